Context: an optimization exercise on an open-source flow, tuned for small area, a short achievable clock period and few clock cycles per item. The choices shown serve that exercise and are no tape-out recipe.
At most, simulation tests tie the RTL to the original design; equivalence was not proved.
The runs stand in the order in which they began. Some may have run side by side, so a run need not build on the results above it, and the first need not be the original design.
The series may have gaps, and a smaller design here may also do less where the tests do not look.
Only the layout flow was run in runs 4 to 6, 9, 20 and 21; the RTL was not checked for function there.
Power figures rest on the tool's default switching activity, not on a simulated workload.

### design/flow/config.mk
export PLATFORM = sky130hd
export DESIGN_NAME = shader_cache_entry_validator_unit
export DESIGN_NICKNAME = shader_cache_entry_validator_unit
export VERILOG_FILES = /design/flow/design.v
export SDC_FILE = /design/flow/constraint.sdc
export NUM_CORES = 4
export LEC_CHECK = 0
export CAP_MARGIN = 20
export CORE_MARGIN = 2
export CORE_UTILIZATION = 40
export SLEW_MARGIN = 20
### design/flow/design.v
package scev_pkg;
   localparam int unsigned HdrBytes = 40;
   localparam int unsigned MinWords = 5;
   localparam logic [31:0] HdrMagic   = 32'h3256_5053;
   localparam logic [31:0] HdrVersion = 32'd2;
   localparam logic [31:0] SpvMagic   = 32'h0723_0203;
   localparam logic [63:0] FnvBasis   = 64'hCBF2_9CE4_8422_2325;
   localparam logic [31:0] PosMax     = 32'hFFFF_FFFF;
   localparam logic [31:0] CountMax   = 32'hFFFF_FFFF;
   localparam logic [63:0] MaxBytesReset = 64'd67108864;
   localparam logic [1:0] CsrStageCode      = 2'd0;
   localparam logic [1:0] CsrContractLength = 2'd1;
   localparam logic [1:0] CsrSourceLength   = 2'd2;
   localparam logic [1:0] CsrMaxEntryBytes  = 2'd3;
   localparam logic [2:0] VerdictOk     = 3'd0;
   localparam logic [2:0] VerdictSize   = 3'd1;
   localparam logic [2:0] VerdictHeader = 3'd2;
   localparam logic [2:0] VerdictLength = 3'd3;
   localparam logic [2:0] VerdictHash   = 3'd4;
   localparam logic [2:0] VerdictPrefix = 3'd5;
   localparam logic [2:0] VerdictSpirv  = 3'd6;
   typedef struct packed {
      logic       advance;    
      logic       clear;      
      logic       payload;    
      logic       in_prefix;  
      logic [1:0] lane;       
   } step_ctl_type;
   typedef struct packed {
      logic malformed;
      logic too_few_words;
      logic overrun;
   } walk_status_type;
   function automatic logic [63:0] fnv_step(input logic [63:0] hash, input logic [7:0] data);
      logic [63:0] x;
      begin
         x = hash ^ {56'd0, data};
         fnv_step = (x << 40) + (x << 8) + (x << 7) + (x << 5) + (x << 4) + (x << 1) + x;
      end
   endfunction
endpackage
module scev_fnv_hash (
   input  logic                 clock,
   input  logic                 reset,
   input  scev_pkg::step_ctl_type ctl,
   input  logic [7:0]           data_byte,
   output logic [63:0]          hash_next
);
   logic [63:0] hash_ff;
   logic [63:0] hash_in;
   always_comb begin
      hash_next = ctl.payload ? scev_pkg::fnv_step(hash_ff, data_byte) : hash_ff;
      hash_in   = ctl.clear ? scev_pkg::FnvBasis : hash_next;
   end
   always_ff @(posedge clock) begin
      if (reset) begin
         hash_ff <= scev_pkg::FnvBasis;
      end else if (ctl.advance) begin
         hash_ff <= hash_in;
      end
   end
endmodule
module scev_spirv_walk (
   input  logic                    clock,
   input  logic                    reset,
   input  scev_pkg::step_ctl_type  ctl,
   input  logic [7:0]              data_byte,
   output scev_pkg::walk_status_type status
);
   logic [23:0] asm_ff, asm_in;
   logic [31:0] word_idx_ff, word_idx_in;
   logic [31:0] next_instr_ff, next_instr_in;
   logic        malformed_ff, malformed_in;
   logic [31:0] word;
   logic [15:0] instr_len;
   always_comb begin
      word          = {data_byte, asm_ff};
      instr_len     = word[31:16];
      asm_in        = asm_ff;
      word_idx_in   = word_idx_ff;
      next_instr_in = next_instr_ff;
      malformed_in  = malformed_ff;
      if (ctl.payload && !ctl.in_prefix) begin
         case (ctl.lane)
            2'd0: asm_in[7:0]   = data_byte;
            2'd1: asm_in[15:8]  = data_byte;
            2'd2: asm_in[23:16] = data_byte;
            default: begin
               asm_in = '0;
               if ((word_idx_ff == 32'd0 && word != scev_pkg::SpvMagic) ||
                   (word_idx_ff == 32'd3 && word == 32'd0) ||
                   (word_idx_ff == 32'd4 && word != 32'd0)) begin
                  malformed_in = 1'b1;
               end
               if (!malformed_ff && word_idx_ff >= 32'(scev_pkg::MinWords) &&
                   word_idx_ff == next_instr_ff) begin
                  if (instr_len == 16'd0) begin
                     malformed_in = 1'b1;
                  end else begin
                     next_instr_in = next_instr_ff + {16'd0, instr_len};
                  end
               end
               word_idx_in = word_idx_ff + 32'd1;
            end
         endcase
      end
      status.malformed     = malformed_in;
      status.too_few_words = word_idx_in < 32'(scev_pkg::MinWords);
      status.overrun       = next_instr_in > word_idx_in;
   end
   always_ff @(posedge clock) begin
      if (reset) begin
         asm_ff        <= '0;
         word_idx_ff   <= '0;
         next_instr_ff <= 32'(scev_pkg::MinWords);
         malformed_ff  <= 1'b0;
      end else if (ctl.advance) begin
         if (ctl.clear) begin
            asm_ff        <= '0;
            word_idx_ff   <= '0;
            next_instr_ff <= 32'(scev_pkg::MinWords);
            malformed_ff  <= 1'b0;
         end else begin
            asm_ff        <= asm_in;
            word_idx_ff   <= word_idx_in;
            next_instr_ff <= next_instr_in;
            malformed_ff  <= malformed_in;
         end
      end
   end
endmodule
module shader_cache_entry_validator_unit (
   input  logic        clock,
   input  logic        reset,
   input  logic        req_tvalid,
   output logic        req_tready,
   input  logic [15:0] req_tdata,   
   input  logic        req_tlast,   
   output logic        rsp_tvalid,
   input  logic        rsp_tready,
   output logic [39:0] rsp_tdata,   
   input  logic        csr_valid,
   output logic        csr_ready,
   input  logic [1:0]  csr_index,
   input  logic [31:0] csr_data
);
   logic [31:0] stage_code_ff;
   logic [23:0] contract_len_ff;
   logic [23:0] source_len_ff;
   logic [31:0] max_bytes_ff;
   logic        in_valid_ff;
   logic [7:0]  in_file_ff;
   logic [7:0]  in_expect_ff;
   logic        in_last_ff;
   logic [31:0] pos_ff;
   logic [scev_pkg::HdrBytes-1:0][7:0] header_ff;
   logic [scev_pkg::HdrBytes-1:0][7:0] header_in;
   logic        prefix_bad_ff, prefix_bad_in;
   logic [31:0] rejected_ff, rejected_in;
   logic        rsp_valid_ff;
   logic [39:0] rsp_data_ff;
   logic            advance;
   scev_pkg::step_ctl_type    ctl;
   logic [31:0]     offset;
   logic [24:0]     prefix_len;
   logic [63:0]     hash_next;
   scev_pkg::walk_status_type walk;
   logic [31:0]     plen;
   logic [34:0]     len_sum;
   logic [31:0]     word_count;
   logic [2:0]      verdict;
   assign csr_ready  = 1'b1;
   assign advance    = in_valid_ff && (!in_last_ff || !rsp_valid_ff || rsp_tready);
   assign req_tready = !in_valid_ff || advance;
   assign rsp_tvalid = rsp_valid_ff;
   assign rsp_tdata  = rsp_data_ff;
   always_ff @(posedge clock) begin
      if (reset) begin
         stage_code_ff   <= '0;
         contract_len_ff <= '0;
         source_len_ff   <= '0;
         max_bytes_ff    <= scev_pkg::MaxBytesReset[31:0];
      end else if (csr_valid) begin
         case (csr_index)
            scev_pkg::CsrStageCode:      stage_code_ff   <= csr_data;
            scev_pkg::CsrContractLength: contract_len_ff <= csr_data[23:0];
            scev_pkg::CsrSourceLength:   source_len_ff   <= csr_data[23:0];
            scev_pkg::CsrMaxEntryBytes:  max_bytes_ff    <= csr_data;
            default: ;
         endcase
      end
   end
   always_comb begin
      offset        = pos_ff - 32'(scev_pkg::HdrBytes);
      prefix_len    = {1'b0, contract_len_ff} + {1'b0, source_len_ff};
      ctl.advance   = advance;
      ctl.clear     = in_last_ff;
      ctl.payload   = pos_ff >= 32'(scev_pkg::HdrBytes) && pos_ff != scev_pkg::PosMax;
      ctl.in_prefix = offset < {7'd0, prefix_len};
      ctl.lane      = offset[1:0] - prefix_len[1:0];
   end
   always_comb begin
      header_in = header_ff;
      if (pos_ff < 32'(scev_pkg::HdrBytes)) begin
         header_in[pos_ff[5:0]] = in_file_ff;
      end
      prefix_bad_in = prefix_bad_ff ||
                      (ctl.payload && ctl.in_prefix && in_file_ff != in_expect_ff);
   end
   scev_fnv_hash u_hash (
      .clock     (clock),
      .reset     (reset),
      .ctl       (ctl),
      .data_byte (in_file_ff),
      .hash_next (hash_next)
   );
   scev_spirv_walk u_walk (
      .clock     (clock),
      .reset     (reset),
      .ctl       (ctl),
      .data_byte (in_file_ff),
      .status    (walk)
   );
   always_comb begin
      word_count = header_in[23:20];
      plen       = pos_ff - 32'(scev_pkg::HdrBytes - 1);
      len_sum    = 35'(contract_len_ff) + 35'(source_len_ff) + {1'b0, word_count, 2'b00};
      if (pos_ff < 32'(scev_pkg::HdrBytes - 1) || pos_ff >= max_bytes_ff) begin
         verdict = scev_pkg::VerdictSize;
      end else if (header_in[3:0] != scev_pkg::HdrMagic || header_in[7:4] != scev_pkg::HdrVersion ||
                   header_in[11:8] != stage_code_ff ||
                   header_in[15:12] != {8'd0, contract_len_ff} ||
                   header_in[19:16] != {8'd0, source_len_ff} ||
                   word_count < 32'(scev_pkg::MinWords)) begin
         verdict = scev_pkg::VerdictHeader;
      end else if (header_in[31:24] != {32'd0, plen} || len_sum != {3'd0, plen}) begin
         verdict = scev_pkg::VerdictLength;
      end else if (header_in[39:32] != hash_next) begin
         verdict = scev_pkg::VerdictHash;
      end else if (prefix_bad_in) begin
         verdict = scev_pkg::VerdictPrefix;
      end else if (walk.malformed || walk.too_few_words || walk.overrun) begin
         verdict = scev_pkg::VerdictSpirv;
      end else begin
         verdict = scev_pkg::VerdictOk;
      end
      rejected_in = rejected_ff;
      if (verdict != scev_pkg::VerdictOk && rejected_ff != scev_pkg::CountMax) begin
         rejected_in = rejected_ff + 32'd1;
      end
   end
   always_ff @(posedge clock) begin
      if (reset) begin
         in_valid_ff <= 1'b0;
      end else if (req_tvalid && req_tready) begin
         in_valid_ff <= 1'b1;
      end else if (advance) begin
         in_valid_ff <= 1'b0;
      end
   end
   always_ff @(posedge clock) begin
      if (req_tvalid && req_tready) begin
         in_file_ff   <= req_tdata[7:0];
         in_expect_ff <= req_tdata[15:8];
         in_last_ff   <= req_tlast;
      end
   end
   always_ff @(posedge clock) begin
      if (advance) begin
         header_ff <= header_in;
      end
   end
   always_ff @(posedge clock) begin
      if (reset) begin
         pos_ff        <= '0;
         prefix_bad_ff <= 1'b0;
         rejected_ff   <= '0;
      end else if (advance) begin
         if (in_last_ff) begin
            pos_ff        <= '0;
            prefix_bad_ff <= 1'b0;
            rejected_ff   <= rejected_in;
         end else begin
            if (pos_ff != scev_pkg::PosMax) begin
               pos_ff <= pos_ff + 32'd1;
            end
            prefix_bad_ff <= prefix_bad_in;
         end
      end
   end
   always_ff @(posedge clock) begin
      if (reset) begin
         rsp_valid_ff <= 1'b0;
      end else if (advance && in_last_ff) begin
         rsp_valid_ff <= 1'b1;
      end else if (rsp_tready) begin
         rsp_valid_ff <= 1'b0;
      end
   end
   always_ff @(posedge clock) begin
      if (advance && in_last_ff) begin
         rsp_data_ff <= {5'd0, rejected_in, verdict};
      end
   end
endmodule
### design/flow/run.sh
#!/bin/bash
# synth_recipe.tcl (not shown) runs the flow's synth.tcl, then flattens the netlist and writes it again
# the make line also repeats each setting of config.mk as NAME=value (left out here)
make -C /OpenROAD-flow-scripts/flow DESIGN_CONFIG=/design/flow/config.mk WORK_HOME=/design/flow/orfs CLKGATE_MAP_FILE= SYNTH_SCRIPT=/design/flow/synth_recipe.tcl finish
### design/flow/constraint.sdc
create_clock -name core_clock -period 10.0 [get_ports {clock}]
set_input_delay 2.0000 -clock core_clock [delete_from_list [all_inputs] [get_ports {clock}]]
set_output_delay 2.0000 -clock core_clock [all_outputs]
set_load 0.01 [all_outputs]
==> out/results.ini, run 1 <==
[clock_network]
cts_buffer_depth = 3
htreeDepth = 3
cts.sinks = 704
cts_hold_repair.buffers = 0
clkTransAtPathRegs_ps = 60
root_buffer = clkbuf_16
tritoncts = done
cts_buffers = 82
insertion_delay_ps = 720

[global_route]
grt.total_usage_pct = 25.77
antenna_found_initial = 2
grt_pass1_wl_um = 270900
grt_pass1_vias = 42460
grt_overflow = 0
grt_max_degree = 167

[timing]
maxSlewViolCount = 0
max_freq_ghz = 0.1050
timing.slew.headroom_pct = 22.31
worst-slew-pin-transition_ps = 1156
finalHoldViolCount = 0
fin_crit_sh_pct = 95.27
fin_crit_ps = 9527
setup_violations = 0
finClkSkew_ps = 37.37

[die]
ios = 99
core_area_sq_um = 133300
die_w_um = 370.2
die-height_um = 370.2
floorplan.initialDensity_pct = 40.24
std_cell_rows = 134
die_area_sq_um = 137000

[detailed_routing]
dr.pass1.iters = 6
drt_iter0_markers = 4604
num_vias = 44420
wl_per_cell_um = 23.98
drc = 0
ant_nets = 0
viasPerCell = 5.934
wirelength_um = 179500

[critical_path]
r2r_start = contract_len_ff[0]$_SDFFE_PP0P_
crit_start = contract_len_ff[0]$_SDFFE_PP0P_
cpMostUsedCell = a21o_1
cp_max_fo = 20
cp_data_arrival_time_ps = 9960
cpPeakStageDelay_ps = 400
cp-start-kind = flop
worstPathRequired_ps = 10440
slowest_stage = a2111oi_2
worstSetupPathType = flop to flop
endpoint_kind = flop

[power]
p_leak_nw = 22.93
vdd_ir_drop_max_uv = 123.5
power-per-cell-area_nw_per_um2 = 126.7

[logic_synthesis]
async_flop_share_pct = 0
yosysTopAreaCell = edfxtp_1
synth_ff_type = edfxtp_1
synth-seq-cells = 704
synthCells = 5640
postSynthAreaPerCell_sq_um = 9.509
synth_edf_count = 372
yosys-top-cells-count = 593 x nand2_1, 376 x nor2_1, 374 x a21oi_1
ys_seq_area_share_pct = 33.22
ys_warn_count = 3
synth.top_cells.by_area = edfxtp_1 21%, dfxtp_1 12%, fa_1 10%
synth.distinct_cells = 100
synth_top_cell_area_share_pct = 20.83
syn_area_sq_um = 53630
synth.most_common_cell = nand2_1

[layout]
drive_gt1_share_pct = 10.37
multi_input_area_sq_um = 33720
fillers = 12840
final_cell_count_no_fill = 7486
fin_util_pct = 44.82
antenna_cells = 0
seqCellArea_sq_um = 17820
final_nets = 6254
area_delta_synth_final_pct = 11.39

[placement]
port_buffers = 92
dpl.hpwl_um = 132000
place_congestion = 0.9428
placed_cells = 7325

[flow_run]
max_cap_violations = 0

[hold_path]
min_path_type = flop to flop
hold_path_startpoint = max_bytes_ff[18]$_SDFFE_PP0P_

[outcome]
status = no timing/DRC/antenna violations

==> kinds of logic (layout without fill, tap and decap cells) <==
kind of cell	count (synthesis)	count (layout)	synth area share (%)
AND/OR/NAND/NOR	1886	1886	17.77
buffers and inverters	589	663	4.307
other	2	6	0.01400
AO/OA/AOI/OAI	1067	1067	12.81
adder cells (fa/ha/maj)	550	550	16.71
multiplexers	338	338	6.833
flip-flops	704	704	33.22
XOR/XNOR	504	504	8.333
==> power breakdown <==
group          total [mW]  switching [mW]  internal (mW)  leakage (nW)
clock                3.18            1.37           1.81          1.36
sequential           3.17          0.0493           3.12          6.21
combinational        1.22           0.769          0.450          15.4
==> state kept, by name, summed over array words and instances, names as in the netlist, 32 cells and up <==
register / count
u_walk.word_idx_ff: 32
max_bytes_ff: 32
u_hash.hash_ff: 64
rejected_ff: 32
u_walk.next_instr_ff: 32
header_ff: 320
rsp_data_ff: 35
stage_code_ff: 32
pos_ff: 32
==> layout make-up <==
type,count,area share [%]
Timing Repair Buffer,240,3.607
Inverter,269,1.703
Clock buffer,113,3.818
Clock inverter,41,0.8964
Sequential cell,704,29.82
Tap cell,1768,3.703
Multi-Input combinational cell,4351,56.45
==> layer usage <==
| layer | GRT usage [%] | vias to the layer above | part of all wire (%) |
|---|---|---|---|
| met2 | 39.26 | 1795 | 44 |
| met1 | 37.21 | 22010 | 45 |
| met3 | 3.552 | 323 | 7.5 |
| met4 | 9.139 | 2 | 4.0 |
| met5 | 0 | - | 0.0072 |
| li1 | - | 20300 | - |
==> per-stage QoR <==
step	setup TNS, ps	setup slack (ps)	cell area [sq um]	hold slack (ps)	total power [mW]
after floorplan	0	785.7	53650	431.6	4.050
after detailed placement	-342.5	-57.96	56680	447.4	4.426
after global routing	-125.4	-17.29	59740	475.3	7.842
final	0	473.3	59740	454.2	7.568
after global placement	0	60.38	56660	440.8	4.412
after CTS	0	20.11	59520	455.5	7.591
==> worst paths after layout <==
| kind | slack [ps] | cells after the start | endpoint |
|---|---|---|---|
| worst max-delay path | 470 | 50 | rsp_data_ff[33]$_DFFE_PP_ |
| worst min-delay path | 450 | 2 | max_bytes_ff[18]$_SDFFE_PP0P_ |
| worst max register to register | 470 | 50 | rsp_data_ff[33]$_DFFE_PP_ |
| worst min register to register | 450 | 2 | max_bytes_ff[18]$_SDFFE_PP0P_ |
==> layout by cell type, fill, tap and decap left out, types with 145 or more instances in the layout <==
cell type / n
edfxtp_1: 372
a21oi_1: 365
inv_1: 265
nand2_1: 590
o21ai_0: 166
xor2_1: 200
nor2_1: 371
nand3_1: 173
ha_1: 272
fa_1: 276
dfxtp_1: 332
mux2_2: 214
xnor2_1: 299
nand4_1: 145
==> what timing repair did <==
item / in CTS / in global routing
cloned: 0 / 3
resized for setup: 6 / 26
pin swaps: 1 / 8
endpoints found under the setup margin: 38 / 64
endpoints found under the hold margin: 0 / 0
setup buffers: 0 / 4
==> critical path: cells and delay by family, from the launching register on <==
family / cells / cell delay, ps
AOI/OAI and AO/OA: 29 / 5100
and+or+nand+nor: 9 / 1480
adders and majority gates: 4 / 1100
buffers and inverters: 6 / 1000
DFF: 1 / 320
xor gates and xnor gates: 2 / 220
Testbench counts, summed over its fixed seeds: cycles 74,912, bytes 74,896.
==> inputs of run 2 (changes only) <==
==> design/flow/design.v (replaced) <==
package scev_pkg;
   localparam logic [31:0] HdrMagic   = 32'h3256_5053;
   localparam logic [31:0] SpvMagic   = 32'h0723_0203;
   localparam logic [63:0] FnvBasis   = 64'hCBF2_9CE4_8422_2325;
   localparam logic [31:0] MaxBytesReset = 32'd67108864;
   localparam logic [2:0] VerdictOk     = 3'd0;
   localparam logic [2:0] VerdictSize   = 3'd1;
   localparam logic [2:0] VerdictHeader = 3'd2;
   localparam logic [2:0] VerdictLength = 3'd3;
   localparam logic [2:0] VerdictHash   = 3'd4;
   localparam logic [2:0] VerdictPrefix = 3'd5;
   localparam logic [2:0] VerdictSpirv  = 3'd6;
   function automatic logic [63:0] fnv_step(input logic [63:0] hash, input logic [7:0] data);
      logic [63:0] x;
      begin
         x = hash ^ {56'd0, data};
         fnv_step = (x << 40) + (x << 8) + (x << 7) + (x << 5) + (x << 4) + (x << 1) + x;
      end
   endfunction
endpackage
module scev_fnv_hash (
   input  logic        clock,
   input  logic        step,       
   input  logic        payload,    
   input  logic [7:0]  data_byte,
   output logic [63:0] hash
);
   always_ff @(posedge clock) begin
      if (step) begin
         hash <= payload ? scev_pkg::fnv_step(hash, data_byte) : scev_pkg::FnvBasis;
      end
   end
endmodule
module scev_spirv_walk (
   input  logic       clock,
   input  logic       reset,
   input  logic       step,       
   input  logic       header,     
   input  logic       word,       
   input  logic [7:0] data_byte,
   output logic       bad         
);
   logic [1:0]  lane_ff;    
   logic [2:0]  widx_ff;    
   logic [15:0] skip_ff;    
   logic [7:0]  b2_ff;      
   logic        zero_ff;    
   logic        bad_ff;
   logic [15:0] len;
   logic [7:0]  magic_byte;
   logic        byte_zero;
   logic        bad_now;
   always_comb begin
      len        = {data_byte, b2_ff};
      byte_zero  = data_byte == 8'd0;
      magic_byte = scev_pkg::SpvMagic[8 * lane_ff +: 8];
      bad_now    = 1'b0;
      case (widx_ff)
         3'd0: bad_now = data_byte != magic_byte;
         3'd3: bad_now = lane_ff == 2'd3 && zero_ff && byte_zero;
         3'd4: bad_now = !byte_zero;
         3'd5: bad_now = lane_ff == 2'd3 && skip_ff == 16'd0 && len == 16'd0;
         default: ;
      endcase
   end
   always_ff @(posedge clock) begin
      if (reset) begin
         lane_ff <= '0;
         widx_ff <= '0;
         bad_ff  <= 1'b0;
      end else if (step && header) begin
         lane_ff <= '0;
         widx_ff <= '0;
         bad_ff  <= 1'b0;
      end else if (step && word) begin
         lane_ff <= lane_ff + 2'd1;
         if (bad_now) bad_ff <= 1'b1;
         if (lane_ff == 2'd3 && widx_ff != 3'd5) widx_ff <= widx_ff + 3'd1;
      end
   end
   always_ff @(posedge clock) begin
      if (step && word) begin
         zero_ff <= (lane_ff == 2'd0 || zero_ff) && byte_zero;
         if (lane_ff == 2'd2) b2_ff <= data_byte;
         if (lane_ff == 2'd3) begin
            if (widx_ff != 3'd5) skip_ff <= '0;
            else if (skip_ff == 16'd0) skip_ff <= len - 16'd1;
            else skip_ff <= skip_ff - 16'd1;
         end
      end
   end
   assign bad = bad_ff || widx_ff != 3'd5 || skip_ff != 16'd0;
endmodule
module shader_cache_entry_validator_unit (
   input  logic        clock,
   input  logic        reset,
   input  logic        req_tvalid,
   output logic        req_tready,
   input  logic [15:0] req_tdata,   
   input  logic        req_tlast,   
   output logic        rsp_tvalid,
   input  logic        rsp_tready,
   output logic [39:0] rsp_tdata,   
   input  logic        csr_valid,
   output logic        csr_ready,
   input  logic [1:0]  csr_index,
   input  logic [31:0] csr_data
);
   logic [31:0] stage_code_ff;
   logic [23:0] contract_len_ff;
   logic [23:0] source_len_ff;
   logic [31:0] max_bytes_ff;
   logic        in_valid_ff;
   logic [7:0]  in_file_ff;
   logic        in_differs_ff;   
   logic        in_last_ff;
   logic [1:0]  owed_ff;         
   logic        ready_ff;
   logic [31:0] pos_ff;          
   logic        payload_ff;      
   logic        words_ff;        
   logic        over_ff;         
   logic        header_bad_ff;
   logic [31:0] word_count_ff;
   logic [31:0] len_left_ff;     
   logic        len_high_ff;     
   logic        len_sum_ok_ff;   
   logic [63:0] hash_field_ff;
   logic        prefix_bad_ff;
   logic        vp_valid_ff;
   logic [2:0]  vp_code_ff;      
   logic        rsp_valid_ff;
   logic [2:0]  rsp_code_ff;
   logic [31:0] rejected_ff;
   logic        take, consume, last, header, prefix, word;
   logic [5:0]  hpos;
   logic [7:0]  expect_byte;
   logic        check_byte;
   logic [63:0] hash;
   logic        walk_bad;
   logic [25:0] prefix_end;
   logic        at_prefix_end;
   logic        at_max;
   logic [2:0]  pre_code;
   logic [2:0]  code;
   logic        load_rsp;
   logic [1:0]  owed_next;
   assign csr_ready  = 1'b1;
   assign req_tready = ready_ff;
   assign rsp_tvalid = rsp_valid_ff;
   assign rsp_tdata  = {5'd0, rejected_ff, rsp_code_ff};
   always_ff @(posedge clock) begin
      if (reset) begin
         stage_code_ff   <= '0;
         contract_len_ff <= '0;
         source_len_ff   <= '0;
         max_bytes_ff    <= scev_pkg::MaxBytesReset;
      end else if (csr_valid) begin
         case (csr_index)
            2'd0: stage_code_ff   <= csr_data;
            2'd1: contract_len_ff <= csr_data[23:0];
            2'd2: source_len_ff   <= csr_data[23:0];
            default: max_bytes_ff <= csr_data;
         endcase
      end
   end
   assign take = req_tvalid && ready_ff;
   always_ff @(posedge clock) begin
      in_valid_ff   <= take && !reset;
      in_file_ff    <= req_tdata[7:0];
      in_differs_ff <= req_tdata[7:0] != req_tdata[15:8];
      in_last_ff    <= req_tlast;
   end
   always_comb begin
      owed_next = owed_ff;
      if (take && req_tlast) owed_next = owed_next + 2'd1;
      if (rsp_valid_ff && rsp_tready) owed_next = owed_next - 2'd1;
   end
   always_ff @(posedge clock) begin
      if (reset) begin
         owed_ff  <= '0;
         ready_ff <= 1'b1;
      end else begin
         owed_ff  <= owed_next;
         ready_ff <= !owed_next[1];
      end
   end
   assign consume = in_valid_ff;
   assign last    = in_last_ff;
   assign header  = !payload_ff;
   assign prefix  = payload_ff && !words_ff;
   assign word    = words_ff;
   assign hpos    = pos_ff[5:0];
   assign prefix_end = {2'd0, contract_len_ff} + {2'd0, source_len_ff} + 26'd39;
   assign at_max  = pos_ff == max_bytes_ff;
   assign at_prefix_end = pos_ff == {6'd0, prefix_end};
   always_comb begin
      check_byte  = header && hpos < 6'd20;
      expect_byte = 8'd0;
      case (hpos[4:0])
         5'd0:  expect_byte = scev_pkg::HdrMagic[7:0];
         5'd1:  expect_byte = scev_pkg::HdrMagic[15:8];
         5'd2:  expect_byte = scev_pkg::HdrMagic[23:16];
         5'd3:  expect_byte = scev_pkg::HdrMagic[31:24];
         5'd4:  expect_byte = 8'd2;
         5'd8:  expect_byte = stage_code_ff[7:0];
         5'd9:  expect_byte = stage_code_ff[15:8];
         5'd10: expect_byte = stage_code_ff[23:16];
         5'd11: expect_byte = stage_code_ff[31:24];
         5'd12: expect_byte = contract_len_ff[7:0];
         5'd13: expect_byte = contract_len_ff[15:8];
         5'd14: expect_byte = contract_len_ff[23:16];
         5'd16: expect_byte = source_len_ff[7:0];
         5'd17: expect_byte = source_len_ff[15:8];
         5'd18: expect_byte = source_len_ff[23:16];
         default: expect_byte = 8'd0;
      endcase
   end
   always_ff @(posedge clock) begin
      if (reset) begin
         pos_ff        <= '0;
         payload_ff    <= 1'b0;
         words_ff      <= 1'b0;
         over_ff       <= 1'b0;
         header_bad_ff <= 1'b0;
         len_high_ff   <= 1'b0;
         len_sum_ok_ff <= 1'b0;
      end else if (consume) begin
         if (last) begin
            pos_ff        <= '0;
            payload_ff    <= 1'b0;
            words_ff      <= 1'b0;
            over_ff       <= 1'b0;
            header_bad_ff <= 1'b0;
            len_high_ff   <= 1'b0;
            len_sum_ok_ff <= 1'b0;
         end else begin
            pos_ff <= pos_ff + 32'd1;
            if (header && hpos == 6'd39) payload_ff <= 1'b1;
            if (at_max) over_ff <= 1'b1;
            if (check_byte && in_file_ff != expect_byte) header_bad_ff <= 1'b1;
            if (header && hpos[5:2] == 4'd7 && in_file_ff != 8'd0) len_high_ff <= 1'b1;
            if (at_prefix_end) begin
               words_ff <= 1'b1;
               if (len_left_ff == {word_count_ff[29:0], 1'b0, payload_ff} &&
                   word_count_ff[31:30] == 2'd0) len_sum_ok_ff <= 1'b1;
            end
         end
      end
   end
   always_ff @(posedge clock) begin
      if (consume) begin
         if (header) begin
            case (hpos)
               6'd20: word_count_ff[7:0]   <= in_file_ff;
               6'd21: word_count_ff[15:8]  <= in_file_ff;
               6'd22: word_count_ff[23:16] <= in_file_ff;
               6'd23: word_count_ff[31:24] <= in_file_ff;
               6'd24: len_left_ff[7:0]     <= in_file_ff;
               6'd25: len_left_ff[15:8]    <= in_file_ff;
               6'd26: len_left_ff[23:16]   <= in_file_ff;
               6'd27: len_left_ff[31:24]   <= in_file_ff;
               6'd32: hash_field_ff[7:0]   <= in_file_ff;
               6'd33: hash_field_ff[15:8]  <= in_file_ff;
               6'd34: hash_field_ff[23:16] <= in_file_ff;
               6'd35: hash_field_ff[31:24] <= in_file_ff;
               6'd36: hash_field_ff[39:32] <= in_file_ff;
               6'd37: hash_field_ff[47:40] <= in_file_ff;
               6'd38: hash_field_ff[55:48] <= in_file_ff;
               6'd39: hash_field_ff[63:56] <= in_file_ff;
               default: ;
            endcase
         end else begin
            len_left_ff <= len_left_ff - 32'd1;
         end
      end
   end
   always_ff @(posedge clock) begin
      if (reset) begin
         prefix_bad_ff <= 1'b0;
      end else if (consume) begin
         if (header) prefix_bad_ff <= 1'b0;
         else if (prefix && in_differs_ff) prefix_bad_ff <= 1'b1;
      end
   end
   scev_fnv_hash u_hash (
      .clock     (clock),
      .step      (consume),
      .payload   (payload_ff),
      .data_byte (in_file_ff),
      .hash      (hash)
   );
   scev_spirv_walk u_walk (
      .clock     (clock),
      .reset     (reset),
      .step      (consume),
      .header    (header),
      .word      (word),
      .data_byte (in_file_ff),
      .bad       (walk_bad)
   );
   always_comb begin
      if (over_ff || at_max || (header && hpos != 6'd39)) begin
         pre_code = scev_pkg::VerdictSize;
      end else if (header_bad_ff || (word_count_ff[31:3] == 29'd0 && word_count_ff[2:0] < 3'd5)) begin
         pre_code = scev_pkg::VerdictHeader;
      end else if (!(payload_ff && len_left_ff == 32'd1 && !len_high_ff && len_sum_ok_ff)) begin
         pre_code = scev_pkg::VerdictLength;
      end else begin
         pre_code = scev_pkg::VerdictOk;
      end
   end
   always_comb begin
      if (vp_code_ff != scev_pkg::VerdictOk) code = vp_code_ff;
      else if (hash != hash_field_ff) code = scev_pkg::VerdictHash;
      else if (prefix_bad_ff) code = scev_pkg::VerdictPrefix;
      else if (walk_bad) code = scev_pkg::VerdictSpirv;
      else code = scev_pkg::VerdictOk;
   end
   assign load_rsp = vp_valid_ff && !rsp_valid_ff;
   always_ff @(posedge clock) begin
      if (reset) begin
         vp_valid_ff  <= 1'b0;
         rsp_valid_ff <= 1'b0;
         rejected_ff  <= '0;
      end else begin
         if (consume && last) vp_valid_ff <= 1'b1;
         else if (load_rsp) vp_valid_ff <= 1'b0;
         if (load_rsp) begin
            rsp_valid_ff <= 1'b1;
            if (code != scev_pkg::VerdictOk && rejected_ff != 32'hFFFF_FFFF)
               rejected_ff <= rejected_ff + 32'd1;
         end else if (rsp_tready) begin
            rsp_valid_ff <= 1'b0;
         end
      end
   end
   always_ff @(posedge clock) begin
      if (consume && last) vp_code_ff <= pre_code;
      if (load_rsp) rsp_code_ff <= code;
   end
endmodule
==> out/results.ini, run 2 <==
[layout]
area_delta_synth_final_pct = 11.20
fin_util_pct = 44.94  ; +0.12 points
final_common_cell = inv_1
reg_top3 = hash_field_ff: 64 flops, u_hash.hash: 64 flops
final_cell_count_no_fill = 4434  ; -41%
drive_gt1_share_pct = 3.919  ; -6.5 points
layout_common_cells = 445 x inv_1, 346 x nand2_1, 262 x a21oi_1
final_nets = 3825  ; -39%
fillers = 7665  ; -40%
antenna_cells = 0  ; unchanged

[clock_network]
tritoncts = done
insertion_delay_ps = 620  ; -100 ps
cts_buffer_depth = 3  ; unchanged
cts_hold_repair.buffers = 0  ; unchanged
cts_buffers = 48  ; -41%
htreeDepth = 2  ; -1
cts.sinks = 427  ; -39%
cts_resized = 0  ; -6
clkTransAtPathRegs_ps = 60  ; about the same
root_buffer = clkbuf_16
post_cts_buffers = 0  ; unchanged

[global_route]
antenna_found_initial = 0  ; -2
grt_max_degree = 92  ; -45%
grt.total_usage_pct = 22.48  ; -3.3 points
grt_overflow = 0  ; unchanged
grt_pass1_vias = 23230  ; -45%
grt_pass1_wl_um = 140700  ; -48%

[critical_path]
cp_data_arrival_time_ps = 7010  ; -2950 ps
r2r_start = in_file_ff[4]$_DFF_P_
cp-start-kind = flop
worstPathRequired_ps = 10280  ; -160 ps
worstSetupPathType = flop to flop
r2r_end = u_hash.hash[34]$_SDFFCE_PN1P_
worstRegToRegCells = 20  ; -60%
r2r_setup_slack_ps = 3270  ; +2800 ps
worstSetupEndpoint = u_hash.hash[34]$_SDFFCE_PN1P_
crit_start = in_file_ff[4]$_DFF_P_
cp_max_fo = 19  ; -5.0%
endpoint_kind = flop

[outcome]
status = no timing/DRC/antenna violations

[detailed_routing]
wl_per_cell_um = 20.63  ; -14%
num_vias = 23820  ; -46%
drt_iter0_markers = 2057  ; -55%
viasPerCell = 5.372  ; -9.5%
wirelength_um = 91480  ; -49%
dr.pass1.iters = 6  ; unchanged
ant_nets = 0  ; unchanged
drc = 0  ; unchanged

[timing]
fin_crit_sh_pct = 67.26  ; -28 points
rsz0062_at_grt = false
finClkSkew_ps = 59.79  ; +22.42 ps
fin_crit_ps = 6726  ; -2801 ps
max_freq_ghz = 0.1487  ; +42%
timing.slew.headroom_pct = 24.92  ; +2.6 points
maxSlewViolCount = 0  ; unchanged
worst-slew-pin-transition_ps = 1118  ; -38.81 ps
finalHoldViolCount = 0  ; unchanged
whs_ps = 451.1  ; -3.090 ps
setup_violations = 0  ; unchanged
tns_ps = 0  ; unchanged

[flow_run]
max_cap_violations = 0  ; unchanged

[power]
total_power_mw = 6.106  ; -19%
p_leak_nw = 14.02  ; -39%
vdd_ir_drop_max_uv = 122.6  ; -0.74%
power-per-cell-area_nw_per_um2 = 175.1  ; +38%

[die]
std_cell_rows = 102  ; -24%
core_area_sq_um = 77590  ; -42%
floorplan.initialDensity_pct = 40.41  ; +0.18 points
die_w_um = 284.0  ; -23%
ios = 99  ; unchanged
die-height_um = 284.0  ; -23%
die_area_sq_um = 80650  ; -41%

[hold_path]
min_path_type = flop to flop

[logic_synthesis]
postSynthAreaPerCell_sq_um = 9.468  ; -0.43%
ys_warn_count = 3  ; unchanged
ys_seq_area_share_pct = 34.35  ; +1.1 points
synth_ff_type = edfxtp_1
synthCells = 3312  ; -41%
synth_top_cell_area_share_pct = 21.26  ; +0.43 points
synth_edf_count = 222  ; -40%
synth.distinct_cells = 84  ; -16%
synth-seq-cells = 427  ; -39%
synth.top_cells.by_area = edfxtp_1 21%, fa_1 15%, dfxtp_1 13%
async_flop_share_pct = 0  ; unchanged
synth.most_common_cell = inv_1
yosysTopAreaCell = edfxtp_1
syn_area_sq_um = 31360  ; -42%
yosys-top-cells-count = 445 x inv_1, 346 x nand2_1, 262 x a21oi_1

[placement]
place_congestion = 0.9522  ; +1.0%
port_buffers = 92  ; unchanged
dpl.hpwl_um = 70350  ; -47%
placed_cells = 4343  ; -41%

[run 2: cell types whose count changed after synthesis, moves of 105 or more]
cell and change:
a21oi_1 -112, clkbuf_1 -130, dfxtp_1 -127, edfxtp_1 -150, inv_1 +180, mux2_2 -213, mux2i_1 -108, nand2_1 -247
nand3_1 -112, nor2_1 -186, o21ai_0 -105, xnor2_1 -124
[run 2: power breakdown]
group	switching [mW]	internal [mW]	total (mW)	leakage (nW)
Sequential	0.0338	1.86	1.90	3.57
Combinational	1.47	0.937	2.41	9.67
Clock	0.780	1.02	1.80	0.779
Total	2.29	3.82	6.11	14.0
[run 2: metal layers]
metal  share of wire, %  routed length (um)  up-vias  track usage, %
met5                  0                   0        -               0
met4                3.7                3348        0           7.816
met3                6.6                6046      152           3.553
met2                 45               41270      829           35.24
met1                 45               40810    11620           31.53
li1                   -                   -    11220               -
[run 2: through the flow]
step	area [sq um]	setup slack (ps)
after floorplan	31370	4090
after global placement	33280	3456
after detailed placement	33280	3356
after CTS	34860	3311
after global routing	34870	2881
final	34870	3275
[run 2: critical path, stage by stage (launching register included)]
cell and delay, ps:
dfxtp_1 310, buf_4 260, xor2_1 770, xor2_1 150, ha_1 360, fa_1 530
inv_1 50, fa_1 520, inv_1 40, ha_1 290, ha_1 390, a21oi_1 260
o21ai_1 120, and3_1 200, a211oi_1 820, o21ai_0 470, a21o_1 300, a21oi_1 240
o21ai_1 120, xnor2_1 130, nand2_1 60
[run 2: worst min-delay path by stage]
stage                     depth (start not counted)                             end                           start
after global routing                              2             in_valid_ff$_DFF_P_             ready_ff$_SDFF_PP1_
after floorplan                                   2      header_bad_ff$_SDFFE_PP0P_      header_bad_ff$_SDFFE_PP0P_
after detailed placement                          2             in_valid_ff$_DFF_P_             ready_ff$_SDFF_PP1_
after global placement                            2  stage_code_ff[12]$_SDFFE_PP0P_  stage_code_ff[12]$_SDFFE_PP0P_
final                                             2             in_valid_ff$_DFF_P_             ready_ff$_SDFF_PP1_
after CTS                                         2             in_valid_ff$_DFF_P_             ready_ff$_SDFF_PP1_
[run 2: area by class of cell]
class	instances	area, sq um	share of cell area [%]
Clock inverter	27	266.5	0.7643
Tap cell	1040	1301	3.732
Inverter	445	1670	4.790
Clock buffer	63	1319	3.782
Sequential cell	427	10780	30.91
Multi-Input combinational cell	2313	18420	52.81
Timing Repair Buffer	119	1119	3.208
[run 2: kinds of logic after synthesis]
family / Yosys count / share of synthesized area (%)
compound gates: 567 / 11.21
simple gates: 965 / 14.94
mux: 13 / 0.4349
xor+xnor: 346 / 9.664
fa+ha+maj: 416 / 22.38
flops: 427 / 34.35
buf+inv: 576 / 6.995
other cells: 2 / 0.02395
Testbench counts for the RTL of run 2, summed over its fixed seeds: cycles 74,921, bytes 74,896.
==> inputs of run 3 (changes only) <==
--- a/design/flow/config.mk
+++ b/design/flow/config.mk
@@ -10,2 +10,3 @@
 export CORE_UTILIZATION = 40
+export SETUP_SLACK_MARGIN = 5
 export SLEW_MARGIN = 20
==> out/results.ini, run 3 <==
[layout]
fillers = 7206  ; -6.0%
drive_gt1_share_pct = 14.27  ; +10 points
antenna_cells = 0  ; unchanged
design_area_sq_um = 37940  ; +8.8%
area_delta_synth_final_pct = 20.98
final_common_cell = inv_1
multi_input_area_sq_um = 19910  ; +8.1%
layout_common_cells = 407 x inv_1, 343 x nand2_1, 242 x a21oi_1
reg_top3 = hash_field_ff: 64 flops, u_hash.hash: 64 flops
final_nets = 3983  ; +4.1%
seqCellArea_sq_um = 10810  ; +0.28%

[detailed_routing]
dr.pass1.iters = 6  ; unchanged
wl_met3_um = 5611  ; -7.2%
drc = 0  ; unchanged
drt_iter0_markers = 2177  ; +5.8%
dr_wl_met2_um = 44920  ; +8.8%
wl_met1_um = 40850  ; +0.10%
num_vias = 24880  ; +4.4%
dr.max_layer_used = met4
viasPerCell = 5.415  ; +0.80%
wl_per_cell_um = 20.67  ; +0.20%
ant_nets = 0  ; unchanged
wirelength_um = 94970  ; +3.8%

[timing]
max_freq_ghz = 0.1805  ; +21%
setup_violations = 0  ; unchanged
fin_crit_sh_pct = 55.40  ; -12 points
fin_crit_ps = 5540  ; -1186 ps
rsz0062_at_grt = true
timing.slew.headroom_pct = 23.88  ; -1.0 points
setup_ws_ps = 4460  ; +1186 ps
tns_ps = 0  ; unchanged
maxSlewViolCount = 0  ; unchanged
worst-slew-pin-transition_ps = 1142  ; +24.22 ps
finalHoldViolCount = 0  ; unchanged
whs_ps = 456.6  ; +5.437 ps
finClkSkew_ps = 41.74  ; -18.05 ps

[critical_path]
slowest_stage = fa_1
cp-start-kind = flop
cp_max_fo = 4  ; -15
cpPeakStageDelay_ps = 500  ; -320 ps
worstPathRequired_ps = 10330  ; +50 ps
cp_data_arrival_time_ps = 5870  ; -1140 ps
crit_chain = xor2_4 > buf_6 > buf_6 > fa_1 > inv_1 > fa_1 > inv_2 > ha_4 > ha_4 > ha_4 > inv_2 > fa_2 > nand2b_4 > a21o_4 > a311o_1 > nand4_1 > buf_6 > a211oi_4 > o31a_1 > o31ai_4 > buf_4 > a221o_1 > a21oi_2 > mux2i_1
endpoint_kind = flop
worstSetupPathType = flop to flop

[logic_synthesis]
ys_seq_area_share_pct = 34.35  ; unchanged
synth_top_cell_area_share_pct = 21.26  ; unchanged
synth.most_common_cell = inv_1
synthSimpleGateAreaFrac_pct = 14.94  ; unchanged
yosysTopAreaCell = edfxtp_1
synthCells = 3312  ; unchanged
synth_comb_area_leader = adder cells
synth_xor_xnor_area_share_pct = 9.664  ; unchanged
synth_compound_area_share_pct = 11.21  ; unchanged
syn_area_sq_um = 31360  ; unchanged
synth_edf_count = 222  ; unchanged
yosys-top-cells-count = 445 x inv_1, 346 x nand2_1, 262 x a21oi_1
synth.distinct_cells = 84  ; unchanged
ys_warn_count = 3  ; unchanged
synth_ff_type = edfxtp_1
synth-seq-cells = 427  ; unchanged
synthMuxAreaShare_pct = 0.4349  ; unchanged
async_flop_share_pct = 0  ; unchanged
synth-adder-area-share_pct = 22.38  ; unchanged
postSynthAreaPerCell_sq_um = 9.468  ; unchanged
synth.top_cells.by_area = edfxtp_1 21%, fa_1 15%, dfxtp_1 13%

[power]
vdd_ir_drop_max_uv = 144.1  ; +18%
p_leak_nw = 15.01  ; +7.1%
power-per-cell-area_nw_per_um2 = 196.0  ; +12%

[clock_network]
cts.sinks = 427  ; unchanged
cts_buffers = 50  ; +4.2%
insertion_delay_ps = 610  ; about the same
clkTransAtPathRegs_ps = 60  ; about the same
cts_hold_repair.buffers = 0  ; unchanged
root_buffer = clkbuf_16
htreeDepth = 2  ; unchanged
cts_buffer_depth = 3  ; unchanged
tritoncts = done

[die]
die_w_um = 284.0  ; unchanged
core_area_sq_um = 77590  ; unchanged
ios = 99  ; unchanged
die_area_sq_um = 80650  ; unchanged
std_cell_rows = 102  ; unchanged
die-height_um = 284.0  ; unchanged
floorplan.initialDensity_pct = 40.41  ; unchanged

[global_route]
antenna_found_initial = 0  ; unchanged
grt_pass1_vias = 24340  ; +4.8%
grt.total_usage_pct = 22.91  ; +0.44 points
grt_overflow = 0  ; unchanged
grt_pass1_wl_um = 144800  ; +2.9%
grt_max_degree = 110  ; +20%

[placement]
place_congestion = 0.9445  ; -0.81%
placed_cell_area_sq_um = 33640  ; +1.1%
dp_slack_ps = 3826  ; +470.9 ps
dpl.hpwl_um = 68630  ; -2.4%
port_buffers = 92  ; unchanged

[outcome]
status = no timing/DRC/antenna violations

[hold_path]
min_path_type = flop to flop

[flow_run]
max_cap_violations = 0  ; unchanged

[run 3: changes by cell type in the layout (fill, tap and decap cells not counted), moves of 23 or more]
cell | before | now
ha_1 | 173 | 120
ha_4 | 0 | 42
inv_2 | 0 | 23
buf_6 | 0 | 34
buf_4 | 27 | 145
inv_1 | 445 | 407
[run 3: worst max-delay path: cells and delay by family (launching register included)]
family	cells	cell delay (ps)
XOR/XNOR	1	200
buffers and inverters	7	720
AO/OA/AOI/OAI	7	1550
flip-flops	1	470
AND/OR/NAND/NOR	2	290
adder cells (fa/ha/maj)	6	1910
multiplexers	1	110
[run 3: worst paths after layout]
kind	from	end	slack [ps]	cells after the start
max	u_hash.hash[0]$_SDFFCE_PN1P_	u_hash.hash[41]$_SDFFCE_PN0P_	4460	24
min	stage_code_ff[8]$_SDFFE_PP0P_	stage_code_ff[8]$_SDFFE_PP0P_	460	2
max reg2reg	u_hash.hash[0]$_SDFFCE_PN1P_	u_hash.hash[41]$_SDFFCE_PN0P_	4460	24
min reg2reg	stage_code_ff[8]$_SDFFE_PP0P_	stage_code_ff[8]$_SDFFE_PP0P_	460	2
[run 3: timing repair]
action / 4_1_cts / 5_1_grt
resized for setup: 146 / 91
setup endpoints to repair: 45 / 43
pin swaps: 83 / 51
setup buffers: 122 / 49
[run 3: kinds of logic after synthesis]
kind of cell	Yosys count
flip-flops	427
other	2
AO/OA/AOI/OAI	567
XOR/XNOR	346
adder cells (fa/ha/maj)	416
multiplexers	13
AND/OR/NAND/NOR	965
buffers and inverters	576
[run 3: stage by stage]
stage	util, %	std cells	power [mW]
after floorplan	-	3316	3.853
after global placement	43.35	4329	4.510
after detailed placement	43.35	4329	4.496
after CTS	47.78	4545	7.017
after global routing	48.89	4594	7.823
final	48.89	4594	7.437
[run 3: final cells by class]
| class | instances | area share, % |
|---|---|---|
| multi-input combinational | 2313 | 52.47 |
| sequential | 427 | 28.49 |
| timing repair buffer | 275 | 6.543 |
| inverter | 445 | 4.518 |
| clock buffer | 68 | 3.859 |
| tap | 1040 | 3.430 |
| clock inverter | 26 | 0.6926 |
[run 3: layer usage]
layer  vias up  global-route usage, %
met5         -                      0
met1     12280                  30.94
met3       182                  2.974
li1      11550                      -
met2       863                  38.12
met4         0                  7.421
[run 3: power by group]
part | total [mW] | switching [mW] | internal, mW
clock network | 1.91 | 0.795 | 1.11
logic | 3.63 | 1.96 | 1.67
registers | 1.90 | 0.0343 | 1.86
==> inputs of run 4 (changes only) <==
--- a/design/flow/design.v
+++ b/design/flow/design.v
@@ -16,3 +16,3 @@
          x = hash ^ {56'd0, data};
-         fnv_step = (x << 40) + (x << 8) + (x << 7) + (x << 5) + (x << 4) + (x << 1) + x;
+         fnv_step = (x << 40) + (x << 9) - (x << 6) - (x << 4) + (x << 1) + x;
       end
@@ -27,5 +27,619 @@
 );
+   logic [63:0] x, xn, row0, row1, next;
+   logic t1;
+   logic t2;
+   logic t3;
+   logic t4;
+   logic t5;
+   logic t6;
+   logic t7;
+   logic t8;
+   logic t9;
+   logic t10;
+   logic t11;
+   logic t12;
+   logic t13;
+   logic t14;
+   logic t15;
+   logic t16;
+   logic t17;
+   logic t18;
+   logic t19;
+   logic t20;
+   logic t21;
+   logic t22;
+   logic t23;
+   logic t24;
+   logic t25;
+   logic t26;
+   logic t27;
+   logic t28;
+   logic t29;
+   logic t30;
+   logic t31;
+   logic t32;
+   logic t33;
+   logic t34;
+   logic t35;
+   logic t36;
+   logic t37;
+   logic t38;
+   logic t39;
+   logic t40;
+   logic t41;
+   logic t42;
+   logic t43;
+   logic t44;
+   logic t45;
+   logic t46;
+   logic t47;
+   logic t48;
+   logic t49;
+   logic t50;
+   logic t51;
+   logic t52;
+   logic t53;
+   logic t54;
+   logic t55;
+   logic t56;
+   logic t57;
+   logic t58;
+   logic t59;
+   logic t60;
+   logic t61;
+   logic t62;
+   logic t63;
+   logic t64;
+   logic t65;
+   logic t66;
+   logic t67;
+   logic t68;
+   logic t69;
+   logic t70;
+   logic t71;
+   logic t72;
+   logic t73;
+   logic t74;
+   logic t75;
+   logic t76;
+   logic t77;
+   logic t78;
+   logic t79;
+   logic t80;
+   logic t81;
+   logic t82;
+   logic t83;
+   logic t84;
+   logic t85;
+   logic t86;
+   logic t87;
+   logic t88;
+   logic t89;
+   logic t90;
+   logic t91;
+   logic t92;
+   logic t93;
+   logic t94;
+   logic t95;
+   logic t96;
+   logic t97;
+   logic t98;
+   logic t99;
+   logic t100;
+   logic t101;
+   logic t102;
+   logic t103;
+   logic t104;
+   logic t105;
+   logic t106;
+   logic t107;
+   logic t108;
+   logic t109;
+   logic t110;
+   logic t111;
+   logic t112;
+   logic t113;
+   logic t114;
+   logic t115;
+   logic t116;
+   logic t117;
+   logic t118;
+   logic t119;
+   logic t120;
+   logic t121;
+   logic t122;
+   logic t123;
+   logic t124;
+   logic t125;
+   logic t126;
+   logic t127;
+   logic t128;
+   logic t129;
+   logic t130;
+   logic t131;
+   logic t132;
+   logic t133;
+   logic t134;
+   logic t135;
+   logic t136;
+   logic t137;
+   logic t138;
+   logic t139;
+   logic t140;
+   logic t141;
+   logic t142;
+   logic t143;
+   logic t144;
+   logic t145;
+   logic t146;
+   logic t147;
+   logic t148;
+   logic t149;
+   logic t150;
+   logic t151;
+   logic t152;
+   logic t153;
+   logic t154;
+   logic t155;
+   logic t156;
+   logic t157;
+   logic t158;
+   logic t159;
+   logic t160;
+   logic t161;
+   logic t162;
+   logic t163;
+   logic t164;
+   logic t165;
+   logic t166;
+   logic t167;
+   logic t168;
+   logic t169;
+   logic t170;
+   logic t171;
+   logic t172;
+   logic t173;
+   logic t174;
+   logic t175;
+   logic t176;
+   logic t177;
+   logic t178;
+   logic t179;
+   logic t180;
+   logic t181;
+   logic t182;
+   logic t183;
+   logic t184;
+   logic t185;
+   logic t186;
+   logic t187;
+   logic t188;
+   logic t189;
+   logic t190;
+   logic t191;
+   logic t192;
+   logic t193;
+   logic t194;
+   logic t195;
+   logic t196;
+   logic t197;
+   logic t198;
+   logic t199;
+   logic t200;
+   logic t201;
+   logic t202;
+   logic t203;
+   logic t204;
+   logic t205;
+   logic t206;
+   logic t207;
+   logic t208;
+   logic t209;
+   logic t210;
+   logic t211;
+   logic t212;
+   logic t213;
+   logic t214;
+   logic t215;
+   logic t216;
+   logic t217;
+   logic t218;
+   logic t219;
+   logic t220;
+   logic t221;
+   logic t222;
+   logic t223;
+   logic t224;
+   logic t225;
+   logic t226;
+   logic t227;
+   logic t228;
+   logic t229;
+   logic t230;
+   logic t231;
+   logic t232;
+   logic t233;
+   logic t234;
+   logic t235;
+   logic t236;
+   logic t237;
+   logic t238;
+   logic t239;
+   logic t240;
+   logic t241;
+   logic t242;
+   logic t243;
+   logic t244;
+   logic t245;
+   logic t246;
+   logic t247;
+   logic t248;
+   logic t249;
+   logic t250;
+   logic t251;
+   logic t252;
+   logic t253;
+   logic t254;
+   logic t255;
+   logic t256;
+   logic t257;
+   logic t258;
+   logic t259;
+   logic t260;
+   logic t261;
+   logic t262;
+   logic t263;
+   logic t264;
+   logic t265;
+   logic t266;
+   logic t267;
+   logic t268;
+   logic t269;
+   logic t270;
+   logic t271;
+   logic t272;
+   logic t273;
+   logic t274;
+   logic t275;
+   logic t276;
+   logic t277;
+   logic t278;
+   logic t279;
+   logic t280;
+   logic t281;
+   logic t282;
+   logic t283;
+   logic t284;
+   logic t285;
+   logic t286;
+   logic t287;
+   logic t288;
+   logic t289;
+   logic t290;
+   logic t291;
+   logic t292;
+   logic t293;
+   logic t294;
+   logic t295;
+   logic t296;
+   logic t297;
+   logic t298;
+   logic t299;
+   logic t300;
+   logic t301;
+   logic t302;
+   logic t303;
+   logic t304;
+   logic t305;
+   logic t306;
+   logic t307;
+   logic t308;
+   logic t309;
+   logic t310;
+   logic t311;
+   logic t312;
+   logic t313;
+   logic t314;
+   logic t315;
+   logic t316;
+   logic t317;
+   logic t318;
+   logic t319;
+   logic t320;
+   logic t321;
+   logic t322;
+   logic t323;
+   logic t324;
+   logic t325;
+   logic t326;
+   logic t327;
+   logic t328;
+   logic t329;
+   logic t330;
+   logic t331;
+   logic t332;
+   logic t333;
+   logic t334;
+   logic t335;
+   logic t336;
+   logic t337;
+   logic t338;
+   logic t339;
+   logic t340;
+   logic t341;
+   logic t342;
+   logic t343;
+   logic t344;
+   logic t345;
+   logic t346;
+   logic t347;
+   logic t348;
+   logic t349;
+   logic t350;
+   logic t351;
+   logic t352;
+   logic t353;
+   logic t354;
+   logic t355;
+   logic t356;
+   logic t357;
+   logic t358;
+   logic t359;
+   logic t360;
+   logic t361;
+   logic t362;
+   logic t363;
+   logic t364;
+   logic t365;
+   logic t366;
+   logic t367;
+   logic t368;
+   logic t369;
+   logic t370;
+   logic t371;
+   logic t372;
+   logic t373;
+   logic t374;
+   logic t375;
+   logic t376;
+   logic t377;
+   logic t378;
+   logic t379;
+   logic t380;
+   logic t381;
+   logic t382;
+   logic t383;
+   logic t384;
+   logic t385;
+   logic t386;
+   logic t387;
+   logic t388;
+   logic t389;
+   logic t390;
+   logic t391;
+   logic t392;
+   logic t393;
+   logic t394;
+   logic t395;
+   logic t396;
+   logic t397;
+   logic t398;
+   logic t399;
+   logic t400;
+   logic t401;
+   logic t402;
+   logic t403;
+   logic t404;
+   assign x  = hash ^ {56'd0, data_byte};
+   assign xn = ~x;
+   assign {t2, t1} = xn[0] + xn[2];
+   assign {t4, t3} = xn[1] + xn[3];
+   assign {t6, t5} = xn[2] + xn[4];
+   assign {t8, t7} = x[0] + xn[3] + xn[5];
+   assign {t10, t9} = x[1] + xn[4] + xn[6];
+   assign {t12, t11} = x[2] + xn[5] + xn[7];
+   assign {t14, t13} = x[3] + xn[6] + xn[8];
+   assign {t16, t15} = x[4] + xn[7] + xn[9];
+   assign {t18, t17} = x[5] + xn[8] + xn[10];
+   assign {t20, t19} = x[6] + xn[9] + xn[11];
+   assign {t22, t21} = x[7] + xn[10] + xn[12];
+   assign {t24, t23} = x[8] + xn[11] + xn[13];
+   assign {t26, t25} = x[9] + xn[12] + xn[14];
+   assign {t28, t27} = x[10] + xn[13] + xn[15];
+   assign {t30, t29} = x[11] + xn[14] + xn[16];
+   assign {t32, t31} = x[12] + xn[15] + xn[17];
+   assign {t34, t33} = x[13] + xn[16] + xn[18];
+   assign {t36, t35} = x[14] + xn[17] + xn[19];
+   assign {t38, t37} = x[15] + xn[18] + xn[20];
+   assign {t40, t39} = x[16] + xn[19] + xn[21];
+   assign {t42, t41} = x[17] + xn[20] + xn[22];
+   assign {t44, t43} = x[18] + xn[21] + xn[23];
+   assign {t46, t45} = x[19] + xn[22] + xn[24];
+   assign {t48, t47} = x[20] + xn[23] + xn[25];
+   assign {t50, t49} = x[21] + xn[24] + xn[26];
+   assign {t52, t51} = x[22] + xn[25] + xn[27];
+   assign {t54, t53} = x[23] + xn[26] + xn[28];
+   assign {t56, t55} = x[24] + xn[27] + xn[29];
+   assign {t58, t57} = x[25] + xn[28] + xn[30];
+   assign {t60, t59} = x[26] + xn[29] + xn[31];
+   assign {t62, t61} = x[27] + xn[30] + xn[32];
+   assign {t64, t63} = x[28] + xn[31] + xn[33];
+   assign {t66, t65} = x[29] + xn[32] + xn[34];
+   assign {t68, t67} = x[30] + xn[33] + xn[35];
+   assign {t70, t69} = x[0] + x[31] + xn[34];
+   assign {t72, t71} = xn[36] + x[39];
+   assign {t74, t73} = x[1] + x[32] + xn[35];
+   assign {t76, t75} = xn[37] + x[40] + x[41];
+   assign {t78, t77} = x[2] + x[33] + xn[36];
+   assign {t80, t79} = xn[38] + x[41] + x[42];
+   assign {t82, t81} = x[3] + x[34] + xn[37];
+   assign {t84, t83} = xn[39] + x[42] + x[43];
+   assign {t86, t85} = x[4] + x[35] + xn[38];
+   assign {t88, t87} = xn[40] + x[43] + x[44];
+   assign {t90, t89} = x[5] + x[36] + xn[39];
+   assign {t92, t91} = xn[41] + x[44] + x[45];
+   assign {t94, t93} = x[6] + x[37] + xn[40];
+   assign {t96, t95} = xn[42] + x[45] + x[46];
+   assign {t98, t97} = x[7] + x[38] + xn[41];
+   assign {t100, t99} = xn[43] + x[46] + x[47];
+   assign {t102, t101} = x[8] + x[39] + xn[42];
+   assign {t104, t103} = xn[44] + x[47] + x[48];
+   assign {t106, t105} = x[9] + x[40] + xn[43];
+   assign {t108, t107} = xn[45] + x[48] + x[49];
+   assign {t110, t109} = x[10] + x[41] + xn[44];
+   assign {t112, t111} = xn[46] + x[49] + x[50];
+   assign {t114, t113} = x[11] + x[42] + xn[45];
+   assign {t116, t115} = xn[47] + x[50] + x[51];
+   assign {t118, t117} = x[12] + x[43] + xn[46];
+   assign {t120, t119} = xn[48] + x[51] + x[52];
+   assign {t122, t121} = x[13] + x[44] + xn[47];
+   assign {t124, t123} = xn[49] + x[52] + x[53];
+   assign {t126, t125} = x[14] + x[45] + xn[48];
+   assign {t128, t127} = xn[50] + x[53] + x[54];
+   assign {t130, t129} = x[15] + x[46] + xn[49];
+   assign {t132, t131} = xn[51] + x[54] + x[55];
+   assign {t134, t133} = x[16] + x[47] + xn[50];
+   assign {t136, t135} = xn[52] + x[55] + x[56];
+   assign {t138, t137} = x[17] + x[48] + xn[51];
+   assign {t140, t139} = xn[53] + x[56] + x[57];
+   assign {t142, t141} = x[18] + x[49] + xn[52];
+   assign {t144, t143} = xn[54] + x[57] + x[58];
+   assign {t146, t145} = x[19] + x[50] + xn[53];
+   assign {t148, t147} = xn[55] + x[58] + x[59];
+   assign {t150, t149} = x[20] + x[51] + xn[54];
+   assign {t152, t151} = xn[56] + x[59] + x[60];
+   assign {t154, t153} = x[21] + x[52] + xn[55];
+   assign {t156, t155} = xn[57] + x[60] + x[61];
+   assign {t158, t157} = x[22] + x[53] + xn[56];
+   assign {t160, t159} = xn[58] + x[61] + x[62];
+   assign {t162, t161} = x[23] + x[54] + xn[57];
+   assign {t164, t163} = xn[59] + x[62] + x[63];
+   assign {t166, t165} = xn[0] + x[3];
+   assign {t168, t167} = xn[1] + x[4];
+   assign t169 = ~(x[5] ^ x[6]);
+   assign t170 = x[5] | x[6];
+   assign {t172, t171} = x[6] + x[7] + t3;
+   assign {t174, t173} = x[7] + x[8] + t5;
+   assign {t176, t175} = x[8] + x[9] + t7;
+   assign {t178, t177} = x[9] + x[10] + t9;
+   assign {t180, t179} = x[10] + x[11] + t11;
+   assign {t182, t181} = x[11] + x[12] + t13;
+   assign {t184, t183} = x[12] + x[13] + t15;
+   assign {t186, t185} = x[13] + x[14] + t17;
+   assign {t188, t187} = x[14] + x[15] + t19;
+   assign {t190, t189} = x[15] + x[16] + t21;
+   assign {t192, t191} = x[16] + x[17] + t23;
+   assign {t194, t193} = x[17] + x[18] + t25;
+   assign {t196, t195} = x[18] + x[19] + t27;
+   assign {t198, t197} = x[19] + x[20] + t29;
+   assign {t200, t199} = x[20] + x[21] + t31;
+   assign {t202, t201} = x[21] + x[22] + t33;
+   assign {t204, t203} = x[22] + x[23] + t35;
+   assign {t206, t205} = x[23] + x[24] + t37;
+   assign {t208, t207} = x[24] + x[25] + t39;
+   assign {t210, t209} = x[25] + x[26] + t41;
+   assign {t212, t211} = x[26] + x[27] + t43;
+   assign {t214, t213} = x[27] + x[28] + t45;
+   assign {t216, t215} = x[28] + x[29] + t47;
+   assign {t218, t217} = x[29] + x[30] + t49;
+   assign {t220, t219} = x[30] + x[31] + t51;
+   assign {t222, t221} = x[31] + x[32] + t53;
+   assign {t224, t223} = x[32] + x[33] + t55;
+   assign {t226, t225} = x[33] + x[34] + t57;
+   assign {t228, t227} = x[34] + x[35] + t59;
+   assign {t230, t229} = x[35] + x[36] + t61;
+   assign {t232, t231} = x[36] + x[37] + t63;
+   assign {t234, t233} = x[37] + x[38] + t65;
+   assign {t236, t235} = x[38] + x[39] + t67;
+   assign {t238, t237} = x[40] + t69 + t71;
+   assign {t240, t239} = t73 + t75 + t70;
+   assign {t242, t241} = t77 + t79 + t74;
+   assign {t244, t243} = t81 + t83 + t78;
+   assign {t246, t245} = t85 + t87 + t82;
+   assign {t248, t247} = t89 + t91 + t86;
+   assign {t250, t249} = t93 + t95 + t90;
+   assign {t252, t251} = t97 + t99 + t94;
+   assign {t254, t253} = t101 + t103 + t98;
+   assign {t256, t255} = t105 + t107 + t102;
+   assign {t258, t257} = t109 + t111 + t106;
+   assign {t260, t259} = t113 + t115 + t110;
+   assign {t262, t261} = t117 + t119 + t114;
+   assign {t264, t263} = t121 + t123 + t118;
+   assign {t266, t265} = t125 + t127 + t122;
+   assign {t268, t267} = t129 + t131 + t126;
+   assign {t270, t269} = t133 + t135 + t130;
+   assign {t272, t271} = t137 + t139 + t134;
+   assign {t274, t273} = t141 + t143 + t138;
+   assign {t276, t275} = t145 + t147 + t142;
+   assign {t278, t277} = t149 + t151 + t146;
+   assign {t280, t279} = t153 + t155 + t150;
+   assign {t282, t281} = t157 + t159 + t154;
+   assign {t284, t283} = t161 + t163 + t158;
+   assign t285 = ~x[4];
+   assign t286 = x[4];
+   assign {t288, t287} = x[5] + t167 + t166;
+   assign {t290, t289} = t1 + t169 + t168;
+   assign {t292, t291} = t2 + t171 + t170;
+   assign {t294, t293} = t4 + t173 + t172;
+   assign {t296, t295} = t6 + t175 + t174;
+   assign {t298, t297} = t8 + t177 + t176;
+   assign {t300, t299} = t10 + t179 + t178;
+   assign {t302, t301} = t12 + t181 + t180;
+   assign {t304, t303} = t14 + t183 + t182;
+   assign {t306, t305} = t16 + t185 + t184;
+   assign {t308, t307} = t18 + t187 + t186;
+   assign {t310, t309} = t20 + t189 + t188;
+   assign {t312, t311} = t22 + t191 + t190;
+   assign {t314, t313} = t24 + t193 + t192;
+   assign {t316, t315} = t26 + t195 + t194;
+   assign {t318, t317} = t28 + t197 + t196;
+   assign {t320, t319} = t30 + t199 + t198;
+   assign {t322, t321} = t32 + t201 + t200;
+   assign {t324, t323} = t34 + t203 + t202;
+   assign {t326, t325} = t36 + t205 + t204;
+   assign {t328, t327} = t38 + t207 + t206;
+   assign {t330, t329} = t40 + t209 + t208;
+   assign {t332, t331} = t42 + t211 + t210;
+   assign {t334, t333} = t44 + t213 + t212;
+   assign {t336, t335} = t46 + t215 + t214;
+   assign {t338, t337} = t48 + t217 + t216;
+   assign {t340, t339} = t50 + t219 + t218;
+   assign {t342, t341} = t52 + t221 + t220;
+   assign {t344, t343} = t54 + t223 + t222;
+   assign {t346, t345} = t56 + t225 + t224;
+   assign {t348, t347} = t58 + t227 + t226;
+   assign {t350, t349} = t60 + t229 + t228;
+   assign {t352, t351} = t62 + t231 + t230;
+   assign {t354, t353} = t64 + t233 + t232;
+   assign {t356, t355} = t66 + t235 + t234;
+   assign {t358, t357} = t68 + t237 + t236;
+   assign {t360, t359} = t72 + t239 + t238;
+   assign {t362, t361} = t76 + t241 + t240;
+   assign {t364, t363} = t80 + t243 + t242;
+   assign {t366, t365} = t84 + t245 + t244;
+   assign {t368, t367} = t88 + t247 + t246;
+   assign {t370, t369} = t92 + t249 + t248;
+   assign {t372, t371} = t96 + t251 + t250;
+   assign {t374, t373} = t100 + t253 + t252;
+   assign {t376, t375} = t104 + t255 + t254;
+   assign {t378, t377} = t108 + t257 + t256;
+   assign {t380, t379} = t112 + t259 + t258;
+   assign {t382, t381} = t116 + t261 + t260;
+   assign {t384, t383} = t120 + t263 + t262;
+   assign {t386, t385} = t124 + t265 + t264;
+   assign {t388, t387} = t128 + t267 + t266;
+   assign {t390, t389} = t132 + t269 + t268;
+   assign {t392, t391} = t136 + t271 + t270;
+   assign {t394, t393} = t140 + t273 + t272;
+   assign {t396, t395} = t144 + t275 + t274;
+   assign {t398, t397} = t148 + t277 + t276;
+   assign {t400, t399} = t152 + t279 + t278;
+   assign {t402, t401} = t156 + t281 + t280;
+   assign {t404, t403} = t160 + t283 + t282;
+   assign row0 = {t403, t401, t399, t397, t395, t393, t391, t389, t387, t385, t383, t381, t379, t377, t375, t373, t371, t369, t367, t365, t363, t361, t359, t357, t355, t353, t351, t349, t347, t345, t343, t341, t339, t337, t335, t333, t331, t329, t327, t325, t323, t321, t319, t317, t315, t313, t311, t309, t307, t305, t303, t301, t299, t297, t295, t293, t291, t289, t287, t165, x[2], x[1], x[0], x[0]};
+   assign row1 = {t402, t400, t398, t396, t394, t392, t390, t388, t386, t384, t382, t380, t378, t376, t374, t372, t370, t368, t366, t364, t362, t360, t358, t356, t354, t352, t350, t348, t346, t344, t342, t340, t338, t336, t334, t332, t330, t328, t326, t324, t322, t320, t318, t316, t314, t312, t310, t308, t306, t304, t302, t300, t298, t296, t294, t292, t290, t288, t286, t285, x[3], x[2], x[1], 1'b0};
+   assign next = row0 + row1;
    always_ff @(posedge clock) begin
       if (step) begin
-         hash <= payload ? scev_pkg::fnv_step(hash, data_byte) : scev_pkg::FnvBasis;
+         hash <= payload ? next : scev_pkg::FnvBasis;
       end
==> out/results.ini, run 4 <==
[logic_synthesis]
synth_comb_area_leader = adder cells
synth_top_cell_area_share_pct = 22.51  ; +1.3 points
yosys-top-cells-count = 384 x nand2_1, 284 x a21oi_1, 274 x inv_1
async_flop_share_pct = 0  ; unchanged
synth_ff_type = edfxtp_1
synth.distinct_cells = 89  ; +6.0%
syn_area_sq_um = 29610  ; -5.6%
synthMuxAreaShare_pct = 0.7056  ; +0.27 points
synth_edf_count = 222  ; unchanged
synth_xor_xnor_area_share_pct = 9.899  ; +0.23 points
synth_compound_area_share_pct = 13.02  ; +1.8 points
synth-adder-area-share_pct = 18.38  ; -4.0 points
postSynthAreaPerCell_sq_um = 9.416  ; -0.54%
ys_seq_area_share_pct = 36.37  ; +2.0 points
ys_warn_count = 3  ; unchanged
synth-seq-cells = 427  ; unchanged
yosysTopAreaCell = edfxtp_1
synthCells = 3145  ; -5.0%
synth.most_common_cell = nand2_1
synth.top_cells.by_area = edfxtp_1 23%, dfxtp_1 14%, fa_1 13%
synthSimpleGateAreaFrac_pct = 16.31  ; +1.4 points

[timing]
setup_ws_ps = 4898  ; +437.7 ps
finalHoldViolCount = 0  ; unchanged
setup_violations = 0  ; unchanged
timing.slew.headroom_pct = 24.47  ; +0.60 points
tns_ps = 0  ; unchanged
maxSlewViolCount = 0  ; unchanged
fin_crit_ps = 5102  ; -437.7 ps
rsz0062_at_grt = true
max_freq_ghz = 0.1960  ; +8.6%
finClkSkew_ps = 64.07  ; +22.33 ps
fin_crit_sh_pct = 51.02  ; -4.4 points
worst-slew-pin-transition_ps = 1133  ; -8.968 ps

[detailed_routing]
dr.pass1.iters = 8  ; +2
drc = 0  ; unchanged
viasPerCell = 5.542  ; +2.4%
wirelength_um = 92520  ; -2.6%
wl_per_cell_um = 21.48  ; +3.9%
ant_nets = 0  ; unchanged
drt_iter0_markers = 2304  ; +5.8%
num_vias = 23880  ; -4.0%

[global_route]
grt_pass1_vias = 23010  ; -5.5%
grt_max_degree = 65  ; -41%
grt.total_usage_pct = 23.64  ; +0.73 points
grt_pass1_wl_um = 140700  ; -2.8%
grt_overflow = 0  ; unchanged
antenna_found_initial = 0  ; unchanged

[die]
ios = 99  ; unchanged
floorplan.initialDensity_pct = 40.52  ; +0.11 points
die-height_um = 276.1  ; -2.8%
core_area_sq_um = 73080  ; -5.8%
std_cell_rows = 99  ; -2.9%
die_area_sq_um = 76230  ; -5.5%
die_w_um = 276.1  ; -2.8%

[power]
power-per-cell-area_nw_per_um2 = 182.6  ; -6.8%
p_leak_nw = 13.28  ; -12%
vdd_ir_drop_max_uv = 140.4  ; -2.6%

[clock_network]
cts.sinks = 427  ; unchanged
htreeDepth = 2  ; unchanged
insertion_delay_ps = 640  ; +30 ps
cts_buffers = 50  ; unchanged
cts_buffer_depth = 3  ; unchanged
root_buffer = clkbuf_16
tritoncts = done
clkTransAtPathRegs_ps = 60  ; about the same

[critical_path]
cp-start-kind = flop
cp_data_arrival_time_ps = 5490  ; -380 ps
endpoint_kind = flop
cp_max_fo = 5  ; +1
cpMostUsedCell = fa_1
crit_buf_inv = 3  ; -4
worstSetupPathType = flop to flop
cpPeakStageDelay_ps = 570  ; +70 ps
slowest_stage = fa_1
cp_top_family = adder cells
crit_chain = xor2_4 > inv_2 > fa_1 > fa_1 > fa_1 > inv_2 > ha_4 > buf_4 > nand4_1 > o21bai_2 > a2111oi_4 > o21ai_2 > a31o_4 > a2111oi_4 > o31ai_4 > a31oi_1 > mux2_2
worstPathRequired_ps = 10390  ; +60 ps

[layout]
layout_common_cells = 384 x nand2_1, 279 x a21oi_1, 254 x inv_1
fillers = 6932  ; -3.8%
drive_gt1_share_pct = 10.54  ; -3.7 points
antenna_cells = 0  ; unchanged
area_delta_synth_final_pct = 17.48
final_nets = 3685  ; -7.5%
final_common_cell = nand2_1
reg_top3 = hash_field_ff: 64 flops, u_hash.hash: 64 flops

[placement]
dp_slack_ps = 3867  ; +40.16 ps
port_buffers = 92  ; unchanged
place_congestion = 0.9373  ; -0.76%
dpl.hpwl_um = 68250  ; -0.54%

[flow_run]
max_cap_violations = 0  ; unchanged

[outcome]
status = no timing/DRC/antenna violations

[hold_path]
min_path_type = flop to flop

run 4: cell types whose count changed after synthesis, sizes merged, moves of 8 or more:
cell | before | now
and2 | 48 | 24
xnor2 | 176 | 157
a21oi | 262 | 285
nor2 | 191 | 216
ha | 173 | 135
a31oi | 16 | 25
fa | 242 | 187
nand2 | 346 | 384
inv | 445 | 276
mux2 | 5 | 15
nor2b | 16 | 29
a221oi | 16 | 8
run 4: final timing paths:
| path | startpoint | endpoint | slack (ps) | cells after the start |
|---|---|---|---|---|
| max | u_hash.hash[1]$_SDFFCE_PN0P_ | u_hash.hash[57]$_SDFFCE_PN1P_ | 4900 | 17 |
| max reg2reg | u_hash.hash[1]$_SDFFCE_PN0P_ | u_hash.hash[57]$_SDFFCE_PN1P_ | 4900 | 17 |
| min reg2reg | ready_ff$_SDFF_PP1_ | in_valid_ff$_DFF_P_ | 440 | 2 |
| min | ready_ff$_SDFF_PP1_ | in_valid_ff$_DFF_P_ | 440 | 2 |
run 4: cell type report:
cell class                      count  area, sq um  area share, %
Inverter                          279         1110          3.190
Sequential cell                   427        10790          31.02
Clock buffer                       67         1398          4.017
Tap cell                          959         1200          3.449
Timing Repair Buffer              236         2127          6.114
Clock inverter                     27        382.9          1.100
Multi-Input combinational cell   2313        17780          51.11
run 4: metrics by stage:
step	std cells	total power [mW]	util [%]	instance area [sq um]	hold slack (ps)
3_3_place_gp	4094	4.092	43.12	31510	427.0
6_report	4308	6.354	47.61	34790	438.5
3_5_place_dp	4095	4.086	43.14	31530	433.4
2_1_floorplan	3149	3.545	-	29740	425.3
5_1_grt	4308	6.701	47.61	34790	456.1
4_1_cts	4239	6.215	46.57	34030	441.4
run 4: logic make-up after synthesis:
kind of cell / Yosys count
adders and majority gates: 323
AOI/OAI and AO/OA: 614
buffers and inverters: 409
other: 2
and+or+nand+nor: 1018
xor gates and xnor gates: 333
muxes: 19
DFF: 427
run 4: worst min-delay path, cell delays in order (launching register included):
cell	delay, ps
dfxtp_1	320
nand2_1	60
nor2_1	30
run 4: repair_timing:
item	in CTS	in global routing
setup buffers	50	67
gates cloned	0	2
gates resized for setup	66	46
setup endpoints to repair	40	29
pin swaps	26	31
hold buffers	0	0
run 4: layer usage:
metal | track usage, % | vias up | share of wire, %
li1 | - | 11160 | -
met2 | 38.76 | 958 | 47
met1 | 32.31 | 11600 | 43
met4 | 6.333 | 0 | 2.8
met5 | 0 | - | 0
met3 | 4.048 | 161 | 7.9
run 4: power breakdown:
part / total, mW / switching, mW / internal (mW)
sequential: 1.91 / 0.0434 / 1.87
combinational: 2.46 / 1.44 / 1.02
clock: 1.99 / 0.811 / 1.18
==> inputs of run 5 (changes only) <==
--- a/design/flow/design.v
+++ b/design/flow/design.v
@@ -12,2 +12,27 @@
    localparam logic [2:0] VerdictSpirv  = 3'd6;
+   function automatic logic [31:0] inc32(input logic [31:0] v);
+      logic [4:0] blk;
+      logic       c;
+      begin
+         blk[0] = 1'b1;
+         for (int b = 0; b < 4; b++) blk[b + 1] = blk[b] & (&v[8 * b +: 8]);
+         for (int b = 0; b < 4; b++) begin
+            c = blk[b];
+            for (int i = 0; i < 8; i++) begin
+               inc32[8 * b + i] = v[8 * b + i] ^ c;
+               c = c & v[8 * b + i];
+            end
+         end
+      end
+   endfunction
+   function automatic logic [31:0] dec32(input logic [31:0] v);
+      dec32 = ~inc32(~v);
+   endfunction
+   function automatic logic [15:0] dec16(input logic [15:0] v);
+      logic [31:0] w;
+      begin
+         w = dec32({16'hFFFF, v});
+         dec16 = w[15:0];
+      end
+   endfunction
    function automatic logic [63:0] fnv_step(input logic [63:0] hash, input logic [7:0] data);
@@ -22,413 +47,56 @@
    input  logic        clock,
-   input  logic        step,       
+   input  logic        consume,    
    input  logic        payload,    
-   input  logic [7:0]  data_byte,
+   input  logic        load,       
+   input  logic [7:0]  port_byte,
    output logic [63:0] hash
 );
-   logic [63:0] x, xn, row0, row1, next;
-   logic t1;
-   logic t2;
-   logic t3;
-   logic t4;
-   logic t5;
-   logic t6;
-   logic t7;
-   logic t8;
-   logic t9;
-   logic t10;
-   logic t11;
-   logic t12;
-   logic t13;
-   logic t14;
-   logic t15;
-   logic t16;
-   logic t17;
-   logic t18;
-   logic t19;
-   logic t20;
-   logic t21;
-   logic t22;
-   logic t23;
-   logic t24;
-   logic t25;
-   logic t26;
-   logic t27;
-   logic t28;
-   logic t29;
-   logic t30;
-   logic t31;
-   logic t32;
-   logic t33;
-   logic t34;
-   logic t35;
-   logic t36;
-   logic t37;
-   logic t38;
-   logic t39;
-   logic t40;
-   logic t41;
-   logic t42;
-   logic t43;
-   logic t44;
-   logic t45;
-   logic t46;
-   logic t47;
-   logic t48;
-   logic t49;
-   logic t50;
-   logic t51;
-   logic t52;
-   logic t53;
-   logic t54;
-   logic t55;
-   logic t56;
-   logic t57;
-   logic t58;
-   logic t59;
-   logic t60;
-   logic t61;
-   logic t62;
-   logic t63;
-   logic t64;
-   logic t65;
-   logic t66;
-   logic t67;
-   logic t68;
-   logic t69;
-   logic t70;
-   logic t71;
-   logic t72;
-   logic t73;
-   logic t74;
-   logic t75;
-   logic t76;
-   logic t77;
-   logic t78;
-   logic t79;
-   logic t80;
-   logic t81;
-   logic t82;
-   logic t83;
-   logic t84;
-   logic t85;
-   logic t86;
-   logic t87;
-   logic t88;
-   logic t89;
-   logic t90;
-   logic t91;
-   logic t92;
-   logic t93;
-   logic t94;
-   logic t95;
-   logic t96;
-   logic t97;
-   logic t98;
-   logic t99;
-   logic t100;
-   logic t101;
-   logic t102;
-   logic t103;
-   logic t104;
-   logic t105;
-   logic t106;
-   logic t107;
-   logic t108;
-   logic t109;
-   logic t110;
-   logic t111;
-   logic t112;
-   logic t113;
-   logic t114;
-   logic t115;
-   logic t116;
-   logic t117;
-   logic t118;
-   logic t119;
-   logic t120;
-   logic t121;
-   logic t122;
-   logic t123;
-   logic t124;
-   logic t125;
-   logic t126;
-   logic t127;
-   logic t128;
-   logic t129;
-   logic t130;
-   logic t131;
-   logic t132;
-   logic t133;
-   logic t134;
-   logic t135;
-   logic t136;
-   logic t137;
-   logic t138;
-   logic t139;
-   logic t140;
-   logic t141;
-   logic t142;
-   logic t143;
-   logic t144;
-   logic t145;
-   logic t146;
-   logic t147;
-   logic t148;
-   logic t149;
-   logic t150;
-   logic t151;
-   logic t152;
-   logic t153;
-   logic t154;
-   logic t155;
-   logic t156;
-   logic t157;
-   logic t158;
-   logic t159;
-   logic t160;
-   logic t161;
-   logic t162;
-   logic t163;
-   logic t164;
-   logic t165;
-   logic t166;
-   logic t167;
-   logic t168;
-   logic t169;
-   logic t170;
-   logic t171;
-   logic t172;
-   logic t173;
-   logic t174;
-   logic t175;
-   logic t176;
-   logic t177;
-   logic t178;
-   logic t179;
-   logic t180;
-   logic t181;
-   logic t182;
-   logic t183;
-   logic t184;
-   logic t185;
-   logic t186;
-   logic t187;
-   logic t188;
-   logic t189;
-   logic t190;
-   logic t191;
-   logic t192;
-   logic t193;
-   logic t194;
-   logic t195;
-   logic t196;
-   logic t197;
-   logic t198;
-   logic t199;
-   logic t200;
-   logic t201;
-   logic t202;
-   logic t203;
-   logic t204;
-   logic t205;
-   logic t206;
-   logic t207;
-   logic t208;
-   logic t209;
-   logic t210;
-   logic t211;
-   logic t212;
-   logic t213;
-   logic t214;
-   logic t215;
-   logic t216;
-   logic t217;
-   logic t218;
-   logic t219;
-   logic t220;
-   logic t221;
-   logic t222;
-   logic t223;
-   logic t224;
-   logic t225;
-   logic t226;
-   logic t227;
-   logic t228;
-   logic t229;
-   logic t230;
-   logic t231;
-   logic t232;
-   logic t233;
-   logic t234;
-   logic t235;
-   logic t236;
-   logic t237;
-   logic t238;
-   logic t239;
-   logic t240;
-   logic t241;
-   logic t242;
-   logic t243;
-   logic t244;
-   logic t245;
-   logic t246;
-   logic t247;
-   logic t248;
-   logic t249;
-   logic t250;
-   logic t251;
-   logic t252;
-   logic t253;
-   logic t254;
-   logic t255;
-   logic t256;
-   logic t257;
-   logic t258;
-   logic t259;
-   logic t260;
-   logic t261;
-   logic t262;
-   logic t263;
-   logic t264;
-   logic t265;
-   logic t266;
-   logic t267;
-   logic t268;
-   logic t269;
-   logic t270;
-   logic t271;
-   logic t272;
-   logic t273;
-   logic t274;
-   logic t275;
-   logic t276;
-   logic t277;
-   logic t278;
-   logic t279;
-   logic t280;
-   logic t281;
-   logic t282;
-   logic t283;
-   logic t284;
-   logic t285;
-   logic t286;
-   logic t287;
-   logic t288;
-   logic t289;
-   logic t290;
-   logic t291;
-   logic t292;
-   logic t293;
-   logic t294;
-   logic t295;
-   logic t296;
-   logic t297;
-   logic t298;
-   logic t299;
-   logic t300;
-   logic t301;
-   logic t302;
-   logic t303;
-   logic t304;
-   logic t305;
-   logic t306;
-   logic t307;
-   logic t308;
-   logic t309;
-   logic t310;
-   logic t311;
-   logic t312;
-   logic t313;
-   logic t314;
-   logic t315;
-   logic t316;
-   logic t317;
-   logic t318;
-   logic t319;
-   logic t320;
-   logic t321;
-   logic t322;
-   logic t323;
-   logic t324;
-   logic t325;
-   logic t326;
-   logic t327;
-   logic t328;
-   logic t329;
-   logic t330;
-   logic t331;
-   logic t332;
-   logic t333;
-   logic t334;
-   logic t335;
-   logic t336;
-   logic t337;
-   logic t338;
-   logic t339;
-   logic t340;
-   logic t341;
-   logic t342;
-   logic t343;
-   logic t344;
-   logic t345;
-   logic t346;
-   logic t347;
-   logic t348;
-   logic t349;
-   logic t350;
-   logic t351;
-   logic t352;
-   logic t353;
-   logic t354;
-   logic t355;
-   logic t356;
-   logic t357;
-   logic t358;
-   logic t359;
-   logic t360;
-   logic t361;
-   logic t362;
-   logic t363;
-   logic t364;
-   logic t365;
-   logic t366;
-   logic t367;
-   logic t368;
-   logic t369;
-   logic t370;
-   logic t371;
-   logic t372;
-   logic t373;
-   logic t374;
-   logic t375;
-   logic t376;
-   logic t377;
-   logic t378;
-   logic t379;
-   logic t380;
-   logic t381;
-   logic t382;
-   logic t383;
-   logic t384;
-   logic t385;
-   logic t386;
-   logic t387;
-   logic t388;
-   logic t389;
-   logic t390;
-   logic t391;
-   logic t392;
-   logic t393;
-   logic t394;
-   logic t395;
-   logic t396;
-   logic t397;
-   logic t398;
-   logic t399;
-   logic t400;
-   logic t401;
-   logic t402;
-   logic t403;
-   logic t404;
-   assign x  = hash ^ {56'd0, data_byte};
+   logic [63:0] x, xn, row0, row1, pg_p, pg_g, next, base;
+   logic t1, t2, t3, t4, t5, t6, t7, t8, t9, t10, t11, t12, t13, t14, t15, t16;
+   logic t17, t18, t19, t20, t21, t22, t23, t24, t25, t26, t27, t28, t29, t30, t31, t32;
+   logic t33, t34, t35, t36, t37, t38, t39, t40, t41, t42, t43, t44, t45, t46, t47, t48;
+   logic t49, t50, t51, t52, t53, t54, t55, t56, t57, t58, t59, t60, t61, t62, t63, t64;
+   logic t65, t66, t67, t68, t69, t70, t71, t72, t73, t74, t75, t76, t77, t78, t79, t80;
+   logic t81, t82, t83, t84, t85, t86, t87, t88, t89, t90, t91, t92, t93, t94, t95, t96;
+   logic t97, t98, t99, t100, t101, t102, t103, t104, t105, t106, t107, t108, t109, t110, t111, t112;
+   logic t113, t114, t115, t116, t117, t118, t119, t120, t121, t122, t123, t124, t125, t126, t127, t128;
+   logic t129, t130, t131, t132, t133, t134, t135, t136, t137, t138, t139, t140, t141, t142, t143, t144;
+   logic t145, t146, t147, t148, t149, t150, t151, t152, t153, t154, t155, t156, t157, t158, t159, t160;
+   logic t161, t162, t163, t164, t165, t166, t167, t168, t169, t170, t171, t172, t173, t174, t175, t176;
+   logic t177, t178, t179, t180, t181, t182, t183, t184, t185, t186, t187, t188, t189, t190, t191, t192;
+   logic t193, t194, t195, t196, t197, t198, t199, t200, t201, t202, t203, t204, t205, t206, t207, t208;
+   logic t209, t210, t211, t212, t213, t214, t215, t216, t217, t218, t219, t220, t221, t222, t223, t224;
+   logic t225, t226, t227, t228, t229, t230, t231, t232, t233, t234, t235, t236, t237, t238, t239, t240;
+   logic t241, t242, t243, t244, t245, t246, t247, t248, t249, t250, t251, t252, t253, t254, t255, t256;
+   logic t257, t258, t259, t260, t261, t262, t263, t264, t265, t266, t267, t268, t269, t270, t271, t272;
+   logic t273, t274, t275, t276, t277, t278, t279, t280, t281, t282, t283, t284, t285, t286, t287, t288;
+   logic t289, t290, t291, t292, t293, t294, t295, t296, t297, t298, t299, t300, t301, t302, t303, t304;
+   logic t305, t306, t307, t308, t309, t310, t311, t312, t313, t314, t315, t316, t317, t318, t319, t320;
+   logic t321, t322, t323, t324, t325, t326, t327, t328, t329, t330, t331, t332, t333, t334, t335, t336;
+   logic t337, t338, t339, t340, t341, t342, t343, t344, t345, t346, t347, t348, t349, t350, t351, t352;
+   logic t353, t354, t355, t356, t357, t358, t359, t360, t361, t362, t363, t364, t365, t366, t367, t368;
+   logic t369, t370, t371, t372, t373, t374, t375, t376, t377, t378, t379, t380, t381, t382, t383, t384;
+   logic t385, t386, t387, t388, t389, t390, t391, t392, t393, t394, t395, t396, t397, t398, t399, t400;
+   logic t401, t402, t403, t404, c1g, c2g, c2p, c3g, c3p, c4g, c4p, c5g, c5p, c6g, c6p, c7g;
+   logic c7p, c8g, c8p, c9g, c9p, c10g, c10p, c11g, c11p, c12g, c12p, c13g, c13p, c14g, c14p, c15g;
+   logic c15p, c16g, c16p, c17g, c17p, c18g, c18p, c19g, c19p, c20g, c20p, c21g, c21p, c22g, c22p, c23g;
+   logic c23p, c24g, c24p, c25g, c25p, c26g, c26p, c27g, c27p, c28g, c28p, c29g, c29p, c30g, c30p, c31g;
+   logic c31p, c32g, c32p, c33g, c34g, c35g, c35p, c36g, c36p, c37g, c37p, c38g, c38p, c39g, c39p, c40g;
+   logic c40p, c41g, c41p, c42g, c42p, c43g, c43p, c44g, c44p, c45g, c45p, c46g, c46p, c47g, c47p, c48g;
+   logic c48p, c49g, c49p, c50g, c50p, c51g, c51p, c52g, c52p, c53g, c53p, c54g, c54p, c55g, c55p, c56g;
+   logic c56p, c57g, c57p, c58g, c58p, c59g, c59p, c60g, c60p, c61g, c61p, c62g, c62p, c63g, c63p, c64g;
+   logic c64p, c65g, c66g, c67g, c68g, c69g, c69p, c70g, c70p, c71g, c71p, c72g, c72p, c73g, c73p, c74g;
+   logic c74p, c75g, c75p, c76g, c76p, c77g, c77p, c78g, c78p, c79g, c79p, c80g, c80p, c81g, c81p, c82g;
+   logic c82p, c83g, c83p, c84g, c84p, c85g, c85p, c86g, c86p, c87g, c87p, c88g, c88p, c89g, c89p, c90g;
+   logic c90p, c91g, c91p, c92g, c92p, c93g, c93p, c94g, c94p, c95g, c95p, c96g, c96p, c97g, c98g, c99g;
+   logic c100g, c101g, c102g, c103g, c104g, c105g, c105p, c106g, c106p, c107g, c107p, c108g, c108p, c109g, c109p, c110g;
+   logic c110p, c111g, c111p, c112g, c112p, c113g, c113p, c114g, c114p, c115g, c115p, c116g, c116p, c117g, c117p, c118g;
+   logic c118p, c119g, c119p, c120g, c120p, c121g, c121p, c122g, c122p, c123g, c123p, c124g, c124p, c125g, c125p, c126g;
+   logic c126p, c127g, c127p, c128g, c128p, c129g, c130g, c131g, c132g, c133g, c134g, c135g, c136g, c137g, c138g, c139g;
+   logic c140g, c141g, c142g, c143g, c144g, c145g, c145p, c146g, c146p, c147g, c147p, c148g, c148p, c149g, c149p, c150g;
+   logic c150p, c151g, c151p, c152g, c152p, c153g, c153p, c154g, c154p, c155g, c155p, c156g, c156p, c157g, c157p, c158g;
+   logic c158p, c159g, c159p, c160g, c160p, c161g, c162g, c163g, c164g, c165g, c166g, c167g, c168g, c169g, c170g, c171g;
+   logic c172g, c173g, c174g, c175g, c176g, c177g, c178g, c179g, c180g, c181g, c182g, c183g, c184g, c185g, c186g, c187g;
+   logic c188g, c189g, c190g, c191g, c192g;
+   assign x  = hash;
    assign xn = ~x;
@@ -640,6 +308,393 @@
    assign row1 = {t402, t400, t398, t396, t394, t392, t390, t388, t386, t384, t382, t380, t378, t376, t374, t372, t370, t368, t366, t364, t362, t360, t358, t356, t354, t352, t350, t348, t346, t344, t342, t340, t338, t336, t334, t332, t330, t328, t326, t324, t322, t320, t318, t316, t314, t312, t310, t308, t306, t304, t302, t300, t298, t296, t294, t292, t290, t288, t286, t285, x[3], x[2], x[1], 1'b0};
-   assign next = row0 + row1;
+   assign pg_p = row0 ^ row1;
+   assign pg_g = row0 & row1;
+   assign c1g = pg_g[1] | (pg_p[1] & pg_g[0]);
+   assign c2g = pg_g[3] | (pg_p[3] & pg_g[2]);
+   assign c2p = pg_p[3] & pg_p[2];
+   assign c3g = pg_g[5] | (pg_p[5] & pg_g[4]);
+   assign c3p = pg_p[5] & pg_p[4];
+   assign c4g = pg_g[7] | (pg_p[7] & pg_g[6]);
+   assign c4p = pg_p[7] & pg_p[6];
+   assign c5g = pg_g[9] | (pg_p[9] & pg_g[8]);
+   assign c5p = pg_p[9] & pg_p[8];
+   assign c6g = pg_g[11] | (pg_p[11] & pg_g[10]);
+   assign c6p = pg_p[11] & pg_p[10];
+   assign c7g = pg_g[13] | (pg_p[13] & pg_g[12]);
+   assign c7p = pg_p[13] & pg_p[12];
+   assign c8g = pg_g[15] | (pg_p[15] & pg_g[14]);
+   assign c8p = pg_p[15] & pg_p[14];
+   assign c9g = pg_g[17] | (pg_p[17] & pg_g[16]);
+   assign c9p = pg_p[17] & pg_p[16];
+   assign c10g = pg_g[19] | (pg_p[19] & pg_g[18]);
+   assign c10p = pg_p[19] & pg_p[18];
+   assign c11g = pg_g[21] | (pg_p[21] & pg_g[20]);
+   assign c11p = pg_p[21] & pg_p[20];
+   assign c12g = pg_g[23] | (pg_p[23] & pg_g[22]);
+   assign c12p = pg_p[23] & pg_p[22];
+   assign c13g = pg_g[25] | (pg_p[25] & pg_g[24]);
+   assign c13p = pg_p[25] & pg_p[24];
+   assign c14g = pg_g[27] | (pg_p[27] & pg_g[26]);
+   assign c14p = pg_p[27] & pg_p[26];
+   assign c15g = pg_g[29] | (pg_p[29] & pg_g[28]);
+   assign c15p = pg_p[29] & pg_p[28];
+   assign c16g = pg_g[31] | (pg_p[31] & pg_g[30]);
+   assign c16p = pg_p[31] & pg_p[30];
+   assign c17g = pg_g[33] | (pg_p[33] & pg_g[32]);
+   assign c17p = pg_p[33] & pg_p[32];
+   assign c18g = pg_g[35] | (pg_p[35] & pg_g[34]);
+   assign c18p = pg_p[35] & pg_p[34];
+   assign c19g = pg_g[37] | (pg_p[37] & pg_g[36]);
+   assign c19p = pg_p[37] & pg_p[36];
+   assign c20g = pg_g[39] | (pg_p[39] & pg_g[38]);
+   assign c20p = pg_p[39] & pg_p[38];
+   assign c21g = pg_g[41] | (pg_p[41] & pg_g[40]);
+   assign c21p = pg_p[41] & pg_p[40];
+   assign c22g = pg_g[43] | (pg_p[43] & pg_g[42]);
+   assign c22p = pg_p[43] & pg_p[42];
+   assign c23g = pg_g[45] | (pg_p[45] & pg_g[44]);
+   assign c23p = pg_p[45] & pg_p[44];
+   assign c24g = pg_g[47] | (pg_p[47] & pg_g[46]);
+   assign c24p = pg_p[47] & pg_p[46];
+   assign c25g = pg_g[49] | (pg_p[49] & pg_g[48]);
+   assign c25p = pg_p[49] & pg_p[48];
+   assign c26g = pg_g[51] | (pg_p[51] & pg_g[50]);
+   assign c26p = pg_p[51] & pg_p[50];
+   assign c27g = pg_g[53] | (pg_p[53] & pg_g[52]);
+   assign c27p = pg_p[53] & pg_p[52];
+   assign c28g = pg_g[55] | (pg_p[55] & pg_g[54]);
+   assign c28p = pg_p[55] & pg_p[54];
+   assign c29g = pg_g[57] | (pg_p[57] & pg_g[56]);
+   assign c29p = pg_p[57] & pg_p[56];
+   assign c30g = pg_g[59] | (pg_p[59] & pg_g[58]);
+   assign c30p = pg_p[59] & pg_p[58];
+   assign c31g = pg_g[61] | (pg_p[61] & pg_g[60]);
+   assign c31p = pg_p[61] & pg_p[60];
+   assign c32g = pg_g[63] | (pg_p[63] & pg_g[62]);
+   assign c32p = pg_p[63] & pg_p[62];
+   assign c33g = pg_g[2] | (pg_p[2] & c1g);
+   assign c34g = c2g | (c2p & c1g);
+   assign c35g = pg_g[6] | (pg_p[6] & c3g);
+   assign c35p = pg_p[6] & c3p;
+   assign c36g = c4g | (c4p & c3g);
+   assign c36p = c4p & c3p;
+   assign c37g = pg_g[10] | (pg_p[10] & c5g);
+   assign c37p = pg_p[10] & c5p;
+   assign c38g = c6g | (c6p & c5g);
+   assign c38p = c6p & c5p;
+   assign c39g = pg_g[14] | (pg_p[14] & c7g);
+   assign c39p = pg_p[14] & c7p;
+   assign c40g = c8g | (c8p & c7g);
+   assign c40p = c8p & c7p;
+   assign c41g = pg_g[18] | (pg_p[18] & c9g);
+   assign c41p = pg_p[18] & c9p;
+   assign c42g = c10g | (c10p & c9g);
+   assign c42p = c10p & c9p;
+   assign c43g = pg_g[22] | (pg_p[22] & c11g);
+   assign c43p = pg_p[22] & c11p;
+   assign c44g = c12g | (c12p & c11g);
+   assign c44p = c12p & c11p;
+   assign c45g = pg_g[26] | (pg_p[26] & c13g);
+   assign c45p = pg_p[26] & c13p;
+   assign c46g = c14g | (c14p & c13g);
+   assign c46p = c14p & c13p;
+   assign c47g = pg_g[30] | (pg_p[30] & c15g);
+   assign c47p = pg_p[30] & c15p;
+   assign c48g = c16g | (c16p & c15g);
+   assign c48p = c16p & c15p;
+   assign c49g = pg_g[34] | (pg_p[34] & c17g);
+   assign c49p = pg_p[34] & c17p;
+   assign c50g = c18g | (c18p & c17g);
+   assign c50p = c18p & c17p;
+   assign c51g = pg_g[38] | (pg_p[38] & c19g);
+   assign c51p = pg_p[38] & c19p;
+   assign c52g = c20g | (c20p & c19g);
+   assign c52p = c20p & c19p;
+   assign c53g = pg_g[42] | (pg_p[42] & c21g);
+   assign c53p = pg_p[42] & c21p;
+   assign c54g = c22g | (c22p & c21g);
+   assign c54p = c22p & c21p;
+   assign c55g = pg_g[46] | (pg_p[46] & c23g);
+   assign c55p = pg_p[46] & c23p;
+   assign c56g = c24g | (c24p & c23g);
+   assign c56p = c24p & c23p;
+   assign c57g = pg_g[50] | (pg_p[50] & c25g);
+   assign c57p = pg_p[50] & c25p;
+   assign c58g = c26g | (c26p & c25g);
+   assign c58p = c26p & c25p;
+   assign c59g = pg_g[54] | (pg_p[54] & c27g);
+   assign c59p = pg_p[54] & c27p;
+   assign c60g = c28g | (c28p & c27g);
+   assign c60p = c28p & c27p;
+   assign c61g = pg_g[58] | (pg_p[58] & c29g);
+   assign c61p = pg_p[58] & c29p;
+   assign c62g = c30g | (c30p & c29g);
+   assign c62p = c30p & c29p;
+   assign c63g = pg_g[62] | (pg_p[62] & c31g);
+   assign c63p = pg_p[62] & c31p;
+   assign c64g = c32g | (c32p & c31g);
+   assign c64p = c32p & c31p;
+   assign c65g = pg_g[4] | (pg_p[4] & c34g);
+   assign c66g = c3g | (c3p & c34g);
+   assign c67g = c35g | (c35p & c34g);
+   assign c68g = c36g | (c36p & c34g);
+   assign c69g = pg_g[12] | (pg_p[12] & c38g);
+   assign c69p = pg_p[12] & c38p;
+   assign c70g = c7g | (c7p & c38g);
+   assign c70p = c7p & c38p;
+   assign c71g = c39g | (c39p & c38g);
+   assign c71p = c39p & c38p;
+   assign c72g = c40g | (c40p & c38g);
+   assign c72p = c40p & c38p;
+   assign c73g = pg_g[20] | (pg_p[20] & c42g);
+   assign c73p = pg_p[20] & c42p;
+   assign c74g = c11g | (c11p & c42g);
+   assign c74p = c11p & c42p;
+   assign c75g = c43g | (c43p & c42g);
+   assign c75p = c43p & c42p;
+   assign c76g = c44g | (c44p & c42g);
+   assign c76p = c44p & c42p;
+   assign c77g = pg_g[28] | (pg_p[28] & c46g);
+   assign c77p = pg_p[28] & c46p;
+   assign c78g = c15g | (c15p & c46g);
+   assign c78p = c15p & c46p;
+   assign c79g = c47g | (c47p & c46g);
+   assign c79p = c47p & c46p;
+   assign c80g = c48g | (c48p & c46g);
+   assign c80p = c48p & c46p;
+   assign c81g = pg_g[36] | (pg_p[36] & c50g);
+   assign c81p = pg_p[36] & c50p;
+   assign c82g = c19g | (c19p & c50g);
+   assign c82p = c19p & c50p;
+   assign c83g = c51g | (c51p & c50g);
+   assign c83p = c51p & c50p;
+   assign c84g = c52g | (c52p & c50g);
+   assign c84p = c52p & c50p;
+   assign c85g = pg_g[44] | (pg_p[44] & c54g);
+   assign c85p = pg_p[44] & c54p;
+   assign c86g = c23g | (c23p & c54g);
+   assign c86p = c23p & c54p;
+   assign c87g = c55g | (c55p & c54g);
+   assign c87p = c55p & c54p;
+   assign c88g = c56g | (c56p & c54g);
+   assign c88p = c56p & c54p;
+   assign c89g = pg_g[52] | (pg_p[52] & c58g);
+   assign c89p = pg_p[52] & c58p;
+   assign c90g = c27g | (c27p & c58g);
+   assign c90p = c27p & c58p;
+   assign c91g = c59g | (c59p & c58g);
+   assign c91p = c59p & c58p;
+   assign c92g = c60g | (c60p & c58g);
+   assign c92p = c60p & c58p;
+   assign c93g = pg_g[60] | (pg_p[60] & c62g);
+   assign c93p = pg_p[60] & c62p;
+   assign c94g = c31g | (c31p & c62g);
+   assign c94p = c31p & c62p;
+   assign c95g = c63g | (c63p & c62g);
+   assign c95p = c63p & c62p;
+   assign c96g = c64g | (c64p & c62g);
+   assign c96p = c64p & c62p;
+   assign c97g = pg_g[8] | (pg_p[8] & c68g);
+   assign c98g = c5g | (c5p & c68g);
+   assign c99g = c37g | (c37p & c68g);
+   assign c100g = c38g | (c38p & c68g);
+   assign c101g = c69g | (c69p & c68g);
+   assign c102g = c70g | (c70p & c68g);
+   assign c103g = c71g | (c71p & c68g);
+   assign c104g = c72g | (c72p & c68g);
+   assign c105g = pg_g[24] | (pg_p[24] & c76g);
+   assign c105p = pg_p[24] & c76p;
+   assign c106g = c13g | (c13p & c76g);
+   assign c106p = c13p & c76p;
+   assign c107g = c45g | (c45p & c76g);
+   assign c107p = c45p & c76p;
+   assign c108g = c46g | (c46p & c76g);
+   assign c108p = c46p & c76p;
+   assign c109g = c77g | (c77p & c76g);
+   assign c109p = c77p & c76p;
+   assign c110g = c78g | (c78p & c76g);
+   assign c110p = c78p & c76p;
+   assign c111g = c79g | (c79p & c76g);
+   assign c111p = c79p & c76p;
+   assign c112g = c80g | (c80p & c76g);
+   assign c112p = c80p & c76p;
+   assign c113g = pg_g[40] | (pg_p[40] & c84g);
+   assign c113p = pg_p[40] & c84p;
+   assign c114g = c21g | (c21p & c84g);
+   assign c114p = c21p & c84p;
+   assign c115g = c53g | (c53p & c84g);
+   assign c115p = c53p & c84p;
+   assign c116g = c54g | (c54p & c84g);
+   assign c116p = c54p & c84p;
+   assign c117g = c85g | (c85p & c84g);
+   assign c117p = c85p & c84p;
+   assign c118g = c86g | (c86p & c84g);
+   assign c118p = c86p & c84p;
+   assign c119g = c87g | (c87p & c84g);
+   assign c119p = c87p & c84p;
+   assign c120g = c88g | (c88p & c84g);
+   assign c120p = c88p & c84p;
+   assign c121g = pg_g[56] | (pg_p[56] & c92g);
+   assign c121p = pg_p[56] & c92p;
+   assign c122g = c29g | (c29p & c92g);
+   assign c122p = c29p & c92p;
+   assign c123g = c61g | (c61p & c92g);
+   assign c123p = c61p & c92p;
+   assign c124g = c62g | (c62p & c92g);
+   assign c124p = c62p & c92p;
+   assign c125g = c93g | (c93p & c92g);
+   assign c125p = c93p & c92p;
+   assign c126g = c94g | (c94p & c92g);
+   assign c126p = c94p & c92p;
+   assign c127g = c95g | (c95p & c92g);
+   assign c127p = c95p & c92p;
+   assign c128g = c96g | (c96p & c92g);
+   assign c128p = c96p & c92p;
+   assign c129g = pg_g[16] | (pg_p[16] & c104g);
+   assign c130g = c9g | (c9p & c104g);
+   assign c131g = c41g | (c41p & c104g);
+   assign c132g = c42g | (c42p & c104g);
+   assign c133g = c73g | (c73p & c104g);
+   assign c134g = c74g | (c74p & c104g);
+   assign c135g = c75g | (c75p & c104g);
+   assign c136g = c76g | (c76p & c104g);
+   assign c137g = c105g | (c105p & c104g);
+   assign c138g = c106g | (c106p & c104g);
+   assign c139g = c107g | (c107p & c104g);
+   assign c140g = c108g | (c108p & c104g);
+   assign c141g = c109g | (c109p & c104g);
+   assign c142g = c110g | (c110p & c104g);
+   assign c143g = c111g | (c111p & c104g);
+   assign c144g = c112g | (c112p & c104g);
+   assign c145g = pg_g[48] | (pg_p[48] & c120g);
+   assign c145p = pg_p[48] & c120p;
+   assign c146g = c25g | (c25p & c120g);
+   assign c146p = c25p & c120p;
+   assign c147g = c57g | (c57p & c120g);
+   assign c147p = c57p & c120p;
+   assign c148g = c58g | (c58p & c120g);
+   assign c148p = c58p & c120p;
+   assign c149g = c89g | (c89p & c120g);
+   assign c149p = c89p & c120p;
+   assign c150g = c90g | (c90p & c120g);
+   assign c150p = c90p & c120p;
+   assign c151g = c91g | (c91p & c120g);
+   assign c151p = c91p & c120p;
+   assign c152g = c92g | (c92p & c120g);
+   assign c152p = c92p & c120p;
+   assign c153g = c121g | (c121p & c120g);
+   assign c153p = c121p & c120p;
+   assign c154g = c122g | (c122p & c120g);
+   assign c154p = c122p & c120p;
+   assign c155g = c123g | (c123p & c120g);
+   assign c155p = c123p & c120p;
+   assign c156g = c124g | (c124p & c120g);
+   assign c156p = c124p & c120p;
+   assign c157g = c125g | (c125p & c120g);
+   assign c157p = c125p & c120p;
+   assign c158g = c126g | (c126p & c120g);
+   assign c158p = c126p & c120p;
+   assign c159g = c127g | (c127p & c120g);
+   assign c159p = c127p & c120p;
+   assign c160g = c128g | (c128p & c120g);
+   assign c160p = c128p & c120p;
+   assign c161g = pg_g[32] | (pg_p[32] & c144g);
+   assign c162g = c17g | (c17p & c144g);
+   assign c163g = c49g | (c49p & c144g);
+   assign c164g = c50g | (c50p & c144g);
+   assign c165g = c81g | (c81p & c144g);
+   assign c166g = c82g | (c82p & c144g);
+   assign c167g = c83g | (c83p & c144g);
+   assign c168g = c84g | (c84p & c144g);
+   assign c169g = c113g | (c113p & c144g);
+   assign c170g = c114g | (c114p & c144g);
+   assign c171g = c115g | (c115p & c144g);
+   assign c172g = c116g | (c116p & c144g);
+   assign c173g = c117g | (c117p & c144g);
+   assign c174g = c118g | (c118p & c144g);
+   assign c175g = c119g | (c119p & c144g);
+   assign c176g = c120g | (c120p & c144g);
+   assign c177g = c145g | (c145p & c144g);
+   assign c178g = c146g | (c146p & c144g);
+   assign c179g = c147g | (c147p & c144g);
+   assign c180g = c148g | (c148p & c144g);
+   assign c181g = c149g | (c149p & c144g);
+   assign c182g = c150g | (c150p & c144g);
+   assign c183g = c151g | (c151p & c144g);
+   assign c184g = c152g | (c152p & c144g);
+   assign c185g = c153g | (c153p & c144g);
+   assign c186g = c154g | (c154p & c144g);
+   assign c187g = c155g | (c155p & c144g);
+   assign c188g = c156g | (c156p & c144g);
+   assign c189g = c157g | (c157p & c144g);
+   assign c190g = c158g | (c158p & c144g);
+   assign c191g = c159g | (c159p & c144g);
+   assign c192g = c160g | (c160p & c144g);
+   assign next[0] = pg_p[0];
+   assign next[1] = pg_p[1] ^ pg_g[0];
+   assign next[2] = pg_p[2] ^ c1g;
+   assign next[3] = pg_p[3] ^ c33g;
+   assign next[4] = pg_p[4] ^ c34g;
+   assign next[5] = pg_p[5] ^ c65g;
+   assign next[6] = pg_p[6] ^ c66g;
+   assign next[7] = pg_p[7] ^ c67g;
+   assign next[8] = pg_p[8] ^ c68g;
+   assign next[9] = pg_p[9] ^ c97g;
+   assign next[10] = pg_p[10] ^ c98g;
+   assign next[11] = pg_p[11] ^ c99g;
+   assign next[12] = pg_p[12] ^ c100g;
+   assign next[13] = pg_p[13] ^ c101g;
+   assign next[14] = pg_p[14] ^ c102g;
+   assign next[15] = pg_p[15] ^ c103g;
+   assign next[16] = pg_p[16] ^ c104g;
+   assign next[17] = pg_p[17] ^ c129g;
+   assign next[18] = pg_p[18] ^ c130g;
+   assign next[19] = pg_p[19] ^ c131g;
+   assign next[20] = pg_p[20] ^ c132g;
+   assign next[21] = pg_p[21] ^ c133g;
+   assign next[22] = pg_p[22] ^ c134g;
+   assign next[23] = pg_p[23] ^ c135g;
+   assign next[24] = pg_p[24] ^ c136g;
+   assign next[25] = pg_p[25] ^ c137g;
+   assign next[26] = pg_p[26] ^ c138g;
+   assign next[27] = pg_p[27] ^ c139g;
+   assign next[28] = pg_p[28] ^ c140g;
+   assign next[29] = pg_p[29] ^ c141g;
+   assign next[30] = pg_p[30] ^ c142g;
+   assign next[31] = pg_p[31] ^ c143g;
+   assign next[32] = pg_p[32] ^ c144g;
+   assign next[33] = pg_p[33] ^ c161g;
+   assign next[34] = pg_p[34] ^ c162g;
+   assign next[35] = pg_p[35] ^ c163g;
+   assign next[36] = pg_p[36] ^ c164g;
+   assign next[37] = pg_p[37] ^ c165g;
+   assign next[38] = pg_p[38] ^ c166g;
+   assign next[39] = pg_p[39] ^ c167g;
+   assign next[40] = pg_p[40] ^ c168g;
+   assign next[41] = pg_p[41] ^ c169g;
+   assign next[42] = pg_p[42] ^ c170g;
+   assign next[43] = pg_p[43] ^ c171g;
+   assign next[44] = pg_p[44] ^ c172g;
+   assign next[45] = pg_p[45] ^ c173g;
+   assign next[46] = pg_p[46] ^ c174g;
+   assign next[47] = pg_p[47] ^ c175g;
+   assign next[48] = pg_p[48] ^ c176g;
+   assign next[49] = pg_p[49] ^ c177g;
+   assign next[50] = pg_p[50] ^ c178g;
+   assign next[51] = pg_p[51] ^ c179g;
+   assign next[52] = pg_p[52] ^ c180g;
+   assign next[53] = pg_p[53] ^ c181g;
+   assign next[54] = pg_p[54] ^ c182g;
+   assign next[55] = pg_p[55] ^ c183g;
+   assign next[56] = pg_p[56] ^ c184g;
+   assign next[57] = pg_p[57] ^ c185g;
+   assign next[58] = pg_p[58] ^ c186g;
+   assign next[59] = pg_p[59] ^ c187g;
+   assign next[60] = pg_p[60] ^ c188g;
+   assign next[61] = pg_p[61] ^ c189g;
+   assign next[62] = pg_p[62] ^ c190g;
+   assign next[63] = pg_p[63] ^ c191g;
+   assign base = consume ? (payload ? next : scev_pkg::FnvBasis) : hash;
    always_ff @(posedge clock) begin
-      if (step) begin
-         hash <= payload ? next : scev_pkg::FnvBasis;
+      if (consume || load) begin
+         hash <= base ^ {56'd0, load ? port_byte : 8'd0};
       end
@@ -700,4 +755,3 @@
             if (widx_ff != 3'd5) skip_ff <= '0;
-            else if (skip_ff == 16'd0) skip_ff <= len - 16'd1;
-            else skip_ff <= skip_ff - 16'd1;
+            else skip_ff <= scev_pkg::dec16(skip_ff == 16'd0 ? len : skip_ff);
          end
@@ -748,3 +802,3 @@
    logic [31:0] rejected_ff;
-   logic        take, consume, last, header, prefix, word;
+   logic        take, take_payload, consume, last, header, prefix, word;
    logic [5:0]  hpos;
@@ -851,3 +905,3 @@
          end else begin
-            pos_ff <= pos_ff + 32'd1;
+            pos_ff <= scev_pkg::inc32(pos_ff);
             if (header && hpos == 6'd39) payload_ff <= 1'b1;
@@ -887,3 +941,3 @@
          end else begin
-            len_left_ff <= len_left_ff - 32'd1;
+            len_left_ff <= scev_pkg::dec32(len_left_ff);
          end
@@ -899,7 +953,9 @@
    end
+   assign take_payload = take && (consume ? !last && (payload_ff || hpos == 6'd39) : payload_ff);
    scev_fnv_hash u_hash (
       .clock     (clock),
-      .step      (consume),
+      .consume   (consume),
       .payload   (payload_ff),
-      .data_byte (in_file_ff),
+      .load      (take_payload),
+      .port_byte (req_tdata[7:0]),
       .hash      (hash)
@@ -944,4 +1000,4 @@
             rsp_valid_ff <= 1'b1;
-            if (code != scev_pkg::VerdictOk && rejected_ff != 32'hFFFF_FFFF)
-               rejected_ff <= rejected_ff + 32'd1;
+            if (code != scev_pkg::VerdictOk)
+               rejected_ff <= scev_pkg::inc32(rejected_ff) | {32{&rejected_ff}};
          end else if (rsp_tready) begin
--- a/design/flow/config.mk
+++ b/design/flow/config.mk
@@ -7,2 +7,3 @@
 export LEC_CHECK = 0
+export ABC_CLOCK_PERIOD_IN_PS = 4000
 export CAP_MARGIN = 20
==> out/results.ini, run 5 <==
[outcome]
status = no timing/DRC/antenna violations

[timing]
tns_ps = 0  ; unchanged
timing.slew.headroom_pct = 20.44  ; -4.0 points
setup_violations = 0  ; unchanged
rsz0062_at_grt = true
fin_crit_ps = 4905  ; -197.0 ps
max_freq_ghz = 0.2039  ; +4.0%
maxSlewViolCount = 0  ; unchanged
finalHoldViolCount = 0  ; unchanged
fin_crit_sh_pct = 49.05  ; -2.0 points
finClkSkew_ps = 37.19  ; -26.88 ps
worst-slew-pin-transition_ps = 1192  ; +58.96 ps

[logic_synthesis]
synth.top_cells.by_area = edfxtp_1 23%, dfxtp_1 14%, fa_1 14%
postSynthAreaPerCell_sq_um = 9.885  ; +5.0%
synth_ff_type = edfxtp_1
synth_edf_count = 222  ; unchanged
ys_warn_count = 3  ; unchanged
yosysTopAreaCell = edfxtp_1
synth.most_common_cell = nand2_1
synth.distinct_cells = 73  ; -18%
synth_top_cell_area_share_pct = 23.31  ; +0.80 points
ys_seq_area_share_pct = 37.66  ; +1.3 points
async_flop_share_pct = 0  ; unchanged
syn_area_sq_um = 28600  ; -3.4%
synth-seq-cells = 427  ; unchanged
yosys-top-cells-count = 327 x nand2_1, 294 x inv_1, 252 x a21oi_1
synthCells = 2893  ; -8.0%

[layout]
area_delta_synth_final_pct = 16.13
antenna_cells = 0  ; unchanged
final_nets = 3497  ; -5.1%
reg_top3 = hash_field_ff: 64 flops, u_hash.hash: 64 flops
final_common_cell = nand2_1
fin_util_pct = 46.70  ; -0.91 points
drive_gt1_share_pct = 8.676  ; -1.9 points
layout_common_cells = 325 x nand2_1, 272 x inv_1, 245 x a21oi_1

[detailed_routing]
wl_per_cell_um = 21.87  ; +1.8%
ant_nets = 0  ; unchanged
dr.pass1.iters = 6  ; -2
wirelength_um = 87840  ; -5.1%
drt_iter0_markers = 1926  ; -16%
num_vias = 22330  ; -6.5%
viasPerCell = 5.561  ; +0.33%
drc = 0  ; unchanged

[critical_path]
worstPathRequired_ps = 10360  ; -30 ps
endpoint_kind = flop
cp-start-kind = flop
slowest_stage = fa_1
cpPeakStageDelay_ps = 540  ; -30 ps
crit_chain = clkinvlp_4 > fa_1 > fa_1 > inv_1 > fa_1 > ha_1 > a21o_1 > a21o_1 > a21o_1 > nor3_4 > o31ai_4 > a22oi_2 > a21o_4 > a21oi_2 > mux2_1
cp_max_fo = 6  ; +1
worstSetupPathType = flop to flop
cp_data_arrival_time_ps = 5260  ; -230 ps

[power]
seqPwrFrac_pct = 37.6  ; +7.5 points
vdd_ir_drop_max_uv = 130.8  ; -6.8%
swShare_pct = 30.43  ; -5.6 points
p_leak_nw = 13.34  ; +0.42%
p_comb_share_pct = 23.3  ; -15 points
power-per-cell-area_nw_per_um2 = 153.2  ; -16%
p_int_mw = 3.540  ; -13%
power.switching_mw = 1.548  ; -32%
p_clk_share_pct = 39.1  ; +7.8 points

[flow_run]
max_cap_violations = 0  ; unchanged

[global_route]
grt_max_degree = 108  ; +66%
grt_overflow = 0  ; unchanged
grt_pass1_wl_um = 133300  ; -5.3%
antenna_found_initial = 0  ; unchanged
grt.total_usage_pct = 23.44  ; -0.21 points
grt_pass1_vias = 22020  ; -4.3%

[placement]
dpl.hpwl_um = 65050  ; -4.7%
place_congestion = 0.9610  ; +2.5%
port_buffers = 92  ; unchanged

[clock_network]
clkTransAtPathRegs_ps = 60  ; about the same
cts_buffer_depth = 3  ; unchanged
root_buffer = clkbuf_16
htreeDepth = 2  ; unchanged
cts.sinks = 427  ; unchanged
cts_buffers = 52  ; +4.0%
insertion_delay_ps = 630  ; about the same
tritoncts = done
cts_hold_repair.buffers = 0  ; unchanged

[die]
std_cell_rows = 98  ; -1.0%
die-height_um = 271.4  ; -1.7%
core_area_sq_um = 71120  ; -2.7%
ios = 99  ; unchanged
die_w_um = 271.4  ; -1.7%
floorplan.initialDensity_pct = 40.21  ; -0.31 points
die_area_sq_um = 73650  ; -3.4%

[hold_path]
min_path_type = flop to flop

[run 5: area by class of cell]
| class | count | area (sq um) |
|---|---|---|
| well taps | 950 | 1189 |
| repair buffers | 188 | 1668 |
| flip-flops and latches | 427 | 10780 |
| clock inverters | 25 | 350.3 |
| multi-input cells | 2059 | 16610 |
| clock buffers | 72 | 1448 |
| inverters | 295 | 1174 |
| fillers | 6559 | 37910 |
[run 5: cells by family (layout without fill, tap and decap cells)]
group / count (synthesis) / in the layout / synth area share [%]
DFF: 427 / 427 / 37.66
other: 2 / 6 / 0.02626
adders and majority gates: 418 / 418 / 23.43
and+or+nand+nor: 836 / 836 / 13.64
buffers and inverters: 411 / 580 / 5.513
AOI/OAI and AO/OA: 547 / 547 / 11.90
xor gates and xnor gates: 237 / 237 / 7.258
muxes: 15 / 15 / 0.5644
[run 5: routing by layer]
metal / routed length, um / track usage [%]
met1: 37340 / 31.91
met2: 40790 / 38.20
met3: 6635 / 3.653
met4: 3072 / 7.634
met5: 0 / 0
[run 5: worst paths after layout]
kind / from / endpoint / slack [ps] / cells past startpoint
max: u_hash.hash[1]$_DFFE_PN_ / u_hash.hash[63]$_SDFFCE_PN1P_ / 5100 / 15
min: stage_code_ff[9]$_SDFFE_PP0P_ / stage_code_ff[9]$_SDFFE_PP0P_ / 460 / 2
max reg2reg: u_hash.hash[1]$_DFFE_PN_ / u_hash.hash[63]$_SDFFCE_PN1P_ / 5100 / 15
min reg2reg: stage_code_ff[9]$_SDFFE_PP0P_ / stage_code_ff[9]$_SDFFE_PP0P_ / 460 / 2
[run 5: critical path: cells and delay by family, from the launching register on]
family,cells,cell delay [ps]
AO/OA/AOI/OAI,7,1480
adder cells (fa/ha/maj),4,1900
buffers and inverters,2,290
flip-flops,1,450
multiplexers,1,320
AND/OR/NAND/NOR,1,200
[run 5: power groups by stage]
stage	sequential (mW)	combinational, mW	clock [mW]
after floorplan	1.94	0.777	0
after global placement	1.95	1.05	0
after detailed placement	1.95	1.07	0
after CTS	1.91	1.11	2.01
after global routing	1.92	1.31	2.08
final	1.91	1.18	1.99
[run 5: timing repair]
item	in CTS	in global routing
setup endpoints to repair	27	26
resized for setup	27	41
setup buffers	26	37
pin swaps	3	12
[run 5: stage by stage]
step	cell area (sq um)	hold WS, ps	setup slack [ps]	power (mW)	cells
4_1_cts	32700	456.5	5007	5.036	3978
5_1_grt	33210	469.7	4958	5.312	4016
3_5_place_dp	30580	447.7	4636	3.019	3855
3_3_place_gp	30550	441.8	4682	2.994	3855
2_1_floorplan	28610	425.6	5467	2.714	2897
6_report	33210	458.6	5095	5.089	4016
==> inputs of run 6 (changes only) <==
--- a/design/flow/config.mk
+++ b/design/flow/config.mk
@@ -7,3 +7,2 @@
 export LEC_CHECK = 0
-export ABC_CLOCK_PERIOD_IN_PS = 4000
 export CAP_MARGIN = 20
==> out/results.ini, run 6 <==
[outcome]
status = no timing/DRC/antenna violations

[die]
ios = 99  ; unchanged
floorplan.initialDensity_pct = 40.21  ; unchanged
core_area_sq_um = 71120  ; unchanged
std_cell_rows = 98  ; unchanged
die_w_um = 271.4  ; unchanged
die_area_sq_um = 73650  ; unchanged
die-height_um = 271.4  ; unchanged

[logic_synthesis]
synth.most_common_cell = nand2_1
synth-seq-cells = 427  ; unchanged
postSynthAreaPerCell_sq_um = 9.885  ; unchanged
synth_edf_count = 222  ; unchanged
syn_area_sq_um = 28600  ; unchanged
synth.top_cells.by_area = edfxtp_1 23%, dfxtp_1 14%, fa_1 14%
synthCells = 2893  ; unchanged
ys_seq_area_share_pct = 37.66  ; unchanged
ys_warn_count = 3  ; unchanged
synth_top_cell_area_share_pct = 23.31  ; unchanged
yosysTopAreaCell = edfxtp_1
synth.distinct_cells = 73  ; unchanged
async_flop_share_pct = 0  ; unchanged
yosys-top-cells-count = 327 x nand2_1, 294 x inv_1, 252 x a21oi_1
synth_ff_type = edfxtp_1

[placement]
placed_cells = 3855  ; unchanged
dp_slack_ps = 4636  ; unchanged
port_buffers = 92  ; unchanged
place_congestion = 0.9610  ; unchanged
dpl.hpwl_um = 65050  ; unchanged

[layout]
drive_gt1_share_pct = 8.676  ; unchanged
final_common_cell = nand2_1
final_nets = 3497  ; unchanged
fin_util_pct = 46.70  ; unchanged
antenna_cells = 0  ; unchanged
layout_common_cells = 325 x nand2_1, 272 x inv_1, 245 x a21oi_1
area_delta_synth_final_pct = 16.13  ; unchanged
fillers = 6559  ; unchanged
final_cell_count_no_fill = 4016  ; unchanged
reg_top3 = hash_field_ff: 64 flops, u_hash.hash: 64 flops

[timing]
finClkSkew_ps = 37.19  ; unchanged
maxSlewViolCount = 0  ; unchanged
finalHoldViolCount = 0  ; unchanged
tns_ps = 0  ; unchanged
worst-slew-pin-transition_ps = 1192  ; unchanged
fin_crit_sh_pct = 49.05  ; unchanged
setup_violations = 0  ; unchanged
setup_ws_ps = 5095  ; unchanged
max_freq_ghz = 0.2039  ; unchanged
timing.slew.headroom_pct = 20.44  ; unchanged
fin_crit_ps = 4905  ; unchanged
rsz0062_at_grt = true

[detailed_routing]
wl_per_cell_um = 21.87  ; unchanged
ant_nets = 0  ; unchanged
num_vias = 22330  ; unchanged
wirelength_um = 87840  ; unchanged
drc = 0  ; unchanged
drt_iter0_markers = 1926  ; unchanged
viasPerCell = 5.561  ; unchanged
dr.pass1.iters = 6  ; unchanged

[power]
vdd_ir_drop_max_uv = 130.8  ; unchanged
p_leak_nw = 13.34  ; unchanged
power-per-cell-area_nw_per_um2 = 153.2  ; unchanged

[clock_network]
cts_buffer_depth = 3  ; unchanged
cts_hold_repair.buffers = 0  ; unchanged
cts.sinks = 427  ; unchanged
cts_buffers = 52  ; unchanged
insertion_delay_ps = 630  ; about the same
root_buffer = clkbuf_16
htreeDepth = 2  ; unchanged
tritoncts = done
clkTransAtPathRegs_ps = 60  ; about the same

[critical_path]
worstSetupPathType = flop to flop
r2r_start = u_hash.hash[1]$_DFFE_PN_
cp_max_fo = 6  ; unchanged
r2r_end = u_hash.hash[63]$_SDFFCE_PN1P_
cp_data_arrival_time_ps = 5260  ; about the same
cp-start-kind = flop
endpoint_kind = flop
worstRegToRegCells = 15  ; unchanged
r2r_setup_slack_ps = 5100  ; about the same
crit_start = u_hash.hash[1]$_DFFE_PN_
worstSetupEndpoint = u_hash.hash[63]$_SDFFCE_PN1P_
worstPathRequired_ps = 10360  ; about the same

[global_route]
grt_pass1_wl_um = 133300  ; unchanged
grt_max_degree = 108  ; unchanged
grt_overflow = 0  ; unchanged
grt_pass1_vias = 22020  ; unchanged
grt.total_usage_pct = 23.44  ; unchanged
antenna_found_initial = 0  ; unchanged

[flow_run]
max_cap_violations = 0  ; unchanged

[hold_path]
min_path_type = flop to flop

## run 6: metrics by stage
step | hold slack (ps) | area, sq um | power [mW]
6_report | 458.6 | 33210 | 5.089
5_1_grt | 469.7 | 33210 | 5.312
4_1_cts | 456.5 | 32700 | 5.036
3_5_place_dp | 447.7 | 30580 | 3.019
3_3_place_gp | 441.8 | 30550 | 2.994
2_1_floorplan | 425.6 | 28610 | 2.714
## run 6: repair_timing
item / 4_1_cts / 5_1_grt
setup endpoints to repair: 27 / 26
resized for setup: 27 / 41
setup buffers: 26 / 37
pin swaps: 3 / 12
## run 6: per-layer routing
metal	wire length [um]	share of wire [%]	global-route usage, %	vias up
met5	0	0	0	-
met4	3072	3.5	7.634	0
met3	6635	7.6	3.653	154
met2	40790	46	38.20	904
met1	37340	43	31.91	11060
li1	-	-	-	10210
## run 6: kinds of logic (layout without fill, tap and decap cells)
family                   after synthesis  in the layout  share of synthesized area, %
adder cells (fa/ha/maj)              418            418                         23.43
AND/OR/NAND/NOR                      836            836                         13.64
other                                  2              6                       0.02626
multiplexers                          15             15                        0.5644
buffers and inverters                411            580                         5.513
XOR/XNOR                             237            237                         7.258
flip-flops                           427            427                         37.66
AO/OA/AOI/OAI                        547            547                         11.90
## run 6: how the worst min path moves through the flow
stage                                    from                             end  slack, ps  cells past startpoint
5_1_grt        stage_code_ff[14]$_SDFFE_PP0P_  stage_code_ff[14]$_SDFFE_PP0P_        470                      2
4_1_cts        stage_code_ff[14]$_SDFFE_PP0P_  stage_code_ff[14]$_SDFFE_PP0P_        460                      2
2_1_floorplan      header_bad_ff$_SDFFE_PP0P_      header_bad_ff$_SDFFE_PP0P_        430                      2
3_3_place_gp    stage_code_ff[7]$_SDFFE_PP0P_   stage_code_ff[7]$_SDFFE_PP0P_        440                      2
3_5_place_dp   stage_code_ff[14]$_SDFFE_PP0P_  stage_code_ff[14]$_SDFFE_PP0P_        450                      2
6_report        stage_code_ff[9]$_SDFFE_PP0P_   stage_code_ff[9]$_SDFFE_PP0P_        460                      2
## run 6: layout make-up
| class | count | area, sq um | area share (%) |
|---|---|---|---|
| Tap cell | 950 | 1189 | 3.579 |
| Multi-Input combinational cell | 2059 | 16610 | 50.00 |
| Clock buffer | 72 | 1448 | 4.359 |
| Inverter | 295 | 1174 | 3.534 |
| Clock inverter | 25 | 350.3 | 1.055 |
| Sequential cell | 427 | 10780 | 32.45 |
| Timing Repair Buffer | 188 | 1668 | 5.022 |
## run 6: power by group
part           switching (mW)  internal (mW)  leakage (nW)
logic                   0.692          0.492          8.90
clock network           0.814           1.18         0.865
registers              0.0421           1.87          3.58
## run 6: worst max-delay path: stages, from the launching register on
cell and delay [ps]:
edfxtp_1 450, clkinvlp_4 240, fa_1 540, fa_1 540
inv_1 50, fa_1 450, ha_1 370, a21o_1 220
a21o_1 180, a21o_1 220, nor3_4 200, o31ai_4 150
a22oi_2 440, a21o_4 220, a21oi_2 50, mux2_1 320
==> inputs of run 7 (changes only) <==
--- a/design/flow/design.v
+++ b/design/flow/design.v
@@ -102,208 +102,208 @@
    assign xn = ~x;
-   assign {t2, t1} = xn[0] + xn[2];
-   assign {t4, t3} = xn[1] + xn[3];
-   assign {t6, t5} = xn[2] + xn[4];
-   assign {t8, t7} = x[0] + xn[3] + xn[5];
-   assign {t10, t9} = x[1] + xn[4] + xn[6];
-   assign {t12, t11} = x[2] + xn[5] + xn[7];
-   assign {t14, t13} = x[3] + xn[6] + xn[8];
-   assign {t16, t15} = x[4] + xn[7] + xn[9];
-   assign {t18, t17} = x[5] + xn[8] + xn[10];
-   assign {t20, t19} = x[6] + xn[9] + xn[11];
-   assign {t22, t21} = x[7] + xn[10] + xn[12];
-   assign {t24, t23} = x[8] + xn[11] + xn[13];
-   assign {t26, t25} = x[9] + xn[12] + xn[14];
-   assign {t28, t27} = x[10] + xn[13] + xn[15];
-   assign {t30, t29} = x[11] + xn[14] + xn[16];
-   assign {t32, t31} = x[12] + xn[15] + xn[17];
-   assign {t34, t33} = x[13] + xn[16] + xn[18];
-   assign {t36, t35} = x[14] + xn[17] + xn[19];
-   assign {t38, t37} = x[15] + xn[18] + xn[20];
-   assign {t40, t39} = x[16] + xn[19] + xn[21];
-   assign {t42, t41} = x[17] + xn[20] + xn[22];
-   assign {t44, t43} = x[18] + xn[21] + xn[23];
-   assign {t46, t45} = x[19] + xn[22] + xn[24];
-   assign {t48, t47} = x[20] + xn[23] + xn[25];
-   assign {t50, t49} = x[21] + xn[24] + xn[26];
-   assign {t52, t51} = x[22] + xn[25] + xn[27];
-   assign {t54, t53} = x[23] + xn[26] + xn[28];
-   assign {t56, t55} = x[24] + xn[27] + xn[29];
-   assign {t58, t57} = x[25] + xn[28] + xn[30];
-   assign {t60, t59} = x[26] + xn[29] + xn[31];
-   assign {t62, t61} = x[27] + xn[30] + xn[32];
-   assign {t64, t63} = x[28] + xn[31] + xn[33];
-   assign {t66, t65} = x[29] + xn[32] + xn[34];
-   assign {t68, t67} = x[30] + xn[33] + xn[35];
-   assign {t70, t69} = x[0] + x[31] + xn[34];
-   assign {t72, t71} = xn[36] + x[39];
-   assign {t74, t73} = x[1] + x[32] + xn[35];
-   assign {t76, t75} = xn[37] + x[40] + x[41];
-   assign {t78, t77} = x[2] + x[33] + xn[36];
-   assign {t80, t79} = xn[38] + x[41] + x[42];
-   assign {t82, t81} = x[3] + x[34] + xn[37];
-   assign {t84, t83} = xn[39] + x[42] + x[43];
-   assign {t86, t85} = x[4] + x[35] + xn[38];
-   assign {t88, t87} = xn[40] + x[43] + x[44];
-   assign {t90, t89} = x[5] + x[36] + xn[39];
-   assign {t92, t91} = xn[41] + x[44] + x[45];
-   assign {t94, t93} = x[6] + x[37] + xn[40];
-   assign {t96, t95} = xn[42] + x[45] + x[46];
-   assign {t98, t97} = x[7] + x[38] + xn[41];
-   assign {t100, t99} = xn[43] + x[46] + x[47];
-   assign {t102, t101} = x[8] + x[39] + xn[42];
-   assign {t104, t103} = xn[44] + x[47] + x[48];
-   assign {t106, t105} = x[9] + x[40] + xn[43];
-   assign {t108, t107} = xn[45] + x[48] + x[49];
-   assign {t110, t109} = x[10] + x[41] + xn[44];
-   assign {t112, t111} = xn[46] + x[49] + x[50];
-   assign {t114, t113} = x[11] + x[42] + xn[45];
-   assign {t116, t115} = xn[47] + x[50] + x[51];
-   assign {t118, t117} = x[12] + x[43] + xn[46];
-   assign {t120, t119} = xn[48] + x[51] + x[52];
-   assign {t122, t121} = x[13] + x[44] + xn[47];
-   assign {t124, t123} = xn[49] + x[52] + x[53];
-   assign {t126, t125} = x[14] + x[45] + xn[48];
-   assign {t128, t127} = xn[50] + x[53] + x[54];
-   assign {t130, t129} = x[15] + x[46] + xn[49];
-   assign {t132, t131} = xn[51] + x[54] + x[55];
-   assign {t134, t133} = x[16] + x[47] + xn[50];
-   assign {t136, t135} = xn[52] + x[55] + x[56];
-   assign {t138, t137} = x[17] + x[48] + xn[51];
-   assign {t140, t139} = xn[53] + x[56] + x[57];
-   assign {t142, t141} = x[18] + x[49] + xn[52];
-   assign {t144, t143} = xn[54] + x[57] + x[58];
-   assign {t146, t145} = x[19] + x[50] + xn[53];
-   assign {t148, t147} = xn[55] + x[58] + x[59];
-   assign {t150, t149} = x[20] + x[51] + xn[54];
-   assign {t152, t151} = xn[56] + x[59] + x[60];
-   assign {t154, t153} = x[21] + x[52] + xn[55];
-   assign {t156, t155} = xn[57] + x[60] + x[61];
-   assign {t158, t157} = x[22] + x[53] + xn[56];
-   assign {t160, t159} = xn[58] + x[61] + x[62];
-   assign {t162, t161} = x[23] + x[54] + xn[57];
-   assign {t164, t163} = xn[59] + x[62] + x[63];
-   assign {t166, t165} = xn[0] + x[3];
-   assign {t168, t167} = xn[1] + x[4];
-   assign t169 = ~(x[5] ^ x[6]);
-   assign t170 = x[5] | x[6];
-   assign {t172, t171} = x[6] + x[7] + t3;
-   assign {t174, t173} = x[7] + x[8] + t5;
-   assign {t176, t175} = x[8] + x[9] + t7;
-   assign {t178, t177} = x[9] + x[10] + t9;
-   assign {t180, t179} = x[10] + x[11] + t11;
-   assign {t182, t181} = x[11] + x[12] + t13;
-   assign {t184, t183} = x[12] + x[13] + t15;
-   assign {t186, t185} = x[13] + x[14] + t17;
-   assign {t188, t187} = x[14] + x[15] + t19;
-   assign {t190, t189} = x[15] + x[16] + t21;
-   assign {t192, t191} = x[16] + x[17] + t23;
-   assign {t194, t193} = x[17] + x[18] + t25;
-   assign {t196, t195} = x[18] + x[19] + t27;
-   assign {t198, t197} = x[19] + x[20] + t29;
-   assign {t200, t199} = x[20] + x[21] + t31;
-   assign {t202, t201} = x[21] + x[22] + t33;
-   assign {t204, t203} = x[22] + x[23] + t35;
-   assign {t206, t205} = x[23] + x[24] + t37;
-   assign {t208, t207} = x[24] + x[25] + t39;
-   assign {t210, t209} = x[25] + x[26] + t41;
-   assign {t212, t211} = x[26] + x[27] + t43;
-   assign {t214, t213} = x[27] + x[28] + t45;
-   assign {t216, t215} = x[28] + x[29] + t47;
-   assign {t218, t217} = x[29] + x[30] + t49;
-   assign {t220, t219} = x[30] + x[31] + t51;
-   assign {t222, t221} = x[31] + x[32] + t53;
-   assign {t224, t223} = x[32] + x[33] + t55;
-   assign {t226, t225} = x[33] + x[34] + t57;
-   assign {t228, t227} = x[34] + x[35] + t59;
-   assign {t230, t229} = x[35] + x[36] + t61;
-   assign {t232, t231} = x[36] + x[37] + t63;
-   assign {t234, t233} = x[37] + x[38] + t65;
-   assign {t236, t235} = x[38] + x[39] + t67;
-   assign {t238, t237} = x[40] + t69 + t71;
-   assign {t240, t239} = t73 + t75 + t70;
-   assign {t242, t241} = t77 + t79 + t74;
-   assign {t244, t243} = t81 + t83 + t78;
-   assign {t246, t245} = t85 + t87 + t82;
-   assign {t248, t247} = t89 + t91 + t86;
-   assign {t250, t249} = t93 + t95 + t90;
-   assign {t252, t251} = t97 + t99 + t94;
-   assign {t254, t253} = t101 + t103 + t98;
-   assign {t256, t255} = t105 + t107 + t102;
-   assign {t258, t257} = t109 + t111 + t106;
-   assign {t260, t259} = t113 + t115 + t110;
-   assign {t262, t261} = t117 + t119 + t114;
-   assign {t264, t263} = t121 + t123 + t118;
-   assign {t266, t265} = t125 + t127 + t122;
-   assign {t268, t267} = t129 + t131 + t126;
-   assign {t270, t269} = t133 + t135 + t130;
-   assign {t272, t271} = t137 + t139 + t134;
-   assign {t274, t273} = t141 + t143 + t138;
-   assign {t276, t275} = t145 + t147 + t142;
-   assign {t278, t277} = t149 + t151 + t146;
-   assign {t280, t279} = t153 + t155 + t150;
-   assign {t282, t281} = t157 + t159 + t154;
-   assign {t284, t283} = t161 + t163 + t158;
-   assign t285 = ~x[4];
-   assign t286 = x[4];
-   assign {t288, t287} = x[5] + t167 + t166;
-   assign {t290, t289} = t1 + t169 + t168;
-   assign {t292, t291} = t2 + t171 + t170;
-   assign {t294, t293} = t4 + t173 + t172;
-   assign {t296, t295} = t6 + t175 + t174;
-   assign {t298, t297} = t8 + t177 + t176;
-   assign {t300, t299} = t10 + t179 + t178;
-   assign {t302, t301} = t12 + t181 + t180;
-   assign {t304, t303} = t14 + t183 + t182;
-   assign {t306, t305} = t16 + t185 + t184;
-   assign {t308, t307} = t18 + t187 + t186;
-   assign {t310, t309} = t20 + t189 + t188;
-   assign {t312, t311} = t22 + t191 + t190;
-   assign {t314, t313} = t24 + t193 + t192;
-   assign {t316, t315} = t26 + t195 + t194;
-   assign {t318, t317} = t28 + t197 + t196;
-   assign {t320, t319} = t30 + t199 + t198;
-   assign {t322, t321} = t32 + t201 + t200;
-   assign {t324, t323} = t34 + t203 + t202;
-   assign {t326, t325} = t36 + t205 + t204;
-   assign {t328, t327} = t38 + t207 + t206;
-   assign {t330, t329} = t40 + t209 + t208;
-   assign {t332, t331} = t42 + t211 + t210;
-   assign {t334, t333} = t44 + t213 + t212;
-   assign {t336, t335} = t46 + t215 + t214;
-   assign {t338, t337} = t48 + t217 + t216;
-   assign {t340, t339} = t50 + t219 + t218;
-   assign {t342, t341} = t52 + t221 + t220;
-   assign {t344, t343} = t54 + t223 + t222;
-   assign {t346, t345} = t56 + t225 + t224;
-   assign {t348, t347} = t58 + t227 + t226;
-   assign {t350, t349} = t60 + t229 + t228;
-   assign {t352, t351} = t62 + t231 + t230;
-   assign {t354, t353} = t64 + t233 + t232;
-   assign {t356, t355} = t66 + t235 + t234;
-   assign {t358, t357} = t68 + t237 + t236;
-   assign {t360, t359} = t72 + t239 + t238;
-   assign {t362, t361} = t76 + t241 + t240;
-   assign {t364, t363} = t80 + t243 + t242;
-   assign {t366, t365} = t84 + t245 + t244;
-   assign {t368, t367} = t88 + t247 + t246;
-   assign {t370, t369} = t92 + t249 + t248;
-   assign {t372, t371} = t96 + t251 + t250;
-   assign {t374, t373} = t100 + t253 + t252;
-   assign {t376, t375} = t104 + t255 + t254;
-   assign {t378, t377} = t108 + t257 + t256;
-   assign {t380, t379} = t112 + t259 + t258;
-   assign {t382, t381} = t116 + t261 + t260;
-   assign {t384, t383} = t120 + t263 + t262;
-   assign {t386, t385} = t124 + t265 + t264;
-   assign {t388, t387} = t128 + t267 + t266;
-   assign {t390, t389} = t132 + t269 + t268;
-   assign {t392, t391} = t136 + t271 + t270;
-   assign {t394, t393} = t140 + t273 + t272;
-   assign {t396, t395} = t144 + t275 + t274;
-   assign {t398, t397} = t148 + t277 + t276;
-   assign {t400, t399} = t152 + t279 + t278;
-   assign {t402, t401} = t156 + t281 + t280;
-   assign {t404, t403} = t160 + t283 + t282;
-   assign row0 = {t403, t401, t399, t397, t395, t393, t391, t389, t387, t385, t383, t381, t379, t377, t375, t373, t371, t369, t367, t365, t363, t361, t359, t357, t355, t353, t351, t349, t347, t345, t343, t341, t339, t337, t335, t333, t331, t329, t327, t325, t323, t321, t319, t317, t315, t313, t311, t309, t307, t305, t303, t301, t299, t297, t295, t293, t291, t289, t287, t165, x[2], x[1], x[0], x[0]};
-   assign row1 = {t402, t400, t398, t396, t394, t392, t390, t388, t386, t384, t382, t380, t378, t376, t374, t372, t370, t368, t366, t364, t362, t360, t358, t356, t354, t352, t350, t348, t346, t344, t342, t340, t338, t336, t334, t332, t330, t328, t326, t324, t322, t320, t318, t316, t314, t312, t310, t308, t306, t304, t302, t300, t298, t296, t294, t292, t290, t288, t286, t285, x[3], x[2], x[1], 1'b0};
+   assign t1 = ~x[5];
+   assign t2 = x[5];
+   assign {t4, t3} = x[6] + x[7];
+   assign {t6, t5} = x[7] + x[8];
+   assign {t8, t7} = x[0] + x[8] + x[9];
+   assign {t10, t9} = x[1] + x[9] + x[10];
+   assign {t12, t11} = x[2] + x[10] + x[11];
+   assign {t14, t13} = x[3] + x[11] + x[12];
+   assign {t16, t15} = x[4] + x[12] + x[13];
+   assign {t18, t17} = x[5] + x[13] + x[14];
+   assign {t20, t19} = x[6] + x[14] + x[15];
+   assign {t22, t21} = x[7] + x[15] + x[16];
+   assign {t24, t23} = x[8] + x[16] + x[17];
+   assign {t26, t25} = x[9] + x[17] + x[18];
+   assign {t28, t27} = x[10] + x[18] + x[19];
+   assign {t30, t29} = x[11] + x[19] + x[20];
+   assign {t32, t31} = x[12] + x[20] + x[21];
+   assign {t34, t33} = x[13] + x[21] + x[22];
+   assign {t36, t35} = x[14] + x[22] + x[23];
+   assign {t38, t37} = x[15] + x[23] + x[24];
+   assign {t40, t39} = x[16] + x[24] + x[25];
+   assign {t42, t41} = x[17] + x[25] + x[26];
+   assign {t44, t43} = x[18] + x[26] + x[27];
+   assign {t46, t45} = x[19] + x[27] + x[28];
+   assign {t48, t47} = x[20] + x[28] + x[29];
+   assign {t50, t49} = x[21] + x[29] + x[30];
+   assign {t52, t51} = x[22] + x[30] + x[31];
+   assign {t54, t53} = x[23] + x[31] + x[32];
+   assign {t56, t55} = x[24] + x[32] + x[33];
+   assign {t58, t57} = x[25] + x[33] + x[34];
+   assign {t60, t59} = x[26] + x[34] + x[35];
+   assign {t62, t61} = x[27] + x[35] + x[36];
+   assign {t64, t63} = x[28] + x[36] + x[37];
+   assign {t66, t65} = x[29] + x[37] + x[38];
+   assign {t68, t67} = x[30] + x[38] + x[39];
+   assign {t70, t69} = x[0] + x[31] + x[39];
+   assign {t72, t71} = x[40] + xn[34];
+   assign {t74, t73} = x[1] + x[32] + x[40];
+   assign {t76, t75} = x[41] + xn[35] + xn[37];
+   assign {t78, t77} = x[2] + x[33] + x[41];
+   assign {t80, t79} = x[42] + xn[36] + xn[38];
+   assign {t82, t81} = x[3] + x[34] + x[42];
+   assign {t84, t83} = x[43] + xn[37] + xn[39];
+   assign {t86, t85} = x[4] + x[35] + x[43];
+   assign {t88, t87} = x[44] + xn[38] + xn[40];
+   assign {t90, t89} = x[5] + x[36] + x[44];
+   assign {t92, t91} = x[45] + xn[39] + xn[41];
+   assign {t94, t93} = x[6] + x[37] + x[45];
+   assign {t96, t95} = x[46] + xn[40] + xn[42];
+   assign {t98, t97} = x[7] + x[38] + x[46];
+   assign {t100, t99} = x[47] + xn[41] + xn[43];
+   assign {t102, t101} = x[8] + x[39] + x[47];
+   assign {t104, t103} = x[48] + xn[42] + xn[44];
+   assign {t106, t105} = x[9] + x[40] + x[48];
+   assign {t108, t107} = x[49] + xn[43] + xn[45];
+   assign {t110, t109} = x[10] + x[41] + x[49];
+   assign {t112, t111} = x[50] + xn[44] + xn[46];
+   assign {t114, t113} = x[11] + x[42] + x[50];
+   assign {t116, t115} = x[51] + xn[45] + xn[47];
+   assign {t118, t117} = x[12] + x[43] + x[51];
+   assign {t120, t119} = x[52] + xn[46] + xn[48];
+   assign {t122, t121} = x[13] + x[44] + x[52];
+   assign {t124, t123} = x[53] + xn[47] + xn[49];
+   assign {t126, t125} = x[14] + x[45] + x[53];
+   assign {t128, t127} = x[54] + xn[48] + xn[50];
+   assign {t130, t129} = x[15] + x[46] + x[54];
+   assign {t132, t131} = x[55] + xn[49] + xn[51];
+   assign {t134, t133} = x[16] + x[47] + x[55];
+   assign {t136, t135} = x[56] + xn[50] + xn[52];
+   assign {t138, t137} = x[17] + x[48] + x[56];
+   assign {t140, t139} = x[57] + xn[51] + xn[53];
+   assign {t142, t141} = x[18] + x[49] + x[57];
+   assign {t144, t143} = x[58] + xn[52] + xn[54];
+   assign {t146, t145} = x[19] + x[50] + x[58];
+   assign {t148, t147} = x[59] + xn[53] + xn[55];
+   assign {t150, t149} = x[20] + x[51] + x[59];
+   assign {t152, t151} = x[60] + xn[54] + xn[56];
+   assign {t154, t153} = x[21] + x[52] + x[60];
+   assign {t156, t155} = x[61] + xn[55] + xn[57];
+   assign {t158, t157} = x[22] + x[53] + x[61];
+   assign {t160, t159} = x[62] + xn[56] + xn[58];
+   assign {t162, t161} = x[23] + x[54] + x[62];
+   assign {t164, t163} = x[63] + xn[57] + xn[59];
+   assign t165 = ~x[3];
+   assign t166 = x[3];
+   assign {t168, t167} = x[4] + x[5];
+   assign {t170, t169} = x[6] + xn[0] + xn[2];
+   assign {t172, t171} = xn[1] + xn[3] + t2;
+   assign {t174, t173} = xn[2] + xn[4] + t4;
+   assign {t176, t175} = xn[3] + xn[5] + t6;
+   assign {t178, t177} = xn[4] + xn[6] + t8;
+   assign {t180, t179} = xn[5] + xn[7] + t10;
+   assign {t182, t181} = xn[6] + xn[8] + t12;
+   assign {t184, t183} = xn[7] + xn[9] + t14;
+   assign {t186, t185} = xn[8] + xn[10] + t16;
+   assign {t188, t187} = xn[9] + xn[11] + t18;
+   assign {t190, t189} = xn[10] + xn[12] + t20;
+   assign {t192, t191} = xn[11] + xn[13] + t22;
+   assign {t194, t193} = xn[12] + xn[14] + t24;
+   assign {t196, t195} = xn[13] + xn[15] + t26;
+   assign {t198, t197} = xn[14] + xn[16] + t28;
+   assign {t200, t199} = xn[15] + xn[17] + t30;
+   assign {t202, t201} = xn[16] + xn[18] + t32;
+   assign {t204, t203} = xn[17] + xn[19] + t34;
+   assign {t206, t205} = xn[18] + xn[20] + t36;
+   assign {t208, t207} = xn[19] + xn[21] + t38;
+   assign {t210, t209} = xn[20] + xn[22] + t40;
+   assign {t212, t211} = xn[21] + xn[23] + t42;
+   assign {t214, t213} = xn[22] + xn[24] + t44;
+   assign {t216, t215} = xn[23] + xn[25] + t46;
+   assign {t218, t217} = xn[24] + xn[26] + t48;
+   assign {t220, t219} = xn[25] + xn[27] + t50;
+   assign {t222, t221} = xn[26] + xn[28] + t52;
+   assign {t224, t223} = xn[27] + xn[29] + t54;
+   assign {t226, t225} = xn[28] + xn[30] + t56;
+   assign {t228, t227} = xn[29] + xn[31] + t58;
+   assign {t230, t229} = xn[30] + xn[32] + t60;
+   assign {t232, t231} = xn[31] + xn[33] + t62;
+   assign {t234, t233} = xn[32] + xn[34] + t64;
+   assign {t236, t235} = xn[33] + xn[35] + t66;
+   assign {t238, t237} = xn[36] + t68 + t69;
+   assign {t240, t239} = t70 + t73 + t72;
+   assign {t242, t241} = t74 + t77 + t76;
+   assign {t244, t243} = t78 + t81 + t80;
+   assign {t246, t245} = t82 + t85 + t84;
+   assign {t248, t247} = t86 + t89 + t88;
+   assign {t250, t249} = t90 + t93 + t92;
+   assign {t252, t251} = t94 + t97 + t96;
+   assign {t254, t253} = t98 + t101 + t100;
+   assign {t256, t255} = t102 + t105 + t104;
+   assign {t258, t257} = t106 + t109 + t108;
+   assign {t260, t259} = t110 + t113 + t112;
+   assign {t262, t261} = t114 + t117 + t116;
+   assign {t264, t263} = t118 + t121 + t120;
+   assign {t266, t265} = t122 + t125 + t124;
+   assign {t268, t267} = t126 + t129 + t128;
+   assign {t270, t269} = t130 + t133 + t132;
+   assign {t272, t271} = t134 + t137 + t136;
+   assign {t274, t273} = t138 + t141 + t140;
+   assign {t276, t275} = t142 + t145 + t144;
+   assign {t278, t277} = t146 + t149 + t148;
+   assign {t280, t279} = t150 + t153 + t152;
+   assign {t282, t281} = t154 + t157 + t156;
+   assign {t284, t283} = t158 + t161 + t160;
+   assign {t286, t285} = x[4] + xn[0];
+   assign {t288, t287} = xn[1] + t166 + t167;
+   assign {t290, t289} = t168 + t1 + t169;
+   assign {t292, t291} = t3 + t170 + t171;
+   assign {t294, t293} = t5 + t172 + t173;
+   assign {t296, t295} = t7 + t174 + t175;
+   assign {t298, t297} = t9 + t176 + t177;
+   assign {t300, t299} = t11 + t178 + t179;
+   assign {t302, t301} = t13 + t180 + t181;
+   assign {t304, t303} = t15 + t182 + t183;
+   assign {t306, t305} = t17 + t184 + t185;
+   assign {t308, t307} = t19 + t186 + t187;
+   assign {t310, t309} = t21 + t188 + t189;
+   assign {t312, t311} = t23 + t190 + t191;
+   assign {t314, t313} = t25 + t192 + t193;
+   assign {t316, t315} = t27 + t194 + t195;
+   assign {t318, t317} = t29 + t196 + t197;
+   assign {t320, t319} = t31 + t198 + t199;
+   assign {t322, t321} = t33 + t200 + t201;
+   assign {t324, t323} = t35 + t202 + t203;
+   assign {t326, t325} = t37 + t204 + t205;
+   assign {t328, t327} = t39 + t206 + t207;
+   assign {t330, t329} = t41 + t208 + t209;
+   assign {t332, t331} = t43 + t210 + t211;
+   assign {t334, t333} = t45 + t212 + t213;
+   assign {t336, t335} = t47 + t214 + t215;
+   assign {t338, t337} = t49 + t216 + t217;
+   assign {t340, t339} = t51 + t218 + t219;
+   assign {t342, t341} = t53 + t220 + t221;
+   assign {t344, t343} = t55 + t222 + t223;
+   assign {t346, t345} = t57 + t224 + t225;
+   assign {t348, t347} = t59 + t226 + t227;
+   assign {t350, t349} = t61 + t228 + t229;
+   assign {t352, t351} = t63 + t230 + t231;
+   assign {t354, t353} = t65 + t232 + t233;
+   assign {t356, t355} = t67 + t234 + t235;
+   assign {t358, t357} = t71 + t236 + t237;
+   assign {t360, t359} = t75 + t238 + t239;
+   assign {t362, t361} = t79 + t240 + t241;
+   assign {t364, t363} = t83 + t242 + t243;
+   assign {t366, t365} = t87 + t244 + t245;
+   assign {t368, t367} = t91 + t246 + t247;
+   assign {t370, t369} = t95 + t248 + t249;
+   assign {t372, t371} = t99 + t250 + t251;
+   assign {t374, t373} = t103 + t252 + t253;
+   assign {t376, t375} = t107 + t254 + t255;
+   assign {t378, t377} = t111 + t256 + t257;
+   assign {t380, t379} = t115 + t258 + t259;
+   assign {t382, t381} = t119 + t260 + t261;
+   assign {t384, t383} = t123 + t262 + t263;
+   assign {t386, t385} = t127 + t264 + t265;
+   assign {t388, t387} = t131 + t266 + t267;
+   assign {t390, t389} = t135 + t268 + t269;
+   assign {t392, t391} = t139 + t270 + t271;
+   assign {t394, t393} = t143 + t272 + t273;
+   assign {t396, t395} = t147 + t274 + t275;
+   assign {t398, t397} = t151 + t276 + t277;
+   assign {t400, t399} = t155 + t278 + t279;
+   assign {t402, t401} = t159 + t280 + t281;
+   assign {t404, t403} = t163 + t282 + t283;
+   assign row0 = {t402, t400, t398, t396, t394, t392, t390, t388, t386, t384, t382, t380, t378, t376, t374, t372, t370, t368, t366, t364, t362, t360, t358, t356, t354, t352, t350, t348, t346, t344, t342, t340, t338, t336, t334, t332, t330, t328, t326, t324, t322, t320, t318, t316, t314, t312, t310, t308, t306, t304, t302, t300, t298, t296, t294, t292, t290, t288, t286, t165, x[2], x[1], x[0], x[0]};
+   assign row1 = {t403, t401, t399, t397, t395, t393, t391, t389, t387, t385, t383, t381, t379, t377, t375, t373, t371, t369, t367, t365, t363, t361, t359, t357, t355, t353, t351, t349, t347, t345, t343, t341, t339, t337, t335, t333, t331, t329, t327, t325, t323, t321, t319, t317, t315, t313, t311, t309, t307, t305, t303, t301, t299, t297, t295, t293, t291, t289, t287, t285, x[3], x[2], x[1], 1'b0};
    assign pg_p = row0 ^ row1;
@@ -695,6 +695,9 @@
    assign next[63] = pg_p[63] ^ c191g;
-   assign base = consume ? (payload ? next : scev_pkg::FnvBasis) : hash;
+   assign base = payload ? next : scev_pkg::FnvBasis;
    always_ff @(posedge clock) begin
+      if (consume) begin
+         hash[63:8] <= base[63:8];
+      end
       if (consume || load) begin
-         hash <= base ^ {56'd0, load ? port_byte : 8'd0};
+         hash[7:0] <= (consume ? base[7:0] : hash[7:0]) ^ (load ? port_byte : 8'd0);
       end
==> design/flow/flow/run.sh (new file) <==
#!/bin/bash
# Own layout flow: the standard flow (standard.sh, standard synthesis unchanged) with
# different port buffers, clock tree and timing-repair settings passed to ORFS through
# its environment variables. Each run's full output goes to a log file in this folder.
set -euo pipefail
cd "$(dirname "$0")/.."
# Port buffers: the smallest plain buffer instead of the default choice.
export BUFFER_PORTS_ARGS="-buffer_cell sky130_fd_sc_hd__buf_1"
# Clock tree: smaller clock buffers, no dummy loads.
export CTS_ARGS="-sink_clustering_enable -repair_clock_nets -dont_use_dummy_load -buf_list {sky130_fd_sc_hd__clkbuf_4 sky130_fd_sc_hd__clkbuf_8}"
# Timing repair aims past the clock period's slack, as SETUP_SLACK_MARGIN does.
export SETUP_SLACK_MARGIN=6
bash standard.sh > flow_orfs.log 2>&1
==> design/flow/standard.sh (new file) <==
#!/bin/bash
# synth_recipe.tcl (not shown) runs the flow's synth.tcl, then flattens the netlist and writes it again
# the make line also repeats each setting of config.mk as NAME=value (left out here)
make -C /OpenROAD-flow-scripts/flow DESIGN_CONFIG=/design/flow/config.mk WORK_HOME=/design/flow/orfs CLKGATE_MAP_FILE= SYNTH_SCRIPT=/design/flow/synth_recipe.tcl "${@:-finish}"
--- a/design/flow/config.mk
+++ b/design/flow/config.mk
@@ -10,3 +10,2 @@
 export CORE_UTILIZATION = 40
-export SETUP_SLACK_MARGIN = 5
 export SLEW_MARGIN = 20
removed: design/flow/run.sh
==> out/results.ini, run 7 <==
[global_route]
grt_pass1_vias = 22650  ; +2.9%
grt.total_usage_pct = 23.84  ; +0.41 points
antenna_found_initial = 3  ; +3
grt_pass1_wl_um = 135700  ; +1.8%
grt_overflow = 0  ; unchanged
grt_max_degree = 95  ; -12%

[timing]
fin_crit_ps = 4679  ; -225.7 ps
rsz0062_at_grt = true
timing.slew.headroom_pct = 26.12  ; +5.7 points
worst-slew-pin-transition_ps = 1108  ; -83.60 ps
finalHoldViolCount = 0  ; unchanged
finClkSkew_ps = 126.8  ; +89.61 ps
tns_ps = 0  ; unchanged
fin_crit_sh_pct = 46.79  ; -2.3 points
max_freq_ghz = 0.2137  ; +4.8%
maxSlewViolCount = 0  ; unchanged
setup_violations = 0  ; unchanged

[critical_path]
cp_max_fo = 4  ; -2
slowest_stage = fa_2
endpoint_kind = flop
worstSetupEndpoint = u_hash.hash[38]$_SDFFCE_PN1P_
crit_chain = buf_6 > fa_2 > fa_1 > inv_1 > fa_2 > inv_2 > ha_4 > a21oi_4 > nor2b_4 > nor4bb_4 > buf_6 > o211ai_1 > o21ai_4 > buf_6 > o21bai_4 > a21o_1 > a21oi_2 > mux2_4
r2r_start = u_hash.hash[6]$_DFFE_PP_
r2r_end = u_hash.hash[38]$_SDFFCE_PN1P_
cp_data_arrival_time_ps = 5050  ; -210 ps
cp_top_family = adder cells
cp-start-kind = flop
crit_start = u_hash.hash[6]$_DFFE_PP_
worstRegToRegCells = 18  ; +3
cpMostUsedCell = buf_6
crit_buf_inv = 5  ; +3
worstPathRequired_ps = 10370  ; about the same
cpPeakStageDelay_ps = 560  ; +20 ps
worstSetupPathType = flop to flop
r2r_setup_slack_ps = 5320  ; +230 ps
cp.depth = 18  ; +3

[clock_network]
cts_buffer_depth = 3  ; unchanged
cts_buffers = 80  ; +54%
clkTransAtPathRegs_ps = 60  ; about the same
insertion_delay_ps = 700  ; +70 ps
tritoncts = done
htreeDepth = 3  ; +1
cts.sinks = 427  ; unchanged
root_buffer = clkbuf_8
cts_hold_repair.buffers = 0  ; unchanged

[layout]
area_delta_synth_final_pct = 21.01
reg_top3 = hash_field_ff: 64 flops, u_hash.hash: 64 flops
final_common_cell = inv_1
final_nets = 3743  ; +7.0%
layout_common_cells = 342 x inv_1, 316 x nand2_1, 240 x a21oi_1
drive_gt1_share_pct = 18.57  ; +9.9 points
design_area_sq_um = 34800  ; +4.8%

[detailed_routing]
ant_nets = 0  ; unchanged
drc = 0  ; unchanged
drt_iter0_markers = 1997  ; +3.7%
wirelength_um = 89160  ; +1.5%
num_vias = 22800  ; +2.1%
viasPerCell = 5.402  ; -2.9%
dr.pass1.iters = 6  ; unchanged
wl_per_cell_um = 21.12  ; -3.4%

[die]
die_area_sq_um = 74050  ; +0.55%
ios = 99  ; unchanged
die-height_um = 272.1  ; +0.27%
core_area_sq_um = 71360  ; +0.34%
floorplan.initialDensity_pct = 40.30  ; +0.084 points
die_w_um = 272.1  ; +0.27%
std_cell_rows = 98  ; unchanged

[flow_run]
max_cap_violations = 0  ; unchanged

[logic_synthesis]
ys_warn_count = 3  ; unchanged
yosys-top-cells-count = 365 x inv_1, 319 x nand2_1, 263 x a21oi_1
syn_area_sq_um = 28760  ; +0.56%
synth.distinct_cells = 81  ; +11%
async_flop_share_pct = 0  ; unchanged
synth_ff_type = edfxtp_1
ys_seq_area_share_pct = 37.45  ; -0.21 points
yosysTopAreaCell = edfxtp_1
synth_edf_count = 222  ; unchanged
synthCells = 2935  ; +1.5%
synth-seq-cells = 427  ; unchanged
synth_top_cell_area_share_pct = 23.18  ; -0.13 points
postSynthAreaPerCell_sq_um = 9.798  ; -0.88%
synth.top_cells.by_area = edfxtp_1 23%, dfxtp_1 14%, fa_1 14%
synth.most_common_cell = inv_1

[outcome]
status = no timing/DRC/antenna violations

[power]
p_leak_nw = 14.10  ; +5.7%
power-per-cell-area_nw_per_um2 = 141.2  ; -7.8%
vdd_ir_drop_max_uv = 97.23  ; -26%

[placement]
place_congestion = 0.9679  ; +0.72%
placed_cell_area_sq_um = 30500  ; -0.25%
dpl.hpwl_um = 63130  ; -2.9%
port_buffers = 92  ; unchanged

[hold_path]
min_path_type = flop to flop

[run 7: repair_timing]
item | in CTS | in global routing
setup buffers | 178 | 51
pin swaps | 134 | 94
endpoints found under the hold margin | 0 | 0
gates resized for setup | 198 | 84
setup endpoints to repair | 51 | 57
[run 7: kinds of logic (layout without fill, tap and decap cells)]
logic type      count (synthesis)  in the layout  share of synthesized area (%)
compound gates                516            516                          11.20
xor+xnor                      250            250                          7.614
buf+inv                       468            797                          6.200
flops                         427            427                          37.45
fa+ha+maj                     417            417                          23.29
simple gates                  846            846                          13.88
other cells                     2              9                        0.02612
mux                             9              9                         0.3394
[run 7: layout make-up]
class / count / area (sq um)
Tap cell: 950 / 1189
Sequential cell: 427 / 10790
Fill cell: 6577 / 36570
Clock buffer: 80 / 1101
Timing Repair Buffer: 352 / 2459
Multi-Input combinational cell: 2044 / 17880
Antenna cell: 3 / 7.507
Inverter: 365 / 1374
[run 7: power breakdown]
| part | internal (mW) | total (mW) | switching (mW) |
|---|---|---|---|
| clock network | 0.700 | 1.40 | 0.697 |
| logic | 0.767 | 1.60 | 0.835 |
| registers | 1.87 | 1.92 | 0.0421 |
| total | 3.34 | 4.91 | 1.57 |
[run 7: worst min-delay path by stage]
| stage | from | to | slack (ps) | cells after the start |
|---|---|---|---|---|
| 6_report | stage_code_ff[16]$_SDFFE_PP0P_ | stage_code_ff[16]$_SDFFE_PP0P_ | 450 | 2 |
| 5_1_grt | stage_code_ff[17]$_SDFFE_PP0P_ | stage_code_ff[17]$_SDFFE_PP0P_ | 480 | 2 |
| 4_1_cts | stage_code_ff[16]$_SDFFE_PP0P_ | stage_code_ff[16]$_SDFFE_PP0P_ | 450 | 2 |
| 3_5_place_dp | stage_code_ff[16]$_SDFFE_PP0P_ | stage_code_ff[16]$_SDFFE_PP0P_ | 450 | 2 |
| 3_3_place_gp | stage_code_ff[29]$_SDFFE_PP0P_ | stage_code_ff[29]$_SDFFE_PP0P_ | 440 | 2 |
| 2_1_floorplan | header_bad_ff$_SDFFE_PP0P_ | header_bad_ff$_SDFFE_PP0P_ | 430 | 2 |
[run 7: worst reg2reg max path, stage by stage (launching register included)]
cell and delay, ps:
edfxtp_1 540, buf_6 200, fa_2 350, fa_1 480, inv_1 50, fa_2 560, inv_2 60, ha_4 170
a21oi_4 180, nor2b_4 60, nor4bb_4 280, buf_6 170, o211ai_1 130, o21ai_4 270, buf_6 140, o21bai_4 60
a21o_1 220, a21oi_2 180, mux2_4 310
[run 7: layer usage]
layer  vias up  part of all wire [%]  wire length [um]  GRT usage, %
met5         -                     0                 0             0
met3       167                   8.5              7560         5.801
met1     11120                    44             38850         32.77
met4         0                   3.0              2643         7.143
met2       883                    45             40110         37.24
li1      10630                     -                 -             -
[run 7: through the flow]
step	utilization [%]	setup slack [ps]	total power, mW	std cells	hold slack (ps)
6_report	48.76	5321	4.914	4221	452.0
5_1_grt	48.76	5202	5.143	4219	475.8
4_1_cts	47.66	5430	4.734	4166	451.6
3_5_place_dp	42.74	5051	2.982	3908	448.9
3_3_place_gp	42.71	5111	2.981	3908	444.6
2_1_floorplan	-	5526	2.716	2939	425.6
Testbench counts for the RTL of run 7, summed over its fixed seeds: cycles 74,921, bytes 74,896.
==> inputs of run 8 (changes only) <==
==> design/flow/run.sh (new file) <==
#!/bin/bash
# synth_recipe.tcl (not shown) runs the flow's synth.tcl, then flattens the netlist and writes it again
# the make line also repeats each setting of config.mk as NAME=value (left out here)
make -C /OpenROAD-flow-scripts/flow DESIGN_CONFIG=/design/flow/config.mk WORK_HOME=/design/flow/orfs CLKGATE_MAP_FILE= SYNTH_SCRIPT=/design/flow/synth_recipe.tcl finish
--- a/design/flow/config.mk
+++ b/design/flow/config.mk
@@ -10,2 +10,3 @@
 export CORE_UTILIZATION = 40
+export SETUP_SLACK_MARGIN = 5
 export SLEW_MARGIN = 20
removed: design/flow/flow/run.sh
removed: design/flow/standard.sh
==> out/results.ini, run 8 <==
[detailed_routing]
num_vias = 22260  ; -2.4%
dr.pass1.iters = 6  ; unchanged
ant_nets = 0  ; unchanged
drt_iter0_markers = 1885  ; -5.6%
wl_per_cell_um = 21.23  ; +0.52%
wirelength_um = 86690  ; -2.8%
drc = 0  ; unchanged
viasPerCell = 5.451  ; +0.91%

[global_route]
grt.total_usage_pct = 23.13  ; -0.71 points
antenna_found_initial = 3  ; unchanged
grt_pass1_wl_um = 131500  ; -3.1%
grt_max_degree = 113  ; +19%
grt_pass1_vias = 22020  ; -2.8%
grt_overflow = 0  ; unchanged

[logic_synthesis]
yosysTopAreaCell = edfxtp_1
synth.distinct_cells = 81  ; unchanged
synth.most_common_cell = inv_1
synth_ff_type = edfxtp_1
postSynthAreaPerCell_sq_um = 9.798  ; unchanged
synth_top_cell_area_share_pct = 23.18  ; unchanged
yosys-top-cells-count = 365 x inv_1, 319 x nand2_1, 263 x a21oi_1
synth_edf_count = 222  ; unchanged
ys_warn_count = 3  ; unchanged
synthCells = 2935  ; unchanged
synth-seq-cells = 427  ; unchanged
syn_area_sq_um = 28760  ; unchanged
synth.top_cells.by_area = edfxtp_1 23%, dfxtp_1 14%, fa_1 14%
async_flop_share_pct = 0  ; unchanged
ys_seq_area_share_pct = 37.45  ; unchanged

[power]
vdd_ir_drop_max_uv = 126.8  ; +30%
power-per-cell-area_nw_per_um2 = 147.5  ; +4.4%
p_leak_nw = 13.70  ; -2.8%

[outcome]
status = no timing/DRC/antenna violations

[die]
die-height_um = 272.1  ; unchanged
std_cell_rows = 98  ; unchanged
floorplan.initialDensity_pct = 40.30  ; unchanged
die_area_sq_um = 74050  ; unchanged
die_w_um = 272.1  ; unchanged
ios = 99  ; unchanged
core_area_sq_um = 71360  ; unchanged

[hold_path]
min_path_type = flop to flop
min_path_cells = 2  ; unchanged

[layout]
final_nets = 3565  ; -4.8%
area_delta_synth_final_pct = 15.94
fillers = 6674  ; +1.5%
reg_top3 = hash_field_ff: 64 flops, u_hash.hash: 64 flops
drive_gt1_share_pct = 8.589  ; -10 points
final_cell_count_no_fill = 4083  ; -3.3%
layout_common_cells = 365 x inv_1, 318 x nand2_1, 260 x a21oi_1
fin_util_pct = 46.72  ; -2.0 points
final_common_cell = inv_1
multi_input_area_sq_um = 16500  ; -7.7%
design_area_sq_um = 33340  ; -4.2%
seqCellArea_sq_um = 10780  ; -0.15%

[clock_network]
cts_buffer_depth = 3  ; unchanged
tritoncts = done
htreeDepth = 2  ; -1
clkTransAtPathRegs_ps = 70  ; about the same
cts.sinks = 427  ; unchanged
insertion_delay_ps = 620  ; -80 ps
cts_hold_repair.buffers = 0  ; unchanged
cts_buffers = 49  ; -39%
root_buffer = clkbuf_16

[placement]
dp_slack_ps = 4238  ; -813.3 ps
dpl.hpwl_um = 64800  ; +2.6%
placed_cell_area_sq_um = 30760  ; +0.85%
placed_cells = 3906  ; -0.051%
place_congestion = 0.9498  ; -1.9%
port_buffers = 92  ; unchanged

[timing]
fin_crit_ps = 4873  ; +193.5 ps
worst-slew-pin-transition_ps = 1062  ; -46.66 ps
max_freq_ghz = 0.2052  ; -4.0%
tns_ps = 0  ; unchanged
setup_violations = 0  ; unchanged
maxSlewViolCount = 0  ; unchanged
finalHoldViolCount = 0  ; unchanged
rsz0062_at_grt = true
finClkSkew_ps = 54.02  ; -72.78 ps
setup_ws_ps = 5127  ; -193.5 ps
fin_crit_sh_pct = 48.73  ; +1.9 points
timing.slew.headroom_pct = 28.68  ; +2.6 points

[critical_path]
worstRegToRegCells = 14  ; -4
cp_max_fo = 6  ; +2
worstSetupPathType = flop to flop
cp-start-kind = flop
cp_data_arrival_time_ps = 5230  ; +180 ps
endpoint_kind = flop
worstPathRequired_ps = 10360  ; about the same
r2r_setup_slack_ps = 5130  ; -190 ps

[flow_run]
max_cap_violations = 0  ; unchanged

-- run 8: routing by layer --
layer / vias to the layer above / share of wire, % / GRT usage, %
met4: 4 / 3.6 / 8.213
met1: 10930 / 44 / 31.50
met3: 178 / 7.3 / 4.073
met5: - / 0.031 / 0
li1: 10330 / - / -
met2: 824 / 45 / 37.08
-- run 8: critical path: stages (launching register included) --
cell      delay, ps
edfxtp_1        550
fa_1            610
inv_1            50
fa_1            470
inv_1            50
fa_1            470
ha_1            340
and3_1          250
a221o_1         400
o22ai_2         160
o221a_2         240
a31oi_2         100
o21a_2          250
o41ai_1         280
mux2_2          370
-- run 8: stage by stage --
stage	hold WS (ps)	total power, mW
2_1_floorplan	425.6	2.658
3_3_place_gp	443.0	2.923
3_5_place_dp	449.9	2.943
4_1_cts	456.9	4.888
5_1_grt	479.1	5.136
6_report	456.5	4.917
-- run 8: what timing repair did --
| item | CTS | global route |
|---|---|---|
| setup buffers | 52 | 32 |
| pin swaps | 2 | 7 |
| resized for setup | 15 | 26 |
| endpoints found under the setup margin | 36 | 26 |
-- run 8: area by class of cell --
type                            instances  area share [%]
Inverter                              365           4.109
Clock inverter                         28           1.051
Timing Repair Buffer                  205           5.344
Clock buffer                           63           4.113
Sequential cell                       427           32.32
Multi-Input combinational cell       2044           49.49
Antenna cell                            1        0.007506
Tap cell                              950           3.565
-- run 8: worst paths after layout --
kind	startpoint	to
worst max-delay path	u_hash.hash[2]$_DFFE_PP_	u_hash.hash[52]$_SDFFCE_PN1P_
worst min-delay path	stage_code_ff[23]$_SDFFE_PP0P_	stage_code_ff[23]$_SDFFE_PP0P_
worst max register to register	u_hash.hash[2]$_DFFE_PP_	u_hash.hash[52]$_SDFFCE_PN1P_
worst min register to register	stage_code_ff[23]$_SDFFE_PP0P_	stage_code_ff[23]$_SDFFE_PP0P_
-- run 8: where the power goes --
part           switching [mW]  internal (mW)
Sequential             0.0458           1.87
Clock                   0.784           1.13
Combinational           0.628          0.454
Total                    1.46           3.46
-- run 8: cell families (layout without fill, tap and decap cells) --
family	after synthesis	after routing	synth area share, %
other	2	7	0.02612
multiplexers	9	9	0.3394
buffers and inverters	468	661	6.200
AND/OR/NAND/NOR	846	846	13.88
XOR/XNOR	250	250	7.614
flip-flops	427	427	37.45
adder cells (fa/ha/maj)	417	417	23.29
AO/OA/AOI/OAI	516	516	11.20
==> inputs of run 9 (changes only) <==
--- a/design/flow/design.v
+++ b/design/flow/design.v
@@ -802,2 +802,4 @@
    logic [2:0]  vp_code_ff;      
+   logic        fin_valid_ff;
+   logic [2:0]  fin_code_ff;     
    logic        rsp_valid_ff;
@@ -812,3 +814,3 @@
    logic [25:0] prefix_end;
-   logic        at_prefix_end;
+   logic        at_prefix_end_ff;   
    logic        at_max;
@@ -864,5 +866,4 @@
    assign hpos    = pos_ff[5:0];
-   assign prefix_end = {2'd0, contract_len_ff} + {2'd0, source_len_ff} + 26'd39;
+   assign prefix_end = {2'd0, contract_len_ff} + {2'd0, source_len_ff} + 26'd38;
    assign at_max  = pos_ff == max_bytes_ff;
-   assign at_prefix_end = pos_ff == {6'd0, prefix_end};
    always_comb begin
@@ -894,2 +895,3 @@
          words_ff      <= 1'b0;
+         at_prefix_end_ff <= 1'b0;
          over_ff       <= 1'b0;
@@ -903,2 +905,3 @@
             words_ff      <= 1'b0;
+            at_prefix_end_ff <= 1'b0;
             over_ff       <= 1'b0;
@@ -909,2 +912,3 @@
             pos_ff <= scev_pkg::inc32(pos_ff);
+            at_prefix_end_ff <= pos_ff == {6'd0, prefix_end};
             if (header && hpos == 6'd39) payload_ff <= 1'b1;
@@ -913,3 +917,3 @@
             if (header && hpos[5:2] == 4'd7 && in_file_ff != 8'd0) len_high_ff <= 1'b1;
-            if (at_prefix_end) begin
+            if (at_prefix_end_ff) begin
                words_ff <= 1'b1;
@@ -992,3 +996,3 @@
    end
-   assign load_rsp = vp_valid_ff && !rsp_valid_ff;
+   assign load_rsp = fin_valid_ff && !rsp_valid_ff;
    always_ff @(posedge clock) begin
@@ -996,2 +1000,3 @@
          vp_valid_ff  <= 1'b0;
+         fin_valid_ff <= 1'b0;
          rsp_valid_ff <= 1'b0;
@@ -999,7 +1004,8 @@
       end else begin
-         if (consume && last) vp_valid_ff <= 1'b1;
-         else if (load_rsp) vp_valid_ff <= 1'b0;
+         vp_valid_ff <= consume && last;
+         if (vp_valid_ff) fin_valid_ff <= 1'b1;
+         else if (load_rsp) fin_valid_ff <= 1'b0;
          if (load_rsp) begin
             rsp_valid_ff <= 1'b1;
-            if (code != scev_pkg::VerdictOk)
+            if (fin_code_ff != scev_pkg::VerdictOk)
                rejected_ff <= scev_pkg::inc32(rejected_ff) | {32{&rejected_ff}};
@@ -1012,3 +1018,4 @@
       if (consume && last) vp_code_ff <= pre_code;
-      if (load_rsp) rsp_code_ff <= code;
+      if (vp_valid_ff) fin_code_ff <= code;
+      if (load_rsp) rsp_code_ff <= fin_code_ff;
    end
==> design/flow/flow/run.sh (new file) <==
#!/bin/bash
# Own layout flow: the standard flow (standard.sh, standard synthesis unchanged) with
# smaller port buffers and a clock tree without dummy loads, set through ORFS's environment
# variables. The flow's full output goes to flow_orfs.log in this folder.
set -euo pipefail
cd "$(dirname "$0")/.."
export BUFFER_PORTS_ARGS="-buffer_cell sky130_fd_sc_hd__buf_1"
export CTS_ARGS="-sink_clustering_enable -repair_clock_nets -dont_use_dummy_load -sink_clustering_size 15 -sink_clustering_max_diameter 50 -buf_list {sky130_fd_sc_hd__clkbuf_4 sky130_fd_sc_hd__clkbuf_8}"
bash standard.sh > flow_orfs.log 2>&1
==> design/flow/standard.sh (new file) <==
#!/bin/bash
# synth_recipe.tcl (not shown) runs the flow's synth.tcl, then flattens the netlist and writes it again
# the make line also repeats each setting of config.mk as NAME=value (left out here)
make -C /OpenROAD-flow-scripts/flow DESIGN_CONFIG=/design/flow/config.mk WORK_HOME=/design/flow/orfs CLKGATE_MAP_FILE= SYNTH_SCRIPT=/design/flow/synth_recipe.tcl "${@:-finish}"
removed: design/flow/run.sh
==> out/results.ini, run 9 <==
[detailed_routing]
drc = 0  ; unchanged
num_vias = 22190  ; -0.31%
viasPerCell = 5.370  ; -1.5%
wirelength_um = 84830  ; -2.2%
drt_iter0_markers = 2236  ; +19%
ant_nets = 0  ; unchanged
wl_per_cell_um = 20.53  ; -3.3%
dr.pass1.iters = 6  ; unchanged

[clock_network]
cts_hold_repair.buffers = 0  ; unchanged
clkTransAtPathRegs_ps = 90  ; +20 ps
cts_buffers = 54  ; +10%
root_buffer = clkbuf_8
cts_buffer_depth = 3  ; unchanged
htreeDepth = 2  ; unchanged
tritoncts = done
cts.sinks = 432  ; +1.2%
insertion_delay_ps = 710  ; +90 ps

[global_route]
grt_max_degree = 81  ; -28%
grt_pass1_wl_um = 128000  ; -2.6%
grt.total_usage_pct = 22.40  ; -0.73 points
met1_usage_pct = 30.99  ; -0.51 points
grt_pass1_vias = 21290  ; -3.3%
gr-usage-met3_pct = 4.623  ; +0.55 points
use_met2_pct = 35.22  ; -1.9 points
busiest_layer = met2
grt_overflow = 0  ; unchanged
antenna_found_initial = 1  ; -2

[outcome]
status = no timing/DRC/antenna violations

[critical_path]
cp-start-kind = flop
cp_top_family = adder cells
slowest_stage = fa_1
worstSetupPathType = flop to flop
cp_max_fo = 4  ; -2
cpPeakStageDelay_ps = 540  ; -70 ps
cp_data_arrival_time_ps = 5330  ; +100 ps
crit_buf_inv = 4  ; +2
cpMostUsedCell = buf_4
worstPathRequired_ps = 10340  ; -20 ps
crit_chain = buf_4 > buf_4 > buf_4 > fa_1 > fa_1 > fa_1 > ha_4 > nand2_1 > nor2_2 > or4b_4 > a2111oi_4 > buf_4 > o211ai_4 > a21boi_2 > or2_4 > a21boi_2 > mux2_4
endpoint_kind = flop

[timing]
fin_crit_sh_pct = 49.89  ; +1.2 points
max_freq_ghz = 0.2004  ; -2.3%
maxSlewViolCount = 0  ; unchanged
finalHoldViolCount = 0  ; unchanged
worst-slew-pin-transition_ps = 1104  ; +42.70 ps
timing.slew.headroom_pct = 25.70  ; -3.0 points
finClkSkew_ps = 140.4  ; +86.35 ps
setup_violations = 0  ; unchanged
tns_ps = 0  ; unchanged
rsz0062_at_grt = true
setup_ws_ps = 5011  ; -116.4 ps
fin_crit_ps = 4989  ; +116.4 ps

[placement]
port_buffers = 92  ; unchanged
dpl.hpwl_um = 62010  ; -4.3%
place_congestion = 0.9170  ; -3.5%
dp_slack_ps = 4663  ; +424.8 ps
placed_cell_area_sq_um = 30540  ; -0.70%

[logic_synthesis]
synth_top_cell_area_share_pct = 23.27  ; +0.086 points
synth-seq-cells = 432  ; +1.2%
yosysTopAreaCell = edfxtp_1
synth_edf_count = 225  ; +1.4%
async_flop_share_pct = 0  ; unchanged
synth_ff_type = edfxtp_1
yosys-top-cells-count = 359 x inv_1, 328 x nand2_1, 249 x a21oi_1
syn_area_sq_um = 29040  ; +0.97%
synth.top_cells.by_area = edfxtp_1 23%, dfxtp_1 14%, fa_1 14%
ys_seq_area_share_pct = 37.54  ; +0.087 points
postSynthAreaPerCell_sq_um = 9.820  ; +0.22%
ys_warn_count = 3  ; unchanged
synthCells = 2957  ; +0.75%
synth.distinct_cells = 98  ; +21%
synth.most_common_cell = inv_1

[layout]
area_delta_synth_final_pct = 12.19
drive_gt1_share_pct = 10.06  ; +1.5 points
design_area_sq_um = 32580  ; -2.3%
final_common_cell = inv_1
final_nets = 3655  ; +2.5%
reg_top3 = hash_field_ff: 64 flops, u_hash.hash: 64 flops
layout_common_cells = 355 x inv_1, 328 x nand2_1, 245 x a21oi_1

[power]
p_leak_nw = 13.46  ; -1.7%
power-per-cell-area_nw_per_um2 = 126.6  ; -14%
vdd_ir_drop_max_uv = 95.95  ; -24%

[die]
floorplan.initialDensity_pct = 40.48  ; +0.18 points
core_area_sq_um = 71730  ; +0.52%
ios = 99  ; unchanged
die-height_um = 273.4  ; +0.48%
std_cell_rows = 98  ; unchanged
die_area_sq_um = 74760  ; +0.96%
die_w_um = 273.4  ; +0.48%

[flow_run]
max_cap_violations = 0  ; unchanged

[hold_path]
min_path_type = flop to flop

==> run 9: area by class of cell <==
type / count / area [sq um]
fillers: 6923 / 39150
multi-input cells: 2064 / 16670
flip-flops and latches: 432 / 10910
repair buffers: 270 / 1709
inverters: 360 / 1351
well taps: 950 / 1189
clock buffers: 54 / 743.2
diodes: 2 / 5.005
==> run 9: repair_timing <==
item,CTS,global route
endpoints found under the hold margin,0,0
pin swaps,6,34
gates resized for setup,11,39
setup buffers,45,90
endpoints found under the setup margin,19,24
==> run 9: path summary, 6_finish.rpt <==
check / slack [ps] / end / cells past startpoint / from
worst min register to register: 460 / at_prefix_end_ff$_SDFFE_PP0P_ / 2 / at_prefix_end_ff$_SDFFE_PP0P_
worst max-delay path: 5010 / u_hash.hash[59]$_SDFFCE_PN1P_ / 17 / u_hash.hash[13]$_SDFFCE_PN1P_
worst max register to register: 5010 / u_hash.hash[59]$_SDFFCE_PN1P_ / 17 / u_hash.hash[13]$_SDFFCE_PN1P_
worst min-delay path: 460 / at_prefix_end_ff$_SDFFE_PP0P_ / 2 / at_prefix_end_ff$_SDFFE_PP0P_
==> run 9: kinds of logic (layout without fill, tap and decap cells) <==
family,after synthesis,in the layout,synth area share (%)
other cells,2,8,0.02586
simple gates,897,897,14.69
flops,432,432,37.54
fa+ha+maj,417,417,23.06
xor+xnor,247,247,7.450
mux,13,13,0.4697
compound gates,484,484,10.62
buf+inv,465,684,6.140
==> run 9: metrics by stage <==
step / hold WS, ps / cells / util [%] / total power, mW
2_1_floorplan: 415.4 / 2961 / - / 2.687
3_3_place_gp: 429.1 / 3939 / 42.56 / 2.929
3_5_place_dp: 440.9 / 3940 / 42.58 / 2.933
4_1_cts: 455.0 / 4039 / 44.18 / 4.061
5_1_grt: 485.0 / 4132 / 45.42 / 4.334
6_report: 455.1 / 4132 / 45.42 / 4.124
==> run 9: power by group <==
part           switching, mW  total [mW]  internal [mW]
clock                  0.633        1.11          0.474
combinational          0.630        1.09          0.458
sequential            0.0396        1.93           1.89
==> run 9: tightest hold or removal path: stages, from the launching register on <==
cell and delay [ps]:
dfxtp_1 320, nand2_1 60, nand2_1 40
==> run 9: layer usage <==
layer	vias up	part of all wire, %
li1	10490	-
met1	10800	44
met2	748	46
met3	146	7.4
met4	0	2.8
met5	-	0
==> inputs of run 10 (changes only) <==
--- a/design/flow/design.v
+++ b/design/flow/design.v
@@ -802,4 +802,2 @@
    logic [2:0]  vp_code_ff;      
-   logic        fin_valid_ff;
-   logic [2:0]  fin_code_ff;     
    logic        rsp_valid_ff;
@@ -814,3 +812,3 @@
    logic [25:0] prefix_end;
-   logic        at_prefix_end_ff;   
+   logic        at_prefix_end;
    logic        at_max;
@@ -866,4 +864,5 @@
    assign hpos    = pos_ff[5:0];
-   assign prefix_end = {2'd0, contract_len_ff} + {2'd0, source_len_ff} + 26'd38;
+   assign prefix_end = {2'd0, contract_len_ff} + {2'd0, source_len_ff} + 26'd39;
    assign at_max  = pos_ff == max_bytes_ff;
+   assign at_prefix_end = pos_ff == {6'd0, prefix_end};
    always_comb begin
@@ -895,3 +894,2 @@
          words_ff      <= 1'b0;
-         at_prefix_end_ff <= 1'b0;
          over_ff       <= 1'b0;
@@ -905,3 +903,2 @@
             words_ff      <= 1'b0;
-            at_prefix_end_ff <= 1'b0;
             over_ff       <= 1'b0;
@@ -912,3 +909,2 @@
             pos_ff <= scev_pkg::inc32(pos_ff);
-            at_prefix_end_ff <= pos_ff == {6'd0, prefix_end};
             if (header && hpos == 6'd39) payload_ff <= 1'b1;
@@ -917,3 +913,3 @@
             if (header && hpos[5:2] == 4'd7 && in_file_ff != 8'd0) len_high_ff <= 1'b1;
-            if (at_prefix_end_ff) begin
+            if (at_prefix_end) begin
                words_ff <= 1'b1;
@@ -996,3 +992,3 @@
    end
-   assign load_rsp = fin_valid_ff && !rsp_valid_ff;
+   assign load_rsp = vp_valid_ff && !rsp_valid_ff;
    always_ff @(posedge clock) begin
@@ -1000,3 +996,2 @@
          vp_valid_ff  <= 1'b0;
-         fin_valid_ff <= 1'b0;
          rsp_valid_ff <= 1'b0;
@@ -1004,8 +999,7 @@
       end else begin
-         vp_valid_ff <= consume && last;
-         if (vp_valid_ff) fin_valid_ff <= 1'b1;
-         else if (load_rsp) fin_valid_ff <= 1'b0;
+         if (consume && last) vp_valid_ff <= 1'b1;
+         else if (load_rsp) vp_valid_ff <= 1'b0;
          if (load_rsp) begin
             rsp_valid_ff <= 1'b1;
-            if (fin_code_ff != scev_pkg::VerdictOk)
+            if (code != scev_pkg::VerdictOk)
                rejected_ff <= scev_pkg::inc32(rejected_ff) | {32{&rejected_ff}};
@@ -1018,4 +1012,3 @@
       if (consume && last) vp_code_ff <= pre_code;
-      if (vp_valid_ff) fin_code_ff <= code;
-      if (load_rsp) rsp_code_ff <= fin_code_ff;
+      if (load_rsp) rsp_code_ff <= code;
    end
==> design/flow/run.sh (new file) <==
#!/bin/bash
# synth_recipe.tcl (not shown) runs the flow's synth.tcl, then flattens the netlist and writes it again
# the make line also repeats each setting of config.mk as NAME=value (left out here)
make -C /OpenROAD-flow-scripts/flow DESIGN_CONFIG=/design/flow/config.mk WORK_HOME=/design/flow/orfs CLKGATE_MAP_FILE= SYNTH_SCRIPT=/design/flow/synth_recipe.tcl finish
--- a/design/flow/config.mk
+++ b/design/flow/config.mk
@@ -10,2 +10,5 @@
 export CORE_UTILIZATION = 40
+export CTS_BUF_LIST = sky130_fd_sc_hd__clkbuf_8
+export CTS_CLUSTER_DIAMETER = 50
+export CTS_CLUSTER_SIZE = 15
 export SETUP_SLACK_MARGIN = 5
removed: design/flow/flow/run.sh
removed: design/flow/standard.sh
==> out/results.ini, run 10 <==
[critical_path]
endpoint_kind = flop
r2r_end = u_hash.hash[52]$_SDFFCE_PN1P_
cp_max_fo = 6  ; +2
cp_data_arrival_time_ps = 5330  ; about the same
cp-start-kind = flop
r2r_setup_slack_ps = 5130  ; +120 ps
worstSetupPathType = flop to flop
r2r_start = u_hash.hash[25]$_SDFFCE_PN0P_
worstPathRequired_ps = 10470  ; +130 ps
worstRegToRegCells = 14  ; -3

[power]
power.switching_mw = 1.539  ; +18%
p_comb_share_pct = 23.8  ; -2.6 points
vdd_ir_drop_max_uv = 97.98  ; +2.1%
seqPwrFrac_pct = 42.0  ; -4.8 points
power-per-cell-area_nw_per_um2 = 138.0  ; +9.0%
p_leak_nw = 13.53  ; +0.51%
p_clk_share_pct = 34.2  ; +7.3 points
p_int_mw = 3.013  ; +6.8%
swShare_pct = 33.82  ; +2.2 points

[clock_network]
tritoncts = done
root_buffer = clkbuf_8
clkTransAtPathRegs_ps = 80  ; about the same
cts_hold_repair.buffers = 0  ; unchanged
insertion_delay_ps = 740  ; +30 ps
htreeDepth = 2  ; unchanged
cts_buffers = 58  ; +7.4%
cts.sinks = 427  ; -1.2%
cts_buffer_depth = 3  ; unchanged

[detailed_routing]
drt_iter0_markers = 1793  ; -20%
num_vias = 22280  ; +0.41%
viasPerCell = 5.435  ; +1.2%
wirelength_um = 86630  ; +2.1%
ant_nets = 0  ; unchanged
wl_per_cell_um = 21.13  ; +2.9%
dr.pass1.iters = 6  ; unchanged
drc = 0  ; unchanged

[die]
die-height_um = 272.1  ; -0.48%
std_cell_rows = 98  ; unchanged
ios = 99  ; unchanged
die_area_sq_um = 74050  ; -0.95%
core_area_sq_um = 71360  ; -0.51%
die_w_um = 272.1  ; -0.48%
floorplan.initialDensity_pct = 40.30  ; -0.18 points

[global_route]
grt.total_usage_pct = 23.14  ; +0.73 points
antenna_found_initial = 3  ; +2
grt_overflow = 0  ; unchanged
grt_pass1_vias = 22180  ; +4.2%
grt_max_degree = 113  ; +40%
grt_pass1_wl_um = 131600  ; +2.8%

[hold_path]
hold_path_startpoint = stage_code_ff[22]$_SDFFE_PP0P_
min_path_cells = 2  ; unchanged
hold_end = stage_code_ff[22]$_SDFFE_PP0P_
min_path_type = flop to flop

[logic_synthesis]
synth_top_cell_area_share_pct = 23.18  ; -0.086 points
ys_seq_area_share_pct = 37.45  ; -0.087 points
synthCells = 2935  ; -0.74%
yosysTopAreaCell = edfxtp_1
synth.most_common_cell = inv_1
yosys-top-cells-count = 365 x inv_1, 319 x nand2_1, 263 x a21oi_1
synth_ff_type = edfxtp_1
synth.top_cells.by_area = edfxtp_1 23%, dfxtp_1 14%, fa_1 14%
async_flop_share_pct = 0  ; unchanged
synth.distinct_cells = 81  ; -17%
postSynthAreaPerCell_sq_um = 9.798  ; -0.22%
synth_edf_count = 222  ; -1.3%
syn_area_sq_um = 28760  ; -0.97%
ys_warn_count = 3  ; unchanged
synth-seq-cells = 427  ; -1.2%

[layout]
multi_input_area_sq_um = 16510  ; -1.0%
antenna_cells = 0  ; -2
drive_gt1_share_pct = 9.305  ; -0.76 points
layout_common_cells = 367 x inv_1, 318 x nand2_1, 259 x a21oi_1
fillers = 6713  ; -3.0%
final_common_cell = inv_1
final_nets = 3573  ; -2.2%
area_delta_synth_final_pct = 14.74
seqCellArea_sq_um = 10780  ; -1.2%
reg_top3 = hash_field_ff: 64 flops, u_hash.hash: 64 flops

[timing]
fin_crit_sh_pct = 48.66  ; -1.2 points
tns_ps = 0  ; unchanged
setup_violations = 0  ; unchanged
maxSlewViolCount = 0  ; unchanged
finClkSkew_ps = 64.95  ; -75.41 ps
timing.slew.headroom_pct = 27.38  ; +1.7 points
rsz0062_at_grt = true
setup_ws_ps = 5134  ; +123.1 ps
fin_crit_ps = 4866  ; -123.1 ps
max_freq_ghz = 0.2055  ; +2.5%
worst-slew-pin-transition_ps = 1081  ; -23.28 ps
finalHoldViolCount = 0  ; unchanged

[placement]
dpl.hpwl_um = 64800  ; +4.5%
place_congestion = 0.9498  ; +3.6%
port_buffers = 92  ; unchanged
dp_slack_ps = 4238  ; -424.8 ps

[outcome]
status = no timing/DRC/antenna violations

[flow_run]
max_cap_violations = 0  ; unchanged

run 10: changes by cell type in the layout (fill, tap and decap cells not counted), moves of 14 or more:
cell             previous run  this run
buf_4                     170       108
clkdlybuf4s50_1             0        91
a21oi_1                   245       259
buf_1                      91         0
xnor2_1                   126       141
nor3_1                     86        33
a211oi_1                   10        34
run 10: worst max-delay path: stages, from the launching register on:
cell,delay (ps)
edfxtp_1,570
buf_4,220
fa_1,390
fa_1,480
fa_1,490
ha_1,380
nand3_1,150
or3_4,440
nor4_4,320
nor3b_4,280
nor2_1,110
a31oi_2,240
o21a_2,220
o41ai_2,70
mux2_2,270
run 10: final cells by class:
cell class                 count  share of cell area [%]
tap                          950                   3.603
timing repair buffer         204                   5.389
multi-input combinational   2044                   50.03
inverter                     365                   4.152
clock inverter                49                   1.669
sequential                   427                   32.66
clock buffer                  60                   2.503
run 10: power groups by stage:
stage,Combinational (mW),Clock [mW],Sequential (mW)
floorplan,0.710,0,1.95
global placement,0.960,0,1.96
detailed placement,0.979,0,1.96
CTS,1.02,1.59,1.91
global route,1.20,1.66,1.92
finish,1.08,1.56,1.91
run 10: timing repair:
item                       in CTS  in global routing
pin swaps                       2                  5
gates resized for setup        14                 29
setup endpoints to repair      37                 25
setup buffers                  48                 35
run 10: metrics by stage:
| step | cells | utilization, % | power [mW] | hold WS, ps | instance area (sq um) |
|---|---|---|---|---|---|
| 2_1_floorplan | 2939 | - | 2.658 | 425.6 | 28770 |
| 3_3_place_gp | 3906 | 43.07 | 2.923 | 443.0 | 30740 |
| 3_5_place_dp | 3906 | 43.10 | 2.943 | 449.9 | 30760 |
| 4_1_cts | 4063 | 45.63 | 4.532 | 461.7 | 32560 |
| 5_1_grt | 4099 | 46.23 | 4.776 | 484.5 | 32990 |
| 6_report | 4099 | 46.23 | 4.552 | 462.2 | 32990 |
run 10: worst max path at each step:
stage                                    endpoint  cells after the start                     startpoint  slack, ps
floorplan           u_hash.hash[46]$_SDFFCE_PN0P_                     15  u_hash.hash[15]$_SDFFCE_PN0P_       5290
global placement    u_hash.hash[46]$_SDFFCE_PN0P_                     15       u_hash.hash[3]$_DFFE_PP_       4350
detailed placement  u_hash.hash[46]$_SDFFCE_PN0P_                     15       u_hash.hash[7]$_DFFE_PP_       4240
CTS                 u_hash.hash[46]$_SDFFCE_PN0P_                     15   u_hash.hash[9]$_SDFFCE_PN1P_       4870
global route        u_hash.hash[59]$_SDFFCE_PN1P_                     15       u_hash.hash[2]$_DFFE_PP_       4970
finish              u_hash.hash[52]$_SDFFCE_PN1P_                     14  u_hash.hash[25]$_SDFFCE_PN0P_       5130
run 10: kinds of logic after synthesis:
group	synth area share, %
AO/OA/AOI/OAI	11.20
XOR/XNOR	7.614
adder cells (fa/ha/maj)	23.29
buffers and inverters	6.200
flip-flops	37.45
multiplexers	0.3394
other	0.02612
AND/OR/NAND/NOR	13.88
run 10: layer usage:
layer	wire, um	vias up	GRT usage [%]
li1	-	10350	-
met5	27	-	0
met4	3666	4	9.558
met2	38800	805	36.30
met3	6377	195	4.831
met1	37760	10930	31.16
Testbench counts for the RTL of run 10, summed over its fixed seeds: cycles 74,921, bytes 74,896.
==> inputs of run 11 (changes only) <==
==> design/flow/flow/run.sh (new file) <==
#!/bin/bash
# Own layout flow: the standard flow (standard.sh, standard synthesis unchanged) with
# smaller port buffers and a clock tree without dummy loads, set through ORFS's environment
# variables. The flow's full output goes to flow_orfs.log in this folder.
set -euo pipefail
cd "$(dirname "$0")/.."
export BUFFER_PORTS_ARGS="-buffer_cell sky130_fd_sc_hd__buf_1"
export CTS_ARGS="-sink_clustering_enable -repair_clock_nets -dont_use_dummy_load -sink_clustering_size 15 -sink_clustering_max_diameter 50 -buf_list {sky130_fd_sc_hd__clkbuf_4 sky130_fd_sc_hd__clkbuf_8}"
bash standard.sh > flow_orfs.log 2>&1
==> design/flow/standard.sh (new file) <==
#!/bin/bash
# synth_recipe.tcl (not shown) runs the flow's synth.tcl, then flattens the netlist and writes it again
# the make line also repeats each setting of config.mk as NAME=value (left out here)
make -C /OpenROAD-flow-scripts/flow DESIGN_CONFIG=/design/flow/config.mk WORK_HOME=/design/flow/orfs CLKGATE_MAP_FILE= SYNTH_SCRIPT=/design/flow/synth_recipe.tcl "${@:-finish}"
--- a/design/flow/config.mk
+++ b/design/flow/config.mk
@@ -10,5 +10,2 @@
 export CORE_UTILIZATION = 40
-export CTS_BUF_LIST = sky130_fd_sc_hd__clkbuf_8
-export CTS_CLUSTER_DIAMETER = 50
-export CTS_CLUSTER_SIZE = 15
 export SETUP_SLACK_MARGIN = 5
removed: design/flow/run.sh
==> out/results.ini, run 11 <==
[outcome]
status = no timing/DRC/antenna violations

[layout]
fin_util_pct = 44.57  ; -1.7 points
final_nets = 3577  ; +0.11%
reg_top3 = hash_field_ff: 64 flops, u_hash.hash: 64 flops
layout_common_cells = 365 x inv_1, 318 x nand2_1, 261 x a21oi_1
fillers = 6942  ; +3.4%
final_common_cell = inv_1
area_delta_synth_final_pct = 10.61
drive_gt1_share_pct = 7.834  ; -1.5 points
antenna_cells = 0  ; unchanged

[timing]
finalHoldViolCount = 0  ; unchanged
fin_crit_sh_pct = 49.05  ; +0.39 points
rsz0062_at_grt = true
fin_crit_ps = 4905  ; +38.59 ps
maxSlewViolCount = 0  ; unchanged
timing.slew.headroom_pct = 28.64  ; +1.3 points
max_freq_ghz = 0.2039  ; -0.79%
setup_violations = 0  ; unchanged
tns_ps = 0  ; unchanged
whs_ps = 458.0  ; -4.189 ps
setup_ws_ps = 5095  ; -38.59 ps
finClkSkew_ps = 102.2  ; +37.24 ps
worst-slew-pin-transition_ps = 1062  ; -18.81 ps

[global_route]
grt_max_degree = 70  ; -38%
grt_pass1_wl_um = 126700  ; -3.7%
antenna_found_initial = 4  ; +1
grt_pass1_vias = 21040  ; -5.1%
grt.total_usage_pct = 22.29  ; -0.84 points
grt_overflow = 0  ; unchanged

[critical_path]
r2r_setup_slack_ps = 5100  ; -40 ps
cp_max_fo = 6  ; unchanged
cp_data_arrival_time_ps = 5310  ; -20 ps
crit_start = u_hash.hash[15]$_SDFFCE_PN0P_
worstPathRequired_ps = 10410  ; -60 ps
r2r_end = u_hash.hash[46]$_SDFFCE_PN0P_
worstSetupEndpoint = u_hash.hash[46]$_SDFFCE_PN0P_
cp-start-kind = flop
worstRegToRegCells = 16  ; +2
endpoint_kind = flop
worstSetupPathType = flop to flop
r2r_start = u_hash.hash[15]$_SDFFCE_PN0P_

[logic_synthesis]
ys_warn_count = 3  ; unchanged
synth.most_common_cell = inv_1
synth-seq-cells = 427  ; unchanged
postSynthAreaPerCell_sq_um = 9.798  ; unchanged
syn_area_sq_um = 28760  ; unchanged
synth.top_cells.by_area = edfxtp_1 23%, dfxtp_1 14%, fa_1 14%
synth_edf_count = 222  ; unchanged
ys_seq_area_share_pct = 37.45  ; unchanged
async_flop_share_pct = 0  ; unchanged
synth_top_cell_area_share_pct = 23.18  ; unchanged
synth.distinct_cells = 81  ; unchanged
synthCells = 2935  ; unchanged
yosysTopAreaCell = edfxtp_1
synth_ff_type = edfxtp_1
yosys-top-cells-count = 365 x inv_1, 319 x nand2_1, 263 x a21oi_1

[placement]
place_congestion = 0.9259  ; -2.5%
port_buffers = 92  ; unchanged
dpl.hpwl_um = 62450  ; -3.6%
dp_slack_ps = 4289  ; +50.80 ps

[detailed_routing]
drt_iter0_markers = 1938  ; +8.1%
wl_per_cell_um = 20.53  ; -2.9%
ant_nets = 0  ; unchanged
num_vias = 21670  ; -2.7%
wirelength_um = 83200  ; -4.0%
dr.pass1.iters = 6  ; unchanged
viasPerCell = 5.349  ; -1.6%
drc = 0  ; unchanged

[power]
power-per-cell-area_nw_per_um2 = 128.1  ; -7.1%
vdd_ir_drop_max_uv = 101.2  ; +3.3%
p_leak_nw = 13.02  ; -3.8%
total_power_mw = 4.075  ; -10%

[clock_network]
cts_buffer_depth = 3  ; unchanged
root_buffer = clkbuf_8
clkTransAtPathRegs_ps = 70  ; about the same
htreeDepth = 2  ; unchanged
insertion_delay_ps = 700  ; -40 ps
cts.sinks = 427  ; unchanged
cts_buffers = 55  ; -5.2%
tritoncts = done

[die]
ios = 99  ; unchanged
std_cell_rows = 98  ; unchanged
die-height_um = 272.1  ; unchanged
die_area_sq_um = 74050  ; unchanged
die_w_um = 272.1  ; unchanged
core_area_sq_um = 71360  ; unchanged
floorplan.initialDensity_pct = 40.30  ; unchanged

[hold_path]
min_path_type = flop to flop

[flow_run]
max_cap_violations = 0  ; unchanged

==> run 11: cell counts after synthesis <==
No cell type changed its count.
==> run 11: layer usage <==
metal  track usage (%)  up-vias  wire length [um]
met4             7.996        6              3204
met3             4.752      173              6273
met5                 0        -                40
met1             30.85    10460             37250
li1                  -    10290                 -
met2             34.47      743             36420
==> run 11: power by group <==
part           leakage, nW  internal (mW)  switching (mW)
Sequential            3.66           1.87          0.0405
Combinational         8.97          0.428           0.623
Clock                0.395          0.482           0.632
Total                 13.0           2.78            1.30
==> run 11: what timing repair did <==
item                       CTS  global route
setup endpoints to repair   32            18
setup buffers               49            38
pin swaps                    0             7
hold buffers                 0             0
hold endpoints to repair     0             0
resized for setup           14            23
==> run 11: worst max-delay path, stage by stage, from the launching register on <==
cell,delay [ps]
edfxtp_1,450
buf_4,180
fa_1,400
fa_1,490
inv_1,60
fa_1,530
inv_1,40
ha_1,340
a21oi_1,110
nor2b_1,340
o22ai_2,250
o211ai_1,260
o21ai_2,150
o21ai_2,320
a41oi_2,200
and4b_1,220
or3_1,330
==> run 11: final cells by class <==
type	count	area (sq um)	share of cell area, %
sequential	427	10780	33.89
timing repair buffer	211	1255	3.946
tap	950	1189	3.737
multi-input combinational	2044	16460	51.74
inverter	365	1370	4.307
clock buffer	55	757.0	2.380
==> run 11: cells by family after synthesis <==
group	after synthesis	share of synthesized area [%]
adder cells (fa/ha/maj)	417	23.29
AO/OA/AOI/OAI	516	11.20
XOR/XNOR	250	7.614
AND/OR/NAND/NOR	846	13.88
flip-flops	427	37.45
other	2	0.02612
buffers and inverters	468	6.200
multiplexers	9	0.3394
==> run 11: worst min path at each step <==
stage	end	startpoint	cells past startpoint
floorplan	header_bad_ff$_SDFFE_PP0P_	header_bad_ff$_SDFFE_PP0P_	2
global placement	stage_code_ff[22]$_SDFFE_PP0P_	stage_code_ff[22]$_SDFFE_PP0P_	2
detailed placement	stage_code_ff[21]$_SDFFE_PP0P_	stage_code_ff[21]$_SDFFE_PP0P_	2
CTS	stage_code_ff[17]$_SDFFE_PP0P_	stage_code_ff[17]$_SDFFE_PP0P_	2
global route	stage_code_ff[22]$_SDFFE_PP0P_	stage_code_ff[22]$_SDFFE_PP0P_	2
finish	stage_code_ff[17]$_SDFFE_PP0P_	stage_code_ff[17]$_SDFFE_PP0P_	2
==> run 11: through the flow <==
stage          area (sq um)  instances
2_1_floorplan         28770       2939
3_3_place_gp          30200       3910
3_5_place_dp          30200       3910
4_1_cts               31390       4014
5_1_grt               31810       4052
6_report              31810       4052
==> inputs of run 12 (changes only) <==
--- a/design/flow/config.mk
+++ b/design/flow/config.mk
@@ -9,3 +9,4 @@
 export CORE_MARGIN = 2
-export CORE_UTILIZATION = 40
+export CORE_UTILIZATION = 65
+export PLACE_DENSITY = 0.8
 export SETUP_SLACK_MARGIN = 5
==> out/results.ini, run 12 <==
[outcome]
status = no timing/DRC/antenna violations

[die]
floorplan.initialDensity_pct = 65.46  ; +25 points
die_area_sq_um = 45940  ; -38%
die-height_um = 214.3  ; -21%
std_cell_rows = 77  ; -21%
ios = 99  ; unchanged
die_w_um = 214.3  ; -21%
core_area_sq_um = 43930  ; -38%

[logic_synthesis]
synth.top_cells.by_area = edfxtp_1 23%, dfxtp_1 14%, fa_1 14%
synthCells = 2935  ; unchanged
synth_top_cell_area_share_pct = 23.18  ; unchanged
synth.most_common_cell = inv_1
ys_seq_area_share_pct = 37.45  ; unchanged
synth-seq-cells = 427  ; unchanged
syn_area_sq_um = 28760  ; unchanged
yosys-top-cells-count = 365 x inv_1, 319 x nand2_1, 263 x a21oi_1
postSynthAreaPerCell_sq_um = 9.798  ; unchanged
synth_ff_type = edfxtp_1
yosysTopAreaCell = edfxtp_1
synth.distinct_cells = 81  ; unchanged
async_flop_share_pct = 0  ; unchanged
synth_edf_count = 222  ; unchanged
ys_warn_count = 3  ; unchanged

[placement]
placed_cells = 3549  ; -9.2%
port_buffers = 92  ; unchanged
dpl.hpwl_um = 60950  ; -2.4%
dp_slack_ps = 4430  ; +141.0 ps
place_congestion = 1.005  ; +8.5%

[power]
vdd_ir_drop_max_uv = 121.2  ; +20%
swShare_pct = 31.77  ; about the same
p_comb_share_pct = 26.4  ; +0.6 points
p_int_mw = 2.745  ; -1.2%
power-per-cell-area_nw_per_um2 = 129.0  ; +0.66%
power.switching_mw = 1.279  ; -1.3%
p_clk_share_pct = 26.0  ; -1.3 points
seqPwrFrac_pct = 47.6  ; +0.7 points
p_leak_nw = 12.95  ; -0.54%

[timing]
whs_ps = 458.1  ; +0.06900 ps
finalHoldViolCount = 0  ; unchanged
worst-slew-pin-transition_ps = 1091  ; +29.27 ps
timing.slew.headroom_pct = 27.24  ; -1.4 points
maxSlewViolCount = 0  ; unchanged
rsz0062_at_grt = true
tns_ps = 0  ; unchanged
fin_crit_sh_pct = 49.78  ; +0.74 points
finClkSkew_ps = 64.04  ; -38.15 ps
max_freq_ghz = 0.2009  ; -1.5%
setup_violations = 0  ; unchanged
setup_ws_ps = 5022  ; -73.65 ps
fin_crit_ps = 4978  ; +73.65 ps

[critical_path]
worstSetupPathType = flop to flop
cp_max_fo = 6  ; unchanged
endpoint_kind = flop
worstPathRequired_ps = 10370  ; -40 ps
cp-start-kind = flop
cp_data_arrival_time_ps = 5350  ; +40 ps

[global_route]
grt.total_usage_pct = 35.50  ; +13 points
grt_max_degree = 91  ; +30%
grt_overflow = 0  ; unchanged
antenna_found_initial = 0  ; -4
grt_pass1_vias = 22620  ; +7.5%
grt_pass1_wl_um = 126600  ; -0.10%

[clock_network]
htreeDepth = 2  ; unchanged
cts_buffers = 50  ; -9.1%
insertion_delay_ps = 660  ; -40 ps
cts_buffer_depth = 3  ; unchanged
clkTransAtPathRegs_ps = 80  ; about the same
root_buffer = clkbuf_8
tritoncts = done
cts.sinks = 427  ; unchanged

[detailed_routing]
ant_nets = 0  ; unchanged
wirelength_um = 82030  ; -1.4%
viasPerCell = 6.148  ; +15%
wl_per_cell_um = 22.29  ; +8.6%
drc = 0  ; unchanged
dr.pass1.iters = 6  ; unchanged
num_vias = 22620  ; +4.4%
drt_iter0_markers = 2381  ; +23%

[layout]
final_common_cell = inv_1
fillers = 3310  ; -52%
reg_top3 = hash_field_ff: 64 flops, u_hash.hash: 64 flops
antenna_cells = 0  ; unchanged
area_delta_synth_final_pct = 8.506
drive_gt1_share_pct = 7.351  ; -0.48 points
final_nets = 3563  ; -0.39%
final_cell_count_no_fill = 3680  ; -9.2%
layout_common_cells = 365 x inv_1, 318 x nand2_1, 260 x a21oi_1

[flow_run]
max_cap_violations = 0  ; unchanged

[hold_path]
min_path_type = flop to flop

run 12: layer usage:
| metal | global-route usage [%] | wire length (um) | vias up |
|---|---|---|---|
| met3 | 4.610 | 6658 | 245 |
| met5 | 0 | 0 | - |
| met1 | 46.48 | 32310 | 10990 |
| li1 | - | - | 10250 |
| met4 | 17.59 | 4348 | 0 |
| met2 | 58.67 | 38720 | 1142 |
run 12: worst max-delay path, stage by stage (launching register included):
cell      delay, ps
edfxtp_1        520
buf_4           210
fa_1            450
fa_1            500
inv_1            50
fa_1            520
inv_1            40
ha_1            320
nand4_1         330
and2_1          310
o21ai_0         240
o21ai_2         150
o21ai_4         270
a41oi_2         210
and4b_1         230
or3_1           350
run 12: power by group through the flow:
stage	Clock [mW]	Sequential (mW)	Combinational, mW
6_report	1.05	1.92	1.06
5_1_grt	1.12	1.92	1.17
4_1_cts	1.05	1.92	0.987
3_5_place_dp	0	1.96	0.950
3_3_place_gp	0	1.96	0.918
2_1_floorplan	0	1.95	0.710
run 12: area by class of cell:
class	instances	area, sq um	area share [%]
Clock buffer	50	688.2	2.205
Inverter	365	1370	4.391
Multi-Input combinational cell	2044	16450	52.72
Sequential cell	427	10780	34.53
Tap cell	592	740.7	2.374
Timing Repair Buffer	202	1179	3.777
run 12: what timing repair did:
item,in CTS,in global routing
hold buffers,0,0
setup buffers,47,33
gates resized for setup,10,28
pin swaps,0,7
setup endpoints to repair,28,20
run 12: cells by family (layout without fill, tap and decap cells):
kind of cell | count (synthesis) | count (layout) | synth area share (%)
compound gates | 516 | 516 | 11.20
xor+xnor | 250 | 250 | 7.614
fa+ha+maj | 417 | 417 | 23.29
buf+inv | 468 | 617 | 6.200
flops | 427 | 427 | 37.45
mux | 9 | 9 | 0.3394
other cells | 2 | 6 | 0.02612
simple gates | 846 | 846 | 13.88
run 12: stage by stage:
step                power [mW]  instance area (sq um)  utilization, %
floorplan                2.658                  28770               -
global placement         2.880                  29710           67.62
detailed placement       2.914                  29720           67.64
CTS                      3.957                  30800           70.12
global route             4.205                  31200           71.02
finish                   4.024                  31200           71.02
run 12: worst paths after layout:
path                            depth (start not counted)                             end  slack (ps)                           start
worst max-delay path                                   15   u_hash.hash[46]$_SDFFCE_PN0P_        5020   u_hash.hash[10]$_SDFFCE_PN0P_
worst min-delay path                                    2  stage_code_ff[25]$_SDFFE_PP0P_         460  stage_code_ff[25]$_SDFFE_PP0P_
worst max register to register                         15   u_hash.hash[46]$_SDFFCE_PN0P_        5020   u_hash.hash[10]$_SDFFCE_PN0P_
worst min register to register                          2  stage_code_ff[25]$_SDFFE_PP0P_         460  stage_code_ff[25]$_SDFFE_PP0P_
==> inputs of run 13 (changes only) <==
--- a/design/flow/flow/run.sh
+++ b/design/flow/flow/run.sh
@@ -8,2 +8,3 @@
 export CTS_ARGS="-sink_clustering_enable -repair_clock_nets -dont_use_dummy_load -sink_clustering_size 15 -sink_clustering_max_diameter 50 -buf_list {sky130_fd_sc_hd__clkbuf_4 sky130_fd_sc_hd__clkbuf_8}"
+export SETUP_MOVE_SEQUENCE="unbuffer,sizeup,swap"
 bash standard.sh > flow_orfs.log 2>&1
--- a/design/flow/config.mk
+++ b/design/flow/config.mk
@@ -9,4 +9,3 @@
 export CORE_MARGIN = 2
-export CORE_UTILIZATION = 65
-export PLACE_DENSITY = 0.8
+export CORE_UTILIZATION = 40
 export SETUP_SLACK_MARGIN = 5
==> out/results.ini, run 13 <==
[timing]
timing.slew.headroom_pct = 23.60  ; -3.6 points
finClkSkew_ps = 107.9  ; +43.84 ps
setup_violations = 0  ; unchanged
rsz0062_at_grt = true
setup_ws_ps = 4929  ; -92.44 ps
maxSlewViolCount = 0  ; unchanged
fin_crit_ps = 5071  ; +92.44 ps
fin_crit_sh_pct = 50.71  ; +0.92 points
tns_ps = 0  ; unchanged
finalHoldViolCount = 0  ; unchanged
worst-slew-pin-transition_ps = 1137  ; +45.15 ps
max_freq_ghz = 0.1972  ; -1.8%

[logic_synthesis]
synth.top_cells.by_area = edfxtp_1 23%, dfxtp_1 14%, fa_1 14%
ys_warn_count = 3  ; unchanged
synth.most_common_cell = inv_1
synth_edf_count = 222  ; unchanged
synthCells = 2935  ; unchanged
synth-seq-cells = 427  ; unchanged
synth.distinct_cells = 81  ; unchanged
syn_area_sq_um = 28760  ; unchanged
synth_ff_type = edfxtp_1
synth_top_cell_area_share_pct = 23.18  ; unchanged
postSynthAreaPerCell_sq_um = 9.798  ; unchanged
yosysTopAreaCell = edfxtp_1
ys_seq_area_share_pct = 37.45  ; unchanged
yosys-top-cells-count = 365 x inv_1, 319 x nand2_1, 263 x a21oi_1
async_flop_share_pct = 0  ; unchanged

[placement]
port_buffers = 92  ; unchanged
dp_slack_ps = 4289  ; -141.0 ps
place_congestion = 0.9259  ; -7.8%
dpl.hpwl_um = 62450  ; +2.5%

[die]
die_w_um = 272.1  ; +27%
ios = 99  ; unchanged
floorplan.initialDensity_pct = 40.30  ; -25 points
die-height_um = 272.1  ; +27%
std_cell_rows = 98  ; +27%
die_area_sq_um = 74050  ; +61%
core_area_sq_um = 71360  ; +62%

[layout]
area_delta_synth_final_pct = 9.163
final_common_cell = inv_1
final_nets = 3490  ; -2.0%
fin_util_pct = 43.99  ; -27 points
layout_common_cells = 361 x inv_1, 318 x nand2_1, 256 x a21oi_1
drive_gt1_share_pct = 6.136  ; -1.2 points
reg_top3 = hash_field_ff: 64 flops, u_hash.hash: 64 flops
antenna_cells = 0  ; unchanged

[global_route]
grt_pass1_wl_um = 125900  ; -0.52%
antenna_found_initial = 4  ; +4
grt_overflow = 0  ; unchanged
grt.total_usage_pct = 22.16  ; -13 points
grt_pass1_vias = 20870  ; -7.8%
grt_max_degree = 70  ; -23%

[clock_network]
clkTransAtPathRegs_ps = 90  ; about the same
htreeDepth = 2  ; unchanged
cts_buffer_depth = 3  ; unchanged
root_buffer = clkbuf_8
cts_buffers = 55  ; +10%
cts.sinks = 427  ; unchanged
insertion_delay_ps = 710  ; +50 ps
tritoncts = done
cts_hold_repair.buffers = 0  ; unchanged

[power]
power-per-cell-area_nw_per_um2 = 131.3  ; +1.8%
vdd_ir_drop_max_uv = 101.2  ; -17%
p_leak_nw = 12.64  ; -2.4%

[critical_path]
worstRegToRegCells = 14  ; -1
cp-start-kind = flop
crit_buf_inv = 2  ; -1
slowest_stage = edfxtp_1
worstPathRequired_ps = 10380  ; about the same
cp_top_family = adder cells
crit_chain = fa_2 > inv_2 > fa_1 > fa_1 > inv_2 > ha_4 > and3_4 > nand4_1 > or2_4 > o221a_4 > a31oi_4 > o21a_4 > o41ai_2 > mux2_2
cp_max_fo = 8  ; +2
cpPeakStageDelay_ps = 680  ; +160 ps
cp_data_arrival_time_ps = 5450  ; +100 ps
r2r_end = u_hash.hash[52]$_SDFFCE_PN1P_
r2r_setup_slack_ps = 4930  ; -90 ps
worstSetupPathType = flop to flop
r2r_start = u_hash.hash[3]$_DFFE_PP_
endpoint_kind = flop

[outcome]
status = no timing/DRC/antenna violations

[detailed_routing]
dr.pass1.iters = 6  ; unchanged
wirelength_um = 82730  ; +0.84%
ant_nets = 0  ; unchanged
wl_per_cell_um = 20.86  ; -6.4%
viasPerCell = 5.427  ; -12%
drc = 0  ; unchanged
drt_iter0_markers = 1953  ; -18%
num_vias = 21520  ; -4.9%

[hold_path]
min_path_cells = 2  ; unchanged
min_path_type = flop to flop
hold_path_startpoint = stage_code_ff[17]$_SDFFE_PP0P_
hold_end = stage_code_ff[17]$_SDFFE_PP0P_

[flow_run]
max_cap_violations = 0  ; unchanged

run 13: layout make-up:
type | instances | area, sq um
repair buffers | 124 | 589.3
well taps | 950 | 1189
fillers | 6951 | 39970
inverters | 365 | 1370
flip-flops and latches | 427 | 10780
multi-input cells | 2044 | 16710
clock buffers | 55 | 757.0
run 13: tightest hold or removal path, stage by stage (launching register included):
cell	delay, ps
dfxtp_1	300
nand2_1	50
a21oi_1	50
run 13: report_power, final:
group          internal (mW)  switching (mW)  total, mW
registers               1.87          0.0530       1.92
logic                  0.448           0.637       1.09
clock network          0.482           0.634       1.12
total                   2.80            1.32       4.12
run 13: stage by stage:
step           power (mW)  instances  hold slack (ps)  instance area [sq um]
2_1_floorplan       2.658       2939            425.6                  28770
3_3_place_gp        2.916       3910            441.9                  30200
6_report            4.123       3965            456.6                  31390
5_1_grt             4.337       3965            468.2                  31390
3_5_place_dp        2.920       3910            449.9                  30200
4_1_cts             4.072       3965            456.9                  31110
run 13: kinds of logic after synthesis:
logic type                 synth area share [%]
xor gates and xnor gates                  7.614
AOI/OAI and AO/OA                         11.20
buffers and inverters                     6.200
and+or+nand+nor                           13.88
adders and majority gates                 23.29
DFF                                       37.45
other                                   0.02612
muxes                                    0.3394
run 13: worst max path at each step:
stage / slack, ps / depth (start not counted) / end / from
after floorplan: 5290 / 15 / u_hash.hash[46]$_SDFFCE_PN0P_ / u_hash.hash[15]$_SDFFCE_PN0P_
after global placement: 4420 / 15 / u_hash.hash[46]$_SDFFCE_PN0P_ / u_hash.hash[3]$_DFFE_PP_
after detailed placement: 4290 / 15 / u_hash.hash[46]$_SDFFCE_PN0P_ / u_hash.hash[7]$_DFFE_PP_
after CTS: 4990 / 15 / u_hash.hash[46]$_SDFFCE_PN0P_ / u_hash.hash[15]$_SDFFCE_PN0P_
after global routing: 4860 / 15 / u_hash.hash[52]$_SDFFCE_PN1P_ / u_hash.hash[3]$_DFFE_PP_
final: 4930 / 14 / u_hash.hash[52]$_SDFFCE_PN1P_ / u_hash.hash[3]$_DFFE_PP_
run 13: repair_timing:
item	CTS	global route
pin swaps	7	30
setup endpoints to repair	32	22
gates resized for setup	31	51
setup buffers	0	0
run 13: layer usage:
metal	GRT usage [%]	part of all wire, %
met1	30.79	44
met2	34.36	44
met3	4.523	7.9
met4	7.750	3.6
met5	0	0.048
==> inputs of run 14 (changes only) <==
--- a/design/flow/flow/run.sh
+++ b/design/flow/flow/run.sh
@@ -8,3 +8,2 @@
 export CTS_ARGS="-sink_clustering_enable -repair_clock_nets -dont_use_dummy_load -sink_clustering_size 15 -sink_clustering_max_diameter 50 -buf_list {sky130_fd_sc_hd__clkbuf_4 sky130_fd_sc_hd__clkbuf_8}"
-export SETUP_MOVE_SEQUENCE="unbuffer,sizeup,swap"
 bash standard.sh > flow_orfs.log 2>&1
--- a/design/flow/config.mk
+++ b/design/flow/config.mk
@@ -7,3 +7,3 @@
 export LEC_CHECK = 0
-export CAP_MARGIN = 20
+export CAP_MARGIN = 0
 export CORE_MARGIN = 2
@@ -11,2 +11,2 @@
 export SETUP_SLACK_MARGIN = 5
-export SLEW_MARGIN = 20
+export SLEW_MARGIN = 0
==> out/results.ini, run 14 <==
[outcome]
status = no timing/DRC/antenna violations

[logic_synthesis]
synth.distinct_cells = 81  ; unchanged
synth_top_cell_area_share_pct = 23.18  ; unchanged
synth.top_cells.by_area = edfxtp_1 23%, dfxtp_1 14%, fa_1 14%
async_flop_share_pct = 0  ; unchanged
ys_warn_count = 3  ; unchanged
synth.most_common_cell = inv_1
synth-seq-cells = 427  ; unchanged
synthCells = 2935  ; unchanged
synth_edf_count = 222  ; unchanged
synth_ff_type = edfxtp_1
yosysTopAreaCell = edfxtp_1
syn_area_sq_um = 28760  ; unchanged
ys_seq_area_share_pct = 37.45  ; unchanged
yosys-top-cells-count = 365 x inv_1, 319 x nand2_1, 263 x a21oi_1
postSynthAreaPerCell_sq_um = 9.798  ; unchanged

[timing]
fin_crit_sh_pct = 49.35  ; -1.4 points
fin_crit_ps = 4935  ; -135.4 ps
worst-slew-pin-transition_ps = 1147  ; +10.25 ps
tns_ps = 0  ; unchanged
timing.slew.headroom_pct = 22.73  ; -0.86 points
finClkSkew_ps = 104.5  ; -3.395 ps
finalHoldViolCount = 0  ; unchanged
max_freq_ghz = 0.2026  ; +2.7%
maxSlewViolCount = 0  ; unchanged
setup_violations = 0  ; unchanged
rsz0062_at_grt = true

[detailed_routing]
num_vias = 21680  ; +0.74%
ant_nets = 0  ; unchanged
dr.pass1.iters = 9  ; +3
viasPerCell = 5.376  ; -0.94%
wl_per_cell_um = 20.63  ; -1.1%
wirelength_um = 83190  ; +0.56%
drc = 0  ; unchanged
drt_iter0_markers = 1908  ; -2.3%

[global_route]
antenna_found_initial = 2  ; -2
grt_overflow = 0  ; unchanged
grt.total_usage_pct = 22.33  ; +0.17 points
grt_max_degree = 70  ; unchanged
grt_pass1_vias = 20950  ; +0.41%
grt_pass1_wl_um = 127500  ; +1.3%

[critical_path]
cp-start-kind = flop
worstPathRequired_ps = 10390  ; about the same
cp_data_arrival_time_ps = 5330  ; -120 ps
cp_max_fo = 6  ; -2
endpoint_kind = flop
worstSetupPathType = flop to flop

[clock_network]
insertion_delay_ps = 690  ; -20 ps
clkTransAtPathRegs_ps = 70  ; -20 ps
htreeDepth = 2  ; unchanged
root_buffer = clkbuf_8
cts.sinks = 427  ; unchanged
cts_buffer_depth = 3  ; unchanged
cts_hold_repair.buffers = 0  ; unchanged
cts_buffers = 51  ; -7.3%
tritoncts = done

[power]
p_leak_nw = 12.93  ; +2.3%
power-per-cell-area_nw_per_um2 = 127.7  ; -2.8%
total_power_mw = 4.042  ; -2.0%
vdd_ir_drop_max_uv = 108.3  ; +7.0%

[flow_run]
max_cap_violations = 0  ; unchanged

[hold_path]
min_path_type = flop to flop

[layout]
final_nets = 3557  ; +1.9%
reg_top3 = hash_field_ff: 64 flops, u_hash.hash: 64 flops
design_area_sq_um = 31650  ; +0.82%
antenna_cells = 0  ; unchanged
fillers = 6972  ; +0.30%
final_common_cell = inv_1
drive_gt1_share_pct = 7.236  ; +1.1 points
area_delta_synth_final_pct = 10.06
layout_common_cells = 365 x inv_1, 318 x nand2_1, 259 x a21oi_1

[die]
die-height_um = 272.1  ; unchanged
floorplan.initialDensity_pct = 40.30  ; unchanged
core_area_sq_um = 71360  ; unchanged
die_w_um = 272.1  ; unchanged
ios = 99  ; unchanged
die_area_sq_um = 74050  ; unchanged
std_cell_rows = 98  ; unchanged

[placement]
dpl.hpwl_um = 62410  ; about the same
port_buffers = 92  ; unchanged
place_congestion = 0.9259  ; unchanged
placed_cell_area_sq_um = 30200  ; about the same

==> run 14: worst max-delay path, stage by stage, from the launching register on <==
cell      delay, ps
edfxtp_1        650
fa_1            540
fa_1            510
inv_1            60
fa_1            530
inv_1            40
ha_1            310
nand4_1         330
and2_1          290
o21ai_0         200
o21ai_2         180
o21ai_4         280
a41oi_2         190
and4b_1         230
or3_1           330
==> run 14: logic make-up (layout without fill, tap and decap cells) <==
| kind of cell | Yosys count | count (layout) | synth area share [%] |
|---|---|---|---|
| compound gates | 516 | 516 | 11.20 |
| xor+xnor | 250 | 250 | 7.614 |
| fa+ha+maj | 417 | 417 | 23.29 |
| buf+inv | 468 | 611 | 6.200 |
| flops | 427 | 427 | 37.45 |
| mux | 9 | 9 | 0.3394 |
| other cells | 2 | 6 | 0.02612 |
| simple gates | 846 | 846 | 13.88 |
==> run 14: area by class of cell <==
type / instances / area [sq um] / area share, %
sequential: 427 / 10780 / 34.05
multi-input combinational: 2044 / 16480 / 52.06
tap: 950 / 1189 / 3.756
inverter: 365 / 1370 / 4.329
clock buffer: 51 / 701.9 / 2.218
timing repair buffer: 195 / 1135 / 3.586
==> run 14: power by group <==
| part | internal [mW] | leakage [nW] | switching, mW |
|---|---|---|---|
| Clock | 0.449 | 0.367 | 0.620 |
| Combinational | 0.433 | 8.91 | 0.628 |
| Sequential | 1.87 | 3.66 | 0.0426 |
| Total | 2.75 | 12.9 | 1.29 |
==> run 14: what timing repair did <==
item | CTS | global route
gates resized for setup | 15 | 24
endpoints found under the hold margin | 0 | 0
setup buffers | 49 | 22
pin swaps | 0 | 7
setup endpoints to repair | 26 | 19
==> run 14: per-layer routing <==
| layer | track usage, % | vias up | wire length, um |
|---|---|---|---|
| li1 | - | 10250 | - |
| met2 | 34.77 | 734 | 37380 |
| met4 | 6.637 | 2 | 2482 |
| met5 | 0 | - | 13 |
| met3 | 3.861 | 137 | 5577 |
| met1 | 31.82 | 10560 | 37740 |
==> run 14: metrics by stage <==
stage	instances	utilization, %	setup WS, ps	hold slack [ps]
2_1_floorplan	2939	-	5290	425.6
3_3_place_gp	3910	42.32	4418	441.9
3_5_place_dp	3910	42.32	4309	449.9
4_1_cts	4010	43.94	4985	459.8
5_1_grt	4032	44.35	4912	469.6
6_report	4032	44.35	5065	457.8
==> run 14: path summary, 6_finish.rpt <==
path	startpoint	to	slack, ps	cells past startpoint
worst min-delay path	contract_len_ff[1]$_SDFFE_PP0P_	contract_len_ff[1]$_SDFFE_PP0P_	460	2
worst max-delay path	u_hash.hash[20]$_SDFFCE_PN0P_	u_hash.hash[46]$_SDFFCE_PN0P_	5060	14
worst max register to register	u_hash.hash[20]$_SDFFCE_PN0P_	u_hash.hash[46]$_SDFFCE_PN0P_	5060	14
worst min register to register	contract_len_ff[1]$_SDFFE_PP0P_	contract_len_ff[1]$_SDFFE_PP0P_	460	2
==> inputs of run 15 (changes only) <==
--- a/design/flow/config.mk
+++ b/design/flow/config.mk
@@ -7,3 +7,4 @@
 export LEC_CHECK = 0
-export CAP_MARGIN = 0
+export ABC_AREA = 1
+export CAP_MARGIN = 20
 export CORE_MARGIN = 2
@@ -11,2 +12,2 @@
 export SETUP_SLACK_MARGIN = 5
-export SLEW_MARGIN = 0
+export SLEW_MARGIN = 20
==> out/results.ini, run 15 <==
[critical_path]
cp_data_arrival_time_ps = 5140  ; -190 ps
worstPathRequired_ps = 10390  ; about the same
worstSetupPathType = flop to flop
endpoint_kind = flop
cp_max_fo = 29  ; +23
cp-start-kind = flop

[logic_synthesis]
synth.distinct_cells = 59  ; -27%
synth.most_common_cell = inv_1
async_flop_share_pct = 0  ; unchanged
synth_top_cell_area_share_pct = 22.19  ; -1.0 points
synth_edf_count = 222  ; unchanged
synth.top_cells.by_area = edfxtp_1 22%, dfxtp_1 14%, fa_1 13%
synthCells = 3505  ; +19%
ys_seq_area_share_pct = 35.84  ; -1.6 points
syn_area_sq_um = 30050  ; +4.5%
ys_warn_count = 3  ; unchanged
synth-seq-cells = 427  ; unchanged
postSynthAreaPerCell_sq_um = 8.573  ; -12%
yosys-top-cells-count = 644 x inv_1, 511 x nand2_1, 284 x nor2_1
yosysTopAreaCell = edfxtp_1
synth_ff_type = edfxtp_1

[clock_network]
cts_resized = 2  ; -13
cts_hold_repair.buffers = 0  ; unchanged
cts.sinks = 427  ; unchanged
cts_buffer_depth = 3  ; unchanged
tritoncts = done
root_buffer = clkbuf_8
post_cts_buffers = 0  ; -100%
cts_buffers = 59  ; +16%
clkTransAtPathRegs_ps = 80  ; about the same
insertion_delay_ps = 720  ; +30 ps
htreeDepth = 2  ; unchanged

[power]
p_leak_nw = 14.18  ; +9.7%
power-per-cell-area_nw_per_um2 = 125.9  ; -1.4%
total_power_mw = 4.056  ; +0.35%
vdd_ir_drop_max_uv = 92.93  ; -14%

[timing]
setup_violations = 0  ; unchanged
worst-slew-pin-transition_ps = 965.9  ; -181.0 ps
finClkSkew_ps = 119.6  ; +15.12 ps
rsz0062_at_grt = true
tns_ps = 0  ; unchanged
timing.slew.headroom_pct = 35.54  ; +13 points
finalHoldViolCount = 0  ; unchanged
fin_crit_ps = 4750  ; -185.1 ps
fin_crit_sh_pct = 47.50  ; -1.9 points
max_freq_ghz = 0.2105  ; +3.9%
maxSlewViolCount = 0  ; unchanged

[detailed_routing]
dr.pass1.iters = 6  ; -3
wl_per_cell_um = 18.40  ; -11%
wirelength_um = 84020  ; +0.99%
ant_nets = 0  ; unchanged
drt_iter0_markers = 1719  ; -9.9%
viasPerCell = 5.158  ; -4.0%
num_vias = 23550  ; +8.7%
drc = 0  ; unchanged

[die]
die_w_um = 278.1  ; +2.2%
die_area_sq_um = 77330  ; +4.4%
core_area_sq_um = 74450  ; +4.3%
floorplan.initialDensity_pct = 40.36  ; +0.067 points
std_cell_rows = 100  ; +2.0%
ios = 99  ; unchanged
die-height_um = 278.1  ; +2.2%

[outcome]
status = no timing/DRC/antenna violations

[global_route]
grt.total_usage_pct = 21.78  ; -0.55 points
antenna_found_initial = 0  ; -2
grt_max_degree = 77  ; +10%
grt_pass1_vias = 22750  ; +8.6%
grt_overflow = 0  ; unchanged
grt_pass1_wl_um = 130500  ; +2.3%

[layout]
final_nets = 4072  ; +14%
area_delta_synth_final_pct = 7.245
fillers = 7456  ; +6.9%
final_common_cell = inv_1
antenna_cells = 0  ; unchanged
reg_top3 = hash_field_ff: 64 flops, u_hash.hash: 64 flops
layout_common_cells = 644 x inv_1, 510 x nand2_1, 282 x nor2_1
drive_gt1_share_pct = 4.865  ; -2.4 points

[flow_run]
max_cap_violations = 0  ; unchanged

[placement]
dpl.hpwl_um = 64710  ; +3.7%
place_congestion = 0.9220  ; -0.42%
port_buffers = 92  ; unchanged

[hold_path]
min_path_type = flop to flop

## run 15: cell count changes after synthesis, sizes merged, moves of 39 or more
cell / delta
inv: +281
nand2: +198
nand3: +189
nor2: +84
o21ai: +157
or2: +39
xor2: -76
## run 15: critical path: stages (launching register included)
cell and delay [ps]:
edfxtp_1 610, fa_1 520, fa_1 510, inv_1 50
fa_1 530, inv_1 40, ha_1 260, inv_1 60
nor3_1 400, nand3_2 160, nand2_4 140, nand3_1 120
nand2_4 320, inv_2 110, fa_1 390, xor2_1 150
nor2_1 50
## run 15: per-layer routing
layer  GRT usage, %  routed length, um
met4          6.251               2241
met2          34.51              37050
met5              0                  0
met1          30.89              39290
met3          3.291               5438
## run 15: worst paths after layout
check,end,startpoint,cells past startpoint,slack [ps]
hold / removal,stage_code_ff[10]$_SDFFE_PP0P_,stage_code_ff[10]$_SDFFE_PP0P_,2,460
setup reg to reg,u_hash.hash[33]$_SDFFCE_PN0P_,u_hash.hash[1]$_DFFE_PP_,16,5250
hold reg to reg,stage_code_ff[10]$_SDFFE_PP0P_,stage_code_ff[10]$_SDFFE_PP0P_,2,460
setup / recovery,u_hash.hash[33]$_SDFFCE_PN0P_,u_hash.hash[1]$_DFFE_PP_,16,5250
## run 15: stage by stage
stage          util [%]  instance area, sq um  instances  setup WS (ps)  hold WS, ps
2_1_floorplan         -                 30060       3509           5863        427.6
3_3_place_gp      42.16                 31390       4507           4742        440.4
4_1_cts           43.26                 32200       4566           5054        455.6
3_5_place_dp      42.16                 31390       4507           4728        444.5
5_1_grt           43.29                 32230       4566           4955        475.6
6_report          43.29                 32230       4566           5250        457.3
## run 15: final cells by class
class / count / area, sq um / area share [%]
Clock buffer: 59 / 812.0 / 2.520
Sequential cell: 427 / 10780 / 33.44
Timing Repair Buffer: 119 / 549.3 / 1.704
Inverter: 648 / 2432 / 7.548
Multi-Input combinational cell: 2344 / 16440 / 51.03
Tap cell: 969 / 1212 / 3.762
## run 15: kinds of logic after synthesis
kind of cell / Yosys count / synth area share [%]
simple gates: 1207 / 17.70
buf+inv: 738 / 9.581
compound gates: 571 / 10.40
flops: 427 / 35.84
fa+ha+maj: 417 / 22.29
xor+xnor: 143 / 4.168
other cells: 2 / 0.02499
## run 15: power by group
part           leakage (nW)  switching (mW)  total, mW  internal [mW]
Sequential             3.66          0.0454       1.92           1.87
Combinational          10.1           0.629      0.981          0.352
Clock                 0.424           0.640       1.16          0.515
Total                  14.2            1.31       4.06           2.74
==> inputs of run 16 (changes only) <==
--- a/design/flow/config.mk
+++ b/design/flow/config.mk
@@ -8,3 +8,3 @@
 export ABC_AREA = 1
-export CAP_MARGIN = 20
+export CAP_MARGIN = 0
 export CORE_MARGIN = 2
@@ -12,2 +12,2 @@
 export SETUP_SLACK_MARGIN = 5
-export SLEW_MARGIN = 20
+export SLEW_MARGIN = 0
==> out/results.ini, run 16 <==
[global_route]
grt_max_degree = 77  ; unchanged
grt.total_usage_pct = 21.78  ; unchanged
grt_overflow = 0  ; unchanged
antenna_found_initial = 0  ; unchanged
grt_pass1_vias = 22750  ; unchanged
grt_pass1_wl_um = 130500  ; unchanged

[critical_path]
r2r_start = u_hash.hash[1]$_DFFE_PP_
worstSetupPathType = flop to flop
endpoint_kind = flop
cp_max_fo = 29  ; unchanged
crit_start = u_hash.hash[1]$_DFFE_PP_
worstPathRequired_ps = 10380  ; about the same
cp_data_arrival_time_ps = 5150  ; about the same
cp-start-kind = flop

[detailed_routing]
drt_iter0_markers = 1736  ; +0.99%
wl_per_cell_um = 18.41  ; about the same
wirelength_um = 84080  ; about the same
dr.pass1.iters = 5  ; -1
num_vias = 23560  ; +0.025%
viasPerCell = 5.160  ; about the same
ant_nets = 0  ; unchanged
drc = 0  ; unchanged

[power]
power-per-cell-area_nw_per_um2 = 125.9  ; about the same
total_power_mw = 4.057  ; about the same
vdd_ir_drop_max_uv = 93.40  ; +0.50%
p_leak_nw = 14.18  ; unchanged

[clock_network]
clkTransAtPathRegs_ps = 70  ; about the same
cts.sinks = 427  ; unchanged
insertion_delay_ps = 730  ; about the same
htreeDepth = 2  ; unchanged
tritoncts = done
cts_hold_repair.buffers = 0  ; unchanged
root_buffer = clkbuf_8
cts_resized = 2  ; unchanged
cts_buffers = 59  ; unchanged
post_cts_buffers = 0  ; unchanged
cts_buffer_depth = 3  ; unchanged

[hold_path]
hold_path_startpoint = over_ff$_SDFFE_PP0P_
min_path_type = flop to flop

[logic_synthesis]
synth.distinct_cells = 59  ; unchanged
synth_ff_type = edfxtp_1
ys_warn_count = 3  ; unchanged
yosys-top-cells-count = 644 x inv_1, 511 x nand2_1, 284 x nor2_1
ys_seq_area_share_pct = 35.84  ; unchanged
yosysTopAreaCell = edfxtp_1
async_flop_share_pct = 0  ; unchanged
synth_edf_count = 222  ; unchanged
syn_area_sq_um = 30050  ; unchanged
postSynthAreaPerCell_sq_um = 8.573  ; unchanged
synth.top_cells.by_area = edfxtp_1 22%, dfxtp_1 14%, fa_1 13%
synth-seq-cells = 427  ; unchanged
synthCells = 3505  ; unchanged
synth.most_common_cell = inv_1
synth_top_cell_area_share_pct = 22.19  ; unchanged

[timing]
fin_crit_sh_pct = 47.69  ; +0.19 points
finalHoldViolCount = 0  ; unchanged
tns_ps = 0  ; unchanged
worst-slew-pin-transition_ps = 1211  ; +244.7 ps
setup_violations = 0  ; unchanged
rsz0062_at_grt = true
fin_crit_ps = 4769  ; +19.29 ps
max_freq_ghz = 0.2097  ; -0.40%
timing.slew.headroom_pct = 18.68  ; -17 points
maxSlewViolCount = 0  ; unchanged
finClkSkew_ps = 123.6  ; +4.002 ps

[die]
std_cell_rows = 100  ; unchanged
floorplan.initialDensity_pct = 40.36  ; unchanged
die-height_um = 278.1  ; unchanged
die_area_sq_um = 77330  ; unchanged
core_area_sq_um = 74450  ; unchanged
ios = 99  ; unchanged
die_w_um = 278.1  ; unchanged

[layout]
final_nets = 4072  ; unchanged
antenna_cells = 0  ; unchanged
layout_common_cells = 644 x inv_1, 510 x nand2_1, 282 x nor2_1
reg_top3 = hash_field_ff: 64 flops, u_hash.hash: 64 flops
drive_gt1_share_pct = 4.837  ; -0.028 points
area_delta_synth_final_pct = 7.229  ; about the same
final_common_cell = inv_1

[placement]
port_buffers = 92  ; unchanged
dpl.hpwl_um = 64710  ; unchanged
place_congestion = 0.9220  ; unchanged

[outcome]
status = no timing/DRC/antenna violations

[flow_run]
max_cap_violations = 0  ; unchanged

[run 16: metal layers]
metal	track usage, %	vias up	routed length, um
met2	34.51	628	37050
met5	0	-	0
met3	3.291	118	5365
met4	6.251	0	2254
met1	30.89	11270	39410
li1	-	11550	-
[run 16: layout make-up]
cell class	count	area, sq um
fillers	7453	42230
well taps	969	1212
multi-input cells	2344	16440
repair buffers	119	549.3
clock buffers	59	812.0
inverters	648	2432
flip-flops and latches	427	10780
[run 16: final timing paths]
check,end,slack (ps),depth (start not counted)
hold / removal,over_ff$_SDFFE_PP0P_,460,2
hold reg to reg,over_ff$_SDFFE_PP0P_,460,2
setup reg to reg,u_hash.hash[33]$_SDFFCE_PN0P_,5230,16
setup / recovery,u_hash.hash[33]$_SDFFCE_PN0P_,5230,16
[run 16: cells by family (layout without fill, tap and decap cells)]
kind of cell / count (synthesis) / count (layout) / share of synthesized area, %
AOI/OAI and AO/OA: 571 / 571 / 10.40
xor gates and xnor gates: 143 / 143 / 4.168
adders and majority gates: 417 / 417 / 22.29
buffers and inverters: 738 / 826 / 9.581
DFF: 427 / 427 / 35.84
other: 2 / 6 / 0.02499
and+or+nand+nor: 1207 / 1207 / 17.70
[run 16: worst max-delay path, cell delays in order, from the launching register on]
cell	delay, ps
edfxtp_1	610
fa_1	520
fa_1	510
inv_1	50
fa_1	530
inv_1	40
ha_1	260
inv_1	60
nor3_1	410
nand3_2	160
nand2_4	140
nand3_1	120
nand2_4	320
inv_2	110
fa_1	390
xor2_1	150
nor2_1	50
[run 16: where the power goes]
part | internal [mW] | switching (mW) | leakage, nW | total [mW]
combinational | 0.352 | 0.629 | 10.1 | 0.981
sequential | 1.87 | 0.0455 | 3.66 | 1.92
clock | 0.515 | 0.641 | 0.424 | 1.16
[run 16: through the flow]
step | setup slack [ps] | cells | hold slack [ps] | area, sq um | utilization (%)
2_1_floorplan | 5863 | 3509 | 427.6 | 30060 | -
3_3_place_gp | 4742 | 4507 | 440.4 | 31390 | 42.16
3_5_place_dp | 4728 | 4507 | 444.5 | 31390 | 42.16
4_1_cts | 5054 | 4566 | 455.6 | 32200 | 43.26
5_1_grt | 4955 | 4566 | 475.6 | 32220 | 43.28
6_report | 5231 | 4566 | 455.5 | 32220 | 43.28
==> inputs of run 17 (changes only) <==
--- a/design/flow/flow/run.sh
+++ b/design/flow/flow/run.sh
@@ -8,2 +8,3 @@
 export CTS_ARGS="-sink_clustering_enable -repair_clock_nets -dont_use_dummy_load -sink_clustering_size 15 -sink_clustering_max_diameter 50 -buf_list {sky130_fd_sc_hd__clkbuf_4 sky130_fd_sc_hd__clkbuf_8}"
+export SETUP_SLACK_MARGIN=6
 bash standard.sh > flow_orfs.log 2>&1
--- a/design/flow/config.mk
+++ b/design/flow/config.mk
@@ -8,6 +8,5 @@
 export ABC_AREA = 1
-export CAP_MARGIN = 0
+export CAP_MARGIN = 20
 export CORE_MARGIN = 2
 export CORE_UTILIZATION = 40
-export SETUP_SLACK_MARGIN = 5
-export SLEW_MARGIN = 0
+export SLEW_MARGIN = 20
==> out/results.ini, run 17 <==
[critical_path]
worstSetupPathType = flop to flop
cp_max_fo = 4  ; -86%
r2r_start = u_hash.hash[11]$_SDFFCE_PN0P_
r2r_setup_slack_ps = 5790  ; +560 ps
r2r_end = u_hash.hash[63]$_SDFFCE_PN1P_
worstRegToRegCells = 17  ; +1
worstPathRequired_ps = 10390  ; about the same
endpoint_kind = flop
cp-start-kind = flop
cp_data_arrival_time_ps = 4600  ; -550 ps

[layout]
final_nets = 4249  ; +4.3%
reg_top3 = hash_field_ff: 64 flops, u_hash.hash: 64 flops
final_common_cell = inv_1
seqCellArea_sq_um = 10780  ; unchanged
multi_input_area_sq_um = 17550  ; +6.8%
layout_common_cells = 621 x inv_1, 494 x nand2_1, 266 x nor2_1
drive_gt1_share_pct = 13.91  ; +9.1 points
fillers = 7043  ; -5.5%
final_cell_count_no_fill = 4745  ; +3.9%
area_delta_synth_final_pct = 16.07

[timing]
worst-slew-pin-transition_ps = 1113  ; -97.06 ps
max_freq_ghz = 0.2373  ; +13%
finalHoldViolCount = 0  ; unchanged
timing.slew.headroom_pct = 25.24  ; +6.6 points
setup_violations = 0  ; unchanged
tns_ps = 0  ; unchanged
fin_crit_sh_pct = 42.14  ; -5.6 points
maxSlewViolCount = 0  ; unchanged
fin_crit_ps = 4214  ; -555.7 ps
rsz0062_at_grt = true
whs_ps = 455.6  ; +0.1090 ps
finClkSkew_ps = 131.1  ; +7.502 ps

[power]
power.switching_mw = 1.558  ; +18%
power-per-cell-area_nw_per_um2 = 130.8  ; +3.9%
p_comb_share_pct = 32.7  ; +8.5 points
swShare_pct = 34.14  ; +1.7 points
p_clk_share_pct = 25.6  ; -2.9 points
p_int_mw = 3.005  ; +9.6%
seqPwrFrac_pct = 41.8  ; -5.5 points
vdd_ir_drop_max_uv = 92.44  ; -1.0%
total_power_mw = 4.562  ; +12%
p_leak_nw = 15.23  ; +7.4%

[die]
die_w_um = 278.1  ; unchanged
die_area_sq_um = 77330  ; unchanged
core_area_sq_um = 74450  ; unchanged
std_cell_rows = 100  ; unchanged
ios = 99  ; unchanged
floorplan.initialDensity_pct = 40.36  ; unchanged
die-height_um = 278.1  ; unchanged

[hold_path]
hold_path_startpoint = stage_code_ff[16]$_SDFFE_PP0P_
min_path_cells = 2  ; unchanged
min_path_type = flop to flop
hold_end = stage_code_ff[16]$_SDFFE_PP0P_

[global_route]
busiest_layer = met2
grt_pass1_vias = 24020  ; +5.6%
use_met2_pct = 36.65  ; +2.1 points
grt_max_degree = 73  ; -5.2%
met1_usage_pct = 32.76  ; +1.9 points
antenna_found_initial = 3  ; +3
grt.total_usage_pct = 22.96  ; +1.2 points
grt_overflow = 0  ; unchanged
gr-usage-met3_pct = 3.148  ; -0.14 points
grt_pass1_wl_um = 138000  ; +5.8%

[logic_synthesis]
yosys-top-cells-count = 644 x inv_1, 511 x nand2_1, 284 x nor2_1
synth-seq-cells = 427  ; unchanged
async_flop_share_pct = 0  ; unchanged
synth.top_cells.by_area = edfxtp_1 22%, dfxtp_1 14%, fa_1 13%
ys_seq_area_share_pct = 35.84  ; unchanged
synth.most_common_cell = inv_1
synthCells = 3505  ; unchanged
ys_warn_count = 3  ; unchanged
syn_area_sq_um = 30050  ; unchanged
synth.distinct_cells = 59  ; unchanged
synth_top_cell_area_share_pct = 22.19  ; unchanged
synth_edf_count = 222  ; unchanged
synth_ff_type = edfxtp_1
postSynthAreaPerCell_sq_um = 8.573  ; unchanged
yosysTopAreaCell = edfxtp_1

[placement]
port_buffers = 92  ; unchanged
place_congestion = 0.9379  ; +1.7%
placed_cells = 4506  ; -0.022%
dpl.hpwl_um = 65030  ; +0.49%

[detailed_routing]
wirelength_um = 89210  ; +6.1%
ant_nets = 0  ; unchanged
viasPerCell = 5.189  ; +0.57%
drc = 0  ; unchanged
num_vias = 24620  ; +4.5%
dr.pass1.iters = 8  ; +3
drt_iter0_markers = 1954  ; +13%
wl_per_cell_um = 18.80  ; +2.1%

[clock_network]
cts_buffers = 59  ; unchanged
tritoncts = done
cts_hold_repair.buffers = 0  ; unchanged
htreeDepth = 2  ; unchanged
clkTransAtPathRegs_ps = 60  ; about the same
cts.sinks = 427  ; unchanged
cts_buffer_depth = 3  ; unchanged
insertion_delay_ps = 740  ; about the same
root_buffer = clkbuf_8

[flow_run]
max_cap_violations = 0  ; unchanged

[outcome]
status = no timing/DRC/antenna violations

==> run 17: changes by cell type in the layout (fill, tap and decap cells not counted), moves of 18 or more <==
cell	delta
inv_2	+18
ha_4	+19
inv_1	-23
a21oi_1	-40
buf_6	+22
a21oi_2	+25
ha_1	-21
buf_4	+142
nand3_1	-22
==> run 17: stage by stage <==
stage	util [%]	cell area, sq um	setup WS, ps
6_report	46.85	34880	5786
3_3_place_gp	42.20	31420	4982
5_1_grt	46.84	34870	5624
2_1_floorplan	-	30100	5996
4_1_cts	45.53	33900	5762
3_5_place_dp	42.20	31420	4952
==> run 17: layer usage <==
layer | share of wire, % | vias up
met1 | 45 | 11840
li1 | - | 11910
met3 | 7.2 | 137
met5 | 0 | -
met2 | 45 | 735
met4 | 2.4 | 0
==> run 17: what timing repair did <==
item,in CTS,in global routing
resized for setup,125,149
setup endpoints to repair,43,51
pin swaps,57,60
setup buffers,133,41
gates cloned,3,1
==> run 17: worst max-delay path, stage by stage, from the launching register on <==
cell and delay (ps):
edfxtp_1 390, buf_4 170, buf_4 130, fa_1 570
inv_1 70, fa_1 480, fa_1 560, inv_1 50
ha_1 370, nand2_4 90, nor2_4 120, nand2_2 90
nor2_4 150, clkinv_4 80, nor4_4 310, nand3_1 130
nand3b_1 100, nand3_1 70
==> run 17: worst max-delay path by stage <==
stage,from,end,slack [ps],cells after the start
2_1_floorplan,u_hash.hash[1]$_DFFE_PP_,u_hash.hash[33]$_SDFFCE_PN0P_,6000,17
3_3_place_gp,u_hash.hash[1]$_DFFE_PP_,u_hash.hash[33]$_SDFFCE_PN0P_,4980,16
3_5_place_dp,u_hash.hash[1]$_DFFE_PP_,u_hash.hash[33]$_SDFFCE_PN0P_,4950,16
4_1_cts,u_hash.hash[40]$_SDFFCE_PN0P_,u_hash.hash[57]$_SDFFCE_PN1P_,5760,17
5_1_grt,u_hash.hash[2]$_DFFE_PP_,u_hash.hash[50]$_SDFFCE_PN0P_,5620,17
6_report,u_hash.hash[11]$_SDFFCE_PN0P_,u_hash.hash[63]$_SDFFCE_PN1P_,5790,17
==> run 17: cell type report <==
| cell class | instances | share of cell area, % |
|---|---|---|
| clock buffers | 59 | 2.328 |
| diodes | 2 | 0.01435 |
| inverters | 648 | 7.021 |
| flip-flops and latches | 427 | 30.89 |
| repair buffers | 293 | 5.937 |
| well taps | 969 | 3.476 |
| multi-input cells | 2347 | 50.33 |
==> run 17: cell families after synthesis <==
group                    synth area share (%)
AO/OA/AOI/OAI                           10.40
XOR/XNOR                                4.168
adder cells (fa/ha/maj)                 22.29
buffers and inverters                   9.581
flip-flops                              35.84
other                                 0.02499
AND/OR/NAND/NOR                         17.70
==> run 17: power groups by stage <==
stage,sequential (mW),combinational [mW],clock [mW]
global route,1.91,1.65,1.26
finish,1.91,1.49,1.17
detailed placement,1.96,0.985,0
floorplan,1.94,0.755,0
global placement,1.95,0.976,0
CTS,1.91,1.25,1.20
==> inputs of run 18 (changes only) <==
--- a/design/flow/flow/run.sh
+++ b/design/flow/flow/run.sh
@@ -8,3 +8,3 @@
 export CTS_ARGS="-sink_clustering_enable -repair_clock_nets -dont_use_dummy_load -sink_clustering_size 15 -sink_clustering_max_diameter 50 -buf_list {sky130_fd_sc_hd__clkbuf_4 sky130_fd_sc_hd__clkbuf_8}"
-export SETUP_SLACK_MARGIN=6
+export SETUP_SLACK_MARGIN=5.5
 bash standard.sh > flow_orfs.log 2>&1
==> out/results.ini, run 18 <==
[power]
p_leak_nw = 14.60  ; -4.1%
p_clk_share_pct = 28.0  ; +2.4 points
vdd_ir_drop_max_uv = 94.36  ; +2.1%
p_comb_share_pct = 25.8  ; -6.9 points
p_int_mw = 2.783  ; -7.4%
swShare_pct = 32.72  ; -1.4 points
power-per-cell-area_nw_per_um2 = 125.2  ; -4.3%
power.switching_mw = 1.353  ; -13%
seqPwrFrac_pct = 46.2  ; +4.4 points

[critical_path]
r2r_end = u_hash.hash[63]$_SDFFCE_PN1P_
r2r_setup_slack_ps = 5660  ; -120 ps
cpPeakStageDelay_ps = 520  ; -50 ps
slowest_stage = fa_1
worstRegToRegCells = 18  ; +1
worstPathRequired_ps = 10370  ; -20 ps
cp-start-kind = flop
cp.depth = 18  ; +1
r2r_start = u_hash.hash[23]$_SDFFCE_PN0P_
crit_buf_inv = 4  ; -1
endpoint_kind = flop
crit_start = u_hash.hash[23]$_SDFFCE_PN0P_
cpMostUsedCell = fa_1
worstSetupPathType = flop to flop
cp_max_fo = 9  ; +5
cp_data_arrival_time_ps = 4710  ; +110 ps
crit_chain = buf_4 > fa_1 > fa_1 > inv_1 > fa_1 > inv_1 > ha_1 > a21oi_1 > o21bai_1 > a21oi_1 > o221ai_1 > a21oi_4 > nand2_4 > buf_4 > nand3_1 > nand2_1 > nand2_1 > nand3_1
worstSetupEndpoint = u_hash.hash[63]$_SDFFCE_PN1P_
cp_top_family = adder cells

[detailed_routing]
num_vias = 23880  ; -3.0%
wl_per_cell_um = 18.36  ; -2.3%
viasPerCell = 5.137  ; -0.99%
drc = 0  ; unchanged
ant_nets = 0  ; unchanged
dr.pass1.iters = 6  ; -2
drt_iter0_markers = 1731  ; -11%
wirelength_um = 85330  ; -4.3%

[timing]
worst-slew-pin-transition_ps = 966.1  ; -147.4 ps
finClkSkew_ps = 117.0  ; -14.06 ps
max_freq_ghz = 0.2306  ; -2.8%
setup_violations = 0  ; unchanged
rsz0062_at_grt = true
timing.slew.headroom_pct = 35.52  ; +10 points
fin_crit_ps = 4336  ; +122.4 ps
finalHoldViolCount = 0  ; unchanged
fin_crit_sh_pct = 43.36  ; +1.2 points
tns_ps = 0  ; unchanged
maxSlewViolCount = 0  ; unchanged
setup_ws_ps = 5664  ; -122.4 ps

[clock_network]
htreeDepth = 2  ; unchanged
cts_hold_repair.buffers = 0  ; unchanged
cts_buffers = 59  ; unchanged
clkTransAtPathRegs_ps = 70  ; about the same
root_buffer = clkbuf_8
insertion_delay_ps = 720  ; -20 ps
cts_buffer_depth = 3  ; unchanged
cts.sinks = 427  ; unchanged
tritoncts = done

[logic_synthesis]
synth_edf_count = 222  ; unchanged
synth.top_cells.by_area = edfxtp_1 22%, dfxtp_1 14%, fa_1 13%
synth.distinct_cells = 59  ; unchanged
synthCells = 3505  ; unchanged
postSynthAreaPerCell_sq_um = 8.573  ; unchanged
synth_ff_type = edfxtp_1
synth.most_common_cell = inv_1
yosysTopAreaCell = edfxtp_1
async_flop_share_pct = 0  ; unchanged
yosys-top-cells-count = 644 x inv_1, 511 x nand2_1, 284 x nor2_1
synth-seq-cells = 427  ; unchanged
ys_warn_count = 3  ; unchanged
synth_top_cell_area_share_pct = 22.19  ; unchanged
ys_seq_area_share_pct = 35.84  ; unchanged
syn_area_sq_um = 30050  ; unchanged

[placement]
placed_cells = 4507  ; +0.022%
dp_slack_ps = 4728  ; -223.8 ps
place_congestion = 0.9220  ; -1.7%
placed_cell_area_sq_um = 31390  ; -0.10%
port_buffers = 92  ; unchanged
dpl.hpwl_um = 64710  ; -0.49%

[global_route]
grt.total_usage_pct = 21.91  ; -1.0 points
grt_pass1_vias = 22870  ; -4.8%
grt_max_degree = 77  ; +5.5%
antenna_found_initial = 0  ; -3
grt_overflow = 0  ; unchanged
grt_pass1_wl_um = 131200  ; -5.0%

[die]
die-height_um = 278.1  ; unchanged
die_w_um = 278.1  ; unchanged
ios = 99  ; unchanged
core_area_sq_um = 74450  ; unchanged
std_cell_rows = 100  ; unchanged
floorplan.initialDensity_pct = 40.36  ; unchanged
die_area_sq_um = 77330  ; unchanged

[hold_path]
min_path_type = flop to flop

[layout]
final_common_cell = inv_1
final_nets = 4154  ; -2.2%
area_delta_synth_final_pct = 9.977
final_cell_count_no_fill = 4648  ; -2.0%
fillers = 7407  ; +5.2%
drive_gt1_share_pct = 7.638  ; -6.3 points
layout_common_cells = 641 x inv_1, 508 x nand2_1, 279 x nor2_1
antenna_cells = 0  ; -2
design_area_sq_um = 33050  ; -5.2%
reg_top3 = hash_field_ff: 64 flops, u_hash.hash: 64 flops

[flow_run]
max_cap_violations = 0  ; unchanged

[outcome]
status = no timing/DRC/antenna violations

-- run 18: worst register-to-register path: cells and delay by family (launching register included) --
kind | cells | cell delay, ps
simple gates | 5 | 410
compound gates | 5 | 1010
flops | 1 | 430
fa+ha+maj | 4 | 1730
buf+inv | 4 | 490
-- run 18: per-stage QoR --
stage | util (%) | hold WS, ps | power (mW)
6_report | 44.39 | 456.1 | 4.136
5_1_grt | 44.39 | 475.6 | 4.379
4_1_cts | 43.47 | 455.6 | 4.105
3_5_place_dp | 42.16 | 444.5 | 2.924
3_3_place_gp | 42.16 | 440.4 | 2.917
2_1_floorplan | - | 427.6 | 2.692
-- run 18: cells by family after synthesis --
kind of cell	count (synthesis)	share of synthesized area [%]
flip-flops	427	35.84
AO/OA/AOI/OAI	571	10.40
buffers and inverters	738	9.581
other	2	0.02499
AND/OR/NAND/NOR	1207	17.70
adder cells (fa/ha/maj)	417	22.29
XOR/XNOR	143	4.168
-- run 18: power groups by stage --
stage	Combinational [mW]	Clock (mW)	Sequential [mW]
after global routing	1.22	1.25	1.91
after floorplan	0.747	0	1.94
after global placement	0.960	0	1.96
after CTS	0.997	1.19	1.92
final	1.07	1.16	1.91
after detailed placement	0.967	0	1.96
-- run 18: metal layers --
metal / wire length [um] / part of all wire (%) / track usage (%)
met3: 5363 / 6.3 / 3.299
met2: 38050 / 45 / 34.86
met5: 0 / 0 / 0
met4: 2188 / 2.6 / 6.237
met1: 39730 / 47 / 30.98
-- run 18: cell type report --
type	count	area, sq um	area share, %
Timing Repair Buffer	200	1236	3.741
Sequential cell	427	10780	32.61
Clock buffer	59	812.0	2.457
Inverter	648	2432	7.360
Tap cell	969	1212	3.669
Multi-Input combinational cell	2345	16580	50.17
-- run 18: how the worst min path moves through the flow --
stage                                        start                        endpoint  depth (start not counted)
floorplan                     over_ff$_SDFFE_PP0P_            over_ff$_SDFFE_PP0P_                          2
global placement    stage_code_ff[19]$_SDFFE_PP0P_  stage_code_ff[19]$_SDFFE_PP0P_                          2
detailed placement            over_ff$_SDFFE_PP0P_            over_ff$_SDFFE_PP0P_                          2
CTS                           over_ff$_SDFFE_PP0P_            over_ff$_SDFFE_PP0P_                          2
global route        stage_code_ff[10]$_SDFFE_PP0P_  stage_code_ff[10]$_SDFFE_PP0P_                          2
finish                        over_ff$_SDFFE_PP0P_            over_ff$_SDFFE_PP0P_                          2
-- run 18: what timing repair did --
action / CTS / global route
endpoints found under the setup margin: 32 / 35
resized for setup: 8 / 33
setup buffers: 15 / 66
pin swaps: 2 / 5
gates cloned: 1 / 0
==> inputs of run 19 (changes only) <==
--- a/design/flow/flow/run.sh
+++ b/design/flow/flow/run.sh
@@ -8,3 +8,3 @@
 export CTS_ARGS="-sink_clustering_enable -repair_clock_nets -dont_use_dummy_load -sink_clustering_size 15 -sink_clustering_max_diameter 50 -buf_list {sky130_fd_sc_hd__clkbuf_4 sky130_fd_sc_hd__clkbuf_8}"
-export SETUP_SLACK_MARGIN=5.5
+export SETUP_SLACK_MARGIN=5.75
 bash standard.sh > flow_orfs.log 2>&1
==> out/results.ini, run 19 <==
[outcome]
status = no timing/DRC/antenna violations

[global_route]
grt_max_degree = 77  ; unchanged
grt_overflow = 0  ; unchanged
grt.total_usage_pct = 22.26  ; +0.35 points
antenna_found_initial = 0  ; unchanged
grt_pass1_vias = 23170  ; +1.3%
grt_pass1_wl_um = 133100  ; +1.5%

[die]
die-height_um = 278.1  ; unchanged
std_cell_rows = 100  ; unchanged
ios = 99  ; unchanged
die_area_sq_um = 77330  ; unchanged
floorplan.initialDensity_pct = 40.36  ; unchanged
core_area_sq_um = 74450  ; unchanged
die_w_um = 278.1  ; unchanged

[timing]
whs_ps = 457.1  ; +1.032 ps
fin_crit_ps = 4210  ; -126.1 ps
rsz0062_at_grt = true
worst-slew-pin-transition_ps = 951.5  ; -14.62 ps
finalHoldViolCount = 0  ; unchanged
fin_crit_sh_pct = 42.10  ; -1.3 points
setup_violations = 0  ; unchanged
max_freq_ghz = 0.2375  ; +3.0%
setup_ws_ps = 5790  ; +126.1 ps
tns_ps = 0  ; unchanged
finClkSkew_ps = 116.1  ; -0.9480 ps
maxSlewViolCount = 0  ; unchanged
timing.slew.headroom_pct = 36.50  ; +0.98 points

[layout]
reg_top3 = hash_field_ff: 64 flops, u_hash.hash: 64 flops
final_nets = 4216  ; +1.5%
area_delta_synth_final_pct = 13.81
layout_common_cells = 627 x inv_1, 501 x nand2_1, 269 x nor2_1
final_common_cell = inv_1
antenna_cells = 0  ; unchanged
drive_gt1_share_pct = 11.84  ; +4.2 points
design_area_sq_um = 34200  ; +3.5%
final_cell_count_no_fill = 4710  ; +1.3%

[clock_network]
tritoncts = done
root_buffer = clkbuf_8
insertion_delay_ps = 720  ; about the same
clkTransAtPathRegs_ps = 70  ; about the same
cts_buffer_depth = 3  ; unchanged
htreeDepth = 2  ; unchanged
cts_buffers = 59  ; unchanged
cts_hold_repair.buffers = 0  ; unchanged
cts.sinks = 427  ; unchanged

[logic_synthesis]
synth.top_cells.by_area = edfxtp_1 22%, dfxtp_1 14%, fa_1 13%
synth.most_common_cell = inv_1
yosys-top-cells-count = 644 x inv_1, 511 x nand2_1, 284 x nor2_1
ys_seq_area_share_pct = 35.84  ; unchanged
async_flop_share_pct = 0  ; unchanged
synth_edf_count = 222  ; unchanged
postSynthAreaPerCell_sq_um = 8.573  ; unchanged
synth_top_cell_area_share_pct = 22.19  ; unchanged
synth.distinct_cells = 59  ; unchanged
synth_ff_type = edfxtp_1
synthCells = 3505  ; unchanged
syn_area_sq_um = 30050  ; unchanged
synth-seq-cells = 427  ; unchanged
yosysTopAreaCell = edfxtp_1
ys_warn_count = 3  ; unchanged

[placement]
placed_cell_area_sq_um = 31390  ; unchanged
place_congestion = 0.9220  ; unchanged
dpl.hpwl_um = 64710  ; unchanged
dp_slack_ps = 4728  ; unchanged
placed_cells = 4507  ; unchanged
port_buffers = 92  ; unchanged

[power]
p_leak_nw = 15.00  ; +2.7%
p_clk_share_pct = 26.5  ; -1.5 points
p_comb_share_pct = 29.9  ; +4.1 points
vdd_ir_drop_max_uv = 93.48  ; -0.94%
power.switching_mw = 1.467  ; +8.4%
power-per-cell-area_nw_per_um2 = 127.8  ; +2.1%
swShare_pct = 33.57  ; +0.85 points
seqPwrFrac_pct = 43.6  ; -2.6 points
p_int_mw = 2.902  ; +4.3%

[critical_path]
cp-start-kind = flop
cp_data_arrival_time_ps = 4590  ; -120 ps
worstRegToRegCells = 16  ; -2
worstPathRequired_ps = 10380  ; about the same
endpoint_kind = flop
worstSetupPathType = flop to flop
cp_max_fo = 7  ; -2

[detailed_routing]
dr.pass1.iters = 5  ; -1
ant_nets = 0  ; unchanged
wirelength_um = 87580  ; +2.6%
wl_per_cell_um = 18.60  ; +1.3%
viasPerCell = 5.172  ; +0.68%
drt_iter0_markers = 1878  ; +8.5%
drc = 0  ; unchanged
num_vias = 24360  ; +2.0%

[flow_run]
max_cap_violations = 0  ; unchanged

[hold_path]
min_path_type = flop to flop
min_path_cells = 2  ; unchanged

## run 19: cell families (layout without fill, tap and decap cells)
logic type               after synthesis  count (layout)  share of synthesized area [%]
XOR/XNOR                             143             143                          4.168
AO/OA/AOI/OAI                        571             572                          10.40
other                                  2               6                        0.02499
flip-flops                           427             427                          35.84
buffers and inverters                738             967                          9.581
adder cells (fa/ha/maj)              417             417                          22.29
AND/OR/NAND/NOR                     1207            1209                          17.70
## run 19: what timing repair did
action / CTS / global route
gates cloned: 2 / 1
endpoints found under the setup margin: 42 / 42
gates resized for setup: 40 / 152
setup buffers: 76 / 65
pin swaps: 10 / 50
## run 19: per-stage QoR
step                utilization, %  power (mW)
floorplan                        -       2.692
global placement             42.16       2.917
detailed placement           42.16       2.924
CTS                          44.37       4.191
global route                 45.94       4.615
finish                       45.94       4.369
## run 19: final timing paths
check,from,endpoint,slack (ps)
max,u_hash.hash[42]$_SDFFCE_PN1P_,u_hash.hash[59]$_SDFFCE_PN1P_,5790
min,over_ff$_SDFFE_PP0P_,over_ff$_SDFFE_PP0P_,460
max reg2reg,u_hash.hash[42]$_SDFFCE_PN1P_,u_hash.hash[59]$_SDFFCE_PN1P_,5790
min reg2reg,over_ff$_SDFFE_PP0P_,over_ff$_SDFFE_PP0P_,460
## run 19: per-layer routing
layer / track usage, % / up-vias / part of all wire [%]
met5: 0 / - / 0
met4: 6.473 / 0 / 2.5
met3: 3.551 / 119 / 6.8
met2: 35.33 / 742 / 45
met1: 31.37 / 11670 / 46
li1: - / 11830 / -
## run 19: power by group through the flow
stage               logic [mW]  clock network [mW]  registers (mW)
floorplan                0.747                   0            1.94
global placement         0.960                   0            1.96
detailed placement       0.967                   0            1.96
CTS                       1.09                1.19            1.91
global route              1.46                1.25            1.91
finish                    1.31                1.16            1.91
## run 19: final cells by class
type                    instances  area (sq um)
fillers                      7250         40250
multi-input cells            2347         17210
flip-flops and latches        427         10780
inverters                     648          2440
repair buffers                260          1747
well taps                     969          1212
clock buffers                  59         812.0
## run 19: worst max-delay path, stage by stage, from the launching register on
cell,delay (ps)
edfxtp_1,520
buf_4,230
fa_1,500
inv_1,60
fa_1,470
fa_1,570
inv_1,50
ha_1,400
nand2_4,100
nor2_4,110
nand2_2,80
nor2_4,140
clkinv_4,140
nor3_4,290
nand3_2,110
nand3_2,90
nand3_1,70
==> inputs of run 20 (changes only) <==
--- a/design/flow/design.v
+++ b/design/flow/design.v
@@ -307,390 +307,4 @@
    assign row0 = {t402, t400, t398, t396, t394, t392, t390, t388, t386, t384, t382, t380, t378, t376, t374, t372, t370, t368, t366, t364, t362, t360, t358, t356, t354, t352, t350, t348, t346, t344, t342, t340, t338, t336, t334, t332, t330, t328, t326, t324, t322, t320, t318, t316, t314, t312, t310, t308, t306, t304, t302, t300, t298, t296, t294, t292, t290, t288, t286, t165, x[2], x[1], x[0], x[0]};
+   assign next = row0 + row1;
    assign row1 = {t403, t401, t399, t397, t395, t393, t391, t389, t387, t385, t383, t381, t379, t377, t375, t373, t371, t369, t367, t365, t363, t361, t359, t357, t355, t353, t351, t349, t347, t345, t343, t341, t339, t337, t335, t333, t331, t329, t327, t325, t323, t321, t319, t317, t315, t313, t311, t309, t307, t305, t303, t301, t299, t297, t295, t293, t291, t289, t287, t285, x[3], x[2], x[1], 1'b0};
-   assign pg_p = row0 ^ row1;
-   assign pg_g = row0 & row1;
-   assign c1g = pg_g[1] | (pg_p[1] & pg_g[0]);
-   assign c2g = pg_g[3] | (pg_p[3] & pg_g[2]);
-   assign c2p = pg_p[3] & pg_p[2];
-   assign c3g = pg_g[5] | (pg_p[5] & pg_g[4]);
-   assign c3p = pg_p[5] & pg_p[4];
-   assign c4g = pg_g[7] | (pg_p[7] & pg_g[6]);
-   assign c4p = pg_p[7] & pg_p[6];
-   assign c5g = pg_g[9] | (pg_p[9] & pg_g[8]);
-   assign c5p = pg_p[9] & pg_p[8];
-   assign c6g = pg_g[11] | (pg_p[11] & pg_g[10]);
-   assign c6p = pg_p[11] & pg_p[10];
-   assign c7g = pg_g[13] | (pg_p[13] & pg_g[12]);
-   assign c7p = pg_p[13] & pg_p[12];
-   assign c8g = pg_g[15] | (pg_p[15] & pg_g[14]);
-   assign c8p = pg_p[15] & pg_p[14];
-   assign c9g = pg_g[17] | (pg_p[17] & pg_g[16]);
-   assign c9p = pg_p[17] & pg_p[16];
-   assign c10g = pg_g[19] | (pg_p[19] & pg_g[18]);
-   assign c10p = pg_p[19] & pg_p[18];
-   assign c11g = pg_g[21] | (pg_p[21] & pg_g[20]);
-   assign c11p = pg_p[21] & pg_p[20];
-   assign c12g = pg_g[23] | (pg_p[23] & pg_g[22]);
-   assign c12p = pg_p[23] & pg_p[22];
-   assign c13g = pg_g[25] | (pg_p[25] & pg_g[24]);
-   assign c13p = pg_p[25] & pg_p[24];
-   assign c14g = pg_g[27] | (pg_p[27] & pg_g[26]);
-   assign c14p = pg_p[27] & pg_p[26];
-   assign c15g = pg_g[29] | (pg_p[29] & pg_g[28]);
-   assign c15p = pg_p[29] & pg_p[28];
-   assign c16g = pg_g[31] | (pg_p[31] & pg_g[30]);
-   assign c16p = pg_p[31] & pg_p[30];
-   assign c17g = pg_g[33] | (pg_p[33] & pg_g[32]);
-   assign c17p = pg_p[33] & pg_p[32];
-   assign c18g = pg_g[35] | (pg_p[35] & pg_g[34]);
-   assign c18p = pg_p[35] & pg_p[34];
-   assign c19g = pg_g[37] | (pg_p[37] & pg_g[36]);
-   assign c19p = pg_p[37] & pg_p[36];
-   assign c20g = pg_g[39] | (pg_p[39] & pg_g[38]);
-   assign c20p = pg_p[39] & pg_p[38];
-   assign c21g = pg_g[41] | (pg_p[41] & pg_g[40]);
-   assign c21p = pg_p[41] & pg_p[40];
-   assign c22g = pg_g[43] | (pg_p[43] & pg_g[42]);
-   assign c22p = pg_p[43] & pg_p[42];
-   assign c23g = pg_g[45] | (pg_p[45] & pg_g[44]);
-   assign c23p = pg_p[45] & pg_p[44];
-   assign c24g = pg_g[47] | (pg_p[47] & pg_g[46]);
-   assign c24p = pg_p[47] & pg_p[46];
-   assign c25g = pg_g[49] | (pg_p[49] & pg_g[48]);
-   assign c25p = pg_p[49] & pg_p[48];
-   assign c26g = pg_g[51] | (pg_p[51] & pg_g[50]);
-   assign c26p = pg_p[51] & pg_p[50];
-   assign c27g = pg_g[53] | (pg_p[53] & pg_g[52]);
-   assign c27p = pg_p[53] & pg_p[52];
-   assign c28g = pg_g[55] | (pg_p[55] & pg_g[54]);
-   assign c28p = pg_p[55] & pg_p[54];
-   assign c29g = pg_g[57] | (pg_p[57] & pg_g[56]);
-   assign c29p = pg_p[57] & pg_p[56];
-   assign c30g = pg_g[59] | (pg_p[59] & pg_g[58]);
-   assign c30p = pg_p[59] & pg_p[58];
-   assign c31g = pg_g[61] | (pg_p[61] & pg_g[60]);
-   assign c31p = pg_p[61] & pg_p[60];
-   assign c32g = pg_g[63] | (pg_p[63] & pg_g[62]);
-   assign c32p = pg_p[63] & pg_p[62];
-   assign c33g = pg_g[2] | (pg_p[2] & c1g);
-   assign c34g = c2g | (c2p & c1g);
-   assign c35g = pg_g[6] | (pg_p[6] & c3g);
-   assign c35p = pg_p[6] & c3p;
-   assign c36g = c4g | (c4p & c3g);
-   assign c36p = c4p & c3p;
-   assign c37g = pg_g[10] | (pg_p[10] & c5g);
-   assign c37p = pg_p[10] & c5p;
-   assign c38g = c6g | (c6p & c5g);
-   assign c38p = c6p & c5p;
-   assign c39g = pg_g[14] | (pg_p[14] & c7g);
-   assign c39p = pg_p[14] & c7p;
-   assign c40g = c8g | (c8p & c7g);
-   assign c40p = c8p & c7p;
-   assign c41g = pg_g[18] | (pg_p[18] & c9g);
-   assign c41p = pg_p[18] & c9p;
-   assign c42g = c10g | (c10p & c9g);
-   assign c42p = c10p & c9p;
-   assign c43g = pg_g[22] | (pg_p[22] & c11g);
-   assign c43p = pg_p[22] & c11p;
-   assign c44g = c12g | (c12p & c11g);
-   assign c44p = c12p & c11p;
-   assign c45g = pg_g[26] | (pg_p[26] & c13g);
-   assign c45p = pg_p[26] & c13p;
-   assign c46g = c14g | (c14p & c13g);
-   assign c46p = c14p & c13p;
-   assign c47g = pg_g[30] | (pg_p[30] & c15g);
-   assign c47p = pg_p[30] & c15p;
-   assign c48g = c16g | (c16p & c15g);
-   assign c48p = c16p & c15p;
-   assign c49g = pg_g[34] | (pg_p[34] & c17g);
-   assign c49p = pg_p[34] & c17p;
-   assign c50g = c18g | (c18p & c17g);
-   assign c50p = c18p & c17p;
-   assign c51g = pg_g[38] | (pg_p[38] & c19g);
-   assign c51p = pg_p[38] & c19p;
-   assign c52g = c20g | (c20p & c19g);
-   assign c52p = c20p & c19p;
-   assign c53g = pg_g[42] | (pg_p[42] & c21g);
-   assign c53p = pg_p[42] & c21p;
-   assign c54g = c22g | (c22p & c21g);
-   assign c54p = c22p & c21p;
-   assign c55g = pg_g[46] | (pg_p[46] & c23g);
-   assign c55p = pg_p[46] & c23p;
-   assign c56g = c24g | (c24p & c23g);
-   assign c56p = c24p & c23p;
-   assign c57g = pg_g[50] | (pg_p[50] & c25g);
-   assign c57p = pg_p[50] & c25p;
-   assign c58g = c26g | (c26p & c25g);
-   assign c58p = c26p & c25p;
-   assign c59g = pg_g[54] | (pg_p[54] & c27g);
-   assign c59p = pg_p[54] & c27p;
-   assign c60g = c28g | (c28p & c27g);
-   assign c60p = c28p & c27p;
-   assign c61g = pg_g[58] | (pg_p[58] & c29g);
-   assign c61p = pg_p[58] & c29p;
-   assign c62g = c30g | (c30p & c29g);
-   assign c62p = c30p & c29p;
-   assign c63g = pg_g[62] | (pg_p[62] & c31g);
-   assign c63p = pg_p[62] & c31p;
-   assign c64g = c32g | (c32p & c31g);
-   assign c64p = c32p & c31p;
-   assign c65g = pg_g[4] | (pg_p[4] & c34g);
-   assign c66g = c3g | (c3p & c34g);
-   assign c67g = c35g | (c35p & c34g);
-   assign c68g = c36g | (c36p & c34g);
-   assign c69g = pg_g[12] | (pg_p[12] & c38g);
-   assign c69p = pg_p[12] & c38p;
-   assign c70g = c7g | (c7p & c38g);
-   assign c70p = c7p & c38p;
-   assign c71g = c39g | (c39p & c38g);
-   assign c71p = c39p & c38p;
-   assign c72g = c40g | (c40p & c38g);
-   assign c72p = c40p & c38p;
-   assign c73g = pg_g[20] | (pg_p[20] & c42g);
-   assign c73p = pg_p[20] & c42p;
-   assign c74g = c11g | (c11p & c42g);
-   assign c74p = c11p & c42p;
-   assign c75g = c43g | (c43p & c42g);
-   assign c75p = c43p & c42p;
-   assign c76g = c44g | (c44p & c42g);
-   assign c76p = c44p & c42p;
-   assign c77g = pg_g[28] | (pg_p[28] & c46g);
-   assign c77p = pg_p[28] & c46p;
-   assign c78g = c15g | (c15p & c46g);
-   assign c78p = c15p & c46p;
-   assign c79g = c47g | (c47p & c46g);
-   assign c79p = c47p & c46p;
-   assign c80g = c48g | (c48p & c46g);
-   assign c80p = c48p & c46p;
-   assign c81g = pg_g[36] | (pg_p[36] & c50g);
-   assign c81p = pg_p[36] & c50p;
-   assign c82g = c19g | (c19p & c50g);
-   assign c82p = c19p & c50p;
-   assign c83g = c51g | (c51p & c50g);
-   assign c83p = c51p & c50p;
-   assign c84g = c52g | (c52p & c50g);
-   assign c84p = c52p & c50p;
-   assign c85g = pg_g[44] | (pg_p[44] & c54g);
-   assign c85p = pg_p[44] & c54p;
-   assign c86g = c23g | (c23p & c54g);
-   assign c86p = c23p & c54p;
-   assign c87g = c55g | (c55p & c54g);
-   assign c87p = c55p & c54p;
-   assign c88g = c56g | (c56p & c54g);
-   assign c88p = c56p & c54p;
-   assign c89g = pg_g[52] | (pg_p[52] & c58g);
-   assign c89p = pg_p[52] & c58p;
-   assign c90g = c27g | (c27p & c58g);
-   assign c90p = c27p & c58p;
-   assign c91g = c59g | (c59p & c58g);
-   assign c91p = c59p & c58p;
-   assign c92g = c60g | (c60p & c58g);
-   assign c92p = c60p & c58p;
-   assign c93g = pg_g[60] | (pg_p[60] & c62g);
-   assign c93p = pg_p[60] & c62p;
-   assign c94g = c31g | (c31p & c62g);
-   assign c94p = c31p & c62p;
-   assign c95g = c63g | (c63p & c62g);
-   assign c95p = c63p & c62p;
-   assign c96g = c64g | (c64p & c62g);
-   assign c96p = c64p & c62p;
-   assign c97g = pg_g[8] | (pg_p[8] & c68g);
-   assign c98g = c5g | (c5p & c68g);
-   assign c99g = c37g | (c37p & c68g);
-   assign c100g = c38g | (c38p & c68g);
-   assign c101g = c69g | (c69p & c68g);
-   assign c102g = c70g | (c70p & c68g);
-   assign c103g = c71g | (c71p & c68g);
-   assign c104g = c72g | (c72p & c68g);
-   assign c105g = pg_g[24] | (pg_p[24] & c76g);
-   assign c105p = pg_p[24] & c76p;
-   assign c106g = c13g | (c13p & c76g);
-   assign c106p = c13p & c76p;
-   assign c107g = c45g | (c45p & c76g);
-   assign c107p = c45p & c76p;
-   assign c108g = c46g | (c46p & c76g);
-   assign c108p = c46p & c76p;
-   assign c109g = c77g | (c77p & c76g);
-   assign c109p = c77p & c76p;
-   assign c110g = c78g | (c78p & c76g);
-   assign c110p = c78p & c76p;
-   assign c111g = c79g | (c79p & c76g);
-   assign c111p = c79p & c76p;
-   assign c112g = c80g | (c80p & c76g);
-   assign c112p = c80p & c76p;
-   assign c113g = pg_g[40] | (pg_p[40] & c84g);
-   assign c113p = pg_p[40] & c84p;
-   assign c114g = c21g | (c21p & c84g);
-   assign c114p = c21p & c84p;
-   assign c115g = c53g | (c53p & c84g);
-   assign c115p = c53p & c84p;
-   assign c116g = c54g | (c54p & c84g);
-   assign c116p = c54p & c84p;
-   assign c117g = c85g | (c85p & c84g);
-   assign c117p = c85p & c84p;
-   assign c118g = c86g | (c86p & c84g);
-   assign c118p = c86p & c84p;
-   assign c119g = c87g | (c87p & c84g);
-   assign c119p = c87p & c84p;
-   assign c120g = c88g | (c88p & c84g);
-   assign c120p = c88p & c84p;
-   assign c121g = pg_g[56] | (pg_p[56] & c92g);
-   assign c121p = pg_p[56] & c92p;
-   assign c122g = c29g | (c29p & c92g);
-   assign c122p = c29p & c92p;
-   assign c123g = c61g | (c61p & c92g);
-   assign c123p = c61p & c92p;
-   assign c124g = c62g | (c62p & c92g);
-   assign c124p = c62p & c92p;
-   assign c125g = c93g | (c93p & c92g);
-   assign c125p = c93p & c92p;
-   assign c126g = c94g | (c94p & c92g);
-   assign c126p = c94p & c92p;
-   assign c127g = c95g | (c95p & c92g);
-   assign c127p = c95p & c92p;
-   assign c128g = c96g | (c96p & c92g);
-   assign c128p = c96p & c92p;
-   assign c129g = pg_g[16] | (pg_p[16] & c104g);
-   assign c130g = c9g | (c9p & c104g);
-   assign c131g = c41g | (c41p & c104g);
-   assign c132g = c42g | (c42p & c104g);
-   assign c133g = c73g | (c73p & c104g);
-   assign c134g = c74g | (c74p & c104g);
-   assign c135g = c75g | (c75p & c104g);
-   assign c136g = c76g | (c76p & c104g);
-   assign c137g = c105g | (c105p & c104g);
-   assign c138g = c106g | (c106p & c104g);
-   assign c139g = c107g | (c107p & c104g);
-   assign c140g = c108g | (c108p & c104g);
-   assign c141g = c109g | (c109p & c104g);
-   assign c142g = c110g | (c110p & c104g);
-   assign c143g = c111g | (c111p & c104g);
-   assign c144g = c112g | (c112p & c104g);
-   assign c145g = pg_g[48] | (pg_p[48] & c120g);
-   assign c145p = pg_p[48] & c120p;
-   assign c146g = c25g | (c25p & c120g);
-   assign c146p = c25p & c120p;
-   assign c147g = c57g | (c57p & c120g);
-   assign c147p = c57p & c120p;
-   assign c148g = c58g | (c58p & c120g);
-   assign c148p = c58p & c120p;
-   assign c149g = c89g | (c89p & c120g);
-   assign c149p = c89p & c120p;
-   assign c150g = c90g | (c90p & c120g);
-   assign c150p = c90p & c120p;
-   assign c151g = c91g | (c91p & c120g);
-   assign c151p = c91p & c120p;
-   assign c152g = c92g | (c92p & c120g);
-   assign c152p = c92p & c120p;
-   assign c153g = c121g | (c121p & c120g);
-   assign c153p = c121p & c120p;
-   assign c154g = c122g | (c122p & c120g);
-   assign c154p = c122p & c120p;
-   assign c155g = c123g | (c123p & c120g);
-   assign c155p = c123p & c120p;
-   assign c156g = c124g | (c124p & c120g);
-   assign c156p = c124p & c120p;
-   assign c157g = c125g | (c125p & c120g);
-   assign c157p = c125p & c120p;
-   assign c158g = c126g | (c126p & c120g);
-   assign c158p = c126p & c120p;
-   assign c159g = c127g | (c127p & c120g);
-   assign c159p = c127p & c120p;
-   assign c160g = c128g | (c128p & c120g);
-   assign c160p = c128p & c120p;
-   assign c161g = pg_g[32] | (pg_p[32] & c144g);
-   assign c162g = c17g | (c17p & c144g);
-   assign c163g = c49g | (c49p & c144g);
-   assign c164g = c50g | (c50p & c144g);
-   assign c165g = c81g | (c81p & c144g);
-   assign c166g = c82g | (c82p & c144g);
-   assign c167g = c83g | (c83p & c144g);
-   assign c168g = c84g | (c84p & c144g);
-   assign c169g = c113g | (c113p & c144g);
-   assign c170g = c114g | (c114p & c144g);
-   assign c171g = c115g | (c115p & c144g);
-   assign c172g = c116g | (c116p & c144g);
-   assign c173g = c117g | (c117p & c144g);
-   assign c174g = c118g | (c118p & c144g);
-   assign c175g = c119g | (c119p & c144g);
-   assign c176g = c120g | (c120p & c144g);
-   assign c177g = c145g | (c145p & c144g);
-   assign c178g = c146g | (c146p & c144g);
-   assign c179g = c147g | (c147p & c144g);
-   assign c180g = c148g | (c148p & c144g);
-   assign c181g = c149g | (c149p & c144g);
-   assign c182g = c150g | (c150p & c144g);
-   assign c183g = c151g | (c151p & c144g);
-   assign c184g = c152g | (c152p & c144g);
-   assign c185g = c153g | (c153p & c144g);
-   assign c186g = c154g | (c154p & c144g);
-   assign c187g = c155g | (c155p & c144g);
-   assign c188g = c156g | (c156p & c144g);
-   assign c189g = c157g | (c157p & c144g);
-   assign c190g = c158g | (c158p & c144g);
-   assign c191g = c159g | (c159p & c144g);
-   assign c192g = c160g | (c160p & c144g);
-   assign next[0] = pg_p[0];
-   assign next[1] = pg_p[1] ^ pg_g[0];
-   assign next[2] = pg_p[2] ^ c1g;
-   assign next[3] = pg_p[3] ^ c33g;
-   assign next[4] = pg_p[4] ^ c34g;
-   assign next[5] = pg_p[5] ^ c65g;
-   assign next[6] = pg_p[6] ^ c66g;
-   assign next[7] = pg_p[7] ^ c67g;
-   assign next[8] = pg_p[8] ^ c68g;
-   assign next[9] = pg_p[9] ^ c97g;
-   assign next[10] = pg_p[10] ^ c98g;
-   assign next[11] = pg_p[11] ^ c99g;
-   assign next[12] = pg_p[12] ^ c100g;
-   assign next[13] = pg_p[13] ^ c101g;
-   assign next[14] = pg_p[14] ^ c102g;
-   assign next[15] = pg_p[15] ^ c103g;
-   assign next[16] = pg_p[16] ^ c104g;
-   assign next[17] = pg_p[17] ^ c129g;
-   assign next[18] = pg_p[18] ^ c130g;
-   assign next[19] = pg_p[19] ^ c131g;
-   assign next[20] = pg_p[20] ^ c132g;
-   assign next[21] = pg_p[21] ^ c133g;
-   assign next[22] = pg_p[22] ^ c134g;
-   assign next[23] = pg_p[23] ^ c135g;
-   assign next[24] = pg_p[24] ^ c136g;
-   assign next[25] = pg_p[25] ^ c137g;
-   assign next[26] = pg_p[26] ^ c138g;
-   assign next[27] = pg_p[27] ^ c139g;
-   assign next[28] = pg_p[28] ^ c140g;
-   assign next[29] = pg_p[29] ^ c141g;
-   assign next[30] = pg_p[30] ^ c142g;
-   assign next[31] = pg_p[31] ^ c143g;
-   assign next[32] = pg_p[32] ^ c144g;
-   assign next[33] = pg_p[33] ^ c161g;
-   assign next[34] = pg_p[34] ^ c162g;
-   assign next[35] = pg_p[35] ^ c163g;
-   assign next[36] = pg_p[36] ^ c164g;
-   assign next[37] = pg_p[37] ^ c165g;
-   assign next[38] = pg_p[38] ^ c166g;
-   assign next[39] = pg_p[39] ^ c167g;
-   assign next[40] = pg_p[40] ^ c168g;
-   assign next[41] = pg_p[41] ^ c169g;
-   assign next[42] = pg_p[42] ^ c170g;
-   assign next[43] = pg_p[43] ^ c171g;
-   assign next[44] = pg_p[44] ^ c172g;
-   assign next[45] = pg_p[45] ^ c173g;
-   assign next[46] = pg_p[46] ^ c174g;
-   assign next[47] = pg_p[47] ^ c175g;
-   assign next[48] = pg_p[48] ^ c176g;
-   assign next[49] = pg_p[49] ^ c177g;
-   assign next[50] = pg_p[50] ^ c178g;
-   assign next[51] = pg_p[51] ^ c179g;
-   assign next[52] = pg_p[52] ^ c180g;
-   assign next[53] = pg_p[53] ^ c181g;
-   assign next[54] = pg_p[54] ^ c182g;
-   assign next[55] = pg_p[55] ^ c183g;
-   assign next[56] = pg_p[56] ^ c184g;
-   assign next[57] = pg_p[57] ^ c185g;
-   assign next[58] = pg_p[58] ^ c186g;
-   assign next[59] = pg_p[59] ^ c187g;
-   assign next[60] = pg_p[60] ^ c188g;
-   assign next[61] = pg_p[61] ^ c189g;
-   assign next[62] = pg_p[62] ^ c190g;
-   assign next[63] = pg_p[63] ^ c191g;
    assign base = payload ? next : scev_pkg::FnvBasis;
==> out/results.ini, run 20 <==
[global_route]
grt_pass1_wl_um = 158000  ; +19%
antenna_found_initial = 1  ; +1
grt.total_usage_pct = 25.34  ; +3.1 points
grt_pass1_vias = 26500  ; +14%
grt_max_degree = 109  ; +42%
grt_overflow = 0  ; unchanged

[detailed_routing]
ant_nets = 0  ; unchanged
wl_per_cell_um = 20.43  ; +9.9%
wirelength_um = 105800  ; +21%
drc = 0  ; unchanged
viasPerCell = 5.363  ; +3.7%
num_vias = 27770  ; +14%
drt_iter0_markers = 2619  ; +39%
dr.pass1.iters = 6  ; +1

[timing]
worst-slew-pin-transition_ps = 1111  ; +159.3 ps
whs_ps = 458.8  ; +1.650 ps
fin_crit_ps = 4300  ; +90.50 ps
maxSlewViolCount = 0  ; unchanged
finClkSkew_ps = 132.9  ; +16.81 ps
fin_crit_sh_pct = 43.00  ; +0.91 points
finalHoldViolCount = 0  ; unchanged
setup_ws_ps = 5700  ; -90.50 ps
timing.slew.headroom_pct = 25.95  ; -11 points
rsz0062_at_grt = true
setup_violations = 0  ; unchanged
max_freq_ghz = 0.2325  ; -2.1%
tns_ps = 0  ; unchanged

[hold_path]
hold_path_startpoint = stage_code_ff[29]$_SDFFE_PP0P_
min_path_type = flop to flop
hold_end = stage_code_ff[29]$_SDFFE_PP0P_
min_path_cells = 2  ; unchanged

[logic_synthesis]
postSynthAreaPerCell_sq_um = 8.178  ; -4.6%
synth_top_cell_area_share_pct = 21.24  ; -0.95 points
syn_area_sq_um = 31390  ; +4.5%
async_flop_share_pct = 0  ; unchanged
ys_seq_area_share_pct = 34.31  ; -1.5 points
synth_ff_type = edfxtp_1
yosysTopAreaCell = edfxtp_1
yosys-top-cells-count = 723 x inv_1, 583 x nand2_1, 422 x nor2_1
synth-seq-cells = 427  ; unchanged
synth_edf_count = 222  ; unchanged
synthCells = 3838  ; +9.5%
ys_warn_count = 3  ; unchanged
synth.distinct_cells = 68  ; +15%
synth.top_cells.by_area = edfxtp_1 21%, dfxtp_1 13%, fa_1 12%
synth.most_common_cell = inv_1

[clock_network]
cts.sinks = 427  ; unchanged
htreeDepth = 2  ; unchanged
clkTransAtPathRegs_ps = 80  ; about the same
root_buffer = clkbuf_8
cts_buffer_depth = 3  ; unchanged
insertion_delay_ps = 740  ; +20 ps
cts_buffers = 58  ; -1.7%
cts_hold_repair.buffers = 0  ; unchanged
tritoncts = done

[layout]
final_cell_count_no_fill = 5178  ; +9.9%
final_common_cell = inv_1
design_area_sq_um = 37670  ; +10%
layout_common_cells = 674 x inv_1, 521 x nand2_1, 349 x nor2_1
drive_gt1_share_pct = 18.06  ; +6.2 points
reg_top3 = hash_field_ff: 64 flops, u_hash.hash: 64 flops
area_delta_synth_final_pct = 20.02
final_nets = 4608  ; +9.3%

[critical_path]
cp_top_family = adder cells
slowest_stage = fa_1
cpPeakStageDelay_ps = 530  ; -40 ps
cp_data_arrival_time_ps = 4840  ; +250 ps
worstRegToRegCells = 18  ; +2
cpMostUsedCell = inv_1
crit_buf_inv = 6  ; +2
endpoint_kind = flop
cp-start-kind = flop
cp_max_fo = 5  ; -2
r2r_setup_slack_ps = 5700  ; -90 ps
r2r_start = u_hash.hash[33]$_SDFFCE_PN0P_
r2r_end = u_hash.hash[54]$_SDFFCE_PN1P_
worstPathRequired_ps = 10540  ; +160 ps
worstSetupPathType = flop to flop
crit_chain = buf_6 > buf_4 > fa_2 > fa_1 > inv_1 > fa_1 > inv_1 > ha_4 > nand2_2 > nor2_1 > inv_1 > nor2_4 > inv_1 > o21ai_1 > a221oi_1 > nand2_1 > a21oi_1 > o21ai_1

[placement]
port_buffers = 92  ; unchanged
placed_cell_area_sq_um = 32880  ; +4.8%
placed_cells = 4920  ; +9.2%
dpl.hpwl_um = 79090  ; +22%
place_congestion = 1.039  ; +13%
dp_slack_ps = 5064  ; +335.3 ps

[die]
die_area_sq_um = 80730  ; +4.4%
die-height_um = 284.1  ; +2.2%
floorplan.initialDensity_pct = 40.45  ; +0.088 points
die_w_um = 284.1  ; +2.2%
core_area_sq_um = 77590  ; +4.2%
std_cell_rows = 102  ; +2.0%
ios = 99  ; unchanged

[outcome]
status = no timing/DRC/antenna violations

[power]
power-per-cell-area_nw_per_um2 = 137.7  ; +7.7%
p_leak_nw = 16.23  ; +8.2%
vdd_ir_drop_max_uv = 102.8  ; +10%

[flow_run]
max_cap_violations = 0  ; unchanged

-- run 20: cell count changes in the layout (fill, tap and decap cells not counted), sizes merged, moves of 8 or more --
cell    before  now
a31oi        3   24
o22ai       33   21
a211oi       3   11
nand3      214  168
nor2       291  427
or2         50   40
nand2      520  588
o21ai      201  258
buf        259  319
inv        646  730
a21oi      272  280
-- run 20: final cells by class --
type,count,area (sq um)
clock buffers,58,798.3
well taps,1040,1301
multi-input cells,2599,19790
repair buffers,320,2245
diodes,1,2.502
flip-flops and latches,427,10780
fillers,7567,39920
inverters,733,2761
-- run 20: where the power goes --
group | total (mW) | leakage (nW) | switching, mW | internal (mW)
logic | 2.11 | 12.2 | 1.30 | 0.811
clock network | 1.17 | 0.417 | 0.664 | 0.507
registers | 1.91 | 3.66 | 0.0320 | 1.87
total | 5.19 | 16.2 | 1.99 | 3.19
-- run 20: worst register-to-register path, cell delays in order (launching register included) --
cell and delay, ps:
edfxtp_1 450, buf_6 170, buf_4 140, fa_2 360, fa_1 480, inv_1 60
fa_1 530, inv_1 70, ha_4 310, nand2_2 90, nor2_1 190, inv_1 180
nor2_4 250, inv_1 80, o21ai_1 370, a221oi_1 140, nand2_1 130, a21oi_1 80
o21ai_1 110
-- run 20: worst max-delay path by stage --
stage / startpoint / to / slack, ps / cells after the start
after detailed placement: u_hash.hash[36]$_SDFFCE_PN0P_ / u_hash.hash[48]$_SDFFCE_PN0P_ / 5060 / 15
after floorplan: u_hash.hash[36]$_SDFFCE_PN0P_ / u_hash.hash[63]$_SDFFCE_PN1P_ / 6120 / 16
after global placement: u_hash.hash[21]$_SDFFCE_PN1P_ / u_hash.hash[54]$_SDFFCE_PN1P_ / 4980 / 14
after CTS: u_hash.hash[30]$_SDFFCE_PN0P_ / u_hash.hash[48]$_SDFFCE_PN0P_ / 5710 / 15
after global routing: u_hash.hash[9]$_SDFFCE_PN1P_ / u_hash.hash[59]$_SDFFCE_PN1P_ / 5530 / 19
final: u_hash.hash[33]$_SDFFCE_PN0P_ / u_hash.hash[54]$_SDFFCE_PN1P_ / 5700 / 18
-- run 20: cells by family (layout without fill, tap and decap cells) --
kind of cell | after synthesis | in the layout | share of synthesized area, %
AOI/OAI and AO/OA | 674 | 674 | 11.92
and+or+nand+nor | 1355 | 1355 | 18.42
DFF | 427 | 427 | 34.31
other | 2 | 7 | 0.02393
muxes | 1 | 1 | 0.03189
xor gates and xnor gates | 150 | 150 | 4.186
adders and majority gates | 413 | 413 | 21.08
buffers and inverters | 816 | 1111 | 10.03
-- run 20: layer usage --
layer,vias up,part of all wire (%),global-route usage (%)
met5,-,0,0
met4,0,3.9,8.776
met3,233,9.3,5.425
met2,1236,44,38.77
met1,13280,43,35.41
li1,13020,-,-
-- run 20: what timing repair did --
item,in CTS,in global routing
resized for setup,220,379
endpoints found under the setup margin,40,42
pin swaps,39,169
setup buffers,115,84
-- run 20: metrics by stage --
step           power [mW]  utilization (%)
2_1_floorplan       2.830                -
3_3_place_gp        3.267            42.38
3_5_place_dp        3.260            42.38
4_1_cts             4.670            45.83
5_1_grt             5.411            48.55
6_report            5.186            48.55
==> inputs of run 21 (changes only) <==
--- a/design/flow/flow/run.sh
+++ b/design/flow/flow/run.sh
@@ -8,3 +8,3 @@
 export CTS_ARGS="-sink_clustering_enable -repair_clock_nets -dont_use_dummy_load -sink_clustering_size 15 -sink_clustering_max_diameter 50 -buf_list {sky130_fd_sc_hd__clkbuf_4 sky130_fd_sc_hd__clkbuf_8}"
-export SETUP_SLACK_MARGIN=5.75
+export SETUP_SLACK_MARGIN=5.5
 bash standard.sh > flow_orfs.log 2>&1
==> out/results.ini, run 21 <==
[outcome]
status = no timing/DRC/antenna violations

[power]
power-per-cell-area_nw_per_um2 = 131.9  ; -4.2%
total_power_mw = 4.693  ; -9.5%
p_clk_share_pct = 25.0  ; +2.4 points
seqPwrFrac_pct = 40.6  ; +3.9 points
swShare_pct = 37.52  ; -0.94 points
vdd_ir_drop_max_uv = 99.59  ; -3.2%
p_comb_share_pct = 34.4  ; -6.3 points
p_int_mw = 2.932  ; -8.1%
power.switching_mw = 1.761  ; -12%
p_leak_nw = 15.65  ; -3.6%

[placement]
placed_cells = 4920  ; unchanged
place_congestion = 1.039  ; unchanged
port_buffers = 92  ; unchanged
dpl.hpwl_um = 79090  ; unchanged

[layout]
reg_top3 = hash_field_ff: 64 flops, u_hash.hash: 64 flops
final_nets = 4533  ; -1.6%
area_delta_synth_final_pct = 13.32
drive_gt1_share_pct = 10.86  ; -7.2 points
final_cell_count_no_fill = 5103  ; -1.4%
layout_common_cells = 719 x inv_1, 562 x nand2_1, 385 x nor2_1
multi_input_area_sq_um = 18380  ; -7.1%
final_common_cell = inv_1
fillers = 7849  ; +3.7%
seqCellArea_sq_um = 10780  ; unchanged

[global_route]
grt.total_usage_pct = 24.75  ; -0.59 points
met1_usage_pct = 33.90  ; -1.5 points
grt_pass1_wl_um = 153400  ; -2.9%
use_met2_pct = 37.59  ; -1.2 points
gr-usage-met3_pct = 6.822  ; +1.4 points
grt_max_degree = 109  ; unchanged
busiest_layer = met2
antenna_found_initial = 4  ; +3
grt_overflow = 0  ; unchanged
grt_pass1_vias = 25810  ; -2.6%

[logic_synthesis]
synth.distinct_cells = 68  ; unchanged
synth_compound_area_share_pct = 11.92  ; unchanged
synthCells = 3838  ; unchanged
synth.most_common_cell = inv_1
synth-adder-area-share_pct = 21.08  ; unchanged
yosysTopAreaCell = edfxtp_1
synth_top_cell_area_share_pct = 21.24  ; unchanged
synth_xor_xnor_area_share_pct = 4.186  ; unchanged
synth_edf_count = 222  ; unchanged
synth.top_cells.by_area = edfxtp_1 21%, dfxtp_1 13%, fa_1 12%
ys_seq_area_share_pct = 34.31  ; unchanged
synth_comb_area_leader = adder cells
ys_warn_count = 3  ; unchanged
syn_area_sq_um = 31390  ; unchanged
synth_ff_type = edfxtp_1
synth-seq-cells = 427  ; unchanged
synthMuxAreaShare_pct = 0.03189  ; unchanged
async_flop_share_pct = 0  ; unchanged
yosys-top-cells-count = 723 x inv_1, 583 x nand2_1, 422 x nor2_1
synthSimpleGateAreaFrac_pct = 18.42  ; unchanged
postSynthAreaPerCell_sq_um = 8.178  ; unchanged

[detailed_routing]
drt_iter0_markers = 2317  ; -12%
dr.pass1.iters = 5  ; -1
ant_nets = 0  ; unchanged
wl_per_cell_um = 20.11  ; -1.6%
num_vias = 27000  ; -2.8%
wirelength_um = 102600  ; -3.0%
viasPerCell = 5.291  ; -1.3%
drc = 0  ; unchanged

[timing]
finClkSkew_ps = 128.2  ; -4.706 ps
maxSlewViolCount = 0  ; unchanged
max_freq_ghz = 0.2205  ; -5.2%
fin_crit_ps = 4535  ; +234.1 ps
tns_ps = 0  ; unchanged
finalHoldViolCount = 0  ; unchanged
setup_violations = 0  ; unchanged
rsz0062_at_grt = true
whs_ps = 457.5  ; -1.254 ps
fin_crit_sh_pct = 45.35  ; +2.3 points
worst-slew-pin-transition_ps = 1093  ; -17.67 ps
timing.slew.headroom_pct = 27.13  ; +1.2 points

[clock_network]
cts_buffer_depth = 3  ; unchanged
htreeDepth = 2  ; unchanged
cts.sinks = 427  ; unchanged
cts_buffers = 58  ; unchanged
root_buffer = clkbuf_8
tritoncts = done
insertion_delay_ps = 740  ; about the same
clkTransAtPathRegs_ps = 80  ; about the same
cts_hold_repair.buffers = 0  ; unchanged

[critical_path]
slowest_stage = fa_1
cp_max_fo = 6  ; +1
cp_top_family = adder cells
crit_chain = buf_4 > fa_1 > inv_1 > fa_1 > fa_1 > inv_1 > ha_1 > a21oi_1 > nor3_1 > a211oi_1 > o211ai_1 > a21oi_1 > nand2_1 > a21oi_1 > o21ai_0
cp_data_arrival_time_ps = 4940  ; +100 ps
r2r_setup_slack_ps = 5470  ; -230 ps
worstRegToRegCells = 15  ; -3
worstSetupPathType = flop to flop
cp-start-kind = flop
r2r_start = u_hash.hash[19]$_SDFFCE_PN0P_
worstPathRequired_ps = 10410  ; -130 ps
endpoint_kind = flop
r2r_end = u_hash.hash[62]$_SDFFCE_PN1P_
cpPeakStageDelay_ps = 620  ; +90 ps
crit_buf_inv = 3  ; -3

[die]
ios = 99  ; unchanged
die-height_um = 284.1  ; unchanged
core_area_sq_um = 77590  ; unchanged
die_w_um = 284.1  ; unchanged
die_area_sq_um = 80730  ; unchanged
floorplan.initialDensity_pct = 40.45  ; unchanged
std_cell_rows = 102  ; unchanged

[hold_path]
hold_end = stage_code_ff[29]$_SDFFE_PP0P_
min_path_type = flop to flop
min_path_cells = 2  ; unchanged
hold_path_startpoint = stage_code_ff[29]$_SDFFE_PP0P_

[flow_run]
max_cap_violations = 0  ; unchanged

==> run 21: worst max path at each step <==
stage	from	end	slack, ps	depth (start not counted)
CTS	u_hash.hash[16]$_SDFFCE_PN0P_	u_hash.hash[42]$_SDFFCE_PN1P_	5460	18
global route	u_hash.hash[21]$_SDFFCE_PN1P_	u_hash.hash[59]$_SDFFCE_PN1P_	5400	19
detailed placement	u_hash.hash[36]$_SDFFCE_PN0P_	u_hash.hash[48]$_SDFFCE_PN0P_	5060	15
global placement	u_hash.hash[21]$_SDFFCE_PN1P_	u_hash.hash[54]$_SDFFCE_PN1P_	4980	14
finish	u_hash.hash[19]$_SDFFCE_PN0P_	u_hash.hash[62]$_SDFFCE_PN1P_	5470	15
floorplan	u_hash.hash[36]$_SDFFCE_PN0P_	u_hash.hash[63]$_SDFFCE_PN1P_	6120	16
==> run 21: cell families (layout without fill, tap and decap cells) <==
family          after synthesis  count (layout)
compound gates              674             674
buf+inv                     816            1036
simple gates               1355            1355
fa+ha+maj                   413             413
flops                       427             427
other cells                   2               7
mux                           1               1
xor+xnor                    150             150
==> run 21: through the flow <==
stage / area (sq um) / utilization (%) / worst slack [ps]
3_3_place_gp: 32880 / 42.38 / 4976
6_report: 35570 / 45.84 / 5465
4_1_cts: 34270 / 44.16 / 5459
2_1_floorplan: 31400 / - / 6124
3_5_place_dp: 32880 / 42.38 / 5064
5_1_grt: 35570 / 45.84 / 5398
==> run 21: per-layer routing <==
metal / up-vias / wire length, um
li1: 12850 / -
met1: 12830 / 44620
met2: 1135 / 44630
met3: 186 / 9945
met4: 6 / 3401
met5: - / 35
==> run 21: timing repair <==
item / CTS / global route
pin swaps: 3 / 32
setup buffers: 52 / 72
setup endpoints to repair: 29 / 37
gates resized for setup: 34 / 188
==> run 21: area by class of cell <==
type                    instances  area share, %
multi-input cells            2599          51.67
flip-flops and latches        427          30.29
inverters                     733          7.739
repair buffers                245          4.390
well taps                    1040          3.658
clock buffers                  58          2.244
diodes                          1       0.007035
==> run 21: worst min-delay path, delay by kind of cell (launching register included) <==
family | cells | cell delay [ps]
buffers and inverters | 1 | 60
AO/OA/AOI/OAI | 1 | 50
flip-flops | 1 | 300
==> run 21: power groups by stage <==
stage	logic, mW	clock network [mW]	registers, mW
final	1.62	1.17	1.91
after global routing	1.76	1.25	1.91
after CTS	1.36	1.19	1.91
after detailed placement	1.30	0	1.96
after global placement	1.31	0	1.96
after floorplan	0.885	0	1.94
==> inputs of run 22 (changes only) <==
==> design/flow/design.v: back to that of run 7 <==
--- a/design/flow/config.mk
+++ b/design/flow/config.mk
@@ -10,3 +10,3 @@
 export CORE_MARGIN = 2
-export CORE_UTILIZATION = 40
+export CORE_UTILIZATION = 30
 export SLEW_MARGIN = 20
==> out/results.ini, run 22 <==
[timing]
maxSlewViolCount = 0  ; unchanged
finalHoldViolCount = 0  ; unchanged
setup_violations = 0  ; unchanged
fin_crit_sh_pct = 43.68  ; -1.7 points
worst-slew-pin-transition_ps = 1044  ; -49.60 ps
finClkSkew_ps = 131.0  ; +2.823 ps
timing.slew.headroom_pct = 30.01  ; +2.9 points
setup_ws_ps = 5632  ; +166.4 ps
rsz0062_at_grt = true
max_freq_ghz = 0.2289  ; +3.8%
tns_ps = 0  ; unchanged
fin_crit_ps = 4368  ; -166.4 ps

[logic_synthesis]
synthCells = 3505  ; -8.7%
synth-seq-cells = 427  ; unchanged
ys_warn_count = 3  ; unchanged
synth_top_cell_area_share_pct = 22.19  ; +0.95 points
yosysTopAreaCell = edfxtp_1
synthMuxAreaShare_pct = 0  ; -0.032 points
async_flop_share_pct = 0  ; unchanged
synth_ff_type = edfxtp_1
synth.distinct_cells = 59  ; -13%
synth_compound_area_share_pct = 10.40  ; -1.5 points
postSynthAreaPerCell_sq_um = 8.573  ; +4.8%
synthSimpleGateAreaFrac_pct = 17.70  ; -0.72 points
synth.most_common_cell = inv_1
synth_edf_count = 222  ; unchanged
synth-adder-area-share_pct = 22.29  ; +1.2 points
yosys-top-cells-count = 644 x inv_1, 511 x nand2_1, 284 x nor2_1
synth_xor_xnor_area_share_pct = 4.168  ; -0.018 points
synth.top_cells.by_area = edfxtp_1 22%, dfxtp_1 14%, fa_1 13%
synth_comb_area_leader = adder cells
syn_area_sq_um = 30050  ; -4.3%
ys_seq_area_share_pct = 35.84  ; +1.5 points

[die]
std_cell_rows = 116  ; +14%
die-height_um = 320.5  ; +13%
die_area_sq_um = 102700  ; +27%
floorplan.initialDensity_pct = 30.14  ; -10 points
ios = 99  ; unchanged
core_area_sq_um = 99710  ; +29%
die_w_um = 320.5  ; +13%

[clock_network]
cts_buffer_depth = 3  ; unchanged
cts_hold_repair.buffers = 0  ; unchanged
tritoncts = done
root_buffer = clkbuf_8
cts.sinks = 427  ; unchanged
htreeDepth = 2  ; unchanged
insertion_delay_ps = 760  ; +20 ps
cts_buffers = 59  ; +1.7%
clkTransAtPathRegs_ps = 70  ; about the same

[global_route]
grt_pass1_vias = 23490  ; -9.0%
grt_max_degree = 68  ; -38%
antenna_found_initial = 0  ; -4
grt.total_usage_pct = 16.81  ; -7.9 points
grt_pass1_wl_um = 134300  ; -12%
grt_overflow = 0  ; unchanged

[detailed_routing]
drt_iter0_markers = 1922  ; -17%
dr.pass1.iters = 7  ; +2
ant_nets = 0  ; unchanged
wl_per_cell_um = 17.65  ; -12%
viasPerCell = 4.876  ; -7.8%
drc = 0  ; unchanged
wirelength_um = 87520  ; -15%
num_vias = 24180  ; -10%

[layout]
final_nets = 4135  ; -8.8%
drive_gt1_share_pct = 7.732  ; -3.1 points
reg_top3 = hash_field_ff: 64 flops, u_hash.hash: 64 flops
final_common_cell = inv_1
layout_common_cells = 642 x inv_1, 507 x nand2_1, 279 x nor2_1
antenna_cells = 0  ; -1
fillers = 10300  ; +31%
final_cell_count_no_fill = 4958  ; -2.8%
area_delta_synth_final_pct = 11.34

[hold_path]
min_path_type = flop to flop

[power]
swShare_pct = 33.06  ; -4.5 points
p_clk_share_pct = 27.8  ; +2.8 points
power.switching_mw = 1.395  ; -21%
p_comb_share_pct = 26.9  ; -7.5 points
seqPwrFrac_pct = 45.3  ; +4.7 points
p_int_mw = 2.826  ; -3.6%
vdd_ir_drop_max_uv = 89.17  ; -10%
p_leak_nw = 14.56  ; -6.9%
power-per-cell-area_nw_per_um2 = 126.2  ; -4.4%

[outcome]
status = no timing/DRC/antenna violations

[critical_path]
endpoint_kind = flop
cp_data_arrival_time_ps = 4720  ; -220 ps
cp-start-kind = flop
cp_max_fo = 14  ; +8
worstSetupPathType = flop to flop
r2r_setup_slack_ps = 5630  ; +170 ps
worstPathRequired_ps = 10360  ; -50 ps

[placement]
dpl.hpwl_um = 65560  ; -17%
placed_cells = 4837  ; -1.7%
port_buffers = 92  ; unchanged
dp_slack_ps = 5120  ; +56.44 ps
place_congestion = 0.9311  ; -10%

[flow_run]
max_cap_violations = 0  ; unchanged

-- run 22: cell type report --
type	instances	area [sq um]	area share, %
Timing Repair Buffer	182	1121	3.351
Sequential cell	427	10780	32.21
Clock buffer	59	812.0	2.427
Multi-Input combinational cell	2344	16690	49.89
Tap cell	1298	1624	4.854
Inverter	648	2432	7.270
-- run 22: logic make-up (layout without fill, tap and decap cells) --
group           Yosys count  in the layout
buf+inv                 738            889
simple gates           1207           1207
flops                   427            427
other cells               2              6
compound gates          571            571
xor+xnor                143            143
fa+ha+maj               417            417
-- run 22: power by group through the flow --
stage	Combinational (mW)	Clock [mW]	Sequential [mW]
floorplan	0.747	0	1.94
global placement	0.974	0	1.96
detailed placement	0.986	0	1.96
CTS	1.05	1.21	1.91
global route	1.29	1.26	1.92
finish	1.14	1.17	1.91
-- run 22: timing repair --
action,in CTS,in global routing
setup buffers,30,31
hold endpoints to repair,0,0
pin swaps,2,9
gates cloned,1,0
endpoints found under the setup margin,34,37
gates resized for setup,16,45
-- run 22: critical path, stage by stage, from the launching register on --
cell and delay (ps):
edfxtp_1 420, buf_4 170, fa_1 430, fa_1 490, inv_1 50, fa_1 530, inv_1 40, ha_1 320
a21oi_2 160, o21bai_1 80, a21oi_1 230, o21ai_2 120, a21oi_2 180, nand2_4 90, buf_12 140, bufbuf_16 280
nand3_1 90, nand2_1 50, nand2_1 60, a21oi_1 50
-- run 22: worst paths after layout --
kind,from,end,cells past startpoint
worst max register to register,u_hash.hash[7]$_DFFE_PP_,u_hash.hash[50]$_SDFFCE_PN0P_,19
worst max-delay path,u_hash.hash[7]$_DFFE_PP_,u_hash.hash[50]$_SDFFCE_PN0P_,19
worst min register to register,stage_code_ff[24]$_SDFFE_PP0P_,stage_code_ff[24]$_SDFFE_PP0P_,2
worst min-delay path,stage_code_ff[24]$_SDFFE_PP0P_,stage_code_ff[24]$_SDFFE_PP0P_,2
-- run 22: stage by stage --
| stage | instance area [sq um] | total power, mW | hold WS (ps) | util [%] |
|---|---|---|---|---|
| floorplan | 30060 | 2.692 | 427.6 | - |
| global placement | 31810 | 2.931 | 442.4 | 31.90 |
| detailed placement | 31810 | 2.944 | 447.4 | 31.90 |
| CTS | 32960 | 4.173 | 457.3 | 33.06 |
| global route | 33460 | 4.466 | 473.6 | 33.55 |
| finish | 33460 | 4.221 | 458.0 | 33.55 |
-- run 22: metal layers --
| layer | vias to the layer above | track usage, % | wire length (um) |
|---|---|---|---|
| met2 | 781 | 26.09 | 38480 |
| met5 | - | 0 | 0 |
| li1 | 11670 | - | - |
| met3 | 164 | 4.111 | 7089 |
| met4 | 0 | 5.258 | 2821 |
| met1 | 11570 | 23.00 | 39130 |
Testbench counts for the RTL of run 22, summed over its fixed seeds: cycles 74,921, bytes 74,896.
==> inputs of run 23 (changes only) <==
--- a/design/flow/config.mk
+++ b/design/flow/config.mk
@@ -10,3 +10,3 @@
 export CORE_MARGIN = 2
-export CORE_UTILIZATION = 30
+export CORE_UTILIZATION = 55
 export SLEW_MARGIN = 20
==> out/results.ini, run 23 <==
[logic_synthesis]
synth.distinct_cells = 59  ; unchanged
synth.top_cells.by_area = edfxtp_1 22%, dfxtp_1 14%, fa_1 13%
syn_area_sq_um = 30050  ; unchanged
async_flop_share_pct = 0  ; unchanged
synth_ff_type = edfxtp_1
ys_warn_count = 3  ; unchanged
synth-seq-cells = 427  ; unchanged
ys_seq_area_share_pct = 35.84  ; unchanged
synth_top_cell_area_share_pct = 22.19  ; unchanged
synth_edf_count = 222  ; unchanged
yosysTopAreaCell = edfxtp_1
yosys-top-cells-count = 644 x inv_1, 511 x nand2_1, 284 x nor2_1
synth.most_common_cell = inv_1
postSynthAreaPerCell_sq_um = 8.573  ; unchanged
synthCells = 3505  ; unchanged

[detailed_routing]
drc = 0  ; unchanged
num_vias = 24630  ; +1.9%
wirelength_um = 88770  ; +1.4%
ant_nets = 0  ; unchanged
drt_iter0_markers = 2009  ; +4.5%
wl_per_cell_um = 20.26  ; +15%
dr.pass1.iters = 5  ; -2
viasPerCell = 5.622  ; +15%

[hold_path]
min_path_type = flop to flop

[clock_network]
clkTransAtPathRegs_ps = 90  ; +20 ps
htreeDepth = 2  ; unchanged
tritoncts = done
cts_hold_repair.buffers = 0  ; unchanged
cts_buffer_depth = 3  ; unchanged
cts_buffers = 53  ; -10%
root_buffer = clkbuf_8
insertion_delay_ps = 690  ; -70 ps
cts.sinks = 427  ; unchanged

[timing]
setup_violations = 0  ; unchanged
finalHoldViolCount = 0  ; unchanged
max_freq_ghz = 0.2259  ; -1.3%
setup_ws_ps = 5574  ; -58.15 ps
finClkSkew_ps = 117.6  ; -13.43 ps
tns_ps = 0  ; unchanged
maxSlewViolCount = 0  ; unchanged
fin_crit_sh_pct = 44.26  ; +0.58 points
fin_crit_ps = 4426  ; +58.15 ps
timing.slew.headroom_pct = 35.61  ; +5.6 points
worst-slew-pin-transition_ps = 965.8  ; -77.67 ps
rsz0062_at_grt = true

[die]
core_area_sq_um = 53920  ; -46%
std_cell_rows = 85  ; -27%
ios = 99  ; unchanged
die-height_um = 237.7  ; -26%
die_w_um = 237.7  ; -26%
floorplan.initialDensity_pct = 55.73  ; +26 points
die_area_sq_um = 56520  ; -45%

[layout]
seqCellArea_sq_um = 10780  ; unchanged
drive_gt1_share_pct = 8.360  ; +0.63 points
final_common_cell = inv_1
fillers = 4902  ; -52%
final_nets = 4159  ; +0.58%
layout_common_cells = 642 x inv_1, 509 x nand2_1, 277 x nor2_1
final_cell_count_no_fill = 4381  ; -12%
reg_top3 = hash_field_ff: 64 flops, u_hash.hash: 64 flops
multi_input_area_sq_um = 16680  ; about the same
area_delta_synth_final_pct = 9.140

[critical_path]
cpPeakStageDelay_ps = 540  ; about the same
endpoint_kind = flop
worstSetupPathType = flop to flop
slowest_stage = fa_1
worstPathRequired_ps = 10410  ; +50 ps
cp_data_arrival_time_ps = 4840  ; +120 ps
crit_chain = buf_4 > fa_1 > inv_1 > fa_1 > fa_1 > inv_1 > ha_1 > a21oi_2 > o21bai_1 > a21oi_2 > inv_1 > a21oi_2 > o21ai_4 > buf_12 > a21boi_0 > nand2_1 > nand2_1 > nand3_1
cp-start-kind = flop
cp_max_fo = 16  ; +2

[placement]
dp_slack_ps = 4960  ; -160.5 ps
place_congestion = 0.9800  ; +5.3%
dpl.hpwl_um = 66980  ; +2.2%
port_buffers = 92  ; unchanged
placed_cells = 4236  ; -12%

[power]
vdd_ir_drop_max_uv = 96.49  ; +8.2%
seqPwrFrac_pct = 46.3  ; +1.0 points
p_leak_nw = 14.60  ; +0.27%
p_clk_share_pct = 26.1  ; -1.7 points
p_int_mw = 2.763  ; -2.2%
p_comb_share_pct = 27.6  ; +0.7 points
swShare_pct = 33.07  ; about the same
power-per-cell-area_nw_per_um2 = 125.9  ; -0.22%
power.switching_mw = 1.365  ; -2.2%

[global_route]
grt_pass1_wl_um = 136100  ; +1.4%
grt.total_usage_pct = 31.54  ; +15 points
grt_max_degree = 115  ; +69%
antenna_found_initial = 2  ; +2
grt_pass1_vias = 24240  ; +3.2%
grt_overflow = 0  ; unchanged

[flow_run]
max_cap_violations = 0  ; unchanged

[outcome]
status = no timing/DRC/antenna violations

run 23: cell count changes in the layout (fill, tap and decap cells not counted), moves of 3 or more:
cell,before,now
xnor2_1,107,110
clkbuf_8,59,53
fa_1,195,192
fa_2,2,5
a21oi_1,253,249
xnor2_2,3,0
buf_4,81,113
run 23: logic make-up (layout without fill, tap and decap cells):
logic type	Yosys count	after routing	share of synthesized area, %
flip-flops	427	427	35.84
AO/OA/AOI/OAI	571	571	10.40
XOR/XNOR	143	143	4.168
other	2	7	0.02499
adder cells (fa/ha/maj)	417	417	22.29
buffers and inverters	738	913	9.581
AND/OR/NAND/NOR	1207	1207	17.70
run 23: what timing repair did:
action | CTS | global route
gates resized for setup | 9 | 58
setup buffers | 28 | 63
endpoints found under the setup margin | 31 | 42
cloned | 0 | 0
pin swaps | 3 | 15
run 23: worst paths after layout:
| kind | startpoint | end | slack [ps] | cells after the start |
|---|---|---|---|---|
| max | u_hash.hash[1]$_DFFE_PP_ | u_hash.hash[57]$_SDFFCE_PN1P_ | 5570 | 18 |
| min | stage_code_ff[12]$_SDFFE_PP0P_ | stage_code_ff[12]$_SDFFE_PP0P_ | 450 | 2 |
| max reg2reg | u_hash.hash[1]$_DFFE_PP_ | u_hash.hash[57]$_SDFFCE_PN1P_ | 5570 | 18 |
| min reg2reg | stage_code_ff[12]$_SDFFE_PP0P_ | stage_code_ff[12]$_SDFFE_PP0P_ | 450 | 2 |
run 23: area by class of cell:
type	count	area share, %
inverters	648	7.424
well taps	696	2.655
clock buffers	53	2.224
multi-input cells	2344	50.88
diodes	1	0.007630
repair buffers	212	3.956
flip-flops and latches	427	32.86
run 23: metal layers:
metal	global-route usage, %	vias up	wire (um)
met5	0	-	0
met2	49.18	948	39710
met1	42.94	11790	38030
li1	-	11710	-
met4	13.06	0	3789
met3	6.527	182	7243
run 23: metrics by stage:
| stage | instance area (sq um) | util (%) | total power [mW] | hold slack (ps) |
|---|---|---|---|---|
| 4_1_cts | 32060 | 59.46 | 4.061 | 458.8 |
| 2_1_floorplan | 30060 | - | 2.692 | 427.6 |
| 5_1_grt | 32800 | 60.82 | 4.362 | 475.7 |
| 3_3_place_gp | 31040 | 57.57 | 2.922 | 440.9 |
| 3_5_place_dp | 31060 | 57.61 | 2.957 | 448.0 |
| 6_report | 32800 | 60.82 | 4.129 | 454.4 |
run 23: worst max-delay path: cells and delay by family (launching register included):
| family | cells | cell delay (ps) |
|---|---|---|
| and+or+nand+nor | 3 | 210 |
| adders and majority gates | 4 | 1880 |
| DFF | 1 | 470 |
| buffers and inverters | 5 | 540 |
| AOI/OAI and AO/OA | 6 | 1040 |
run 23: power groups by stage:
stage               sequential (mW)  combinational [mW]  clock, mW
floorplan                      1.94               0.747          0
global placement               1.96               0.966          0
detailed placement             1.96                1.00          0
CTS                            1.91                1.04       1.11
global route                   1.91                1.28       1.17
finish                         1.91                1.14       1.08

==> what the ideal ports hide <==
The flow's constraints put no driver on any port. The routed layouts listed below were extracted and timed again, unchanged, in two steps. Step 1 sets driving cells, clkbuf_16 on the clock port and buf_2 on the other inputs (assumed; they add their load-dependent delay and slew). Step 2 adds t to the input delays and takes it off the output delays; t is the mean of the earliest and latest rising clock arrival at the registers after step 1. Input paths then give back, and output paths get back, about the clock's delay inside the block. a / b / c = ideal ports / drivers / drivers and shift; a / b = the first two.
| run | t, ns | setup slack, ns | worst setup path after step 2 | slew at the worst register clock pin (ns) | worst data-port slew with drivers (ns) |
|---|---|---|---|---|---|
| run 1 | 0.772 | 0.473 / 0.473 / 0.473 | register to register | 0.07 / 0.07 | 0.05 |
| run 2 | 0.652 | 3.275 / 3.275 / 3.275 | register to register | 0.07 / 0.07 | 0.05 |
| run 3 | 0.653 | 4.460 / 4.460 / 4.460 | register to register | 0.07 / 0.07 | 0.05 |
| run 4 | 0.664 | 4.898 / 4.898 / 4.898 | register to register | 0.07 / 0.07 | 0.04 |
| run 5 | 0.672 | 5.095 / 5.095 / 5.095 | register to register | 0.07 / 0.07 | 0.06 |
| run 6 | 0.672 | 5.095 / 5.095 / 5.095 | register to register | 0.07 / 0.07 | 0.06 |
| run 7 | 0.707 | 5.321 / 5.321 / 5.321 | register to register | 0.06 / 0.06 | 0.08 |
| run 8 | 0.653 | 5.127 / 5.127 / 5.127 | register to register | 0.07 / 0.07 | 0.10 |
| run 9 | 0.712 | 5.011 / 5.011 / 5.011 | register to register | 0.10 / 0.10 | 0.05 |
| run 10 | 0.762 | 5.134 / 5.134 / 5.134 | register to register | 0.10 / 0.10 | 0.10 |
| run 11 | 0.712 | 5.095 / 5.095 / 5.095 | register to register | 0.10 / 0.10 | 0.09 |
| run 12 | 0.699 | 5.022 / 5.022 / 5.022 | register to register | 0.10 / 0.10 | 0.04 |
| run 13 | 0.715 | 4.929 / 4.929 / 4.929 | register to register | 0.10 / 0.10 | 0.09 |
| run 14 | 0.700 | 5.065 / 5.065 / 5.065 | register to register | 0.10 / 0.10 | 0.08 |
| run 15 | 0.719 | 5.250 / 5.250 / 5.250 | register to register | 0.09 / 0.09 | 0.06 |
| run 16 | 0.720 | 5.231 / 5.231 / 5.231 | register to register | 0.09 / 0.09 | 0.06 |
| run 17 | 0.732 | 5.786 / 5.786 / 5.611 | input to register | 0.10 / 0.10 | 0.13 |
| run 18 | 0.720 | 5.664 / 5.664 / 5.483 | input to register | 0.10 / 0.10 | 0.06 |
| run 19 | 0.720 | 5.790 / 5.790 / 5.489 | input to register | 0.09 / 0.09 | 0.07 |
| run 20 | 0.735 | 5.700 / 5.700 / 5.478 | input to register | 0.10 / 0.10 | 0.04 |
| run 21 | 0.733 | 5.465 / 5.465 / 5.463 | input to register | 0.09 / 0.09 | 0.04 |
| run 22 | 0.743 | 5.632 / 5.632 / 5.497 | input to register | 0.10 / 0.10 | 0.04 |
| run 23 | 0.689 | 5.574 / 5.574 / 5.574 | register to register | 0.10 / 0.10 | 0.04 |
After both steps every run listed still meets setup and hold. The setup slack of run 19, which loses most, moves by 0.000 ns with the drivers and by -0.301 ns with both steps.
